This design comes from an exercise in tuning for small area, a short achievable clock period and few clock cycles per item on the open sky130 flow, not from production work.
The RTL was checked by simulation tests, not by an equivalence proof against the original design.
Order is by start time. A run may have started before the one above it ended, and the first run may already hold edits.
Not every run is shown, and edits may drop behaviour that the tests do not exercise.
Power figures rest on the tool's default switching activity, not on a simulated workload.

==> design/flow/design.v <==
package ooo_pkg;
    localparam int ARCH_REGS  = 32;
    localparam int PR_ENTRIES = 64;
    localparam int PR_W       = 6;
    localparam int ROB_DEPTH  = 8;
    localparam int ROB_W      = 3;
    localparam int RS_SIZE    = 4;
    localparam int RS_W       = 2;
    localparam int IQ_DEPTH   = 4;
    localparam int IQ_W       = 2;
    localparam int FL_DEPTH   = PR_ENTRIES - ARCH_REGS;
    localparam int FL_W       = 5;
    typedef enum logic [2:0] {
        ADD,
        SUB,
        AND,
        OR,
        XOR,
        SLL,
        SRL,
        SLT
    } alu_op_e;
    typedef struct packed {
        alu_op_e     op;
        logic [4:0]  rd;
        logic [4:0]  rs1;
        logic [4:0]  rs2;
        logic [31:0] imm;
        logic        use_imm;
    } uop_t;
    localparam int UOP_W = 3 + 5 + 5 + 5 + 32 + 1;
    typedef struct packed {
        uop_t             uop;
        logic [PR_W-1:0]  prd;
        logic [PR_W-1:0]  prs1;
        logic [PR_W-1:0]  prs2;
        logic [PR_W-1:0]  old_prd;
        logic [ROB_W-1:0] rob_id;
    } dispatch_t;
    typedef struct packed {
        alu_op_e          op;
        logic [31:0]      a;
        logic [31:0]      b;
        logic [PR_W-1:0]  prd;
        logic [ROB_W-1:0] rob_id;
    } fu_input_t;
    typedef struct packed {
        logic             valid;
        logic [PR_W-1:0]  prd;
        logic [ROB_W-1:0] rob_id;
        logic [31:0]      value;
    } cdb_t;
    typedef struct packed {
        logic [4:0]  rd;
        logic [31:0] value;
        logic [31:0] seq;
    } commit_t;
endpackage
`timescale 1ns/1ps
module inst_queue (
    input  logic          clk,
    input  logic          rst,
    input  logic          push,
    input  ooo_pkg::uop_t in_uop,
    output logic          full,
    input  logic          pop,
    output ooo_pkg::uop_t head,
    output logic          empty
);
    logic [ooo_pkg::UOP_W-1:0] mem [ooo_pkg::IQ_DEPTH];
    logic [ooo_pkg::IQ_W-1:0] rd_ptr;
    logic [ooo_pkg::IQ_W-1:0] wr_ptr;
    logic [ooo_pkg::IQ_W:0]   count;
    assign full  = count == ooo_pkg::IQ_DEPTH;
    assign empty = count == '0;
    assign head  = mem[rd_ptr];
    always_ff @(posedge clk) begin
        if (push) begin
            mem[wr_ptr] <= in_uop;
        end
    end
    always_ff @(posedge clk) begin
        if (rst) begin
            rd_ptr <= '0;
            wr_ptr <= '0;
            count  <= '0;
        end else begin
            if (push) begin
                wr_ptr <= wr_ptr + 1'b1;
            end
            if (pop) begin
                rd_ptr <= rd_ptr + 1'b1;
            end
            count <= count + (ooo_pkg::IQ_W+1)'(push) - (ooo_pkg::IQ_W+1)'(pop);
        end
    end
endmodule
`timescale 1ns/1ps
module rename_unit (
    input  logic                            clk,
    input  logic                            rst,
    input  ooo_pkg::uop_t                   head,
    input  logic                            iq_empty,
    output logic                            pop,
    input  logic                            rob_full,
    input  logic [ooo_pkg::ROB_W-1:0]       rob_id_next,
    input  logic                            rs_full,
    input  logic                            free_valid,
    input  logic [ooo_pkg::PR_W-1:0]        free_prd,
    output logic                            rd_alloc_valid,
    output logic [ooo_pkg::PR_W-1:0]        rd_alloc,
    output logic [ooo_pkg::PR_W-1:0]        prs1,
    output logic [ooo_pkg::PR_W-1:0]        prs2,
    output logic                            dispatch_valid,
    output ooo_pkg::dispatch_t              dispatch
);
    logic [ooo_pkg::PR_W-1:0] rat [ooo_pkg::ARCH_REGS];
    logic [ooo_pkg::PR_W-1:0] fl [ooo_pkg::FL_DEPTH];
    logic [ooo_pkg::FL_W-1:0] fl_head;
    logic [ooo_pkg::FL_W-1:0] fl_tail;
    logic [ooo_pkg::FL_W:0]   fl_count;
    logic                     needs_reg;
    assign needs_reg = head.rd != 5'd0;
    assign dispatch_valid = !iq_empty && !rob_full && !rs_full
                            && (!needs_reg || fl_count != '0);
    assign pop = dispatch_valid;
    assign prs1 = rat[head.rs1];
    assign prs2 = rat[head.rs2];
    assign rd_alloc_valid = dispatch_valid && needs_reg;
    assign rd_alloc       = needs_reg ? fl[fl_head] : '0;
    always_comb begin
        dispatch.uop     = head;
        dispatch.prd     = rd_alloc;
        dispatch.prs1    = prs1;
        dispatch.prs2    = prs2;
        dispatch.old_prd = rat[head.rd];
        dispatch.rob_id  = rob_id_next;
    end
    always_ff @(posedge clk) begin
        if (rst) begin
            for (int i = 0; i < ooo_pkg::ARCH_REGS; i++) begin
                rat[i] <= (ooo_pkg::PR_W)'(i);
            end
            for (int i = 0; i < ooo_pkg::FL_DEPTH; i++) begin
                fl[i] <= (ooo_pkg::PR_W)'(ooo_pkg::ARCH_REGS + i);
            end
            fl_head  <= '0;
            fl_tail  <= '0;
            fl_count <= (ooo_pkg::FL_W+1)'(ooo_pkg::FL_DEPTH);
        end else begin
            if (rd_alloc_valid) begin
                rat[head.rd] <= rd_alloc;
                fl_head      <= fl_head + 1'b1;
            end
            if (free_valid) begin
                fl[fl_tail] <= free_prd;
                fl_tail     <= fl_tail + 1'b1;
            end
            fl_count <= fl_count + (ooo_pkg::FL_W+1)'(free_valid)
                        - (ooo_pkg::FL_W+1)'(rd_alloc_valid);
        end
    end
endmodule
`timescale 1ns/1ps
module phys_reg_file (
    input  logic                     clk,
    input  logic                     rst,
    input  logic [ooo_pkg::PR_W-1:0] prs1,
    input  logic [ooo_pkg::PR_W-1:0] prs2,
    output logic [31:0]              rs1_value,
    output logic                     rs1_ready,
    output logic [31:0]              rs2_value,
    output logic                     rs2_ready,
    input  logic                     alloc_valid,
    input  logic [ooo_pkg::PR_W-1:0] alloc_prd,
    input  ooo_pkg::cdb_t            cdb
);
    logic [31:0] values [ooo_pkg::PR_ENTRIES];
    logic        ready  [ooo_pkg::PR_ENTRIES];
    assign rs1_value = values[prs1];
    assign rs1_ready = ready[prs1];
    assign rs2_value = values[prs2];
    assign rs2_ready = ready[prs2];
    always_ff @(posedge clk) begin
        if (rst) begin
            for (int i = 0; i < ooo_pkg::PR_ENTRIES; i++) begin
                values[i] <= '0;
                ready[i]  <= 1'b1;
            end
        end else begin
            if (alloc_valid) begin
                ready[alloc_prd] <= 1'b0;
            end
            if (cdb.valid && cdb.prd != '0) begin
                values[cdb.prd] <= cdb.value;
                ready[cdb.prd]  <= 1'b1;
            end
        end
    end
endmodule
`timescale 1ns/1ps
module reservation_table (
    input  logic               clk,
    input  logic               rst,
    input  logic               dispatch_valid,
    input  ooo_pkg::dispatch_t dispatch,
    input  logic [31:0]        rs1_value,
    input  logic               rs1_ready,
    input  logic [31:0]        rs2_value,
    input  logic               rs2_ready,
    input  ooo_pkg::cdb_t      cdb,
    output logic               issue_valid,
    output ooo_pkg::fu_input_t issue,
    output logic               full
);
    typedef struct packed {
        ooo_pkg::alu_op_e          op;
        logic [ooo_pkg::PR_W-1:0]  tag1;
        logic [ooo_pkg::PR_W-1:0]  tag2;
        logic                      rdy1;
        logic                      rdy2;
        logic [31:0]               val1;
        logic [31:0]               val2;
        logic                      use_imm;
        logic [31:0]               imm;
        logic [ooo_pkg::PR_W-1:0]  prd;
        logic [ooo_pkg::ROB_W-1:0] rob_id;
    } rs_entry_t;
    localparam int RS_ENT_W = 3 + 3 * ooo_pkg::PR_W + 2 + 32 + 32 + 1 + 32 + ooo_pkg::ROB_W;
    logic [RS_ENT_W-1:0] ent  [ooo_pkg::RS_SIZE];
    logic [RS_ENT_W-1:0] woke [ooo_pkg::RS_SIZE];
    rs_entry_t                new_ent;
    logic [ooo_pkg::RS_W:0]   count;
    logic [ooo_pkg::RS_W:0]   ins_idx;
    logic [ooo_pkg::RS_W-1:0] issue_idx;
    function automatic rs_entry_t wake(rs_entry_t e, ooo_pkg::cdb_t b);
        rs_entry_t w;
        w = e;
        if (!w.rdy1 && b.valid && b.prd == w.tag1) begin
            w.rdy1 = 1'b1;
            w.val1 = b.value;
        end
        if (!w.rdy2 && b.valid && b.prd == w.tag2) begin
            w.rdy2 = 1'b1;
            w.val2 = b.value;
        end
        wake = w;
    endfunction
    always_comb begin
        new_ent.op      = dispatch.uop.op;
        new_ent.tag1    = dispatch.prs1;
        new_ent.tag2    = dispatch.prs2;
        new_ent.rdy1    = rs1_ready;
        new_ent.val1    = rs1_value;
        new_ent.rdy2    = rs2_ready || dispatch.uop.use_imm;
        new_ent.val2    = rs2_value;
        new_ent.use_imm = dispatch.uop.use_imm;
        new_ent.imm     = dispatch.uop.imm;
        new_ent.prd     = dispatch.prd;
        new_ent.rob_id  = dispatch.rob_id;
        new_ent = wake(new_ent, cdb);
        for (int i = 0; i < ooo_pkg::RS_SIZE; i++) begin
            woke[i] = wake(ent[i], cdb);
        end
    end
    function automatic logic both_ready(rs_entry_t e);
        both_ready = e.rdy1 && e.rdy2;
    endfunction
    always_comb begin
        issue_valid = 1'b0;
        issue_idx   = '0;
        for (int i = ooo_pkg::RS_SIZE - 1; i >= 0; i--) begin
            if (i < count && both_ready(ent[i])) begin
                issue_valid = 1'b1;
                issue_idx   = (ooo_pkg::RS_W)'(i);
            end
        end
    end
    rs_entry_t issue_ent;
    assign issue_ent = ent[issue_idx];
    always_comb begin
        issue.op     = issue_ent.op;
        issue.a      = issue_ent.val1;
        issue.b      = issue_ent.use_imm ? issue_ent.imm : issue_ent.val2;
        issue.prd    = issue_ent.prd;
        issue.rob_id = issue_ent.rob_id;
    end
    assign ins_idx = count - (ooo_pkg::RS_W+1)'(issue_valid);
    assign full    = count == ooo_pkg::RS_SIZE;
    always_ff @(posedge clk) begin
        for (int i = 0; i < ooo_pkg::RS_SIZE; i++) begin
            if (issue_valid && i >= issue_idx) begin
                if (i < ooo_pkg::RS_SIZE - 1) begin
                    ent[i] <= woke[i+1];
                end
            end else begin
                ent[i] <= woke[i];
            end
        end
        if (dispatch_valid) begin
            ent[ins_idx[ooo_pkg::RS_W-1:0]] <= new_ent;
        end
    end
    always_ff @(posedge clk) begin
        if (rst) begin
            count <= '0;
        end else begin
            count <= ins_idx + (ooo_pkg::RS_W+1)'(dispatch_valid);
        end
    end
endmodule
`timescale 1ns/1ps
module alu_unit (
    input  logic               clk,
    input  logic               rst,
    input  logic               issue_valid,
    input  ooo_pkg::fu_input_t issue,
    output ooo_pkg::cdb_t      cdb
);
    logic [31:0] result;
    always_comb begin
        unique case (issue.op)
            ooo_pkg::ADD: result = issue.a + issue.b;
            ooo_pkg::SUB: result = issue.a - issue.b;
            ooo_pkg::AND: result = issue.a & issue.b;
            ooo_pkg::OR:  result = issue.a | issue.b;
            ooo_pkg::XOR: result = issue.a ^ issue.b;
            ooo_pkg::SLL: result = issue.a << issue.b[4:0];
            ooo_pkg::SRL: result = issue.a >> issue.b[4:0];
            ooo_pkg::SLT: result = {31'b0, $signed(issue.a) < $signed(issue.b)};
            default:      result = '0;
        endcase
    end
    always_ff @(posedge clk) begin
        if (rst) begin
            cdb.valid <= 1'b0;
        end else begin
            cdb.valid  <= issue_valid;
            cdb.prd    <= issue.prd;
            cdb.rob_id <= issue.rob_id;
            cdb.value  <= result;
        end
    end
endmodule
`timescale 1ns/1ps
module rob (
    input  logic                      clk,
    input  logic                      rst,
    input  logic                      dispatch_valid,
    input  ooo_pkg::dispatch_t        dispatch,
    output logic [ooo_pkg::ROB_W-1:0] rob_id_next,
    output logic                      full,
    input  ooo_pkg::cdb_t             cdb,
    output logic                      commit_valid,
    output ooo_pkg::commit_t          commit,
    output logic                      free_valid,
    output logic [ooo_pkg::PR_W-1:0]  free_prd
);
    logic [4:0]               rd_q    [ooo_pkg::ROB_DEPTH];
    logic [ooo_pkg::PR_W-1:0] old_q   [ooo_pkg::ROB_DEPTH];
    logic                     done_q  [ooo_pkg::ROB_DEPTH];
    logic [31:0]              value_q [ooo_pkg::ROB_DEPTH];
    logic [ooo_pkg::ROB_W-1:0] head;
    logic [ooo_pkg::ROB_W-1:0] tail;
    logic [ooo_pkg::ROB_W:0]   count;
    logic [31:0]               seq;
    logic                      head_done;
    assign rob_id_next = tail;
    assign full        = count == ooo_pkg::ROB_DEPTH;
    assign head_done   = count != '0 && done_q[head];
    always_ff @(posedge clk) begin
        if (dispatch_valid) begin
            rd_q[tail]   <= dispatch.uop.rd;
            old_q[tail]  <= dispatch.old_prd;
            done_q[tail] <= 1'b0;
        end
        if (cdb.valid) begin
            done_q[cdb.rob_id]  <= 1'b1;
            value_q[cdb.rob_id] <= cdb.value;
        end
        if (head_done) begin
            commit.rd    <= rd_q[head];
            commit.value <= (rd_q[head] == 5'd0) ? 32'd0 : value_q[head];
            commit.seq   <= seq;
            free_prd     <= old_q[head];
        end
    end
    always_ff @(posedge clk) begin
        if (rst) begin
            head         <= '0;
            tail         <= '0;
            count        <= '0;
            seq          <= '0;
            commit_valid <= 1'b0;
            free_valid   <= 1'b0;
        end else begin
            if (dispatch_valid) begin
                tail <= tail + 1'b1;
            end
            if (head_done) begin
                head <= head + 1'b1;
                seq  <= seq + 32'd1;
            end
            count        <= count + (ooo_pkg::ROB_W+1)'(dispatch_valid)
                            - (ooo_pkg::ROB_W+1)'(head_done);
            commit_valid <= head_done;
            free_valid   <= head_done && rd_q[head] != 5'd0;
        end
    end
endmodule
`timescale 1ns/1ps
module ooo_core (
    input  logic             clk,
    input  logic             rst,
    input  logic             in_valid,
    input  ooo_pkg::uop_t    in_uop,
    output logic             in_ready,
    output logic             commit_valid,
    output ooo_pkg::commit_t commit
);
    logic                      iq_push;
    logic                      iq_full;
    logic                      iq_empty;
    logic                      iq_pop;
    ooo_pkg::uop_t             iq_head;
    logic                      rob_full;
    logic [ooo_pkg::ROB_W-1:0] rob_id_next;
    logic                      rs_full;
    logic                      free_valid;
    logic [ooo_pkg::PR_W-1:0]  free_prd;
    logic                      alloc_valid;
    logic [ooo_pkg::PR_W-1:0]  alloc_prd;
    logic [ooo_pkg::PR_W-1:0]  prs1;
    logic [ooo_pkg::PR_W-1:0]  prs2;
    logic [31:0]               rs1_value;
    logic                      rs1_ready;
    logic [31:0]               rs2_value;
    logic                      rs2_ready;
    logic                      dispatch_valid;
    ooo_pkg::dispatch_t        dispatch;
    logic                      issue_valid;
    ooo_pkg::fu_input_t        issue;
    ooo_pkg::cdb_t             cdb;
    assign in_ready = !iq_full;
    assign iq_push  = in_valid && in_ready;
    inst_queue iq (
        .clk(clk), .rst(rst),
        .push(iq_push), .in_uop(in_uop), .full(iq_full),
        .pop(iq_pop), .head(iq_head), .empty(iq_empty)
    );
    rename_unit rename (
        .clk(clk), .rst(rst),
        .head(iq_head), .iq_empty(iq_empty), .pop(iq_pop),
        .rob_full(rob_full), .rob_id_next(rob_id_next), .rs_full(rs_full),
        .free_valid(free_valid), .free_prd(free_prd),
        .rd_alloc_valid(alloc_valid), .rd_alloc(alloc_prd),
        .prs1(prs1), .prs2(prs2),
        .dispatch_valid(dispatch_valid), .dispatch(dispatch)
    );
    phys_reg_file prf (
        .clk(clk), .rst(rst),
        .prs1(prs1), .prs2(prs2),
        .rs1_value(rs1_value), .rs1_ready(rs1_ready),
        .rs2_value(rs2_value), .rs2_ready(rs2_ready),
        .alloc_valid(alloc_valid), .alloc_prd(alloc_prd),
        .cdb(cdb)
    );
    reservation_table alu_table (
        .clk(clk), .rst(rst),
        .dispatch_valid(dispatch_valid), .dispatch(dispatch),
        .rs1_value(rs1_value), .rs1_ready(rs1_ready),
        .rs2_value(rs2_value), .rs2_ready(rs2_ready),
        .cdb(cdb),
        .issue_valid(issue_valid), .issue(issue), .full(rs_full)
    );
    alu_unit alu (
        .clk(clk), .rst(rst),
        .issue_valid(issue_valid), .issue(issue), .cdb(cdb)
    );
    rob rb (
        .clk(clk), .rst(rst),
        .dispatch_valid(dispatch_valid), .dispatch(dispatch),
        .rob_id_next(rob_id_next), .full(rob_full),
        .cdb(cdb),
        .commit_valid(commit_valid), .commit(commit),
        .free_valid(free_valid), .free_prd(free_prd)
    );
endmodule
`timescale 1ns/1ps
module ooo_core_top (
    input  logic        clk,
    input  logic        rst,
    input  logic        in_valid,
    input  logic [2:0]  in_op,
    input  logic [4:0]  in_rd,
    input  logic [4:0]  in_rs1,
    input  logic [4:0]  in_rs2,
    input  logic [31:0] in_imm,
    input  logic        in_use_imm,
    output logic        in_ready,
    output logic        commit_valid,
    output logic [4:0]  commit_rd,
    output logic [31:0] commit_value,
    output logic [31:0] commit_seq
);
    ooo_pkg::uop_t    uop;
    ooo_pkg::commit_t commit;
    always_comb begin
        uop.op      = ooo_pkg::alu_op_e'(in_op);
        uop.rd      = in_rd;
        uop.rs1     = in_rs1;
        uop.rs2     = in_rs2;
        uop.imm     = in_imm;
        uop.use_imm = in_use_imm;
    end
    ooo_core core (
        .clk(clk), .rst(rst),
        .in_valid(in_valid), .in_uop(uop), .in_ready(in_ready),
        .commit_valid(commit_valid), .commit(commit)
    );
    assign commit_rd    = commit.rd;
    assign commit_value = commit.value;
    assign commit_seq   = commit.seq;
endmodule
==> design/flow/run.sh <==
#!/bin/bash
# synth_recipe.tcl (not shown) runs the flow's synth.tcl, then flattens the netlist and writes it again
# the make line also repeats each setting of config.mk as NAME=value (left out here)
make -C /OpenROAD-flow-scripts/flow DESIGN_CONFIG=/design/flow/config.mk WORK_HOME=/design/flow/orfs CLKGATE_MAP_FILE= SYNTH_SCRIPT=/design/flow/synth_recipe.tcl finish
==> design/flow/config.mk <==
export PLATFORM = sky130hd
export DESIGN_NAME = ooo_core_top
export DESIGN_NICKNAME = ooo_core_top
export VERILOG_FILES = /design/flow/design.v
export SDC_FILE = /design/flow/constraint.sdc
export NUM_CORES = 8
export LEC_CHECK = 0
export CAP_MARGIN = 20
export CORE_MARGIN = 2
export CORE_UTILIZATION = 25
export PLACE_DENSITY = 0.5
export SLEW_MARGIN = 20
==> design/flow/constraint.sdc <==
create_clock -name core_clock -period 9.0 [get_ports {clk}]
set_input_delay 1.8000 -clock core_clock [delete_from_list [all_inputs] [get_ports {clk}]]
set_output_delay 1.8000 -clock core_clock [all_outputs]
set_load 0.01 [all_outputs]
==> metrics.md, run 1 <==
| Metric | Value |
|---|---|
| Number of flops mapped to enable cells by yosys | 3454 |
| Worst Tran Pin Value | 1310 ps |
| Final setup margin | 1240 ps |
| Commonest cells after routing, fill and taps aside | edfxtp_1 (3454), nand2_1 (2440), nor3_1 (2032), mux2i_1 (1739), nand3_1 (968) |
| Synth unique cells | 103 |
| Period utilisation layout | 86.3% |
| Pre-CTS setup slack | 1500 ps |
| Yosys reg bits | 3741 |
| Worst-path fanout max | 47 |
| Gr usage total | 20.2% |
| DRT Pass-1 Iters | 8 |
| Vias per cell | 5.62 |
| Die area | 796000 sq um |
| Synth Cell Area | 197000 sq um |
| Final period demand of the worst path | 7760 ps |
| Placed wire-length estimate | 538 mm |
| Final Hold Fails | 0 |
| Max-slew headroom | 12.4% |
| First-pass GRT wire length | 1180 mm |
| RSZ-0062 raised after global routing | false |
| Max-Cap Viols | 0 |
| Skew final | 117 ps |
| Max Clock Freq | 0.129 GHz |
| Initial antenna violation count | 37 |
| Max-slew violations | 0 |
| Die W | 892 um |
| # rows | 326 |
| Outcome | complete, no violations |
| Worst-Skew Late Latency | 1080 ps |
| Avg Cell Area, Syn | 11.2 sq um |
| CTS root buf | clkbuf_16 |
| # clock sinks | 3741 |
| RePlAce Congestion | 0.956 |
| Critical Path RT | 9710 ps |
| Post-CTS setup repair buffer count | 0 |
| CTS Hold Bufs | 0 |
| Cell count after synthesis | 17600 |
| Asr flop ratio synth | 0% |
| Final setup violation count | 0 |
| CP endpoint kind | flop |
| Drt initial violations | 22100 |
| Avg WL per Cell | 30.3 um |
| Cts repair resizes | 0 |
| Gr ovfl total | 0 |
| CTS tree | done |
| Port Buffers | 124 |
| Inserted Clock Buffers | 417 |
| Clk slew on worst S/H paths | 60 ps |
| Remaining DRCs | 0 |
| Die Y | 892 um |
| Yosys warns | 8 |
| Setup TNS | 0 ps |
| Post-synthesis sequential area ratio | 55.5% |
| Synth Flop Type | edfxtp_1 |
| Routed Antenna Nets | 0 |
| Area Overhead vs Synth | 13.8% |
| Largest net degree at the start of global routing | 193 |
| Most common cell after layout, fill and taps aside | edfxtp_1 |
| Core ar. | 787000 sq um |
| Worst Setup Start Kind | flop |
| I/O pins | 125 |
| Detailed-route via count | 156000 |
| Routed WL | 844 mm |
| HP Class | flop to flop |
| Vias in the first global route | 150000 |
| R2R setup slack | 1240 ps |
| Final Net Count | 17200 |
| WP data arrival | 8470 ps |
| Setup Crit Path Kind | flop to flop |
| Fraction of layout cells with a size suffix above 1 | 12.1% |
| Htree depth | 5 |
| CTS max path bufs | 4 |
| Starting Density | 25.1% |
[layout make-up]
cell class,count,area [sq um]
Clock inverter,201,1970
Timing Repair Buffer,762,6860
Clock buffer,557,11500
Multi-Input combinational cell,11900,80500
Inverter,211,852
Sequential cell,3741,109000
Tap cell,10500,13100
Antenna cell,10,25.0
Fill cell,81000,563000
[critical path, stage by stage, from the launching register on]
cell and delay [ps]:
dfxtp_4 580, mux4_2 810, buf_4 430, mux2i_1 280, mux2i_1 120, o2111ai_1 400
and4_4 1030, buf_12 370, buf_4 300, mux2i_1 200, o22ai_1 100, o21ai_0 930
nand4_1 450, nor3_2 750, buf_4 270, a221oi_1 90
[sequential cells by signal, summed over array words and instances, names as in the netlist, 3 cells and up, named ones only]
register              count
core.iq.mem             204
core.rb.commit           69
core.rb.seq              32
core.rename.fl_tail       5
core.rename.fl_head       5
core.rb.old_q            48
core.rename.fl_count      6
core.rename.fl          192
core.prf.ready           64
core.rb.head              3
core.alu_table.ent      492
core.rb.done_q            8
core.rename.rat         192
core.alu_table.count      3
core.rb.value_q         256
core.rb.free_prd          6
core.rb.tail              3
core.iq.count             3
core.alu.cdb             42
core.rb.rd_q             40
core.prf.values        2048
core.rb.count             4
[path summary, 6_finish.rpt]
path / startpoint / end / depth (start not counted)
max reg2reg: flop / core.alu_table.ent[3][61]$_DFFE_PP_ / 15
min: core.rb.done_q[6]$_DFF_P_ / core.rb.done_q[6]$_DFF_P_ / 2
min reg2reg: core.rb.done_q[6]$_DFF_P_ / core.rb.done_q[6]$_DFF_P_ / 2
max: flop / core.alu_table.ent[3][61]$_DFFE_PP_ / 15
[kinds of logic after synthesis]
kind of cell	count (synthesis)	share of synthesized area, %
muxes	2138	13.1
buffers and inverters	2069	4.53
and+or+nand+nor	6857	16.0
other	1	0.00190
AOI/OAI and AO/OA	2567	9.43
xor gates and xnor gates	121	0.538
adders and majority gates	134	0.870
DFF	3741	55.5
[metal layers]
layer | global-route usage (%) | wire length, um
met1 | 27.4 | 342000
met3 | 3.67 | 81200
met4 | 11.3 | 56700
met5 | 0 | 241
met2 | 30.5 | 364000
[cells in the mapped netlist (30+ instances only)]
| master | count | area [sq um] |
|---|---|---|
| a211o_1 | 40 | 350 |
| a211oi_1 | 64 | 480 |
| a21oi_1 | 197 | 986 |
| a221oi_1 | 71 | 622 |
| a221oi_2 | 90 | 1350 |
| a222oi_1 | 47 | 470 |
| a22o_1 | 39 | 342 |
| a22oi_1 | 124 | 931 |
| a31o_2 | 35 | 307 |
| a31oi_1 | 136 | 851 |
| and2_1 | 112 | 701 |
| and3_1 | 144 | 901 |
| buf_1 | 147 | 552 |
| buf_2 | 249 | 1250 |
| buf_4 | 87 | 653 |
| buf_6 | 61 | 687 |
| clkbuf_1 | 1308 | 4910 |
| dfxtp_1 | 287 | 5750 |
| edfxtp_1 | 3454 | 104000 |
| ha_1 | 129 | 1610 |
| inv_1 | 198 | 743 |
| mux2_2 | 47 | 529 |
| mux2i_1 | 1742 | 17400 |
| mux4_2 | 346 | 7790 |
| nand2_1 | 2467 | 9260 |
| nand3_1 | 979 | 4900 |
| nand4_1 | 104 | 651 |
| nor2_1 | 641 | 2410 |
| nor3_1 | 2069 | 10400 |
| nor4_1 | 86 | 538 |
| o211a_1 | 36 | 360 |
| o211ai_1 | 79 | 593 |
| o21ai_0 | 527 | 2640 |
| o221ai_1 | 124 | 1090 |
| o22a_1 | 39 | 342 |
| o22ai_1 | 634 | 3970 |
| o31a_1 | 52 | 455 |
| or2_2 | 30 | 188 |
| or3_1 | 84 | 526 |
| xnor2_1 | 59 | 517 |
| xor2_1 | 62 | 543 |
[per-stage QoR]
step	hold slack [ps]	util, %	instance area [sq um]	std cells
finish	458	28.5	224000	27800
floorplan	406	-	197000	17700
global route	483	28.5	224000	27800
global placement	437	26.8	211000	27100
CTS	458	28.5	224000	27800
detailed placement	448	26.8	211000	27100
Testbench counts, summed over its fixed seeds: cycles 17,749, items 16,000.
Power of run 1 is not shown: default switching activity piles up to over one toggle a cycle in this logic, so the estimate is an artifact.
--- run 2: outline of the changes from run 1 ---
design/flow/design.v: 524 -> 1935 lines; modules unchanged: 0
  g_inv: new, 3 lines
  g_nand2: new, 3 lines
  g_nor2: new, 3 lines
  g_xor2: new, 3 lines
  g_xnor2: new, 3 lines
  g_aoi21: new, 3 lines
  g_oai21: new, 3 lines
  g_aoi22: new, 3 lines
  g_aoi222: new, 11 lines
  g_mux2: new, 3 lines
  g_nand3: new, 3 lines
  g_nand4: new, 3 lines
  g_nor3: new, 3 lines
  g_mux2i: new, 3 lines
  g_andn: new, 3 lines
  g_nand2b: new, 3 lines
  g_o221a: new, 10 lines
  rf_bit: new, 11 lines
  rf_read_port: new, 37 lines
  alu: new, 1604 lines, shown in part
  alu_bit0: new, 27 lines
  ooo_core_top: edited, 35 -> 171 lines
  commit_port_reg: new, 15 lines
  removed: inst_queue, rename_unit, phys_reg_file, reservation_table, alu_unit, rob, ooo_core
  code outside the modules changed too, not shown
==> module g_inv as of run 2 <==
module g_inv (input logic a, output logic y);
    assign y = !a;
endmodule
==> module g_nand2 as of run 2 <==
module g_nand2 (input logic a, input logic b, output logic y);
    assign y = !(a && b);
endmodule
==> module g_nor2 as of run 2 <==
module g_nor2 (input logic a, input logic b, output logic y);
    assign y = !(a || b);
endmodule
==> module g_xor2 as of run 2 <==
module g_xor2 (input logic a, input logic b, output logic y);
    assign y = a ^ b;
endmodule
==> module g_xnor2 as of run 2 <==
module g_xnor2 (input logic a, input logic b, output logic y);
    assign y = !(a ^ b);
endmodule
==> module g_aoi21 as of run 2 <==
module g_aoi21 (input logic a1, input logic a2, input logic b1, output logic y);
    assign y = !((a1 && a2) || b1);
endmodule
==> module g_oai21 as of run 2 <==
module g_oai21 (input logic a1, input logic a2, input logic b1, output logic y);
    assign y = !((a1 || a2) && b1);
endmodule
==> module g_aoi22 as of run 2 <==
module g_aoi22 (input logic a1, input logic a2, input logic b1, input logic b2, output logic y);
    assign y = !((a1 && a2) || (b1 && b2));
endmodule
==> module g_aoi222 as of run 2 <==
module g_aoi222 (
    input  logic a0,
    input  logic b0,
    input  logic a1,
    input  logic b1,
    input  logic a2,
    input  logic b2,
    output logic y
);
    assign y = !((a0 && b0) || (a1 && b1) || (a2 && b2));
endmodule
==> module g_mux2 as of run 2 <==
module g_mux2 (input logic a0, input logic a1, input logic s, output logic y);
    assign y = s ? a1 : a0;
endmodule
==> module g_nand3 as of run 2 <==
module g_nand3 (input logic a, input logic b, input logic c, output logic y);
    assign y = !(a && b && c);
endmodule
==> module g_nand4 as of run 2 <==
module g_nand4 (input logic a, input logic b, input logic c, input logic d, output logic y);
    assign y = !(a && b && c && d);
endmodule
==> module g_nor3 as of run 2 <==
module g_nor3 (input logic a, input logic b, input logic c, output logic y);
    assign y = !(a || b || c);
endmodule
==> module g_mux2i as of run 2 <==
module g_mux2i (input logic a0, input logic a1, input logic s, output logic y);
    assign y = !(s ? a1 : a0);
endmodule
==> module g_andn as of run 2 <==
module g_andn (input logic a, input logic b_n, output logic y);
    assign y = a && !b_n;
endmodule
==> module g_nand2b as of run 2 <==
module g_nand2b (input logic a_n, input logic b, output logic y);
    assign y = !(!a_n && b);
endmodule
==> module g_o221a as of run 2 <==
module g_o221a (
    input  logic a1,
    input  logic a2,
    input  logic b1,
    input  logic b2,
    input  logic c1,
    output logic y
);
    assign y = (a1 || a2) && (b1 || b2) && c1;
endmodule
==> module rf_bit as of run 2 <==
module rf_bit (
    input  logic clk,
    input  logic we,
    input  logic hold,
    input  logic d,
    output logic q
);
    always_ff @(posedge clk) begin
        q <= (we && d) || (hold && q);
    end
endmodule
==> module rf_read_port as of run 2 <==
module rf_read_port #(
    parameter bit HAS_IMM = 1'b1
) (
    input  logic [31:1]       sel,
    input  logic [31:1][31:0] rf,
    input  logic              byp,
    input  logic [31:0]       byp_value,
    input  logic              imm_sel,
    input  logic [31:0]       imm,
    output logic [31:0]       q_n
);
    logic [32:0]       s;
    logic [32:0][31:0] d;
    logic [10:0][31:0] grp;
    logic [2:0][31:0]  part;
    assign s = {imm_sel, byp, sel};
    assign d = {imm, byp_value, rf};
    for (genvar j = 0; j < 32; j++) begin : g_bit
        for (genvar k = 0; k < 10; k++) begin : g_grp
            g_aoi222 u (.a0(s[3*k]),   .b0(d[3*k][j]),
                        .a1(s[3*k+1]), .b1(d[3*k+1][j]),
                        .a2(s[3*k+2]), .b2(d[3*k+2][j]),
                        .y(grp[k][j]));
        end
        if (HAS_IMM) begin : g_last3
            g_aoi222 u (.a0(s[30]), .b0(d[30][j]), .a1(s[31]), .b1(d[31][j]),
                        .a2(s[32]), .b2(d[32][j]), .y(grp[10][j]));
        end else begin : g_last2
            g_aoi22 u (.a1(s[30]), .a2(d[30][j]), .b1(s[31]), .b2(d[31][j]),
                       .y(grp[10][j]));
        end
        g_nand4 u_p0 (.a(grp[0][j]), .b(grp[1][j]), .c(grp[2][j]), .d(grp[3][j]), .y(part[0][j]));
        g_nand4 u_p1 (.a(grp[4][j]), .b(grp[5][j]), .c(grp[6][j]), .d(grp[7][j]), .y(part[1][j]));
        g_nand3 u_p2 (.a(grp[8][j]), .b(grp[9][j]), .c(grp[10][j]), .y(part[2][j]));
        g_nor3  u_q  (.a(part[0][j]), .b(part[1][j]), .c(part[2][j]), .y(q_n[j]));
    end
endmodule
==> module alu as of run 2, first 86 of 1604 lines <==
module alu (
    input  logic [31:0] c,
    input  logic [31:0] x_a,
    input  logic [31:0] x_b,
    input  logic        fwd_a,     
    input  logic        fwd_ar,    
    input  logic        nfwd_a,    
    input  logic        fwd_b,     
    input  logic        fwd_bn,    
    input  logic        nfwd_b,    
    input  logic        cin_n,     
    input  logic        cin,       
    input  logic        sel_sum,   
    input  logic        sel_sp,    
    input  logic        sel_p,     
    input  logic        sel_g,     
    input  logic        nsel_sll,  
    input  logic        nsel_srl,  
    input  logic        sel_slt,
    output logic [31:0] result
);
    logic [31:0] cn;
    logic [31:0] a;
    logic [31:0] b;
    logic [31:0] gn;
    logic [31:0] pn;
    logic [31:0] p;
    logic [31:0] g;
    logic ta0_0;
    logic ta0_1;
    logic ta0_2;
    logic tb0_0;
    logic tb0_1;
    logic tb0_2;
    logic ta1_0;
    logic ta1_1;
    logic ta1_2;
    logic tb1_0;
    logic tb1_1;
    logic tb1_2;
    logic ta2_0;
    logic ta2_1;
    logic ta2_2;
    logic tb2_0;
    logic tb2_1;
    logic tb2_2;
    logic ta3_0;
    logic ta3_1;
    logic ta3_2;
    logic tb3_0;
    logic tb3_1;
    logic tb3_2;
    logic ta4_0;
    logic ta4_1;
    logic ta4_2;
    logic tb4_0;
    logic tb4_1;
    logic tb4_2;
    logic ta5_0;
    logic ta5_1;
    logic ta5_2;
    logic tb5_0;
    logic tb5_1;
    logic tb5_2;
    logic ta6_0;
    logic ta6_1;
    logic ta6_2;
    logic tb6_0;
    logic tb6_1;
    logic tb6_2;
    logic ta7_0;
    logic ta7_1;
    logic ta7_2;
    logic tb7_0;
    logic tb7_1;
    logic tb7_2;
    logic ta8_0;
    logic ta8_1;
    logic ta8_2;
    logic tb8_0;
    logic tb8_1;
    logic tb8_2;
    logic ta9_0;
    logic ta9_1;
    logic ta9_2;
    logic tb9_0;
==> module alu_bit0 as of run 2 <==
module alu_bit0 (
    input  logic p,
    input  logic pn,
    input  logic g,
    input  logic sh_n0,
    input  logic sh_n31,
    input  logic a31,
    input  logic p31,
    input  logic cin,
    input  logic sel_sum,
    input  logic sel_sp,
    input  logic sel_p,
    input  logic sel_g,
    input  logic nsel_sll,
    input  logic nsel_srl,
    input  logic sel_slt,
    output logic x0n,
    output logic x1n
);
    logic shift;
    logic r;
    assign shift = (!nsel_sll && !sh_n0) || (!nsel_srl && !sh_n31);
    assign r = cin ? ((sel_sum && pn) || (sel_p && p) || (sel_g && g) || shift)
                   : ((sel_sp && p) || (sel_g && g) || shift);
    assign x0n = !(sel_slt ? (a31 || p31) : r);
    assign x1n = !(sel_slt ? (a31 && !p31) : r);
endmodule
==> module ooo_core_top as of run 2 <==
module ooo_core_top (
    input  logic        clk,
    input  logic        rst,
    input  logic        in_valid,
    input  logic [2:0]  in_op,
    input  logic [4:0]  in_rd,
    input  logic [4:0]  in_rs1,
    input  logic [4:0]  in_rs2,
    input  logic [31:0] in_imm,
    input  logic        in_use_imm,
    output logic        in_ready,
    output logic        commit_valid,
    output logic [4:0]  commit_rd,
    output logic [31:0] commit_value,
    output logic [31:0] commit_seq
);
    logic [31:1][31:0] rf;
    logic        rst_q;
    logic        ready_q;
    logic        i_valid;
    logic [2:0]  i_op;
    logic [4:0]  i_rd;
    logic [4:0]  i_rs1;
    logic [4:0]  i_rs2;
    logic [31:0] i_imm;
    logic        i_use_imm;
    logic        x_valid;
    logic [4:0]  x_rd;
    logic [31:0] x_a;         
    logic [31:0] x_b;         
    logic        x_fwd_a;     
    logic        x_fwd_ar;    
    logic        x_nfwd_a;    
    logic        x_fwd_b;     
    logic        x_fwd_bn;    
    logic        x_nfwd_b;    
    logic        x_sub;       
    logic        x_sub_n;
    logic        x_sel_sum;   
    logic        x_sel_sp;    
    logic        x_sel_p;     
    logic        x_sel_g;     
    logic        x_nsel_sll;
    logic        x_nsel_srl;
    logic        x_sel_slt;
    logic        c_valid;
    logic [4:0]  c_rd;
    logic [31:0] c_value;
    logic [31:0] c_seq;
    logic [31:1] pend;        
    assign in_ready     = ready_q;
    always_ff @(posedge clk) begin
        rst_q   <= rst;
        ready_q <= !rst;
        if (rst) begin
            i_valid <= 1'b0;
        end else begin
            i_valid <= in_valid && ready_q;
        end
        i_op      <= in_op;
        i_rd      <= in_rd;
        i_rs1     <= in_rs1;
        i_rs2     <= in_rs2;
        i_imm     <= in_imm;
        i_use_imm <= in_use_imm;
    end
    logic [31:1] sel_a;
    logic [31:1] sel_b;
    logic        byp_a;
    logic        byp_b;
    logic        rd_zero;
    logic [31:0] rd_a_n;
    logic [31:0] rd_b_n;
    logic [31:0] rd_a;
    logic [31:0] rd_b;
    logic        op_sub;
    logic        op_srl;
    logic        fwd_a;
    logic        fwd_b;
    always_comb begin
        for (int i = 1; i < 32; i++) begin
            sel_a[i] = i_rs1 == 5'(i) && !pend[i];
            sel_b[i] = i_rs2 == 5'(i) && !pend[i] && !i_use_imm;
        end
    end
    assign byp_a   = c_valid && c_rd == i_rs1;
    assign byp_b   = c_valid && c_rd == i_rs2 && !i_use_imm;
    assign rd_zero = i_rd == 5'd0;
    rf_read_port #(.HAS_IMM(1'b0)) port_a (
        .sel(sel_a), .rf(rf), .byp(byp_a), .byp_value(c_value),
        .imm_sel(1'b0), .imm(32'd0), .q_n(rd_a_n)
    );
    rf_read_port port_b (
        .sel(sel_b), .rf(rf), .byp(byp_b), .byp_value(c_value),
        .imm_sel(i_use_imm), .imm(i_imm), .q_n(rd_b_n)
    );
    assign op_sub = i_op == 3'd1 || i_op == 3'd7;
    assign op_srl = i_op == 3'd6;
    assign fwd_a  = x_valid && x_rd == i_rs1;
    assign fwd_b  = x_valid && x_rd == i_rs2 && !i_use_imm;
    for (genvar i = 0; i < 32; i++) begin : g_opnd
        g_mux2i u_a (.a0(rd_a_n[i]), .a1(rd_a_n[31-i]), .s(op_srl), .y(rd_a[i]));
        g_xnor2 u_b (.a(rd_b_n[i]), .b(op_sub), .y(rd_b[i]));
    end
    always_ff @(posedge clk) begin
        if (rst) begin
            x_valid <= 1'b0;
        end else begin
            x_valid <= i_valid;
        end
        x_rd     <= i_rd;
        x_a      <= rd_a;
        x_b      <= rd_b;
        x_fwd_a  <= fwd_a && !op_srl;
        x_fwd_ar <= fwd_a && op_srl;
        x_nfwd_a <= !fwd_a;
        x_fwd_b  <= fwd_b && !op_sub;
        x_fwd_bn <= fwd_b && op_sub;
        x_nfwd_b <= !fwd_b;
        x_sub    <= op_sub;
        x_sub_n  <= !op_sub;
        x_sel_sum  <= !rd_zero && (i_op == 3'd0 || i_op == 3'd1);
        x_sel_sp   <= !rd_zero && (i_op == 3'd0 || i_op == 3'd1 || i_op == 3'd3 || i_op == 3'd4);
        x_sel_p    <= !rd_zero && (i_op == 3'd3 || i_op == 3'd4);
        x_sel_g    <= !rd_zero && (i_op == 3'd2 || i_op == 3'd3);
        x_nsel_sll <= !(!rd_zero && i_op == 3'd5);
        x_nsel_srl <= !(!rd_zero && op_srl);
        x_sel_slt  <= !rd_zero && i_op == 3'd7;
    end
    logic [31:0] result;
    alu u_alu (
        .c(c_value), .x_a(x_a), .x_b(x_b),
        .fwd_a(x_fwd_a), .fwd_ar(x_fwd_ar), .nfwd_a(x_nfwd_a),
        .fwd_b(x_fwd_b), .fwd_bn(x_fwd_bn), .nfwd_b(x_nfwd_b),
        .cin(x_sub), .cin_n(x_sub_n), .sel_sum(x_sel_sum), .sel_sp(x_sel_sp),
        .sel_p(x_sel_p), .sel_g(x_sel_g), .nsel_sll(x_nsel_sll), .nsel_srl(x_nsel_srl),
        .sel_slt(x_sel_slt),
        .result(result)
    );
    logic        c_valid_d;
    logic [31:0] c_seq_d;
    assign c_valid_d = !rst && x_valid;
    assign c_seq_d   = rst ? 32'd0 : c_valid ? c_seq + 32'd1 : c_seq;
    always_ff @(posedge clk) begin
        if (rst) begin
            pend <= '0;
        end else begin
            for (int i = 1; i < 32; i++) pend[i] <= x_valid && x_rd == 5'(i);
        end
        c_valid <= c_valid_d;
        c_seq   <= c_seq_d;
        c_rd    <= x_rd;
        c_value <= result;
    end
    commit_port_reg port_reg (
        .clk(clk), .valid_d(c_valid_d), .rd_d(x_rd), .value_d(result),
        .valid(commit_valid), .rd(commit_rd), .value(commit_value)
    );
    assign commit_seq = c_seq;
    logic [31:0] wdata;
    assign wdata = rst_q ? 32'd0 : c_value;
    for (genvar i = 1; i < 32; i++) begin : g_rf
        logic we;
        logic hold;
        assign we   = rst_q || pend[i];
        assign hold = !we;
        for (genvar j = 0; j < 32; j++) begin : g_bit
            rf_bit u (.clk(clk), .we(we), .hold(hold), .d(wdata[j]), .q(rf[i][j]));
        end
    end
endmodule
==> module commit_port_reg as of run 2 <==
module commit_port_reg (
    input  logic        clk,
    input  logic        valid_d,
    input  logic [4:0]  rd_d,
    input  logic [31:0] value_d,
    output logic        valid,
    output logic [4:0]  rd,
    output logic [31:0] value
);
    always_ff @(posedge clk) begin
        valid <= valid_d;
        rd    <= rd_d;
        value <= value_d;
    end
endmodule
removed: design/flow/run.sh
==> design/flow/flow/run.sh (new file) <==
#!/bin/bash
set -euo pipefail
here=$(pwd)
bash standard.sh SETUP_SLACK_MARGIN=6.0 REMOVE_ABC_BUFFERS=1 \
    PRE_FLOORPLAN_TCL="$here/flow/downsize.tcl" finish > standard.log 2>&1
==> design/flow/flow/downsize.tcl (new file) <==
# Set every combinational cell to the smallest drive strength of its kind; the
# flow's timing repair then upsizes only what the timing needs.
set block [ord::get_db_block]
set db [ord::get_db]
array set smallest {}
foreach lib [$db getLibs] {
  foreach m [$lib getMasters] {
    set n [$m getName]
    if {[regexp {^(sky130_fd_sc_hd__[a-z0-9]+)_([0-9]+)$} $n -> base sz]} {
      set lc [get_lib_cells -quiet $n]
      if {$lc eq ""} continue
      if {[get_property $lc dont_use]} continue
      set a [expr {[$m getWidth] * [$m getHeight]}]
      if {![info exists smallest($base)] || $a < [lindex $smallest($base) 1] ||
          ($a == [lindex $smallest($base) 1] && $sz == 1)} {
        set smallest($base) [list $n $a]
      }
    }
  }
}
set changed 0
foreach inst [$block getInsts] {
  set m [$inst getMaster]
  if {[$m isSequential]} continue
  set n [$m getName]
  if {![regexp {^(sky130_fd_sc_hd__[a-z0-9]+)_([0-9]+)$} $n -> base sz]} continue
  if {[string match "*clkbuf*" $base] || [string match "*conb*" $base]} continue
  if {![info exists smallest($base)]} continue
  set to [lindex $smallest($base) 0]
  if {$to ne $n} {
    replace_cell [$inst getName] $to
    incr changed
  }
}
puts "downsize: changed $changed instances"
==> design/flow/standard.sh (new file) <==
#!/bin/bash
# synth_recipe.tcl (not shown) runs the flow's synth.tcl, then flattens the netlist and writes it again
# the make line also repeats each setting of config.mk as NAME=value (left out here)
make -C /OpenROAD-flow-scripts/flow DESIGN_CONFIG=/design/flow/config.mk WORK_HOME=/design/flow/orfs CLKGATE_MAP_FILE= SYNTH_SCRIPT=/design/flow/synth_recipe.tcl "${@:-finish}"
--- a/design/flow/config.mk
+++ b/design/flow/config.mk
@@ -9,4 +9,9 @@
 export CORE_MARGIN = 2
-export CORE_UTILIZATION = 25
-export PLACE_DENSITY = 0.5
+export CORE_UTILIZATION = 65
+export CTS_BUF_LIST = sky130_fd_sc_hd__clkbuf_16
+export CTS_CLUSTER_DIAMETER = 80
+export CTS_CLUSTER_SIZE = 20
+export PLACE_DENSITY = 0.75
+export SETUP_SLACK_MARGIN = 5
 export SLEW_MARGIN = 20
+export SYNTH_HIERARCHICAL = 1
==> metrics.md, run 2 <==
| Metric | Value |
|---|---|
| FF-to-FF Start | i_use_imm$_DFF_P_ |
| Routed WL | 224 mm (-73%) |
| Largest Register | g_rf.g_bit.u.q |
| Area of the multi-input gates | 25900 sq um (-68%) |
| Drt initial violations | 12400 (-44%) |
| Worst-path fanout max | 32 (-32%) |
| Max reg flops | 992 (-52%) |
| Avg Cell Area, Syn | 10.9 sq um (-2.7%) |
| CTS tree | done |
| Final Net Count | 5184 (-70%) |
| Synth Cell Area | 51600 sq um (-74%) |
| Port Buffers | 124 (unchanged) |
| # clock sinks | 1270 (-66%) |
| Worst path cell trace | nor2b_1, nand2_1, nor3_2, buf_4, a222oi_1, nand4_1, nor3_2, xnor2_1 |
| DRT Pass-1 Iters | 14 (+6) |
| Gr ovfl total | 0 (unchanged) |
| Max Clock Freq | 0.316 GHz (+150%) |
| Detailed-route via count | 52400 (-67%) |
| Worst-Skew Late Latency | 690 ps (-390 ps) |
| HP Class | flop to flop |
| Period utilisation layout | 35.2% (-51 points) |
| Worst r2r path cells | 8 (-7) |
| Critical-path top delay cell | nand4_1 |
| # rows | 103 (-68%) |
| Die area | 81600 sq um (-90%) |
| Final Hold Fails | 0 (unchanged) |
| Remaining DRCs | 0 (unchanged) |
| Setup TNS | 0 ps (unchanged) |
| CP endpoint kind | flop |
| Leak pwr | 22.5 nW |
| Final Util | 74.3% (+46 points) |
| Placed wire-length estimate | 127 mm (-76%) |
| Buffers & Inverters on Critical Path | 1 (-3) |
| Max-slew headroom | 24.3% (+12 points) |
| Yosys warns | 9 (+1) |
| VDD IR max | 0.223 mV |
| Core ar. | 78700 sq um (-90%) |
| FF-to-FF End | x_b[4]$_DFF_P_ |
| Vias in the first global route | 49300 (-67%) |
| Initial antenna violation count | 4 (-89%) |
| Max-Cap Viols | 0 (unchanged) |
| Die W | 286 um (-68%) |
| First-pass GRT wire length | 317 mm (-73%) |
| Largest net degree at the start of global routing | 64 (-67%) |
| Starting Density | 65.5% (+40 points) |
| Register area | 25600 sq um (-77%) |
| Max incr delay on CP | 560 ps (-470 ps) |
| Htree depth | 3 (-2) |
| Final Non-Filler Cells | 6193 (-78%) |
| Most used cell, CP | nor3_2 |
| Routed Antenna Nets | 0 (unchanged) |
| CTS max path bufs | 3 (-1) |
| Filler Cell Count | 5601 (-93%) |
| RePlAce Congestion | 0.990 (+3.5%) |
| Pwr/cell area | 270 nW/um^2 |
| Critical Path RT | 9530 ps (-180 ps) |
| WP data arrival | 3690 ps (-4780 ps) |
| Outcome | complete, no violations |
| RSZ-0062 raised after global routing | true |
| Cell family with most CP delay | simple AND/OR/NAND/NOR gates |
| Final setup violation count | 0 (unchanged) |
| Clk slew on worst S/H paths | 80 ps (+20 ps) |
| Commonest cells after routing, fill and taps aside | dfxtp_1 (1207), a22o_1 (992), a222oi_1 (703), nand2_1 (274), inv_1 (234) |
| Max-slew violations | 0 (unchanged) |
| Worst Setup Start Kind | flop |
| Inserted Clock Buffers | 74 (-82%) |
| R2R setup slack | 5840 ps (+4600 ps) |
| Area Overhead vs Synth | 13.5% |
| Cell count after synthesis | 4740 (-73%) |
| Avg WL per Cell | 36.2 um (+19%) |
| Worst Tran Pin Value | 1140 ps (-179 ps) |
| Skew final | 39.3 ps (-77.9 ps) |
| CP Capture Point | x_b[4]$_DFF_P_ |
| Fraction of layout cells with a size suffix above 1 | 11.9% (-0.28 points) |
| I/O pins | 125 (unchanged) |
| Placed Cells | 6046 (-78%) |
| Gr usage total | 51.6% (+31 points) |
| Die Y | 286 um (-68%) |
| CP Depth | 8 (-7) |
| Hold depth | 0 (-2) |
| CTS root buf | clkbuf_16 |
| Most common cell after layout, fill and taps aside | dfxtp_1 |
| Setup Crit Path Kind | flop to flop |
| Vias per cell | 8.46 (+51%) |
| Worst setup startpoint | i_use_imm$_DFF_P_ |
| Final period demand of the worst path | 3160 ps (-4600 ps) |
run 2: worst min path at each step:
stage	startpoint	end	slack, ps
after floorplan	i_rd[4]$_DFF_P_	x_rd[4]$_DFF_P_	320
after global placement	i_rd[4]$_DFF_P_	x_rd[4]$_DFF_P_	330
after detailed placement	i_rd[3]$_DFF_P_	x_rd[3]$_DFF_P_	340
after CTS	i_rd[3]$_DFF_P_	x_rd[3]$_DFF_P_	350
after global routing	i_rd[4]$_DFF_P_	x_rd[4]$_DFF_P_	370
final	i_rd[3]$_DFF_P_	x_rd[3]$_DFF_P_	350
run 2: area by class of cell:
| cell class | instances | share of cell area (%) |
|---|---|---|
| Inverter | 260 | 1.67 |
| Multi-Input combinational cell | 3180 | 44.2 |
| Clock inverter | 10 | 0.269 |
| Sequential cell | 1270 | 43.7 |
| Tap cell | 1050 | 2.24 |
| Antenna cell | 5 | 0.0214 |
| Clock buffer | 75 | 3.21 |
| Timing Repair Buffer | 343 | 4.68 |
run 2: repair_timing:
item	in CTS	in global routing
endpoints found under the setup margin	207	159
pin swaps	8	34
hold endpoints to repair	0	0
resized for setup	373	87
hold buffers	0	0
setup buffers	28	19
cloned	3	7
run 2: per-stage QoR:
stage                     power [W]  setup WS [ps]  hold WS, ps  cell area, sq um
after global routing         0.0162           5960          369             58500
after detailed placement     0.0120           4600          340             55700
after CTS                    0.0154           6000          354             58000
final                        0.0158           5840          353             58500
after floorplan              0.0105           4730          323             51500
after global placement       0.0119           4690          325             55700
run 2: report_power, final:
group          internal (W)  switching [W]
clock               0.00157        0.00192
combinational       0.00170        0.00232
sequential          0.00703        0.00126
total                0.0103        0.00550
run 2: metal layers:
layer | track usage, % | part of all wire, % | vias up
li1 | - | - | 20900
met1 | 63.4 | 33 | 24700
met2 | 72.7 | 40 | 5333
met3 | 21.5 | 18 | 1379
met4 | 36.8 | 8.9 | 8
met5 | 1.74 | 0.099 | -
Testbench counts for the RTL of run 2, summed over its fixed seeds: cycles 16,024, items 16,000.
--- run 3: outline of the changes from run 2 ---
design/flow/design.v: 1935 -> 2000 lines; modules unchanged: 21
  alu: edited, 1604 -> 1669 lines, shown in part
  ooo_core_top: edited, 171 -> 171 lines
==> module alu, changes in run 3, first 91 of 2087 lines <==
@@ -2,3 +2,3 @@
     input  logic [31:0] c,
-    input  logic [31:0] x_a,
+    input  logic [31:0] x_a_n,     
     input  logic [31:0] x_b,
@@ -7,2 +7,3 @@
     input  logic        nfwd_a,    
+    input  logic        nfwd_ar,   
     input  logic        fwd_b,     
@@ -31,2 +32,3 @@
     logic ta0_2;
+    logic ta0_3;
     logic tb0_0;
@@ -37,2 +39,3 @@
     logic ta1_2;
+    logic ta1_3;
     logic tb1_0;
@@ -43,2 +46,3 @@
     logic ta2_2;
+    logic ta2_3;
     logic tb2_0;
@@ -49,2 +53,3 @@
     logic ta3_2;
+    logic ta3_3;
     logic tb3_0;
@@ -55,2 +60,3 @@
     logic ta4_2;
+    logic ta4_3;
     logic tb4_0;
@@ -61,2 +67,3 @@
     logic ta5_2;
+    logic ta5_3;
     logic tb5_0;
@@ -67,2 +74,3 @@
     logic ta6_2;
+    logic ta6_3;
     logic tb6_0;
@@ -73,2 +81,3 @@
     logic ta7_2;
+    logic ta7_3;
     logic tb7_0;
@@ -79,2 +88,3 @@
     logic ta8_2;
+    logic ta8_3;
     logic tb8_0;
@@ -85,2 +95,3 @@
     logic ta9_2;
+    logic ta9_3;
     logic tb9_0;
@@ -91,2 +102,3 @@
     logic ta10_2;
+    logic ta10_3;
     logic tb10_0;
@@ -97,2 +109,3 @@
     logic ta11_2;
+    logic ta11_3;
     logic tb11_0;
@@ -103,2 +116,3 @@
     logic ta12_2;
+    logic ta12_3;
     logic tb12_0;
@@ -109,2 +123,3 @@
     logic ta13_2;
+    logic ta13_3;
     logic tb13_0;
@@ -115,2 +130,3 @@
     logic ta14_2;
+    logic ta14_3;
     logic tb14_0;
@@ -121,2 +137,3 @@
     logic ta15_2;
+    logic ta15_3;
     logic tb15_0;
@@ -127,2 +144,3 @@
     logic ta16_2;
+    logic ta16_3;
     logic tb16_0;
@@ -133,2 +151,3 @@
     logic ta17_2;
+    logic ta17_3;
     logic tb17_0;
@@ -139,2 +158,3 @@
     logic ta18_2;
+    logic ta18_3;
     logic tb18_0;
@@ -145,2 +165,3 @@
     logic ta19_2;
+    logic ta19_3;
     logic tb19_0;
@@ -151,2 +172,3 @@
     logic ta20_2;
==> module ooo_core_top, changes in run 3 <==
@@ -28,3 +28,3 @@
     logic [4:0]  x_rd;
-    logic [31:0] x_a;         
+    logic [31:0] x_a_n;       
     logic [31:0] x_b;         
@@ -33,2 +33,3 @@
     logic        x_nfwd_a;    
+    logic        x_nfwd_ar;   
     logic        x_fwd_b;     
@@ -73,3 +74,2 @@
     logic [31:0] rd_b_n;
-    logic [31:0] rd_a;
     logic [31:0] rd_b;
@@ -101,3 +101,2 @@
     for (genvar i = 0; i < 32; i++) begin : g_opnd
-        g_mux2i u_a (.a0(rd_a_n[i]), .a1(rd_a_n[31-i]), .s(op_srl), .y(rd_a[i]));
         g_xnor2 u_b (.a(rd_b_n[i]), .b(op_sub), .y(rd_b[i]));
@@ -111,3 +110,3 @@
         x_rd     <= i_rd;
-        x_a      <= rd_a;
+        x_a_n    <= rd_a_n;
         x_b      <= rd_b;
@@ -115,3 +114,4 @@
         x_fwd_ar <= fwd_a && op_srl;
-        x_nfwd_a <= !fwd_a;
+        x_nfwd_a  <= !fwd_a && !op_srl;
+        x_nfwd_ar <= !fwd_a && op_srl;
         x_fwd_b  <= fwd_b && !op_sub;
@@ -131,4 +131,4 @@
     alu u_alu (
-        .c(c_value), .x_a(x_a), .x_b(x_b),
-        .fwd_a(x_fwd_a), .fwd_ar(x_fwd_ar), .nfwd_a(x_nfwd_a),
+        .c(c_value), .x_a_n(x_a_n), .x_b(x_b),
+        .fwd_a(x_fwd_a), .fwd_ar(x_fwd_ar), .nfwd_a(x_nfwd_a), .nfwd_ar(x_nfwd_ar),
         .fwd_b(x_fwd_b), .fwd_bn(x_fwd_bn), .nfwd_b(x_nfwd_b),
==> metrics.md, run 3 <==
| Metric | Value |
|---|---|
| Fraction of layout cells with a size suffix above 1 | 12.0% (+0.12 points) |
| Hold depth | 0 (unchanged) |
| Cell count after synthesis | 4741 (+0.021%) |
| Pint | 0.0101 W (-2.4%) |
| Critical Path RT | 9520 ps (about the same) |
| Worst r2r path cells | 9 (+1) |
| Port Buffers | 124 (unchanged) |
| Final setup violation count | 0 (unchanged) |
| I/O pins | 125 (unchanged) |
| Worst-path fanout max | 32 (unchanged) |
| # clock sinks | 1271 (+0.079%) |
| Starting Density | 65.5% (about the same) |
| CP endpoint kind | flop |
| Gr ovfl total | 0 (unchanged) |
| Inserted Clock Buffers | 74 (unchanged) |
| Reg power frac | 53.0% (+0.5 points) |
| Setup TNS | 0 ps (unchanged) |
| Max-slew violations | 0 (unchanged) |
| # rows | 103 (unchanged) |
| Avg WL per Cell | 35.6 um (-1.7%) |
| Detailed-route via count | 52300 (-0.25%) |
| Die Y | 286 um (about the same) |
| Skew final | 35.5 ps (-3.80 ps) |
| Switching power of the nets | 0.00521 W (-5.3%) |
| Power after layout | 0.0153 W (-3.4%) |
| Gate power share | 24.4% (-1.1 points) |
| Die W | 286 um (about the same) |
| Cell family with most CP delay | simple AND/OR/NAND/NOR gates |
| Largest Register | g_rf.g_bit.u.q |
| Final Hold Fails | 0 (unchanged) |
| CTS root buf | clkbuf_16 |
| Final Non-Filler Cells | 6215 (+0.36%) |
| Largest net degree at the start of global routing | 64 (unchanged) |
| Clock power share | 22.6% (+0.5 points) |
| Final Util | 74.5% (+0.14 points) |
| Gr usage total | 51.2% (-0.41 points) |
| WP data arrival | 3720 ps (+30 ps) |
| Outcome | complete, no violations |
| Die area | 81600 sq um (about the same) |
| Buffers & Inverters on Critical Path | 2 (+1) |
| Max-slew headroom | 34.4% (+10 points) |
| Yosys warns | 9 (unchanged) |
| FF-to-FF Start | i_use_imm$_DFF_P_ |
| CTS max path bufs | 3 (unchanged) |
| Setup Crit Path Kind | flop to flop |
| DRT Pass-1 Iters | 15 (+1) |
| RePlAce Congestion | 0.947 (-4.3%) |
| Initial antenna violation count | 10 (+6) |
| Worst Setup Start Kind | flop |
| Period utilisation layout | 35.5% (+0.38 points) |
| Synth Cell Area | 51600 sq um (about the same) |
| Remaining DRCs | 0 (unchanged) |
| Commonest cells after routing, fill and taps aside | dfxtp_1 (1217), a22o_1 (992), a222oi_1 (703), inv_1 (244), nand2_1 (231) |
| Drt initial violations | 12400 (-0.089%) |
| CTS tree | done |
| Max Clock Freq | 0.313 GHz (-1.1%) |
| Avg Cell Area, Syn | 10.9 sq um (about the same) |
| Vias per cell | 8.41 (-0.60%) |
| Net Sw Frac | 34.1% (-0.69 points) |
| Final Net Count | 5207 (+0.44%) |
| Most used cell, CP | nor3_2 |
| Most common cell after layout, fill and taps aside | dfxtp_1 |
| Max reg flops | 992 (unchanged) |
| Vias in the first global route | 48800 (-1.0%) |
| Max incr delay on CP | 670 ps (+110 ps) |
| CTS Hold Bufs | 0 (unchanged) |
| Placed wire-length estimate | 127 mm (+0.48%) |
| Leak pwr | 22.5 nW (+0.13%) |
| Routed Antenna Nets | 0 (unchanged) |
| Routed WL | 221 mm (-1.3%) |
| Htree depth | 3 (unchanged) |
| Worst-Skew Late Latency | 680 ps (about the same) |
| Max-Cap Viols | 0 (unchanged) |
| Register area | 25600 sq um (about the same) |
| Worst path cell trace | buf_12, nor2b_1, nand2_2, nor3_2, buf_4, a222oi_1, nand4_1, nor3_2, xnor2_1 |
| Design area | 58600 sq um (+0.18%) |
| Area Overhead vs Synth | 13.7% |
| CP Depth | 9 (+1) |
| VDD IR max | 0.212 mV (-4.9%) |
| Worst setup startpoint | i_use_imm$_DFF_P_ |
| DP Area | 55800 sq um (+0.12%) |
| Core ar. | 78700 sq um (unchanged) |
| Final period demand of the worst path | 3200 ps (+34.0 ps) |
| Area of the multi-input gates | 25900 sq um (-0.12%) |
| RSZ-0062 raised after global routing | false |
| First-pass GRT wire length | 315 mm (-0.39%) |
| Filler Cell Count | 5795 (+3.5%) |
| Critical-path top delay cell | nand4_1 |
| Beginning of the worst hold path | i_rd[0]$_DFF_P_ |
| Pwr/cell area | 260 nW/um^2 (-3.6%) |
| Worst Tran Pin Value | 979 ps (-156 ps) |
| Placed Cells | 6058 (+0.20%) |
| Clk slew on worst S/H paths | 80 ps (about the same) |
| HP Class | flop to flop |
## run 3: power by group through the flow
stage / registers (W) / clock network, W / logic [W]
CTS: 0.00802 / 0.00342 / 0.00347
floorplan: 0.00780 / 0 / 0.00234
finish: 0.00810 / 0.00344 / 0.00372
detailed placement: 0.00812 / 0 / 0.00346
global placement: 0.00809 / 0 / 0.00336
global route: 0.00820 / 0.00363 / 0.00388
## run 3: through the flow
stage | worst slack [ps] | hold WS (ps)
after CTS | 6000 | 354
after global placement | 4460 | 330
after detailed placement | 4310 | 336
after global routing | 5910 | 360
after floorplan | 4730 | 323
final | 5800 | 357
## run 3: path summary, 6_finish.rpt
kind | to | slack [ps]
worst max-delay path | x_b[26]$_DFF_P_ | 5800
worst min register to register | x_rd[0]$_DFF_P_ | 360
worst min-delay path | x_rd[0]$_DFF_P_ | 360
worst max register to register | x_b[26]$_DFF_P_ | 5800
## run 3: cell type report
class	instances	share of cell area (%)
repair buffers	365	4.94
clock buffers	76	3.24
multi-input cells	3182	44.1
clock inverters	8	0.183
inverters	258	1.67
flip-flops and latches	1271	43.6
well taps	1050	2.24
diodes	5	0.0213
## run 3: repair_timing
| item | 4_1_cts | 5_1_grt |
|---|---|---|
| pin swaps | 17 | 34 |
| gates resized for setup | 383 | 83 |
| setup buffers | 35 | 28 |
| setup endpoints to repair | 205 | 157 |
| gates cloned | 3 | 2 |
| endpoints found under the hold margin | 0 | 0 |
## run 3: routing by layer
layer / vias up / routed length (um) / track usage (%)
met3: 1350 / 39100 / 22.8
li1: 21000 / - / -
met4: 14 / 19500 / 35.6
met2: 5193 / 88200 / 71.8
met1: 24700 / 74100 / 62.6
met5: - / 457 / 1.74
Testbench counts for the RTL of run 3, summed over its fixed seeds: cycles 16,024, items 16,000.
==> run 4, diff against run 3 <==
--- a/design/flow/design.v
+++ b/design/flow/design.v
@@ -628,2 +628,13 @@
     logic G5_31;
+    logic [4:0] n;
+    logic tn0_0;
+    logic tn0_1;
+    logic tn1_0;
+    logic tn1_1;
+    logic tn2_0;
+    logic tn2_1;
+    logic tn3_0;
+    logic tn3_1;
+    logic tn4_0;
+    logic tn4_1;
     logic [31:0] t1n;
@@ -1465,317 +1476,332 @@
     g_oai21 u706 (.a1(P4_31), .a2(G4_15), .b1(G4_31), .y(G5_31));
-    g_nand2b u707 (.a_n(b[0]), .b(a[0]), .y(t1n[0]));
-    g_mux2i u708 (.a0(a[1]), .a1(a[0]), .s(b[0]), .y(t1n[1]));
-    g_mux2i u709 (.a0(a[2]), .a1(a[1]), .s(b[0]), .y(t1n[2]));
-    g_mux2i u710 (.a0(a[3]), .a1(a[2]), .s(b[0]), .y(t1n[3]));
-    g_mux2i u711 (.a0(a[4]), .a1(a[3]), .s(b[0]), .y(t1n[4]));
-    g_mux2i u712 (.a0(a[5]), .a1(a[4]), .s(b[0]), .y(t1n[5]));
-    g_mux2i u713 (.a0(a[6]), .a1(a[5]), .s(b[0]), .y(t1n[6]));
-    g_mux2i u714 (.a0(a[7]), .a1(a[6]), .s(b[0]), .y(t1n[7]));
-    g_mux2i u715 (.a0(a[8]), .a1(a[7]), .s(b[0]), .y(t1n[8]));
-    g_mux2i u716 (.a0(a[9]), .a1(a[8]), .s(b[0]), .y(t1n[9]));
-    g_mux2i u717 (.a0(a[10]), .a1(a[9]), .s(b[0]), .y(t1n[10]));
-    g_mux2i u718 (.a0(a[11]), .a1(a[10]), .s(b[0]), .y(t1n[11]));
-    g_mux2i u719 (.a0(a[12]), .a1(a[11]), .s(b[0]), .y(t1n[12]));
-    g_mux2i u720 (.a0(a[13]), .a1(a[12]), .s(b[0]), .y(t1n[13]));
-    g_mux2i u721 (.a0(a[14]), .a1(a[13]), .s(b[0]), .y(t1n[14]));
-    g_mux2i u722 (.a0(a[15]), .a1(a[14]), .s(b[0]), .y(t1n[15]));
-    g_mux2i u723 (.a0(a[16]), .a1(a[15]), .s(b[0]), .y(t1n[16]));
-    g_mux2i u724 (.a0(a[17]), .a1(a[16]), .s(b[0]), .y(t1n[17]));
-    g_mux2i u725 (.a0(a[18]), .a1(a[17]), .s(b[0]), .y(t1n[18]));
-    g_mux2i u726 (.a0(a[19]), .a1(a[18]), .s(b[0]), .y(t1n[19]));
-    g_mux2i u727 (.a0(a[20]), .a1(a[19]), .s(b[0]), .y(t1n[20]));
-    g_mux2i u728 (.a0(a[21]), .a1(a[20]), .s(b[0]), .y(t1n[21]));
-    g_mux2i u729 (.a0(a[22]), .a1(a[21]), .s(b[0]), .y(t1n[22]));
-    g_mux2i u730 (.a0(a[23]), .a1(a[22]), .s(b[0]), .y(t1n[23]));
-    g_mux2i u731 (.a0(a[24]), .a1(a[23]), .s(b[0]), .y(t1n[24]));
-    g_mux2i u732 (.a0(a[25]), .a1(a[24]), .s(b[0]), .y(t1n[25]));
-    g_mux2i u733 (.a0(a[26]), .a1(a[25]), .s(b[0]), .y(t1n[26]));
-    g_mux2i u734 (.a0(a[27]), .a1(a[26]), .s(b[0]), .y(t1n[27]));
-    g_mux2i u735 (.a0(a[28]), .a1(a[27]), .s(b[0]), .y(t1n[28]));
-    g_mux2i u736 (.a0(a[29]), .a1(a[28]), .s(b[0]), .y(t1n[29]));
-    g_mux2i u737 (.a0(a[30]), .a1(a[29]), .s(b[0]), .y(t1n[30]));
-    g_mux2i u738 (.a0(a[31]), .a1(a[30]), .s(b[0]), .y(t1n[31]));
-    g_nor2 u739 (.a(b[1]), .b(t1n[0]), .y(t2[0]));
-    g_nor2 u740 (.a(b[1]), .b(t1n[1]), .y(t2[1]));
-    g_mux2i u741 (.a0(t1n[2]), .a1(t1n[0]), .s(b[1]), .y(t2[2]));
-    g_mux2i u742 (.a0(t1n[3]), .a1(t1n[1]), .s(b[1]), .y(t2[3]));
-    g_mux2i u743 (.a0(t1n[4]), .a1(t1n[2]), .s(b[1]), .y(t2[4]));
-    g_mux2i u744 (.a0(t1n[5]), .a1(t1n[3]), .s(b[1]), .y(t2[5]));
-    g_mux2i u745 (.a0(t1n[6]), .a1(t1n[4]), .s(b[1]), .y(t2[6]));
-    g_mux2i u746 (.a0(t1n[7]), .a1(t1n[5]), .s(b[1]), .y(t2[7]));
-    g_mux2i u747 (.a0(t1n[8]), .a1(t1n[6]), .s(b[1]), .y(t2[8]));
-    g_mux2i u748 (.a0(t1n[9]), .a1(t1n[7]), .s(b[1]), .y(t2[9]));
-    g_mux2i u749 (.a0(t1n[10]), .a1(t1n[8]), .s(b[1]), .y(t2[10]));
-    g_mux2i u750 (.a0(t1n[11]), .a1(t1n[9]), .s(b[1]), .y(t2[11]));
-    g_mux2i u751 (.a0(t1n[12]), .a1(t1n[10]), .s(b[1]), .y(t2[12]));
-    g_mux2i u752 (.a0(t1n[13]), .a1(t1n[11]), .s(b[1]), .y(t2[13]));
-    g_mux2i u753 (.a0(t1n[14]), .a1(t1n[12]), .s(b[1]), .y(t2[14]));
-    g_mux2i u754 (.a0(t1n[15]), .a1(t1n[13]), .s(b[1]), .y(t2[15]));
-    g_mux2i u755 (.a0(t1n[16]), .a1(t1n[14]), .s(b[1]), .y(t2[16]));
-    g_mux2i u756 (.a0(t1n[17]), .a1(t1n[15]), .s(b[1]), .y(t2[17]));
-    g_mux2i u757 (.a0(t1n[18]), .a1(t1n[16]), .s(b[1]), .y(t2[18]));
-    g_mux2i u758 (.a0(t1n[19]), .a1(t1n[17]), .s(b[1]), .y(t2[19]));
-    g_mux2i u759 (.a0(t1n[20]), .a1(t1n[18]), .s(b[1]), .y(t2[20]));
-    g_mux2i u760 (.a0(t1n[21]), .a1(t1n[19]), .s(b[1]), .y(t2[21]));
-    g_mux2i u761 (.a0(t1n[22]), .a1(t1n[20]), .s(b[1]), .y(t2[22]));
-    g_mux2i u762 (.a0(t1n[23]), .a1(t1n[21]), .s(b[1]), .y(t2[23]));
-    g_mux2i u763 (.a0(t1n[24]), .a1(t1n[22]), .s(b[1]), .y(t2[24]));
-    g_mux2i u764 (.a0(t1n[25]), .a1(t1n[23]), .s(b[1]), .y(t2[25]));
-    g_mux2i u765 (.a0(t1n[26]), .a1(t1n[24]), .s(b[1]), .y(t2[26]));
-    g_mux2i u766 (.a0(t1n[27]), .a1(t1n[25]), .s(b[1]), .y(t2[27]));
-    g_mux2i u767 (.a0(t1n[28]), .a1(t1n[26]), .s(b[1]), .y(t2[28]));
-    g_mux2i u768 (.a0(t1n[29]), .a1(t1n[27]), .s(b[1]), .y(t2[29]));
-    g_mux2i u769 (.a0(t1n[30]), .a1(t1n[28]), .s(b[1]), .y(t2[30]));
-    g_mux2i u770 (.a0(t1n[31]), .a1(t1n[29]), .s(b[1]), .y(t2[31]));
-    g_nand2b u771 (.a_n(b[2]), .b(t2[0]), .y(t3n[0]));
-    g_nand2b u772 (.a_n(b[2]), .b(t2[1]), .y(t3n[1]));
-    g_nand2b u773 (.a_n(b[2]), .b(t2[2]), .y(t3n[2]));
-    g_nand2b u774 (.a_n(b[2]), .b(t2[3]), .y(t3n[3]));
-    g_mux2i u775 (.a0(t2[4]), .a1(t2[0]), .s(b[2]), .y(t3n[4]));
-    g_mux2i u776 (.a0(t2[5]), .a1(t2[1]), .s(b[2]), .y(t3n[5]));
-    g_mux2i u777 (.a0(t2[6]), .a1(t2[2]), .s(b[2]), .y(t3n[6]));
-    g_mux2i u778 (.a0(t2[7]), .a1(t2[3]), .s(b[2]), .y(t3n[7]));
-    g_mux2i u779 (.a0(t2[8]), .a1(t2[4]), .s(b[2]), .y(t3n[8]));
-    g_mux2i u780 (.a0(t2[9]), .a1(t2[5]), .s(b[2]), .y(t3n[9]));
-    g_mux2i u781 (.a0(t2[10]), .a1(t2[6]), .s(b[2]), .y(t3n[10]));
-    g_mux2i u782 (.a0(t2[11]), .a1(t2[7]), .s(b[2]), .y(t3n[11]));
-    g_mux2i u783 (.a0(t2[12]), .a1(t2[8]), .s(b[2]), .y(t3n[12]));
-    g_mux2i u784 (.a0(t2[13]), .a1(t2[9]), .s(b[2]), .y(t3n[13]));
-    g_mux2i u785 (.a0(t2[14]), .a1(t2[10]), .s(b[2]), .y(t3n[14]));
-    g_mux2i u786 (.a0(t2[15]), .a1(t2[11]), .s(b[2]), .y(t3n[15]));
-    g_mux2i u787 (.a0(t2[16]), .a1(t2[12]), .s(b[2]), .y(t3n[16]));
-    g_mux2i u788 (.a0(t2[17]), .a1(t2[13]), .s(b[2]), .y(t3n[17]));
-    g_mux2i u789 (.a0(t2[18]), .a1(t2[14]), .s(b[2]), .y(t3n[18]));
-    g_mux2i u790 (.a0(t2[19]), .a1(t2[15]), .s(b[2]), .y(t3n[19]));
-    g_mux2i u791 (.a0(t2[20]), .a1(t2[16]), .s(b[2]), .y(t3n[20]));
-    g_mux2i u792 (.a0(t2[21]), .a1(t2[17]), .s(b[2]), .y(t3n[21]));
-    g_mux2i u793 (.a0(t2[22]), .a1(t2[18]), .s(b[2]), .y(t3n[22]));
-    g_mux2i u794 (.a0(t2[23]), .a1(t2[19]), .s(b[2]), .y(t3n[23]));
-    g_mux2i u795 (.a0(t2[24]), .a1(t2[20]), .s(b[2]), .y(t3n[24]));
-    g_mux2i u796 (.a0(t2[25]), .a1(t2[21]), .s(b[2]), .y(t3n[25]));
-    g_mux2i u797 (.a0(t2[26]), .a1(t2[22]), .s(b[2]), .y(t3n[26]));
-    g_mux2i u798 (.a0(t2[27]), .a1(t2[23]), .s(b[2]), .y(t3n[27]));
-    g_mux2i u799 (.a0(t2[28]), .a1(t2[24]), .s(b[2]), .y(t3n[28]));
-    g_mux2i u800 (.a0(t2[29]), .a1(t2[25]), .s(b[2]), .y(t3n[29]));
-    g_mux2i u801 (.a0(t2[30]), .a1(t2[26]), .s(b[2]), .y(t3n[30]));
-    g_mux2i u802 (.a0(t2[31]), .a1(t2[27]), .s(b[2]), .y(t3n[31]));
-    g_nor2 u803 (.a(b[3]), .b(t3n[0]), .y(t4[0]));
-    g_nor2 u804 (.a(b[3]), .b(t3n[1]), .y(t4[1]));
-    g_nor2 u805 (.a(b[3]), .b(t3n[2]), .y(t4[2]));
-    g_nor2 u806 (.a(b[3]), .b(t3n[3]), .y(t4[3]));
-    g_nor2 u807 (.a(b[3]), .b(t3n[4]), .y(t4[4]));
-    g_nor2 u808 (.a(b[3]), .b(t3n[5]), .y(t4[5]));
-    g_nor2 u809 (.a(b[3]), .b(t3n[6]), .y(t4[6]));
-    g_nor2 u810 (.a(b[3]), .b(t3n[7]), .y(t4[7]));
-    g_mux2i u811 (.a0(t3n[8]), .a1(t3n[0]), .s(b[3]), .y(t4[8]));
-    g_mux2i u812 (.a0(t3n[9]), .a1(t3n[1]), .s(b[3]), .y(t4[9]));
-    g_mux2i u813 (.a0(t3n[10]), .a1(t3n[2]), .s(b[3]), .y(t4[10]));
-    g_mux2i u814 (.a0(t3n[11]), .a1(t3n[3]), .s(b[3]), .y(t4[11]));
-    g_mux2i u815 (.a0(t3n[12]), .a1(t3n[4]), .s(b[3]), .y(t4[12]));
-    g_mux2i u816 (.a0(t3n[13]), .a1(t3n[5]), .s(b[3]), .y(t4[13]));
-    g_mux2i u817 (.a0(t3n[14]), .a1(t3n[6]), .s(b[3]), .y(t4[14]));
-    g_mux2i u818 (.a0(t3n[15]), .a1(t3n[7]), .s(b[3]), .y(t4[15]));
-    g_mux2i u819 (.a0(t3n[16]), .a1(t3n[8]), .s(b[3]), .y(t4[16]));
-    g_mux2i u820 (.a0(t3n[17]), .a1(t3n[9]), .s(b[3]), .y(t4[17]));
-    g_mux2i u821 (.a0(t3n[18]), .a1(t3n[10]), .s(b[3]), .y(t4[18]));
-    g_mux2i u822 (.a0(t3n[19]), .a1(t3n[11]), .s(b[3]), .y(t4[19]));
-    g_mux2i u823 (.a0(t3n[20]), .a1(t3n[12]), .s(b[3]), .y(t4[20]));
-    g_mux2i u824 (.a0(t3n[21]), .a1(t3n[13]), .s(b[3]), .y(t4[21]));
-    g_mux2i u825 (.a0(t3n[22]), .a1(t3n[14]), .s(b[3]), .y(t4[22]));
-    g_mux2i u826 (.a0(t3n[23]), .a1(t3n[15]), .s(b[3]), .y(t4[23]));
-    g_mux2i u827 (.a0(t3n[24]), .a1(t3n[16]), .s(b[3]), .y(t4[24]));
-    g_mux2i u828 (.a0(t3n[25]), .a1(t3n[17]), .s(b[3]), .y(t4[25]));
-    g_mux2i u829 (.a0(t3n[26]), .a1(t3n[18]), .s(b[3]), .y(t4[26]));
-    g_mux2i u830 (.a0(t3n[27]), .a1(t3n[19]), .s(b[3]), .y(t4[27]));
-    g_mux2i u831 (.a0(t3n[28]), .a1(t3n[20]), .s(b[3]), .y(t4[28]));
-    g_mux2i u832 (.a0(t3n[29]), .a1(t3n[21]), .s(b[3]), .y(t4[29]));
-    g_mux2i u833 (.a0(t3n[30]), .a1(t3n[22]), .s(b[3]), .y(t4[30]));
-    g_mux2i u834 (.a0(t3n[31]), .a1(t3n[23]), .s(b[3]), .y(t4[31]));
-    g_nand2b u835 (.a_n(b[4]), .b(t4[0]), .y(sh_n[0]));
-    g_nand2b u836 (.a_n(b[4]), .b(t4[1]), .y(sh_n[1]));
-    g_nand2b u837 (.a_n(b[4]), .b(t4[2]), .y(sh_n[2]));
-    g_nand2b u838 (.a_n(b[4]), .b(t4[3]), .y(sh_n[3]));
-    g_nand2b u839 (.a_n(b[4]), .b(t4[4]), .y(sh_n[4]));
-    g_nand2b u840 (.a_n(b[4]), .b(t4[5]), .y(sh_n[5]));
-    g_nand2b u841 (.a_n(b[4]), .b(t4[6]), .y(sh_n[6]));
-    g_nand2b u842 (.a_n(b[4]), .b(t4[7]), .y(sh_n[7]));
-    g_nand2b u843 (.a_n(b[4]), .b(t4[8]), .y(sh_n[8]));
-    g_nand2b u844 (.a_n(b[4]), .b(t4[9]), .y(sh_n[9]));
-    g_nand2b u845 (.a_n(b[4]), .b(t4[10]), .y(sh_n[10]));
-    g_nand2b u846 (.a_n(b[4]), .b(t4[11]), .y(sh_n[11]));
-    g_nand2b u847 (.a_n(b[4]), .b(t4[12]), .y(sh_n[12]));
-    g_nand2b u848 (.a_n(b[4]), .b(t4[13]), .y(sh_n[13]));
-    g_nand2b u849 (.a_n(b[4]), .b(t4[14]), .y(sh_n[14]));
-    g_nand2b u850 (.a_n(b[4]), .b(t4[15]), .y(sh_n[15]));
-    g_mux2i u851 (.a0(t4[16]), .a1(t4[0]), .s(b[4]), .y(sh_n[16]));
-    g_mux2i u852 (.a0(t4[17]), .a1(t4[1]), .s(b[4]), .y(sh_n[17]));
-    g_mux2i u853 (.a0(t4[18]), .a1(t4[2]), .s(b[4]), .y(sh_n[18]));
-    g_mux2i u854 (.a0(t4[19]), .a1(t4[3]), .s(b[4]), .y(sh_n[19]));
-    g_mux2i u855 (.a0(t4[20]), .a1(t4[4]), .s(b[4]), .y(sh_n[20]));
-    g_mux2i u856 (.a0(t4[21]), .a1(t4[5]), .s(b[4]), .y(sh_n[21]));
-    g_mux2i u857 (.a0(t4[22]), .a1(t4[6]), .s(b[4]), .y(sh_n[22]));
-    g_mux2i u858 (.a0(t4[23]), .a1(t4[7]), .s(b[4]), .y(sh_n[23]));
-    g_mux2i u859 (.a0(t4[24]), .a1(t4[8]), .s(b[4]), .y(sh_n[24]));
-    g_mux2i u860 (.a0(t4[25]), .a1(t4[9]), .s(b[4]), .y(sh_n[25]));
-    g_mux2i u861 (.a0(t4[26]), .a1(t4[10]), .s(b[4]), .y(sh_n[26]));
-    g_mux2i u862 (.a0(t4[27]), .a1(t4[11]), .s(b[4]), .y(sh_n[27]));
-    g_mux2i u863 (.a0(t4[28]), .a1(t4[12]), .s(b[4]), .y(sh_n[28]));
-    g_mux2i u864 (.a0(t4[29]), .a1(t4[13]), .s(b[4]), .y(sh_n[29]));
-    g_mux2i u865 (.a0(t4[30]), .a1(t4[14]), .s(b[4]), .y(sh_n[30]));
-    g_mux2i u866 (.a0(t4[31]), .a1(t4[15]), .s(b[4]), .y(sh_n[31]));
-    g_aoi22 u867 (.a1(sel_sp), .a2(p[1]), .b1(sel_g), .b2(g[1]), .y(q0n_1));
-    g_aoi222 u868 (.a0(sel_sum), .b0(pn[1]), .a1(sel_p), .b1(p[1]), .a2(sel_g), .b2(g[1]), .y(q1n_1));
-    g_o221a u869 (.a1(nsel_sll), .a2(sh_n[1]), .b1(nsel_srl), .b2(sh_n[30]), .c1(q0n_1), .y(r0n_1));
-    g_o221a u870 (.a1(nsel_sll), .a2(sh_n[1]), .b1(nsel_srl), .b2(sh_n[30]), .c1(q1n_1), .y(r1n_1));
-    g_mux2i u871 (.a0(r0n_1), .a1(r1n_1), .s(G5_1), .y(result[1]));
-    g_aoi22 u872 (.a1(sel_sp), .a2(p[2]), .b1(sel_g), .b2(g[2]), .y(q0n_2));
-    g_aoi222 u873 (.a0(sel_sum), .b0(pn[2]), .a1(sel_p), .b1(p[2]), .a2(sel_g), .b2(g[2]), .y(q1n_2));
-    g_o221a u874 (.a1(nsel_sll), .a2(sh_n[2]), .b1(nsel_srl), .b2(sh_n[29]), .c1(q0n_2), .y(r0n_2));
-    g_o221a u875 (.a1(nsel_sll), .a2(sh_n[2]), .b1(nsel_srl), .b2(sh_n[29]), .c1(q1n_2), .y(r1n_2));
-    g_mux2i u876 (.a0(r0n_2), .a1(r1n_2), .s(G5_2), .y(result[2]));
-    g_aoi22 u877 (.a1(sel_sp), .a2(p[3]), .b1(sel_g), .b2(g[3]), .y(q0n_3));
-    g_aoi222 u878 (.a0(sel_sum), .b0(pn[3]), .a1(sel_p), .b1(p[3]), .a2(sel_g), .b2(g[3]), .y(q1n_3));
-    g_o221a u879 (.a1(nsel_sll), .a2(sh_n[3]), .b1(nsel_srl), .b2(sh_n[28]), .c1(q0n_3), .y(r0n_3));
-    g_o221a u880 (.a1(nsel_sll), .a2(sh_n[3]), .b1(nsel_srl), .b2(sh_n[28]), .c1(q1n_3), .y(r1n_3));
-    g_mux2i u881 (.a0(r0n_3), .a1(r1n_3), .s(G5_3), .y(result[3]));
-    g_aoi22 u882 (.a1(sel_sp), .a2(p[4]), .b1(sel_g), .b2(g[4]), .y(q0n_4));
-    g_aoi222 u883 (.a0(sel_sum), .b0(pn[4]), .a1(sel_p), .b1(p[4]), .a2(sel_g), .b2(g[4]), .y(q1n_4));
-    g_o221a u884 (.a1(nsel_sll), .a2(sh_n[4]), .b1(nsel_srl), .b2(sh_n[27]), .c1(q0n_4), .y(r0n_4));
-    g_o221a u885 (.a1(nsel_sll), .a2(sh_n[4]), .b1(nsel_srl), .b2(sh_n[27]), .c1(q1n_4), .y(r1n_4));
-    g_mux2i u886 (.a0(r0n_4), .a1(r1n_4), .s(G5_4), .y(result[4]));
-    g_aoi22 u887 (.a1(sel_sp), .a2(p[5]), .b1(sel_g), .b2(g[5]), .y(q0n_5));
-    g_aoi222 u888 (.a0(sel_sum), .b0(pn[5]), .a1(sel_p), .b1(p[5]), .a2(sel_g), .b2(g[5]), .y(q1n_5));
-    g_o221a u889 (.a1(nsel_sll), .a2(sh_n[5]), .b1(nsel_srl), .b2(sh_n[26]), .c1(q0n_5), .y(r0n_5));
-    g_o221a u890 (.a1(nsel_sll), .a2(sh_n[5]), .b1(nsel_srl), .b2(sh_n[26]), .c1(q1n_5), .y(r1n_5));
-    g_mux2i u891 (.a0(r0n_5), .a1(r1n_5), .s(G5_5), .y(result[5]));
-    g_aoi22 u892 (.a1(sel_sp), .a2(p[6]), .b1(sel_g), .b2(g[6]), .y(q0n_6));
-    g_aoi222 u893 (.a0(sel_sum), .b0(pn[6]), .a1(sel_p), .b1(p[6]), .a2(sel_g), .b2(g[6]), .y(q1n_6));
-    g_o221a u894 (.a1(nsel_sll), .a2(sh_n[6]), .b1(nsel_srl), .b2(sh_n[25]), .c1(q0n_6), .y(r0n_6));
-    g_o221a u895 (.a1(nsel_sll), .a2(sh_n[6]), .b1(nsel_srl), .b2(sh_n[25]), .c1(q1n_6), .y(r1n_6));
-    g_mux2i u896 (.a0(r0n_6), .a1(r1n_6), .s(G5_6), .y(result[6]));
-    g_aoi22 u897 (.a1(sel_sp), .a2(p[7]), .b1(sel_g), .b2(g[7]), .y(q0n_7));
-    g_aoi222 u898 (.a0(sel_sum), .b0(pn[7]), .a1(sel_p), .b1(p[7]), .a2(sel_g), .b2(g[7]), .y(q1n_7));
-    g_o221a u899 (.a1(nsel_sll), .a2(sh_n[7]), .b1(nsel_srl), .b2(sh_n[24]), .c1(q0n_7), .y(r0n_7));
-    g_o221a u900 (.a1(nsel_sll), .a2(sh_n[7]), .b1(nsel_srl), .b2(sh_n[24]), .c1(q1n_7), .y(r1n_7));
-    g_mux2i u901 (.a0(r0n_7), .a1(r1n_7), .s(G5_7), .y(result[7]));
-    g_aoi22 u902 (.a1(sel_sp), .a2(p[8]), .b1(sel_g), .b2(g[8]), .y(q0n_8));
-    g_aoi222 u903 (.a0(sel_sum), .b0(pn[8]), .a1(sel_p), .b1(p[8]), .a2(sel_g), .b2(g[8]), .y(q1n_8));
-    g_o221a u904 (.a1(nsel_sll), .a2(sh_n[8]), .b1(nsel_srl), .b2(sh_n[23]), .c1(q0n_8), .y(r0n_8));
-    g_o221a u905 (.a1(nsel_sll), .a2(sh_n[8]), .b1(nsel_srl), .b2(sh_n[23]), .c1(q1n_8), .y(r1n_8));
-    g_mux2i u906 (.a0(r0n_8), .a1(r1n_8), .s(G5_8), .y(result[8]));
-    g_aoi22 u907 (.a1(sel_sp), .a2(p[9]), .b1(sel_g), .b2(g[9]), .y(q0n_9));
-    g_aoi222 u908 (.a0(sel_sum), .b0(pn[9]), .a1(sel_p), .b1(p[9]), .a2(sel_g), .b2(g[9]), .y(q1n_9));
-    g_o221a u909 (.a1(nsel_sll), .a2(sh_n[9]), .b1(nsel_srl), .b2(sh_n[22]), .c1(q0n_9), .y(r0n_9));
-    g_o221a u910 (.a1(nsel_sll), .a2(sh_n[9]), .b1(nsel_srl), .b2(sh_n[22]), .c1(q1n_9), .y(r1n_9));
-    g_mux2i u911 (.a0(r0n_9), .a1(r1n_9), .s(G5_9), .y(result[9]));
-    g_aoi22 u912 (.a1(sel_sp), .a2(p[10]), .b1(sel_g), .b2(g[10]), .y(q0n_10));
-    g_aoi222 u913 (.a0(sel_sum), .b0(pn[10]), .a1(sel_p), .b1(p[10]), .a2(sel_g), .b2(g[10]), .y(q1n_10));
-    g_o221a u914 (.a1(nsel_sll), .a2(sh_n[10]), .b1(nsel_srl), .b2(sh_n[21]), .c1(q0n_10), .y(r0n_10));
-    g_o221a u915 (.a1(nsel_sll), .a2(sh_n[10]), .b1(nsel_srl), .b2(sh_n[21]), .c1(q1n_10), .y(r1n_10));
-    g_mux2i u916 (.a0(r0n_10), .a1(r1n_10), .s(G5_10), .y(result[10]));
-    g_aoi22 u917 (.a1(sel_sp), .a2(p[11]), .b1(sel_g), .b2(g[11]), .y(q0n_11));
-    g_aoi222 u918 (.a0(sel_sum), .b0(pn[11]), .a1(sel_p), .b1(p[11]), .a2(sel_g), .b2(g[11]), .y(q1n_11));
-    g_o221a u919 (.a1(nsel_sll), .a2(sh_n[11]), .b1(nsel_srl), .b2(sh_n[20]), .c1(q0n_11), .y(r0n_11));
-    g_o221a u920 (.a1(nsel_sll), .a2(sh_n[11]), .b1(nsel_srl), .b2(sh_n[20]), .c1(q1n_11), .y(r1n_11));
-    g_mux2i u921 (.a0(r0n_11), .a1(r1n_11), .s(G5_11), .y(result[11]));
-    g_aoi22 u922 (.a1(sel_sp), .a2(p[12]), .b1(sel_g), .b2(g[12]), .y(q0n_12));
-    g_aoi222 u923 (.a0(sel_sum), .b0(pn[12]), .a1(sel_p), .b1(p[12]), .a2(sel_g), .b2(g[12]), .y(q1n_12));
-    g_o221a u924 (.a1(nsel_sll), .a2(sh_n[12]), .b1(nsel_srl), .b2(sh_n[19]), .c1(q0n_12), .y(r0n_12));
-    g_o221a u925 (.a1(nsel_sll), .a2(sh_n[12]), .b1(nsel_srl), .b2(sh_n[19]), .c1(q1n_12), .y(r1n_12));
-    g_mux2i u926 (.a0(r0n_12), .a1(r1n_12), .s(G5_12), .y(result[12]));
-    g_aoi22 u927 (.a1(sel_sp), .a2(p[13]), .b1(sel_g), .b2(g[13]), .y(q0n_13));
-    g_aoi222 u928 (.a0(sel_sum), .b0(pn[13]), .a1(sel_p), .b1(p[13]), .a2(sel_g), .b2(g[13]), .y(q1n_13));
-    g_o221a u929 (.a1(nsel_sll), .a2(sh_n[13]), .b1(nsel_srl), .b2(sh_n[18]), .c1(q0n_13), .y(r0n_13));
-    g_o221a u930 (.a1(nsel_sll), .a2(sh_n[13]), .b1(nsel_srl), .b2(sh_n[18]), .c1(q1n_13), .y(r1n_13));
-    g_mux2i u931 (.a0(r0n_13), .a1(r1n_13), .s(G5_13), .y(result[13]));
-    g_aoi22 u932 (.a1(sel_sp), .a2(p[14]), .b1(sel_g), .b2(g[14]), .y(q0n_14));
-    g_aoi222 u933 (.a0(sel_sum), .b0(pn[14]), .a1(sel_p), .b1(p[14]), .a2(sel_g), .b2(g[14]), .y(q1n_14));
-    g_o221a u934 (.a1(nsel_sll), .a2(sh_n[14]), .b1(nsel_srl), .b2(sh_n[17]), .c1(q0n_14), .y(r0n_14));
-    g_o221a u935 (.a1(nsel_sll), .a2(sh_n[14]), .b1(nsel_srl), .b2(sh_n[17]), .c1(q1n_14), .y(r1n_14));
-    g_mux2i u936 (.a0(r0n_14), .a1(r1n_14), .s(G5_14), .y(result[14]));
-    g_aoi22 u937 (.a1(sel_sp), .a2(p[15]), .b1(sel_g), .b2(g[15]), .y(q0n_15));
-    g_aoi222 u938 (.a0(sel_sum), .b0(pn[15]), .a1(sel_p), .b1(p[15]), .a2(sel_g), .b2(g[15]), .y(q1n_15));
-    g_o221a u939 (.a1(nsel_sll), .a2(sh_n[15]), .b1(nsel_srl), .b2(sh_n[16]), .c1(q0n_15), .y(r0n_15));
-    g_o221a u940 (.a1(nsel_sll), .a2(sh_n[15]), .b1(nsel_srl), .b2(sh_n[16]), .c1(q1n_15), .y(r1n_15));
-    g_mux2i u941 (.a0(r0n_15), .a1(r1n_15), .s(G5_15), .y(result[15]));
-    g_aoi22 u942 (.a1(sel_sp), .a2(p[16]), .b1(sel_g), .b2(g[16]), .y(q0n_16));
-    g_aoi222 u943 (.a0(sel_sum), .b0(pn[16]), .a1(sel_p), .b1(p[16]), .a2(sel_g), .b2(g[16]), .y(q1n_16));
-    g_o221a u944 (.a1(nsel_sll), .a2(sh_n[16]), .b1(nsel_srl), .b2(sh_n[15]), .c1(q0n_16), .y(r0n_16));
-    g_o221a u945 (.a1(nsel_sll), .a2(sh_n[16]), .b1(nsel_srl), .b2(sh_n[15]), .c1(q1n_16), .y(r1n_16));
-    g_mux2i u946 (.a0(r0n_16), .a1(r1n_16), .s(G5_16), .y(result[16]));
-    g_aoi22 u947 (.a1(sel_sp), .a2(p[17]), .b1(sel_g), .b2(g[17]), .y(q0n_17));
-    g_aoi222 u948 (.a0(sel_sum), .b0(pn[17]), .a1(sel_p), .b1(p[17]), .a2(sel_g), .b2(g[17]), .y(q1n_17));
-    g_o221a u949 (.a1(nsel_sll), .a2(sh_n[17]), .b1(nsel_srl), .b2(sh_n[14]), .c1(q0n_17), .y(r0n_17));
-    g_o221a u950 (.a1(nsel_sll), .a2(sh_n[17]), .b1(nsel_srl), .b2(sh_n[14]), .c1(q1n_17), .y(r1n_17));
-    g_mux2i u951 (.a0(r0n_17), .a1(r1n_17), .s(G5_17), .y(result[17]));
-    g_aoi22 u952 (.a1(sel_sp), .a2(p[18]), .b1(sel_g), .b2(g[18]), .y(q0n_18));
-    g_aoi222 u953 (.a0(sel_sum), .b0(pn[18]), .a1(sel_p), .b1(p[18]), .a2(sel_g), .b2(g[18]), .y(q1n_18));
-    g_o221a u954 (.a1(nsel_sll), .a2(sh_n[18]), .b1(nsel_srl), .b2(sh_n[13]), .c1(q0n_18), .y(r0n_18));
-    g_o221a u955 (.a1(nsel_sll), .a2(sh_n[18]), .b1(nsel_srl), .b2(sh_n[13]), .c1(q1n_18), .y(r1n_18));
-    g_mux2i u956 (.a0(r0n_18), .a1(r1n_18), .s(G5_18), .y(result[18]));
-    g_aoi22 u957 (.a1(sel_sp), .a2(p[19]), .b1(sel_g), .b2(g[19]), .y(q0n_19));
-    g_aoi222 u958 (.a0(sel_sum), .b0(pn[19]), .a1(sel_p), .b1(p[19]), .a2(sel_g), .b2(g[19]), .y(q1n_19));
-    g_o221a u959 (.a1(nsel_sll), .a2(sh_n[19]), .b1(nsel_srl), .b2(sh_n[12]), .c1(q0n_19), .y(r0n_19));
-    g_o221a u960 (.a1(nsel_sll), .a2(sh_n[19]), .b1(nsel_srl), .b2(sh_n[12]), .c1(q1n_19), .y(r1n_19));
-    g_mux2i u961 (.a0(r0n_19), .a1(r1n_19), .s(G5_19), .y(result[19]));
-    g_aoi22 u962 (.a1(sel_sp), .a2(p[20]), .b1(sel_g), .b2(g[20]), .y(q0n_20));
-    g_aoi222 u963 (.a0(sel_sum), .b0(pn[20]), .a1(sel_p), .b1(p[20]), .a2(sel_g), .b2(g[20]), .y(q1n_20));
-    g_o221a u964 (.a1(nsel_sll), .a2(sh_n[20]), .b1(nsel_srl), .b2(sh_n[11]), .c1(q0n_20), .y(r0n_20));
-    g_o221a u965 (.a1(nsel_sll), .a2(sh_n[20]), .b1(nsel_srl), .b2(sh_n[11]), .c1(q1n_20), .y(r1n_20));
-    g_mux2i u966 (.a0(r0n_20), .a1(r1n_20), .s(G5_20), .y(result[20]));
-    g_aoi22 u967 (.a1(sel_sp), .a2(p[21]), .b1(sel_g), .b2(g[21]), .y(q0n_21));
-    g_aoi222 u968 (.a0(sel_sum), .b0(pn[21]), .a1(sel_p), .b1(p[21]), .a2(sel_g), .b2(g[21]), .y(q1n_21));
-    g_o221a u969 (.a1(nsel_sll), .a2(sh_n[21]), .b1(nsel_srl), .b2(sh_n[10]), .c1(q0n_21), .y(r0n_21));
-    g_o221a u970 (.a1(nsel_sll), .a2(sh_n[21]), .b1(nsel_srl), .b2(sh_n[10]), .c1(q1n_21), .y(r1n_21));
-    g_mux2i u971 (.a0(r0n_21), .a1(r1n_21), .s(G5_21), .y(result[21]));
-    g_aoi22 u972 (.a1(sel_sp), .a2(p[22]), .b1(sel_g), .b2(g[22]), .y(q0n_22));
-    g_aoi222 u973 (.a0(sel_sum), .b0(pn[22]), .a1(sel_p), .b1(p[22]), .a2(sel_g), .b2(g[22]), .y(q1n_22));
-    g_o221a u974 (.a1(nsel_sll), .a2(sh_n[22]), .b1(nsel_srl), .b2(sh_n[9]), .c1(q0n_22), .y(r0n_22));
-    g_o221a u975 (.a1(nsel_sll), .a2(sh_n[22]), .b1(nsel_srl), .b2(sh_n[9]), .c1(q1n_22), .y(r1n_22));
-    g_mux2i u976 (.a0(r0n_22), .a1(r1n_22), .s(G5_22), .y(result[22]));
-    g_aoi22 u977 (.a1(sel_sp), .a2(p[23]), .b1(sel_g), .b2(g[23]), .y(q0n_23));
-    g_aoi222 u978 (.a0(sel_sum), .b0(pn[23]), .a1(sel_p), .b1(p[23]), .a2(sel_g), .b2(g[23]), .y(q1n_23));
-    g_o221a u979 (.a1(nsel_sll), .a2(sh_n[23]), .b1(nsel_srl), .b2(sh_n[8]), .c1(q0n_23), .y(r0n_23));
-    g_o221a u980 (.a1(nsel_sll), .a2(sh_n[23]), .b1(nsel_srl), .b2(sh_n[8]), .c1(q1n_23), .y(r1n_23));
-    g_mux2i u981 (.a0(r0n_23), .a1(r1n_23), .s(G5_23), .y(result[23]));
-    g_aoi22 u982 (.a1(sel_sp), .a2(p[24]), .b1(sel_g), .b2(g[24]), .y(q0n_24));
-    g_aoi222 u983 (.a0(sel_sum), .b0(pn[24]), .a1(sel_p), .b1(p[24]), .a2(sel_g), .b2(g[24]), .y(q1n_24));
-    g_o221a u984 (.a1(nsel_sll), .a2(sh_n[24]), .b1(nsel_srl), .b2(sh_n[7]), .c1(q0n_24), .y(r0n_24));
-    g_o221a u985 (.a1(nsel_sll), .a2(sh_n[24]), .b1(nsel_srl), .b2(sh_n[7]), .c1(q1n_24), .y(r1n_24));
-    g_mux2i u986 (.a0(r0n_24), .a1(r1n_24), .s(G5_24), .y(result[24]));
-    g_aoi22 u987 (.a1(sel_sp), .a2(p[25]), .b1(sel_g), .b2(g[25]), .y(q0n_25));
-    g_aoi222 u988 (.a0(sel_sum), .b0(pn[25]), .a1(sel_p), .b1(p[25]), .a2(sel_g), .b2(g[25]), .y(q1n_25));
-    g_o221a u989 (.a1(nsel_sll), .a2(sh_n[25]), .b1(nsel_srl), .b2(sh_n[6]), .c1(q0n_25), .y(r0n_25));
-    g_o221a u990 (.a1(nsel_sll), .a2(sh_n[25]), .b1(nsel_srl), .b2(sh_n[6]), .c1(q1n_25), .y(r1n_25));
-    g_mux2i u991 (.a0(r0n_25), .a1(r1n_25), .s(G5_25), .y(result[25]));
-    g_aoi22 u992 (.a1(sel_sp), .a2(p[26]), .b1(sel_g), .b2(g[26]), .y(q0n_26));
-    g_aoi222 u993 (.a0(sel_sum), .b0(pn[26]), .a1(sel_p), .b1(p[26]), .a2(sel_g), .b2(g[26]), .y(q1n_26));
-    g_o221a u994 (.a1(nsel_sll), .a2(sh_n[26]), .b1(nsel_srl), .b2(sh_n[5]), .c1(q0n_26), .y(r0n_26));
-    g_o221a u995 (.a1(nsel_sll), .a2(sh_n[26]), .b1(nsel_srl), .b2(sh_n[5]), .c1(q1n_26), .y(r1n_26));
-    g_mux2i u996 (.a0(r0n_26), .a1(r1n_26), .s(G5_26), .y(result[26]));
-    g_aoi22 u997 (.a1(sel_sp), .a2(p[27]), .b1(sel_g), .b2(g[27]), .y(q0n_27));
-    g_aoi222 u998 (.a0(sel_sum), .b0(pn[27]), .a1(sel_p), .b1(p[27]), .a2(sel_g), .b2(g[27]), .y(q1n_27));
-    g_o221a u999 (.a1(nsel_sll), .a2(sh_n[27]), .b1(nsel_srl), .b2(sh_n[4]), .c1(q0n_27), .y(r0n_27));
-    g_o221a u1000 (.a1(nsel_sll), .a2(sh_n[27]), .b1(nsel_srl), .b2(sh_n[4]), .c1(q1n_27), .y(r1n_27));
-    g_mux2i u1001 (.a0(r0n_27), .a1(r1n_27), .s(G5_27), .y(result[27]));
-    g_aoi22 u1002 (.a1(sel_sp), .a2(p[28]), .b1(sel_g), .b2(g[28]), .y(q0n_28));
-    g_aoi222 u1003 (.a0(sel_sum), .b0(pn[28]), .a1(sel_p), .b1(p[28]), .a2(sel_g), .b2(g[28]), .y(q1n_28));
-    g_o221a u1004 (.a1(nsel_sll), .a2(sh_n[28]), .b1(nsel_srl), .b2(sh_n[3]), .c1(q0n_28), .y(r0n_28));
-    g_o221a u1005 (.a1(nsel_sll), .a2(sh_n[28]), .b1(nsel_srl), .b2(sh_n[3]), .c1(q1n_28), .y(r1n_28));
-    g_mux2i u1006 (.a0(r0n_28), .a1(r1n_28), .s(G5_28), .y(result[28]));
-    g_aoi22 u1007 (.a1(sel_sp), .a2(p[29]), .b1(sel_g), .b2(g[29]), .y(q0n_29));
-    g_aoi222 u1008 (.a0(sel_sum), .b0(pn[29]), .a1(sel_p), .b1(p[29]), .a2(sel_g), .b2(g[29]), .y(q1n_29));
-    g_o221a u1009 (.a1(nsel_sll), .a2(sh_n[29]), .b1(nsel_srl), .b2(sh_n[2]), .c1(q0n_29), .y(r0n_29));
-    g_o221a u1010 (.a1(nsel_sll), .a2(sh_n[29]), .b1(nsel_srl), .b2(sh_n[2]), .c1(q1n_29), .y(r1n_29));
-    g_mux2i u1011 (.a0(r0n_29), .a1(r1n_29), .s(G5_29), .y(result[29]));
-    g_aoi22 u1012 (.a1(sel_sp), .a2(p[30]), .b1(sel_g), .b2(g[30]), .y(q0n_30));
-    g_aoi222 u1013 (.a0(sel_sum), .b0(pn[30]), .a1(sel_p), .b1(p[30]), .a2(sel_g), .b2(g[30]), .y(q1n_30));
-    g_o221a u1014 (.a1(nsel_sll), .a2(sh_n[30]), .b1(nsel_srl), .b2(sh_n[1]), .c1(q0n_30), .y(r0n_30));
-    g_o221a u1015 (.a1(nsel_sll), .a2(sh_n[30]), .b1(nsel_srl), .b2(sh_n[1]), .c1(q1n_30), .y(r1n_30));
-    g_mux2i u1016 (.a0(r0n_30), .a1(r1n_30), .s(G5_30), .y(result[30]));
-    g_aoi22 u1017 (.a1(sel_sp), .a2(p[31]), .b1(sel_g), .b2(g[31]), .y(q0n_31));
-    g_aoi222 u1018 (.a0(sel_sum), .b0(pn[31]), .a1(sel_p), .b1(p[31]), .a2(sel_g), .b2(g[31]), .y(q1n_31));
-    g_o221a u1019 (.a1(nsel_sll), .a2(sh_n[31]), .b1(nsel_srl), .b2(sh_n[0]), .c1(q0n_31), .y(r0n_31));
-    g_o221a u1020 (.a1(nsel_sll), .a2(sh_n[31]), .b1(nsel_srl), .b2(sh_n[0]), .c1(q1n_31), .y(r1n_31));
-    g_mux2i u1021 (.a0(r0n_31), .a1(r1n_31), .s(G5_31), .y(result[31]));
+    g_nand2 u707 (.a(fwd_b), .b(c[0]), .y(tn0_0));
+    g_nand2 u708 (.a(nfwd_b), .b(x_b[0]), .y(tn0_1));
+    g_nand2 u709 (.a(tn0_0), .b(tn0_1), .y(n[0]));
+    g_nand2 u710 (.a(fwd_b), .b(c[1]), .y(tn1_0));
+    g_nand2 u711 (.a(nfwd_b), .b(x_b[1]), .y(tn1_1));
+    g_nand2 u712 (.a(tn1_0), .b(tn1_1), .y(n[1]));
+    g_nand2 u713 (.a(fwd_b), .b(c[2]), .y(tn2_0));
+    g_nand2 u714 (.a(nfwd_b), .b(x_b[2]), .y(tn2_1));
+    g_nand2 u715 (.a(tn2_0), .b(tn2_1), .y(n[2]));
+    g_nand2 u716 (.a(fwd_b), .b(c[3]), .y(tn3_0));
+    g_nand2 u717 (.a(nfwd_b), .b(x_b[3]), .y(tn3_1));
+    g_nand2 u718 (.a(tn3_0), .b(tn3_1), .y(n[3]));
+    g_nand2 u719 (.a(fwd_b), .b(c[4]), .y(tn4_0));
+    g_nand2 u720 (.a(nfwd_b), .b(x_b[4]), .y(tn4_1));
+    g_nand2 u721 (.a(tn4_0), .b(tn4_1), .y(n[4]));
+    g_nand2b u722 (.a_n(n[0]), .b(a[0]), .y(t1n[0]));
+    g_mux2i u723 (.a0(a[1]), .a1(a[0]), .s(n[0]), .y(t1n[1]));
+    g_mux2i u724 (.a0(a[2]), .a1(a[1]), .s(n[0]), .y(t1n[2]));
+    g_mux2i u725 (.a0(a[3]), .a1(a[2]), .s(n[0]), .y(t1n[3]));
+    g_mux2i u726 (.a0(a[4]), .a1(a[3]), .s(n[0]), .y(t1n[4]));
+    g_mux2i u727 (.a0(a[5]), .a1(a[4]), .s(n[0]), .y(t1n[5]));
+    g_mux2i u728 (.a0(a[6]), .a1(a[5]), .s(n[0]), .y(t1n[6]));
+    g_mux2i u729 (.a0(a[7]), .a1(a[6]), .s(n[0]), .y(t1n[7]));
+    g_mux2i u730 (.a0(a[8]), .a1(a[7]), .s(n[0]), .y(t1n[8]));
+    g_mux2i u731 (.a0(a[9]), .a1(a[8]), .s(n[0]), .y(t1n[9]));
+    g_mux2i u732 (.a0(a[10]), .a1(a[9]), .s(n[0]), .y(t1n[10]));
+    g_mux2i u733 (.a0(a[11]), .a1(a[10]), .s(n[0]), .y(t1n[11]));
+    g_mux2i u734 (.a0(a[12]), .a1(a[11]), .s(n[0]), .y(t1n[12]));
+    g_mux2i u735 (.a0(a[13]), .a1(a[12]), .s(n[0]), .y(t1n[13]));
+    g_mux2i u736 (.a0(a[14]), .a1(a[13]), .s(n[0]), .y(t1n[14]));
+    g_mux2i u737 (.a0(a[15]), .a1(a[14]), .s(n[0]), .y(t1n[15]));
+    g_mux2i u738 (.a0(a[16]), .a1(a[15]), .s(n[0]), .y(t1n[16]));
+    g_mux2i u739 (.a0(a[17]), .a1(a[16]), .s(n[0]), .y(t1n[17]));
+    g_mux2i u740 (.a0(a[18]), .a1(a[17]), .s(n[0]), .y(t1n[18]));
+    g_mux2i u741 (.a0(a[19]), .a1(a[18]), .s(n[0]), .y(t1n[19]));
+    g_mux2i u742 (.a0(a[20]), .a1(a[19]), .s(n[0]), .y(t1n[20]));
+    g_mux2i u743 (.a0(a[21]), .a1(a[20]), .s(n[0]), .y(t1n[21]));
+    g_mux2i u744 (.a0(a[22]), .a1(a[21]), .s(n[0]), .y(t1n[22]));
+    g_mux2i u745 (.a0(a[23]), .a1(a[22]), .s(n[0]), .y(t1n[23]));
+    g_mux2i u746 (.a0(a[24]), .a1(a[23]), .s(n[0]), .y(t1n[24]));
+    g_mux2i u747 (.a0(a[25]), .a1(a[24]), .s(n[0]), .y(t1n[25]));
+    g_mux2i u748 (.a0(a[26]), .a1(a[25]), .s(n[0]), .y(t1n[26]));
+    g_mux2i u749 (.a0(a[27]), .a1(a[26]), .s(n[0]), .y(t1n[27]));
+    g_mux2i u750 (.a0(a[28]), .a1(a[27]), .s(n[0]), .y(t1n[28]));
+    g_mux2i u751 (.a0(a[29]), .a1(a[28]), .s(n[0]), .y(t1n[29]));
+    g_mux2i u752 (.a0(a[30]), .a1(a[29]), .s(n[0]), .y(t1n[30]));
+    g_mux2i u753 (.a0(a[31]), .a1(a[30]), .s(n[0]), .y(t1n[31]));
+    g_nor2 u754 (.a(n[1]), .b(t1n[0]), .y(t2[0]));
+    g_nor2 u755 (.a(n[1]), .b(t1n[1]), .y(t2[1]));
+    g_mux2i u756 (.a0(t1n[2]), .a1(t1n[0]), .s(n[1]), .y(t2[2]));
+    g_mux2i u757 (.a0(t1n[3]), .a1(t1n[1]), .s(n[1]), .y(t2[3]));
+    g_mux2i u758 (.a0(t1n[4]), .a1(t1n[2]), .s(n[1]), .y(t2[4]));
+    g_mux2i u759 (.a0(t1n[5]), .a1(t1n[3]), .s(n[1]), .y(t2[5]));
+    g_mux2i u760 (.a0(t1n[6]), .a1(t1n[4]), .s(n[1]), .y(t2[6]));
+    g_mux2i u761 (.a0(t1n[7]), .a1(t1n[5]), .s(n[1]), .y(t2[7]));
+    g_mux2i u762 (.a0(t1n[8]), .a1(t1n[6]), .s(n[1]), .y(t2[8]));
+    g_mux2i u763 (.a0(t1n[9]), .a1(t1n[7]), .s(n[1]), .y(t2[9]));
+    g_mux2i u764 (.a0(t1n[10]), .a1(t1n[8]), .s(n[1]), .y(t2[10]));
+    g_mux2i u765 (.a0(t1n[11]), .a1(t1n[9]), .s(n[1]), .y(t2[11]));
+    g_mux2i u766 (.a0(t1n[12]), .a1(t1n[10]), .s(n[1]), .y(t2[12]));
+    g_mux2i u767 (.a0(t1n[13]), .a1(t1n[11]), .s(n[1]), .y(t2[13]));
+    g_mux2i u768 (.a0(t1n[14]), .a1(t1n[12]), .s(n[1]), .y(t2[14]));
+    g_mux2i u769 (.a0(t1n[15]), .a1(t1n[13]), .s(n[1]), .y(t2[15]));
+    g_mux2i u770 (.a0(t1n[16]), .a1(t1n[14]), .s(n[1]), .y(t2[16]));
+    g_mux2i u771 (.a0(t1n[17]), .a1(t1n[15]), .s(n[1]), .y(t2[17]));
+    g_mux2i u772 (.a0(t1n[18]), .a1(t1n[16]), .s(n[1]), .y(t2[18]));
+    g_mux2i u773 (.a0(t1n[19]), .a1(t1n[17]), .s(n[1]), .y(t2[19]));
+    g_mux2i u774 (.a0(t1n[20]), .a1(t1n[18]), .s(n[1]), .y(t2[20]));
+    g_mux2i u775 (.a0(t1n[21]), .a1(t1n[19]), .s(n[1]), .y(t2[21]));
+    g_mux2i u776 (.a0(t1n[22]), .a1(t1n[20]), .s(n[1]), .y(t2[22]));
+    g_mux2i u777 (.a0(t1n[23]), .a1(t1n[21]), .s(n[1]), .y(t2[23]));
+    g_mux2i u778 (.a0(t1n[24]), .a1(t1n[22]), .s(n[1]), .y(t2[24]));
+    g_mux2i u779 (.a0(t1n[25]), .a1(t1n[23]), .s(n[1]), .y(t2[25]));
+    g_mux2i u780 (.a0(t1n[26]), .a1(t1n[24]), .s(n[1]), .y(t2[26]));
+    g_mux2i u781 (.a0(t1n[27]), .a1(t1n[25]), .s(n[1]), .y(t2[27]));
+    g_mux2i u782 (.a0(t1n[28]), .a1(t1n[26]), .s(n[1]), .y(t2[28]));
+    g_mux2i u783 (.a0(t1n[29]), .a1(t1n[27]), .s(n[1]), .y(t2[29]));
+    g_mux2i u784 (.a0(t1n[30]), .a1(t1n[28]), .s(n[1]), .y(t2[30]));
+    g_mux2i u785 (.a0(t1n[31]), .a1(t1n[29]), .s(n[1]), .y(t2[31]));
+    g_nand2b u786 (.a_n(n[2]), .b(t2[0]), .y(t3n[0]));
+    g_nand2b u787 (.a_n(n[2]), .b(t2[1]), .y(t3n[1]));
+    g_nand2b u788 (.a_n(n[2]), .b(t2[2]), .y(t3n[2]));
+    g_nand2b u789 (.a_n(n[2]), .b(t2[3]), .y(t3n[3]));
+    g_mux2i u790 (.a0(t2[4]), .a1(t2[0]), .s(n[2]), .y(t3n[4]));
+    g_mux2i u791 (.a0(t2[5]), .a1(t2[1]), .s(n[2]), .y(t3n[5]));
+    g_mux2i u792 (.a0(t2[6]), .a1(t2[2]), .s(n[2]), .y(t3n[6]));
+    g_mux2i u793 (.a0(t2[7]), .a1(t2[3]), .s(n[2]), .y(t3n[7]));
+    g_mux2i u794 (.a0(t2[8]), .a1(t2[4]), .s(n[2]), .y(t3n[8]));
+    g_mux2i u795 (.a0(t2[9]), .a1(t2[5]), .s(n[2]), .y(t3n[9]));
+    g_mux2i u796 (.a0(t2[10]), .a1(t2[6]), .s(n[2]), .y(t3n[10]));
+    g_mux2i u797 (.a0(t2[11]), .a1(t2[7]), .s(n[2]), .y(t3n[11]));
+    g_mux2i u798 (.a0(t2[12]), .a1(t2[8]), .s(n[2]), .y(t3n[12]));
+    g_mux2i u799 (.a0(t2[13]), .a1(t2[9]), .s(n[2]), .y(t3n[13]));
+    g_mux2i u800 (.a0(t2[14]), .a1(t2[10]), .s(n[2]), .y(t3n[14]));
+    g_mux2i u801 (.a0(t2[15]), .a1(t2[11]), .s(n[2]), .y(t3n[15]));
+    g_mux2i u802 (.a0(t2[16]), .a1(t2[12]), .s(n[2]), .y(t3n[16]));
+    g_mux2i u803 (.a0(t2[17]), .a1(t2[13]), .s(n[2]), .y(t3n[17]));
+    g_mux2i u804 (.a0(t2[18]), .a1(t2[14]), .s(n[2]), .y(t3n[18]));
+    g_mux2i u805 (.a0(t2[19]), .a1(t2[15]), .s(n[2]), .y(t3n[19]));
+    g_mux2i u806 (.a0(t2[20]), .a1(t2[16]), .s(n[2]), .y(t3n[20]));
+    g_mux2i u807 (.a0(t2[21]), .a1(t2[17]), .s(n[2]), .y(t3n[21]));
+    g_mux2i u808 (.a0(t2[22]), .a1(t2[18]), .s(n[2]), .y(t3n[22]));
+    g_mux2i u809 (.a0(t2[23]), .a1(t2[19]), .s(n[2]), .y(t3n[23]));
+    g_mux2i u810 (.a0(t2[24]), .a1(t2[20]), .s(n[2]), .y(t3n[24]));
+    g_mux2i u811 (.a0(t2[25]), .a1(t2[21]), .s(n[2]), .y(t3n[25]));
+    g_mux2i u812 (.a0(t2[26]), .a1(t2[22]), .s(n[2]), .y(t3n[26]));
+    g_mux2i u813 (.a0(t2[27]), .a1(t2[23]), .s(n[2]), .y(t3n[27]));
+    g_mux2i u814 (.a0(t2[28]), .a1(t2[24]), .s(n[2]), .y(t3n[28]));
+    g_mux2i u815 (.a0(t2[29]), .a1(t2[25]), .s(n[2]), .y(t3n[29]));
+    g_mux2i u816 (.a0(t2[30]), .a1(t2[26]), .s(n[2]), .y(t3n[30]));
+    g_mux2i u817 (.a0(t2[31]), .a1(t2[27]), .s(n[2]), .y(t3n[31]));
+    g_nor2 u818 (.a(n[3]), .b(t3n[0]), .y(t4[0]));
+    g_nor2 u819 (.a(n[3]), .b(t3n[1]), .y(t4[1]));
+    g_nor2 u820 (.a(n[3]), .b(t3n[2]), .y(t4[2]));
+    g_nor2 u821 (.a(n[3]), .b(t3n[3]), .y(t4[3]));
+    g_nor2 u822 (.a(n[3]), .b(t3n[4]), .y(t4[4]));
+    g_nor2 u823 (.a(n[3]), .b(t3n[5]), .y(t4[5]));
+    g_nor2 u824 (.a(n[3]), .b(t3n[6]), .y(t4[6]));
+    g_nor2 u825 (.a(n[3]), .b(t3n[7]), .y(t4[7]));
+    g_mux2i u826 (.a0(t3n[8]), .a1(t3n[0]), .s(n[3]), .y(t4[8]));
+    g_mux2i u827 (.a0(t3n[9]), .a1(t3n[1]), .s(n[3]), .y(t4[9]));
+    g_mux2i u828 (.a0(t3n[10]), .a1(t3n[2]), .s(n[3]), .y(t4[10]));
+    g_mux2i u829 (.a0(t3n[11]), .a1(t3n[3]), .s(n[3]), .y(t4[11]));
+    g_mux2i u830 (.a0(t3n[12]), .a1(t3n[4]), .s(n[3]), .y(t4[12]));
+    g_mux2i u831 (.a0(t3n[13]), .a1(t3n[5]), .s(n[3]), .y(t4[13]));
+    g_mux2i u832 (.a0(t3n[14]), .a1(t3n[6]), .s(n[3]), .y(t4[14]));
+    g_mux2i u833 (.a0(t3n[15]), .a1(t3n[7]), .s(n[3]), .y(t4[15]));
+    g_mux2i u834 (.a0(t3n[16]), .a1(t3n[8]), .s(n[3]), .y(t4[16]));
+    g_mux2i u835 (.a0(t3n[17]), .a1(t3n[9]), .s(n[3]), .y(t4[17]));
+    g_mux2i u836 (.a0(t3n[18]), .a1(t3n[10]), .s(n[3]), .y(t4[18]));
+    g_mux2i u837 (.a0(t3n[19]), .a1(t3n[11]), .s(n[3]), .y(t4[19]));
+    g_mux2i u838 (.a0(t3n[20]), .a1(t3n[12]), .s(n[3]), .y(t4[20]));
+    g_mux2i u839 (.a0(t3n[21]), .a1(t3n[13]), .s(n[3]), .y(t4[21]));
+    g_mux2i u840 (.a0(t3n[22]), .a1(t3n[14]), .s(n[3]), .y(t4[22]));
+    g_mux2i u841 (.a0(t3n[23]), .a1(t3n[15]), .s(n[3]), .y(t4[23]));
+    g_mux2i u842 (.a0(t3n[24]), .a1(t3n[16]), .s(n[3]), .y(t4[24]));
+    g_mux2i u843 (.a0(t3n[25]), .a1(t3n[17]), .s(n[3]), .y(t4[25]));
+    g_mux2i u844 (.a0(t3n[26]), .a1(t3n[18]), .s(n[3]), .y(t4[26]));
+    g_mux2i u845 (.a0(t3n[27]), .a1(t3n[19]), .s(n[3]), .y(t4[27]));
+    g_mux2i u846 (.a0(t3n[28]), .a1(t3n[20]), .s(n[3]), .y(t4[28]));
+    g_mux2i u847 (.a0(t3n[29]), .a1(t3n[21]), .s(n[3]), .y(t4[29]));
+    g_mux2i u848 (.a0(t3n[30]), .a1(t3n[22]), .s(n[3]), .y(t4[30]));
+    g_mux2i u849 (.a0(t3n[31]), .a1(t3n[23]), .s(n[3]), .y(t4[31]));
+    g_nand2b u850 (.a_n(n[4]), .b(t4[0]), .y(sh_n[0]));
+    g_nand2b u851 (.a_n(n[4]), .b(t4[1]), .y(sh_n[1]));
+    g_nand2b u852 (.a_n(n[4]), .b(t4[2]), .y(sh_n[2]));
+    g_nand2b u853 (.a_n(n[4]), .b(t4[3]), .y(sh_n[3]));
+    g_nand2b u854 (.a_n(n[4]), .b(t4[4]), .y(sh_n[4]));
+    g_nand2b u855 (.a_n(n[4]), .b(t4[5]), .y(sh_n[5]));
+    g_nand2b u856 (.a_n(n[4]), .b(t4[6]), .y(sh_n[6]));
+    g_nand2b u857 (.a_n(n[4]), .b(t4[7]), .y(sh_n[7]));
+    g_nand2b u858 (.a_n(n[4]), .b(t4[8]), .y(sh_n[8]));
+    g_nand2b u859 (.a_n(n[4]), .b(t4[9]), .y(sh_n[9]));
+    g_nand2b u860 (.a_n(n[4]), .b(t4[10]), .y(sh_n[10]));
+    g_nand2b u861 (.a_n(n[4]), .b(t4[11]), .y(sh_n[11]));
+    g_nand2b u862 (.a_n(n[4]), .b(t4[12]), .y(sh_n[12]));
+    g_nand2b u863 (.a_n(n[4]), .b(t4[13]), .y(sh_n[13]));
+    g_nand2b u864 (.a_n(n[4]), .b(t4[14]), .y(sh_n[14]));
+    g_nand2b u865 (.a_n(n[4]), .b(t4[15]), .y(sh_n[15]));
+    g_mux2i u866 (.a0(t4[16]), .a1(t4[0]), .s(n[4]), .y(sh_n[16]));
+    g_mux2i u867 (.a0(t4[17]), .a1(t4[1]), .s(n[4]), .y(sh_n[17]));
+    g_mux2i u868 (.a0(t4[18]), .a1(t4[2]), .s(n[4]), .y(sh_n[18]));
+    g_mux2i u869 (.a0(t4[19]), .a1(t4[3]), .s(n[4]), .y(sh_n[19]));
+    g_mux2i u870 (.a0(t4[20]), .a1(t4[4]), .s(n[4]), .y(sh_n[20]));
+    g_mux2i u871 (.a0(t4[21]), .a1(t4[5]), .s(n[4]), .y(sh_n[21]));
+    g_mux2i u872 (.a0(t4[22]), .a1(t4[6]), .s(n[4]), .y(sh_n[22]));
+    g_mux2i u873 (.a0(t4[23]), .a1(t4[7]), .s(n[4]), .y(sh_n[23]));
+    g_mux2i u874 (.a0(t4[24]), .a1(t4[8]), .s(n[4]), .y(sh_n[24]));
+    g_mux2i u875 (.a0(t4[25]), .a1(t4[9]), .s(n[4]), .y(sh_n[25]));
+    g_mux2i u876 (.a0(t4[26]), .a1(t4[10]), .s(n[4]), .y(sh_n[26]));
+    g_mux2i u877 (.a0(t4[27]), .a1(t4[11]), .s(n[4]), .y(sh_n[27]));
+    g_mux2i u878 (.a0(t4[28]), .a1(t4[12]), .s(n[4]), .y(sh_n[28]));
+    g_mux2i u879 (.a0(t4[29]), .a1(t4[13]), .s(n[4]), .y(sh_n[29]));
+    g_mux2i u880 (.a0(t4[30]), .a1(t4[14]), .s(n[4]), .y(sh_n[30]));
+    g_mux2i u881 (.a0(t4[31]), .a1(t4[15]), .s(n[4]), .y(sh_n[31]));
+    g_aoi22 u882 (.a1(sel_sp), .a2(p[1]), .b1(sel_g), .b2(g[1]), .y(q0n_1));
+    g_aoi222 u883 (.a0(sel_sum), .b0(pn[1]), .a1(sel_p), .b1(p[1]), .a2(sel_g), .b2(g[1]), .y(q1n_1));
+    g_o221a u884 (.a1(nsel_sll), .a2(sh_n[1]), .b1(nsel_srl), .b2(sh_n[30]), .c1(q0n_1), .y(r0n_1));
+    g_o221a u885 (.a1(nsel_sll), .a2(sh_n[1]), .b1(nsel_srl), .b2(sh_n[30]), .c1(q1n_1), .y(r1n_1));
+    g_mux2i u886 (.a0(r0n_1), .a1(r1n_1), .s(G5_1), .y(result[1]));
+    g_aoi22 u887 (.a1(sel_sp), .a2(p[2]), .b1(sel_g), .b2(g[2]), .y(q0n_2));
+    g_aoi222 u888 (.a0(sel_sum), .b0(pn[2]), .a1(sel_p), .b1(p[2]), .a2(sel_g), .b2(g[2]), .y(q1n_2));
+    g_o221a u889 (.a1(nsel_sll), .a2(sh_n[2]), .b1(nsel_srl), .b2(sh_n[29]), .c1(q0n_2), .y(r0n_2));
+    g_o221a u890 (.a1(nsel_sll), .a2(sh_n[2]), .b1(nsel_srl), .b2(sh_n[29]), .c1(q1n_2), .y(r1n_2));
+    g_mux2i u891 (.a0(r0n_2), .a1(r1n_2), .s(G5_2), .y(result[2]));
+    g_aoi22 u892 (.a1(sel_sp), .a2(p[3]), .b1(sel_g), .b2(g[3]), .y(q0n_3));
+    g_aoi222 u893 (.a0(sel_sum), .b0(pn[3]), .a1(sel_p), .b1(p[3]), .a2(sel_g), .b2(g[3]), .y(q1n_3));
+    g_o221a u894 (.a1(nsel_sll), .a2(sh_n[3]), .b1(nsel_srl), .b2(sh_n[28]), .c1(q0n_3), .y(r0n_3));
+    g_o221a u895 (.a1(nsel_sll), .a2(sh_n[3]), .b1(nsel_srl), .b2(sh_n[28]), .c1(q1n_3), .y(r1n_3));
+    g_mux2i u896 (.a0(r0n_3), .a1(r1n_3), .s(G5_3), .y(result[3]));
+    g_aoi22 u897 (.a1(sel_sp), .a2(p[4]), .b1(sel_g), .b2(g[4]), .y(q0n_4));
+    g_aoi222 u898 (.a0(sel_sum), .b0(pn[4]), .a1(sel_p), .b1(p[4]), .a2(sel_g), .b2(g[4]), .y(q1n_4));
+    g_o221a u899 (.a1(nsel_sll), .a2(sh_n[4]), .b1(nsel_srl), .b2(sh_n[27]), .c1(q0n_4), .y(r0n_4));
+    g_o221a u900 (.a1(nsel_sll), .a2(sh_n[4]), .b1(nsel_srl), .b2(sh_n[27]), .c1(q1n_4), .y(r1n_4));
+    g_mux2i u901 (.a0(r0n_4), .a1(r1n_4), .s(G5_4), .y(result[4]));
+    g_aoi22 u902 (.a1(sel_sp), .a2(p[5]), .b1(sel_g), .b2(g[5]), .y(q0n_5));
+    g_aoi222 u903 (.a0(sel_sum), .b0(pn[5]), .a1(sel_p), .b1(p[5]), .a2(sel_g), .b2(g[5]), .y(q1n_5));
+    g_o221a u904 (.a1(nsel_sll), .a2(sh_n[5]), .b1(nsel_srl), .b2(sh_n[26]), .c1(q0n_5), .y(r0n_5));
+    g_o221a u905 (.a1(nsel_sll), .a2(sh_n[5]), .b1(nsel_srl), .b2(sh_n[26]), .c1(q1n_5), .y(r1n_5));
+    g_mux2i u906 (.a0(r0n_5), .a1(r1n_5), .s(G5_5), .y(result[5]));
+    g_aoi22 u907 (.a1(sel_sp), .a2(p[6]), .b1(sel_g), .b2(g[6]), .y(q0n_6));
+    g_aoi222 u908 (.a0(sel_sum), .b0(pn[6]), .a1(sel_p), .b1(p[6]), .a2(sel_g), .b2(g[6]), .y(q1n_6));
+    g_o221a u909 (.a1(nsel_sll), .a2(sh_n[6]), .b1(nsel_srl), .b2(sh_n[25]), .c1(q0n_6), .y(r0n_6));
+    g_o221a u910 (.a1(nsel_sll), .a2(sh_n[6]), .b1(nsel_srl), .b2(sh_n[25]), .c1(q1n_6), .y(r1n_6));
+    g_mux2i u911 (.a0(r0n_6), .a1(r1n_6), .s(G5_6), .y(result[6]));
+    g_aoi22 u912 (.a1(sel_sp), .a2(p[7]), .b1(sel_g), .b2(g[7]), .y(q0n_7));
+    g_aoi222 u913 (.a0(sel_sum), .b0(pn[7]), .a1(sel_p), .b1(p[7]), .a2(sel_g), .b2(g[7]), .y(q1n_7));
+    g_o221a u914 (.a1(nsel_sll), .a2(sh_n[7]), .b1(nsel_srl), .b2(sh_n[24]), .c1(q0n_7), .y(r0n_7));
+    g_o221a u915 (.a1(nsel_sll), .a2(sh_n[7]), .b1(nsel_srl), .b2(sh_n[24]), .c1(q1n_7), .y(r1n_7));
+    g_mux2i u916 (.a0(r0n_7), .a1(r1n_7), .s(G5_7), .y(result[7]));
+    g_aoi22 u917 (.a1(sel_sp), .a2(p[8]), .b1(sel_g), .b2(g[8]), .y(q0n_8));
+    g_aoi222 u918 (.a0(sel_sum), .b0(pn[8]), .a1(sel_p), .b1(p[8]), .a2(sel_g), .b2(g[8]), .y(q1n_8));
+    g_o221a u919 (.a1(nsel_sll), .a2(sh_n[8]), .b1(nsel_srl), .b2(sh_n[23]), .c1(q0n_8), .y(r0n_8));
+    g_o221a u920 (.a1(nsel_sll), .a2(sh_n[8]), .b1(nsel_srl), .b2(sh_n[23]), .c1(q1n_8), .y(r1n_8));
+    g_mux2i u921 (.a0(r0n_8), .a1(r1n_8), .s(G5_8), .y(result[8]));
+    g_aoi22 u922 (.a1(sel_sp), .a2(p[9]), .b1(sel_g), .b2(g[9]), .y(q0n_9));
+    g_aoi222 u923 (.a0(sel_sum), .b0(pn[9]), .a1(sel_p), .b1(p[9]), .a2(sel_g), .b2(g[9]), .y(q1n_9));
+    g_o221a u924 (.a1(nsel_sll), .a2(sh_n[9]), .b1(nsel_srl), .b2(sh_n[22]), .c1(q0n_9), .y(r0n_9));
+    g_o221a u925 (.a1(nsel_sll), .a2(sh_n[9]), .b1(nsel_srl), .b2(sh_n[22]), .c1(q1n_9), .y(r1n_9));
+    g_mux2i u926 (.a0(r0n_9), .a1(r1n_9), .s(G5_9), .y(result[9]));
+    g_aoi22 u927 (.a1(sel_sp), .a2(p[10]), .b1(sel_g), .b2(g[10]), .y(q0n_10));
+    g_aoi222 u928 (.a0(sel_sum), .b0(pn[10]), .a1(sel_p), .b1(p[10]), .a2(sel_g), .b2(g[10]), .y(q1n_10));
+    g_o221a u929 (.a1(nsel_sll), .a2(sh_n[10]), .b1(nsel_srl), .b2(sh_n[21]), .c1(q0n_10), .y(r0n_10));
+    g_o221a u930 (.a1(nsel_sll), .a2(sh_n[10]), .b1(nsel_srl), .b2(sh_n[21]), .c1(q1n_10), .y(r1n_10));
+    g_mux2i u931 (.a0(r0n_10), .a1(r1n_10), .s(G5_10), .y(result[10]));
+    g_aoi22 u932 (.a1(sel_sp), .a2(p[11]), .b1(sel_g), .b2(g[11]), .y(q0n_11));
+    g_aoi222 u933 (.a0(sel_sum), .b0(pn[11]), .a1(sel_p), .b1(p[11]), .a2(sel_g), .b2(g[11]), .y(q1n_11));
+    g_o221a u934 (.a1(nsel_sll), .a2(sh_n[11]), .b1(nsel_srl), .b2(sh_n[20]), .c1(q0n_11), .y(r0n_11));
+    g_o221a u935 (.a1(nsel_sll), .a2(sh_n[11]), .b1(nsel_srl), .b2(sh_n[20]), .c1(q1n_11), .y(r1n_11));
+    g_mux2i u936 (.a0(r0n_11), .a1(r1n_11), .s(G5_11), .y(result[11]));
+    g_aoi22 u937 (.a1(sel_sp), .a2(p[12]), .b1(sel_g), .b2(g[12]), .y(q0n_12));
+    g_aoi222 u938 (.a0(sel_sum), .b0(pn[12]), .a1(sel_p), .b1(p[12]), .a2(sel_g), .b2(g[12]), .y(q1n_12));
+    g_o221a u939 (.a1(nsel_sll), .a2(sh_n[12]), .b1(nsel_srl), .b2(sh_n[19]), .c1(q0n_12), .y(r0n_12));
+    g_o221a u940 (.a1(nsel_sll), .a2(sh_n[12]), .b1(nsel_srl), .b2(sh_n[19]), .c1(q1n_12), .y(r1n_12));
+    g_mux2i u941 (.a0(r0n_12), .a1(r1n_12), .s(G5_12), .y(result[12]));
+    g_aoi22 u942 (.a1(sel_sp), .a2(p[13]), .b1(sel_g), .b2(g[13]), .y(q0n_13));
+    g_aoi222 u943 (.a0(sel_sum), .b0(pn[13]), .a1(sel_p), .b1(p[13]), .a2(sel_g), .b2(g[13]), .y(q1n_13));
+    g_o221a u944 (.a1(nsel_sll), .a2(sh_n[13]), .b1(nsel_srl), .b2(sh_n[18]), .c1(q0n_13), .y(r0n_13));
+    g_o221a u945 (.a1(nsel_sll), .a2(sh_n[13]), .b1(nsel_srl), .b2(sh_n[18]), .c1(q1n_13), .y(r1n_13));
+    g_mux2i u946 (.a0(r0n_13), .a1(r1n_13), .s(G5_13), .y(result[13]));
+    g_aoi22 u947 (.a1(sel_sp), .a2(p[14]), .b1(sel_g), .b2(g[14]), .y(q0n_14));
+    g_aoi222 u948 (.a0(sel_sum), .b0(pn[14]), .a1(sel_p), .b1(p[14]), .a2(sel_g), .b2(g[14]), .y(q1n_14));
+    g_o221a u949 (.a1(nsel_sll), .a2(sh_n[14]), .b1(nsel_srl), .b2(sh_n[17]), .c1(q0n_14), .y(r0n_14));
+    g_o221a u950 (.a1(nsel_sll), .a2(sh_n[14]), .b1(nsel_srl), .b2(sh_n[17]), .c1(q1n_14), .y(r1n_14));
+    g_mux2i u951 (.a0(r0n_14), .a1(r1n_14), .s(G5_14), .y(result[14]));
+    g_aoi22 u952 (.a1(sel_sp), .a2(p[15]), .b1(sel_g), .b2(g[15]), .y(q0n_15));
+    g_aoi222 u953 (.a0(sel_sum), .b0(pn[15]), .a1(sel_p), .b1(p[15]), .a2(sel_g), .b2(g[15]), .y(q1n_15));
+    g_o221a u954 (.a1(nsel_sll), .a2(sh_n[15]), .b1(nsel_srl), .b2(sh_n[16]), .c1(q0n_15), .y(r0n_15));
+    g_o221a u955 (.a1(nsel_sll), .a2(sh_n[15]), .b1(nsel_srl), .b2(sh_n[16]), .c1(q1n_15), .y(r1n_15));
+    g_mux2i u956 (.a0(r0n_15), .a1(r1n_15), .s(G5_15), .y(result[15]));
+    g_aoi22 u957 (.a1(sel_sp), .a2(p[16]), .b1(sel_g), .b2(g[16]), .y(q0n_16));
+    g_aoi222 u958 (.a0(sel_sum), .b0(pn[16]), .a1(sel_p), .b1(p[16]), .a2(sel_g), .b2(g[16]), .y(q1n_16));
+    g_o221a u959 (.a1(nsel_sll), .a2(sh_n[16]), .b1(nsel_srl), .b2(sh_n[15]), .c1(q0n_16), .y(r0n_16));
+    g_o221a u960 (.a1(nsel_sll), .a2(sh_n[16]), .b1(nsel_srl), .b2(sh_n[15]), .c1(q1n_16), .y(r1n_16));
+    g_mux2i u961 (.a0(r0n_16), .a1(r1n_16), .s(G5_16), .y(result[16]));
+    g_aoi22 u962 (.a1(sel_sp), .a2(p[17]), .b1(sel_g), .b2(g[17]), .y(q0n_17));
+    g_aoi222 u963 (.a0(sel_sum), .b0(pn[17]), .a1(sel_p), .b1(p[17]), .a2(sel_g), .b2(g[17]), .y(q1n_17));
+    g_o221a u964 (.a1(nsel_sll), .a2(sh_n[17]), .b1(nsel_srl), .b2(sh_n[14]), .c1(q0n_17), .y(r0n_17));
+    g_o221a u965 (.a1(nsel_sll), .a2(sh_n[17]), .b1(nsel_srl), .b2(sh_n[14]), .c1(q1n_17), .y(r1n_17));
+    g_mux2i u966 (.a0(r0n_17), .a1(r1n_17), .s(G5_17), .y(result[17]));
+    g_aoi22 u967 (.a1(sel_sp), .a2(p[18]), .b1(sel_g), .b2(g[18]), .y(q0n_18));
+    g_aoi222 u968 (.a0(sel_sum), .b0(pn[18]), .a1(sel_p), .b1(p[18]), .a2(sel_g), .b2(g[18]), .y(q1n_18));
+    g_o221a u969 (.a1(nsel_sll), .a2(sh_n[18]), .b1(nsel_srl), .b2(sh_n[13]), .c1(q0n_18), .y(r0n_18));
+    g_o221a u970 (.a1(nsel_sll), .a2(sh_n[18]), .b1(nsel_srl), .b2(sh_n[13]), .c1(q1n_18), .y(r1n_18));
+    g_mux2i u971 (.a0(r0n_18), .a1(r1n_18), .s(G5_18), .y(result[18]));
+    g_aoi22 u972 (.a1(sel_sp), .a2(p[19]), .b1(sel_g), .b2(g[19]), .y(q0n_19));
+    g_aoi222 u973 (.a0(sel_sum), .b0(pn[19]), .a1(sel_p), .b1(p[19]), .a2(sel_g), .b2(g[19]), .y(q1n_19));
+    g_o221a u974 (.a1(nsel_sll), .a2(sh_n[19]), .b1(nsel_srl), .b2(sh_n[12]), .c1(q0n_19), .y(r0n_19));
+    g_o221a u975 (.a1(nsel_sll), .a2(sh_n[19]), .b1(nsel_srl), .b2(sh_n[12]), .c1(q1n_19), .y(r1n_19));
+    g_mux2i u976 (.a0(r0n_19), .a1(r1n_19), .s(G5_19), .y(result[19]));
+    g_aoi22 u977 (.a1(sel_sp), .a2(p[20]), .b1(sel_g), .b2(g[20]), .y(q0n_20));
+    g_aoi222 u978 (.a0(sel_sum), .b0(pn[20]), .a1(sel_p), .b1(p[20]), .a2(sel_g), .b2(g[20]), .y(q1n_20));
+    g_o221a u979 (.a1(nsel_sll), .a2(sh_n[20]), .b1(nsel_srl), .b2(sh_n[11]), .c1(q0n_20), .y(r0n_20));
+    g_o221a u980 (.a1(nsel_sll), .a2(sh_n[20]), .b1(nsel_srl), .b2(sh_n[11]), .c1(q1n_20), .y(r1n_20));
+    g_mux2i u981 (.a0(r0n_20), .a1(r1n_20), .s(G5_20), .y(result[20]));
+    g_aoi22 u982 (.a1(sel_sp), .a2(p[21]), .b1(sel_g), .b2(g[21]), .y(q0n_21));
+    g_aoi222 u983 (.a0(sel_sum), .b0(pn[21]), .a1(sel_p), .b1(p[21]), .a2(sel_g), .b2(g[21]), .y(q1n_21));
+    g_o221a u984 (.a1(nsel_sll), .a2(sh_n[21]), .b1(nsel_srl), .b2(sh_n[10]), .c1(q0n_21), .y(r0n_21));
+    g_o221a u985 (.a1(nsel_sll), .a2(sh_n[21]), .b1(nsel_srl), .b2(sh_n[10]), .c1(q1n_21), .y(r1n_21));
+    g_mux2i u986 (.a0(r0n_21), .a1(r1n_21), .s(G5_21), .y(result[21]));
+    g_aoi22 u987 (.a1(sel_sp), .a2(p[22]), .b1(sel_g), .b2(g[22]), .y(q0n_22));
+    g_aoi222 u988 (.a0(sel_sum), .b0(pn[22]), .a1(sel_p), .b1(p[22]), .a2(sel_g), .b2(g[22]), .y(q1n_22));
+    g_o221a u989 (.a1(nsel_sll), .a2(sh_n[22]), .b1(nsel_srl), .b2(sh_n[9]), .c1(q0n_22), .y(r0n_22));
+    g_o221a u990 (.a1(nsel_sll), .a2(sh_n[22]), .b1(nsel_srl), .b2(sh_n[9]), .c1(q1n_22), .y(r1n_22));
+    g_mux2i u991 (.a0(r0n_22), .a1(r1n_22), .s(G5_22), .y(result[22]));
+    g_aoi22 u992 (.a1(sel_sp), .a2(p[23]), .b1(sel_g), .b2(g[23]), .y(q0n_23));
+    g_aoi222 u993 (.a0(sel_sum), .b0(pn[23]), .a1(sel_p), .b1(p[23]), .a2(sel_g), .b2(g[23]), .y(q1n_23));
+    g_o221a u994 (.a1(nsel_sll), .a2(sh_n[23]), .b1(nsel_srl), .b2(sh_n[8]), .c1(q0n_23), .y(r0n_23));
+    g_o221a u995 (.a1(nsel_sll), .a2(sh_n[23]), .b1(nsel_srl), .b2(sh_n[8]), .c1(q1n_23), .y(r1n_23));
+    g_mux2i u996 (.a0(r0n_23), .a1(r1n_23), .s(G5_23), .y(result[23]));
+    g_aoi22 u997 (.a1(sel_sp), .a2(p[24]), .b1(sel_g), .b2(g[24]), .y(q0n_24));
+    g_aoi222 u998 (.a0(sel_sum), .b0(pn[24]), .a1(sel_p), .b1(p[24]), .a2(sel_g), .b2(g[24]), .y(q1n_24));
+    g_o221a u999 (.a1(nsel_sll), .a2(sh_n[24]), .b1(nsel_srl), .b2(sh_n[7]), .c1(q0n_24), .y(r0n_24));
+    g_o221a u1000 (.a1(nsel_sll), .a2(sh_n[24]), .b1(nsel_srl), .b2(sh_n[7]), .c1(q1n_24), .y(r1n_24));
+    g_mux2i u1001 (.a0(r0n_24), .a1(r1n_24), .s(G5_24), .y(result[24]));
+    g_aoi22 u1002 (.a1(sel_sp), .a2(p[25]), .b1(sel_g), .b2(g[25]), .y(q0n_25));
+    g_aoi222 u1003 (.a0(sel_sum), .b0(pn[25]), .a1(sel_p), .b1(p[25]), .a2(sel_g), .b2(g[25]), .y(q1n_25));
+    g_o221a u1004 (.a1(nsel_sll), .a2(sh_n[25]), .b1(nsel_srl), .b2(sh_n[6]), .c1(q0n_25), .y(r0n_25));
+    g_o221a u1005 (.a1(nsel_sll), .a2(sh_n[25]), .b1(nsel_srl), .b2(sh_n[6]), .c1(q1n_25), .y(r1n_25));
+    g_mux2i u1006 (.a0(r0n_25), .a1(r1n_25), .s(G5_25), .y(result[25]));
+    g_aoi22 u1007 (.a1(sel_sp), .a2(p[26]), .b1(sel_g), .b2(g[26]), .y(q0n_26));
+    g_aoi222 u1008 (.a0(sel_sum), .b0(pn[26]), .a1(sel_p), .b1(p[26]), .a2(sel_g), .b2(g[26]), .y(q1n_26));
+    g_o221a u1009 (.a1(nsel_sll), .a2(sh_n[26]), .b1(nsel_srl), .b2(sh_n[5]), .c1(q0n_26), .y(r0n_26));
+    g_o221a u1010 (.a1(nsel_sll), .a2(sh_n[26]), .b1(nsel_srl), .b2(sh_n[5]), .c1(q1n_26), .y(r1n_26));
+    g_mux2i u1011 (.a0(r0n_26), .a1(r1n_26), .s(G5_26), .y(result[26]));
+    g_aoi22 u1012 (.a1(sel_sp), .a2(p[27]), .b1(sel_g), .b2(g[27]), .y(q0n_27));
+    g_aoi222 u1013 (.a0(sel_sum), .b0(pn[27]), .a1(sel_p), .b1(p[27]), .a2(sel_g), .b2(g[27]), .y(q1n_27));
+    g_o221a u1014 (.a1(nsel_sll), .a2(sh_n[27]), .b1(nsel_srl), .b2(sh_n[4]), .c1(q0n_27), .y(r0n_27));
+    g_o221a u1015 (.a1(nsel_sll), .a2(sh_n[27]), .b1(nsel_srl), .b2(sh_n[4]), .c1(q1n_27), .y(r1n_27));
+    g_mux2i u1016 (.a0(r0n_27), .a1(r1n_27), .s(G5_27), .y(result[27]));
+    g_aoi22 u1017 (.a1(sel_sp), .a2(p[28]), .b1(sel_g), .b2(g[28]), .y(q0n_28));
+    g_aoi222 u1018 (.a0(sel_sum), .b0(pn[28]), .a1(sel_p), .b1(p[28]), .a2(sel_g), .b2(g[28]), .y(q1n_28));
+    g_o221a u1019 (.a1(nsel_sll), .a2(sh_n[28]), .b1(nsel_srl), .b2(sh_n[3]), .c1(q0n_28), .y(r0n_28));
+    g_o221a u1020 (.a1(nsel_sll), .a2(sh_n[28]), .b1(nsel_srl), .b2(sh_n[3]), .c1(q1n_28), .y(r1n_28));
+    g_mux2i u1021 (.a0(r0n_28), .a1(r1n_28), .s(G5_28), .y(result[28]));
+    g_aoi22 u1022 (.a1(sel_sp), .a2(p[29]), .b1(sel_g), .b2(g[29]), .y(q0n_29));
+    g_aoi222 u1023 (.a0(sel_sum), .b0(pn[29]), .a1(sel_p), .b1(p[29]), .a2(sel_g), .b2(g[29]), .y(q1n_29));
+    g_o221a u1024 (.a1(nsel_sll), .a2(sh_n[29]), .b1(nsel_srl), .b2(sh_n[2]), .c1(q0n_29), .y(r0n_29));
+    g_o221a u1025 (.a1(nsel_sll), .a2(sh_n[29]), .b1(nsel_srl), .b2(sh_n[2]), .c1(q1n_29), .y(r1n_29));
+    g_mux2i u1026 (.a0(r0n_29), .a1(r1n_29), .s(G5_29), .y(result[29]));
+    g_aoi22 u1027 (.a1(sel_sp), .a2(p[30]), .b1(sel_g), .b2(g[30]), .y(q0n_30));
+    g_aoi222 u1028 (.a0(sel_sum), .b0(pn[30]), .a1(sel_p), .b1(p[30]), .a2(sel_g), .b2(g[30]), .y(q1n_30));
+    g_o221a u1029 (.a1(nsel_sll), .a2(sh_n[30]), .b1(nsel_srl), .b2(sh_n[1]), .c1(q0n_30), .y(r0n_30));
+    g_o221a u1030 (.a1(nsel_sll), .a2(sh_n[30]), .b1(nsel_srl), .b2(sh_n[1]), .c1(q1n_30), .y(r1n_30));
+    g_mux2i u1031 (.a0(r0n_30), .a1(r1n_30), .s(G5_30), .y(result[30]));
+    g_aoi22 u1032 (.a1(sel_sp), .a2(p[31]), .b1(sel_g), .b2(g[31]), .y(q0n_31));
+    g_aoi222 u1033 (.a0(sel_sum), .b0(pn[31]), .a1(sel_p), .b1(p[31]), .a2(sel_g), .b2(g[31]), .y(q1n_31));
+    g_o221a u1034 (.a1(nsel_sll), .a2(sh_n[31]), .b1(nsel_srl), .b2(sh_n[0]), .c1(q0n_31), .y(r0n_31));
+    g_o221a u1035 (.a1(nsel_sll), .a2(sh_n[31]), .b1(nsel_srl), .b2(sh_n[0]), .c1(q1n_31), .y(r1n_31));
+    g_mux2i u1036 (.a0(r0n_31), .a1(r1n_31), .s(G5_31), .y(result[31]));
     alu_bit0 u_bit0 (.p(p[0]), .pn(pn[0]), .g(g[0]), .sh_n0(sh_n[0]), .sh_n31(sh_n[31]),
@@ -1784,3 +1810,3 @@
                      .sel_slt(sel_slt), .x0n(x0n), .x1n(x1n));
-    g_mux2i u1022 (.a0(x0n), .a1(x1n), .s(G5_31), .y(result[0]));
+    g_mux2i u1037 (.a0(x0n), .a1(x1n), .s(G5_31), .y(result[0]));
 endmodule
@@ -1831,4 +1857,6 @@
     logic [31:1][31:0] rf;
-    logic        rst_q;
     logic        ready_q;
+    logic        wd_en;       
+    logic [31:1] we;          
+    logic [31:1] hold;        
     logic        i_valid;
@@ -1836,6 +1864,12 @@
     logic [4:0]  i_rd;
-    logic [4:0]  i_rs1;
-    logic [4:0]  i_rs2;
     logic [31:0] i_imm;
     logic        i_use_imm;
+    logic [3:0]  i_rs1_lo;    
+    logic [7:0]  i_rs1_hi;    
+    logic [3:0]  i_rs2_lo;    
+    logic [7:0]  i_rs2_hi;    
+    logic        i_fwd_a;     
+    logic        i_fwd_b;
+    logic        i_byp_a;     
+    logic        i_byp_b;
     logic        x_valid;
@@ -1864,7 +1898,6 @@
     logic [31:0] c_seq;
-    logic [31:1] pend;        
-    assign in_ready     = ready_q;
+    assign in_ready = ready_q;
     always_ff @(posedge clk) begin
-        rst_q   <= rst;
         ready_q <= !rst;
+        wd_en   <= !rst;
         if (rst) begin
@@ -1876,6 +1909,16 @@
         i_rd      <= in_rd;
-        i_rs1     <= in_rs1;
-        i_rs2     <= in_rs2;
         i_imm     <= in_imm;
         i_use_imm <= in_use_imm;
+        for (int k = 0; k < 4; k++) begin
+            i_rs1_lo[k] <= in_rs1[1:0] == 2'(k);
+            i_rs2_lo[k] <= in_rs2[1:0] == 2'(k);
+        end
+        for (int k = 0; k < 8; k++) begin
+            i_rs1_hi[k] <= in_rs1[4:2] == 3'(k);
+            i_rs2_hi[k] <= in_rs2[4:2] == 3'(k) && !in_use_imm;
+        end
+        i_fwd_a <= i_valid && i_rd == in_rs1;
+        i_fwd_b <= i_valid && i_rd == in_rs2 && !in_use_imm;
+        i_byp_a <= x_valid && x_rd == in_rs1;
+        i_byp_b <= x_valid && x_rd == in_rs2 && !in_use_imm;
     end
@@ -1883,4 +1926,2 @@
     logic [31:1] sel_b;
-    logic        byp_a;
-    logic        byp_b;
     logic        rd_zero;
@@ -1891,15 +1932,11 @@
     logic        op_srl;
-    logic        fwd_a;
-    logic        fwd_b;
     always_comb begin
         for (int i = 1; i < 32; i++) begin
-            sel_a[i] = i_rs1 == 5'(i) && !pend[i];
-            sel_b[i] = i_rs2 == 5'(i) && !pend[i] && !i_use_imm;
+            sel_a[i] = i_rs1_lo[i % 4] && i_rs1_hi[i / 4] && hold[i];
+            sel_b[i] = i_rs2_lo[i % 4] && i_rs2_hi[i / 4] && hold[i];
         end
     end
-    assign byp_a   = c_valid && c_rd == i_rs1;
-    assign byp_b   = c_valid && c_rd == i_rs2 && !i_use_imm;
     assign rd_zero = i_rd == 5'd0;
     rf_read_port #(.HAS_IMM(1'b0)) port_a (
-        .sel(sel_a), .rf(rf), .byp(byp_a), .byp_value(c_value),
+        .sel(sel_a), .rf(rf), .byp(i_byp_a), .byp_value(c_value),
         .imm_sel(1'b0), .imm(32'd0), .q_n(rd_a_n)
@@ -1907,3 +1944,3 @@
     rf_read_port port_b (
-        .sel(sel_b), .rf(rf), .byp(byp_b), .byp_value(c_value),
+        .sel(sel_b), .rf(rf), .byp(i_byp_b), .byp_value(c_value),
         .imm_sel(i_use_imm), .imm(i_imm), .q_n(rd_b_n)
@@ -1912,4 +1949,2 @@
     assign op_srl = i_op == 3'd6;
-    assign fwd_a  = x_valid && x_rd == i_rs1;
-    assign fwd_b  = x_valid && x_rd == i_rs2 && !i_use_imm;
     for (genvar i = 0; i < 32; i++) begin : g_opnd
@@ -1923,14 +1958,14 @@
         end
-        x_rd     <= i_rd;
-        x_a_n    <= rd_a_n;
-        x_b      <= rd_b;
-        x_fwd_a  <= fwd_a && !op_srl;
-        x_fwd_ar <= fwd_a && op_srl;
-        x_nfwd_a  <= !fwd_a && !op_srl;
-        x_nfwd_ar <= !fwd_a && op_srl;
-        x_fwd_b  <= fwd_b && !op_sub;
-        x_fwd_bn <= fwd_b && op_sub;
-        x_nfwd_b <= !fwd_b;
-        x_sub    <= op_sub;
-        x_sub_n  <= !op_sub;
+        x_rd      <= i_rd;
+        x_a_n     <= rd_a_n;
+        x_b       <= rd_b;
+        x_fwd_a   <= i_fwd_a && !op_srl;
+        x_fwd_ar  <= i_fwd_a && op_srl;
+        x_nfwd_a  <= !i_fwd_a && !op_srl;
+        x_nfwd_ar <= !i_fwd_a && op_srl;
+        x_fwd_b   <= i_fwd_b && !op_sub;
+        x_fwd_bn  <= i_fwd_b && op_sub;
+        x_nfwd_b  <= !i_fwd_b;
+        x_sub     <= op_sub;
+        x_sub_n   <= !op_sub;
         x_sel_sum  <= !rd_zero && (i_op == 3'd0 || i_op == 3'd1);
@@ -1958,6 +1993,5 @@
     always_ff @(posedge clk) begin
-        if (rst) begin
-            pend <= '0;
-        end else begin
-            for (int i = 1; i < 32; i++) pend[i] <= x_valid && x_rd == 5'(i);
+        for (int i = 1; i < 32; i++) begin
+            we[i]   <= rst || (x_valid && x_rd == 5'(i));
+            hold[i] <= !(rst || (x_valid && x_rd == 5'(i)));
         end
@@ -1974,10 +2008,6 @@
     logic [31:0] wdata;
-    assign wdata = rst_q ? 32'd0 : c_value;
+    assign wdata = wd_en ? c_value : 32'd0;
     for (genvar i = 1; i < 32; i++) begin : g_rf
-        logic we;
-        logic hold;
-        assign we   = rst_q || pend[i];
-        assign hold = !we;
         for (genvar j = 0; j < 32; j++) begin : g_bit
-            rf_bit u (.clk(clk), .we(we), .hold(hold), .d(wdata[j]), .q(rf[i][j]));
+            rf_bit u (.clk(clk), .we(we[i]), .hold(hold[i]), .d(wdata[j]), .q(rf[i][j]));
         end
==> metrics.md, run 4 <==
| Metric | Value |
|---|---|
| Critical-path top delay cell | nor3_1 |
| First-pass GRT wire length | 319 mm (+1.1%) |
| Core ar. | 80200 sq um (+1.8%) |
| Worst setup startpoint | hold[10]$_DFF_P_ |
| Routed WL | 224 mm (+0.99%) |
| Remaining DRCs | 0 (unchanged) |
| CTS root buf | clkbuf_16 |
| FF-to-FF Start | hold[10]$_DFF_P_ |
| Avg Cell Area, Syn | 11.0 sq um (+1.2%) |
| Most used cell, CP | buf_4 |
| Vias in the first global route | 49300 (+1.1%) |
| CTS Hold Bufs | 0 (unchanged) |
| Worst-Skew Late Latency | 680 ps (about the same) |
| Met2 Use GR | 72.4% (+0.61 points) |
| Hold WS | 413 ps (+56.0 ps) |
| Max-Cap Viols | 0 (unchanged) |
| # rows | 104 (+0.97%) |
| Pre-CTS setup slack | 5580 ps (+1260 ps) |
| Worst Tran Pin Value | 911 ps (-68.4 ps) |
| Largest Register | g_rf.g_bit.u.q |
| # clock sinks | 1314 (+3.4%) |
| Yosys warns | 9 (unchanged) |
| CP endpoint kind | flop |
| Largest net degree at the start of global routing | 68 (+6.3%) |
| Gate power share | 16.5% (-7.9 points) |
| Clock power share | 27.3% (+4.7 points) |
| Worst hold path endpoint | x_rd[3]$_DFF_P_ |
| I/O pins | 125 (unchanged) |
| Period utilisation layout | 34.9% (-0.65 points) |
| RSZ-0062 raised after global routing | true |
| Most common cell after layout, fill and taps aside | dfxtp_1 |
| Commonest cells after routing, fill and taps aside | dfxtp_1 (1260), a22o_1 (992), a222oi_1 (703), inv_1 (258), nand2_1 (247) |
| Skew final | 39.2 ps (+3.71 ps) |
| VDD IR max | 0.192 mV (-9.6%) |
| Max-slew violations | 0 (unchanged) |
| Starting Density | 65.3% (-0.19 points) |
| Max incr delay on CP | 600 ps (-70 ps) |
| Critical Path RT | 9520 ps (about the same) |
| Clk slew on worst S/H paths | 80 ps (about the same) |
| Die W | 288 um (+0.73%) |
| Power after layout | 0.0130 W (-15%) |
| Filler Cell Count | 5999 (+3.5%) |
| Final period demand of the worst path | 3140 ps (-58.6 ps) |
| Max Clock Freq | 0.319 GHz (+1.9%) |
| Fraction of layout cells with a size suffix above 1 | 8.81% (-3.2 points) |
| Met3 Resource Use GR | 23.7% (+0.97 points) |
| Setup Crit Path Kind | flop to flop |
| Reg power frac | 56.2% (+3.2 points) |
| Pint | 0.00907 W (-9.8%) |
| Gr usage total | 51.4% (+0.19 points) |
| Worst r2r path cells | 7 (-2) |
| Die area | 82800 sq um (+1.5%) |
| CTS tree | done |
| Vias per cell | 8.40 (about the same) |
| CTS max path bufs | 3 (unchanged) |
| Synth Cell Area | 52400 sq um (+1.5%) |
| Final setup margin | 5860 ps (+58.6 ps) |
| Most Crowded Layer GR | met2 |
| Final Util | 73.0% (-1.5 points) |
| RePlAce Congestion | 0.973 (+2.8%) |
| Final Net Count | 5198 (-0.17%) |
| Drt initial violations | 11300 (-8.3%) |
| Max reg flops | 992 (unchanged) |
| Net Sw Frac | 30.1% (-4.0 points) |
| Final setup violation count | 0 (unchanged) |
| Inserted Clock Buffers | 76 (+2.7%) |
| Outcome | complete, no violations |
| Switching power of the nets | 0.00390 W (-25%) |
| DRT Pass-1 Iters | 17 (+2) |
| Avg WL per Cell | 35.9 um (+0.89%) |
| WP data arrival | 3660 ps (-60 ps) |
| Beginning of the worst hold path | i_rd[3]$_DFF_P_ |
| Gr ovfl total | 0 (unchanged) |
| Final Hold Fails | 0 (unchanged) |
| Area Overhead vs Synth | 11.7% |
| FF-to-FF End | x_b[22]$_DFF_P_ |
| Worst-path fanout max | 34 (+6.3%) |
| Leak pwr | 22.8 nW (+1.5%) |
| Initial antenna violation count | 13 (+3) |
| Pwr/cell area | 222 nW/um^2 (-15%) |
| Detailed-route via count | 52300 (+0.013%) |
| Hold depth | 0 (unchanged) |
| Max-slew headroom | 39.3% (+4.9 points) |
| HP Class | flop to flop |
| Worst Setup Start Kind | flop |
| Cell count after synthesis | 4755 (+0.30%) |
| R2R setup slack | 5860 ps (+60 ps) |
| Routed Antenna Nets | 0 (unchanged) |
| Met1 usage | 60.7% (-1.9 points) |
| Setup TNS | 0 ps (unchanged) |
| Port Buffers | 124 (unchanged) |
| Die Y | 288 um (+0.73%) |
| Placed wire-length estimate | 126 mm (-1.0%) |
| Htree depth | 3 (unchanged) |
| Worst path cell trace | buf_4, and3_1, buf_4, a222oi_1, nand4_1, nor3_1, xnor2_1 |
run 4: worst max path at each step:
stage / end / slack [ps]
after floorplan: c_value[0]$_DFF_P_ / 5250
after global routing: port_reg.value[0]$_DFF_P_ / 5900
after global placement: c_value[0]$_DFF_P_ / 5680
final: x_b[22]$_DFF_P_ / 5860
after detailed placement: c_value[0]$_DFF_P_ / 5580
after CTS: in_ready / 5950
run 4: cell type report:
class                   count  area, sq um  area share [%]
clock buffers              78         1950            3.34
inverters                 258          968            1.66
diodes                      9         22.5          0.0385
well taps                1060         1330            2.27
multi-input cells        3156        25100            42.9
flip-flops and latches   1314        26400            45.2
clock inverters             9          113           0.192
repair buffers            337         2580            4.41
run 4: metal layers:
layer  share of wire [%]  vias to the layer above
met1                  33                    24700
met5                0.15                        -
met4                 9.3                       14
met3                  18                     1356
met2                  40                     5208
li1                    -                    21000
run 4: per-stage QoR:
step                instance area (sq um)  std cells
global route                        58500       6212
CTS                                 58200       6200
floorplan                           52300       4728
finish                              58500       6221
detailed placement                  56200       6088
global placement                    56200       6088
run 4: power by group through the flow:
stage                     Combinational, W  Sequential (W)  Clock [W]
after floorplan                    0.00124         0.00727          0
after CTS                          0.00201         0.00725    0.00352
final                              0.00214         0.00729    0.00355
after global routing               0.00222         0.00736    0.00373
after detailed placement           0.00203         0.00737          0
after global placement             0.00197         0.00735          0
run 4: what timing repair did:
item                       in CTS  in global routing
pin swaps                       0                 10
setup buffers                  25                 10
resized for setup             364                 37
cloned                          0                  2
setup endpoints to repair     132                 68
run 4: worst max-delay path, delay by kind of cell, from the launching register on:
family / cells / cell delay (ps)
xor+xnor: 1 / 110
buf+inv: 2 / 600
simple gates: 3 / 1430
compound gates: 1 / 530
flops: 1 / 310
Testbench counts for the RTL of run 4, summed over its fixed seeds: cycles 16,024, items 16,000.
==> run 5, diff against run 4 <==
==> design/flow/flow/run.sh (replaced) <==
#!/bin/bash
set -euo pipefail
here=$(pwd)
bash standard.sh SETUP_SLACK_MARGIN=6.2 REMOVE_ABC_BUFFERS=1 \
    PRE_FLOORPLAN_TCL="$here/flow/downsize.tcl" finish > standard.log 2>&1
==> metrics.md, run 5 <==
| Metric | Value |
|---|---|
| Drt initial violations | 12100 (+6.3%) |
| Max-slew violations | 0 (unchanged) |
| HP Class | flop to flop |
| Max Clock Freq | 0.328 GHz (+2.9%) |
| WP data arrival | 3580 ps (-80 ps) |
| Area Overhead vs Synth | 13.8% |
| Routed WL | 226 mm (+1.0%) |
| Hold WS | 413 ps (-0.171 ps) |
| Most common cell after layout, fill and taps aside | dfxtp_1 |
| CP endpoint kind | flop |
| Buffers & Inverters on Critical Path | 2 (unchanged) |
| Fraction of layout cells with a size suffix above 1 | 10.6% (+1.8 points) |
| Avg Cell Area, Syn | 11.0 sq um (unchanged) |
| Starting Density | 65.3% (unchanged) |
| Die area | 82800 sq um (unchanged) |
| Final Net Count | 5232 (+0.65%) |
| Routed Antenna Nets | 0 (unchanged) |
| Worst-path fanout max | 34 (unchanged) |
| Gr ovfl total | 0 (unchanged) |
| Detailed-route via count | 52600 (+0.53%) |
| DRT Pass-1 Iters | 14 (-3) |
| Final Hold Fails | 0 (unchanged) |
| Vias in the first global route | 49400 (+0.27%) |
| Largest Register | g_rf.g_bit.u.q |
| Cell family with most CP delay | simple AND/OR/NAND/NOR gates |
| Max-slew headroom | 38.8% (-0.50 points) |
| Synth Cell Area | 52400 sq um (unchanged) |
| Vias per cell | 8.41 (about the same) |
| Worst-Skew Late Latency | 680 ps (about the same) |
| Worst Tran Pin Value | 918 ps (+7.50 ps) |
| Skew final | 34.5 ps (-4.67 ps) |
| Initial antenna violation count | 16 (+3) |
| # rows | 104 (unchanged) |
| Most used cell, CP | buf_4 |
| Die Y | 288 um (unchanged) |
| Cell count after synthesis | 4755 (unchanged) |
| Pwr/cell area | 220 nW/um^2 (-0.96%) |
| Period utilisation layout | 33.9% (-0.99 points) |
| Switching power of the nets | 0.00395 W (+1.1%) |
| Clock power share | 27.2% (about the same) |
| Max reg flops | 992 (unchanged) |
| CTS Hold Bufs | 0 (unchanged) |
| Hold depth | 0 (unchanged) |
| Net Sw Frac | 30.2% (+0.070 points) |
| Worst Setup Start Kind | flop |
| R2R setup slack | 5950 ps (+90 ps) |
| Gate power share | 17.0% (+0.5 points) |
| VDD IR max | 0.193 mV (+0.52%) |
| Clk slew on worst S/H paths | 80 ps (about the same) |
| Gr usage total | 51.7% (+0.28 points) |
| Remaining DRCs | 0 (unchanged) |
| Core ar. | 80200 sq um (unchanged) |
| Max-Cap Viols | 0 (unchanged) |
| Final Util | 74.3% (+1.3 points) |
| Commonest cells after routing, fill and taps aside | dfxtp_1 (1238), a22o_1 (992), a222oi_1 (703), inv_1 (258), nand2_1 (246) |
| Setup Crit Path Kind | flop to flop |
| Worst r2r path cells | 6 (-1) |
| Outcome | complete, no violations |
| RSZ-0062 raised after global routing | true |
| Reg power frac | 55.8% (-0.4 points) |
| Yosys warns | 9 (unchanged) |
| Placed wire-length estimate | 126 mm (unchanged) |
| Inserted Clock Buffers | 76 (unchanged) |
| Pint | 0.00914 W (+0.73%) |
| FF-to-FF End | x_a_n[8]$_DFF_P_ |
| Worst hold path endpoint | x_rd[3]$_DFF_P_ |
| Beginning of the worst hold path | i_rd[3]$_DFF_P_ |
| CTS tree | done |
| Avg WL per Cell | 36.1 um (+0.54%) |
| Leak pwr | 23.2 nW (+1.4%) |
| Port Buffers | 124 (unchanged) |
| # clock sinks | 1314 (unchanged) |
| I/O pins | 125 (unchanged) |
| First-pass GRT wire length | 320 mm (+0.51%) |
| Final setup violation count | 0 (unchanged) |
| Critical Path RT | 9530 ps (about the same) |
| Worst path cell trace | buf_4, and3_1, buf_4, a222oi_1, nand4_1, nor3_1 |
| Critical-path top delay cell | nor3_1 |
| CTS max path bufs | 3 (unchanged) |
| Power after layout | 0.0131 W (+0.83%) |
| Largest net degree at the start of global routing | 68 (unchanged) |
| Die W | 288 um (unchanged) |
| Setup TNS | 0 ps (unchanged) |
| Max incr delay on CP | 600 ps (about the same) |
| CTS root buf | clkbuf_16 |
| FF-to-FF Start | hold[1]$_DFF_P_ |
| RePlAce Congestion | 0.973 (unchanged) |
| Final period demand of the worst path | 3050 ps (-89.3 ps) |
| Htree depth | 3 (unchanged) |
run 5: layout make-up:
type / instances / area [sq um]
flip-flops and latches: 1314 / 26500
multi-input cells: 3156 / 25400
fillers: 5837 / 20600
repair buffers: 371 / 3350
clock buffers: 78 / 1950
well taps: 1060 / 1330
inverters: 258 / 968
clock inverters: 9 / 113
diodes: 6 / 15.0
run 5: worst reg2reg max path: cells and delay by family, from the launching register on:
kind | cells | cell delay (ps)
DFF | 1 | 300
buffers and inverters | 2 | 650
AOI/OAI and AO/OA | 1 | 480
and+or+nand+nor | 3 | 1480
run 5: repair_timing:
action                     in CTS  in global routing
pin swaps                       0                 42
setup buffers                  32                 35
resized for setup             456                 99
cloned                          2                  2
setup endpoints to repair     139                153
run 5: stage by stage:
stage	cells	area, sq um	worst slack (ps)
after floorplan	4728	52300	5250
after global placement	6088	56200	5680
after detailed placement	6088	56200	5580
after CTS	6209	58800	5980
after global routing	6248	59600	5970
final	6252	59600	5950
run 5: routing by layer:
metal  routed length, um  up-vias  share of wire [%]  global-route usage [%]
met5                 515        -               0.23                    2.79
met4               20900       21                9.3                    39.4
met3               40400     1371                 18                    23.3
met2               89600     5213                 40                    72.5
met1               74500    24800                 33                    61.4
li1                    -    21100                  -                       -
run 5: worst max path at each step:
stage | start | end | slack [ps] | cells past startpoint
CTS | wd_en$_DFF_P_ | in_ready | 5980 | 1
detailed placement | x_fwd_a$_DFF_P_ | c_value[0]$_DFF_P_ | 5580 | 11
global placement | x_fwd_a$_DFF_P_ | c_value[0]$_DFF_P_ | 5680 | 11
floorplan | x_fwd_b$_DFF_P_ | c_value[0]$_DFF_P_ | 5250 | 11
global route | wd_en$_DFF_P_ | in_ready | 5970 | 1
finish | hold[1]$_DFF_P_ | x_a_n[8]$_DFF_P_ | 5950 | 6
run 5: power by group through the flow:
stage | clock network [W] | registers, W | logic (W)
floorplan | 0 | 0.00727 | 0.00124
global placement | 0 | 0.00735 | 0.00197
detailed placement | 0 | 0.00737 | 0.00203
CTS | 0.00352 | 0.00726 | 0.00205
global route | 0.00373 | 0.00737 | 0.00231
finish | 0.00356 | 0.00731 | 0.00222
==> run 6, diff against run 5 <==
--- a/design/flow/design.v
+++ b/design/flow/design.v
@@ -1861,2 +1861,3 @@
     logic [31:1] hold;        
+    logic [31:1] xw;          
     logic        i_valid;
@@ -1866,6 +1867,4 @@
     logic        i_use_imm;
-    logic [3:0]  i_rs1_lo;    
-    logic [7:0]  i_rs1_hi;    
-    logic [3:0]  i_rs2_lo;    
-    logic [7:0]  i_rs2_hi;    
+    logic [31:1] i_sel_a;     
+    logic [31:1] i_sel_b;     
     logic        i_fwd_a;     
@@ -1898,3 +1897,5 @@
     logic [31:0] c_seq;
-    assign in_ready = ready_q;
+    always_comb begin
+        for (int i = 1; i < 32; i++) xw[i] = x_valid && x_rd == 5'(i);
+    end
     always_ff @(posedge clk) begin
@@ -1911,9 +1912,5 @@
         i_use_imm <= in_use_imm;
-        for (int k = 0; k < 4; k++) begin
-            i_rs1_lo[k] <= in_rs1[1:0] == 2'(k);
-            i_rs2_lo[k] <= in_rs2[1:0] == 2'(k);
-        end
-        for (int k = 0; k < 8; k++) begin
-            i_rs1_hi[k] <= in_rs1[4:2] == 3'(k);
-            i_rs2_hi[k] <= in_rs2[4:2] == 3'(k) && !in_use_imm;
+        for (int i = 1; i < 32; i++) begin
+            i_sel_a[i] <= in_rs1 == 5'(i) && !xw[i];
+            i_sel_b[i] <= in_rs2 == 5'(i) && !xw[i] && !in_use_imm;
         end
@@ -1924,4 +1921,2 @@
     end
-    logic [31:1] sel_a;
-    logic [31:1] sel_b;
     logic        rd_zero;
@@ -1932,11 +1927,5 @@
     logic        op_srl;
-    always_comb begin
-        for (int i = 1; i < 32; i++) begin
-            sel_a[i] = i_rs1_lo[i % 4] && i_rs1_hi[i / 4] && hold[i];
-            sel_b[i] = i_rs2_lo[i % 4] && i_rs2_hi[i / 4] && hold[i];
-        end
-    end
     assign rd_zero = i_rd == 5'd0;
     rf_read_port #(.HAS_IMM(1'b0)) port_a (
-        .sel(sel_a), .rf(rf), .byp(i_byp_a), .byp_value(c_value),
+        .sel(i_sel_a), .rf(rf), .byp(i_byp_a), .byp_value(c_value),
         .imm_sel(1'b0), .imm(32'd0), .q_n(rd_a_n)
@@ -1944,3 +1933,3 @@
     rf_read_port port_b (
-        .sel(sel_b), .rf(rf), .byp(i_byp_b), .byp_value(c_value),
+        .sel(i_sel_b), .rf(rf), .byp(i_byp_b), .byp_value(c_value),
         .imm_sel(i_use_imm), .imm(i_imm), .q_n(rd_b_n)
@@ -1993,6 +1982,3 @@
     always_ff @(posedge clk) begin
-        for (int i = 1; i < 32; i++) begin
-            we[i]   <= rst || (x_valid && x_rd == 5'(i));
-            hold[i] <= !(rst || (x_valid && x_rd == 5'(i)));
-        end
+        for (int i = 1; i < 32; i++) we[i] <= rst || xw[i];
         c_valid <= c_valid_d;
@@ -2003,4 +1989,4 @@
     commit_port_reg port_reg (
-        .clk(clk), .valid_d(c_valid_d), .rd_d(x_rd), .value_d(result),
-        .valid(commit_valid), .rd(commit_rd), .value(commit_value)
+        .clk(clk), .ready_d(!rst), .valid_d(c_valid_d), .rd_d(x_rd), .value_d(result),
+        .ready(in_ready), .valid(commit_valid), .rd(commit_rd), .value(commit_value)
     );
@@ -2009,2 +1995,3 @@
     assign wdata = wd_en ? c_value : 32'd0;
+    assign hold = ~we;
     for (genvar i = 1; i < 32; i++) begin : g_rf
@@ -2017,2 +2004,3 @@
     input  logic        clk,
+    input  logic        ready_d,
     input  logic        valid_d,
@@ -2020,2 +2008,3 @@
     input  logic [31:0] value_d,
+    output logic        ready,
     output logic        valid,
@@ -2025,2 +2014,3 @@
     always_ff @(posedge clk) begin
+        ready <= ready_d;
         valid <= valid_d;
==> design/flow/flow/run.sh (replaced) <==
#!/bin/bash
# The standard layout (standard.sh, standard synthesis unchanged) with
# these changes to how the layout is made:
#  * before floorplanning, every combinational cell is set to its smallest
#    drive strength (flow/downsize.tcl); repair upsizes what the timing needs
#  * floorplanning removes synthesis buffers instead of repairing timing there
#  * ports are buffered with buf_2 (the default picks a delay cell); repair
#    resizes port buffers as the timing needs
# ORFS writes each step's log under orfs/logs/; make's own output goes to
# standard.log.
set -euo pipefail
here=$(pwd)
bash standard.sh SETUP_SLACK_MARGIN=6.0 REMOVE_ABC_BUFFERS=1 \
    PRE_FLOORPLAN_TCL="$here/flow/downsize.tcl" \
    BUFFER_PORTS_ARGS="-buffer_cell sky130_fd_sc_hd__buf_2" finish > standard.log 2>&1
==> metrics.md, run 6 <==
| Metric | Value |
|---|---|
| Outcome | complete, no violations |
| DRT Pass-1 Iters | 15 (+1) |
| Port Buffers | 124 (unchanged) |
| Final Hold Fails | 0 (unchanged) |
| # rows | 104 (unchanged) |
| Leak pwr | 22.6 nW (-2.6%) |
| Final setup violation count | 0 (unchanged) |
| Largest net degree at the start of global routing | 64 (-5.9%) |
| Die W | 289 um (+0.28%) |
| Avg Cell Area, Syn | 10.9 sq um (-0.62%) |
| Vias in the first global route | 48300 (-2.3%) |
| Critical Path RT | 9500 ps (-30 ps) |
| Worst Tran Pin Value | 1140 ps (+218 ps) |
| Initial antenna violation count | 2 (-14) |
| Routed WL | 228 mm (+0.78%) |
| CTS root buf | clkbuf_16 |
| First-pass GRT wire length | 319 mm (-0.37%) |
| CTS tree | done |
| Vias per cell | 8.41 (about the same) |
| Gr usage total | 51.8% (+0.071 points) |
| Max-slew headroom | 24.1% (-15 points) |
| Routed Antenna Nets | 0 (unchanged) |
| Die area | 83300 sq um (+0.56%) |
| WP data arrival | 3510 ps (-70 ps) |
| Skew final | 34.5 ps (-0.0254 ps) |
| Max-Cap Viols | 0 (unchanged) |
| Register area | 26600 sq um (+0.41%) |
| Die Y | 289 um (+0.28%) |
| Placed wire-length estimate | 129 mm (+2.8%) |
| Core ar. | 80400 sq um (+0.32%) |
| I/O pins | 125 (unchanged) |
| Met2 Use GR | 69.8% (-2.7 points) |
| CTS max path bufs | 3 (unchanged) |
| # clock sinks | 1322 (+0.61%) |
| Pwr/cell area | 272 nW/um^2 (+24%) |
| Synth Cell Area | 52700 sq um (+0.57%) |
| Final Non-Filler Cells | 6247 (-0.080%) |
| Max reg flops | 992 (unchanged) |
| Period utilisation layout | 33.5% (-0.44 points) |
| Htree depth | 3 (unchanged) |
| Setup TNS | 0 ps (unchanged) |
| Fraction of layout cells with a size suffix above 1 | 9.18% (-1.4 points) |
| Gr ovfl total | 0 (unchanged) |
| Worst-Skew Late Latency | 670 ps (about the same) |
| Max-slew violations | 0 (unchanged) |
| Most Crowded Layer GR | met2 |
| Starting Density | 65.5% (+0.16 points) |
| CTS Hold Bufs | 0 (unchanged) |
| Area Overhead vs Synth | 10.6% |
| Setup Crit Path Kind | flop to flop |
| Cell count after synthesis | 4812 (+1.2%) |
| Final period demand of the worst path | 3010 ps (-39.7 ps) |
| Largest Register | g_rf.g_bit.u.q |
| Clk slew on worst S/H paths | 90 ps (about the same) |
| VDD IR max | 0.191 mV (-0.69%) |
| Commonest cells after routing, fill and taps aside | dfxtp_1 (1282), a22o_1 (992), a222oi_1 (703), nand2_1 (261), inv_1 (235) |
| Placed Cells | 6124 (+0.59%) |
| Yosys warns | 9 (unchanged) |
| Max Clock Freq | 0.332 GHz (+1.3%) |
| Inserted Clock Buffers | 76 (unchanged) |
| Drt initial violations | 12800 (+6.1%) |
| Avg WL per Cell | 36.4 um (+0.86%) |
| Met1 usage | 65.7% (+4.4 points) |
| Worst Setup Start Kind | flop |
| Most common cell after layout, fill and taps aside | dfxtp_1 |
| Final Net Count | 5231 (-0.019%) |
| Detailed-route via count | 52500 (-0.015%) |
| Area of the multi-input gates | 25200 sq um (-0.78%) |
| Filler Cell Count | 5966 (+2.2%) |
| Remaining DRCs | 0 (unchanged) |
| RSZ-0062 raised after global routing | false |
| CP endpoint kind | flop |
| Met3 Resource Use GR | 22.6% (-0.63 points) |
| Worst-path fanout max | 32 (-5.9%) |
| RePlAce Congestion | 0.986 (+1.3%) |
| HP Class | flop to flop |
==> run 6: worst paths after layout <==
path,start,end,slack (ps),depth (start not counted)
worst max-delay path,x_nfwd_a$_DFF_P_,port_reg.value[6]$_DFF_P_,5990,11
worst min-delay path,i_rd[2]$_DFF_P_,x_rd[2]$_DFF_P_,440,0
worst max register to register,x_nfwd_a$_DFF_P_,port_reg.value[6]$_DFF_P_,5990,11
worst min register to register,i_rd[2]$_DFF_P_,x_rd[2]$_DFF_P_,440,0
==> run 6: what timing repair did <==
action / 4_1_cts / 5_1_grt
gates resized for setup: 53 / 32
setup buffers: 2 / 29
endpoints found under the setup margin: 89 / 68
gates cloned: 0 / 3
pin swaps: 0 / 10
==> run 6: cell type report <==
| class | instances | area share [%] |
|---|---|---|
| sequential | 1322 | 45.6 |
| multi-input combinational | 3199 | 43.2 |
| timing repair buffer | 320 | 3.76 |
| clock buffer | 77 | 3.31 |
| tap | 1060 | 2.28 |
| inverter | 257 | 1.66 |
| clock inverter | 8 | 0.155 |
| antenna | 4 | 0.0172 |
==> run 6: report_power, final <==
part / internal [W] / switching (W)
logic: 0.00163 / 0.00219
registers: 0.00725 / 0.00128
clock network: 0.00154 / 0.00198
total: 0.0104 / 0.00545
==> run 6: critical path, cell delays in order, from the launching register on <==
cell and delay [ps]:
dfxtp_1 310, buf_4 230, nand2b_1 130, nand4_1 350
mux2i_1 330, buf_4 160, mux2i_1 80, mux2i_1 200
mux2i_1 130, mux2i_1 500, o221a_1 290, mux2i_1 150
==> run 6: metrics by stage <==
stage	setup slack, ps	power [W]	hold slack, ps	instance area (sq um)	utilization [%]
2_1_floorplan	5250	0.0107	375	52500	-
3_3_place_gp	5390	0.0120	422	55700	69.3
3_5_place_dp	5590	0.0121	430	55700	69.3
4_1_cts	6000	0.0155	441	57800	71.9
5_1_grt	5980	0.0163	452	58300	72.4
6_report	5990	0.0159	440	58300	72.5
==> run 6: metal layers <==
layer | vias up | routed length (um) | share of wire, %
li1 | 21100 | - | -
met1 | 24700 | 76900 | 34
met2 | 5359 | 88100 | 39
met3 | 1365 | 42100 | 18
met4 | 6 | 20300 | 8.9
met5 | - | 267 | 0.12
Testbench counts for the RTL of run 6, summed over its fixed seeds: cycles 16,024, items 16,000.
==> run 7, diff against run 6 <==
--- a/design/flow/design.v
+++ b/design/flow/design.v
@@ -67,2 +67,11 @@
 endmodule
+module g_or2 (input logic a, input logic b, output logic y);
+    assign y = a || b;
+endmodule
+module g_and2 (input logic a, input logic b, output logic y);
+    assign y = a && b;
+endmodule
+module g_and2b (input logic a_n, input logic b, output logic y);
+    assign y = !a_n && b;
+endmodule
 `timescale 1ns/1ps
@@ -129,3 +138,2 @@
     input  logic        cin_n,     
-    input  logic        cin,       
     input  logic        sel_sum,   
@@ -137,2 +145,4 @@
     input  logic        sel_slt,
+    input  logic        sel_b0p,   
+    input  logic        sel_b0n,   
     output logic [31:0] result
@@ -768,4 +778,9 @@
     logic r1n_31;
-    logic x0n;
-    logic x1n;
+    logic q0n_0;
+    logic r0n_0;
+    logic lt0;
+    logic lt1;
+    logic ltn;
+    logic a31o;
+    logic a31np;
     g_inv u1 (.a(c[0]), .y(cn[0]));
@@ -1806,34 +1821,10 @@
     g_mux2i u1036 (.a0(r0n_31), .a1(r1n_31), .s(G5_31), .y(result[31]));
-    alu_bit0 u_bit0 (.p(p[0]), .pn(pn[0]), .g(g[0]), .sh_n0(sh_n[0]), .sh_n31(sh_n[31]),
-                     .a31(a[31]), .p31(p[31]), .cin(cin), .sel_sum(sel_sum), .sel_sp(sel_sp),
-                     .sel_p(sel_p), .sel_g(sel_g), .nsel_sll(nsel_sll), .nsel_srl(nsel_srl),
-                     .sel_slt(sel_slt), .x0n(x0n), .x1n(x1n));
-    g_mux2i u1037 (.a0(x0n), .a1(x1n), .s(G5_31), .y(result[0]));
-endmodule
-module alu_bit0 (
-    input  logic p,
-    input  logic pn,
-    input  logic g,
-    input  logic sh_n0,
-    input  logic sh_n31,
-    input  logic a31,
-    input  logic p31,
-    input  logic cin,
-    input  logic sel_sum,
-    input  logic sel_sp,
-    input  logic sel_p,
-    input  logic sel_g,
-    input  logic nsel_sll,
-    input  logic nsel_srl,
-    input  logic sel_slt,
-    output logic x0n,
-    output logic x1n
-);
-    logic shift;
-    logic r;
-    assign shift = (!nsel_sll && !sh_n0) || (!nsel_srl && !sh_n31);
-    assign r = cin ? ((sel_sum && pn) || (sel_p && p) || (sel_g && g) || shift)
-                   : ((sel_sp && p) || (sel_g && g) || shift);
-    assign x0n = !(sel_slt ? (a31 || p31) : r);
-    assign x1n = !(sel_slt ? (a31 && !p31) : r);
+    g_aoi222 u1037 (.a0(sel_b0p), .b0(p[0]), .a1(sel_b0n), .b1(pn[0]), .a2(sel_g), .b2(g[0]), .y(q0n_0));
+    g_o221a u1038 (.a1(nsel_sll), .a2(sh_n[0]), .b1(nsel_srl), .b2(sh_n[31]), .c1(q0n_0), .y(r0n_0));
+    g_or2 u1039 (.a(a[31]), .b(p[31]), .y(a31o));
+    g_and2b u1040 (.a_n(p[31]), .b(a[31]), .y(a31np));
+    g_and2 u1041 (.a(sel_slt), .b(a31o), .y(lt0));
+    g_and2 u1042 (.a(sel_slt), .b(a31np), .y(lt1));
+    g_mux2i u1043 (.a0(lt0), .a1(lt1), .s(G5_31), .y(ltn));
+    g_nand2 u1044 (.a(r0n_0), .b(ltn), .y(result[0]));
 endmodule
@@ -1884,4 +1875,3 @@
     logic        x_nfwd_b;    
-    logic        x_sub;       
-    logic        x_sub_n;
+    logic        x_sub_n;     
     logic        x_sel_sum;   
@@ -1893,2 +1883,4 @@
     logic        x_sel_slt;
+    logic        x_sel_b0p;   
+    logic        x_sel_b0n;   
     logic        c_valid;
@@ -1957,3 +1949,2 @@
         x_nfwd_b  <= !i_fwd_b;
-        x_sub     <= op_sub;
         x_sub_n   <= !op_sub;
@@ -1966,2 +1957,4 @@
         x_sel_slt  <= !rd_zero && i_op == 3'd7;
+        x_sel_b0p  <= !rd_zero && (i_op == 3'd0 || i_op == 3'd3 || i_op == 3'd4);
+        x_sel_b0n  <= !rd_zero && i_op == 3'd1;
     end
@@ -1972,5 +1965,5 @@
         .fwd_b(x_fwd_b), .fwd_bn(x_fwd_bn), .nfwd_b(x_nfwd_b),
-        .cin(x_sub), .cin_n(x_sub_n), .sel_sum(x_sel_sum), .sel_sp(x_sel_sp),
+        .cin_n(x_sub_n), .sel_sum(x_sel_sum), .sel_sp(x_sel_sp),
         .sel_p(x_sel_p), .sel_g(x_sel_g), .nsel_sll(x_nsel_sll), .nsel_srl(x_nsel_srl),
-        .sel_slt(x_sel_slt),
+        .sel_slt(x_sel_slt), .sel_b0p(x_sel_b0p), .sel_b0n(x_sel_b0n),
         .result(result)
==> metrics.md, run 7 <==
| Metric | Value |
|---|---|
| Outcome | complete, no violations |
| Gr ovfl total | 0 (unchanged) |
| # clock sinks | 1323 (+0.076%) |
| Max-slew headroom | 15.7% (-8.4 points) |
| Drt initial violations | 12900 (+0.75%) |
| Final period demand of the worst path | 2990 ps (-18.2 ps) |
| Die W | 289 um (about the same) |
| First-pass GRT wire length | 317 mm (-0.60%) |
| Gr usage total | 51.1% (-0.68 points) |
| Final Non-Filler Cells | 6263 (+0.26%) |
| Net Sw Frac | 34.3% (-0.038 points) |
| Switching power of the nets | 0.00538 W (-1.2%) |
| Synth Cell Area | 52700 sq um (about the same) |
| Period utilisation layout | 33.2% (-0.20 points) |
| Largest Register | g_rf.g_bit.u.q |
| Critical-path top delay cell | dfxtp_4 |
| Clock power share | 22.6% (+0.4 points) |
| Yosys warns | 9 (unchanged) |
| Detailed-route via count | 52500 (-0.12%) |
| Htree depth | 3 (unchanged) |
| Filler Cell Count | 5970 (+0.067%) |
| Most common cell after layout, fill and taps aside | dfxtp_1 |
| Max incr delay on CP | 370 ps (-130 ps) |
| Starting Density | 65.5% (about the same) |
| Die Y | 289 um (about the same) |
| # rows | 104 (unchanged) |
| Setup Crit Path Kind | flop to primary output |
| Vias per cell | 8.38 (-0.38%) |
| WP data arrival | 1190 ps (-2320 ps) |
| Initial antenna violation count | 9 (+7) |
| Commonest cells after routing, fill and taps aside | dfxtp_1 (1274), a22o_1 (992), a222oi_1 (704), nand2_1 (253), inv_1 (241) |
| Worst path cell trace | buf_2 |
| Reg power frac | 53.7% (about the same) |
| Routed WL | 226 mm (-0.71%) |
| Routed Antenna Nets | 0 (unchanged) |
| Area of the multi-input gates | 25200 sq um (about the same) |
| Placed wire-length estimate | 130 mm (+0.33%) |
| Final Net Count | 5235 (+0.076%) |
| DRT Pass-1 Iters | 20 (+5) |
| Max reg flops | 992 (unchanged) |
| Skew final | 42.8 ps (+8.31 ps) |
| Core ar. | 80400 sq um (unchanged) |
| Hold WS | 413 ps (-27.0 ps) |
| Avg Cell Area, Syn | 11.0 sq um (+0.15%) |
| Remaining DRCs | 0 (unchanged) |
| CTS max path bufs | 3 (unchanged) |
| Critical Path RT | 7200 ps (-2300 ps) |
| Buffers & Inverters on Critical Path | 1 (-1) |
| Register area | 26600 sq um (+0.17%) |
| Area Overhead vs Synth | 10.9% |
| Cell family with most CP delay | flip-flops |
| CTS root buf | clkbuf_16 |
| CTS tree | done |
| Cell count after synthesis | 4808 (-0.083%) |
| Port Buffers | 124 (unchanged) |
| Worst-path fanout max | 4 (-88%) |
| Clk slew on worst S/H paths | 80 ps (about the same) |
| Worst Tran Pin Value | 1260 ps (+128 ps) |
| Worst-Skew Late Latency | 690 ps (+20 ps) |
| RSZ-0062 raised after global routing | false |
| I/O pins | 125 (unchanged) |
| Inserted Clock Buffers | 76 (unchanged) |
| Gate power share | 23.7% (-0.4 points) |
| Die area | 83400 sq um (about the same) |
| RePlAce Congestion | 0.989 (+0.39%) |
| Vias in the first global route | 48700 (+0.80%) |
| Final Hold Fails | 0 (unchanged) |
| Max-Cap Viols | 0 (unchanged) |
| Setup TNS | 0 ps (unchanged) |
| Final setup violation count | 0 (unchanged) |
| Worst Setup Start Kind | flop |
| Fraction of layout cells with a size suffix above 1 | 9.56% (+0.37 points) |
| Max Clock Freq | 0.334 GHz (+0.61%) |
| Avg WL per Cell | 36.1 um (-0.96%) |
| Largest net degree at the start of global routing | 64 (unchanged) |
| CP endpoint kind | primary output |
| Placed Cells | 6125 (+0.016%) |
| HP Class | flop to flop |
| Max-slew violations | 0 (unchanged) |
| Leak pwr | 22.5 nW (about the same) |
| Pwr/cell area | 268 nW/um^2 (-1.5%) |
| Pint | 0.0103 W (-1.1%) |
| VDD IR max | 0.219 mV (+14%) |
-- run 7: layout make-up --
class                      instances  share of cell area, %
multi-input combinational       3192                   43.1
inverter                         259                   1.66
timing repair buffer             328                   3.88
tap                             1060                   2.27
clock buffer                      76                   3.25
sequential                      1323                   45.5
clock inverter                    11                  0.220
antenna                           14                 0.0599
-- run 7: worst reg2reg max path: stages (launching register included) --
cell	delay, ps
dfxtp_1	330
buf_6	260
nand2_1	120
nand2_1	130
buf_12	240
mux2i_1	160
mux2i_1	330
mux2i_1	180
nor2_1	280
nand2b_1	160
o221a_1	280
mux2i_1	360
-- run 7: power groups by stage --
stage                     sequential [W]  clock [W]  combinational, W
after detailed placement         0.00845          0           0.00349
after floorplan                  0.00819          0           0.00233
final                            0.00842    0.00354           0.00372
after global placement           0.00842          0           0.00339
after global routing             0.00854    0.00370           0.00389
after CTS                        0.00835    0.00350           0.00351
-- run 7: what timing repair did --
item,4_1_cts,5_1_grt
hold buffers,0,0
pin swaps,0,1
setup endpoints to repair,94,95
gates resized for setup,61,54
setup buffers,4,33
-- run 7: through the flow --
| step | worst slack [ps] | utilization [%] | instance area, sq um | power (W) |
|---|---|---|---|---|
| 6_report | 6010 | 72.7 | 58500 | 0.0157 |
| 5_1_grt | 5940 | 72.7 | 58400 | 0.0161 |
| 4_1_cts | 6000 | 72.1 | 58000 | 0.0154 |
| 3_5_place_dp | 5120 | 69.4 | 55800 | 0.0119 |
| 3_3_place_gp | 5300 | 69.4 | 55800 | 0.0118 |
| 2_1_floorplan | 5580 | - | 52600 | 0.0105 |
-- run 7: final timing paths --
check	slack, ps	depth (start not counted)	end	startpoint
max	6010	1	commit_seq[15]	c_seq[15]$_SDFFE_PP0P_
min	410	0	x_rd[2]$_DFF_P_	i_rd[2]$_DFF_P_
max reg2reg	6020	11	c_value[4]$_DFF_P_	x_fwd_b$_DFF_P_
min reg2reg	410	0	x_rd[2]$_DFF_P_	i_rd[2]$_DFF_P_
-- run 7: metal layers --
metal,wire (um),share of wire (%),vias to the layer above,global-route usage [%]
met4,20600,9.1,14,37.0
met2,88700,39,5180,71.1
met3,40100,18,1429,22.9
li1,-,-,21200,-
met1,76200,34,24700,62.1
met5,414,0.18,-,1.48
Testbench counts for the RTL of run 7, summed over its fixed seeds: cycles 16,024, items 16,000.
==> run 8, diff against run 7 <==
--- a/design/flow/design.v
+++ b/design/flow/design.v
@@ -137,2 +137,3 @@
     input  logic        nfwd_b,    
+    input  logic        fwd_n,     
     input  logic        cin_n,     
@@ -639,12 +640,2 @@
     logic [4:0] n;
-    logic tn0_0;
-    logic tn0_1;
-    logic tn1_0;
-    logic tn1_1;
-    logic tn2_0;
-    logic tn2_1;
-    logic tn3_0;
-    logic tn3_1;
-    logic tn4_0;
-    logic tn4_1;
     logic [31:0] t1n;
@@ -1491,340 +1482,330 @@
     g_oai21 u706 (.a1(P4_31), .a2(G4_15), .b1(G4_31), .y(G5_31));
-    g_nand2 u707 (.a(fwd_b), .b(c[0]), .y(tn0_0));
-    g_nand2 u708 (.a(nfwd_b), .b(x_b[0]), .y(tn0_1));
-    g_nand2 u709 (.a(tn0_0), .b(tn0_1), .y(n[0]));
-    g_nand2 u710 (.a(fwd_b), .b(c[1]), .y(tn1_0));
-    g_nand2 u711 (.a(nfwd_b), .b(x_b[1]), .y(tn1_1));
-    g_nand2 u712 (.a(tn1_0), .b(tn1_1), .y(n[1]));
-    g_nand2 u713 (.a(fwd_b), .b(c[2]), .y(tn2_0));
-    g_nand2 u714 (.a(nfwd_b), .b(x_b[2]), .y(tn2_1));
-    g_nand2 u715 (.a(tn2_0), .b(tn2_1), .y(n[2]));
-    g_nand2 u716 (.a(fwd_b), .b(c[3]), .y(tn3_0));
-    g_nand2 u717 (.a(nfwd_b), .b(x_b[3]), .y(tn3_1));
-    g_nand2 u718 (.a(tn3_0), .b(tn3_1), .y(n[3]));
-    g_nand2 u719 (.a(fwd_b), .b(c[4]), .y(tn4_0));
-    g_nand2 u720 (.a(nfwd_b), .b(x_b[4]), .y(tn4_1));
-    g_nand2 u721 (.a(tn4_0), .b(tn4_1), .y(n[4]));
-    g_nand2b u722 (.a_n(n[0]), .b(a[0]), .y(t1n[0]));
-    g_mux2i u723 (.a0(a[1]), .a1(a[0]), .s(n[0]), .y(t1n[1]));
-    g_mux2i u724 (.a0(a[2]), .a1(a[1]), .s(n[0]), .y(t1n[2]));
-    g_mux2i u725 (.a0(a[3]), .a1(a[2]), .s(n[0]), .y(t1n[3]));
-    g_mux2i u726 (.a0(a[4]), .a1(a[3]), .s(n[0]), .y(t1n[4]));
-    g_mux2i u727 (.a0(a[5]), .a1(a[4]), .s(n[0]), .y(t1n[5]));
-    g_mux2i u728 (.a0(a[6]), .a1(a[5]), .s(n[0]), .y(t1n[6]));
-    g_mux2i u729 (.a0(a[7]), .a1(a[6]), .s(n[0]), .y(t1n[7]));
-    g_mux2i u730 (.a0(a[8]), .a1(a[7]), .s(n[0]), .y(t1n[8]));
-    g_mux2i u731 (.a0(a[9]), .a1(a[8]), .s(n[0]), .y(t1n[9]));
-    g_mux2i u732 (.a0(a[10]), .a1(a[9]), .s(n[0]), .y(t1n[10]));
-    g_mux2i u733 (.a0(a[11]), .a1(a[10]), .s(n[0]), .y(t1n[11]));
-    g_mux2i u734 (.a0(a[12]), .a1(a[11]), .s(n[0]), .y(t1n[12]));
-    g_mux2i u735 (.a0(a[13]), .a1(a[12]), .s(n[0]), .y(t1n[13]));
-    g_mux2i u736 (.a0(a[14]), .a1(a[13]), .s(n[0]), .y(t1n[14]));
-    g_mux2i u737 (.a0(a[15]), .a1(a[14]), .s(n[0]), .y(t1n[15]));
-    g_mux2i u738 (.a0(a[16]), .a1(a[15]), .s(n[0]), .y(t1n[16]));
-    g_mux2i u739 (.a0(a[17]), .a1(a[16]), .s(n[0]), .y(t1n[17]));
-    g_mux2i u740 (.a0(a[18]), .a1(a[17]), .s(n[0]), .y(t1n[18]));
-    g_mux2i u741 (.a0(a[19]), .a1(a[18]), .s(n[0]), .y(t1n[19]));
-    g_mux2i u742 (.a0(a[20]), .a1(a[19]), .s(n[0]), .y(t1n[20]));
-    g_mux2i u743 (.a0(a[21]), .a1(a[20]), .s(n[0]), .y(t1n[21]));
-    g_mux2i u744 (.a0(a[22]), .a1(a[21]), .s(n[0]), .y(t1n[22]));
-    g_mux2i u745 (.a0(a[23]), .a1(a[22]), .s(n[0]), .y(t1n[23]));
-    g_mux2i u746 (.a0(a[24]), .a1(a[23]), .s(n[0]), .y(t1n[24]));
-    g_mux2i u747 (.a0(a[25]), .a1(a[24]), .s(n[0]), .y(t1n[25]));
-    g_mux2i u748 (.a0(a[26]), .a1(a[25]), .s(n[0]), .y(t1n[26]));
-    g_mux2i u749 (.a0(a[27]), .a1(a[26]), .s(n[0]), .y(t1n[27]));
-    g_mux2i u750 (.a0(a[28]), .a1(a[27]), .s(n[0]), .y(t1n[28]));
-    g_mux2i u751 (.a0(a[29]), .a1(a[28]), .s(n[0]), .y(t1n[29]));
-    g_mux2i u752 (.a0(a[30]), .a1(a[29]), .s(n[0]), .y(t1n[30]));
-    g_mux2i u753 (.a0(a[31]), .a1(a[30]), .s(n[0]), .y(t1n[31]));
-    g_nor2 u754 (.a(n[1]), .b(t1n[0]), .y(t2[0]));
-    g_nor2 u755 (.a(n[1]), .b(t1n[1]), .y(t2[1]));
-    g_mux2i u756 (.a0(t1n[2]), .a1(t1n[0]), .s(n[1]), .y(t2[2]));
-    g_mux2i u757 (.a0(t1n[3]), .a1(t1n[1]), .s(n[1]), .y(t2[3]));
-    g_mux2i u758 (.a0(t1n[4]), .a1(t1n[2]), .s(n[1]), .y(t2[4]));
-    g_mux2i u759 (.a0(t1n[5]), .a1(t1n[3]), .s(n[1]), .y(t2[5]));
-    g_mux2i u760 (.a0(t1n[6]), .a1(t1n[4]), .s(n[1]), .y(t2[6]));
-    g_mux2i u761 (.a0(t1n[7]), .a1(t1n[5]), .s(n[1]), .y(t2[7]));
-    g_mux2i u762 (.a0(t1n[8]), .a1(t1n[6]), .s(n[1]), .y(t2[8]));
-    g_mux2i u763 (.a0(t1n[9]), .a1(t1n[7]), .s(n[1]), .y(t2[9]));
-    g_mux2i u764 (.a0(t1n[10]), .a1(t1n[8]), .s(n[1]), .y(t2[10]));
-    g_mux2i u765 (.a0(t1n[11]), .a1(t1n[9]), .s(n[1]), .y(t2[11]));
-    g_mux2i u766 (.a0(t1n[12]), .a1(t1n[10]), .s(n[1]), .y(t2[12]));
-    g_mux2i u767 (.a0(t1n[13]), .a1(t1n[11]), .s(n[1]), .y(t2[13]));
-    g_mux2i u768 (.a0(t1n[14]), .a1(t1n[12]), .s(n[1]), .y(t2[14]));
-    g_mux2i u769 (.a0(t1n[15]), .a1(t1n[13]), .s(n[1]), .y(t2[15]));
-    g_mux2i u770 (.a0(t1n[16]), .a1(t1n[14]), .s(n[1]), .y(t2[16]));
-    g_mux2i u771 (.a0(t1n[17]), .a1(t1n[15]), .s(n[1]), .y(t2[17]));
-    g_mux2i u772 (.a0(t1n[18]), .a1(t1n[16]), .s(n[1]), .y(t2[18]));
-    g_mux2i u773 (.a0(t1n[19]), .a1(t1n[17]), .s(n[1]), .y(t2[19]));
-    g_mux2i u774 (.a0(t1n[20]), .a1(t1n[18]), .s(n[1]), .y(t2[20]));
-    g_mux2i u775 (.a0(t1n[21]), .a1(t1n[19]), .s(n[1]), .y(t2[21]));
-    g_mux2i u776 (.a0(t1n[22]), .a1(t1n[20]), .s(n[1]), .y(t2[22]));
-    g_mux2i u777 (.a0(t1n[23]), .a1(t1n[21]), .s(n[1]), .y(t2[23]));
-    g_mux2i u778 (.a0(t1n[24]), .a1(t1n[22]), .s(n[1]), .y(t2[24]));
-    g_mux2i u779 (.a0(t1n[25]), .a1(t1n[23]), .s(n[1]), .y(t2[25]));
-    g_mux2i u780 (.a0(t1n[26]), .a1(t1n[24]), .s(n[1]), .y(t2[26]));
-    g_mux2i u781 (.a0(t1n[27]), .a1(t1n[25]), .s(n[1]), .y(t2[27]));
-    g_mux2i u782 (.a0(t1n[28]), .a1(t1n[26]), .s(n[1]), .y(t2[28]));
-    g_mux2i u783 (.a0(t1n[29]), .a1(t1n[27]), .s(n[1]), .y(t2[29]));
-    g_mux2i u784 (.a0(t1n[30]), .a1(t1n[28]), .s(n[1]), .y(t2[30]));
-    g_mux2i u785 (.a0(t1n[31]), .a1(t1n[29]), .s(n[1]), .y(t2[31]));
-    g_nand2b u786 (.a_n(n[2]), .b(t2[0]), .y(t3n[0]));
-    g_nand2b u787 (.a_n(n[2]), .b(t2[1]), .y(t3n[1]));
-    g_nand2b u788 (.a_n(n[2]), .b(t2[2]), .y(t3n[2]));
-    g_nand2b u789 (.a_n(n[2]), .b(t2[3]), .y(t3n[3]));
-    g_mux2i u790 (.a0(t2[4]), .a1(t2[0]), .s(n[2]), .y(t3n[4]));
-    g_mux2i u791 (.a0(t2[5]), .a1(t2[1]), .s(n[2]), .y(t3n[5]));
-    g_mux2i u792 (.a0(t2[6]), .a1(t2[2]), .s(n[2]), .y(t3n[6]));
-    g_mux2i u793 (.a0(t2[7]), .a1(t2[3]), .s(n[2]), .y(t3n[7]));
-    g_mux2i u794 (.a0(t2[8]), .a1(t2[4]), .s(n[2]), .y(t3n[8]));
-    g_mux2i u795 (.a0(t2[9]), .a1(t2[5]), .s(n[2]), .y(t3n[9]));
-    g_mux2i u796 (.a0(t2[10]), .a1(t2[6]), .s(n[2]), .y(t3n[10]));
-    g_mux2i u797 (.a0(t2[11]), .a1(t2[7]), .s(n[2]), .y(t3n[11]));
-    g_mux2i u798 (.a0(t2[12]), .a1(t2[8]), .s(n[2]), .y(t3n[12]));
-    g_mux2i u799 (.a0(t2[13]), .a1(t2[9]), .s(n[2]), .y(t3n[13]));
-    g_mux2i u800 (.a0(t2[14]), .a1(t2[10]), .s(n[2]), .y(t3n[14]));
-    g_mux2i u801 (.a0(t2[15]), .a1(t2[11]), .s(n[2]), .y(t3n[15]));
-    g_mux2i u802 (.a0(t2[16]), .a1(t2[12]), .s(n[2]), .y(t3n[16]));
-    g_mux2i u803 (.a0(t2[17]), .a1(t2[13]), .s(n[2]), .y(t3n[17]));
-    g_mux2i u804 (.a0(t2[18]), .a1(t2[14]), .s(n[2]), .y(t3n[18]));
-    g_mux2i u805 (.a0(t2[19]), .a1(t2[15]), .s(n[2]), .y(t3n[19]));
-    g_mux2i u806 (.a0(t2[20]), .a1(t2[16]), .s(n[2]), .y(t3n[20]));
-    g_mux2i u807 (.a0(t2[21]), .a1(t2[17]), .s(n[2]), .y(t3n[21]));
-    g_mux2i u808 (.a0(t2[22]), .a1(t2[18]), .s(n[2]), .y(t3n[22]));
-    g_mux2i u809 (.a0(t2[23]), .a1(t2[19]), .s(n[2]), .y(t3n[23]));
-    g_mux2i u810 (.a0(t2[24]), .a1(t2[20]), .s(n[2]), .y(t3n[24]));
-    g_mux2i u811 (.a0(t2[25]), .a1(t2[21]), .s(n[2]), .y(t3n[25]));
-    g_mux2i u812 (.a0(t2[26]), .a1(t2[22]), .s(n[2]), .y(t3n[26]));
-    g_mux2i u813 (.a0(t2[27]), .a1(t2[23]), .s(n[2]), .y(t3n[27]));
-    g_mux2i u814 (.a0(t2[28]), .a1(t2[24]), .s(n[2]), .y(t3n[28]));
-    g_mux2i u815 (.a0(t2[29]), .a1(t2[25]), .s(n[2]), .y(t3n[29]));
-    g_mux2i u816 (.a0(t2[30]), .a1(t2[26]), .s(n[2]), .y(t3n[30]));
-    g_mux2i u817 (.a0(t2[31]), .a1(t2[27]), .s(n[2]), .y(t3n[31]));
-    g_nor2 u818 (.a(n[3]), .b(t3n[0]), .y(t4[0]));
-    g_nor2 u819 (.a(n[3]), .b(t3n[1]), .y(t4[1]));
-    g_nor2 u820 (.a(n[3]), .b(t3n[2]), .y(t4[2]));
-    g_nor2 u821 (.a(n[3]), .b(t3n[3]), .y(t4[3]));
-    g_nor2 u822 (.a(n[3]), .b(t3n[4]), .y(t4[4]));
-    g_nor2 u823 (.a(n[3]), .b(t3n[5]), .y(t4[5]));
-    g_nor2 u824 (.a(n[3]), .b(t3n[6]), .y(t4[6]));
-    g_nor2 u825 (.a(n[3]), .b(t3n[7]), .y(t4[7]));
-    g_mux2i u826 (.a0(t3n[8]), .a1(t3n[0]), .s(n[3]), .y(t4[8]));
-    g_mux2i u827 (.a0(t3n[9]), .a1(t3n[1]), .s(n[3]), .y(t4[9]));
-    g_mux2i u828 (.a0(t3n[10]), .a1(t3n[2]), .s(n[3]), .y(t4[10]));
-    g_mux2i u829 (.a0(t3n[11]), .a1(t3n[3]), .s(n[3]), .y(t4[11]));
-    g_mux2i u830 (.a0(t3n[12]), .a1(t3n[4]), .s(n[3]), .y(t4[12]));
-    g_mux2i u831 (.a0(t3n[13]), .a1(t3n[5]), .s(n[3]), .y(t4[13]));
-    g_mux2i u832 (.a0(t3n[14]), .a1(t3n[6]), .s(n[3]), .y(t4[14]));
-    g_mux2i u833 (.a0(t3n[15]), .a1(t3n[7]), .s(n[3]), .y(t4[15]));
-    g_mux2i u834 (.a0(t3n[16]), .a1(t3n[8]), .s(n[3]), .y(t4[16]));
-    g_mux2i u835 (.a0(t3n[17]), .a1(t3n[9]), .s(n[3]), .y(t4[17]));
-    g_mux2i u836 (.a0(t3n[18]), .a1(t3n[10]), .s(n[3]), .y(t4[18]));
-    g_mux2i u837 (.a0(t3n[19]), .a1(t3n[11]), .s(n[3]), .y(t4[19]));
-    g_mux2i u838 (.a0(t3n[20]), .a1(t3n[12]), .s(n[3]), .y(t4[20]));
-    g_mux2i u839 (.a0(t3n[21]), .a1(t3n[13]), .s(n[3]), .y(t4[21]));
-    g_mux2i u840 (.a0(t3n[22]), .a1(t3n[14]), .s(n[3]), .y(t4[22]));
-    g_mux2i u841 (.a0(t3n[23]), .a1(t3n[15]), .s(n[3]), .y(t4[23]));
-    g_mux2i u842 (.a0(t3n[24]), .a1(t3n[16]), .s(n[3]), .y(t4[24]));
-    g_mux2i u843 (.a0(t3n[25]), .a1(t3n[17]), .s(n[3]), .y(t4[25]));
-    g_mux2i u844 (.a0(t3n[26]), .a1(t3n[18]), .s(n[3]), .y(t4[26]));
-    g_mux2i u845 (.a0(t3n[27]), .a1(t3n[19]), .s(n[3]), .y(t4[27]));
-    g_mux2i u846 (.a0(t3n[28]), .a1(t3n[20]), .s(n[3]), .y(t4[28]));
-    g_mux2i u847 (.a0(t3n[29]), .a1(t3n[21]), .s(n[3]), .y(t4[29]));
-    g_mux2i u848 (.a0(t3n[30]), .a1(t3n[22]), .s(n[3]), .y(t4[30]));
-    g_mux2i u849 (.a0(t3n[31]), .a1(t3n[23]), .s(n[3]), .y(t4[31]));
-    g_nand2b u850 (.a_n(n[4]), .b(t4[0]), .y(sh_n[0]));
-    g_nand2b u851 (.a_n(n[4]), .b(t4[1]), .y(sh_n[1]));
-    g_nand2b u852 (.a_n(n[4]), .b(t4[2]), .y(sh_n[2]));
-    g_nand2b u853 (.a_n(n[4]), .b(t4[3]), .y(sh_n[3]));
-    g_nand2b u854 (.a_n(n[4]), .b(t4[4]), .y(sh_n[4]));
-    g_nand2b u855 (.a_n(n[4]), .b(t4[5]), .y(sh_n[5]));
-    g_nand2b u856 (.a_n(n[4]), .b(t4[6]), .y(sh_n[6]));
-    g_nand2b u857 (.a_n(n[4]), .b(t4[7]), .y(sh_n[7]));
-    g_nand2b u858 (.a_n(n[4]), .b(t4[8]), .y(sh_n[8]));
-    g_nand2b u859 (.a_n(n[4]), .b(t4[9]), .y(sh_n[9]));
-    g_nand2b u860 (.a_n(n[4]), .b(t4[10]), .y(sh_n[10]));
-    g_nand2b u861 (.a_n(n[4]), .b(t4[11]), .y(sh_n[11]));
-    g_nand2b u862 (.a_n(n[4]), .b(t4[12]), .y(sh_n[12]));
-    g_nand2b u863 (.a_n(n[4]), .b(t4[13]), .y(sh_n[13]));
-    g_nand2b u864 (.a_n(n[4]), .b(t4[14]), .y(sh_n[14]));
-    g_nand2b u865 (.a_n(n[4]), .b(t4[15]), .y(sh_n[15]));
-    g_mux2i u866 (.a0(t4[16]), .a1(t4[0]), .s(n[4]), .y(sh_n[16]));
-    g_mux2i u867 (.a0(t4[17]), .a1(t4[1]), .s(n[4]), .y(sh_n[17]));
-    g_mux2i u868 (.a0(t4[18]), .a1(t4[2]), .s(n[4]), .y(sh_n[18]));
-    g_mux2i u869 (.a0(t4[19]), .a1(t4[3]), .s(n[4]), .y(sh_n[19]));
-    g_mux2i u870 (.a0(t4[20]), .a1(t4[4]), .s(n[4]), .y(sh_n[20]));
-    g_mux2i u871 (.a0(t4[21]), .a1(t4[5]), .s(n[4]), .y(sh_n[21]));
-    g_mux2i u872 (.a0(t4[22]), .a1(t4[6]), .s(n[4]), .y(sh_n[22]));
-    g_mux2i u873 (.a0(t4[23]), .a1(t4[7]), .s(n[4]), .y(sh_n[23]));
-    g_mux2i u874 (.a0(t4[24]), .a1(t4[8]), .s(n[4]), .y(sh_n[24]));
-    g_mux2i u875 (.a0(t4[25]), .a1(t4[9]), .s(n[4]), .y(sh_n[25]));
-    g_mux2i u876 (.a0(t4[26]), .a1(t4[10]), .s(n[4]), .y(sh_n[26]));
-    g_mux2i u877 (.a0(t4[27]), .a1(t4[11]), .s(n[4]), .y(sh_n[27]));
-    g_mux2i u878 (.a0(t4[28]), .a1(t4[12]), .s(n[4]), .y(sh_n[28]));
-    g_mux2i u879 (.a0(t4[29]), .a1(t4[13]), .s(n[4]), .y(sh_n[29]));
-    g_mux2i u880 (.a0(t4[30]), .a1(t4[14]), .s(n[4]), .y(sh_n[30]));
-    g_mux2i u881 (.a0(t4[31]), .a1(t4[15]), .s(n[4]), .y(sh_n[31]));
-    g_aoi22 u882 (.a1(sel_sp), .a2(p[1]), .b1(sel_g), .b2(g[1]), .y(q0n_1));
-    g_aoi222 u883 (.a0(sel_sum), .b0(pn[1]), .a1(sel_p), .b1(p[1]), .a2(sel_g), .b2(g[1]), .y(q1n_1));
-    g_o221a u884 (.a1(nsel_sll), .a2(sh_n[1]), .b1(nsel_srl), .b2(sh_n[30]), .c1(q0n_1), .y(r0n_1));
-    g_o221a u885 (.a1(nsel_sll), .a2(sh_n[1]), .b1(nsel_srl), .b2(sh_n[30]), .c1(q1n_1), .y(r1n_1));
-    g_mux2i u886 (.a0(r0n_1), .a1(r1n_1), .s(G5_1), .y(result[1]));
-    g_aoi22 u887 (.a1(sel_sp), .a2(p[2]), .b1(sel_g), .b2(g[2]), .y(q0n_2));
-    g_aoi222 u888 (.a0(sel_sum), .b0(pn[2]), .a1(sel_p), .b1(p[2]), .a2(sel_g), .b2(g[2]), .y(q1n_2));
-    g_o221a u889 (.a1(nsel_sll), .a2(sh_n[2]), .b1(nsel_srl), .b2(sh_n[29]), .c1(q0n_2), .y(r0n_2));
-    g_o221a u890 (.a1(nsel_sll), .a2(sh_n[2]), .b1(nsel_srl), .b2(sh_n[29]), .c1(q1n_2), .y(r1n_2));
-    g_mux2i u891 (.a0(r0n_2), .a1(r1n_2), .s(G5_2), .y(result[2]));
-    g_aoi22 u892 (.a1(sel_sp), .a2(p[3]), .b1(sel_g), .b2(g[3]), .y(q0n_3));
-    g_aoi222 u893 (.a0(sel_sum), .b0(pn[3]), .a1(sel_p), .b1(p[3]), .a2(sel_g), .b2(g[3]), .y(q1n_3));
-    g_o221a u894 (.a1(nsel_sll), .a2(sh_n[3]), .b1(nsel_srl), .b2(sh_n[28]), .c1(q0n_3), .y(r0n_3));
-    g_o221a u895 (.a1(nsel_sll), .a2(sh_n[3]), .b1(nsel_srl), .b2(sh_n[28]), .c1(q1n_3), .y(r1n_3));
-    g_mux2i u896 (.a0(r0n_3), .a1(r1n_3), .s(G5_3), .y(result[3]));
-    g_aoi22 u897 (.a1(sel_sp), .a2(p[4]), .b1(sel_g), .b2(g[4]), .y(q0n_4));
-    g_aoi222 u898 (.a0(sel_sum), .b0(pn[4]), .a1(sel_p), .b1(p[4]), .a2(sel_g), .b2(g[4]), .y(q1n_4));
-    g_o221a u899 (.a1(nsel_sll), .a2(sh_n[4]), .b1(nsel_srl), .b2(sh_n[27]), .c1(q0n_4), .y(r0n_4));
-    g_o221a u900 (.a1(nsel_sll), .a2(sh_n[4]), .b1(nsel_srl), .b2(sh_n[27]), .c1(q1n_4), .y(r1n_4));
-    g_mux2i u901 (.a0(r0n_4), .a1(r1n_4), .s(G5_4), .y(result[4]));
-    g_aoi22 u902 (.a1(sel_sp), .a2(p[5]), .b1(sel_g), .b2(g[5]), .y(q0n_5));
-    g_aoi222 u903 (.a0(sel_sum), .b0(pn[5]), .a1(sel_p), .b1(p[5]), .a2(sel_g), .b2(g[5]), .y(q1n_5));
-    g_o221a u904 (.a1(nsel_sll), .a2(sh_n[5]), .b1(nsel_srl), .b2(sh_n[26]), .c1(q0n_5), .y(r0n_5));
-    g_o221a u905 (.a1(nsel_sll), .a2(sh_n[5]), .b1(nsel_srl), .b2(sh_n[26]), .c1(q1n_5), .y(r1n_5));
-    g_mux2i u906 (.a0(r0n_5), .a1(r1n_5), .s(G5_5), .y(result[5]));
-    g_aoi22 u907 (.a1(sel_sp), .a2(p[6]), .b1(sel_g), .b2(g[6]), .y(q0n_6));
-    g_aoi222 u908 (.a0(sel_sum), .b0(pn[6]), .a1(sel_p), .b1(p[6]), .a2(sel_g), .b2(g[6]), .y(q1n_6));
-    g_o221a u909 (.a1(nsel_sll), .a2(sh_n[6]), .b1(nsel_srl), .b2(sh_n[25]), .c1(q0n_6), .y(r0n_6));
-    g_o221a u910 (.a1(nsel_sll), .a2(sh_n[6]), .b1(nsel_srl), .b2(sh_n[25]), .c1(q1n_6), .y(r1n_6));
-    g_mux2i u911 (.a0(r0n_6), .a1(r1n_6), .s(G5_6), .y(result[6]));
-    g_aoi22 u912 (.a1(sel_sp), .a2(p[7]), .b1(sel_g), .b2(g[7]), .y(q0n_7));
-    g_aoi222 u913 (.a0(sel_sum), .b0(pn[7]), .a1(sel_p), .b1(p[7]), .a2(sel_g), .b2(g[7]), .y(q1n_7));
-    g_o221a u914 (.a1(nsel_sll), .a2(sh_n[7]), .b1(nsel_srl), .b2(sh_n[24]), .c1(q0n_7), .y(r0n_7));
-    g_o221a u915 (.a1(nsel_sll), .a2(sh_n[7]), .b1(nsel_srl), .b2(sh_n[24]), .c1(q1n_7), .y(r1n_7));
-    g_mux2i u916 (.a0(r0n_7), .a1(r1n_7), .s(G5_7), .y(result[7]));
-    g_aoi22 u917 (.a1(sel_sp), .a2(p[8]), .b1(sel_g), .b2(g[8]), .y(q0n_8));
-    g_aoi222 u918 (.a0(sel_sum), .b0(pn[8]), .a1(sel_p), .b1(p[8]), .a2(sel_g), .b2(g[8]), .y(q1n_8));
-    g_o221a u919 (.a1(nsel_sll), .a2(sh_n[8]), .b1(nsel_srl), .b2(sh_n[23]), .c1(q0n_8), .y(r0n_8));
-    g_o221a u920 (.a1(nsel_sll), .a2(sh_n[8]), .b1(nsel_srl), .b2(sh_n[23]), .c1(q1n_8), .y(r1n_8));
-    g_mux2i u921 (.a0(r0n_8), .a1(r1n_8), .s(G5_8), .y(result[8]));
-    g_aoi22 u922 (.a1(sel_sp), .a2(p[9]), .b1(sel_g), .b2(g[9]), .y(q0n_9));
-    g_aoi222 u923 (.a0(sel_sum), .b0(pn[9]), .a1(sel_p), .b1(p[9]), .a2(sel_g), .b2(g[9]), .y(q1n_9));
-    g_o221a u924 (.a1(nsel_sll), .a2(sh_n[9]), .b1(nsel_srl), .b2(sh_n[22]), .c1(q0n_9), .y(r0n_9));
-    g_o221a u925 (.a1(nsel_sll), .a2(sh_n[9]), .b1(nsel_srl), .b2(sh_n[22]), .c1(q1n_9), .y(r1n_9));
-    g_mux2i u926 (.a0(r0n_9), .a1(r1n_9), .s(G5_9), .y(result[9]));
-    g_aoi22 u927 (.a1(sel_sp), .a2(p[10]), .b1(sel_g), .b2(g[10]), .y(q0n_10));
-    g_aoi222 u928 (.a0(sel_sum), .b0(pn[10]), .a1(sel_p), .b1(p[10]), .a2(sel_g), .b2(g[10]), .y(q1n_10));
-    g_o221a u929 (.a1(nsel_sll), .a2(sh_n[10]), .b1(nsel_srl), .b2(sh_n[21]), .c1(q0n_10), .y(r0n_10));
-    g_o221a u930 (.a1(nsel_sll), .a2(sh_n[10]), .b1(nsel_srl), .b2(sh_n[21]), .c1(q1n_10), .y(r1n_10));
-    g_mux2i u931 (.a0(r0n_10), .a1(r1n_10), .s(G5_10), .y(result[10]));
-    g_aoi22 u932 (.a1(sel_sp), .a2(p[11]), .b1(sel_g), .b2(g[11]), .y(q0n_11));
-    g_aoi222 u933 (.a0(sel_sum), .b0(pn[11]), .a1(sel_p), .b1(p[11]), .a2(sel_g), .b2(g[11]), .y(q1n_11));
-    g_o221a u934 (.a1(nsel_sll), .a2(sh_n[11]), .b1(nsel_srl), .b2(sh_n[20]), .c1(q0n_11), .y(r0n_11));
-    g_o221a u935 (.a1(nsel_sll), .a2(sh_n[11]), .b1(nsel_srl), .b2(sh_n[20]), .c1(q1n_11), .y(r1n_11));
-    g_mux2i u936 (.a0(r0n_11), .a1(r1n_11), .s(G5_11), .y(result[11]));
-    g_aoi22 u937 (.a1(sel_sp), .a2(p[12]), .b1(sel_g), .b2(g[12]), .y(q0n_12));
-    g_aoi222 u938 (.a0(sel_sum), .b0(pn[12]), .a1(sel_p), .b1(p[12]), .a2(sel_g), .b2(g[12]), .y(q1n_12));
-    g_o221a u939 (.a1(nsel_sll), .a2(sh_n[12]), .b1(nsel_srl), .b2(sh_n[19]), .c1(q0n_12), .y(r0n_12));
-    g_o221a u940 (.a1(nsel_sll), .a2(sh_n[12]), .b1(nsel_srl), .b2(sh_n[19]), .c1(q1n_12), .y(r1n_12));
-    g_mux2i u941 (.a0(r0n_12), .a1(r1n_12), .s(G5_12), .y(result[12]));
-    g_aoi22 u942 (.a1(sel_sp), .a2(p[13]), .b1(sel_g), .b2(g[13]), .y(q0n_13));
-    g_aoi222 u943 (.a0(sel_sum), .b0(pn[13]), .a1(sel_p), .b1(p[13]), .a2(sel_g), .b2(g[13]), .y(q1n_13));
-    g_o221a u944 (.a1(nsel_sll), .a2(sh_n[13]), .b1(nsel_srl), .b2(sh_n[18]), .c1(q0n_13), .y(r0n_13));
-    g_o221a u945 (.a1(nsel_sll), .a2(sh_n[13]), .b1(nsel_srl), .b2(sh_n[18]), .c1(q1n_13), .y(r1n_13));
-    g_mux2i u946 (.a0(r0n_13), .a1(r1n_13), .s(G5_13), .y(result[13]));
-    g_aoi22 u947 (.a1(sel_sp), .a2(p[14]), .b1(sel_g), .b2(g[14]), .y(q0n_14));
-    g_aoi222 u948 (.a0(sel_sum), .b0(pn[14]), .a1(sel_p), .b1(p[14]), .a2(sel_g), .b2(g[14]), .y(q1n_14));
-    g_o221a u949 (.a1(nsel_sll), .a2(sh_n[14]), .b1(nsel_srl), .b2(sh_n[17]), .c1(q0n_14), .y(r0n_14));
-    g_o221a u950 (.a1(nsel_sll), .a2(sh_n[14]), .b1(nsel_srl), .b2(sh_n[17]), .c1(q1n_14), .y(r1n_14));
-    g_mux2i u951 (.a0(r0n_14), .a1(r1n_14), .s(G5_14), .y(result[14]));
-    g_aoi22 u952 (.a1(sel_sp), .a2(p[15]), .b1(sel_g), .b2(g[15]), .y(q0n_15));
-    g_aoi222 u953 (.a0(sel_sum), .b0(pn[15]), .a1(sel_p), .b1(p[15]), .a2(sel_g), .b2(g[15]), .y(q1n_15));
-    g_o221a u954 (.a1(nsel_sll), .a2(sh_n[15]), .b1(nsel_srl), .b2(sh_n[16]), .c1(q0n_15), .y(r0n_15));
-    g_o221a u955 (.a1(nsel_sll), .a2(sh_n[15]), .b1(nsel_srl), .b2(sh_n[16]), .c1(q1n_15), .y(r1n_15));
-    g_mux2i u956 (.a0(r0n_15), .a1(r1n_15), .s(G5_15), .y(result[15]));
-    g_aoi22 u957 (.a1(sel_sp), .a2(p[16]), .b1(sel_g), .b2(g[16]), .y(q0n_16));
-    g_aoi222 u958 (.a0(sel_sum), .b0(pn[16]), .a1(sel_p), .b1(p[16]), .a2(sel_g), .b2(g[16]), .y(q1n_16));
-    g_o221a u959 (.a1(nsel_sll), .a2(sh_n[16]), .b1(nsel_srl), .b2(sh_n[15]), .c1(q0n_16), .y(r0n_16));
-    g_o221a u960 (.a1(nsel_sll), .a2(sh_n[16]), .b1(nsel_srl), .b2(sh_n[15]), .c1(q1n_16), .y(r1n_16));
-    g_mux2i u961 (.a0(r0n_16), .a1(r1n_16), .s(G5_16), .y(result[16]));
-    g_aoi22 u962 (.a1(sel_sp), .a2(p[17]), .b1(sel_g), .b2(g[17]), .y(q0n_17));
-    g_aoi222 u963 (.a0(sel_sum), .b0(pn[17]), .a1(sel_p), .b1(p[17]), .a2(sel_g), .b2(g[17]), .y(q1n_17));
-    g_o221a u964 (.a1(nsel_sll), .a2(sh_n[17]), .b1(nsel_srl), .b2(sh_n[14]), .c1(q0n_17), .y(r0n_17));
-    g_o221a u965 (.a1(nsel_sll), .a2(sh_n[17]), .b1(nsel_srl), .b2(sh_n[14]), .c1(q1n_17), .y(r1n_17));
-    g_mux2i u966 (.a0(r0n_17), .a1(r1n_17), .s(G5_17), .y(result[17]));
-    g_aoi22 u967 (.a1(sel_sp), .a2(p[18]), .b1(sel_g), .b2(g[18]), .y(q0n_18));
-    g_aoi222 u968 (.a0(sel_sum), .b0(pn[18]), .a1(sel_p), .b1(p[18]), .a2(sel_g), .b2(g[18]), .y(q1n_18));
-    g_o221a u969 (.a1(nsel_sll), .a2(sh_n[18]), .b1(nsel_srl), .b2(sh_n[13]), .c1(q0n_18), .y(r0n_18));
-    g_o221a u970 (.a1(nsel_sll), .a2(sh_n[18]), .b1(nsel_srl), .b2(sh_n[13]), .c1(q1n_18), .y(r1n_18));
-    g_mux2i u971 (.a0(r0n_18), .a1(r1n_18), .s(G5_18), .y(result[18]));
-    g_aoi22 u972 (.a1(sel_sp), .a2(p[19]), .b1(sel_g), .b2(g[19]), .y(q0n_19));
-    g_aoi222 u973 (.a0(sel_sum), .b0(pn[19]), .a1(sel_p), .b1(p[19]), .a2(sel_g), .b2(g[19]), .y(q1n_19));
-    g_o221a u974 (.a1(nsel_sll), .a2(sh_n[19]), .b1(nsel_srl), .b2(sh_n[12]), .c1(q0n_19), .y(r0n_19));
-    g_o221a u975 (.a1(nsel_sll), .a2(sh_n[19]), .b1(nsel_srl), .b2(sh_n[12]), .c1(q1n_19), .y(r1n_19));
-    g_mux2i u976 (.a0(r0n_19), .a1(r1n_19), .s(G5_19), .y(result[19]));
-    g_aoi22 u977 (.a1(sel_sp), .a2(p[20]), .b1(sel_g), .b2(g[20]), .y(q0n_20));
-    g_aoi222 u978 (.a0(sel_sum), .b0(pn[20]), .a1(sel_p), .b1(p[20]), .a2(sel_g), .b2(g[20]), .y(q1n_20));
-    g_o221a u979 (.a1(nsel_sll), .a2(sh_n[20]), .b1(nsel_srl), .b2(sh_n[11]), .c1(q0n_20), .y(r0n_20));
-    g_o221a u980 (.a1(nsel_sll), .a2(sh_n[20]), .b1(nsel_srl), .b2(sh_n[11]), .c1(q1n_20), .y(r1n_20));
-    g_mux2i u981 (.a0(r0n_20), .a1(r1n_20), .s(G5_20), .y(result[20]));
-    g_aoi22 u982 (.a1(sel_sp), .a2(p[21]), .b1(sel_g), .b2(g[21]), .y(q0n_21));
-    g_aoi222 u983 (.a0(sel_sum), .b0(pn[21]), .a1(sel_p), .b1(p[21]), .a2(sel_g), .b2(g[21]), .y(q1n_21));
-    g_o221a u984 (.a1(nsel_sll), .a2(sh_n[21]), .b1(nsel_srl), .b2(sh_n[10]), .c1(q0n_21), .y(r0n_21));
-    g_o221a u985 (.a1(nsel_sll), .a2(sh_n[21]), .b1(nsel_srl), .b2(sh_n[10]), .c1(q1n_21), .y(r1n_21));
-    g_mux2i u986 (.a0(r0n_21), .a1(r1n_21), .s(G5_21), .y(result[21]));
-    g_aoi22 u987 (.a1(sel_sp), .a2(p[22]), .b1(sel_g), .b2(g[22]), .y(q0n_22));
-    g_aoi222 u988 (.a0(sel_sum), .b0(pn[22]), .a1(sel_p), .b1(p[22]), .a2(sel_g), .b2(g[22]), .y(q1n_22));
-    g_o221a u989 (.a1(nsel_sll), .a2(sh_n[22]), .b1(nsel_srl), .b2(sh_n[9]), .c1(q0n_22), .y(r0n_22));
-    g_o221a u990 (.a1(nsel_sll), .a2(sh_n[22]), .b1(nsel_srl), .b2(sh_n[9]), .c1(q1n_22), .y(r1n_22));
-    g_mux2i u991 (.a0(r0n_22), .a1(r1n_22), .s(G5_22), .y(result[22]));
-    g_aoi22 u992 (.a1(sel_sp), .a2(p[23]), .b1(sel_g), .b2(g[23]), .y(q0n_23));
-    g_aoi222 u993 (.a0(sel_sum), .b0(pn[23]), .a1(sel_p), .b1(p[23]), .a2(sel_g), .b2(g[23]), .y(q1n_23));
-    g_o221a u994 (.a1(nsel_sll), .a2(sh_n[23]), .b1(nsel_srl), .b2(sh_n[8]), .c1(q0n_23), .y(r0n_23));
-    g_o221a u995 (.a1(nsel_sll), .a2(sh_n[23]), .b1(nsel_srl), .b2(sh_n[8]), .c1(q1n_23), .y(r1n_23));
-    g_mux2i u996 (.a0(r0n_23), .a1(r1n_23), .s(G5_23), .y(result[23]));
-    g_aoi22 u997 (.a1(sel_sp), .a2(p[24]), .b1(sel_g), .b2(g[24]), .y(q0n_24));
-    g_aoi222 u998 (.a0(sel_sum), .b0(pn[24]), .a1(sel_p), .b1(p[24]), .a2(sel_g), .b2(g[24]), .y(q1n_24));
-    g_o221a u999 (.a1(nsel_sll), .a2(sh_n[24]), .b1(nsel_srl), .b2(sh_n[7]), .c1(q0n_24), .y(r0n_24));
-    g_o221a u1000 (.a1(nsel_sll), .a2(sh_n[24]), .b1(nsel_srl), .b2(sh_n[7]), .c1(q1n_24), .y(r1n_24));
-    g_mux2i u1001 (.a0(r0n_24), .a1(r1n_24), .s(G5_24), .y(result[24]));
-    g_aoi22 u1002 (.a1(sel_sp), .a2(p[25]), .b1(sel_g), .b2(g[25]), .y(q0n_25));
-    g_aoi222 u1003 (.a0(sel_sum), .b0(pn[25]), .a1(sel_p), .b1(p[25]), .a2(sel_g), .b2(g[25]), .y(q1n_25));
-    g_o221a u1004 (.a1(nsel_sll), .a2(sh_n[25]), .b1(nsel_srl), .b2(sh_n[6]), .c1(q0n_25), .y(r0n_25));
-    g_o221a u1005 (.a1(nsel_sll), .a2(sh_n[25]), .b1(nsel_srl), .b2(sh_n[6]), .c1(q1n_25), .y(r1n_25));
-    g_mux2i u1006 (.a0(r0n_25), .a1(r1n_25), .s(G5_25), .y(result[25]));
-    g_aoi22 u1007 (.a1(sel_sp), .a2(p[26]), .b1(sel_g), .b2(g[26]), .y(q0n_26));
-    g_aoi222 u1008 (.a0(sel_sum), .b0(pn[26]), .a1(sel_p), .b1(p[26]), .a2(sel_g), .b2(g[26]), .y(q1n_26));
-    g_o221a u1009 (.a1(nsel_sll), .a2(sh_n[26]), .b1(nsel_srl), .b2(sh_n[5]), .c1(q0n_26), .y(r0n_26));
-    g_o221a u1010 (.a1(nsel_sll), .a2(sh_n[26]), .b1(nsel_srl), .b2(sh_n[5]), .c1(q1n_26), .y(r1n_26));
-    g_mux2i u1011 (.a0(r0n_26), .a1(r1n_26), .s(G5_26), .y(result[26]));
-    g_aoi22 u1012 (.a1(sel_sp), .a2(p[27]), .b1(sel_g), .b2(g[27]), .y(q0n_27));
-    g_aoi222 u1013 (.a0(sel_sum), .b0(pn[27]), .a1(sel_p), .b1(p[27]), .a2(sel_g), .b2(g[27]), .y(q1n_27));
-    g_o221a u1014 (.a1(nsel_sll), .a2(sh_n[27]), .b1(nsel_srl), .b2(sh_n[4]), .c1(q0n_27), .y(r0n_27));
-    g_o221a u1015 (.a1(nsel_sll), .a2(sh_n[27]), .b1(nsel_srl), .b2(sh_n[4]), .c1(q1n_27), .y(r1n_27));
-    g_mux2i u1016 (.a0(r0n_27), .a1(r1n_27), .s(G5_27), .y(result[27]));
-    g_aoi22 u1017 (.a1(sel_sp), .a2(p[28]), .b1(sel_g), .b2(g[28]), .y(q0n_28));
-    g_aoi222 u1018 (.a0(sel_sum), .b0(pn[28]), .a1(sel_p), .b1(p[28]), .a2(sel_g), .b2(g[28]), .y(q1n_28));
-    g_o221a u1019 (.a1(nsel_sll), .a2(sh_n[28]), .b1(nsel_srl), .b2(sh_n[3]), .c1(q0n_28), .y(r0n_28));
-    g_o221a u1020 (.a1(nsel_sll), .a2(sh_n[28]), .b1(nsel_srl), .b2(sh_n[3]), .c1(q1n_28), .y(r1n_28));
-    g_mux2i u1021 (.a0(r0n_28), .a1(r1n_28), .s(G5_28), .y(result[28]));
-    g_aoi22 u1022 (.a1(sel_sp), .a2(p[29]), .b1(sel_g), .b2(g[29]), .y(q0n_29));
-    g_aoi222 u1023 (.a0(sel_sum), .b0(pn[29]), .a1(sel_p), .b1(p[29]), .a2(sel_g), .b2(g[29]), .y(q1n_29));
-    g_o221a u1024 (.a1(nsel_sll), .a2(sh_n[29]), .b1(nsel_srl), .b2(sh_n[2]), .c1(q0n_29), .y(r0n_29));
-    g_o221a u1025 (.a1(nsel_sll), .a2(sh_n[29]), .b1(nsel_srl), .b2(sh_n[2]), .c1(q1n_29), .y(r1n_29));
-    g_mux2i u1026 (.a0(r0n_29), .a1(r1n_29), .s(G5_29), .y(result[29]));
-    g_aoi22 u1027 (.a1(sel_sp), .a2(p[30]), .b1(sel_g), .b2(g[30]), .y(q0n_30));
-    g_aoi222 u1028 (.a0(sel_sum), .b0(pn[30]), .a1(sel_p), .b1(p[30]), .a2(sel_g), .b2(g[30]), .y(q1n_30));
-    g_o221a u1029 (.a1(nsel_sll), .a2(sh_n[30]), .b1(nsel_srl), .b2(sh_n[1]), .c1(q0n_30), .y(r0n_30));
-    g_o221a u1030 (.a1(nsel_sll), .a2(sh_n[30]), .b1(nsel_srl), .b2(sh_n[1]), .c1(q1n_30), .y(r1n_30));
-    g_mux2i u1031 (.a0(r0n_30), .a1(r1n_30), .s(G5_30), .y(result[30]));
-    g_aoi22 u1032 (.a1(sel_sp), .a2(p[31]), .b1(sel_g), .b2(g[31]), .y(q0n_31));
-    g_aoi222 u1033 (.a0(sel_sum), .b0(pn[31]), .a1(sel_p), .b1(p[31]), .a2(sel_g), .b2(g[31]), .y(q1n_31));
-    g_o221a u1034 (.a1(nsel_sll), .a2(sh_n[31]), .b1(nsel_srl), .b2(sh_n[0]), .c1(q0n_31), .y(r0n_31));
-    g_o221a u1035 (.a1(nsel_sll), .a2(sh_n[31]), .b1(nsel_srl), .b2(sh_n[0]), .c1(q1n_31), .y(r1n_31));
-    g_mux2i u1036 (.a0(r0n_31), .a1(r1n_31), .s(G5_31), .y(result[31]));
-    g_aoi222 u1037 (.a0(sel_b0p), .b0(p[0]), .a1(sel_b0n), .b1(pn[0]), .a2(sel_g), .b2(g[0]), .y(q0n_0));
-    g_o221a u1038 (.a1(nsel_sll), .a2(sh_n[0]), .b1(nsel_srl), .b2(sh_n[31]), .c1(q0n_0), .y(r0n_0));
-    g_or2 u1039 (.a(a[31]), .b(p[31]), .y(a31o));
-    g_and2b u1040 (.a_n(p[31]), .b(a[31]), .y(a31np));
-    g_and2 u1041 (.a(sel_slt), .b(a31o), .y(lt0));
-    g_and2 u1042 (.a(sel_slt), .b(a31np), .y(lt1));
-    g_mux2i u1043 (.a0(lt0), .a1(lt1), .s(G5_31), .y(ltn));
-    g_nand2 u1044 (.a(r0n_0), .b(ltn), .y(result[0]));
+    g_mux2 u707 (.a0(x_b[0]), .a1(c[0]), .s(fwd_n), .y(n[0]));
+    g_mux2 u708 (.a0(x_b[1]), .a1(c[1]), .s(fwd_n), .y(n[1]));
+    g_mux2 u709 (.a0(x_b[2]), .a1(c[2]), .s(fwd_n), .y(n[2]));
+    g_mux2 u710 (.a0(x_b[3]), .a1(c[3]), .s(fwd_n), .y(n[3]));
+    g_mux2 u711 (.a0(x_b[4]), .a1(c[4]), .s(fwd_n), .y(n[4]));
+    g_nand2b u712 (.a_n(n[0]), .b(a[0]), .y(t1n[0]));
+    g_mux2i u713 (.a0(a[1]), .a1(a[0]), .s(n[0]), .y(t1n[1]));
+    g_mux2i u714 (.a0(a[2]), .a1(a[1]), .s(n[0]), .y(t1n[2]));
+    g_mux2i u715 (.a0(a[3]), .a1(a[2]), .s(n[0]), .y(t1n[3]));
+    g_mux2i u716 (.a0(a[4]), .a1(a[3]), .s(n[0]), .y(t1n[4]));
+    g_mux2i u717 (.a0(a[5]), .a1(a[4]), .s(n[0]), .y(t1n[5]));
+    g_mux2i u718 (.a0(a[6]), .a1(a[5]), .s(n[0]), .y(t1n[6]));
+    g_mux2i u719 (.a0(a[7]), .a1(a[6]), .s(n[0]), .y(t1n[7]));
+    g_mux2i u720 (.a0(a[8]), .a1(a[7]), .s(n[0]), .y(t1n[8]));
+    g_mux2i u721 (.a0(a[9]), .a1(a[8]), .s(n[0]), .y(t1n[9]));
+    g_mux2i u722 (.a0(a[10]), .a1(a[9]), .s(n[0]), .y(t1n[10]));
+    g_mux2i u723 (.a0(a[11]), .a1(a[10]), .s(n[0]), .y(t1n[11]));
+    g_mux2i u724 (.a0(a[12]), .a1(a[11]), .s(n[0]), .y(t1n[12]));
+    g_mux2i u725 (.a0(a[13]), .a1(a[12]), .s(n[0]), .y(t1n[13]));
+    g_mux2i u726 (.a0(a[14]), .a1(a[13]), .s(n[0]), .y(t1n[14]));
+    g_mux2i u727 (.a0(a[15]), .a1(a[14]), .s(n[0]), .y(t1n[15]));
+    g_mux2i u728 (.a0(a[16]), .a1(a[15]), .s(n[0]), .y(t1n[16]));
+    g_mux2i u729 (.a0(a[17]), .a1(a[16]), .s(n[0]), .y(t1n[17]));
+    g_mux2i u730 (.a0(a[18]), .a1(a[17]), .s(n[0]), .y(t1n[18]));
+    g_mux2i u731 (.a0(a[19]), .a1(a[18]), .s(n[0]), .y(t1n[19]));
+    g_mux2i u732 (.a0(a[20]), .a1(a[19]), .s(n[0]), .y(t1n[20]));
+    g_mux2i u733 (.a0(a[21]), .a1(a[20]), .s(n[0]), .y(t1n[21]));
+    g_mux2i u734 (.a0(a[22]), .a1(a[21]), .s(n[0]), .y(t1n[22]));
+    g_mux2i u735 (.a0(a[23]), .a1(a[22]), .s(n[0]), .y(t1n[23]));
+    g_mux2i u736 (.a0(a[24]), .a1(a[23]), .s(n[0]), .y(t1n[24]));
+    g_mux2i u737 (.a0(a[25]), .a1(a[24]), .s(n[0]), .y(t1n[25]));
+    g_mux2i u738 (.a0(a[26]), .a1(a[25]), .s(n[0]), .y(t1n[26]));
+    g_mux2i u739 (.a0(a[27]), .a1(a[26]), .s(n[0]), .y(t1n[27]));
+    g_mux2i u740 (.a0(a[28]), .a1(a[27]), .s(n[0]), .y(t1n[28]));
+    g_mux2i u741 (.a0(a[29]), .a1(a[28]), .s(n[0]), .y(t1n[29]));
+    g_mux2i u742 (.a0(a[30]), .a1(a[29]), .s(n[0]), .y(t1n[30]));
+    g_mux2i u743 (.a0(a[31]), .a1(a[30]), .s(n[0]), .y(t1n[31]));
+    g_nor2 u744 (.a(n[1]), .b(t1n[0]), .y(t2[0]));
+    g_nor2 u745 (.a(n[1]), .b(t1n[1]), .y(t2[1]));
+    g_mux2i u746 (.a0(t1n[2]), .a1(t1n[0]), .s(n[1]), .y(t2[2]));
+    g_mux2i u747 (.a0(t1n[3]), .a1(t1n[1]), .s(n[1]), .y(t2[3]));
+    g_mux2i u748 (.a0(t1n[4]), .a1(t1n[2]), .s(n[1]), .y(t2[4]));
+    g_mux2i u749 (.a0(t1n[5]), .a1(t1n[3]), .s(n[1]), .y(t2[5]));
+    g_mux2i u750 (.a0(t1n[6]), .a1(t1n[4]), .s(n[1]), .y(t2[6]));
+    g_mux2i u751 (.a0(t1n[7]), .a1(t1n[5]), .s(n[1]), .y(t2[7]));
+    g_mux2i u752 (.a0(t1n[8]), .a1(t1n[6]), .s(n[1]), .y(t2[8]));
+    g_mux2i u753 (.a0(t1n[9]), .a1(t1n[7]), .s(n[1]), .y(t2[9]));
+    g_mux2i u754 (.a0(t1n[10]), .a1(t1n[8]), .s(n[1]), .y(t2[10]));
+    g_mux2i u755 (.a0(t1n[11]), .a1(t1n[9]), .s(n[1]), .y(t2[11]));
+    g_mux2i u756 (.a0(t1n[12]), .a1(t1n[10]), .s(n[1]), .y(t2[12]));
+    g_mux2i u757 (.a0(t1n[13]), .a1(t1n[11]), .s(n[1]), .y(t2[13]));
+    g_mux2i u758 (.a0(t1n[14]), .a1(t1n[12]), .s(n[1]), .y(t2[14]));
+    g_mux2i u759 (.a0(t1n[15]), .a1(t1n[13]), .s(n[1]), .y(t2[15]));
+    g_mux2i u760 (.a0(t1n[16]), .a1(t1n[14]), .s(n[1]), .y(t2[16]));
+    g_mux2i u761 (.a0(t1n[17]), .a1(t1n[15]), .s(n[1]), .y(t2[17]));
+    g_mux2i u762 (.a0(t1n[18]), .a1(t1n[16]), .s(n[1]), .y(t2[18]));
+    g_mux2i u763 (.a0(t1n[19]), .a1(t1n[17]), .s(n[1]), .y(t2[19]));
+    g_mux2i u764 (.a0(t1n[20]), .a1(t1n[18]), .s(n[1]), .y(t2[20]));
+    g_mux2i u765 (.a0(t1n[21]), .a1(t1n[19]), .s(n[1]), .y(t2[21]));
+    g_mux2i u766 (.a0(t1n[22]), .a1(t1n[20]), .s(n[1]), .y(t2[22]));
+    g_mux2i u767 (.a0(t1n[23]), .a1(t1n[21]), .s(n[1]), .y(t2[23]));
+    g_mux2i u768 (.a0(t1n[24]), .a1(t1n[22]), .s(n[1]), .y(t2[24]));
+    g_mux2i u769 (.a0(t1n[25]), .a1(t1n[23]), .s(n[1]), .y(t2[25]));
+    g_mux2i u770 (.a0(t1n[26]), .a1(t1n[24]), .s(n[1]), .y(t2[26]));
+    g_mux2i u771 (.a0(t1n[27]), .a1(t1n[25]), .s(n[1]), .y(t2[27]));
+    g_mux2i u772 (.a0(t1n[28]), .a1(t1n[26]), .s(n[1]), .y(t2[28]));
+    g_mux2i u773 (.a0(t1n[29]), .a1(t1n[27]), .s(n[1]), .y(t2[29]));
+    g_mux2i u774 (.a0(t1n[30]), .a1(t1n[28]), .s(n[1]), .y(t2[30]));
+    g_mux2i u775 (.a0(t1n[31]), .a1(t1n[29]), .s(n[1]), .y(t2[31]));
+    g_nand2b u776 (.a_n(n[2]), .b(t2[0]), .y(t3n[0]));
+    g_nand2b u777 (.a_n(n[2]), .b(t2[1]), .y(t3n[1]));
+    g_nand2b u778 (.a_n(n[2]), .b(t2[2]), .y(t3n[2]));
+    g_nand2b u779 (.a_n(n[2]), .b(t2[3]), .y(t3n[3]));
+    g_mux2i u780 (.a0(t2[4]), .a1(t2[0]), .s(n[2]), .y(t3n[4]));
+    g_mux2i u781 (.a0(t2[5]), .a1(t2[1]), .s(n[2]), .y(t3n[5]));
+    g_mux2i u782 (.a0(t2[6]), .a1(t2[2]), .s(n[2]), .y(t3n[6]));
+    g_mux2i u783 (.a0(t2[7]), .a1(t2[3]), .s(n[2]), .y(t3n[7]));
+    g_mux2i u784 (.a0(t2[8]), .a1(t2[4]), .s(n[2]), .y(t3n[8]));
+    g_mux2i u785 (.a0(t2[9]), .a1(t2[5]), .s(n[2]), .y(t3n[9]));
+    g_mux2i u786 (.a0(t2[10]), .a1(t2[6]), .s(n[2]), .y(t3n[10]));
+    g_mux2i u787 (.a0(t2[11]), .a1(t2[7]), .s(n[2]), .y(t3n[11]));
+    g_mux2i u788 (.a0(t2[12]), .a1(t2[8]), .s(n[2]), .y(t3n[12]));
+    g_mux2i u789 (.a0(t2[13]), .a1(t2[9]), .s(n[2]), .y(t3n[13]));
+    g_mux2i u790 (.a0(t2[14]), .a1(t2[10]), .s(n[2]), .y(t3n[14]));
+    g_mux2i u791 (.a0(t2[15]), .a1(t2[11]), .s(n[2]), .y(t3n[15]));
+    g_mux2i u792 (.a0(t2[16]), .a1(t2[12]), .s(n[2]), .y(t3n[16]));
+    g_mux2i u793 (.a0(t2[17]), .a1(t2[13]), .s(n[2]), .y(t3n[17]));
+    g_mux2i u794 (.a0(t2[18]), .a1(t2[14]), .s(n[2]), .y(t3n[18]));
+    g_mux2i u795 (.a0(t2[19]), .a1(t2[15]), .s(n[2]), .y(t3n[19]));
+    g_mux2i u796 (.a0(t2[20]), .a1(t2[16]), .s(n[2]), .y(t3n[20]));
+    g_mux2i u797 (.a0(t2[21]), .a1(t2[17]), .s(n[2]), .y(t3n[21]));
+    g_mux2i u798 (.a0(t2[22]), .a1(t2[18]), .s(n[2]), .y(t3n[22]));
+    g_mux2i u799 (.a0(t2[23]), .a1(t2[19]), .s(n[2]), .y(t3n[23]));
+    g_mux2i u800 (.a0(t2[24]), .a1(t2[20]), .s(n[2]), .y(t3n[24]));
+    g_mux2i u801 (.a0(t2[25]), .a1(t2[21]), .s(n[2]), .y(t3n[25]));
+    g_mux2i u802 (.a0(t2[26]), .a1(t2[22]), .s(n[2]), .y(t3n[26]));
+    g_mux2i u803 (.a0(t2[27]), .a1(t2[23]), .s(n[2]), .y(t3n[27]));
+    g_mux2i u804 (.a0(t2[28]), .a1(t2[24]), .s(n[2]), .y(t3n[28]));
+    g_mux2i u805 (.a0(t2[29]), .a1(t2[25]), .s(n[2]), .y(t3n[29]));
+    g_mux2i u806 (.a0(t2[30]), .a1(t2[26]), .s(n[2]), .y(t3n[30]));
+    g_mux2i u807 (.a0(t2[31]), .a1(t2[27]), .s(n[2]), .y(t3n[31]));
+    g_nor2 u808 (.a(n[3]), .b(t3n[0]), .y(t4[0]));
+    g_nor2 u809 (.a(n[3]), .b(t3n[1]), .y(t4[1]));
+    g_nor2 u810 (.a(n[3]), .b(t3n[2]), .y(t4[2]));
+    g_nor2 u811 (.a(n[3]), .b(t3n[3]), .y(t4[3]));
+    g_nor2 u812 (.a(n[3]), .b(t3n[4]), .y(t4[4]));
+    g_nor2 u813 (.a(n[3]), .b(t3n[5]), .y(t4[5]));
+    g_nor2 u814 (.a(n[3]), .b(t3n[6]), .y(t4[6]));
+    g_nor2 u815 (.a(n[3]), .b(t3n[7]), .y(t4[7]));
+    g_mux2i u816 (.a0(t3n[8]), .a1(t3n[0]), .s(n[3]), .y(t4[8]));
+    g_mux2i u817 (.a0(t3n[9]), .a1(t3n[1]), .s(n[3]), .y(t4[9]));
+    g_mux2i u818 (.a0(t3n[10]), .a1(t3n[2]), .s(n[3]), .y(t4[10]));
+    g_mux2i u819 (.a0(t3n[11]), .a1(t3n[3]), .s(n[3]), .y(t4[11]));
+    g_mux2i u820 (.a0(t3n[12]), .a1(t3n[4]), .s(n[3]), .y(t4[12]));
+    g_mux2i u821 (.a0(t3n[13]), .a1(t3n[5]), .s(n[3]), .y(t4[13]));
+    g_mux2i u822 (.a0(t3n[14]), .a1(t3n[6]), .s(n[3]), .y(t4[14]));
+    g_mux2i u823 (.a0(t3n[15]), .a1(t3n[7]), .s(n[3]), .y(t4[15]));
+    g_mux2i u824 (.a0(t3n[16]), .a1(t3n[8]), .s(n[3]), .y(t4[16]));
+    g_mux2i u825 (.a0(t3n[17]), .a1(t3n[9]), .s(n[3]), .y(t4[17]));
+    g_mux2i u826 (.a0(t3n[18]), .a1(t3n[10]), .s(n[3]), .y(t4[18]));
+    g_mux2i u827 (.a0(t3n[19]), .a1(t3n[11]), .s(n[3]), .y(t4[19]));
+    g_mux2i u828 (.a0(t3n[20]), .a1(t3n[12]), .s(n[3]), .y(t4[20]));
+    g_mux2i u829 (.a0(t3n[21]), .a1(t3n[13]), .s(n[3]), .y(t4[21]));
+    g_mux2i u830 (.a0(t3n[22]), .a1(t3n[14]), .s(n[3]), .y(t4[22]));
+    g_mux2i u831 (.a0(t3n[23]), .a1(t3n[15]), .s(n[3]), .y(t4[23]));
+    g_mux2i u832 (.a0(t3n[24]), .a1(t3n[16]), .s(n[3]), .y(t4[24]));
+    g_mux2i u833 (.a0(t3n[25]), .a1(t3n[17]), .s(n[3]), .y(t4[25]));
+    g_mux2i u834 (.a0(t3n[26]), .a1(t3n[18]), .s(n[3]), .y(t4[26]));
+    g_mux2i u835 (.a0(t3n[27]), .a1(t3n[19]), .s(n[3]), .y(t4[27]));
+    g_mux2i u836 (.a0(t3n[28]), .a1(t3n[20]), .s(n[3]), .y(t4[28]));
+    g_mux2i u837 (.a0(t3n[29]), .a1(t3n[21]), .s(n[3]), .y(t4[29]));
+    g_mux2i u838 (.a0(t3n[30]), .a1(t3n[22]), .s(n[3]), .y(t4[30]));
+    g_mux2i u839 (.a0(t3n[31]), .a1(t3n[23]), .s(n[3]), .y(t4[31]));
+    g_nand2b u840 (.a_n(n[4]), .b(t4[0]), .y(sh_n[0]));
+    g_nand2b u841 (.a_n(n[4]), .b(t4[1]), .y(sh_n[1]));
+    g_nand2b u842 (.a_n(n[4]), .b(t4[2]), .y(sh_n[2]));
+    g_nand2b u843 (.a_n(n[4]), .b(t4[3]), .y(sh_n[3]));
+    g_nand2b u844 (.a_n(n[4]), .b(t4[4]), .y(sh_n[4]));
+    g_nand2b u845 (.a_n(n[4]), .b(t4[5]), .y(sh_n[5]));
+    g_nand2b u846 (.a_n(n[4]), .b(t4[6]), .y(sh_n[6]));
+    g_nand2b u847 (.a_n(n[4]), .b(t4[7]), .y(sh_n[7]));
+    g_nand2b u848 (.a_n(n[4]), .b(t4[8]), .y(sh_n[8]));
+    g_nand2b u849 (.a_n(n[4]), .b(t4[9]), .y(sh_n[9]));
+    g_nand2b u850 (.a_n(n[4]), .b(t4[10]), .y(sh_n[10]));
+    g_nand2b u851 (.a_n(n[4]), .b(t4[11]), .y(sh_n[11]));
+    g_nand2b u852 (.a_n(n[4]), .b(t4[12]), .y(sh_n[12]));
+    g_nand2b u853 (.a_n(n[4]), .b(t4[13]), .y(sh_n[13]));
+    g_nand2b u854 (.a_n(n[4]), .b(t4[14]), .y(sh_n[14]));
+    g_nand2b u855 (.a_n(n[4]), .b(t4[15]), .y(sh_n[15]));
+    g_mux2i u856 (.a0(t4[16]), .a1(t4[0]), .s(n[4]), .y(sh_n[16]));
+    g_mux2i u857 (.a0(t4[17]), .a1(t4[1]), .s(n[4]), .y(sh_n[17]));
+    g_mux2i u858 (.a0(t4[18]), .a1(t4[2]), .s(n[4]), .y(sh_n[18]));
+    g_mux2i u859 (.a0(t4[19]), .a1(t4[3]), .s(n[4]), .y(sh_n[19]));
+    g_mux2i u860 (.a0(t4[20]), .a1(t4[4]), .s(n[4]), .y(sh_n[20]));
+    g_mux2i u861 (.a0(t4[21]), .a1(t4[5]), .s(n[4]), .y(sh_n[21]));
+    g_mux2i u862 (.a0(t4[22]), .a1(t4[6]), .s(n[4]), .y(sh_n[22]));
+    g_mux2i u863 (.a0(t4[23]), .a1(t4[7]), .s(n[4]), .y(sh_n[23]));
+    g_mux2i u864 (.a0(t4[24]), .a1(t4[8]), .s(n[4]), .y(sh_n[24]));
+    g_mux2i u865 (.a0(t4[25]), .a1(t4[9]), .s(n[4]), .y(sh_n[25]));
+    g_mux2i u866 (.a0(t4[26]), .a1(t4[10]), .s(n[4]), .y(sh_n[26]));
+    g_mux2i u867 (.a0(t4[27]), .a1(t4[11]), .s(n[4]), .y(sh_n[27]));
+    g_mux2i u868 (.a0(t4[28]), .a1(t4[12]), .s(n[4]), .y(sh_n[28]));
+    g_mux2i u869 (.a0(t4[29]), .a1(t4[13]), .s(n[4]), .y(sh_n[29]));
+    g_mux2i u870 (.a0(t4[30]), .a1(t4[14]), .s(n[4]), .y(sh_n[30]));
+    g_mux2i u871 (.a0(t4[31]), .a1(t4[15]), .s(n[4]), .y(sh_n[31]));
+    g_aoi22 u872 (.a1(sel_sp), .a2(p[1]), .b1(sel_g), .b2(g[1]), .y(q0n_1));
+    g_aoi222 u873 (.a0(sel_sum), .b0(pn[1]), .a1(sel_p), .b1(p[1]), .a2(sel_g), .b2(g[1]), .y(q1n_1));
+    g_o221a u874 (.a1(nsel_sll), .a2(sh_n[1]), .b1(nsel_srl), .b2(sh_n[30]), .c1(q0n_1), .y(r0n_1));
+    g_o221a u875 (.a1(nsel_sll), .a2(sh_n[1]), .b1(nsel_srl), .b2(sh_n[30]), .c1(q1n_1), .y(r1n_1));
+    g_mux2i u876 (.a0(r0n_1), .a1(r1n_1), .s(G5_1), .y(result[1]));
+    g_aoi22 u877 (.a1(sel_sp), .a2(p[2]), .b1(sel_g), .b2(g[2]), .y(q0n_2));
+    g_aoi222 u878 (.a0(sel_sum), .b0(pn[2]), .a1(sel_p), .b1(p[2]), .a2(sel_g), .b2(g[2]), .y(q1n_2));
+    g_o221a u879 (.a1(nsel_sll), .a2(sh_n[2]), .b1(nsel_srl), .b2(sh_n[29]), .c1(q0n_2), .y(r0n_2));
+    g_o221a u880 (.a1(nsel_sll), .a2(sh_n[2]), .b1(nsel_srl), .b2(sh_n[29]), .c1(q1n_2), .y(r1n_2));
+    g_mux2i u881 (.a0(r0n_2), .a1(r1n_2), .s(G5_2), .y(result[2]));
+    g_aoi22 u882 (.a1(sel_sp), .a2(p[3]), .b1(sel_g), .b2(g[3]), .y(q0n_3));
+    g_aoi222 u883 (.a0(sel_sum), .b0(pn[3]), .a1(sel_p), .b1(p[3]), .a2(sel_g), .b2(g[3]), .y(q1n_3));
+    g_o221a u884 (.a1(nsel_sll), .a2(sh_n[3]), .b1(nsel_srl), .b2(sh_n[28]), .c1(q0n_3), .y(r0n_3));
+    g_o221a u885 (.a1(nsel_sll), .a2(sh_n[3]), .b1(nsel_srl), .b2(sh_n[28]), .c1(q1n_3), .y(r1n_3));
+    g_mux2i u886 (.a0(r0n_3), .a1(r1n_3), .s(G5_3), .y(result[3]));
+    g_aoi22 u887 (.a1(sel_sp), .a2(p[4]), .b1(sel_g), .b2(g[4]), .y(q0n_4));
+    g_aoi222 u888 (.a0(sel_sum), .b0(pn[4]), .a1(sel_p), .b1(p[4]), .a2(sel_g), .b2(g[4]), .y(q1n_4));
+    g_o221a u889 (.a1(nsel_sll), .a2(sh_n[4]), .b1(nsel_srl), .b2(sh_n[27]), .c1(q0n_4), .y(r0n_4));
+    g_o221a u890 (.a1(nsel_sll), .a2(sh_n[4]), .b1(nsel_srl), .b2(sh_n[27]), .c1(q1n_4), .y(r1n_4));
+    g_mux2i u891 (.a0(r0n_4), .a1(r1n_4), .s(G5_4), .y(result[4]));
+    g_aoi22 u892 (.a1(sel_sp), .a2(p[5]), .b1(sel_g), .b2(g[5]), .y(q0n_5));
+    g_aoi222 u893 (.a0(sel_sum), .b0(pn[5]), .a1(sel_p), .b1(p[5]), .a2(sel_g), .b2(g[5]), .y(q1n_5));
+    g_o221a u894 (.a1(nsel_sll), .a2(sh_n[5]), .b1(nsel_srl), .b2(sh_n[26]), .c1(q0n_5), .y(r0n_5));
+    g_o221a u895 (.a1(nsel_sll), .a2(sh_n[5]), .b1(nsel_srl), .b2(sh_n[26]), .c1(q1n_5), .y(r1n_5));
+    g_mux2i u896 (.a0(r0n_5), .a1(r1n_5), .s(G5_5), .y(result[5]));
+    g_aoi22 u897 (.a1(sel_sp), .a2(p[6]), .b1(sel_g), .b2(g[6]), .y(q0n_6));
+    g_aoi222 u898 (.a0(sel_sum), .b0(pn[6]), .a1(sel_p), .b1(p[6]), .a2(sel_g), .b2(g[6]), .y(q1n_6));
+    g_o221a u899 (.a1(nsel_sll), .a2(sh_n[6]), .b1(nsel_srl), .b2(sh_n[25]), .c1(q0n_6), .y(r0n_6));
+    g_o221a u900 (.a1(nsel_sll), .a2(sh_n[6]), .b1(nsel_srl), .b2(sh_n[25]), .c1(q1n_6), .y(r1n_6));
+    g_mux2i u901 (.a0(r0n_6), .a1(r1n_6), .s(G5_6), .y(result[6]));
+    g_aoi22 u902 (.a1(sel_sp), .a2(p[7]), .b1(sel_g), .b2(g[7]), .y(q0n_7));
+    g_aoi222 u903 (.a0(sel_sum), .b0(pn[7]), .a1(sel_p), .b1(p[7]), .a2(sel_g), .b2(g[7]), .y(q1n_7));
+    g_o221a u904 (.a1(nsel_sll), .a2(sh_n[7]), .b1(nsel_srl), .b2(sh_n[24]), .c1(q0n_7), .y(r0n_7));
+    g_o221a u905 (.a1(nsel_sll), .a2(sh_n[7]), .b1(nsel_srl), .b2(sh_n[24]), .c1(q1n_7), .y(r1n_7));
+    g_mux2i u906 (.a0(r0n_7), .a1(r1n_7), .s(G5_7), .y(result[7]));
+    g_aoi22 u907 (.a1(sel_sp), .a2(p[8]), .b1(sel_g), .b2(g[8]), .y(q0n_8));
+    g_aoi222 u908 (.a0(sel_sum), .b0(pn[8]), .a1(sel_p), .b1(p[8]), .a2(sel_g), .b2(g[8]), .y(q1n_8));
+    g_o221a u909 (.a1(nsel_sll), .a2(sh_n[8]), .b1(nsel_srl), .b2(sh_n[23]), .c1(q0n_8), .y(r0n_8));
+    g_o221a u910 (.a1(nsel_sll), .a2(sh_n[8]), .b1(nsel_srl), .b2(sh_n[23]), .c1(q1n_8), .y(r1n_8));
+    g_mux2i u911 (.a0(r0n_8), .a1(r1n_8), .s(G5_8), .y(result[8]));
+    g_aoi22 u912 (.a1(sel_sp), .a2(p[9]), .b1(sel_g), .b2(g[9]), .y(q0n_9));
+    g_aoi222 u913 (.a0(sel_sum), .b0(pn[9]), .a1(sel_p), .b1(p[9]), .a2(sel_g), .b2(g[9]), .y(q1n_9));
+    g_o221a u914 (.a1(nsel_sll), .a2(sh_n[9]), .b1(nsel_srl), .b2(sh_n[22]), .c1(q0n_9), .y(r0n_9));
+    g_o221a u915 (.a1(nsel_sll), .a2(sh_n[9]), .b1(nsel_srl), .b2(sh_n[22]), .c1(q1n_9), .y(r1n_9));
+    g_mux2i u916 (.a0(r0n_9), .a1(r1n_9), .s(G5_9), .y(result[9]));
+    g_aoi22 u917 (.a1(sel_sp), .a2(p[10]), .b1(sel_g), .b2(g[10]), .y(q0n_10));
+    g_aoi222 u918 (.a0(sel_sum), .b0(pn[10]), .a1(sel_p), .b1(p[10]), .a2(sel_g), .b2(g[10]), .y(q1n_10));
+    g_o221a u919 (.a1(nsel_sll), .a2(sh_n[10]), .b1(nsel_srl), .b2(sh_n[21]), .c1(q0n_10), .y(r0n_10));
+    g_o221a u920 (.a1(nsel_sll), .a2(sh_n[10]), .b1(nsel_srl), .b2(sh_n[21]), .c1(q1n_10), .y(r1n_10));
+    g_mux2i u921 (.a0(r0n_10), .a1(r1n_10), .s(G5_10), .y(result[10]));
+    g_aoi22 u922 (.a1(sel_sp), .a2(p[11]), .b1(sel_g), .b2(g[11]), .y(q0n_11));
+    g_aoi222 u923 (.a0(sel_sum), .b0(pn[11]), .a1(sel_p), .b1(p[11]), .a2(sel_g), .b2(g[11]), .y(q1n_11));
+    g_o221a u924 (.a1(nsel_sll), .a2(sh_n[11]), .b1(nsel_srl), .b2(sh_n[20]), .c1(q0n_11), .y(r0n_11));
+    g_o221a u925 (.a1(nsel_sll), .a2(sh_n[11]), .b1(nsel_srl), .b2(sh_n[20]), .c1(q1n_11), .y(r1n_11));
+    g_mux2i u926 (.a0(r0n_11), .a1(r1n_11), .s(G5_11), .y(result[11]));
+    g_aoi22 u927 (.a1(sel_sp), .a2(p[12]), .b1(sel_g), .b2(g[12]), .y(q0n_12));
+    g_aoi222 u928 (.a0(sel_sum), .b0(pn[12]), .a1(sel_p), .b1(p[12]), .a2(sel_g), .b2(g[12]), .y(q1n_12));
+    g_o221a u929 (.a1(nsel_sll), .a2(sh_n[12]), .b1(nsel_srl), .b2(sh_n[19]), .c1(q0n_12), .y(r0n_12));
+    g_o221a u930 (.a1(nsel_sll), .a2(sh_n[12]), .b1(nsel_srl), .b2(sh_n[19]), .c1(q1n_12), .y(r1n_12));
+    g_mux2i u931 (.a0(r0n_12), .a1(r1n_12), .s(G5_12), .y(result[12]));
+    g_aoi22 u932 (.a1(sel_sp), .a2(p[13]), .b1(sel_g), .b2(g[13]), .y(q0n_13));
+    g_aoi222 u933 (.a0(sel_sum), .b0(pn[13]), .a1(sel_p), .b1(p[13]), .a2(sel_g), .b2(g[13]), .y(q1n_13));
+    g_o221a u934 (.a1(nsel_sll), .a2(sh_n[13]), .b1(nsel_srl), .b2(sh_n[18]), .c1(q0n_13), .y(r0n_13));
+    g_o221a u935 (.a1(nsel_sll), .a2(sh_n[13]), .b1(nsel_srl), .b2(sh_n[18]), .c1(q1n_13), .y(r1n_13));
+    g_mux2i u936 (.a0(r0n_13), .a1(r1n_13), .s(G5_13), .y(result[13]));
+    g_aoi22 u937 (.a1(sel_sp), .a2(p[14]), .b1(sel_g), .b2(g[14]), .y(q0n_14));
+    g_aoi222 u938 (.a0(sel_sum), .b0(pn[14]), .a1(sel_p), .b1(p[14]), .a2(sel_g), .b2(g[14]), .y(q1n_14));
+    g_o221a u939 (.a1(nsel_sll), .a2(sh_n[14]), .b1(nsel_srl), .b2(sh_n[17]), .c1(q0n_14), .y(r0n_14));
+    g_o221a u940 (.a1(nsel_sll), .a2(sh_n[14]), .b1(nsel_srl), .b2(sh_n[17]), .c1(q1n_14), .y(r1n_14));
+    g_mux2i u941 (.a0(r0n_14), .a1(r1n_14), .s(G5_14), .y(result[14]));
+    g_aoi22 u942 (.a1(sel_sp), .a2(p[15]), .b1(sel_g), .b2(g[15]), .y(q0n_15));
+    g_aoi222 u943 (.a0(sel_sum), .b0(pn[15]), .a1(sel_p), .b1(p[15]), .a2(sel_g), .b2(g[15]), .y(q1n_15));
+    g_o221a u944 (.a1(nsel_sll), .a2(sh_n[15]), .b1(nsel_srl), .b2(sh_n[16]), .c1(q0n_15), .y(r0n_15));
+    g_o221a u945 (.a1(nsel_sll), .a2(sh_n[15]), .b1(nsel_srl), .b2(sh_n[16]), .c1(q1n_15), .y(r1n_15));
+    g_mux2i u946 (.a0(r0n_15), .a1(r1n_15), .s(G5_15), .y(result[15]));
+    g_aoi22 u947 (.a1(sel_sp), .a2(p[16]), .b1(sel_g), .b2(g[16]), .y(q0n_16));
+    g_aoi222 u948 (.a0(sel_sum), .b0(pn[16]), .a1(sel_p), .b1(p[16]), .a2(sel_g), .b2(g[16]), .y(q1n_16));
+    g_o221a u949 (.a1(nsel_sll), .a2(sh_n[16]), .b1(nsel_srl), .b2(sh_n[15]), .c1(q0n_16), .y(r0n_16));
+    g_o221a u950 (.a1(nsel_sll), .a2(sh_n[16]), .b1(nsel_srl), .b2(sh_n[15]), .c1(q1n_16), .y(r1n_16));
+    g_mux2i u951 (.a0(r0n_16), .a1(r1n_16), .s(G5_16), .y(result[16]));
+    g_aoi22 u952 (.a1(sel_sp), .a2(p[17]), .b1(sel_g), .b2(g[17]), .y(q0n_17));
+    g_aoi222 u953 (.a0(sel_sum), .b0(pn[17]), .a1(sel_p), .b1(p[17]), .a2(sel_g), .b2(g[17]), .y(q1n_17));
+    g_o221a u954 (.a1(nsel_sll), .a2(sh_n[17]), .b1(nsel_srl), .b2(sh_n[14]), .c1(q0n_17), .y(r0n_17));
+    g_o221a u955 (.a1(nsel_sll), .a2(sh_n[17]), .b1(nsel_srl), .b2(sh_n[14]), .c1(q1n_17), .y(r1n_17));
+    g_mux2i u956 (.a0(r0n_17), .a1(r1n_17), .s(G5_17), .y(result[17]));
+    g_aoi22 u957 (.a1(sel_sp), .a2(p[18]), .b1(sel_g), .b2(g[18]), .y(q0n_18));
+    g_aoi222 u958 (.a0(sel_sum), .b0(pn[18]), .a1(sel_p), .b1(p[18]), .a2(sel_g), .b2(g[18]), .y(q1n_18));
+    g_o221a u959 (.a1(nsel_sll), .a2(sh_n[18]), .b1(nsel_srl), .b2(sh_n[13]), .c1(q0n_18), .y(r0n_18));
+    g_o221a u960 (.a1(nsel_sll), .a2(sh_n[18]), .b1(nsel_srl), .b2(sh_n[13]), .c1(q1n_18), .y(r1n_18));
+    g_mux2i u961 (.a0(r0n_18), .a1(r1n_18), .s(G5_18), .y(result[18]));
+    g_aoi22 u962 (.a1(sel_sp), .a2(p[19]), .b1(sel_g), .b2(g[19]), .y(q0n_19));
+    g_aoi222 u963 (.a0(sel_sum), .b0(pn[19]), .a1(sel_p), .b1(p[19]), .a2(sel_g), .b2(g[19]), .y(q1n_19));
+    g_o221a u964 (.a1(nsel_sll), .a2(sh_n[19]), .b1(nsel_srl), .b2(sh_n[12]), .c1(q0n_19), .y(r0n_19));
+    g_o221a u965 (.a1(nsel_sll), .a2(sh_n[19]), .b1(nsel_srl), .b2(sh_n[12]), .c1(q1n_19), .y(r1n_19));
+    g_mux2i u966 (.a0(r0n_19), .a1(r1n_19), .s(G5_19), .y(result[19]));
+    g_aoi22 u967 (.a1(sel_sp), .a2(p[20]), .b1(sel_g), .b2(g[20]), .y(q0n_20));
+    g_aoi222 u968 (.a0(sel_sum), .b0(pn[20]), .a1(sel_p), .b1(p[20]), .a2(sel_g), .b2(g[20]), .y(q1n_20));
+    g_o221a u969 (.a1(nsel_sll), .a2(sh_n[20]), .b1(nsel_srl), .b2(sh_n[11]), .c1(q0n_20), .y(r0n_20));
+    g_o221a u970 (.a1(nsel_sll), .a2(sh_n[20]), .b1(nsel_srl), .b2(sh_n[11]), .c1(q1n_20), .y(r1n_20));
+    g_mux2i u971 (.a0(r0n_20), .a1(r1n_20), .s(G5_20), .y(result[20]));
+    g_aoi22 u972 (.a1(sel_sp), .a2(p[21]), .b1(sel_g), .b2(g[21]), .y(q0n_21));
+    g_aoi222 u973 (.a0(sel_sum), .b0(pn[21]), .a1(sel_p), .b1(p[21]), .a2(sel_g), .b2(g[21]), .y(q1n_21));
+    g_o221a u974 (.a1(nsel_sll), .a2(sh_n[21]), .b1(nsel_srl), .b2(sh_n[10]), .c1(q0n_21), .y(r0n_21));
+    g_o221a u975 (.a1(nsel_sll), .a2(sh_n[21]), .b1(nsel_srl), .b2(sh_n[10]), .c1(q1n_21), .y(r1n_21));
+    g_mux2i u976 (.a0(r0n_21), .a1(r1n_21), .s(G5_21), .y(result[21]));
+    g_aoi22 u977 (.a1(sel_sp), .a2(p[22]), .b1(sel_g), .b2(g[22]), .y(q0n_22));
+    g_aoi222 u978 (.a0(sel_sum), .b0(pn[22]), .a1(sel_p), .b1(p[22]), .a2(sel_g), .b2(g[22]), .y(q1n_22));
+    g_o221a u979 (.a1(nsel_sll), .a2(sh_n[22]), .b1(nsel_srl), .b2(sh_n[9]), .c1(q0n_22), .y(r0n_22));
+    g_o221a u980 (.a1(nsel_sll), .a2(sh_n[22]), .b1(nsel_srl), .b2(sh_n[9]), .c1(q1n_22), .y(r1n_22));
+    g_mux2i u981 (.a0(r0n_22), .a1(r1n_22), .s(G5_22), .y(result[22]));
+    g_aoi22 u982 (.a1(sel_sp), .a2(p[23]), .b1(sel_g), .b2(g[23]), .y(q0n_23));
+    g_aoi222 u983 (.a0(sel_sum), .b0(pn[23]), .a1(sel_p), .b1(p[23]), .a2(sel_g), .b2(g[23]), .y(q1n_23));
+    g_o221a u984 (.a1(nsel_sll), .a2(sh_n[23]), .b1(nsel_srl), .b2(sh_n[8]), .c1(q0n_23), .y(r0n_23));
+    g_o221a u985 (.a1(nsel_sll), .a2(sh_n[23]), .b1(nsel_srl), .b2(sh_n[8]), .c1(q1n_23), .y(r1n_23));
+    g_mux2i u986 (.a0(r0n_23), .a1(r1n_23), .s(G5_23), .y(result[23]));
+    g_aoi22 u987 (.a1(sel_sp), .a2(p[24]), .b1(sel_g), .b2(g[24]), .y(q0n_24));
+    g_aoi222 u988 (.a0(sel_sum), .b0(pn[24]), .a1(sel_p), .b1(p[24]), .a2(sel_g), .b2(g[24]), .y(q1n_24));
+    g_o221a u989 (.a1(nsel_sll), .a2(sh_n[24]), .b1(nsel_srl), .b2(sh_n[7]), .c1(q0n_24), .y(r0n_24));
+    g_o221a u990 (.a1(nsel_sll), .a2(sh_n[24]), .b1(nsel_srl), .b2(sh_n[7]), .c1(q1n_24), .y(r1n_24));
+    g_mux2i u991 (.a0(r0n_24), .a1(r1n_24), .s(G5_24), .y(result[24]));
+    g_aoi22 u992 (.a1(sel_sp), .a2(p[25]), .b1(sel_g), .b2(g[25]), .y(q0n_25));
+    g_aoi222 u993 (.a0(sel_sum), .b0(pn[25]), .a1(sel_p), .b1(p[25]), .a2(sel_g), .b2(g[25]), .y(q1n_25));
+    g_o221a u994 (.a1(nsel_sll), .a2(sh_n[25]), .b1(nsel_srl), .b2(sh_n[6]), .c1(q0n_25), .y(r0n_25));
+    g_o221a u995 (.a1(nsel_sll), .a2(sh_n[25]), .b1(nsel_srl), .b2(sh_n[6]), .c1(q1n_25), .y(r1n_25));
+    g_mux2i u996 (.a0(r0n_25), .a1(r1n_25), .s(G5_25), .y(result[25]));
+    g_aoi22 u997 (.a1(sel_sp), .a2(p[26]), .b1(sel_g), .b2(g[26]), .y(q0n_26));
+    g_aoi222 u998 (.a0(sel_sum), .b0(pn[26]), .a1(sel_p), .b1(p[26]), .a2(sel_g), .b2(g[26]), .y(q1n_26));
+    g_o221a u999 (.a1(nsel_sll), .a2(sh_n[26]), .b1(nsel_srl), .b2(sh_n[5]), .c1(q0n_26), .y(r0n_26));
+    g_o221a u1000 (.a1(nsel_sll), .a2(sh_n[26]), .b1(nsel_srl), .b2(sh_n[5]), .c1(q1n_26), .y(r1n_26));
+    g_mux2i u1001 (.a0(r0n_26), .a1(r1n_26), .s(G5_26), .y(result[26]));
+    g_aoi22 u1002 (.a1(sel_sp), .a2(p[27]), .b1(sel_g), .b2(g[27]), .y(q0n_27));
+    g_aoi222 u1003 (.a0(sel_sum), .b0(pn[27]), .a1(sel_p), .b1(p[27]), .a2(sel_g), .b2(g[27]), .y(q1n_27));
+    g_o221a u1004 (.a1(nsel_sll), .a2(sh_n[27]), .b1(nsel_srl), .b2(sh_n[4]), .c1(q0n_27), .y(r0n_27));
+    g_o221a u1005 (.a1(nsel_sll), .a2(sh_n[27]), .b1(nsel_srl), .b2(sh_n[4]), .c1(q1n_27), .y(r1n_27));
+    g_mux2i u1006 (.a0(r0n_27), .a1(r1n_27), .s(G5_27), .y(result[27]));
+    g_aoi22 u1007 (.a1(sel_sp), .a2(p[28]), .b1(sel_g), .b2(g[28]), .y(q0n_28));
+    g_aoi222 u1008 (.a0(sel_sum), .b0(pn[28]), .a1(sel_p), .b1(p[28]), .a2(sel_g), .b2(g[28]), .y(q1n_28));
+    g_o221a u1009 (.a1(nsel_sll), .a2(sh_n[28]), .b1(nsel_srl), .b2(sh_n[3]), .c1(q0n_28), .y(r0n_28));
+    g_o221a u1010 (.a1(nsel_sll), .a2(sh_n[28]), .b1(nsel_srl), .b2(sh_n[3]), .c1(q1n_28), .y(r1n_28));
+    g_mux2i u1011 (.a0(r0n_28), .a1(r1n_28), .s(G5_28), .y(result[28]));
+    g_aoi22 u1012 (.a1(sel_sp), .a2(p[29]), .b1(sel_g), .b2(g[29]), .y(q0n_29));
+    g_aoi222 u1013 (.a0(sel_sum), .b0(pn[29]), .a1(sel_p), .b1(p[29]), .a2(sel_g), .b2(g[29]), .y(q1n_29));
+    g_o221a u1014 (.a1(nsel_sll), .a2(sh_n[29]), .b1(nsel_srl), .b2(sh_n[2]), .c1(q0n_29), .y(r0n_29));
+    g_o221a u1015 (.a1(nsel_sll), .a2(sh_n[29]), .b1(nsel_srl), .b2(sh_n[2]), .c1(q1n_29), .y(r1n_29));
+    g_mux2i u1016 (.a0(r0n_29), .a1(r1n_29), .s(G5_29), .y(result[29]));
+    g_aoi22 u1017 (.a1(sel_sp), .a2(p[30]), .b1(sel_g), .b2(g[30]), .y(q0n_30));
+    g_aoi222 u1018 (.a0(sel_sum), .b0(pn[30]), .a1(sel_p), .b1(p[30]), .a2(sel_g), .b2(g[30]), .y(q1n_30));
+    g_o221a u1019 (.a1(nsel_sll), .a2(sh_n[30]), .b1(nsel_srl), .b2(sh_n[1]), .c1(q0n_30), .y(r0n_30));
+    g_o221a u1020 (.a1(nsel_sll), .a2(sh_n[30]), .b1(nsel_srl), .b2(sh_n[1]), .c1(q1n_30), .y(r1n_30));
+    g_mux2i u1021 (.a0(r0n_30), .a1(r1n_30), .s(G5_30), .y(result[30]));
+    g_aoi22 u1022 (.a1(sel_sp), .a2(p[31]), .b1(sel_g), .b2(g[31]), .y(q0n_31));
+    g_aoi222 u1023 (.a0(sel_sum), .b0(pn[31]), .a1(sel_p), .b1(p[31]), .a2(sel_g), .b2(g[31]), .y(q1n_31));
+    g_o221a u1024 (.a1(nsel_sll), .a2(sh_n[31]), .b1(nsel_srl), .b2(sh_n[0]), .c1(q0n_31), .y(r0n_31));
+    g_o221a u1025 (.a1(nsel_sll), .a2(sh_n[31]), .b1(nsel_srl), .b2(sh_n[0]), .c1(q1n_31), .y(r1n_31));
+    g_mux2i u1026 (.a0(r0n_31), .a1(r1n_31), .s(G5_31), .y(result[31]));
+    g_aoi222 u1027 (.a0(sel_b0p), .b0(p[0]), .a1(sel_b0n), .b1(pn[0]), .a2(sel_g), .b2(g[0]), .y(q0n_0));
+    g_o221a u1028 (.a1(nsel_sll), .a2(sh_n[0]), .b1(nsel_srl), .b2(sh_n[31]), .c1(q0n_0), .y(r0n_0));
+    g_or2 u1029 (.a(a[31]), .b(p[31]), .y(a31o));
+    g_and2b u1030 (.a_n(p[31]), .b(a[31]), .y(a31np));
+    g_and2 u1031 (.a(sel_slt), .b(a31o), .y(lt0));
+    g_and2 u1032 (.a(sel_slt), .b(a31np), .y(lt1));
+    g_mux2i u1033 (.a0(lt0), .a1(lt1), .s(G5_31), .y(ltn));
+    g_nand2 u1034 (.a(r0n_0), .b(ltn), .y(result[0]));
 endmodule
@@ -1875,2 +1856,3 @@
     logic        x_nfwd_b;    
+    logic        x_fwd_n;     
     logic        x_sub_n;     
@@ -1949,2 +1931,3 @@
         x_nfwd_b  <= !i_fwd_b;
+        x_fwd_n   <= i_fwd_b;
         x_sub_n   <= !op_sub;
@@ -1964,3 +1947,3 @@
         .fwd_a(x_fwd_a), .fwd_ar(x_fwd_ar), .nfwd_a(x_nfwd_a), .nfwd_ar(x_nfwd_ar),
-        .fwd_b(x_fwd_b), .fwd_bn(x_fwd_bn), .nfwd_b(x_nfwd_b),
+        .fwd_b(x_fwd_b), .fwd_bn(x_fwd_bn), .nfwd_b(x_nfwd_b), .fwd_n(x_fwd_n),
         .cin_n(x_sub_n), .sel_sum(x_sel_sum), .sel_sp(x_sel_sp),
--- a/design/flow/flow/run.sh
+++ b/design/flow/flow/run.sh
@@ -12,3 +12,3 @@
 here=$(pwd)
-bash standard.sh SETUP_SLACK_MARGIN=6.0 REMOVE_ABC_BUFFERS=1 \
+bash standard.sh SETUP_SLACK_MARGIN=6.1 REMOVE_ABC_BUFFERS=1 \
     PRE_FLOORPLAN_TCL="$here/flow/downsize.tcl" \
==> metrics.md, run 8 <==
| Metric | Value |
|---|---|
| Outcome | complete, no violations |
| Pwr/cell area | 269 nW/um^2 (about the same) |
| Final setup margin | 6030 ps (+27.0 ps) |
| Worst-Skew Late Latency | 690 ps (about the same) |
| Cell family with most CP delay | flip-flops |
| Max Clock Freq | 0.337 GHz (+0.91%) |
| CTS Hold Bufs | 0 (unchanged) |
| Buffers & Inverters on Critical Path | 1 (unchanged) |
| CP Depth | 1 (unchanged) |
| Final Hold Fails | 0 (unchanged) |
| CTS tree | done |
| CP Capture Point | commit_seq[12] |
| Drt initial violations | 13000 (+1.1%) |
| Area Overhead vs Synth | 12.0% |
| Die W | 289 um (about the same) |
| Most common cell after layout, fill and taps aside | dfxtp_1 |
| Fraction of layout cells with a size suffix above 1 | 10.5% (+0.90 points) |
| Clk slew on worst S/H paths | 90 ps (about the same) |
| Largest Register | g_rf.g_bit.u.q |
| RePlAce Congestion | 0.966 (-2.3%) |
| Hold WS | 415 ps (+2.29 ps) |
| Period utilisation layout | 32.9% (-0.30 points) |
| Worst Setup Start Kind | flop |
| Worst Tran Pin Value | 1060 ps (-206 ps) |
| Final period demand of the worst path | 2970 ps (-27.0 ps) |
| Synth Cell Area | 52700 sq um (about the same) |
| Remaining DRCs | 0 (unchanged) |
| Critical-path top delay cell | dfxtp_4 |
| Gr ovfl total | 0 (unchanged) |
| Cell count after synthesis | 4799 (-0.19%) |
| Inserted Clock Buffers | 77 (+1.3%) |
| FF-to-FF Start | i_sel_a[19]$_DFF_P_ |
| Leak pwr | 22.7 nW (+0.91%) |
| Die Y | 289 um (about the same) |
| RSZ-0062 raised after global routing | true |
| CTS max path bufs | 3 (unchanged) |
| Gr usage total | 51.8% (+0.69 points) |
| Worst setup startpoint | c_seq[12]$_SDFFE_PP0P_ |
| Htree depth | 3 (unchanged) |
| Die area | 83400 sq um (about the same) |
| HP Class | flop to flop |
| Pre-CTS setup slack | 5450 ps (+321 ps) |
| Largest net degree at the start of global routing | 64 (unchanged) |
| Placed wire-length estimate | 130 mm (about the same) |
| DRT Pass-1 Iters | 17 (-15%) |
| Port Buffers | 124 (unchanged) |
| Max-slew violations | 0 (unchanged) |
| Max-slew headroom | 28.9% (+13 points) |
| Yosys warns | 9 (unchanged) |
| R2R setup slack | 6110 ps (+90 ps) |
| # clock sinks | 1324 (+0.076%) |
| CP endpoint kind | primary output |
| Worst path cell trace | buf_6 |
| Max incr delay on CP | 370 ps (about the same) |
| Initial antenna violation count | 5 (-4) |
| WP data arrival | 1170 ps (-20 ps) |
| Critical Path RT | 7200 ps (about the same) |
| Core ar. | 80400 sq um (unchanged) |
| Final setup violation count | 0 (unchanged) |
| Skew final | 39.7 ps (-3.07 ps) |
| Max-Cap Viols | 0 (unchanged) |
| I/O pins | 125 (unchanged) |
| FF-to-FF End | x_a_n[15]$_DFF_P_ |
| Starting Density | 65.6% (about the same) |
| Detailed-route via count | 52900 (+0.74%) |
| Max reg flops | 992 (unchanged) |
| Filler Cell Count | 5879 (-1.5%) |
| Vias in the first global route | 50000 (+2.7%) |
| Avg WL per Cell | 36.2 um (+0.32%) |
| Vias per cell | 8.45 (+0.82%) |
| Avg Cell Area, Syn | 11.0 sq um (+0.23%) |
| Routed Antenna Nets | 0 (unchanged) |
| Routed WL | 227 mm (+0.24%) |
| Commonest cells after routing, fill and taps aside | dfxtp_1 (1258), a22o_1 (992), a222oi_1 (704), inv_1 (245), nand2_1 (238) |
| First-pass GRT wire length | 322 mm (+1.4%) |
| # rows | 104 (unchanged) |
| VDD IR max | 0.203 mV (-7.2%) |
| Final Net Count | 5240 (+0.096%) |
| Worst r2r path cells | 4 (-7) |
| Setup Crit Path Kind | flop to primary output |
| CTS root buf | clkbuf_16 |
| Power after layout | 0.0159 W (+1.1%) |
| Worst-path fanout max | 5 (+1) |
| Setup TNS | 0 ps (unchanged) |
run 8: worst min-delay path by stage:
stage / start / endpoint / slack, ps / cells past startpoint
2_1_floorplan: i_fwd_b$_DFF_P_ / x_fwd_n$_DFF_P_ / 330 / 0
3_3_place_gp: i_rd[4]$_DFF_P_ / x_rd[4]$_DFF_P_ / 400 / 0
3_5_place_dp: i_rd[3]$_DFF_P_ / x_rd[3]$_DFF_P_ / 400 / 0
4_1_cts: i_rd[4]$_DFF_P_ / x_rd[4]$_DFF_P_ / 420 / 0
5_1_grt: i_rd[4]$_DFF_P_ / x_rd[4]$_DFF_P_ / 430 / 0
6_report: i_rd[4]$_DFF_P_ / x_rd[4]$_DFF_P_ / 420 / 0
run 8: timing repair:
action                                  CTS  global route
gates resized for setup                 134            55
setup buffers                            30            15
pin swaps                                 1             9
endpoints found under the setup margin  122           135
gates cloned                              0             0
run 8: layout make-up:
cell class | instances | area, sq um | area share (%)
inverters | 259 | 972 | 1.65
clock buffers | 80 | 2000 | 3.39
flip-flops and latches | 1324 | 26600 | 45.1
diodes | 5 | 12.5 | 0.0212
repair buffers | 341 | 2660 | 4.50
well taps | 1060 | 1330 | 2.25
multi-input cells | 3182 | 25300 | 42.9
clock inverters | 7 | 92.6 | 0.157
run 8: through the flow:
stage,instances,util (%),instance area [sq um]
after floorplan,4765,-,52600
after global placement,6120,69.4,55800
after detailed placement,6120,69.4,55800
after CTS,6237,72.9,58600
after global routing,6253,73.4,59000
final,6258,73.4,59000
run 8: power by group:
part	total, W	switching [W]	internal [W]	leakage, nW
clock	0.00360	0.00200	0.00160	1.03
sequential	0.00844	0.00122	0.00722	10.9
combinational	0.00381	0.00217	0.00164	10.8
run 8: per-layer routing:
| metal | GRT usage, % | up-vias | part of all wire, % |
|---|---|---|---|
| met1 | 63.4 | 25000 | 33 |
| met4 | 35.5 | 16 | 8.9 |
| met2 | 72.2 | 5334 | 39 |
| met3 | 23.6 | 1349 | 18 |
| met5 | 1.19 | - | 0.10 |
| li1 | - | 21200 | - |
Testbench counts for the RTL of run 8, summed over its fixed seeds: cycles 16,024, items 16,000.
==> run 9, diff against run 8 <==
--- a/design/flow/flow/run.sh
+++ b/design/flow/flow/run.sh
@@ -12,3 +12,3 @@
 here=$(pwd)
-bash standard.sh SETUP_SLACK_MARGIN=6.1 REMOVE_ABC_BUFFERS=1 \
+bash standard.sh SETUP_SLACK_MARGIN=6.25 REMOVE_ABC_BUFFERS=1 \
     PRE_FLOORPLAN_TCL="$here/flow/downsize.tcl" \
==> metrics.md, run 9 <==
| Metric | Value |
|---|---|
| Outcome | complete, no violations |
| Setup TNS | 0 ps (unchanged) |
| Pint | 0.0106 W (+0.79%) |
| Leak pwr | 23.0 nW (+1.1%) |
| Vias per cell | 8.43 (-0.20%) |
| Met3 Resource Use GR | 23.6% (-0.032 points) |
| Largest net degree at the start of global routing | 64 (unchanged) |
| HP Class | flop to flop |
| Inserted Clock Buffers | 77 (unchanged) |
| Initial antenna violation count | 4 (-1) |
| Avg WL per Cell | 36.2 um (about the same) |
| Worst-Skew Late Latency | 690 ps (about the same) |
| # rows | 104 (unchanged) |
| Port Buffers | 124 (unchanged) |
| Detailed-route via count | 53100 (+0.42%) |
| Pwr/cell area | 268 nW/um^2 (-0.17%) |
| Avg Cell Area, Syn | 11.0 sq um (unchanged) |
| Die area | 83400 sq um (unchanged) |
| Routed Antenna Nets | 0 (unchanged) |
| Final setup violation count | 0 (unchanged) |
| Reg power frac | 52.9% (-0.3 points) |
| Die Y | 289 um (unchanged) |
| R2R setup slack | 6080 ps (-30 ps) |
| Cell family with most CP delay | flip-flops |
| CTS root buf | clkbuf_16 |
| FF-to-FF End | x_a_n[15]$_DFF_P_ |
| CP endpoint kind | primary output |
| Worst r2r path cells | 4 (unchanged) |
| First-pass GRT wire length | 322 mm (about the same) |
| Switching power of the nets | 0.00543 W (+0.80%) |
| Critical-path top delay cell | dfxtp_4 |
| FF-to-FF Start | i_sel_a[19]$_DFF_P_ |
| Gr ovfl total | 0 (unchanged) |
| Clock power share | 22.5% (-0.2 points) |
| Most common cell after layout, fill and taps aside | dfxtp_1 |
| Gate power share | 24.6% (+0.5 points) |
| RSZ-0062 raised after global routing | true |
| Worst-path fanout max | 4 (-1) |
| Skew final | 36.5 ps (-3.20 ps) |
| Remaining DRCs | 0 (unchanged) |
| Critical Path RT | 7200 ps (about the same) |
| VDD IR max | 0.205 mV (+0.83%) |
| Drt initial violations | 13300 (+2.2%) |
| Htree depth | 3 (unchanged) |
| Placed wire-length estimate | 130 mm (unchanged) |
| Buffers & Inverters on Critical Path | 1 (unchanged) |
| Met2 Use GR | 72.2% (about the same) |
| Period utilisation layout | 32.9% (-0.053 points) |
| Cell count after synthesis | 4799 (unchanged) |
| Max-slew headroom | 31.6% (+2.7 points) |
| Max-Cap Viols | 0 (unchanged) |
| Yosys warns | 9 (unchanged) |
| Largest Register | g_rf.g_bit.u.q |
| WP data arrival | 1160 ps (about the same) |
| # clock sinks | 1324 (unchanged) |
| Most Crowded Layer GR | met2 |
| Final Hold Fails | 0 (unchanged) |
| Final Util | 74.1% (+0.71 points) |
| Worst hold path endpoint | x_rd[4]$_DFF_P_ |
| Routed WL | 228 mm (+0.69%) |
| Max-slew violations | 0 (unchanged) |
| Worst path cell trace | buf_6 |
| Setup Crit Path Kind | flop to primary output |
| Gr usage total | 51.8% (about the same) |
| I/O pins | 125 (unchanged) |
| Max Clock Freq | 0.338 GHz (+0.16%) |
| Synth Cell Area | 52700 sq um (unchanged) |
| Worst Setup Start Kind | flop |
| Beginning of the worst hold path | i_rd[4]$_DFF_P_ |
| Area Overhead vs Synth | 13.1% |
| Final period demand of the worst path | 2960 ps (-4.77 ps) |
| Fraction of layout cells with a size suffix above 1 | 11.7% (+1.3 points) |
| Final Net Count | 5276 (+0.69%) |
| Clk slew on worst S/H paths | 80 ps (about the same) |
| Hold depth | 0 (unchanged) |
| Commonest cells after routing, fill and taps aside | dfxtp_1 (1247), a22o_1 (992), a222oi_1 (704), inv_1 (245), buf_4 (242) |
| Net Sw Frac | 34.0% (about the same) |
| CTS Hold Bufs | 0 (unchanged) |
| Core ar. | 80400 sq um (unchanged) |
| Starting Density | 65.6% (unchanged) |
| Max incr delay on CP | 370 ps (about the same) |
| Worst Tran Pin Value | 1020 ps (-40.7 ps) |
| CTS max path bufs | 3 (unchanged) |
| RePlAce Congestion | 0.966 (unchanged) |
| Die W | 289 um (unchanged) |
| Vias in the first global route | 50000 (+0.11%) |
| Met1 usage | 63.5% (about the same) |
| Max reg flops | 992 (unchanged) |
| CTS tree | done |
| DRT Pass-1 Iters | 15 (-2) |
run 9: how the worst max path moves through the flow:
stage	slack [ps]	depth (start not counted)	startpoint	to
2_1_floorplan	5850	10	x_nfwd_ar$_DFF_P_	c_value[0]$_DFF_P_
3_3_place_gp	5430	3	rst	i_valid$_SDFF_PP0_
3_5_place_dp	5450	3	rst	i_valid$_SDFF_PP0_
4_1_cts	6030	1	c_seq[12]$_SDFFE_PP0P_	commit_seq[12]
5_1_grt	6020	1	c_seq[12]$_SDFFE_PP0P_	commit_seq[12]
6_report	6040	1	c_seq[17]$_SDFFE_PP0P_	commit_seq[17]
run 9: layout make-up:
cell class	count	area, sq um
antenna	8	20.0
clock buffer	80	2000
clock inverter	7	92.6
fill	5776	20800
inverter	259	972
multi-input combinational	3182	25500
sequential	1324	26700
tap	1060	1330
timing repair buffer	377	3040
run 9: per-layer routing:
layer / share of wire [%] / routed length (um) / up-vias
met5: 0.16 / 368 / -
met4: 9.1 / 20700 / 12
met3: 18 / 41900 / 1411
met2: 39 / 89300 / 5342
met1: 33 / 75900 / 25100
li1: - / - / 21200
run 9: timing repair:
action | CTS | global route
setup endpoints to repair | 138 | 135
pin swaps | 4 | 26
gates cloned | 0 | 4
setup buffers | 33 | 44
gates resized for setup | 152 | 90
hold endpoints to repair | 0 | 0
run 9: per-stage QoR:
stage	total power, W	hold WS (ps)	std cells	worst slack (ps)	cell area, sq um
after floorplan	0.0105	331	4765	5850	52600
after global placement	0.0118	403	6120	5430	55800
after detailed placement	0.0119	404	6120	5450	55800
after CTS	0.0155	417	6240	6030	58700
after global routing	0.0164	432	6289	6020	59600
final	0.0160	418	6297	6040	59600
run 9: power by group through the flow:
| stage | combinational, W | sequential, W | clock [W] |
|---|---|---|---|
| 6_report | 0.00394 | 0.00845 | 0.00359 |
| 5_1_grt | 0.00410 | 0.00856 | 0.00376 |
| 4_1_cts | 0.00360 | 0.00836 | 0.00356 |
| 3_5_place_dp | 0.00349 | 0.00845 | 0 |
| 3_3_place_gp | 0.00338 | 0.00841 | 0 |
| 2_1_floorplan | 0.00233 | 0.00819 | 0 |
==> run 10, diff against run 9 <==
--- a/design/flow/flow/run.sh
+++ b/design/flow/flow/run.sh
@@ -12,3 +12,3 @@
 here=$(pwd)
-bash standard.sh SETUP_SLACK_MARGIN=6.25 REMOVE_ABC_BUFFERS=1 \
+bash standard.sh SETUP_SLACK_MARGIN=6.1 REMOVE_ABC_BUFFERS=1 \
     PRE_FLOORPLAN_TCL="$here/flow/downsize.tcl" \
--- a/design/flow/config.mk
+++ b/design/flow/config.mk
@@ -12,3 +12,3 @@
 export CTS_CLUSTER_DIAMETER = 80
-export CTS_CLUSTER_SIZE = 20
+export CTS_CLUSTER_SIZE = 24
 export PLACE_DENSITY = 0.75
==> metrics.md, run 10 <==
| Metric | Value |
|---|---|
| Outcome | complete, no violations |
| Beginning of the worst hold path | i_rd[1]$_DFF_P_ |
| HP Class | flop to flop |
| # clock sinks | 1324 (unchanged) |
| Avg WL per Cell | 36.2 um (about the same) |
| WP data arrival | 1170 ps (about the same) |
| Placed wire-length estimate | 130 mm (unchanged) |
| Pwr/cell area | 266 nW/um^2 (-0.92%) |
| Final setup violation count | 0 (unchanged) |
| Port Buffers | 124 (unchanged) |
| Worst Tran Pin Value | 1050 ps (+30.1 ps) |
| I/O pins | 125 (unchanged) |
| Drt initial violations | 12700 (-4.5%) |
| CTS root buf | clkbuf_16 |
| Gr ovfl total | 0 (unchanged) |
| Worst path cell trace | buf_6 |
| Skew final | 34.8 ps (-1.72 ps) |
| Max-slew violations | 0 (unchanged) |
| CTS max path bufs | 3 (unchanged) |
| Critical-path top delay cell | dfxtp_4 |
| Die area | 83400 sq um (unchanged) |
| Final period demand of the worst path | 2970 ps (+7.07 ps) |
| Vias per cell | 8.47 (+0.49%) |
| First-pass GRT wire length | 321 mm (-0.43%) |
| Largest Register | g_rf.g_bit.u.q |
| Max-Cap Viols | 0 (unchanged) |
| VDD IR max | 0.214 mV (+4.4%) |
| Buffers & Inverters on Critical Path | 1 (unchanged) |
| Filler Cell Count | 5919 (+2.5%) |
| Critical Path RT | 7200 ps (about the same) |
| Inserted Clock Buffers | 66 (-14%) |
| Detailed-route via count | 53000 (-0.21%) |
| Core ar. | 80400 sq um (unchanged) |
| FF-to-FF End | x_a_n[15]$_DFF_P_ |
| Remaining DRCs | 0 (unchanged) |
| Yosys warns | 9 (unchanged) |
| Max incr delay on CP | 400 ps (+30 ps) |
| # rows | 104 (unchanged) |
| Max Clock Freq | 0.337 GHz (-0.24%) |
| Initial antenna violation count | 5 (+1) |
| Max reg flops | 992 (unchanged) |
| CP endpoint kind | primary output |
| Setup Crit Path Kind | flop to primary output |
| Die W | 289 um (unchanged) |
| Pre-CTS setup slack | 5450 ps (unchanged) |
| Worst Setup Start Kind | flop |
| CTS Hold Bufs | 0 (unchanged) |
| Avg Cell Area, Syn | 11.0 sq um (unchanged) |
| Worst-Skew Late Latency | 680 ps (about the same) |
| Final Net Count | 5230 (-0.87%) |
| Die Y | 289 um (unchanged) |
| Routed WL | 226 mm (-0.78%) |
| Most common cell after layout, fill and taps aside | dfxtp_1 |
| Htree depth | 3 (unchanged) |
| FF-to-FF Start | i_sel_a[19]$_DFF_P_ |
| Cell family with most CP delay | flip-flops |
| Cell count after synthesis | 4799 (unchanged) |
| Largest net degree at the start of global routing | 64 (unchanged) |
| R2R setup slack | 6060 ps (-20 ps) |
| Routed Antenna Nets | 0 (unchanged) |
| Hold depth | 0 (unchanged) |
| Vias in the first global route | 49700 (-0.56%) |
| Worst-path fanout max | 6 (+2) |
| Setup TNS | 0 ps (unchanged) |
| Fraction of layout cells with a size suffix above 1 | 10.3% (-1.5 points) |
| Max-slew headroom | 29.6% (-2.0 points) |
| Worst hold path endpoint | x_rd[1]$_DFF_P_ |
| RSZ-0062 raised after global routing | true |
| Period utilisation layout | 33.0% (+0.079 points) |
| Clk slew on worst S/H paths | 90 ps (about the same) |
| Worst r2r path cells | 4 (unchanged) |
| Commonest cells after routing, fill and taps aside | dfxtp_1 (1259), a22o_1 (992), a222oi_1 (704), inv_1 (246), nand2_1 (238) |
| DRT Pass-1 Iters | 22 (+7) |
| Starting Density | 65.6% (unchanged) |
| Final setup margin | 6030 ps (-7.07 ps) |
| Final Hold Fails | 0 (unchanged) |
| Leak pwr | 22.6 nW (-1.7%) |
| RePlAce Congestion | 0.966 (unchanged) |
| CTS tree | done |
| Synth Cell Area | 52700 sq um (unchanged) |
| Gr usage total | 51.6% (-0.17 points) |
| Area Overhead vs Synth | 11.4% |
-- run 10: worst max path at each step --
| stage | slack (ps) | cells past startpoint | startpoint | to |
|---|---|---|---|---|
| 3_5_place_dp | 5450 | 3 | rst | i_valid$_SDFF_PP0_ |
| 5_1_grt | 6020 | 1 | c_seq[12]$_SDFFE_PP0P_ | commit_seq[12] |
| 6_report | 6030 | 1 | c_seq[12]$_SDFFE_PP0P_ | commit_seq[12] |
| 3_3_place_gp | 5430 | 3 | rst | i_valid$_SDFF_PP0_ |
| 4_1_cts | 6030 | 1 | c_seq[12]$_SDFFE_PP0P_ | commit_seq[12] |
| 2_1_floorplan | 5850 | 10 | x_nfwd_ar$_DFF_P_ | c_value[0]$_DFF_P_ |
-- run 10: cell type report --
class | instances | area [sq um] | share of cell area, %
Sequential cell | 1324 | 26600 | 45.3
Tap cell | 1060 | 1330 | 2.26
Clock inverter | 13 | 128 | 0.217
Antenna cell | 5 | 12.5 | 0.0213
Clock buffer | 68 | 1700 | 2.90
Timing Repair Buffer | 342 | 2650 | 4.51
Multi-Input combinational cell | 3182 | 25300 | 43.1
Inverter | 259 | 972 | 1.66
-- run 10: worst reg2reg max path, stage by stage (launching register included) --
cell	delay [ps]
dfxtp_1	320
buf_4	310
a222oi_1	670
nand4_1	460
nor3_1	970
-- run 10: per-stage QoR --
step                total power, W  utilization [%]  instances  hold slack, ps  area, sq um
finish                      0.0156             73.0       6253             409        58700
global route                0.0160             73.0       6248             425        58700
CTS                         0.0152             72.6       6232             417        58400
detailed placement          0.0119             69.4       6120             404        55800
global placement            0.0118             69.4       6120             403        55800
floorplan                   0.0105                -       4765             331        52600
-- run 10: timing repair --
item                                    4_1_cts  5_1_grt
endpoints found under the hold margin         0        0
setup buffers                                31       16
endpoints found under the setup margin      116      135
gates resized for setup                     131       55
pin swaps                                     0        9
-- run 10: routing by layer --
layer	up-vias	routed length [um]	track usage (%)
li1	21100	-	-
met1	25000	76100	63.4
met2	5496	88300	71.2
met3	1381	41300	23.6
met4	12	20500	36.5
met5	-	190	1.76
-- run 10: power by group --
group	internal, W	switching, W	total (W)
Clock	0.00139	0.00196	0.00335
Combinational	0.00165	0.00217	0.00382
Sequential	0.00722	0.00122	0.00844
Total	0.0103	0.00535	0.0156
==> run 11, diff against run 10 <==
--- a/design/flow/design.v
+++ b/design/flow/design.v
@@ -1966,5 +1966,6 @@
         .clk(clk), .ready_d(!rst), .valid_d(c_valid_d), .rd_d(x_rd), .value_d(result),
-        .ready(in_ready), .valid(commit_valid), .rd(commit_rd), .value(commit_value)
+        .seq_d(c_seq_d),
+        .ready(in_ready), .valid(commit_valid), .rd(commit_rd), .value(commit_value),
+        .seq(commit_seq)
     );
-    assign commit_seq = c_seq;
     logic [31:0] wdata;
@@ -1984,2 +1985,3 @@
     input  logic [31:0] value_d,
+    input  logic [31:0] seq_d,
     output logic        ready,
@@ -1987,3 +1989,4 @@
     output logic [4:0]  rd,
-    output logic [31:0] value
+    output logic [31:0] value,
+    output logic [31:0] seq
 );
@@ -1994,2 +1997,3 @@
         value <= value_d;
+        seq   <= seq_d;
     end
--- a/design/flow/flow/run.sh
+++ b/design/flow/flow/run.sh
@@ -12,3 +12,3 @@
 here=$(pwd)
-bash standard.sh SETUP_SLACK_MARGIN=6.1 REMOVE_ABC_BUFFERS=1 \
+bash standard.sh SETUP_SLACK_MARGIN=6.15 REMOVE_ABC_BUFFERS=1 \
     PRE_FLOORPLAN_TCL="$here/flow/downsize.tcl" \
==> metrics.md, run 11 <==
| Metric | Value |
|---|---|
| Worst path cell trace | buf_6 |
| Core ar. | 80800 sq um (+0.49%) |
| Largest Register | g_rf.g_bit.u.q |
| HP Class | flop to flop |
| # rows | 104 (unchanged) |
| Max incr delay on CP | 370 ps (-30 ps) |
| Final Hold Fails | 0 (unchanged) |
| CTS max path bufs | 3 (unchanged) |
| Routed WL | 224 mm (-0.98%) |
| Gr ovfl total | 0 (unchanged) |
| Starting Density | 65.9% (+0.37 points) |
| Setup TNS | 0 ps (unchanged) |
| Inserted Clock Buffers | 67 (+1.5%) |
| Routed Antenna Nets | 0 (unchanged) |
| Detailed-route via count | 52600 (-0.70%) |
| # clock sinks | 1356 (+2.4%) |
| CTS tree | done |
| Final Net Count | 5214 (-0.31%) |
| Switching power of the nets | 0.00535 W (+0.12%) |
| Final setup violation count | 0 (unchanged) |
| Setup Crit Path Kind | flop to primary output |
| Avg Cell Area, Syn | 11.0 sq um (+0.56%) |
| First-pass GRT wire length | 319 mm (-0.47%) |
| Period utilisation layout | 32.8% (-0.20 points) |
| Cell count after synthesis | 4823 (+0.50%) |
| Die W | 290 um (+0.52%) |
| Clk slew on worst S/H paths | 90 ps (about the same) |
| Htree depth | 3 (unchanged) |
| RePlAce Congestion | 0.983 (+1.7%) |
| Final Non-Filler Cells | 6235 (-0.29%) |
| Avg WL per Cell | 36.0 um (-0.69%) |
| Drt initial violations | 12400 (-2.6%) |
| WP data arrival | 1150 ps (-20 ps) |
| Buffers & Inverters on Critical Path | 1 (unchanged) |
| Design area | 58900 sq um (+0.22%) |
| Max reg flops | 992 (unchanged) |
| DRT Pass-1 Iters | 15 (-32%) |
| Outcome | complete, no violations |
| Leak pwr | 22.7 nW (+0.18%) |
| Most common cell after layout, fill and taps aside | dfxtp_1 |
| Worst Tran Pin Value | 1270 ps (+224 ps) |
| Initial antenna violation count | 12 (+7) |
| Vias per cell | 8.44 (-0.41%) |
| Pint | 0.0104 W (+1.7%) |
| I/O pins | 125 (unchanged) |
| Pwr/cell area | 268 nW/um^2 (+0.95%) |
| VDD IR max | 0.198 mV (-7.4%) |
| R2R setup slack | 6210 ps (+150 ps) |
| Commonest cells after routing, fill and taps aside | dfxtp_1 (1306), a22o_1 (992), a222oi_1 (704), inv_1 (239), nand2_1 (237) |
| Power after layout | 0.0158 W (+1.2%) |
| Filler Cell Count | 5942 (+0.39%) |
| Die area | 84300 sq um (+1.0%) |
| Gr usage total | 50.0% (-1.6 points) |
| Critical Path RT | 7200 ps (about the same) |
| Area Overhead vs Synth | 10.5% |
| Yosys warns | 9 (unchanged) |
| Remaining DRCs | 0 (unchanged) |
| Final period demand of the worst path | 2950 ps (-17.6 ps) |
| Max-slew violations | 0 (unchanged) |
| Cell family with most CP delay | flip-flops |
| Critical-path top delay cell | dfxtp_2 |
| Max Clock Freq | 0.339 GHz (+0.60%) |
| Worst-Skew Late Latency | 680 ps (about the same) |
| Placed Cells | 6140 (+0.33%) |
| Vias in the first global route | 49300 (-0.94%) |
| Net Sw Frac | 33.9% (-0.36 points) |
| DP Area | 56400 sq um (+0.95%) |
| Gate power share | 24.1% (-0.4 points) |
| Synth Cell Area | 53300 sq um (+1.1%) |
| Largest net degree at the start of global routing | 64 (unchanged) |
| RSZ-0062 raised after global routing | true |
| Skew final | 33.4 ps (-1.45 ps) |
| Worst Setup Start Kind | flop |
| Placed wire-length estimate | 128 mm (-1.6%) |
| Reg power frac | 54.4% (+0.3 points) |
| Die Y | 290 um (+0.52%) |
| Max-slew headroom | 15.2% (-14 points) |
| CP endpoint kind | primary output |
| Fraction of layout cells with a size suffix above 1 | 9.32% (-0.95 points) |
| CTS root buf | clkbuf_16 |
| Worst-path fanout max | 1 (-5) |
| CTS Hold Bufs | 0 (unchanged) |
| Port Buffers | 124 (unchanged) |
| Clock power share | 21.5% (about the same) |
| Max-Cap Viols | 0 (unchanged) |
-- run 11: layer usage --
layer | vias to the layer above | global-route usage (%) | share of wire [%]
li1 | 21100 | - | -
met1 | 24700 | 61.0 | 33
met2 | 5295 | 69.8 | 39
met3 | 1486 | 21.3 | 18
met4 | 12 | 37.2 | 9.6
met5 | - | 1.47 | 0.11
-- run 11: final timing paths --
| path | start | end | cells after the start |
|---|---|---|---|
| setup / recovery | port_reg.value[30]$_DFF_P_ | commit_value[30] | 1 |
| hold / removal | i_rd[4]$_DFF_P_ | x_rd[4]$_DFF_P_ | 0 |
| setup reg to reg | c_valid$_DFF_P_ | port_reg.seq[28]$_DFF_P_ | 4 |
| hold reg to reg | i_rd[4]$_DFF_P_ | x_rd[4]$_DFF_P_ | 0 |
-- run 11: per-stage QoR --
step	setup WS (ps)	utilization, %	hold slack (ps)
6_report	6050	72.8	421
5_1_grt	6050	72.8	434
4_1_cts	6060	72.4	416
3_5_place_dp	5720	69.7	405
3_3_place_gp	5730	69.7	401
2_1_floorplan	5850	-	331
-- run 11: repair_timing --
action,in CTS,in global routing
pin swaps,4,8
setup buffers,4,6
hold endpoints to repair,0,0
endpoints found under the setup margin,133,142
gates resized for setup,77,64
-- run 11: power by group through the flow --
stage               Clock [W]  Sequential, W  Combinational [W]
global route          0.00356        0.00870            0.00398
CTS                   0.00335        0.00851            0.00356
finish                0.00339        0.00859            0.00381
global placement            0        0.00857            0.00337
detailed placement          0        0.00860            0.00348
floorplan                   0        0.00833            0.00233
-- run 11: area by class of cell --
type | instances | area (sq um) | area share [%]
well taps | 1060 | 1330 | 2.25
clock inverters | 11 | 133 | 0.225
multi-input cells | 3176 | 25300 | 42.9
repair buffers | 300 | 2250 | 3.82
inverters | 258 | 968 | 1.65
diodes | 6 | 15.0 | 0.0255
clock buffers | 68 | 1700 | 2.89
flip-flops and latches | 1356 | 27200 | 46.2
Testbench counts for the RTL of run 11, summed over its fixed seeds: cycles 16,024, items 16,000.
==> run 12, diff against run 11 <==
--- a/design/flow/flow/run.sh
+++ b/design/flow/flow/run.sh
@@ -12,3 +12,3 @@
 here=$(pwd)
-bash standard.sh SETUP_SLACK_MARGIN=6.15 REMOVE_ABC_BUFFERS=1 \
+bash standard.sh SETUP_SLACK_MARGIN=6.08 REMOVE_ABC_BUFFERS=1 \
     PRE_FLOORPLAN_TCL="$here/flow/downsize.tcl" \
==> metrics.md, run 12 <==
| Metric | Value |
|---|---|
| Most common cell after layout, fill and taps aside | dfxtp_1 |
| Placed wire-length estimate | 128 mm (unchanged) |
| Initial antenna violation count | 14 (+2) |
| Placed Cells | 6140 (unchanged) |
| Power after layout | 0.0158 W (about the same) |
| Synth Cell Area | 53300 sq um (unchanged) |
| RSZ-0062 raised after global routing | true |
| Max incr delay on CP | 370 ps (about the same) |
| CTS Hold Bufs | 0 (unchanged) |
| Cell family with most CP delay | flip-flops |
| Final period demand of the worst path | 2950 ps (-2.53 ps) |
| CTS max path bufs | 3 (unchanged) |
| Worst setup startpoint | port_reg.value[30]$_DFF_P_ |
| Area Overhead vs Synth | 10.4% |
| Critical Path RT | 7200 ps (about the same) |
| First-pass GRT wire length | 319 mm (about the same) |
| Die Y | 290 um (unchanged) |
| HP Class | flop to flop |
| Gr ovfl total | 0 (unchanged) |
| Detailed-route via count | 52400 (-0.35%) |
| CTS tree | done |
| Outcome | complete, no violations |
| Die W | 290 um (unchanged) |
| Skew final | 31.5 ps (-1.84 ps) |
| Avg WL per Cell | 35.9 um (about the same) |
| Worst-path fanout max | 1 (unchanged) |
| VDD IR max | 0.197 mV (-0.60%) |
| Largest net degree at the start of global routing | 64 (unchanged) |
| Max-Cap Viols | 0 (unchanged) |
| Final Util | 72.8% (-0.085 points) |
| Buffers & Inverters on Critical Path | 1 (unchanged) |
| Vias per cell | 8.41 (-0.33%) |
| Largest Register | g_rf.g_bit.u.q |
| Starting Density | 65.9% (unchanged) |
| Vias in the first global route | 49200 (-0.079%) |
| Gr usage total | 50.0% (about the same) |
| Routed WL | 224 mm (about the same) |
| Setup TNS | 0 ps (unchanged) |
| Critical-path top delay cell | dfxtp_2 |
| Final setup violation count | 0 (unchanged) |
| Commonest cells after routing, fill and taps aside | dfxtp_1 (1308), a22o_1 (992), a222oi_1 (704), inv_1 (239), nand2_1 (237) |
| Final Non-Filler Cells | 6234 (-0.016%) |
| Max reg flops | 992 (unchanged) |
| Core ar. | 80800 sq um (unchanged) |
| FF-to-FF Start | x_fwd_n$_DFF_P_ |
| CP endpoint kind | primary output |
| Avg Cell Area, Syn | 11.0 sq um (unchanged) |
| Remaining DRCs | 0 (unchanged) |
| Port Buffers | 124 (unchanged) |
| Max-slew violations | 0 (unchanged) |
| Htree depth | 3 (unchanged) |
| I/O pins | 125 (unchanged) |
| Fraction of layout cells with a size suffix above 1 | 9.13% (-0.19 points) |
| Final Hold Fails | 0 (unchanged) |
| Leak pwr | 22.6 nW (-0.15%) |
| Beginning of the worst hold path | i_rd[2]$_DFF_P_ |
| Die area | 84300 sq um (unchanged) |
| Final Net Count | 5212 (-0.038%) |
| # clock sinks | 1356 (unchanged) |
| Worst-Skew Late Latency | 680 ps (about the same) |
| Drt initial violations | 12700 (+2.7%) |
| Period utilisation layout | 32.7% (about the same) |
| Max-slew headroom | 15.1% (-0.12 points) |
| Clk slew on worst S/H paths | 90 ps (about the same) |
| CTS root buf | clkbuf_16 |
| Setup Crit Path Kind | flop to primary output |
| DP Area | 56400 sq um (unchanged) |
| WP data arrival | 1150 ps (about the same) |
| Pwr/cell area | 268 nW/um^2 (about the same) |
| # rows | 104 (unchanged) |
| Worst path cell trace | buf_6 |
| RePlAce Congestion | 0.983 (unchanged) |
| Inserted Clock Buffers | 67 (unchanged) |
| Yosys warns | 9 (unchanged) |
| Worst Tran Pin Value | 1270 ps (+1.77 ps) |
| Routed Antenna Nets | 0 (unchanged) |
| Cell count after synthesis | 4823 (unchanged) |
| DRT Pass-1 Iters | 22 (+7) |
| Design area | 58800 sq um (-0.12%) |
| Worst Setup Start Kind | flop |
| Max Clock Freq | 0.339 GHz (about the same) |
## run 12: final cells by class
cell class	instances	area, sq um
Sequential cell	1356	27200
Multi-Input combinational cell	3176	25200
Fill cell	5957	22000
Timing Repair Buffer	298	2200
Clock buffer	68	1700
Tap cell	1060	1330
Inverter	258	968
Clock inverter	11	133
Antenna cell	7	17.5
## run 12: what timing repair did
| item | CTS | global route |
|---|---|---|
| setup endpoints to repair | 75 | 127 |
| setup buffers | 2 | 6 |
| resized for setup | 50 | 76 |
| pin swaps | 1 | 6 |
## run 12: metal layers
metal / part of all wire, % / track usage (%) / up-vias
met2: 39 / 69.9 / 5176
met3: 18 / 21.2 / 1462
li1: - / - / 21100
met1: 34 / 61.1 / 24700
met5: 0.10 / 1.47 / -
met4: 9.4 / 37.0 / 14
## run 12: power by group
group | internal, W | leakage [nW] | switching, W | total, W
combinational | 0.00164 | 10.6 | 0.00215 | 0.00379
clock | 0.00141 | 0.901 | 0.00198 | 0.00339
sequential | 0.00737 | 11.2 | 0.00122 | 0.00859
total | 0.0104 | 22.6 | 0.00535 | 0.0158
## run 12: final timing paths
| kind | cells past startpoint | end | slack, ps |
|---|---|---|---|
| setup / recovery | 1 | commit_value[30] | 6050 |
| hold / removal | 0 | x_rd[2]$_DFF_P_ | 420 |
| setup reg to reg | 9 | port_reg.value[13]$_DFF_P_ | 6150 |
| hold reg to reg | 0 | x_rd[2]$_DFF_P_ | 420 |
## run 12: stage by stage
stage | worst slack, ps | hold WS, ps
after floorplan | 5850 | 331
after global placement | 5730 | 401
after detailed placement | 5720 | 405
after CTS | 6060 | 416
after global routing | 6050 | 434
final | 6050 | 422
==> run 13, diff against run 12 <==
--- a/design/flow/flow/run.sh
+++ b/design/flow/flow/run.sh
@@ -12,3 +12,3 @@
 here=$(pwd)
-bash standard.sh SETUP_SLACK_MARGIN=6.08 REMOVE_ABC_BUFFERS=1 \
+bash standard.sh SETUP_SLACK_MARGIN=6.15 REMOVE_ABC_BUFFERS=1 \
     PRE_FLOORPLAN_TCL="$here/flow/downsize.tcl" \
--- a/design/flow/config.mk
+++ b/design/flow/config.mk
@@ -17 +17,2 @@
 export SYNTH_HIERARCHICAL = 1
+export TNS_END_PERCENT = 50
==> metrics.md, run 13 <==
| Metric | Value |
|---|---|
| Final Net Count | 5216 (+0.077%) |
| Initial antenna violation count | 14 (unchanged) |
| Die area | 84300 sq um (unchanged) |
| Port Buffers | 124 (unchanged) |
| Synth Cell Area | 53300 sq um (unchanged) |
| DRT Pass-1 Iters | 17 (-23%) |
| CTS root buf | clkbuf_16 |
| Final setup violation count | 0 (unchanged) |
| Drt initial violations | 12300 (-3.3%) |
| Final setup margin | 6060 ps (+3.69 ps) |
| Buffers & Inverters on Critical Path | 1 (unchanged) |
| Vias in the first global route | 49300 (+0.073%) |
| I/O pins | 125 (unchanged) |
| Remaining DRCs | 0 (unchanged) |
| Detailed-route via count | 52700 (+0.49%) |
| Yosys warns | 9 (unchanged) |
| Placed Cells | 6140 (unchanged) |
| RePlAce Congestion | 0.983 (unchanged) |
| Pre-CTS setup slack | 5720 ps (unchanged) |
| CP Depth | 1 (unchanged) |
| Largest Register | g_rf.g_bit.u.q |
| Worst-path fanout max | 1 (unchanged) |
| R2R setup slack | 6180 ps (+30 ps) |
| FF-to-FF Start | c_valid$_DFF_P_ |
| CTS Hold Bufs | 0 (unchanged) |
| Period utilisation layout | 32.7% (-0.041 points) |
| Worst setup startpoint | port_reg.value[30]$_DFF_P_ |
| Max Clock Freq | 0.340 GHz (+0.13%) |
| Cell count after synthesis | 4823 (unchanged) |
| Switching power of the nets | 0.00535 W (about the same) |
| CTS max path bufs | 3 (unchanged) |
| First-pass GRT wire length | 319 mm (about the same) |
| Starting Density | 65.9% (unchanged) |
| Final Hold Fails | 0 (unchanged) |
| Inserted Clock Buffers | 67 (unchanged) |
| Htree depth | 3 (unchanged) |
| Gr ovfl total | 0 (unchanged) |
| Core ar. | 80800 sq um (unchanged) |
| Final period demand of the worst path | 2940 ps (-3.69 ps) |
| CTS tree | done |
| Placed wire-length estimate | 128 mm (unchanged) |
| Clk slew on worst S/H paths | 90 ps (about the same) |
| # clock sinks | 1356 (unchanged) |
| VDD IR max | 0.196 mV (-0.26%) |
| Skew final | 30.7 ps (-0.784 ps) |
| Gr usage total | 50.0% (about the same) |
| Die W | 290 um (unchanged) |
| Worst Tran Pin Value | 1310 ps (+33.0 ps) |
| RSZ-0062 raised after global routing | true |
| # rows | 104 (unchanged) |
| Final Util | 72.7% (-0.084 points) |
| CP Capture Point | commit_value[30] |
| HP Class | flop to flop |
| Fraction of layout cells with a size suffix above 1 | 8.95% (-0.18 points) |
| Pint | 0.0104 W (about the same) |
| Routed WL | 224 mm (about the same) |
| Worst Setup Start Kind | flop |
| Routed Antenna Nets | 0 (unchanged) |
| Die Y | 290 um (unchanged) |
| Max-slew violations | 0 (unchanged) |
| Max-slew headroom | 12.9% (-2.2 points) |
| Outcome | complete, no violations |
| Reg power frac | 54.5% (about the same) |
| Cell family with most CP delay | flip-flops |
| Area Overhead vs Synth | 10.2% |
| Avg Cell Area, Syn | 11.0 sq um (unchanged) |
| Max reg flops | 992 (unchanged) |
| Critical-path top delay cell | dfxtp_2 |
| Commonest cells after routing, fill and taps aside | dfxtp_1 (1325), a22o_1 (992), a222oi_1 (704), inv_1 (239), nand2_1 (237) |
| Worst-Skew Late Latency | 680 ps (about the same) |
| Clock power share | 21.5% (about the same) |
| Vias per cell | 8.44 (+0.39%) |
| Max-Cap Viols | 0 (unchanged) |
| Critical Path RT | 7200 ps (about the same) |
| Hold depth | 0 (unchanged) |
| Largest net degree at the start of global routing | 64 (unchanged) |
| Max incr delay on CP | 370 ps (about the same) |
| Setup TNS | 0 ps (unchanged) |
| WP data arrival | 1140 ps (about the same) |
| Power after layout | 0.0158 W (about the same) |
| Most common cell after layout, fill and taps aside | dfxtp_1 |
| FF-to-FF End | port_reg.seq[27]$_DFF_P_ |
| Worst path cell trace | buf_6 |
| CP endpoint kind | primary output |
| Leak pwr | 22.6 nW (about the same) |
| Pwr/cell area | 268 nW/um^2 (about the same) |
| Net Sw Frac | 33.9% (about the same) |
| Final Non-Filler Cells | 6240 (+0.096%) |
| Worst r2r path cells | 4 (-5) |
| Avg WL per Cell | 35.9 um (about the same) |
| Setup Crit Path Kind | flop to primary output |
| Gate power share | 24.0% (about the same) |
run 13: routing by layer:
metal / global-route usage, % / vias up / wire length [um] / share of wire (%)
li1: - / 21100 / - / -
met1: 60.9 / 24800 / 75100 / 33
met2: 69.9 / 5244 / 88300 / 39
met3: 21.5 / 1450 / 39800 / 18
met4: 37.0 / 10 / 20900 / 9.3
met5: 1.47 / - / 188 / 0.084
run 13: power groups by stage:
stage	Sequential, W	Clock, W	Combinational, W
floorplan	0.00833	0	0.00233
global placement	0.00857	0	0.00337
detailed placement	0.00860	0	0.00348
CTS	0.00850	0.00335	0.00354
global route	0.00869	0.00356	0.00396
finish	0.00858	0.00339	0.00379
run 13: what timing repair did:
action,CTS,global route
setup buffers,4,8
resized for setup,46,54
endpoints found under the setup margin,133,150
pin swaps,4,7
run 13: worst min-delay path by stage:
stage                               start              end  slack, ps
after global routing      i_rd[2]$_DFF_P_  x_rd[2]$_DFF_P_        430
after detailed placement  i_rd[4]$_DFF_P_  x_rd[4]$_DFF_P_        400
after CTS                 i_rd[4]$_DFF_P_  x_rd[4]$_DFF_P_        420
after floorplan           i_fwd_b$_DFF_P_  x_fwd_n$_DFF_P_        330
after global placement    i_rd[4]$_DFF_P_  x_rd[4]$_DFF_P_        400
final                     i_rd[1]$_DFF_P_  x_rd[1]$_DFF_P_        420
run 13: area by class of cell:
class	instances	area (sq um)
diodes	9	22.5
clock buffers	68	1700
clock inverters	11	133
fillers	5964	22100
inverters	258	968
multi-input cells	3176	25300
flip-flops and latches	1356	27200
well taps	1060	1330
repair buffers	302	2140
run 13: metrics by stage:
stage	hold WS [ps]	cell area, sq um
4_1_cts	416	58400
2_1_floorplan	331	53200
5_1_grt	434	58700
3_3_place_gp	401	56400
3_5_place_dp	405	56400
6_report	422	58700
==> run 14, diff against run 13 <==
--- a/design/flow/flow/run.sh
+++ b/design/flow/flow/run.sh
@@ -12,3 +12,3 @@
 here=$(pwd)
-bash standard.sh SETUP_SLACK_MARGIN=6.15 REMOVE_ABC_BUFFERS=1 \
+bash standard.sh SETUP_SLACK_MARGIN=6.08 REMOVE_ABC_BUFFERS=1 \
     PRE_FLOORPLAN_TCL="$here/flow/downsize.tcl" \
==> metrics.md, run 14 <==
| Metric | Value |
|---|---|
| Fraction of layout cells with a size suffix above 1 | 8.36% (-0.59 points) |
| Max Clock Freq | 0.336 GHz (-1.1%) |
| Leak pwr | 22.6 nW (-0.22%) |
| Max incr delay on CP | 360 ps (about the same) |
| Worst-path fanout max | 1 (unchanged) |
| Remaining DRCs | 0 (unchanged) |
| Max-slew headroom | 12.9% (+0.033 points) |
| Drt initial violations | 12500 (+1.9%) |
| I/O pins | 125 (unchanged) |
| CTS max path bufs | 3 (unchanged) |
| Hold WS | 421 ps (-0.214 ps) |
| Vias in the first global route | 49200 (-0.071%) |
| Setup Crit Path Kind | flop to primary output |
| # rows | 104 (unchanged) |
| FF-to-FF End | port_reg.seq[27]$_DFF_P_ |
| Max-slew violations | 0 (unchanged) |
| Die W | 290 um (unchanged) |
| Met3 Resource Use GR | 21.4% (-0.061 points) |
| HP Class | flop to flop |
| FF-to-FF Start | c_valid$_DFF_P_ |
| Port Buffers | 124 (unchanged) |
| Core ar. | 80800 sq um (unchanged) |
| Buffers & Inverters on Critical Path | 1 (unchanged) |
| Htree depth | 3 (unchanged) |
| Met1 usage | 60.9% (about the same) |
| Inserted Clock Buffers | 67 (unchanged) |
| First-pass GRT wire length | 319 mm (about the same) |
| Critical-path top delay cell | dfxtp_1 |
| CP Depth | 1 (unchanged) |
| Outcome | complete, no violations |
| Final Util | 72.4% (-0.26 points) |
| Hold depth | 0 (unchanged) |
| Largest Register | g_rf.g_bit.u.q |
| Final period demand of the worst path | 2980 ps (+32.1 ps) |
| Skew final | 31.1 ps (+0.394 ps) |
| Avg Cell Area, Syn | 11.0 sq um (unchanged) |
| CTS root buf | clkbuf_16 |
| CP endpoint kind | primary output |
| Worst r2r path cells | 4 (unchanged) |
| Worst path cell trace | buf_2 |
| Largest net degree at the start of global routing | 64 (unchanged) |
| Detailed-route via count | 52600 (-0.16%) |
| Starting Density | 65.9% (unchanged) |
| CTS tree | done |
| Period utilisation layout | 33.1% (+0.36 points) |
| R2R setup slack | 6140 ps (-40 ps) |
| Cell family with most CP delay | flip-flops |
| RSZ-0062 raised after global routing | true |
| Gr ovfl total | 0 (unchanged) |
| Worst hold path endpoint | x_rd[2]$_DFF_P_ |
| Setup TNS | 0 ps (unchanged) |
| Most common cell after layout, fill and taps aside | dfxtp_1 |
| Clk slew on worst S/H paths | 100 ps (about the same) |
| Routed WL | 224 mm (-0.17%) |
| Gr usage total | 50.0% (about the same) |
| Synth Cell Area | 53300 sq um (unchanged) |
| Routed Antenna Nets | 0 (unchanged) |
| Placed wire-length estimate | 128 mm (unchanged) |
| WP data arrival | 1180 ps (+40 ps) |
| # clock sinks | 1356 (unchanged) |
| DRT Pass-1 Iters | 15 (-2) |
| Final Net Count | 5213 (-0.058%) |
| Avg WL per Cell | 35.9 um (-0.14%) |
| Max-Cap Viols | 0 (unchanged) |
| Commonest cells after routing, fill and taps aside | dfxtp_1 (1347), a22o_1 (992), a222oi_1 (704), inv_1 (239), nand2_1 (237) |
| Pwr/cell area | 268 nW/um^2 (about the same) |
| Vias per cell | 8.43 (-0.13%) |
| Initial antenna violation count | 14 (unchanged) |
| Die area | 84300 sq um (unchanged) |
| Critical Path RT | 7200 ps (about the same) |
| Met2 Use GR | 69.8% (-0.11 points) |
| VDD IR max | 0.197 mV (+0.26%) |
| Cell count after synthesis | 4823 (unchanged) |
| Die Y | 290 um (unchanged) |
| Worst Setup Start Kind | flop |
| Final Hold Fails | 0 (unchanged) |
| Power after layout | 0.0157 W (-0.37%) |
| Worst Tran Pin Value | 1310 ps (-0.490 ps) |
| Final setup violation count | 0 (unchanged) |
| Max reg flops | 992 (unchanged) |
| Yosys warns | 9 (unchanged) |
| Area Overhead vs Synth | 9.84% |
| RePlAce Congestion | 0.983 (unchanged) |
| Most Crowded Layer GR | met2 |
| Beginning of the worst hold path | i_rd[2]$_DFF_P_ |
| Worst-Skew Late Latency | 680 ps (about the same) |
## run 14: layout make-up
| type | instances | area (sq um) |
|---|---|---|
| multi-input combinational | 3176 | 25200 |
| antenna | 10 | 25.0 |
| fill | 5984 | 22300 |
| sequential | 1356 | 27200 |
| inverter | 258 | 968 |
| tap | 1060 | 1330 |
| clock inverter | 11 | 133 |
| timing repair buffer | 299 | 1970 |
| clock buffer | 68 | 1700 |
## run 14: repair_timing
item	in CTS	in global routing
setup endpoints to repair	75	127
hold buffers	0	0
gates resized for setup	10	38
hold endpoints to repair	0	0
pin swaps	1	7
setup buffers	2	7
## run 14: layer usage
metal	vias up	wire length, um
met5	-	204
met4	12	21100
met3	1466	39300
met2	5100	87700
met1	24900	75600
li1	21100	-
## run 14: how the worst max path moves through the flow
stage	start	end	slack (ps)
CTS	port_reg.valid$_DFF_P_	commit_valid	6020
global placement	rst	i_valid$_SDFF_PP0_	5730
detailed placement	rst	i_valid$_SDFF_PP0_	5720
finish	port_reg.value[1]$_DFF_P_	commit_value[1]	6020
floorplan	x_nfwd_ar$_DFF_P_	c_value[0]$_DFF_P_	5850
global route	port_reg.value[17]$_DFF_P_	commit_value[17]	6020
## run 14: power breakdown
group | switching (W) | total [W] | internal (W)
logic | 0.00215 | 0.00374 | 0.00159
clock network | 0.00198 | 0.00339 | 0.00141
registers | 0.00121 | 0.00857 | 0.00736
total | 0.00534 | 0.0157 | 0.0104
## run 14: per-stage QoR
step	setup WS, ps	cells	area (sq um)
5_1_grt	6020	6228	58500
2_1_floorplan	5850	4790	53200
3_3_place_gp	5730	6140	56400
6_report	6020	6238	58500
4_1_cts	6020	6221	58300
3_5_place_dp	5720	6140	56400

afterwards: timing with drivers on the ports:
In the flow no input, the clock included, has a driving cell. The finished layouts below were timed again as built, in two steps.
Step 1 assumes that a clkbuf_16 drives the clock port and a buf_2 every other input.
Step 2 times the ports against the registers' clock, not the clock port: input delays grow and output delays shrink by t, the midpoint of the rising clock arrivals with the driver on.
Slacks: ideal / step 1 / step 2; pairs: ideal / step 1.
| run | shift t [ns] | setup WS [ns] | hold WS [ns] | slew at the worst register clock pin (ns) | worst data-port slew with drivers (ns) |
|---|---|---|---|---|---|
| run 1 | 1.196 | 1.237 / 1.237 / 1.237 | 0.458 / 0.458 / 0.458 | 0.07 / 0.07 | 0.21 |
| run 2 | 0.744 | 5.836 / 5.836 / 5.510 | 0.353 / 0.353 / 0.353 | 0.09 / 0.09 | 0.06 |
| run 3 | 0.742 | 5.802 / 5.802 / 5.394 | 0.357 / 0.357 / 0.357 | 0.09 / 0.09 | 0.05 |
| run 4 | 0.742 | 5.860 / 5.860 / 5.842 | 0.413 / 0.413 / 0.413 | 0.09 / 0.09 | 0.06 |
| run 5 | 0.743 | 5.950 / 5.877 / 5.840 | 0.413 / 0.413 / 0.413 | 0.09 / 0.09 | 0.06 |
| run 6 | 0.734 | 5.989 / 5.931 / 5.733 | 0.440 / 0.440 / 0.440 | 0.09 / 0.09 | 0.04 |
| run 7 | 0.747 | 6.008 / 5.932 / 5.730 | 0.413 / 0.413 / 0.413 | 0.09 / 0.09 | 0.06 |
| run 8 | 0.748 | 6.035 / 5.955 / 5.624 | 0.415 / 0.415 / 0.415 | 0.09 / 0.09 | 0.05 |
| run 9 | 0.743 | 6.039 / 5.964 / 5.636 | 0.418 / 0.418 / 0.418 | 0.09 / 0.09 | 0.06 |
| run 10 | 0.738 | 6.032 / 5.956 / 5.715 | 0.409 / 0.409 / 0.409 | 0.10 / 0.10 | 0.05 |
| run 11 | 0.736 | 6.050 / 5.979 / 5.676 | 0.421 / 0.421 / 0.421 | 0.10 / 0.10 | 0.04 |
| run 12 | 0.735 | 6.053 / 5.981 / 5.669 | 0.422 / 0.422 / 0.422 | 0.11 / 0.11 | 0.04 |
| run 13 | 0.736 | 6.056 / 5.986 / 5.649 | 0.422 / 0.422 / 0.422 | 0.10 / 0.10 | 0.04 |
| run 14 | 0.738 | 6.024 / 5.952 / 5.673 | 0.421 / 0.421 / 0.421 | 0.10 / 0.10 | 0.04 |
After both steps setup and hold are still met in every run listed. The setup slack of run 8, which loses most, moves by -0.080 ns with the drivers and by -0.411 ns with both steps.
